Background: an optimization exercise with open tools, aiming at small area and a short achievable clock period. Do not read the settings as production practice.
RTL that was checked went through simulation tests only; none was proved equivalent to the original.
Order is by start time. A run may have started before the one above it ended, and the first run may already hold edits.
Some runs may be left out. An edit can pass the tests and still lose a function that they never use.
No functional check of the RTL was part of runs 2 to 9, 13, 14, 16 to 18, 28, 31 and 32.
Power and IR drop assume default switching activity.

--- design/flow/config.mk ---
export PLATFORM = sky130hd
export DESIGN_NAME = scopeCore
export DESIGN_NICKNAME = scopeCore
export VERILOG_FILES = /design/flow/design.v
export SDC_FILE = /design/flow/constraint.sdc
export NUM_CORES = 4
export LEC_CHECK = 0
export CAP_MARGIN = 20
export CORE_MARGIN = 2
export CORE_UTILIZATION = 40
export SLEW_MARGIN = 20
--- design/flow/constraint.sdc ---
create_clock -name core_clock -period 5.0 [get_ports {clk_flash}]
set_input_delay 1.0000 -clock core_clock [delete_from_list [all_inputs] [get_ports {clk_flash}]]
set_output_delay 1.0000 -clock core_clock [all_outputs]
set_load 0.01 [all_outputs]
--- design/flow/design.v ---
`timescale 1ns/1ps
module channelTrigger (
	input logic clk_flash,
	input logic rstN,
	input logic [8-1:0] sample,  
	input logic [8-1:0] threshLow,  
	input logic [8-1:0] threshHigh,  
	input logic fallingEdge,  
	input logic [(10 + 1)-1:0] tot,  
	input logic dsGo,  
	output logic fire,  
	output logic inRange  
);
	logic wasInRange;  
	logic edgeSeen;  
	logic levelHeld;  
	logic totStep;  
	logic [10-1:0] totLimit;  
	logic [(10 + 1)-1:0] totCount;  
	assign edgeSeen = fallingEdge ? (wasInRange & ~inRange) : (inRange & ~wasInRange);
	assign levelHeld = fallingEdge ? ~inRange : inRange;
	assign totLimit = tot[(10 + 1)-2:0];
	assign totStep = ~tot[(10 + 1)-1] | dsGo;  
	always_ff @(posedge clk_flash) begin
		if (!rstN) begin
			inRange <= 1'b0;
			wasInRange <= 1'b0;
			fire <= 1'b0;
			totCount <= '0;
		end else begin
			inRange <= (sample >= threshLow) && (sample <= threshHigh);
			wasInRange <= inRange;
			if (totLimit == '0) begin
				fire <= edgeSeen;  
				totCount <= '0;
			end else begin
				fire <= 1'b0;
				if (totCount != '0) begin
					if (totStep) begin
						totCount <= levelHeld ? totCount + 1'b1 : '0;  
					end
					if (totCount > {1'b0, totLimit}) begin
						fire <= 1'b1;  
						totCount <= '0;  
					end
				end else if (edgeSeen) begin
					totCount <= (10 + 1)'(1);  
				end
			end
		end
	end
endmodule
`timescale 1ns/1ps
module coincidenceTrigger (
	input logic clk_flash,
	input logic rstN,
	input logic [4-1:0] fire,  
	input logic [4-1:0] chanEnable,  
	input logic [1:0] coinReq,  
	input logic [8-1:0] holdTime,  
	input logic allowSameChan,  
	input logic dsGo,
	input logic noSelfTrig,  
	input logic isFirst,  
	input logic isLast,  
	input logic [1:0] trigIn,  
	output logic trigger,  
	output logic [1:0] trigOut  
);
	localparam int SUM_W = $clog2(4+1);  
	logic [8-1:0] holdLeft [4];  
	logic [4-1:0] fired;  
	logic [4-1:0] held;  
	logic [4-1:0] chanHit;  
	logic [SUM_W-1:0] nHeld [4];  
	logic selfTrig;
	logic goingLeft;  
	logic goingRight;  
	always_ff @(posedge clk_flash) begin
		if (!rstN) begin
			fired <= '0;
			for (int i = 0; i < 4; i++) begin
				holdLeft[i] <= '0;
			end
		end else begin
			fired <= fire;
			for (int i = 0; i < 4; i++) begin
				if (fire[i]) begin
					holdLeft[i] <= holdTime;  
				end else if (dsGo && holdLeft[i] != '0) begin
					holdLeft[i] <= holdLeft[i] - 1'b1;  
				end
			end
		end
	end
	always_comb begin
		for (int i = 0; i < 4; i++) begin
			held[i] = chanEnable[i] && (holdLeft[i] != '0);
		end
		for (int i = 0; i < 4; i++) begin
			nHeld[i] = '0;
			for (int j = 0; j < 4; j++) begin
				if ((j != i || allowSameChan) && held[j]) begin
					nHeld[i] = nHeld[i] + 1'b1;
				end
			end
			chanHit[i] = chanEnable[i] && fired[i] && (nHeld[i] >= {1'b0, coinReq});
		end
	end
	assign selfTrig = |chanHit;
	assign goingLeft = trigIn[0] & ~isFirst;  
	assign goingRight = trigIn[1] & ~isLast;
	always_ff @(posedge clk_flash) begin
		if (!rstN) begin
			trigger <= 1'b0;
			trigOut <= '0;
		end else if (noSelfTrig) begin
			trigger <= trigIn[1];  
			trigOut <= {trigIn[1], 1'b0};
		end else begin
			trigger <= selfTrig | goingLeft | goingRight;
			trigOut <= {selfTrig | goingRight, selfTrig | goingLeft};
		end
	end
endmodule
`timescale 1ns/1ps
module acquireControl (
	input logic clk_flash,
	input logic rstN,
	input logic startTrigger,  
	input logic trigger,  
	input logic [10-1:0] triggerPoint,  
	input logic [10-1:0] nsmp,  
	input logic [5-1:0] downsample,  
	output logic dsGo,  
	output logic acquiring,
	output logic [10-1:0] wrAddress,  
	output logic [10-1:0] trigPointAddr,  
	output logic dataReady  
);
	localparam logic [1:0] INIT = 2'd0;  
	localparam logic [1:0] PREACQ = 2'd1;  
	localparam logic [1:0] WAITING = 2'd2;  
	localparam logic [1:0] POSTACQ = 2'd3;  
	logic [1:0] state;
	logic [10-1:0] sampleCount;  
	logic [5-1:0] dsEff;  
	logic [22:0] dsCount;
	logic postDone;  
	logic wrStep;  
	assign dsEff = (downsample > 5'(22)) ? 5'(22) : downsample;
	assign dsGo = (dsEff == '0) || dsCount[dsEff];
	assign postDone = (state == POSTACQ) && (sampleCount == nsmp);
	assign wrStep = dsGo && acquiring && !postDone;
	always_ff @(posedge clk_flash) begin
		if (!rstN || dsGo) begin
			dsCount <= {{22{1'b0}}, 1'b1};
		end else begin
			dsCount <= dsCount + 1'b1;
		end
	end
	always_ff @(posedge clk_flash) begin
		if (!rstN) begin
			state <= INIT;
			acquiring <= 1'b0;
			dataReady <= 1'b0;
			wrAddress <= '0;
			sampleCount <= '0;
		end else begin
			if (wrStep) begin
				wrAddress <= wrAddress + 1'b1;  
			end
			case (state)
				INIT: begin
					if (startTrigger) begin
						sampleCount <= '0;
						acquiring <= 1'b1;
						dataReady <= 1'b0;  
						state <= PREACQ;
					end
				end
				PREACQ: begin
					if (sampleCount == triggerPoint) begin
						state <= WAITING;
					end else if (wrStep) begin
						sampleCount <= sampleCount + 1'b1;
					end
				end
				WAITING: begin
					if (trigger) begin
						sampleCount <= triggerPoint;  
						state <= POSTACQ;
					end
				end
				POSTACQ: begin
					if (postDone) begin
						acquiring <= 1'b0;
						dataReady <= 1'b1;
						state <= INIT;
					end else if (wrStep) begin
						sampleCount <= sampleCount + 1'b1;
					end
				end
				default: state <= INIT;
			endcase
		end
	end
	always_ff @(posedge clk_flash) begin
		if (state == WAITING && trigger) begin
			trigPointAddr <= wrAddress + 10'(wrStep);
		end
	end
endmodule
`timescale 1ns/1ps
module sampleAverager (
	input logic clk_flash,
	input logic rstN,
	input logic [4*8-1:0] samples,  
	input logic highRes,  
	input logic dsGo,
	input logic [5-1:0] downsample,
	output logic [4*8-1:0] dout  
);
	localparam int ACC_W = 8 + 5;  
	logic [ACC_W-1:0] acc [4];  
	logic [ACC_W-1:0] accSum [4];  
	logic [ACC_W-1:0] accShift [4];  
	logic [5:0] hrCount;  
	logic [5:0] hrNext;
	logic [5-1:0] shiftBy;  
	logic flush;  
	assign shiftBy = (downsample > 5'(5)) ?
		5'(5) : downsample;
	assign hrNext = hrCount + 1'b1;
	assign flush = dsGo || hrNext[5];  
	always_comb begin
		for (int i = 0; i < 4; i++) begin
			accSum[i] = acc[i] + ACC_W'(samples[i*8 +: 8]);
			accShift[i] = accSum[i] >> shiftBy;
		end
	end
	always_ff @(posedge clk_flash) begin
		if (!rstN) begin
			hrCount <= '0;
			dout <= '0;
			for (int i = 0; i < 4; i++) begin
				acc[i] <= '0;
			end
		end else if (highRes) begin
			hrCount <= flush ? '0 : hrNext;
			for (int i = 0; i < 4; i++) begin
				if (flush) begin
					dout[i*8 +: 8] <= accShift[i][8-1:0];
					acc[i] <= '0;  
				end else begin
					acc[i] <= accSum[i];
				end
			end
		end else begin
			hrCount <= '0;
			dout <= samples;  
			for (int i = 0; i < 4; i++) begin
				acc[i] <= '0;
			end
		end
	end
endmodule
`timescale 1ns/1ps
module scopeCore (
	input logic clk_flash,
	input logic rstN,
	input logic [4*8-1:0] flashData,  
	input logic [8-1:0] threshLow,  
	input logic [8-1:0] threshHigh,
	input logic fallingEdge,
	input logic [(10 + 1)-1:0] tot,
	input logic [4-1:0] chanEnable,
	input logic [1:0] coinReq,
	input logic [8-1:0] holdTime,
	input logic allowSameChan,
	input logic noSelfTrig,
	input logic isFirst,
	input logic isLast,
	input logic [1:0] trigIn,  
	input logic startTrigger,
	input logic [10-1:0] triggerPoint,
	input logic [10-1:0] nsmp,
	input logic [5-1:0] downsample,
	input logic highRes,
	output logic [1:0] trigOut,  
	output logic trigger,
	output logic [4-1:0] inRange,  
	output logic acquiring,
	output logic dataReady,
	output logic [10-1:0] wrAddress,
	output logic [10-1:0] trigPointAddr,
	output logic [4*8-1:0] dout  
);
	logic [4*8-1:0] samples;  
	logic [4-1:0] fire;
	logic dsGo;
	always_ff @(posedge clk_flash) begin
		samples <= flashData;  
	end
	for (genvar i = 0; i < 4; i++) begin : gChan
		channelTrigger uChan (
			.clk_flash(clk_flash),
			.rstN(rstN),
			.sample(samples[i*8 +: 8]),
			.threshLow(threshLow),
			.threshHigh(threshHigh),
			.fallingEdge(fallingEdge),
			.tot(tot),
			.dsGo(dsGo),
			.fire(fire[i]),
			.inRange(inRange[i])
		);
	end
	coincidenceTrigger uCoin (
		.clk_flash(clk_flash),
		.rstN(rstN),
		.fire(fire),
		.chanEnable(chanEnable),
		.coinReq(coinReq),
		.holdTime(holdTime),
		.allowSameChan(allowSameChan),
		.dsGo(dsGo),
		.noSelfTrig(noSelfTrig),
		.isFirst(isFirst),
		.isLast(isLast),
		.trigIn(trigIn),
		.trigger(trigger),
		.trigOut(trigOut)
	);
	acquireControl uAcq (
		.clk_flash(clk_flash),
		.rstN(rstN),
		.startTrigger(startTrigger),
		.trigger(trigger),
		.triggerPoint(triggerPoint),
		.nsmp(nsmp),
		.downsample(downsample),
		.dsGo(dsGo),
		.acquiring(acquiring),
		.wrAddress(wrAddress),
		.trigPointAddr(trigPointAddr),
		.dataReady(dataReady)
	);
	sampleAverager uAvg (
		.clk_flash(clk_flash),
		.rstN(rstN),
		.samples(samples),
		.highRes(highRes),
		.dsGo(dsGo),
		.downsample(downsample),
		.dout(dout)
	);
endmodule
--- design/flow/run.sh ---
#!/bin/bash
# synth_recipe.tcl (not shown) runs the flow's synth.tcl, then flattens the netlist and writes it again
# the make line also repeats each setting of config.mk as NAME=value (left out here)
make -C /OpenROAD-flow-scripts/flow DESIGN_CONFIG=/design/flow/config.mk WORK_HOME=/design/flow/orfs CLKGATE_MAP_FILE= SYNTH_SCRIPT=/design/flow/synth_recipe.tcl finish
==> metrics.md, run 1 <==
| Metric | Value |
|---|---|
| Register area share after synthesis | `0.309` |
| Total power density per cell area | `363 nW/µm²` |
| Max-cap viol count | `0` |
| HP Class | `reg2reg` |
| Num Clock Sinks | `274` |
| Worst-Skew Late Latency | `0.54 ns` |
| Fin Hold WS | `0.461 ns` |
| Post-synth top area cell | `dfxtp_1` |
| Mean Syn Cell Area | `8.38 µm²` |
| RSZ-0062 raised after global routing | `false` |
| CTS resizes | `0` |
| Horiz. Die Dim | `216 µm` |
| Clock Tree Buf Depth | `3` |
| Total Wirelength | `53300 µm` |
| DRC viols | `0` |
| Ranking of synthesized cells by area | `dfxtp_1 29%, ha_1 13%, a21oi_1 4.4%` |
| Outcome | `finished clean` |
| CTS Hold Bufs | `0` |
| Worst setup EP type | `flip-flop` |
| Setup Skew | `0.0139 ns` |
| Detailed Routing Iterations Pass 1 | `5` |
| Worst r2r src | `uCoin.holdLeft[1][2]` |
| Worst path bufs/invs | `2` |
| Slew at the pin closest to its max-slew limit | `1.09 ns` |
| Area delta synth->final | `18.5%` |
| Initial Util | `0.406` |
| Worst path slowest cell | `clkdlybuf4s50_1` |
| Sw frac | `0.352` |
| Synth top area share | `0.293` |
| IR drop worst, VDD | `0.000259 V` |
| Vias in the first global route | `16228` |
| Most common cell in the synthesized netlist | `dfxtp_1` |
| First-pass GRT wire length | `85800 µm` |
| Internal | `5.03 mW` |
| Core Area | `44400 µm²` |
| Hold path start | `uAvg.dout[17]` |
| Final critical-path share of the clock period | `0.802` |
| Root buffer cell | `clkbuf_16` |
| DIE AREA | `46800 µm²` |
| Final setup violation count | `0` |
| Hold Crit Depth | `2` |
| Largest net degree at the start of global routing | `46` |
| Standby leakage power | `8.53 nW` |
| Initial DRC Count | `1135` |
| Cell variety after synth | `95` |
| Worst path cell trace | `clkdlybuf4s50_1 -> a21oi_2 -> nand2b_1 -> a2bb2oi_1 -> o311ai_2 -> nand4_2 -> buf_12 -> nor3_1 -> nor2_1 -> o2111a_1` |
| CP max FO | `43` |
| Final Hold Fails | `0` |
| Remaining global-route overflow | `0` |
| Routability cong. | `0.910` |
| Avg WL per Cell | `18.4 µm` |
| Antenna-violating nets left | `0` |
| Vias per cell | `5.65` |
| Fin. max-slew vios | `0` |
| Reg2reg end | `uCoin.trigger` |
| Cell Rows | `77` |
| Comb power frac | `0.341` |
| Post-synthesis cell count | `2155` |
| Hold Path End | `uAvg.dout[17]` |
| Initial antenna violation count | `0` |
| Peak Freq | `249 MHz` |
| Post-CTS setup buffer count | `0` |
| Total GRT Usage | `0.226` |
| Worst setup SP type | `input pin` |
| Biggest cell delay along the critical path | `0.67 ns` |
| Nets@finish | `2581` |
| Worst R2R Path Depth | `17` |
| Top cell family by delay on the critical path | `simple AND/OR/NAND/NOR gates` |
| Worst Path Class, Setup | `in2reg` |
| Fin crit period | `4.01 ns` |
| Psw | `2.73 mW` |
| Num CTS Buffers | `34` |
| Ys Warns | `10` |
| Main flop type after synthesis | `dfxtp_1` |
| Post-Route Setup TNS | `0 ns` |
| DP HPWL | `39000 µm` |
| Mapped cell area | `18100 µm²` |
| H-Tree Depth | `2` |
| Flops & latches, synth | `274` |
| Die Span Y | `216 µm` |
| Ports | `170` |
| EDFF count, synth | `10` |
| Register-to-register setup slack | `1.10 ns` |
| Worst Path Required | `5.43 ns` |
| Clk pwr share | `0.335` |
| Diodes inserted | `0` |
| Flop pwr share | `0.324` |
| Vias | `16403` |
| Clock slew at reported path FFs | `0.06 ns` |
| CTS tree | `built` |
| PortBufs | `169` |
| Ys async rst share | `0` |
| Top cells by count, synth | `264 x dfxtp_1, 197 x nor2_1, 181 x ha_1` |
| Synth Net Count | `2449` |
| CP arrival | `4.44 ns` |
| Rel. slew slack | `0.274` |
| Share of cells above drive strength 1 | `0.0593` |
## metal layers
layer / track usage / routed length, µm / vias to the layer above
met5: 0 / 0 / -
met4: 0.104 / 2440 / 0
li1: - / - / 8092
met3: 0.0347 / 2780 / 124
met2: 0.377 / 24300 / 474
met1: 0.288 / 23800 / 7713
## layout by cell type (no fill, tap or decap), types with 76 or more instances in the layout
cell type and n:
o21ai_0 136, nand2_1 157, ha_1 181, inv_1 88, nand3_1 98, clkdlybuf4s50_1 167
a21oi_1 160, nor2_1 197, xnor2_1 76, dfxtp_1 264
## cell families (layout without fill, tap and decap cells)
kind of cell | after synthesis | in the layout | share of synthesized area
multiplexers | 54 | 54 | 0.0310
AND/OR/NAND/NOR | 752 | 752 | 0.212
adder cells (fa/ha/maj) | 185 | 185 | 0.130
XOR/XNOR | 144 | 144 | 0.0699
other | 1 | 1 | 0.000208
AO/OA/AOI/OAI | 561 | 561 | 0.203
flip-flops | 274 | 274 | 0.309
buffers and inverters | 184 | 340 | 0.0444
## worst reg2reg max path, stage by stage (launching register included)
cell	delay, ns
dfxtp_1	0.35
nor4_2	0.36
nand4_1	0.39
nand2_1	0.25
inv_1	0.14
nand2_1	0.14
inv_1	0.07
ha_1	0.33
xnor2_1	0.20
ha_1	0.26
nand2_1	0.06
nand2_1	0.05
ha_1	0.27
a21oi_1	0.13
a21oi_1	0.10
a311oi_1	0.37
a31o_2	0.24
a21oi_1	0.06
## flip-flops by register name, indices dropped and copies added, names as in the netlist, 6 cells and up
name,count
uAvg.hrCount,6
uAcq.wrAddress,10
samples,32
uAvg.dout,32
uCoin.holdLeft,32
uAvg.acc,52
uAcq.trigPointAddr,10
uAcq.dsCount,23
uAcq.sampleCount,10
gChan.uChan.totCount,44
## worst max-delay path by stage
stage	from	endpoint	cells after the start
floorplan	downsample[2]	uAcq.trigPointAddr[8]	15
global placement	downsample[3]	gChan[3].uChan.totCount[0]	10
detailed placement	downsample[3]	gChan[3].uChan.totCount[0]	10
CTS	uCoin.holdLeft[1][2]	uCoin.trigger	17
global route	uCoin.holdLeft[1][2]	uCoin.trigger	13
finish	downsample[3]	gChan[3].uChan.totCount[0]	10
## per-stage QoR
stage	instance area (µm²)	utilization	power, mW	cells	worst slack [ns]
final	21400	0.481	7.76	2903	0.989
after CTS	21400	0.481	7.82	2903	1.02
after floorplan	18100	-	4.45	2155	1.41
after global routing	21400	0.481	8.26	2903	0.758
after detailed placement	20200	0.455	5.18	2843	0.495
after global placement	20200	0.455	5.07	2843	0.549
## power by group through the flow
stage               clock network, mW  logic, mW  registers [mW]
floorplan                           0       1.94            2.51
CTS                              2.67       2.64            2.51
global placement                    0       2.52            2.55
global route                     2.75       2.98            2.53
finish                           2.60       2.65            2.51
detailed placement                  0       2.62            2.55
## cell type report
type / instances / area (µm²)
fillers: 4268 / 23000
multi-input cells: 1697 / 11700
flip-flops and latches: 274 / 5590
repair buffers: 191 / 1870
clock buffers: 41 / 928
well taps: 592 / 741
inverters: 89 / 334
clock inverters: 19 / 231
==> inputs of run 2 (changes only) <==
--- a/design/flow/design.v
+++ b/design/flow/design.v
@@ -15,12 +15,20 @@
 	logic edgeSeen;  
 	logic levelHeld;  
 	logic totStep;  
-	logic [10-1:0] totLimit;  
+	logic limZero;  
+	logic cntZero;  
+	logic over;  
+	logic clear;  
+	logic inc;  
 	logic [(10 + 1)-1:0] totCount;  
 	assign edgeSeen = fallingEdge ? (wasInRange & ~inRange) : (inRange & ~wasInRange);
-	assign levelHeld = fallingEdge ? ~inRange : inRange;
-	assign totLimit = tot[(10 + 1)-2:0];
-	assign totStep = ~tot[(10 + 1)-1] | dsGo;  
+	assign levelHeld = inRange ^ fallingEdge;
+	assign totStep = ~tot[(10 + 1)-1] | dsGo;
+	assign limZero = (tot[(10 + 1)-2:0] == '0);
+	assign cntZero = (totCount == '0);
+	assign over = (totCount > {1'b0, tot[(10 + 1)-2:0]});  
+	assign clear = limZero | over | (~cntZero & totStep & ~levelHeld);
+	assign inc = cntZero ? edgeSeen : totStep;  
 	always_ff @(posedge clk_flash) begin
 		if (!rstN) begin
 			inRange <= 1'b0;
@@ -30,22 +38,11 @@
 		end else begin
 			inRange <= (sample >= threshLow) && (sample <= threshHigh);
 			wasInRange <= inRange;
-			if (totLimit == '0) begin
-				fire <= edgeSeen;  
+			fire <= limZero ? edgeSeen : over;
+			if (clear) begin
 				totCount <= '0;
-			end else begin
-				fire <= 1'b0;
-				if (totCount != '0) begin
-					if (totStep) begin
-						totCount <= levelHeld ? totCount + 1'b1 : '0;  
-					end
-					if (totCount > {1'b0, totLimit}) begin
-						fire <= 1'b1;  
-						totCount <= '0;  
-					end
-				end else if (edgeSeen) begin
-					totCount <= (10 + 1)'(1);  
-				end
+			end else if (inc) begin
+				totCount <= totCount + 1'b1;
 			end
 		end
 	end
@@ -67,15 +64,27 @@
 	output logic trigger,  
 	output logic [1:0] trigOut  
 );
-	localparam int SUM_W = $clog2(4+1);  
 	logic [8-1:0] holdLeft [4];  
 	logic [4-1:0] fired;  
+	logic [4-1:0] running;  
 	logic [4-1:0] held;  
 	logic [4-1:0] chanHit;  
-	logic [SUM_W-1:0] nHeld [4];  
+	logic [2:0] nAll;  
+	logic [2:0] nHeld [4];  
 	logic selfTrig;
 	logic goingLeft;  
 	logic goingRight;  
+	always_comb begin
+		for (int i = 0; i < 4; i++) begin
+			running[i] = (holdLeft[i] != '0);
+			held[i] = chanEnable[i] & running[i];
+		end
+		nAll = 3'(held[0]) + 3'(held[1]) + 3'(held[2]) + 3'(held[3]);
+		for (int i = 0; i < 4; i++) begin
+			nHeld[i] = nAll - 3'(held[i] & ~allowSameChan);
+			chanHit[i] = chanEnable[i] & fired[i] & (nHeld[i] >= {1'b0, coinReq});
+		end
+	end
 	always_ff @(posedge clk_flash) begin
 		if (!rstN) begin
 			fired <= '0;
@@ -87,28 +96,14 @@
 			for (int i = 0; i < 4; i++) begin
 				if (fire[i]) begin
 					holdLeft[i] <= holdTime;  
-				end else if (dsGo && holdLeft[i] != '0) begin
+				end else if (dsGo && running[i]) begin
 					holdLeft[i] <= holdLeft[i] - 1'b1;  
 				end
 			end
 		end
 	end
-	always_comb begin
-		for (int i = 0; i < 4; i++) begin
-			held[i] = chanEnable[i] && (holdLeft[i] != '0);
-		end
-		for (int i = 0; i < 4; i++) begin
-			nHeld[i] = '0;
-			for (int j = 0; j < 4; j++) begin
-				if ((j != i || allowSameChan) && held[j]) begin
-					nHeld[i] = nHeld[i] + 1'b1;
-				end
-			end
-			chanHit[i] = chanEnable[i] && fired[i] && (nHeld[i] >= {1'b0, coinReq});
-		end
-	end
 	assign selfTrig = |chanHit;
-	assign goingLeft = trigIn[0] & ~isFirst;  
+	assign goingLeft = trigIn[0] & ~isFirst;
 	assign goingRight = trigIn[1] & ~isLast;
 	always_ff @(posedge clk_flash) begin
 		if (!rstN) begin
@@ -144,14 +139,24 @@
 	localparam logic [1:0] POSTACQ = 2'd3;  
 	logic [1:0] state;
 	logic [10-1:0] sampleCount;  
-	logic [5-1:0] dsEff;  
 	logic [22:0] dsCount;
+	logic [31:0] dsSel;  
+	logic atTrigPoint;  
+	logic atEnd;  
 	logic postDone;  
 	logic wrStep;  
-	assign dsEff = (downsample > 5'(22)) ? 5'(22) : downsample;
-	assign dsGo = (dsEff == '0) || dsCount[dsEff];
-	assign postDone = (state == POSTACQ) && (sampleCount == nsmp);
+	logic [10-1:0] wrNext;  
+	always_comb begin
+		dsSel = {32{dsCount[22]}};  
+		dsSel[22:1] = dsCount[22:1];
+		dsSel[0] = 1'b1;
+	end
+	assign dsGo = dsSel[downsample];
+	assign atTrigPoint = (sampleCount == triggerPoint);
+	assign atEnd = (sampleCount == nsmp);
+	assign postDone = (state == POSTACQ) && atEnd;
 	assign wrStep = dsGo && acquiring && !postDone;
+	assign wrNext = wrStep ? wrAddress + 1'b1 : wrAddress;
 	always_ff @(posedge clk_flash) begin
 		if (!rstN || dsGo) begin
 			dsCount <= {{22{1'b0}}, 1'b1};
@@ -167,47 +172,44 @@
 			wrAddress <= '0;
 			sampleCount <= '0;
 		end else begin
-			if (wrStep) begin
-				wrAddress <= wrAddress + 1'b1;  
-			end
+			wrAddress <= wrNext;
 			case (state)
 				INIT: begin
 					if (startTrigger) begin
 						sampleCount <= '0;
 						acquiring <= 1'b1;
-						dataReady <= 1'b0;  
+						dataReady <= 1'b0;
 						state <= PREACQ;
 					end
 				end
 				PREACQ: begin
-					if (sampleCount == triggerPoint) begin
+					if (atTrigPoint) begin
 						state <= WAITING;
-					end else if (wrStep) begin
+					end else if (dsGo) begin
 						sampleCount <= sampleCount + 1'b1;
 					end
 				end
 				WAITING: begin
 					if (trigger) begin
-						sampleCount <= triggerPoint;  
+						sampleCount <= triggerPoint;
 						state <= POSTACQ;
 					end
 				end
-				POSTACQ: begin
-					if (postDone) begin
+				default: begin
+					if (atEnd) begin
 						acquiring <= 1'b0;
 						dataReady <= 1'b1;
 						state <= INIT;
-					end else if (wrStep) begin
+					end else if (dsGo) begin
 						sampleCount <= sampleCount + 1'b1;
 					end
 				end
-				default: state <= INIT;
 			endcase
 		end
 	end
 	always_ff @(posedge clk_flash) begin
 		if (state == WAITING && trigger) begin
-			trigPointAddr <= wrAddress + 10'(wrStep);
+			trigPointAddr <= wrNext;
 		end
 	end
 endmodule
@@ -224,19 +226,21 @@
 	localparam int ACC_W = 8 + 5;  
 	logic [ACC_W-1:0] acc [4];  
 	logic [ACC_W-1:0] accSum [4];  
-	logic [ACC_W-1:0] accShift [4];  
-	logic [5:0] hrCount;  
-	logic [5:0] hrNext;
-	logic [5-1:0] shiftBy;  
+	logic [8-1:0] accShift [4];  
+	logic [5-1:0] hrCount;  
 	logic flush;  
-	assign shiftBy = (downsample > 5'(5)) ?
-		5'(5) : downsample;
-	assign hrNext = hrCount + 1'b1;
-	assign flush = dsGo || hrNext[5];  
+	assign flush = dsGo || (&hrCount);  
 	always_comb begin
 		for (int i = 0; i < 4; i++) begin
 			accSum[i] = acc[i] + ACC_W'(samples[i*8 +: 8]);
-			accShift[i] = accSum[i] >> shiftBy;
+			case (downsample)
+				5'd0: accShift[i] = accSum[i][7:0];
+				5'd1: accShift[i] = accSum[i][8:1];
+				5'd2: accShift[i] = accSum[i][9:2];
+				5'd3: accShift[i] = accSum[i][10:3];
+				5'd4: accShift[i] = accSum[i][11:4];
+				default: accShift[i] = accSum[i][12:5];
+			endcase
 		end
 	end
 	always_ff @(posedge clk_flash) begin
@@ -247,10 +251,10 @@
 				acc[i] <= '0;
 			end
 		end else if (highRes) begin
-			hrCount <= flush ? '0 : hrNext;
+			hrCount <= flush ? '0 : hrCount + 1'b1;
 			for (int i = 0; i < 4; i++) begin
 				if (flush) begin
-					dout[i*8 +: 8] <= accShift[i][8-1:0];
+					dout[i*8 +: 8] <= accShift[i];
 					acc[i] <= '0;  
 				end else begin
 					acc[i] <= accSum[i];
--- a/design/flow/config.mk
+++ b/design/flow/config.mk
@@ -5,7 +5,9 @@
 export SDC_FILE = /design/flow/constraint.sdc
 export NUM_CORES = 4
 export LEC_CHECK = 0
+export ABC_CLOCK_PERIOD_IN_PS = 2000
 export CAP_MARGIN = 20
 export CORE_MARGIN = 2
 export CORE_UTILIZATION = 40
+export SETUP_SLACK_MARGIN = 2.6
 export SLEW_MARGIN = 20
==> run 2 against run 1 <==
Largest cell class unchanged. Hold slack worse by 0.036 ns. Combinational power grew 42%. Non-clock buffer count rose by 152. Sequential power is 5% higher.
==> metrics.md, run 2 <==
| Metric | Value |
|---|---|
| Outcome | `finished clean` |
| Sw frac | `0.345 (-0.00698)` |
| Number of flip-flops in the largest register | `52 (unchanged)` |
| Cell Rows | `75 (-2.6%)` |
| Routability cong. | `0.884 (-2.9%)` |
| Most common cell in the synthesized netlist | `dfxtp_1` |
| Horiz. Die Dim | `209 µm (-3.4%)` |
| Final setup violation count | `0 (unchanged)` |
| Avg WL per Cell | `20.6 µm (+12%)` |
| Initial Util | `0.403 (-0.00376)` |
| HP Class | `reg2reg` |
| CTS tree | `built` |
| Post-Route Setup TNS | `0 ns (unchanged)` |
| First-pass GRT wire length | `89100 µm (+3.9%)` |
| Most frequent cells in the layout | `228 x dfxtp_1, 150 x nor2_1, 141 x ha_1` |
| Share of cells above drive strength 1 | `0.289 (+0.230)` |
| Psw | `3.09 mW (+13%)` |
| Die Span Y | `209 µm (-3.4%)` |
| Nets@finish | `2566 (-0.58%)` |
| Final critical-path share of the clock period | `0.706 (-0.0963)` |
| CP arrival | `3.91 ns (-0.53 ns)` |
| Worst path bufs/invs | `1 (-1)` |
| Fin. max-slew vios | `0 (unchanged)` |
| Top cell family by delay on the critical path | `adder cells` |
| DRC viols | `0 (unchanged)` |
| Num CTS Buffers | `34 (unchanged)` |
| Ports | `170 (unchanged)` |
| IR drop worst, VDD | `0.000316 V (+22%)` |
| DP HPWL | `37300 µm (-4.5%)` |
| Comb power frac | `0.421 (+0.080)` |
| GRT met3 Usage | `0.0334 (-0.00130)` |
| Slew at the pin closest to its max-slew limit | `0.844 ns (-0.245 ns)` |
| Clk pwr share | `0.284 (-0.051)` |
| Final Hold Fails | `0 (unchanged)` |
| Post-synth top area cell | `dfxtp_1` |
| Worst Path Class, Setup | `reg2reg` |
| Critical path's most frequent cell | `ha_4` |
| Mapped cell area | `16800 µm² (-6.8%)` |
| Main flop type after synthesis | `dfxtp_1` |
| Antenna-violating nets left | `0 (unchanged)` |
| Clock slew at reported path FFs | `0.06 ns (about the same)` |
| Synth top area share | `0.313 (+0.0203)` |
| RSZ-0062 raised after global routing | `true` |
| Total power density per cell area | `367 nW/µm² (+1.2%)` |
| Max-cap viol count | `0 (unchanged)` |
| Mean Syn Cell Area | `8.49 µm² (+1.4%)` |
| Area delta synth->final | `45.1%` |
| Flop pwr share | `0.295 (-0.029)` |
| Vias in the first global route | `15989 (-1.5%)` |
| Worst path cell trace | `nor3_4 -> nand2b_1 -> nor2_2 -> nand3b_1 -> and2_4 -> ha_4 -> inv_2 -> fa_2 -> ha_4 -> ha_4 -> nand2b_4 -> a21oi_4 -> a21oi_2 -> a31oi_2 -> a21o_1 -> a31oi_1` |
| Most common cell after layout, fill and taps aside | `dfxtp_1` |
| Worst path slowest cell | `fa_2` |
| Final worst setup slack | `1.47 ns (+0.481 ns)` |
| DIE AREA | `43700 µm² (-6.7%)` |
| Largest net degree at the start of global routing | `65 (+41%)` |
| Register area share after synthesis | `0.331 (+0.0216)` |
| Worst Path Required | `5.38 ns (-0.05 ns)` |
| Internal | `5.87 mW (+17%)` |
| GRT met2 Usage | `0.428 (+0.0508)` |
| Fin crit period | `3.53 ns (-0.481 ns)` |
| DP Worst Slack | `0.570 ns (+0.0758 ns)` |
| PortBufs | `169 (unchanged)` |
| Root buffer cell | `clkbuf_16` |
| Biggest cell delay along the critical path | `0.65 ns (-0.02 ns)` |
| # fillers | `3518 (-18%)` |
| H-Tree Depth | `2 (unchanged)` |
| Ranking of synthesized cells by area | `dfxtp_1 31%, ha_1 13%, nor2_1 4.4%` |
| Busiest grt layer | `met2` |
| Synth Net Count | `2273 (-7.2%)` |
| CP max FO | `4 (-91%)` |
| Ys async rst share | `0 (unchanged)` |
| Worst setup SP type | `flip-flop` |
| Initial DRC Count | `1358 (+20%)` |
| Clock Tree Buf Depth | `3 (unchanged)` |
| Ys Warns | `10 (unchanged)` |
| Worst-Skew Late Latency | `0.54 ns (about the same)` |
| Core Area | `41800 µm² (-6.0%)` |
| Biggest register | `uAvg.acc` |
| Num Clock Sinks | `273 (-0.36%)` |
| Post-synthesis cell count | `1980 (-8.1%)` |
| Remaining global-route overflow | `0 (unchanged)` |
| Total GRT Usage | `0.256 (+0.0295)` |
| Total Wirelength | `58400 µm (+9.6%)` |
| Grt met1 use | `0.332 (+0.0437)` |
| Rel. slew slack | `0.437 (+0.163)` |
| Worst setup EP type | `flip-flop` |
| Flops & latches, synth | `273 (-0.36%)` |
| EDFF count, synth | `10 (unchanged)` |
| Top cells by count, synth | `263 x dfxtp_1, 196 x nor2_1, 179 x ha_1` |
| Detailed Routing Iterations Pass 1 | `6 (+1)` |
| Initial antenna violation count | `3 (+3)` |
| Peak Freq | `283 MHz (+14%)` |
| Vias | `16406 (+0.018%)` |
| Top Registers | `uAvg.acc x52, gChan.uChan.totCount x44` |
| Cell variety after synth | `80 (-16%)` |
| Vias per cell | `5.78 (+2.3%)` |
| Setup Skew | `0.0148 ns (+0.000913 ns)` |
| Standby leakage power | `9.98 nW (+17%)` |
## run 2: changes by cell type in the layout (fill, tap and decap cells not counted), moves of 34 or more
cell | before | now
nand2_1 | 157 | 81
ha_4 | 0 | 34
xnor2_1 | 76 | 41
o21ai_0 | 136 | 76
a21oi_1 | 160 | 97
buf_4 | 20 | 85
dlygate4sd2_1 | 0 | 71
clkdlybuf4s50_1 | 167 | 83
nor2_1 | 197 | 150
nand3_1 | 98 | 50
dfxtp_1 | 264 | 228
a21oi_2 | 1 | 37
buf_6 | 0 | 52
ha_1 | 181 | 141
## run 2: worst paths after layout
check / startpoint / to / slack, ns / cells after the start
setup reg to reg: uCoin.holdLeft[1][4] / uCoin.trigger / 1.47 / 16
setup / recovery: uCoin.holdLeft[1][4] / uCoin.trigger / 1.47 / 16
hold / removal: uAcq.dsCount[0] / uAcq.dsCount[0] / 0.43 / 1
hold reg to reg: uAcq.dsCount[0] / uAcq.dsCount[0] / 0.43 / 1
## run 2: layout make-up
class	count	area (µm²)	share of cell area
multi-input cells	1528	12900	0.529
flip-flops and latches	273	5620	0.231
repair buffers	343	3650	0.150
clock buffers	53	1060	0.0433
well taps	539	674	0.0276
inverters	93	382	0.0156
clock inverters	9	97.6	0.00400
diodes	1	2.50	0.000103
## run 2: power by group through the flow
stage,combinational [mW],sequential (mW),clock (mW)
global route,4.12,2.66,2.68
CTS,3.42,2.62,2.59
global placement,2.43,2.65,0
floorplan,1.96,2.59,0
finish,3.77,2.64,2.54
detailed placement,2.50,2.65,0
## run 2: layer usage
metal  part of all wire  routed length [µm]
met3              0.058                3400
met2               0.47               27500
met5            0.00022                  13
met1               0.43               25000
met4              0.044                2540
## run 2: per-stage QoR
stage	cells	hold slack, ns	instance area (µm²)	total power [mW]	utilization
after floorplan	1980	0.391	17600	4.54	-
after global placement	2617	0.414	19500	5.07	0.467
final	2839	0.426	24400	8.96	0.584
after CTS	2809	0.429	23300	8.63	0.559
after global routing	2839	0.463	24400	9.47	0.584
after detailed placement	2617	0.418	19500	5.15	0.467
## run 2: cells by family after synthesis
logic type,synth area share
AND/OR/NAND/NOR,0.189
XOR/XNOR,0.0755
buffers and inverters,0.0432
adder cells (fa/ha/maj),0.139
multiplexers,0.0249
AO/OA/AOI/OAI,0.197
flip-flops,0.331
## run 2: timing repair
action	CTS	global route
setup endpoints to repair	290	208
setup buffers	115	27
cloned	15	2
resized for setup	457	190
hold buffers	0	0
pin swaps	127	96
==> inputs of run 3 (changes only) <==
==> design/flow/config.mk (replaced) <==
export PLATFORM = sky130hd
export DESIGN_NAME = scopeCore
export DESIGN_NICKNAME = scopeCore
export VERILOG_FILES = /design/flow/design.v
export SDC_FILE = /design/flow/constraint.sdc
export NUM_CORES = 4
export LEC_CHECK = 0
export CAP_MARGIN = 20
export CORE_MARGIN = 2
export CORE_UTILIZATION = 40
export SLEW_MARGIN = 20
==> run 3 against run 2 <==
Power shrank 16%. Flip-flop and latch count unchanged. Clock skew is 0.013 ns higher. Routed wire length decreased by 13%. Sequential share of layout area rose by 4.5 points. Maximum frequency down 8.4%. Largest cell class unchanged. Largest power group is now the clock network. Highest routed layer is now met4.
==> metrics.md, run 3 <==
| Metric | Value |
|---|---|
| DP HPWL | `37300 µm (about the same)` |
| Most common cell in the synthesized netlist | `dfxtp_1` |
| Standby leakage power | `8.29 nW (-17%)` |
| Post-synth top area cell | `dfxtp_1` |
| Vias in the first global route | `14989 (-6.3%)` |
| Final setup violation count | `0 (unchanged)` |
| Worst setup EP type | `flip-flop` |
| Synth Net Count | `2273 (unchanged)` |
| Num CTS Buffers | `34 (unchanged)` |
| Final Hold Fails | `0 (unchanged)` |
| Mapped cell area | `16800 µm² (unchanged)` |
| Antenna-violating nets left | `0 (unchanged)` |
| Slew at the pin closest to its max-slew limit | `0.912 ns (+0.0679 ns)` |
| Main flop type after synthesis | `dfxtp_1` |
| Clock Tree Buf Depth | `3 (unchanged)` |
| Ys async rst share | `0 (unchanged)` |
| Peak Freq | `259 MHz (-8.4%)` |
| CTS Hold Bufs | `0 (unchanged)` |
| Num Clock Sinks | `273 (unchanged)` |
| Worst setup SP type | `input pin` |
| Top Registers | `uAvg.acc x52, gChan.uChan.totCount x44` |
| Fin. max-slew vios | `0 (unchanged)` |
| Share of cells above drive strength 1 | `0.0499 (-0.239)` |
| Nets@finish | `2415 (-5.9%)` |
| Register area share after synthesis | `0.331 (unchanged)` |
| Synth top area share | `0.313 (unchanged)` |
| Total GRT Usage | `0.227 (-0.0285)` |
| CP max FO | `12 (+8)` |
| Design Area, Final | `20200 µm² (-17%)` |
| Largest net degree at the start of global routing | `57 (-12%)` |
| Cell Rows | `75 (unchanged)` |
| Ports | `170 (unchanged)` |
| Initial DRC Count | `1143 (-16%)` |
| Top cell family by delay on the critical path | `buffers and inverters` |
| Initial Util | `0.403 (unchanged)` |
| Worst path bufs/invs | `2 (+1)` |
| HP Class | `reg2reg` |
| Most common cell after layout, fill and taps aside | `dfxtp_1` |
| Vias | `15270 (-6.9%)` |
| Rel. slew slack | `0.376 (-0.0610)` |
| Worst path cell trace | `clkdlybuf4s50_1 -> mux2i_1 -> mux4_2 -> a32o_2 -> nor2_4 -> nor2b_2 -> buf_4 -> mux2_4 -> or3b_1 -> a21oi_1` |
| Fin Hold WS | `0.423 ns (-0.00212 ns)` |
| DRC viols | `0 (unchanged)` |
| Worst Path Required | `5.45 ns (+0.07 ns)` |
| Fin crit period | `3.86 ns (+0.325 ns)` |
| Worst path slowest cell | `clkdlybuf4s50_1` |
| H-Tree Depth | `2 (unchanged)` |
| Ranking of synthesized cells by area | `dfxtp_1 31%, ha_1 13%, nor2_1 4.4%` |
| Most frequent cells in the layout | `263 x dfxtp_1, 196 x nor2_1, 179 x ha_1` |
| DP Worst Slack | `0.606 ns (+0.0360 ns)` |
| Top cells by count, synth | `263 x dfxtp_1, 196 x nor2_1, 179 x ha_1` |
| Area delta synth->final | `20.1%` |
| Final worst setup slack | `1.14 ns (-0.325 ns)` |
| Max-cap viol count | `0 (unchanged)` |
| CTS tree | `built` |
| RSZ-0062 raised after global routing | `false` |
| Tot Pwr | `7.50 mW (-16%)` |
| Avg WL per Cell | `18.9 µm (-8.3%)` |
| EDFF count, synth | `10 (unchanged)` |
| Cell variety after synth | `80 (unchanged)` |
| Post-synthesis cell count | `1980 (unchanged)` |
| IR drop worst, VDD | `0.000227 V (-28%)` |
| DIE AREA | `43700 µm² (unchanged)` |
| Detailed Routing Iterations Pass 1 | `5 (-1)` |
| Worst Path Class, Setup | `in2reg` |
| CTS resizes | `0 (-100%)` |
| # fillers | `3943 (+12%)` |
| Number of flip-flops in the largest register | `52 (unchanged)` |
| Horiz. Die Dim | `209 µm (unchanged)` |
| Outcome | `finished clean` |
| Post-CTS setup buffer count | `0 (-100%)` |
| Post-Route Setup TNS | `0 ns (unchanged)` |
| Ys Warns | `10 (unchanged)` |
| Die Span Y | `209 µm (unchanged)` |
| Mean Syn Cell Area | `8.49 µm² (unchanged)` |
| Clock slew at reported path FFs | `0.06 ns (about the same)` |
| Biggest cell delay along the critical path | `0.88 ns (+0.23 ns)` |
| CP arrival | `4.30 ns (+0.39 ns)` |
| Worst-Skew Late Latency | `0.55 ns (about the same)` |
| Total Wirelength | `50700 µm (-13%)` |
| Final critical-path share of the clock period | `0.771 (+0.0651)` |
| Core Area | `41800 µm² (unchanged)` |
| Remaining global-route overflow | `0 (unchanged)` |
| Root buffer cell | `clkbuf_16` |
| Initial antenna violation count | `1 (-2)` |
| PortBufs | `169 (unchanged)` |
| Biggest register | `uAvg.acc` |
| Setup Skew | `0.0283 ns (+0.0135 ns)` |
| Flops & latches, synth | `273 (unchanged)` |
| Area after DPL | `19000 µm² (-2.6%)` |
| Total power density per cell area | `371 nW/µm² (+1.1%)` |
| Routability cong. | `0.900 (+1.9%)` |
| First-pass GRT wire length | `80000 µm (-10%)` |
| Vias per cell | `5.69 (-1.6%)` |
[run 3: through the flow]
stage	std cells	utilization
after floorplan	1980	-
after global placement	2625	0.455
after detailed placement	2625	0.455
after CTS	2685	0.484
after global routing	2686	0.484
final	2686	0.484
[run 3: cells by family after synthesis]
logic type,share of synthesized area
XOR/XNOR,0.0755
adder cells (fa/ha/maj),0.139
AO/OA/AOI/OAI,0.197
buffers and inverters,0.0432
flip-flops,0.331
multiplexers,0.0249
AND/OR/NAND/NOR,0.189
[run 3: path summary, 6_finish.rpt]
| check | startpoint | end | slack (ns) | cells after the start |
|---|---|---|---|---|
| hold reg to reg | uAcq.dsCount[0] | uAcq.dsCount[0] | 0.42 | 1 |
| hold / removal | uAcq.dsCount[0] | uAcq.dsCount[0] | 0.42 | 1 |
| setup / recovery | downsample[0] | gChan[3].uChan.totCount[2] | 1.14 | 10 |
| setup reg to reg | uCoin.holdLeft[0][2] | uCoin.trigger | 1.19 | 17 |
[run 3: layout make-up]
class | count | area, µm² | area share
timing repair buffer | 196 | 1890 | 0.0935
inverter | 93 | 349 | 0.0173
tap | 539 | 674 | 0.0334
clock inverter | 17 | 256 | 0.0127
clock buffer | 43 | 936 | 0.0463
sequential | 273 | 5570 | 0.276
multi-input combinational | 1524 | 10500 | 0.521
antenna | 1 | 2.50 | 0.000124
[run 3: power by group]
group / internal (mW) / switching [mW]
clock: 1.64 / 0.996
combinational: 1.01 / 1.24
sequential: 2.39 / 0.212
[run 3: per-layer routing]
| metal | vias to the layer above | track usage | wire (µm) |
|---|---|---|---|
| met5 | - | 0 | 0 |
| met4 | 0 | 0.0655 | 1230 |
| met3 | 94 | 0.0446 | 3140 |
| met2 | 492 | 0.384 | 23600 |
| met1 | 7254 | 0.294 | 22600 |
| li1 | 7430 | - | - |
==> inputs of run 4 (changes only) <==
--- a/design/flow/design.v
+++ b/design/flow/design.v
@@ -11,6 +11,24 @@
 	output logic fire,  
 	output logic inRange  
 );
+	localparam int CW = (10 + 1);
+	function automatic logic gt8(input logic [7:0] a, input logic [7:0] b);
+		logic r;
+		r = 1'b0;
+		for (int i = 0; i < 8; i++) r = (a[i] & ~b[i]) | (~(a[i] ^ b[i]) & r);
+		gt8 = r;
+	endfunction
+	function automatic logic gt10(input logic [9:0] a, input logic [9:0] b);
+		logic r;
+		r = 1'b0;
+		for (int i = 0; i < 10; i++) r = (a[i] & ~b[i]) | (~(a[i] ^ b[i]) & r);
+		gt10 = r;
+	endfunction
+	function automatic logic [CW-1:0] inc(input logic [CW-1:0] a);
+		logic [CW-1:0] r;
+		for (int i = 0; i < CW; i++) r[i] = a[i] ^ (&(a | ~((CW'(1) << i) - CW'(1))));
+		inc = r;
+	endfunction
 	logic wasInRange;  
 	logic edgeSeen;  
 	logic levelHeld;  
@@ -19,16 +37,16 @@
 	logic cntZero;  
 	logic over;  
 	logic clear;  
-	logic inc;  
-	logic [(10 + 1)-1:0] totCount;  
+	logic step;  
+	logic [CW-1:0] totCount;  
 	assign edgeSeen = fallingEdge ? (wasInRange & ~inRange) : (inRange & ~wasInRange);
 	assign levelHeld = inRange ^ fallingEdge;
-	assign totStep = ~tot[(10 + 1)-1] | dsGo;
-	assign limZero = (tot[(10 + 1)-2:0] == '0);
-	assign cntZero = (totCount == '0);
-	assign over = (totCount > {1'b0, tot[(10 + 1)-2:0]});  
+	assign totStep = ~tot[CW-1] | dsGo;
+	assign limZero = ~|tot[CW-2:0];
+	assign cntZero = ~|totCount;
+	assign over = totCount[CW-1] | gt10(totCount[CW-2:0], tot[CW-2:0]);  
 	assign clear = limZero | over | (~cntZero & totStep & ~levelHeld);
-	assign inc = cntZero ? edgeSeen : totStep;  
+	assign step = cntZero ? edgeSeen : totStep;  
 	always_ff @(posedge clk_flash) begin
 		if (!rstN) begin
 			inRange <= 1'b0;
@@ -36,13 +54,13 @@
 			fire <= 1'b0;
 			totCount <= '0;
 		end else begin
-			inRange <= (sample >= threshLow) && (sample <= threshHigh);
+			inRange <= ~gt8(threshLow, sample) & ~gt8(sample, threshHigh);
 			wasInRange <= inRange;
 			fire <= limZero ? edgeSeen : over;
 			if (clear) begin
 				totCount <= '0;
-			end else if (inc) begin
-				totCount <= totCount + 1'b1;
+			end else if (step) begin
+				totCount <= inc(totCount);
 			end
 		end
 	end
@@ -64,25 +82,41 @@
 	output logic trigger,  
 	output logic [1:0] trigOut  
 );
-	logic [8-1:0] holdLeft [4];  
+	localparam int HW = 8;
+	function automatic logic [HW-1:0] dec(input logic [HW-1:0] a);
+		logic [HW-1:0] r;
+		for (int i = 0; i < HW; i++) r[i] = a[i] ^ ~|(a & ((HW'(1) << i) - HW'(1)));
+		dec = r;
+	endfunction
+	logic [HW-1:0] holdLeft [4];  
 	logic [4-1:0] fired;  
 	logic [4-1:0] running;  
 	logic [4-1:0] held;  
 	logic [4-1:0] chanHit;  
-	logic [2:0] nAll;  
-	logic [2:0] nHeld [4];  
 	logic selfTrig;
 	logic goingLeft;  
 	logic goingRight;  
 	always_comb begin
 		for (int i = 0; i < 4; i++) begin
-			running[i] = (holdLeft[i] != '0);
+			running[i] = |holdLeft[i];
 			held[i] = chanEnable[i] & running[i];
 		end
-		nAll = 3'(held[0]) + 3'(held[1]) + 3'(held[2]) + 3'(held[3]);
 		for (int i = 0; i < 4; i++) begin
-			nHeld[i] = nAll - 3'(held[i] & ~allowSameChan);
-			chanHit[i] = chanEnable[i] & fired[i] & (nHeld[i] >= {1'b0, coinReq});
+			logic o1, o2, o3, s;  
+			logic [2:0] h;  
+			h = (i == 0) ? held[3:1] : (i == 1) ? {held[3:2], held[0]} :
+				(i == 2) ? {held[3], held[1:0]} : held[2:0];
+			o1 = |h;
+			o2 = (h[0] & h[1]) | (h[0] & h[2]) | (h[1] & h[2]);
+			o3 = &h;
+			s = allowSameChan & held[i];
+			case (coinReq)
+				2'd0: chanHit[i] = 1'b1;
+				2'd1: chanHit[i] = o1 | s;
+				2'd2: chanHit[i] = o2 | (s & o1);
+				default: chanHit[i] = o3 | (s & o2);
+			endcase
+			chanHit[i] = chanHit[i] & chanEnable[i] & fired[i];
 		end
 	end
 	always_ff @(posedge clk_flash) begin
@@ -97,7 +131,7 @@
 				if (fire[i]) begin
 					holdLeft[i] <= holdTime;  
 				end else if (dsGo && running[i]) begin
-					holdLeft[i] <= holdLeft[i] - 1'b1;  
+					holdLeft[i] <= dec(holdLeft[i]);  
 				end
 			end
 		end
@@ -137,6 +171,20 @@
 	localparam logic [1:0] PREACQ = 2'd1;  
 	localparam logic [1:0] WAITING = 2'd2;  
 	localparam logic [1:0] POSTACQ = 2'd3;  
+	localparam int DW = 22 + 1;
+	localparam int AW = 10;
+	function automatic logic [10-1:0] incA(input logic [10-1:0] a);
+		logic [10-1:0] r;
+		for (int i = 0; i < 10; i++)
+			r[i] = a[i] ^ (&(a | ~((AW'(1) << i) - AW'(1))));
+		incA = r;
+	endfunction
+	function automatic logic [22:0] incD(input logic [22:0] a);
+		logic [22:0] r;
+		for (int i = 0; i <= 22; i++)
+			r[i] = a[i] ^ (&(a | ~((DW'(1) << i) - DW'(1))));
+		incD = r;
+	endfunction
 	logic [1:0] state;
 	logic [10-1:0] sampleCount;  
 	logic [22:0] dsCount;
@@ -156,12 +204,12 @@
 	assign atEnd = (sampleCount == nsmp);
 	assign postDone = (state == POSTACQ) && atEnd;
 	assign wrStep = dsGo && acquiring && !postDone;
-	assign wrNext = wrStep ? wrAddress + 1'b1 : wrAddress;
+	assign wrNext = wrStep ? incA(wrAddress) : wrAddress;
 	always_ff @(posedge clk_flash) begin
 		if (!rstN || dsGo) begin
 			dsCount <= {{22{1'b0}}, 1'b1};
 		end else begin
-			dsCount <= dsCount + 1'b1;
+			dsCount <= incD(dsCount);
 		end
 	end
 	always_ff @(posedge clk_flash) begin
@@ -186,7 +234,7 @@
 					if (atTrigPoint) begin
 						state <= WAITING;
 					end else if (dsGo) begin
-						sampleCount <= sampleCount + 1'b1;
+						sampleCount <= incA(sampleCount);
 					end
 				end
 				WAITING: begin
@@ -201,7 +249,7 @@
 						dataReady <= 1'b1;
 						state <= INIT;
 					end else if (dsGo) begin
-						sampleCount <= sampleCount + 1'b1;
+						sampleCount <= incA(sampleCount);
 					end
 				end
 			endcase
@@ -224,6 +272,22 @@
 	output logic [4*8-1:0] dout  
 );
 	localparam int ACC_W = 8 + 5;  
+	function automatic logic [ACC_W-1:0] add(input logic [ACC_W-1:0] a, input logic [8-1:0] b);
+		logic [ACC_W-1:0] p, g, r;
+		logic c, t;
+		p = a ^ ACC_W'(b);
+		g = a & ACC_W'(b);
+		for (int i = 0; i < ACC_W; i++) begin
+			c = 1'b0;
+			for (int j = 0; j < i; j++) begin
+				t = g[j];
+				for (int k = j + 1; k < i; k++) t = t & p[k];
+				c = c | t;
+			end
+			r[i] = p[i] ^ c;
+		end
+		add = r;
+	endfunction
 	logic [ACC_W-1:0] acc [4];  
 	logic [ACC_W-1:0] accSum [4];  
 	logic [8-1:0] accShift [4];  
@@ -232,7 +296,7 @@
 	assign flush = dsGo || (&hrCount);  
 	always_comb begin
 		for (int i = 0; i < 4; i++) begin
-			accSum[i] = acc[i] + ACC_W'(samples[i*8 +: 8]);
+			accSum[i] = add(acc[i], samples[i*8 +: 8]);
 			case (downsample)
 				5'd0: accShift[i] = accSum[i][7:0];
 				5'd1: accShift[i] = accSum[i][8:1];
--- a/design/flow/config.mk
+++ b/design/flow/config.mk
@@ -5,7 +5,9 @@
 export SDC_FILE = /design/flow/constraint.sdc
 export NUM_CORES = 4
 export LEC_CHECK = 0
+export ABC_CLOCK_PERIOD_IN_PS = 2000
 export CAP_MARGIN = 20
 export CORE_MARGIN = 2
 export CORE_UTILIZATION = 40
+export SETUP_SLACK_MARGIN = 2.6
 export SLEW_MARGIN = 20
==> run 4 against run 3 <==
Maximum frequency up 52%. Still clean. Largest cell class unchanged. Flip-flop and latch count unchanged. Design area rose by 17%. Synthesized cell count decreased by 5.8%.
==> metrics.md, run 4 <==
| Metric | Value |
|---|---|
| Total Wirelength | `56100 µm (+11%)` |
| DP Worst Slack | `0.640 ns (+0.0331 ns)` |
| Ys Warns | `9 (-1)` |
| Clock slew at reported path FFs | `0.05 ns (about the same)` |
| H-Tree Depth | `2 (unchanged)` |
| Crit path to | `uAcq.wrAddress[9]` |
| Total power density per cell area | `351 nW/µm² (-5.4%)` |
| Avg WL per Cell | `20.7 µm (+9.7%)` |
| Initial DRC Count | `1126 (-1.5%)` |
| Clock Tree Buf Depth | `3 (unchanged)` |
| Internal | `5.45 mW (+8.0%)` |
| Flop pwr share | `0.317 (-0.030)` |
| Ys async rst share | `0 (unchanged)` |
| Biggest cell delay along the critical path | `0.53 ns (-0.35 ns)` |
| Final critical-path share of the clock period | `0.508 (-0.263)` |
| Ranking of synthesized cells by area | `dfxtp_1 32%, ha_1 14%, nor2_1 4.3%` |
| Main flop type after synthesis | `dfxtp_1` |
| Area delta synth->final | `43.7%` |
| RSZ-0062 raised after global routing | `true` |
| Simple-gate share of the synthesized area | `0.178 (-0.0113)` |
| CP arrival | `2.97 ns (-1.33 ns)` |
| Comb power frac | `0.371 (+0.070)` |
| Fin Hold WS | `0.395 ns (-0.0282 ns)` |
| Largest net degree at the start of global routing | `81 (+42%)` |
| Ports | `170 (unchanged)` |
| Standby leakage power | `9.46 nW (+14%)` |
| Final Hold Fails | `0 (unchanged)` |
| Critical path's most frequent cell | `buf_12` |
| Vias in the first global route | `15294 (+2.0%)` |
| Crit path depth | `11 (+1)` |
| Cell variety after synth | `102 (+28%)` |
| Post-Route Setup TNS | `0 ns (unchanged)` |
| Worst Path Class, Setup | `in2reg` |
| Synth Net Count | `2157 (-5.1%)` |
| Number of flip-flops in the largest register | `52 (unchanged)` |
| Die Span Y | `207 µm (-0.90%)` |
| Remaining global-route overflow | `0 (unchanged)` |
| Critical path startpoint | `downsample[0]` |
| # fillers | `3507 (-11%)` |
| Sw frac | `0.346 (+0.0186)` |
| Main combinational cell family by area after synthesis | `compound AO/OA/AOI/OAI gates` |
| Worst path bufs/invs | `4 (+2)` |
| Synth top area share | `0.319 (+0.00581)` |
| Max-cap viol count | `0 (unchanged)` |
| Worst r2r src | `samples[11]` |
| Top cells by count, synth | `263 x dfxtp_1, 187 x nor2_1, 179 x ha_1` |
| Total GRT Usage | `0.243 (+0.0161)` |
| Register-to-register setup slack | `2.50 ns (+1.31 ns)` |
| Antenna-violating nets left | `0 (unchanged)` |
| Num CTS Buffers | `34 (unchanged)` |
| Cell Rows | `74 (-1.3%)` |
| Mux cell area share after synthesis | `0.0212 (-0.00371)` |
| DIE AREA | `42900 µm² (-1.8%)` |
| Most common cell after layout, fill and taps aside | `dfxtp_1` |
| Register area share after synthesis | `0.337 (+0.00615)` |
| Mean Syn Cell Area | `8.85 µm² (+4.2%)` |
| First-pass GRT wire length | `84200 µm (+5.3%)` |
| Root buffer cell | `clkbuf_16` |
| Num Clock Sinks | `273 (unchanged)` |
| Top cell family by delay on the critical path | `multiplexers` |
| Psw | `2.88 mW (+17%)` |
| Vias per cell | `5.87 (+3.3%)` |
| Rel. slew slack | `0.296 (-0.0802)` |
| Slew at the pin closest to its max-slew limit | `1.06 ns (+0.144 ns)` |
| Peak Freq | `394 MHz (+52%)` |
| DP HPWL | `35500 µm (-4.7%)` |
| CP max FO | `7 (-5)` |
| EDFF count, synth | `10 (unchanged)` |
| Fin. max-slew vios | `0 (unchanged)` |
| HP Class | `reg2reg` |
| IR drop worst, VDD | `0.000215 V (-5.3%)` |
| Post-synth top area cell | `dfxtp_1` |
| Share of cells above drive strength 1 | `0.286 (+0.236)` |
| Hold path start | `uAcq.dsCount[0]` |
| Adder-Cell Fraction of Synth Area | `0.141 (+0.00198)` |
| Top Registers | `uAvg.acc x52, gChan.uChan.totCount x44` |
| Nets@finish | `2448 (+1.4%)` |
| Worst path slowest cell | `mux4_2` |
| Biggest register | `uAvg.acc` |
| CTS tree | `built` |
| Mapped cell area | `16500 µm² (-1.8%)` |
| Initial antenna violation count | `1 (unchanged)` |
| Final worst setup slack | `2.46 ns (+1.32 ns)` |
| Post-synthesis cell count | `1865 (-5.8%)` |
| Final setup violation count | `0 (unchanged)` |
| Worst-Skew Late Latency | `0.56 ns (about the same)` |
| Most common cell in the synthesized netlist | `dfxtp_1` |
| Post-synthesis xor/xnor area fraction | `0.0562 (-0.0193)` |
| Diodes inserted | `0 (-1)` |
| Worst R2R Path Depth | `9 (-8)` |
| Vias | `15929 (+4.3%)` |
| Worst Path Required | `5.43 ns (-0.02 ns)` |
| Core Area | `40700 µm² (-2.4%)` |
| PortBufs | `169 (unchanged)` |
| Worst setup EP type | `flip-flop` |
| Worst path cell trace | `buf_12 -> mux4_2 -> mux2i_4 -> and3b_2 -> buf_12 -> nor3_4 -> buf_6 -> buf_12 -> and3_4 -> xor2_2 -> and2_1` |
| Fin crit period | `2.54 ns (-1.32 ns)` |
| Post-synthesis compound-gate area fraction | `0.215 (+0.0172)` |
| Initial Util | `0.405 (+0.00255)` |
| Area after DPL | `18800 µm² (-1.1%)` |
| Most frequent cells in the layout | `240 x dfxtp_1, 147 x ha_1, 135 x nor2_1` |
| Reg2reg end | `uAvg.dout[13]` |
| Detailed Routing Iterations Pass 1 | `5 (unchanged)` |
| Design Area, Final | `23700 µm² (+17%)` |
| Setup Skew | `0.0312 ns (+0.00288 ns)` |
| Worst setup SP type | `input pin` |
| Routability cong. | `0.894 (-0.74%)` |
| DRC viols | `0 (unchanged)` |
| Horiz. Die Dim | `207 µm (-0.90%)` |
| Flops & latches, synth | `273 (unchanged)` |
| Clk pwr share | `0.313 (-0.039)` |
| Outcome | `finished clean` |
run 4: kinds of logic (layout without fill, tap and decap cells):
group | count (synthesis) | in the layout
AOI/OAI and AO/OA | 500 | 507
xor gates and xnor gates | 106 | 106
adders and majority gates | 184 | 184
buffers and inverters | 203 | 506
DFF | 273 | 273
muxes | 29 | 30
and+or+nand+nor | 570 | 574
run 4: stage by stage:
step / total power [mW] / utilization / instances
floorplan: 4.22 / - / 1865
global placement: 4.77 / 0.461 / 2505
detailed placement: 4.82 / 0.461 / 2505
CTS: 7.83 / 0.542 / 2667
global route: 8.78 / 0.582 / 2712
finish: 8.33 / 0.582 / 2712
run 4: cell type report:
| class | count | area [µm²] | area share |
|---|---|---|---|
| inverters | 116 | 438 | 0.0185 |
| multi-input cells | 1401 | 12600 | 0.530 |
| clock buffers | 42 | 931 | 0.0392 |
| flip-flops and latches | 273 | 5610 | 0.236 |
| well taps | 532 | 666 | 0.0281 |
| repair buffers | 330 | 3280 | 0.138 |
| clock inverters | 18 | 234 | 0.00986 |
run 4: layer usage:
layer	wire length [µm]	GRT usage	vias up
met1	23600	0.314	7651
met2	26100	0.403	672
met3	4030	0.0502	158
met4	2350	0.0869	0
li1	-	-	7448
met5	0	0	-
run 4: worst min path at each step:
stage / to / slack, ns / cells past startpoint
finish: uAcq.dsCount[0] / 0.40 / 1
global placement: uAcq.dsCount[0] / 0.37 / 1
CTS: uAcq.dsCount[0] / 0.39 / 1
floorplan: uAcq.dsCount[0] / 0.36 / 1
detailed placement: uAcq.dsCount[0] / 0.38 / 1
global route: uAcq.dsCount[0] / 0.42 / 1
run 4: timing repair:
item / in CTS / in global routing
pin swaps: 130 / 158
setup buffers: 86 / 39
resized for setup: 371 / 287
endpoints found under the setup margin: 291 / 209
gates cloned: 16 / 6
hold buffers: 0 / 0
run 4: power by group through the flow:
stage	clock [mW]	sequential (mW)	combinational [mW]
after global routing	2.75	2.66	3.36
after floorplan	0	2.61	1.61
after global placement	0	2.66	2.12
after detailed placement	0	2.66	2.16
final	2.61	2.64	3.09
after CTS	2.67	2.62	2.54
run 4: worst register-to-register path: cells and delay by family, from the launching register on:
| family | cells | cell delay, ns |
|---|---|---|
| compound gates | 5 | 0.79 |
| xor+xnor | 1 | 0.44 |
| fa+ha+maj | 1 | 0.38 |
| flops | 1 | 0.36 |
| simple gates | 1 | 0.26 |
| buf+inv | 1 | 0.15 |
==> inputs of run 5 (changes only) <==
==> design/flow/config.mk (replaced) <==
export PLATFORM = sky130hd
export DESIGN_NAME = scopeCore
export DESIGN_NICKNAME = scopeCore
export VERILOG_FILES = /design/flow/design.v
export SDC_FILE = /design/flow/constraint.sdc
export NUM_CORES = 4
export LEC_CHECK = 0
export ABC_CLOCK_PERIOD_IN_PS = 2500
export CAP_MARGIN = 20
export CORE_MARGIN = 2
export CORE_UTILIZATION = 40
export SETUP_SLACK_MARGIN = 2.0
export SLEW_MARGIN = 20
==> run 5 against run 4 <==
Still clean. Design area is 15% lower. Cell count decreased by 4.9%. Sequential power barely moved. Utilization shrank 8.8 points. Via count shrank 7.9%. Global-route usage fell by 2.0 points. Sequential share of layout area up 4.0 points. Area after synthesis did not move. Count of clock-buffer cells in the layout rose by 2. Register-to-register slack worse by 0.43 ns. Worst setup slack got worse by 0.39 ns. Critical path type is now reg2reg. Highest routed layer unchanged.
==> metrics.md, run 5 <==
| Metric | Value |
|---|---|
| Flops & latches, synth | `273 (unchanged)` |
| Tot Pwr | `7.50 mW (-10%)` |
| H-Tree Depth | `2 (unchanged)` |
| Cell Rows | `74 (unchanged)` |
| Hold Crit Depth | `1 (unchanged)` |
| Final core occ | `0.494 (-0.0878)` |
| Vias per cell | `5.69 (-3.1%)` |
| Num CTS Buffers | `34 (unchanged)` |
| Post-Route Setup TNS | `0 ns (unchanged)` |
| Register Area | `5570 µm² (-0.78%)` |
| Number of flip-flops in the largest register | `52 (unchanged)` |
| Design Area, Final | `20100 µm² (-15%)` |
| Ports | `170 (unchanged)` |
| Main flop type after synthesis | `dfxtp_1` |
| Cell variety after synth | `102 (unchanged)` |
| Register area share after synthesis | `0.337 (unchanged)` |
| DRC viols | `0 (unchanged)` |
| Peak Freq | `342 MHz (-13%)` |
| DIE AREA | `42900 µm² (unchanged)` |
| Ranking of synthesized cells by area | `dfxtp_1 32%, ha_1 14%, nor2_1 4.3%` |
| Worst R2R Path Depth | `8 (-1)` |
| Total power density per cell area | `372 nW/µm² (+5.9%)` |
| Max-cap viol count | `0 (unchanged)` |
| Root buffer cell | `clkbuf_16` |
| Inst Count DP | `2504 (-0.040%)` |
| Outcome | `finished clean` |
| Mean Syn Cell Area | `8.85 µm² (unchanged)` |
| Synth top area share | `0.319 (unchanged)` |
| Hold path start | `uAcq.dsCount[0]` |
| Antenna-violating nets left | `0 (unchanged)` |
| Worst setup EP type | `flip-flop` |
| Most common cell in the synthesized netlist | `dfxtp_1` |
| Area of the multi-input gates | `10300 µm² (-18%)` |
| RSZ-0062 raised after global routing | `true` |
| Final worst setup slack | `2.07 ns (-0.387 ns)` |
| Mapped cell area | `16500 µm² (unchanged)` |
| Num Clock Sinks | `273 (unchanged)` |
| HP Class | `reg2reg` |
| CP max FO | `6 (-1)` |
| Vias | `14671 (-7.9%)` |
| Reg2reg end | `uAvg.dout[31]` |
| Top cells by count, synth | `263 x dfxtp_1, 187 x nor2_1, 179 x ha_1` |
| Standby leakage power | `8.20 nW (-13%)` |
| Hold Path End | `uAcq.dsCount[0]` |
| Register-to-register setup slack | `2.07 ns (-0.43 ns)` |
| CTS Hold Bufs | `0 (unchanged)` |
| Largest net degree at the start of global routing | `78 (-3.7%)` |
| Slew at the pin closest to its max-slew limit | `0.970 ns (-0.0857 ns)` |
| Synth Net Count | `2157 (unchanged)` |
| Most common cell after layout, fill and taps aside | `dfxtp_1` |
| Biggest register | `uAvg.acc` |
| PortBufs | `169 (unchanged)` |
| Most frequent cells in the layout | `263 x dfxtp_1, 187 x nor2_1, 179 x ha_1` |
| EDFF count, synth | `10 (unchanged)` |
| Final critical-path share of the clock period | `0.585 (+0.0773)` |
| Post-synth top area cell | `dfxtp_1` |
| CP arrival | `3.39 ns (+0.42 ns)` |
| Detailed Routing Iterations Pass 1 | `5 (unchanged)` |
| Remaining global-route overflow | `0 (unchanged)` |
| Top Registers | `uAvg.acc x52, gChan.uChan.totCount x44` |
| Worst r2r src | `samples[27]` |
| Worst Path Class, Setup | `reg2reg` |
| Setup Skew | `0.0136 ns (-0.0176 ns)` |
| # fillers | `3840 (+9.5%)` |
| Area delta synth->final | `22.0%` |
| Ys Warns | `9 (unchanged)` |
| Nets@finish | `2315 (-5.4%)` |
| Fin Hold WS | `0.385 ns (-0.0106 ns)` |
| Total Wirelength | `49200 µm (-12%)` |
| Worst setup SP type | `flip-flop` |
| Worst-Skew Late Latency | `0.54 ns (-0.02 ns)` |
| Fin. max-slew vios | `0 (unchanged)` |
| Share of cells above drive strength 1 | `0.0943 (-0.192)` |
| Rel. slew slack | `0.353 (+0.0571)` |
| Initial antenna violation count | `0 (-1)` |
| Horiz. Die Dim | `207 µm (unchanged)` |
| Initial DRC Count | `1024 (-9.1%)` |
| IR drop worst, VDD | `0.000208 V (-3.5%)` |
| CTS tree | `built` |
| Initial Util | `0.405 (unchanged)` |
| Final Hold Fails | `0 (unchanged)` |
| Core Area | `40700 µm² (unchanged)` |
| Clock Tree Buf Depth | `3 (unchanged)` |
| Worst Path Required | `5.46 ns (+0.03 ns)` |
| Total GRT Usage | `0.224 (-0.0199)` |
| Die Span Y | `207 µm (unchanged)` |
| Diodes inserted | `0 (unchanged)` |
| Clock slew at reported path FFs | `0.06 ns (about the same)` |
| Area after DPL | `18600 µm² (-0.89%)` |
| Ys async rst share | `0 (unchanged)` |
| DP Worst Slack | `0.599 ns (-0.0402 ns)` |
| First-pass GRT wire length | `77700 µm (-7.7%)` |
| Vias in the first global route | `14202 (-7.1%)` |
| Post-synthesis cell count | `1865 (unchanged)` |
| Finished Layout Cells | `2579 (-4.9%)` |
| DP HPWL | `35600 µm (+0.14%)` |
| Avg WL per Cell | `19.1 µm (-7.8%)` |
| Routability cong. | `0.869 (-2.8%)` |
| Final setup violation count | `0 (unchanged)` |
| Fin crit period | `2.93 ns (+0.387 ns)` |
[run 5: area by class of cell]
cell class	instances	share of cell area
repair buffers	209	0.0990
clock buffers	44	0.0471
flip-flops and latches	273	0.276
multi-input cells	1389	0.511
inverters	116	0.0216
well taps	532	0.0330
clock inverters	16	0.0124
[run 5: kinds of logic after synthesis]
kind of cell	after synthesis	synth area share
AND/OR/NAND/NOR	570	0.178
multiplexers	29	0.0212
adder cells (fa/ha/maj)	184	0.141
flip-flops	273	0.337
AO/OA/AOI/OAI	500	0.215
buffers and inverters	203	0.0521
XOR/XNOR	106	0.0562
[run 5: layer usage]
metal / GRT usage / routed length [µm]
met1: 0.295 / 21700
met2: 0.365 / 22700
met3: 0.0318 / 2880
met4: 0.0938 / 1930
met5: 0 / 0
[run 5: worst max path at each step]
| stage | start | end | cells past startpoint |
|---|---|---|---|
| floorplan | downsample[0] | gChan[1].uChan.totCount[7] | 10 |
| global placement | downsample[0] | gChan[0].uChan.totCount[3] | 8 |
| detailed placement | downsample[0] | gChan[1].uChan.totCount[3] | 8 |
| CTS | downsample[1] | uAvg.dout[31] | 9 |
| global route | downsample[0] | gChan[1].uChan.totCount[3] | 10 |
| finish | samples[27] | uAvg.dout[31] | 8 |
[run 5: repair_timing]
item	in CTS	in global routing
setup buffers	11	4
setup endpoints to repair	218	74
gates resized for setup	31	22
pin swaps	3	2
endpoints found under the hold margin	0	0
[run 5: power by group]
part | internal, mW | switching [mW] | leakage (nW)
Combinational | 0.959 | 1.26 | 5.38
Clock | 1.66 | 1.00 | 0.580
Sequential | 2.41 | 0.207 | 2.24
[run 5: critical path, cell delays in order (launching register included)]
cell,delay (ns)
dfxtp_1,0.45
ha_1,0.32
a21oi_1,0.51
a21oi_1,0.21
o31a_1,0.38
a21oi_1,0.53
a221oi_1,0.20
o211a_1,0.16
a21oi_1,0.11
==> inputs of run 6 (changes only) <==
--- a/design/flow/design.v
+++ b/design/flow/design.v
@@ -194,6 +194,7 @@
 	logic postDone;  
 	logic wrStep;  
 	logic [10-1:0] wrNext;  
+	logic trigCapture;  
 	always_comb begin
 		dsSel = {32{dsCount[22]}};  
 		dsSel[22:1] = dsCount[22:1];
@@ -256,8 +257,9 @@
 		end
 	end
 	always_ff @(posedge clk_flash) begin
-		if (state == WAITING && trigger) begin
-			trigPointAddr <= wrNext;
+		trigCapture <= rstN && state == WAITING && trigger;
+		if (trigCapture) begin
+			trigPointAddr <= wrAddress;
 		end
 	end
 endmodule
@@ -265,6 +267,7 @@
 module sampleAverager (
 	input logic clk_flash,
 	input logic rstN,
+	input logic [4*8-1:0] flashData,  
 	input logic [4*8-1:0] samples,  
 	input logic highRes,  
 	input logic dsGo,
@@ -288,15 +291,15 @@
 		end
 		add = r;
 	endfunction
-	logic [ACC_W-1:0] acc [4];  
-	logic [ACC_W-1:0] accSum [4];  
+	logic [ACC_W-1:0] accSum [4];
 	logic [8-1:0] accShift [4];  
 	logic [5-1:0] hrCount;  
 	logic flush;  
+	logic restart;  
 	assign flush = dsGo || (&hrCount);  
+	assign restart = !rstN || !highRes || flush;
 	always_comb begin
 		for (int i = 0; i < 4; i++) begin
-			accSum[i] = add(acc[i], samples[i*8 +: 8]);
 			case (downsample)
 				5'd0: accShift[i] = accSum[i][7:0];
 				5'd1: accShift[i] = accSum[i][8:1];
@@ -308,28 +311,23 @@
 		end
 	end
 	always_ff @(posedge clk_flash) begin
+		for (int i = 0; i < 4; i++) begin
+			accSum[i] <= restart ? ACC_W'(flashData[i*8 +: 8]) :
+				add(accSum[i], flashData[i*8 +: 8]);
+		end
 		if (!rstN) begin
 			hrCount <= '0;
 			dout <= '0;
-			for (int i = 0; i < 4; i++) begin
-				acc[i] <= '0;
-			end
 		end else if (highRes) begin
 			hrCount <= flush ? '0 : hrCount + 1'b1;
 			for (int i = 0; i < 4; i++) begin
 				if (flush) begin
 					dout[i*8 +: 8] <= accShift[i];
-					acc[i] <= '0;  
-				end else begin
-					acc[i] <= accSum[i];
 				end
 			end
 		end else begin
 			hrCount <= '0;
 			dout <= samples;  
-			for (int i = 0; i < 4; i++) begin
-				acc[i] <= '0;
-			end
 		end
 	end
 endmodule
@@ -417,6 +415,7 @@
 	sampleAverager uAvg (
 		.clk_flash(clk_flash),
 		.rstN(rstN),
+		.flashData(flashData),
 		.samples(samples),
 		.highRes(highRes),
 		.dsGo(dsGo),
==> design/flow/config.mk (replaced) <==
export PLATFORM = sky130hd
export DESIGN_NAME = scopeCore
export DESIGN_NICKNAME = scopeCore
export VERILOG_FILES = /design/flow/design.v
export SDC_FILE = /design/flow/constraint.sdc
export NUM_CORES = 4
export LEC_CHECK = 0
export ABC_CLOCK_PERIOD_IN_PS = 1800
export CAP_MARGIN = 20
export CORE_MARGIN = 2
export CORE_UTILIZATION = 40
export SETUP_SLACK_MARGIN = 2.9
export SLEW_MARGIN = 20
==> run 6 against run 5 <==
Via count is 3.8% higher. Maximum frequency is 4.4% lower. Routed wire length is 11% higher. First-iteration DRC count is 27% higher. Hold slack better by 0.031 ns. Synthesized cell count is 2.4% lower. Sequential power hardly changed. Global-route usage is 2.8 points higher. Critical path depth is 2 higher. Power is 0.53% higher. Critical path type is now in2reg.
==> metrics.md, run 6 <==
| Metric | Value |
|---|---|
| Peak Freq | `327 MHz (-4.4%)` |
| Initial DRC Count | `1304 (+27%)` |
| Biggest register | `uAvg.accSum` |
| Grt met1 use | `0.305 (+0.00922)` |
| Total power density per cell area | `327 nW/µm² (-12%)` |
| Worst path cell trace | `buf_12 -> mux4_2 -> mux4_2 -> buf_6 -> a2111oi_4 -> buf_4 -> nand2_4 -> buf_12 -> buf_16 -> mux2_2` |
| DP HPWL | `33200 µm (-6.7%)` |
| Total Wirelength | `54600 µm (+11%)` |
| Most common cell after layout, fill and taps aside | `dfxtp_1` |
| GRT met3 Usage | `0.0353 (+0.00348)` |
| Clock Tree Buf Depth | `3 (unchanged)` |
| Cell Rows | `73 (-1.4%)` |
| Top cells by count, synth | `264 x dfxtp_1, 179 x ha_1, 143 x nor2_1` |
| Max-cap viol count | `0 (unchanged)` |
| Top Registers | `uAvg.accSum x52, gChan.uChan.totCount x44` |
| Avg WL per Cell | `20.5 µm (+7.7%)` |
| Fin Hold WS | `0.415 ns (+0.0308 ns)` |
| Hold Crit Depth | `1 (unchanged)` |
| Worst-Skew Late Latency | `0.53 ns (about the same)` |
| Standby leakage power | `9.55 nW (+17%)` |
| Vias per cell | `5.73 (+0.79%)` |
| IR drop worst, VDD | `0.000217 V (+4.3%)` |
| Antenna-violating nets left | `0 (unchanged)` |
| Register Area | `5660 µm² (+1.7%)` |
| Post-synthesis cell count | `1820 (-2.4%)` |
| Share of cells above drive strength 1 | `0.296 (+0.202)` |
| Tot Pwr | `7.53 mW (+0.53%)` |
| Number of flip-flops in the largest register | `52 (unchanged)` |
| CTS Hold Bufs | `0 (unchanged)` |
| Ranking of synthesized cells by area | `dfxtp_1 33%, ha_1 14%, xnor2_1 3.5%` |
| Initial antenna violation count | `0 (unchanged)` |
| PortBufs | `169 (unchanged)` |
| Hold path start | `uAcq.dsCount[0]` |
| Worst setup EP type | `flip-flop` |
| Worst Path Required | `5.41 ns (-0.05 ns)` |
| Cell variety after synth | `72 (-29%)` |
| Main flop type after synthesis | `dfxtp_1` |
| Post-synth top area cell | `dfxtp_1` |
| GRT met2 Usage | `0.436 (+0.0704)` |
| Area of the multi-input gates | `11400 µm² (+11%)` |
| Finished Layout Cells | `2656 (+3.0%)` |
| Worst r2r src | `uAcq.dsCount[11]` |
| Largest net degree at the start of global routing | `61 (-22%)` |
| Fin. max-slew vios | `0 (unchanged)` |
| Core Area | `39800 µm² (-2.2%)` |
| Outcome | `finished clean` |
| Vias in the first global route | `14904 (+4.9%)` |
| Area delta synth->final | `42.5%` |
| CTS tree | `built` |
| Ports | `170 (unchanged)` |
| Register-to-register setup slack | `2.16 ns (+0.09 ns)` |
| H-Tree Depth | `2 (unchanged)` |
| Mean Syn Cell Area | `8.89 µm² (+0.41%)` |
| Initial Util | `0.406 (+0.000962)` |
| Flops & latches, synth | `274 (+0.37%)` |
| Slew at the pin closest to its max-slew limit | `0.782 ns (-0.188 ns)` |
| Busiest grt layer | `met2` |
| DRC viols | `0 (unchanged)` |
| EDFF count, synth | `10 (unchanged)` |
| Total GRT Usage | `0.252 (+0.0281)` |
| CP arrival | `3.47 ns (+0.08 ns)` |
| Biggest cell delay along the critical path | `0.55 ns (+0.02 ns)` |
| DIE AREA | `42100 µm² (-2.0%)` |
| Nets@finish | `2397 (+3.5%)` |
| Detailed Routing Iterations Pass 1 | `7 (+2)` |
| Post-Route Setup TNS | `0 ns (unchanged)` |
| Vias | `15228 (+3.8%)` |
| Routability cong. | `0.837 (-3.7%)` |
| Clock slew at reported path FFs | `0.06 ns (about the same)` |
| Num Clock Sinks | `274 (+0.37%)` |
| Remaining global-route overflow | `0 (unchanged)` |
| Register area share after synthesis | `0.345 (+0.00817)` |
| Hold Path End | `uAcq.dsCount[0]` |
| Synth top area share | `0.327 (+0.00780)` |
| Reg2reg end | `uAvg.accSum[0][1]` |
| Area after DPL | `18600 µm² (-0.27%)` |
| Worst path slowest cell | `mux4_2` |
| Ys Warns | `8 (-1)` |
| Inst Count DP | `2442 (-2.5%)` |
| Horiz. Die Dim | `205 µm (-0.99%)` |
| CP max FO | `6 (unchanged)` |
| Die Span Y | `205 µm (-0.99%)` |
| Ys async rst share | `0 (unchanged)` |
| Fin crit period | `3.06 ns (+0.136 ns)` |
| Mapped cell area | `16200 µm² (-2.0%)` |
| Root buffer cell | `clkbuf_16` |
| Setup Skew | `0.0160 ns (+0.00244 ns)` |
| RSZ-0062 raised after global routing | `true` |
| Worst Path Class, Setup | `in2reg` |
| Critical path startpoint | `downsample[0]` |
| Most frequent cells in the layout | `221 x dfxtp_1, 150 x ha_1, 106 x inv_1` |
| First-pass GRT wire length | `83100 µm (+6.9%)` |
| Worst R2R Path Depth | `9 (+1)` |
| Design Area, Final | `23000 µm² (+14%)` |
| Most common cell in the synthesized netlist | `dfxtp_1` |
| Final critical-path share of the clock period | `0.612 (+0.0272)` |
| Final Hold Fails | `0 (unchanged)` |
| HP Class | `reg2reg` |
| Num CTS Buffers | `34 (unchanged)` |
| Worst setup SP type | `input pin` |
| # fillers | `3405 (-11%)` |
| Rel. slew slack | `0.479 (+0.126)` |
| Synth Net Count | `2112 (-2.1%)` |
| Final setup violation count | `0 (unchanged)` |
==> run 6: how the worst max path moves through the flow <==
stage | end | slack (ns) | cells after the start
detailed placement | gChan[3].uChan.totCount[3] | 0.96 | 8
global placement | gChan[3].uChan.totCount[9] | 1.04 | 8
floorplan | gChan[3].uChan.totCount[5] | 1.62 | 8
global route | uAvg.accSum[1][8] | 1.89 | 13
CTS | gChan[3].uChan.totCount[9] | 1.96 | 8
finish | uAvg.accSum[0][1] | 1.94 | 10
==> run 6: cells by family (layout without fill, tap and decap cells) <==
kind of cell / Yosys count / in the layout / share of synthesized area
AND/OR/NAND/NOR: 517 / 522 / 0.163
AO/OA/AOI/OAI: 483 / 485 / 0.202
flip-flops: 274 / 274 / 0.345
buffers and inverters: 219 / 522 / 0.0524
adder cells (fa/ha/maj): 186 / 186 / 0.145
XOR/XNOR: 88 / 88 / 0.0476
multiplexers: 53 / 53 / 0.0435
other: 0 / 1 / 0
==> run 6: area by class of cell <==
cell class	count	share of cell area
multi-input combinational	1334	0.494
clock inverter	12	0.00668
inverter	129	0.0224
antenna	1	0.000109
tap	525	0.0285
sequential	274	0.246
timing repair buffer	332	0.160
clock buffer	49	0.0429
==> run 6: repair_timing <==
| item | 4_1_cts | 5_1_grt |
|---|---|---|
| pin swaps | 113 | 97 |
| cloned | 38 | 2 |
| setup buffers | 84 | 28 |
| gates resized for setup | 589 | 199 |
| setup endpoints to repair | 284 | 233 |
==> run 6: power by group <==
part | switching [mW] | internal, mW | total, mW
combinational | 1.26 | 1.16 | 2.41
sequential | 0.230 | 2.37 | 2.60
clock | 0.985 | 1.54 | 2.52
==> run 6: metrics by stage <==
step,setup slack (ns),util
after floorplan,1.62,-
after global placement,1.04,0.466
after detailed placement,0.963,0.466
after CTS,1.96,0.555
after global routing,1.89,0.579
final,1.94,0.579
==> run 6: metal layers <==
metal,share of wire,vias to the layer above
met2,0.50,476
met5,0,-
li1,-,7281
met3,0.046,119
met1,0.41,7352
met4,0.051,0
==> run 6: worst max-delay path, delay by kind of cell <==
kind	cells	cell delay [ns]
muxes	3	1.32
buffers and inverters	5	0.78
AOI/OAI and AO/OA	1	0.28
and+or+nand+nor	1	0.08
==> inputs of run 7 (changes only) <==
==> design/flow/config.mk (replaced) <==
export PLATFORM = sky130hd
export DESIGN_NAME = scopeCore
export DESIGN_NICKNAME = scopeCore
export VERILOG_FILES = /design/flow/design.v
export SDC_FILE = /design/flow/constraint.sdc
export NUM_CORES = 4
export LEC_CHECK = 0
export ABC_CLOCK_PERIOD_IN_PS = 2000
export CAP_MARGIN = 20
export CORE_MARGIN = 2
export CORE_UTILIZATION = 40
export SETUP_SLACK_MARGIN = 2.6
export SLEW_MARGIN = 20
==> run 7 against run 6 <==
Still clean. Count of clock-buffer cells in the layout fell by 3. Clock skew rose by 0.011 ns. Critical path depth shrank 1. Critical endpoint is now gChan[3].uChan.totCount[1]. Largest cell class unchanged.
==> metrics.md, run 7 <==
| Metric | Value |
|---|---|
| Outcome | `finished clean` |
| Worst-Skew Late Latency | `0.53 ns (about the same)` |
| Post-synthesis cell count | `1820 (unchanged)` |
| Nets@finish | `2381 (-0.67%)` |
| # fillers | `3544 (+4.1%)` |
| Vias in the first global route | `14595 (-2.1%)` |
| Initial antenna violation count | `0 (unchanged)` |
| Ports | `170 (unchanged)` |
| Most frequent cells in the layout | `257 x dfxtp_1, 166 x ha_1, 111 x inv_1` |
| Final worst setup slack | `2.03 ns (+0.0898 ns)` |
| First-pass GRT wire length | `80600 µm (-3.0%)` |
| Detailed Routing Iterations Pass 1 | `9 (+2)` |
| Largest net degree at the start of global routing | `58 (-4.9%)` |
| Peak Freq | `336 MHz (+3.0%)` |
| Mapped cell area | `16200 µm² (unchanged)` |
| Initial Util | `0.406 (unchanged)` |
| CP max FO | `7 (+1)` |
| Vias per cell | `5.74 (about the same)` |
| Most common cell after layout, fill and taps aside | `dfxtp_1` |
| Worst Path Required | `5.45 ns (+0.04 ns)` |
| CP arrival | `3.42 ns (-0.05 ns)` |
| DP HPWL | `33300 µm (+0.24%)` |
| Ys Warns | `8 (unchanged)` |
| Biggest cell delay along the critical path | `0.55 ns (about the same)` |
| Clock slew at reported path FFs | `0.06 ns (about the same)` |
| Area delta synth->final | `40.8%` |
| Biggest register | `uAvg.accSum` |
| Worst setup EP type | `flip-flop` |
| Worst path cell trace | `buf_12 -> mux4_2 -> mux4_2 -> a211oi_4 -> buf_12 -> and4b_1 -> buf_4 -> or3_4 -> nor2_2` |
| Mean Syn Cell Area | `8.89 µm² (unchanged)` |
| HP Class | `reg2reg` |
| Standby leakage power | `9.57 nW (+0.17%)` |
| Share of cells above drive strength 1 | `0.245 (-0.0509)` |
| Initial DRC Count | `1058 (-19%)` |
| Total GRT Usage | `0.243 (-0.00903)` |
| Synth top area share | `0.327 (unchanged)` |
| Remaining global-route overflow | `0 (unchanged)` |
| Worst Path Class, Setup | `in2reg` |
| Top Registers | `uAvg.accSum x52, gChan.uChan.totCount x44` |
| Die Span Y | `205 µm (unchanged)` |
| Num CTS Buffers | `34 (unchanged)` |
| Slew at the pin closest to its max-slew limit | `0.759 ns (-0.0226 ns)` |
| Fin crit period | `2.97 ns (-0.0898 ns)` |
| Final Hold Fails | `0 (unchanged)` |
| Worst path slowest cell | `mux4_2` |
| Cell Rows | `73 (unchanged)` |
| Setup Skew | `0.0268 ns (+0.0108 ns)` |
| Tot Pwr | `7.48 mW (-0.79%)` |
| Most common cell in the synthesized netlist | `dfxtp_1` |
| IR drop worst, VDD | `0.000203 V (-6.5%)` |
| Main flop type after synthesis | `dfxtp_1` |
| Flops & latches, synth | `274 (unchanged)` |
| Routability cong. | `0.831 (-0.73%)` |
| RSZ-0062 raised after global routing | `true` |
| DRC viols | `0 (unchanged)` |
| Avg WL per Cell | `20.1 µm (-1.9%)` |
| Top cells by count, synth | `264 x dfxtp_1, 179 x ha_1, 143 x nor2_1` |
| Root buffer cell | `clkbuf_16` |
| Ys async rst share | `0 (unchanged)` |
| Post-Route Setup TNS | `0 ns (unchanged)` |
| H-Tree Depth | `2 (unchanged)` |
| Rel. slew slack | `0.494 (+0.0151)` |
| CTS Hold Bufs | `0 (unchanged)` |
| DP Worst Slack | `0.857 ns (-0.106 ns)` |
| Clock Tree Buf Depth | `3 (unchanged)` |
| Ranking of synthesized cells by area | `dfxtp_1 33%, ha_1 14%, xnor2_1 3.5%` |
| CTS tree | `built` |
| Total power density per cell area | `328 nW/µm² (+0.38%)` |
| Fin. max-slew vios | `0 (unchanged)` |
| EDFF count, synth | `10 (unchanged)` |
| Final setup violation count | `0 (unchanged)` |
| Post-synth top area cell | `dfxtp_1` |
| Synth Net Count | `2112 (unchanged)` |
| Vias | `15121 (-0.70%)` |
| Cell variety after synth | `72 (unchanged)` |
| Diodes inserted | `0 (-1)` |
| Antenna-violating nets left | `0 (unchanged)` |
| Finished Layout Cells | `2636 (-0.75%)` |
| PortBufs | `169 (unchanged)` |
| Register area share after synthesis | `0.345 (unchanged)` |
| Final critical-path share of the clock period | `0.594 (-0.0180)` |
| Max-cap viol count | `0 (unchanged)` |
| DIE AREA | `42100 µm² (unchanged)` |
| Num Clock Sinks | `274 (unchanged)` |
| Inst Count DP | `2453 (+0.45%)` |
| Total Wirelength | `53100 µm (-2.6%)` |
| Number of flip-flops in the largest register | `52 (unchanged)` |
| Core Area | `39800 µm² (unchanged)` |
| Horiz. Die Dim | `205 µm (unchanged)` |
| Worst setup SP type | `input pin` |
-- run 7: per-layer routing --
metal | vias up | part of all wire | track usage
met5 | - | 0 | 0
met4 | 0 | 0.039 | 0.0930
met3 | 124 | 0.050 | 0.0328
met2 | 497 | 0.50 | 0.425
met1 | 7277 | 0.41 | 0.301
li1 | 7223 | - | -
-- run 7: worst paths after layout --
path,start,endpoint,slack (ns),depth (start not counted)
worst max-delay path,downsample[1],gChan[3].uChan.totCount[1],2.03,9
worst min-delay path,uAcq.dsCount[0],uAcq.dsCount[0],0.42,1
worst max register to register,uAcq.dsCount[14],gChan[3].uChan.totCount[1],2.26,8
worst min register to register,uAcq.dsCount[0],uAcq.dsCount[0],0.42,1
-- run 7: kinds of logic after synthesis --
group	count (synthesis)	synth area share
xor gates and xnor gates	88	0.0476
DFF	274	0.345
adders and majority gates	186	0.145
muxes	53	0.0435
buffers and inverters	219	0.0524
AOI/OAI and AO/OA	483	0.202
and+or+nand+nor	517	0.163
-- run 7: stage by stage --
stage	hold WS (ns)	utilization	instance area, µm²
global route	0.433	0.572	22800
finish	0.422	0.572	22800
floorplan	0.387	-	16400
global placement	0.397	0.465	18500
CTS	0.423	0.539	21500
detailed placement	0.404	0.465	18500
-- run 7: worst max-delay path: cells and delay by family --
family,cells,cell delay [ns]
mux,2,1.04
simple gates,3,0.68
buf+inv,3,0.40
compound gates,1,0.30
-- run 7: where the power goes --
| part | switching (mW) | internal, mW |
|---|---|---|
| combinational | 1.28 | 1.12 |
| sequential | 0.217 | 2.37 |
| clock | 0.985 | 1.51 |
| total | 2.48 | 4.99 |
-- run 7: layout make-up --
| class | count | area, µm² | share of cell area |
|---|---|---|---|
| Clock buffer | 46 | 967 | 0.0425 |
| Tap cell | 525 | 657 | 0.0288 |
| Inverter | 129 | 494 | 0.0217 |
| Timing Repair Buffer | 315 | 3470 | 0.152 |
| Sequential cell | 274 | 5590 | 0.246 |
| Multi-Input combinational cell | 1335 | 11500 | 0.503 |
| Clock inverter | 12 | 146 | 0.00643 |
-- run 7: repair_timing --
action / in CTS / in global routing
pin swaps: 74 / 124
gates resized for setup: 332 / 244
endpoints found under the setup margin: 276 / 223
setup buffers: 62 / 37
cloned: 23 / 3
==> inputs of run 8 (changes only) <==
--- a/design/flow/design.v
+++ b/design/flow/design.v
@@ -194,7 +194,6 @@
 	logic postDone;  
 	logic wrStep;  
 	logic [10-1:0] wrNext;  
-	logic trigCapture;  
 	always_comb begin
 		dsSel = {32{dsCount[22]}};  
 		dsSel[22:1] = dsCount[22:1];
@@ -257,9 +256,8 @@
 		end
 	end
 	always_ff @(posedge clk_flash) begin
-		trigCapture <= rstN && state == WAITING && trigger;
-		if (trigCapture) begin
-			trigPointAddr <= wrAddress;
+		if (state == WAITING && trigger) begin
+			trigPointAddr <= wrNext;
 		end
 	end
 endmodule
@@ -267,7 +265,6 @@
 module sampleAverager (
 	input logic clk_flash,
 	input logic rstN,
-	input logic [4*8-1:0] flashData,  
 	input logic [4*8-1:0] samples,  
 	input logic highRes,  
 	input logic dsGo,
@@ -291,15 +288,15 @@
 		end
 		add = r;
 	endfunction
-	logic [ACC_W-1:0] accSum [4];
+	logic [ACC_W-1:0] acc [4];  
+	logic [ACC_W-1:0] accSum [4];  
 	logic [8-1:0] accShift [4];  
 	logic [5-1:0] hrCount;  
 	logic flush;  
-	logic restart;  
 	assign flush = dsGo || (&hrCount);  
-	assign restart = !rstN || !highRes || flush;
 	always_comb begin
 		for (int i = 0; i < 4; i++) begin
+			accSum[i] = add(acc[i], samples[i*8 +: 8]);
 			case (downsample)
 				5'd0: accShift[i] = accSum[i][7:0];
 				5'd1: accShift[i] = accSum[i][8:1];
@@ -311,23 +308,28 @@
 		end
 	end
 	always_ff @(posedge clk_flash) begin
-		for (int i = 0; i < 4; i++) begin
-			accSum[i] <= restart ? ACC_W'(flashData[i*8 +: 8]) :
-				add(accSum[i], flashData[i*8 +: 8]);
-		end
 		if (!rstN) begin
 			hrCount <= '0;
 			dout <= '0;
+			for (int i = 0; i < 4; i++) begin
+				acc[i] <= '0;
+			end
 		end else if (highRes) begin
 			hrCount <= flush ? '0 : hrCount + 1'b1;
 			for (int i = 0; i < 4; i++) begin
 				if (flush) begin
 					dout[i*8 +: 8] <= accShift[i];
+					acc[i] <= '0;  
+				end else begin
+					acc[i] <= accSum[i];
 				end
 			end
 		end else begin
 			hrCount <= '0;
 			dout <= samples;  
+			for (int i = 0; i < 4; i++) begin
+				acc[i] <= '0;
+			end
 		end
 	end
 endmodule
@@ -415,7 +417,6 @@
 	sampleAverager uAvg (
 		.clk_flash(clk_flash),
 		.rstN(rstN),
-		.flashData(flashData),
 		.samples(samples),
 		.highRes(highRes),
 		.dsGo(dsGo),
==> design/flow/config.mk (replaced) <==
export PLATFORM = sky130hd
export DESIGN_NAME = scopeCore
export DESIGN_NICKNAME = scopeCore
export VERILOG_FILES = /design/flow/design.v
export SDC_FILE = /design/flow/constraint.sdc
export NUM_CORES = 4
export LEC_CHECK = 0
export CAP_MARGIN = 20
export CORE_MARGIN = 2
export CORE_UTILIZATION = 40
export SETUP_SLACK_MARGIN = 2.9
export SLEW_MARGIN = 20
export TNS_END_PERCENT = 5
==> run 8 against run 7 <==
Count of clock-buffer cells in the layout is 7 higher. Die area is 2.0% higher. Worst setup slack gained 0.35 ns. Critical path type unchanged. Global-route usage fell by 0.73 points. Combinational power grew 4%.
==> metrics.md, run 8 <==
| Metric | Value |
|---|---|
| CTS tree | `built` |
| Worst Path Class, Setup | `in2reg` |
| CP arrival | `3.09 ns (-0.33 ns)` |
| DP Worst Slack | `0.566 ns (-0.291 ns)` |
| Core Area | `40700 µm² (+2.3%)` |
| Biggest register | `uAvg.acc` |
| Final Hold Fails | `0 (unchanged)` |
| Root buffer cell | `clkbuf_16` |
| Largest net degree at the start of global routing | `81 (+40%)` |
| Max-cap viol count | `0 (unchanged)` |
| Initial Util | `0.405 (-0.000962)` |
| Diodes inserted | `0 (unchanged)` |
| Share of cells above drive strength 1 | `0.182 (-0.0631)` |
| Routability cong. | `0.899 (+8.2%)` |
| Most common cell after layout, fill and taps aside | `dfxtp_1` |
| HP Class | `reg2reg` |
| Total GRT Usage | `0.235 (-0.00728)` |
| Setup Skew | `0.0216 ns (-0.00524 ns)` |
| Initial antenna violation count | `1 (+1)` |
| Post-synth top area cell | `dfxtp_1` |
| Mean Syn Cell Area | `8.85 µm² (-0.40%)` |
| First-pass GRT wire length | `81700 µm (+1.4%)` |
| Peak Freq | `381 MHz (+13%)` |
| Clock slew at reported path FFs | `0.06 ns (about the same)` |
| Fin Hold WS | `0.386 ns (-0.0358 ns)` |
| Ys async rst share | `0 (unchanged)` |
| Antenna-violating nets left | `0 (unchanged)` |
| Total power density per cell area | `353 nW/µm² (+7.5%)` |
| Number of flip-flops in the largest register | `52 (unchanged)` |
| Critical path's most frequent cell | `buf_12` |
| Final critical-path share of the clock period | `0.524 (-0.0701)` |
| Most frequent cells in the layout | `249 x dfxtp_1, 176 x nor2_1, 165 x ha_1` |
| Remaining global-route overflow | `0 (unchanged)` |
| Synth Net Count | `2157 (+2.1%)` |
| Cell variety after synth | `102 (+42%)` |
| H-Tree Depth | `2 (unchanged)` |
| CP max FO | `6 (-1)` |
| Ys Warns | `9 (+1)` |
| Worst path slowest cell | `mux4_2` |
| Horiz. Die Dim | `207 µm (+1.0%)` |
| Outcome | `finished clean` |
| Post-synthesis cell count | `1865 (+2.5%)` |
| Vias | `15244 (+0.81%)` |
| Top cell family by delay on the critical path | `multiplexers` |
| Synth top area share | `0.319 (-0.00780)` |
| Top Metal Used | `met5` |
| Slew at the pin closest to its max-slew limit | `1.02 ns (+0.265 ns)` |
| WL met1 | `22500 µm (+2.5%)` |
| Initial DRC Count | `1037 (-2.0%)` |
| Met3 wire len | `3940 µm (+48%)` |
| Biggest cell delay along the critical path | `0.52 ns (-0.03 ns)` |
| Main flop type after synthesis | `dfxtp_1` |
| EDFF count, synth | `10 (unchanged)` |
| Top Registers | `uAvg.acc x52, gChan.uChan.totCount x44` |
| Detailed Routing Iterations Pass 1 | `8 (-1)` |
| Nets@finish | `2374 (-0.29%)` |
| Fin. max-slew vios | `0 (unchanged)` |
| Worst path bufs/invs | `3 (unchanged)` |
| Cell Rows | `74 (+1.4%)` |
| Total Wirelength | `52600 µm (-0.89%)` |
| Wire length on met2 | `24400 µm (-7.4%)` |
| Most common cell in the synthesized netlist | `dfxtp_1` |
| Worst setup EP type | `flip-flop` |
| Final worst setup slack | `2.38 ns (+0.351 ns)` |
| DIE AREA | `42900 µm² (+2.0%)` |
| DP HPWL | `35000 µm (+5.0%)` |
| Rel. slew slack | `0.317 (-0.177)` |
| Clock Tree Buf Depth | `3 (unchanged)` |
| Worst-Skew Late Latency | `0.54 ns (about the same)` |
| Worst setup SP type | `input pin` |
| Standby leakage power | `8.74 nW (-8.7%)` |
| RSZ-0062 raised after global routing | `true` |
| DRC viols | `0 (unchanged)` |
| Mapped cell area | `16500 µm² (+2.1%)` |
| Final setup violation count | `0 (unchanged)` |
| Post-Route Setup TNS | `0 ns (unchanged)` |
| Num Clock Sinks | `273 (-0.36%)` |
| Final core occ | `0.533 (-0.0394)` |
| Register area share after synthesis | `0.337 (-0.00817)` |
| Top cells by count, synth | `263 x dfxtp_1, 187 x nor2_1, 179 x ha_1` |
| Area delta synth->final | `31.4%` |
| Ranking of synthesized cells by area | `dfxtp_1 32%, ha_1 14%, nor2_1 4.3%` |
| Fin crit period | `2.62 ns (-0.351 ns)` |
| Ports | `170 (unchanged)` |
| Num CTS Buffers | `34 (unchanged)` |
| Die Span Y | `207 µm (+1.0%)` |
| PortBufs | `169 (unchanged)` |
| Vias in the first global route | `14899 (+2.1%)` |
| Avg WL per Cell | `19.9 µm (-1.0%)` |
| Worst Path Required | `5.47 ns (+0.02 ns)` |
| Worst path cell trace | `buf_12 -> mux4_2 -> mux2i_4 -> and3b_2 -> buf_6 -> o31ai_4 -> buf_12 -> nand4_1 -> o2111ai_2 -> nor2_1` |
| Vias per cell | `5.78 (+0.70%)` |
| Flops & latches, synth | `273 (-0.36%)` |
| IR drop worst, VDD | `0.000172 V (-15%)` |
-- run 8: changes by cell type after synthesis, sizes merged, moves of 14 or more --
cell    change
buf        +15
mux2i      -14
o211ai     -20
o22ai      +26
a211oi     -31
a222oi     -19
and2       +18
nand2      -21
nor2       +44
a21oi      +25
o221ai     +34
clkbuf     -18
-- run 8: per-layer routing --
metal  track usage  up-vias
li1              -     7288
met1         0.306     7238
met2         0.382      591
met3        0.0476      125
met4        0.0941        2
met5             0        -
-- run 8: metrics by stage --
stage / power [mW] / instances / instance area [µm²]
floorplan: 4.19 / 1865 / 16600
global placement: 4.78 / 2504 / 18700
detailed placement: 4.82 / 2504 / 18700
CTS: 7.58 / 2618 / 20900
global route: 8.09 / 2639 / 21700
finish: 7.65 / 2639 / 21700
-- run 8: path summary, 6_finish.rpt --
kind | startpoint | endpoint | slack [ns] | cells past startpoint
worst max-delay path | downsample[0] | gChan[3].uChan.totCount[4] | 2.38 | 10
worst min-delay path | uAcq.dsCount[0] | uAcq.dsCount[0] | 0.39 | 1
worst max register to register | samples[10] | uAvg.dout[14] | 2.44 | 9
worst min register to register | uAcq.dsCount[0] | uAcq.dsCount[0] | 0.39 | 1
-- run 8: where the power goes --
part / internal (mW) / total (mW) / switching (mW)
Clock: 1.56 / 2.55 / 0.993
Sequential: 2.42 / 2.63 / 0.211
Combinational: 1.11 / 2.48 / 1.36
Total: 5.09 / 7.65 / 2.57
-- run 8: kinds of logic (layout without fill, tap and decap cells) --
family	Yosys count	after routing	share of synthesized area
xor+xnor	106	106	0.0562
compound gates	500	507	0.215
fa+ha+maj	184	184	0.141
mux	29	30	0.0212
flops	273	273	0.337
simple gates	570	576	0.178
buf+inv	203	431	0.0521
-- run 8: cell type report --
| type | count | area [µm²] |
|---|---|---|
| fillers | 3657 | 19000 |
| multi-input cells | 1403 | 11300 |
| flip-flops and latches | 273 | 5590 |
| repair buffers | 254 | 2530 |
| clock buffers | 53 | 1100 |
| well taps | 532 | 666 |
| inverters | 116 | 443 |
| clock inverters | 8 | 68.8 |
-- run 8: repair_timing --
action,CTS,global route
cloned,15,2
setup buffers,38,19
setup endpoints to repair,294,292
endpoints found under the hold margin,0,0
resized for setup,154,150
pin swaps,52,44
hold buffers,0,0
-- run 8: worst reg2reg max path, stage by stage (launching register included) --
cell	delay, ns
dfxtp_1	0.37
ha_1	0.40
o21ai_4	0.10
a2111oi_4	0.37
buf_6	0.18
a31oi_4	0.13
or3_1	0.40
a32oi_1	0.25
mux2i_1	0.11
a211oi_1	0.18
==> inputs of run 9 (changes only) <==
--- a/design/flow/design.v
+++ b/design/flow/design.v
@@ -194,12 +194,21 @@
 	logic postDone;  
 	logic wrStep;  
 	logic [10-1:0] wrNext;  
+	logic trigCapture;  
 	always_comb begin
 		dsSel = {32{dsCount[22]}};  
 		dsSel[22:1] = dsCount[22:1];
 		dsSel[0] = 1'b1;
 	end
-	assign dsGo = dsSel[downsample];
+	logic [3:0] dsLo;  
+	logic [7:0] dsHi;  
+	logic [7:0] dsGrp;  
+	always_comb begin
+		for (int i = 0; i < 4; i++) dsLo[i] = (downsample[1:0] == 2'(i));
+		for (int h = 0; h < 8; h++) dsHi[h] = (downsample[4:2] == 3'(h));
+		for (int h = 0; h < 8; h++) dsGrp[h] = |(dsSel[4*h +: 4] & dsLo);
+	end
+	assign dsGo = |(dsGrp & dsHi);
 	assign atTrigPoint = (sampleCount == triggerPoint);
 	assign atEnd = (sampleCount == nsmp);
 	assign postDone = (state == POSTACQ) && atEnd;
@@ -256,8 +265,9 @@
 		end
 	end
 	always_ff @(posedge clk_flash) begin
-		if (state == WAITING && trigger) begin
-			trigPointAddr <= wrNext;
+		trigCapture <= rstN && state == WAITING && trigger;
+		if (trigCapture) begin
+			trigPointAddr <= wrAddress;
 		end
 	end
 endmodule
@@ -265,6 +275,7 @@
 module sampleAverager (
 	input logic clk_flash,
 	input logic rstN,
+	input logic [4*8-1:0] flashData,  
 	input logic [4*8-1:0] samples,  
 	input logic highRes,  
 	input logic dsGo,
@@ -288,15 +299,15 @@
 		end
 		add = r;
 	endfunction
-	logic [ACC_W-1:0] acc [4];  
-	logic [ACC_W-1:0] accSum [4];  
+	logic [ACC_W-1:0] accSum [4];
 	logic [8-1:0] accShift [4];  
 	logic [5-1:0] hrCount;  
 	logic flush;  
+	logic restart;  
 	assign flush = dsGo || (&hrCount);  
+	assign restart = !rstN || !highRes || flush;
 	always_comb begin
 		for (int i = 0; i < 4; i++) begin
-			accSum[i] = add(acc[i], samples[i*8 +: 8]);
 			case (downsample)
 				5'd0: accShift[i] = accSum[i][7:0];
 				5'd1: accShift[i] = accSum[i][8:1];
@@ -308,28 +319,23 @@
 		end
 	end
 	always_ff @(posedge clk_flash) begin
+		for (int i = 0; i < 4; i++) begin
+			accSum[i] <= restart ? ACC_W'(flashData[i*8 +: 8]) :
+				add(accSum[i], flashData[i*8 +: 8]);
+		end
 		if (!rstN) begin
 			hrCount <= '0;
 			dout <= '0;
-			for (int i = 0; i < 4; i++) begin
-				acc[i] <= '0;
-			end
 		end else if (highRes) begin
 			hrCount <= flush ? '0 : hrCount + 1'b1;
 			for (int i = 0; i < 4; i++) begin
 				if (flush) begin
 					dout[i*8 +: 8] <= accShift[i];
-					acc[i] <= '0;  
-				end else begin
-					acc[i] <= accSum[i];
 				end
 			end
 		end else begin
 			hrCount <= '0;
 			dout <= samples;  
-			for (int i = 0; i < 4; i++) begin
-				acc[i] <= '0;
-			end
 		end
 	end
 endmodule
@@ -417,6 +423,7 @@
 	sampleAverager uAvg (
 		.clk_flash(clk_flash),
 		.rstN(rstN),
+		.flashData(flashData),
 		.samples(samples),
 		.highRes(highRes),
 		.dsGo(dsGo),
--- a/design/flow/config.mk
+++ b/design/flow/config.mk
@@ -5,6 +5,7 @@
 export SDC_FILE = /design/flow/constraint.sdc
 export NUM_CORES = 4
 export LEC_CHECK = 0
+export ABC_AREA = 1
 export CAP_MARGIN = 20
 export CORE_MARGIN = 2
 export CORE_UTILIZATION = 40
==> run 9 against run 8 <==
Combinational power fell by 27%. Cell count rose by 18%. Area after synthesis rose by 1.1%. Maximum frequency rose by 3.0%. Clock power fell by 2%. Synthesized cell count rose by 23%. Power fell by 11%. Sequential power fell by 4%. Sequential share of layout area fell by 0.81 points. Critical path depth rose by 6. Worst setup slack improved by 0.076 ns. Via count rose by 7.9%. Critical endpoint is now uAvg.accSum[2][3]. Highest routed layer unchanged.
==> metrics.md, run 9 <==
| Metric | Value |
|---|---|
| Critical path startpoint | `flashData[17]` |
| Total GRT Usage | `0.237 (+0.00179)` |
| Root buffer cell | `clkbuf_16` |
| Num Clock Sinks | `274 (+0.37%)` |
| Worst r2r src | `uAvg.accSum[2][1]` |
| Post-synthesis cell count | `2285 (+23%)` |
| Fin crit period | `2.55 ns (-0.0760 ns)` |
| Vias in the first global route | `15652 (+5.1%)` |
| Reg2reg end | `uAvg.accSum[2][3]` |
| Outcome | `finished clean` |
| Diodes inserted | `0 (unchanged)` |
| EDFF count, synth | `10 (unchanged)` |
| DIE AREA | `43400 µm² (+1.1%)` |
| Antenna-violating nets left | `0 (unchanged)` |
| RSZ-0062 raised after global routing | `true` |
| Ys Warns | `8 (-1)` |
| Clock Tree Buf Depth | `3 (unchanged)` |
| Final setup violation count | `0 (unchanged)` |
| Top Registers | `uAvg.accSum x52, gChan.uChan.totCount x44` |
| Synth Net Count | `2577 (+19%)` |
| Standby leakage power | `10.1 nW (+16%)` |
| Avg WL per Cell | `17.2 µm (-14%)` |
| Worst Path Class, Setup | `in2reg` |
| Mapped cell area | `16700 µm² (+1.1%)` |
| Most common cell after layout, fill and taps aside | `nand2_1` |
| Num CTS Buffers | `34 (unchanged)` |
| Worst setup EP type | `flip-flop` |
| Initial Util | `0.407 (+0.00174)` |
| Register area share after synthesis | `0.335 (-0.00252)` |
| HP Class | `reg2reg` |
| Routability cong. | `0.910 (+1.3%)` |
| Setup Skew | `0.0246 ns (+0.00299 ns)` |
| Final critical-path share of the clock period | `0.509 (-0.0152)` |
| Cell Rows | `74 (unchanged)` |
| Register-to-register setup slack | `2.57 ns (+0.13 ns)` |
| Ys async rst share | `0 (unchanged)` |
| First-pass GRT wire length | `82400 µm (+0.77%)` |
| IR drop worst, VDD | `0.000247 V (+44%)` |
| Initial DRC Count | `1077 (+3.9%)` |
| Clock slew at reported path FFs | `0.06 ns (about the same)` |
| Top cells by count, synth | `422 x nand2_1, 356 x inv_1, 264 x dfxtp_1` |
| Final Hold Fails | `0 (unchanged)` |
| Worst setup SP type | `input pin` |
| Worst Path Required | `5.42 ns (-0.05 ns)` |
| Remaining global-route overflow | `0 (unchanged)` |
| DP HPWL | `36300 µm (+3.7%)` |
| Worst-Skew Late Latency | `0.54 ns (about the same)` |
| Rel. slew slack | `0.475 (+0.158)` |
| Final core occ | `0.548 (+0.0152)` |
| Slew at the pin closest to its max-slew limit | `0.778 ns (-0.247 ns)` |
| Vias per cell | `5.29 (-8.4%)` |
| Fin. max-slew vios | `0 (unchanged)` |
| Nets@finish | `2843 (+20%)` |
| Most common cell in the synthesized netlist | `nand2_1` |
| DP Worst Slack | `0.810 ns (+0.244 ns)` |
| Most frequent cells in the layout | `369 x nand2_1, 330 x inv_1, 253 x dfxtp_1` |
| Mean Syn Cell Area | `7.31 µm² (-17%)` |
| Biggest register | `uAvg.accSum` |
| Fin Hold WS | `0.399 ns (+0.0137 ns)` |
| PortBufs | `169 (unchanged)` |
| H-Tree Depth | `2 (unchanged)` |
| Synth top area share | `0.317 (-0.00231)` |
| Vias | `16448 (+7.9%)` |
| Share of cells above drive strength 1 | `0.188 (+0.00525)` |
| Cell variety after synth | `53 (-48%)` |
| Ranking of synthesized cells by area | `dfxtp_1 32%, ha_1 13%, nand2_1 9.5%` |
| Crit path to | `uAvg.accSum[2][3]` |
| CTS tree | `built` |
| Detailed Routing Iterations Pass 1 | `5 (-3)` |
| Number of flip-flops in the largest register | `52 (unchanged)` |
| Peak Freq | `393 MHz (+3.0%)` |
| Horiz. Die Dim | `208 µm (+0.55%)` |
| CP arrival | `2.97 ns (-0.12 ns)` |
| DRC viols | `0 (unchanged)` |
| Core Area | `41000 µm² (+0.68%)` |
| Worst R2R Path Depth | `15 (+6)` |
| CP max FO | `2 (-4)` |
| Post-Route Setup TNS | `0 ns (unchanged)` |
| Hold Crit Depth | `1 (unchanged)` |
| Flops & latches, synth | `274 (+0.37%)` |
| Ports | `170 (unchanged)` |
| Main flop type after synthesis | `dfxtp_1` |
| Post-synth top area cell | `dfxtp_1` |
| Die Span Y | `208 µm (+0.55%)` |
| Max-cap viol count | `0 (unchanged)` |
| Total power density per cell area | `304 nW/µm² (-14%)` |
| Final worst setup slack | `2.45 ns (+0.0760 ns)` |
| Initial antenna violation count | `3 (+2)` |
| Area delta synth->final | `34.6%` |
| Total Wirelength | `53500 µm (+1.7%)` |
| Largest net degree at the start of global routing | `48 (-41%)` |
| # fillers | `3764 (+2.9%)` |
## run 9: through the flow
stage                     cells  area (µm²)  total power, mW
final                      3108       22500             6.84
after global routing       3108       22500             7.18
after CTS                  3073       21500             6.78
after detailed placement   2924       18900             4.01
after global placement     2924       18900             3.97
after floorplan            2285       16800             3.52
## run 9: worst min path at each step
stage	start	end	slack, ns
2_1_floorplan	uAcq.dsCount[0]	uAcq.dsCount[0]	0.37
3_3_place_gp	uAcq.dsCount[0]	uAcq.dsCount[0]	0.38
3_5_place_dp	uAcq.dsCount[0]	uAcq.dsCount[0]	0.39
4_1_cts	uAcq.dsCount[0]	uAcq.dsCount[0]	0.40
5_1_grt	uAcq.dsCount[0]	uAcq.dsCount[0]	0.43
6_report	uAcq.dsCount[0]	uAcq.dsCount[0]	0.40
## run 9: power by group
group          internal [mW]  switching, mW
logic                  0.759           1.04
registers               2.36          0.172
clock network           1.50           1.01
total                   4.61           2.22
## run 9: routing by layer
metal	part of all wire	wire length, µm	GRT usage	up-vias
met5	0.00024	13	0	-
met4	0.031	1670	0.0903	2
met3	0.073	3890	0.0485	109
met2	0.46	24800	0.391	571
met1	0.43	23200	0.305	7653
li1	-	-	-	8113
## run 9: cells by family after synthesis
group                      share of synthesized area
DFF                                            0.335
and+or+nand+nor                                0.209
buffers and inverters                          0.106
adders and majority gates                      0.139
xor gates and xnor gates                      0.0362
AOI/OAI and AO/OA                              0.176
## run 9: repair_timing
| item | 4_1_cts | 5_1_grt |
|---|---|---|
| gates resized for setup | 281 | 180 |
| setup buffers | 75 | 32 |
| hold buffers | 0 | 0 |
| gates cloned | 13 | 3 |
| endpoints found under the setup margin | 284 | 282 |
| pin swaps | 82 | 77 |
## run 9: critical path: stages
cell	delay, ns
buf_8	0.10
ha_4	0.21
ha_4	0.15
nand2_1	0.06
nand3b_1	0.13
buf_4	0.17
buf_4	0.12
buf_4	0.12
buf_4	0.12
buf_4	0.12
buf_4	0.12
buf_4	0.12
buf_4	0.12
buf_4	0.12
xnor2_1	0.12
o21ai_1	0.08
## run 9: final cells by class
type / count / area [µm²] / area share
Tap cell: 532 / 666 / 0.0296
Timing Repair Buffer: 299 / 2880 / 0.128
Multi-Input combinational cell: 1573 / 10700 / 0.477
Clock inverter: 11 / 116 / 0.00518
Inverter: 365 / 1440 / 0.0639
Sequential cell: 274 / 5600 / 0.249
Clock buffer: 50 / 1000 / 0.0446
Timing Repair inverter: 4 / 43.8 / 0.00195
==> inputs of run 10 (changes only) <==
--- a/design/flow/design.v
+++ b/design/flow/design.v
@@ -12,17 +12,19 @@
 	output logic inRange  
 );
 	localparam int CW = (10 + 1);
-	function automatic logic gt8(input logic [7:0] a, input logic [7:0] b);
-		logic r;
-		r = 1'b0;
-		for (int i = 0; i < 8; i++) r = (a[i] & ~b[i]) | (~(a[i] ^ b[i]) & r);
-		gt8 = r;
-	endfunction
-	function automatic logic gt10(input logic [9:0] a, input logic [9:0] b);
-		logic r;
-		r = 1'b0;
-		for (int i = 0; i < 10; i++) r = (a[i] & ~b[i]) | (~(a[i] ^ b[i]) & r);
-		gt10 = r;
+	function automatic logic gt(input logic [15:0] a, input logic [15:0] b);
+		logic [15:0] g, e;
+		for (int i = 0; i < 16; i++) begin
+			g[i] = a[i] & ~b[i];
+			e[i] = ~(g[i] | (~a[i] & b[i]));
+		end
+		for (int s = 1; s < 16; s = s * 2) begin
+			for (int i = 0; i < 16; i = i + 2 * s) begin
+				g[i] = g[i + s] | (e[i + s] & g[i]);
+				e[i] = e[i + s] & e[i];
+			end
+		end
+		gt = g[0];
 	endfunction
 	function automatic logic [CW-1:0] inc(input logic [CW-1:0] a);
 		logic [CW-1:0] r;
@@ -44,7 +46,7 @@
 	assign totStep = ~tot[CW-1] | dsGo;
 	assign limZero = ~|tot[CW-2:0];
 	assign cntZero = ~|totCount;
-	assign over = totCount[CW-1] | gt10(totCount[CW-2:0], tot[CW-2:0]);  
+	assign over = gt(16'(totCount), 16'(tot[CW-2:0]));  
 	assign clear = limZero | over | (~cntZero & totStep & ~levelHeld);
 	assign step = cntZero ? edgeSeen : totStep;  
 	always_ff @(posedge clk_flash) begin
@@ -54,7 +56,7 @@
 			fire <= 1'b0;
 			totCount <= '0;
 		end else begin
-			inRange <= ~gt8(threshLow, sample) & ~gt8(sample, threshHigh);
+			inRange <= ~gt(16'(threshLow), 16'(sample)) & ~gt(16'(sample), 16'(threshHigh));
 			wasInRange <= inRange;
 			fire <= limZero ? edgeSeen : over;
 			if (clear) begin
@@ -284,38 +286,39 @@
 );
 	localparam int ACC_W = 8 + 5;  
 	function automatic logic [ACC_W-1:0] add(input logic [ACC_W-1:0] a, input logic [8-1:0] b);
-		logic [ACC_W-1:0] p, g, r;
-		logic c, t;
-		p = a ^ ACC_W'(b);
-		g = a & ACC_W'(b);
-		for (int i = 0; i < ACC_W; i++) begin
-			c = 1'b0;
-			for (int j = 0; j < i; j++) begin
-				t = g[j];
-				for (int k = j + 1; k < i; k++) t = t & p[k];
-				c = c | t;
+		logic [15:0] p, g, gg, pp;
+		logic [ACC_W-1:0] r;
+		p = 16'(a ^ ACC_W'(b));
+		g = 16'(a & ACC_W'(b));
+		gg = g;
+		pp = p;
+		for (int l = 0; l < 4; l++) begin
+			for (int i = 0; i < 16; i++) begin
+				if (((i >> l) & 1) == 1) begin
+					gg[i] = gg[i] | (pp[i] & gg[((i >> l) << l) - 1]);
+					pp[i] = pp[i] & pp[((i >> l) << l) - 1];
+				end
 			end
-			r[i] = p[i] ^ c;
 		end
+		r[0] = p[0];
+		for (int i = 1; i < ACC_W; i++) r[i] = p[i] ^ gg[i - 1];
 		add = r;
 	endfunction
 	logic [ACC_W-1:0] accSum [4];
 	logic [8-1:0] accShift [4];  
 	logic [5-1:0] hrCount;  
+	logic [5:0] shiftSel;  
 	logic flush;  
 	logic restart;  
 	assign flush = dsGo || (&hrCount);  
 	assign restart = !rstN || !highRes || flush;
 	always_comb begin
+		for (int k = 0; k < 5; k++) shiftSel[k] = (downsample == 5'(k));
+		shiftSel[5] = (downsample >= 5'(5));
 		for (int i = 0; i < 4; i++) begin
-			case (downsample)
-				5'd0: accShift[i] = accSum[i][7:0];
-				5'd1: accShift[i] = accSum[i][8:1];
-				5'd2: accShift[i] = accSum[i][9:2];
-				5'd3: accShift[i] = accSum[i][10:3];
-				5'd4: accShift[i] = accSum[i][11:4];
-				default: accShift[i] = accSum[i][12:5];
-			endcase
+			accShift[i] = '0;
+			for (int k = 0; k <= 5; k++)
+				accShift[i] = accShift[i] | (accSum[i][k +: 8] & {8{shiftSel[k]}});
 		end
 	end
 	always_ff @(posedge clk_flash) begin
--- a/design/flow/config.mk
+++ b/design/flow/config.mk
@@ -8,7 +8,7 @@
 export ABC_AREA = 1
 export CAP_MARGIN = 20
 export CORE_MARGIN = 2
-export CORE_UTILIZATION = 40
-export SETUP_SLACK_MARGIN = 2.9
+export CORE_UTILIZATION = 60
+export SETUP_SLACK_MARGIN = 3.1
 export SLEW_MARGIN = 20
-export TNS_END_PERCENT = 5
+export TNS_END_PERCENT = 1
==> run 10 against run 9 <==
Still clean. Register-to-register slack better by 0.38 ns. Sequential power about the same. Area after synthesis up 1.1%. Die area down 32%. Worst setup slack better by 0.33 ns. Critical path depth down 3. Synthesized cell count up 2.8%. Routed wire length up 1.1%. Critical endpoint is now uAvg.accSum[1][7].
==> metrics.md, run 10 <==
| Metric | Value |
|---|---|
| HP Class | `reg2reg` |
| Number of flip-flops in the largest register | `52 (unchanged)` |
| DP HPWL | `34600 µm (-4.7%)` |
| Biggest register | `uAvg.accSum` |
| Worst path cell trace | `buf_16 -> nor2_4 -> nand2_1 -> nand2_1 -> o21ai_1 -> nand2_1 -> nor2_4 -> nand2_8 -> inv_8 -> nand4_4 -> bufbuf_16 -> nand2_1 -> o21ai_1` |
| Fin. max-slew vios | `0 (unchanged)` |
| Initial DRC Count | `1434 (+33%)` |
| Ranking of synthesized cells by area | `dfxtp_1 31%, ha_1 13%, nand2_1 12%` |
| Share of cells above drive strength 1 | `0.187 (about the same)` |
| First-pass GRT wire length | `82400 µm (about the same)` |
| Worst setup SP type | `input pin` |
| Most common cell in the synthesized netlist | `nand2_1` |
| Remaining global-route overflow | `0 (unchanged)` |
| Synth Net Count | `2646 (+2.7%)` |
| Largest net degree at the start of global routing | `47 (-2.1%)` |
| Ys async rst share | `0 (unchanged)` |
| Register area share after synthesis | `0.331 (-0.00365)` |
| DRC viols | `0 (unchanged)` |
| Initial antenna violation count | `2 (-1)` |
| DP Worst Slack | `0.911 ns (+0.101 ns)` |
| Most frequent cells in the layout | `521 x nand2_1, 244 x inv_1, 230 x dfxtp_1` |
| Mapped cell area | `16900 µm² (+1.1%)` |
| Final setup violation count | `0 (unchanged)` |
| Most common cell after layout, fill and taps aside | `nand2_1` |
| Vias per cell | `5.90 (+11%)` |
| Cell variety after synth | `51 (-3.8%)` |
| Num Clock Sinks | `274 (unchanged)` |
| CTS tree | `built` |
| Main flop type after synthesis | `dfxtp_1` |
| Final core occ | `0.792 (+0.245)` |
| Standby leakage power | `9.93 nW (-2.1%)` |
| Tot Pwr | `6.76 mW (-1.1%)` |
| Worst path slowest cell | `bufbuf_16` |
| Slew at the pin closest to its max-slew limit | `0.928 ns (+0.151 ns)` |
| Final critical-path share of the clock period | `0.443 (-0.0662)` |
| Flops & latches, synth | `274 (unchanged)` |
| Area after DPL | `19000 µm² (+0.49%)` |
| Top Registers | `uAvg.accSum x52, gChan.uChan.totCount x44` |
| Post-synthesis cell count | `2350 (+2.8%)` |
| Routability cong. | `0.919 (+0.98%)` |
| Worst Path Class, Setup | `in2reg` |
| Design Area, Final | `22000 µm² (-2.3%)` |
| Final Hold Fails | `0 (unchanged)` |
| Biggest cell delay along the critical path | `0.37 ns (+0.16 ns)` |
| H-Tree Depth | `1 (-1)` |
| Worst setup EP type | `flip-flop` |
| Vias | `17473 (+6.2%)` |
| Vias in the first global route | `16656 (+6.4%)` |
| Nets@finish | `2855 (+0.42%)` |
| Worst Path Required | `5.45 ns (+0.03 ns)` |
| Worst-Skew Late Latency | `0.58 ns (+0.04 ns)` |
| EDFF count, synth | `10 (unchanged)` |
| Ys Warns | `8 (unchanged)` |
| Post-Route Setup TNS | `0 ns (unchanged)` |
| Ports | `170 (unchanged)` |
| Register-to-register setup slack | `2.95 ns (+0.38 ns)` |
| Synth top area share | `0.313 (-0.00345)` |
| Total GRT Usage | `0.348 (+0.111)` |
| Final worst setup slack | `2.79 ns (+0.331 ns)` |
| Total Wirelength | `54100 µm (+1.1%)` |
| Post-synth top area cell | `dfxtp_1` |
| Clock slew at reported path FFs | `0.07 ns (about the same)` |
| Fin crit period | `2.21 ns (-0.331 ns)` |
| IR drop worst, VDD | `0.000283 V (+14%)` |
| Clock Tree Buf Depth | `3 (unchanged)` |
| Cell Rows | `61 (-18%)` |
| Total power density per cell area | `308 nW/µm² (+1.2%)` |
| Num CTS Buffers | `30 (-12%)` |
| Core Area | `27700 µm² (-32%)` |
| Setup Skew | `0.0272 ns (+0.00261 ns)` |
| Avg WL per Cell | `18.3 µm (+6.0%)` |
| Initial Util | `0.609 (+0.202)` |
| Mean Syn Cell Area | `7.18 µm² (-1.7%)` |
| Area delta synth->final | `30.1%` |
| CP max FO | `18 (+16)` |
| RSZ-0062 raised after global routing | `true` |
| Die Span Y | `172 µm (-18%)` |
| CP arrival | `2.66 ns (-0.31 ns)` |
| Top cells by count, synth | `558 x nand2_1, 269 x inv_1, 264 x dfxtp_1` |
| Outcome | `finished clean` |
| Rel. slew slack | `0.381 (-0.0936)` |
| Root buffer cell | `clkbuf_16` |
| Horiz. Die Dim | `172 µm (-18%)` |
| Detailed Routing Iterations Pass 1 | `6 (+1)` |
| PortBufs | `169 (unchanged)` |
| DIE AREA | `29500 µm² (-32%)` |
| Peak Freq | `452 MHz (+15%)` |
| Antenna-violating nets left | `0 (unchanged)` |
| Critical path's most frequent cell | `nand2_1` |
| Max-cap viol count | `0 (unchanged)` |
[run 10: cell count changes in the layout (fill, tap and decap cells not counted), moves of 24 or more]
cell             before  now
o21ai_0             111   82
o21ai_1              56   32
a21oi_1             122  165
clkdlybuf4s50_1     111   48
buf_2                 9   47
o22ai_1              63   30
inv_1               330  244
nand3_1              48  174
nand2_1             369  521
nor2_1              194  168
buf_4               106   53
[run 10: cells by family after synthesis]
| family | Yosys count | share of synthesized area |
|---|---|---|
| AO/OA/AOI/OAI | 428 | 0.144 |
| flip-flops | 274 | 0.331 |
| adder cells (fa/ha/maj) | 187 | 0.144 |
| XOR/XNOR | 72 | 0.0374 |
| buffers and inverters | 361 | 0.0864 |
| AND/OR/NAND/NOR | 1028 | 0.257 |
[run 10: report_power, final]
group | internal, mW | switching (mW) | total [mW] | leakage (nW)
Clock | 1.37 | 0.955 | 2.32 | 0.497
Sequential | 2.35 | 0.187 | 2.54 | 2.27
Combinational | 0.789 | 1.11 | 1.90 | 7.16
[run 10: path summary, 6_finish.rpt]
kind / endpoint / start / depth (start not counted)
hold / removal: uAcq.dsCount[0] / uAcq.dsCount[0] / 1
setup reg to reg: uAcq.sampleCount[8] / uAcq.sampleCount[0] / 11
hold reg to reg: uAcq.dsCount[0] / uAcq.dsCount[0] / 1
setup / recovery: uAvg.accSum[1][7] / downsample[1] / 13
[run 10: per-stage QoR]
stage,hold slack [ns],std cells
2_1_floorplan,0.370,2350
3_3_place_gp,0.386,2830
3_5_place_dp,0.384,2830
4_1_cts,0.397,2940
5_1_grt,0.432,2962
6_report,0.415,2963
[run 10: area by class of cell]
type | instances | area [µm²]
multi-input cells | 1721 | 11200
fillers | 1965 | 5750
flip-flops and latches | 274 | 5650
repair buffers | 250 | 2430
inverters | 280 | 1150
clock buffers | 33 | 805
well taps | 378 | 473
clock inverters | 23 | 229
repair inverters | 2 | 16.3
diodes | 2 | 5.00
[run 10: repair_timing]
| item | 4_1_cts | 5_1_grt |
|---|---|---|
| cloned | 14 | 5 |
| hold buffers | 0 | 0 |
| resized for setup | 543 | 117 |
| setup buffers | 40 | 16 |
| setup endpoints to repair | 284 | 282 |
| pin swaps | 44 | 45 |
[run 10: metal layers]
layer  GRT usage  vias to the layer above  share of wire
met5           0                        -              0
met4       0.151                        0          0.041
met3      0.0474                      196          0.083
met2       0.606                      887           0.49
met1       0.429                     8139           0.39
li1            -                     8251              -
[run 10: critical path, delay by kind of cell]
kind	cells	cell delay (ns)
AO/OA/AOI/OAI	2	0.23
buffers and inverters	3	0.55
AND/OR/NAND/NOR	8	0.85
==> inputs of run 11 (changes only) <==
--- a/design/flow/config.mk
+++ b/design/flow/config.mk
@@ -8,7 +8,7 @@
 export ABC_AREA = 1
 export CAP_MARGIN = 20
 export CORE_MARGIN = 2
-export CORE_UTILIZATION = 60
-export SETUP_SLACK_MARGIN = 3.1
+export CORE_UTILIZATION = 40
+export SETUP_SLACK_MARGIN = 2.9
 export SLEW_MARGIN = 20
-export TNS_END_PERCENT = 1
+export TNS_END_PERCENT = 5
==> run 11 against run 10 <==
Power grew 4.6%. Cell count grew 5.6%. Synthesized cell count is the same. Largest power group is now the clock network. Die area grew 49%. Register-to-register slack lost 0.08 ns. Non-clock buffer count grew 3. Worst setup slack gained 0.011 ns. Routed wire length grew 4.4%. Design area grew 2.9%. Maximum frequency grew 0.52%. Area after synthesis is the same. Highest routed layer unchanged. Hold slack gained 0.029 ns.
==> metrics.md, run 11 <==
| Metric | Value |
|---|---|
| Worst path slowest cell | `buf_12` |
| Most common cell in the synthesized netlist | `nand2_1` |
| Register area share after synthesis | `0.331 (unchanged)` |
| Design Area, Final | `22600 µm² (+2.9%)` |
| Nets@finish | `2862 (+0.25%)` |
| Horiz. Die Dim | `209 µm (+22%)` |
| Total GRT Usage | `0.245 (-0.103)` |
| Area after DPL | `19200 µm² (+1.1%)` |
| Worst path bufs/invs | `3 (unchanged)` |
| IR drop worst, VDD | `0.000177 V (-37%)` |
| Post-synthesis cell count | `2350 (unchanged)` |
| DIE AREA | `43900 µm² (+49%)` |
| Fin. max-slew vios | `0 (unchanged)` |
| Most frequent cells in the layout | `515 x nand2_1, 246 x dfxtp_1, 245 x inv_1` |
| Worst setup SP type | `input pin` |
| Psw | `2.31 mW (+2.6%)` |
| Final critical-path share of the clock period | `0.441 (-0.00228)` |
| HP Class | `reg2reg` |
| Worst path cell trace | `buf_12 -> nor2_4 -> nand2_1 -> nand2_1 -> o21ai_1 -> nand2_1 -> nor2_4 -> nand2_8 -> inv_8 -> nand3_4 -> buf_12 -> o211ai_1 -> nand2_1` |
| Share of cells above drive strength 1 | `0.173 (-0.0143)` |
| PortBufs | `169 (unchanged)` |
| Flops & latches, synth | `274 (unchanged)` |
| Worst setup EP type | `flip-flop` |
| Worst-Skew Late Latency | `0.54 ns (-0.04 ns)` |
| Area of the multi-input gates | `11300 µm² (+0.63%)` |
| RSZ-0062 raised after global routing | `true` |
| Antenna-violating nets left | `0 (unchanged)` |
| Ys async rst share | `0 (unchanged)` |
| Register Area | `5610 µm² (-0.71%)` |
| Area delta synth->final | `33.8%` |
| Rel. slew slack | `0.590 (+0.209)` |
| # fillers | `3871 (+97%)` |
| Max-cap viol count | `0 (unchanged)` |
| Post-synth top area cell | `dfxtp_1` |
| Routability cong. | `0.895 (-2.6%)` |
| Diodes inserted | `0 (-2)` |
| Final core occ | `0.541 (-0.252)` |
| Sw frac | `0.327 (-0.00647)` |
| Mean Syn Cell Area | `7.18 µm² (unchanged)` |
| Num CTS Buffers | `34 (+13%)` |
| Initial Util | `0.404 (-0.205)` |
| Top cells by count, synth | `558 x nand2_1, 269 x inv_1, 264 x dfxtp_1` |
| Remaining global-route overflow | `0 (unchanged)` |
| DP Worst Slack | `0.933 ns (+0.0219 ns)` |
| Peak Freq | `454 MHz (+0.52%)` |
| Fin crit period | `2.20 ns (-0.0114 ns)` |
| Biggest cell delay along the critical path | `0.21 ns (-0.16 ns)` |
| Synth Net Count | `2646 (unchanged)` |
| Initial antenna violation count | `0 (-2)` |
| Vias per cell | `5.40 (-8.5%)` |
| DP HPWL | `37500 µm (+8.6%)` |
| Ys Warns | `8 (unchanged)` |
| Cell Rows | `75 (+23%)` |
| Setup Skew | `0.0167 ns (-0.0105 ns)` |
| Comb power frac | `0.275 (-0.006)` |
| CTS tree | `built` |
| Top cell family by delay on the critical path | `simple AND/OR/NAND/NOR gates` |
| Main flop type after synthesis | `dfxtp_1` |
| CP arrival | `2.61 ns (-0.05 ns)` |
| Critical path's most frequent cell | `nand2_1` |
| Final worst setup slack | `2.80 ns (+0.0114 ns)` |
| Ranking of synthesized cells by area | `dfxtp_1 31%, ha_1 13%, nand2_1 12%` |
| Number of flip-flops in the largest register | `52 (unchanged)` |
| Vias | `16886 (-3.4%)` |
| Clk pwr share | `0.364 (+0.021)` |
| Final setup violation count | `0 (unchanged)` |
| Total power density per cell area | `313 nW/µm² (+1.7%)` |
| Root buffer cell | `clkbuf_16` |
| Ports | `170 (unchanged)` |
| CP max FO | `8 (-10)` |
| Cell variety after synth | `51 (unchanged)` |
| Fin Hold WS | `0.444 ns (+0.0287 ns)` |
| Num Clock Sinks | `274 (unchanged)` |
| EDFF count, synth | `10 (unchanged)` |
| Clock slew at reported path FFs | `0.06 ns (about the same)` |
| Post-Route Setup TNS | `0 ns (unchanged)` |
| Die Span Y | `209 µm (+22%)` |
| Outcome | `finished clean` |
| First-pass GRT wire length | `86000 µm (+4.4%)` |
| Initial DRC Count | `1344 (-6.3%)` |
| Biggest register | `uAvg.accSum` |
| Slew at the pin closest to its max-slew limit | `0.615 ns (-0.314 ns)` |
| Final Hold Fails | `0 (unchanged)` |
| Core Area | `41800 µm² (+51%)` |
| H-Tree Depth | `2 (+1)` |
| Worst Path Required | `5.41 ns (-0.04 ns)` |
| Standby leakage power | `10.2 nW (+2.7%)` |
| Largest net degree at the start of global routing | `47 (unchanged)` |
| Clock Tree Buf Depth | `3 (unchanged)` |
| Mapped cell area | `16900 µm² (unchanged)` |
| Most common cell after layout, fill and taps aside | `nand2_1` |
| Total Wirelength | `56500 µm (+4.4%)` |
| Detailed Routing Iterations Pass 1 | `6 (unchanged)` |
| Internal | `4.76 mW (+5.6%)` |
| Vias in the first global route | `16046 (-3.7%)` |
| Synth top area share | `0.313 (unchanged)` |
| CTS Hold Bufs | `0 (unchanged)` |
| DRC viols | `0 (unchanged)` |
| Flop pwr share | `0.361 (-0.015)` |
| Avg WL per Cell | `18.1 µm (-1.1%)` |
| Worst Path Class, Setup | `in2reg` |
| Top Registers | `uAvg.accSum x52, gChan.uChan.totCount x44` |
## run 11: cell counts after synthesis
No cell type changed its count.
## run 11: worst paths after layout
check	end	slack, ns	cells past startpoint	from
worst max-delay path	uAvg.dout[8]	2.80	13	downsample[0]
worst min-delay path	uAvg.dout[17]	0.44	2	uAvg.dout[17]
worst max register to register	uAcq.dsCount[17]	2.87	12	uAcq.dsCount[1]
worst min register to register	uAvg.dout[17]	0.44	2	uAvg.dout[17]
## run 11: power groups by stage
stage          logic [mW]  clock network (mW)  registers, mW
3_3_place_gp         1.50                   0           2.57
4_1_cts              1.71                2.64           2.53
5_1_grt              2.15                2.71           2.57
3_5_place_dp         1.53                   0           2.57
6_report             1.95                2.58           2.55
2_1_floorplan        1.09                   0           2.52
## run 11: final cells by class
type                    count  share of cell area
repair buffers            253               0.122
inverters                 280              0.0498
repair inverters            1            0.000277
multi-input cells        1722               0.499
clock inverters            16             0.00970
well taps                 539              0.0299
flip-flops and latches    274               0.249
clock buffers              43              0.0414
## run 11: per-stage QoR
step                power, mW  cells
detailed placement       4.10   2991
global route             7.42   3128
CTS                      6.87   3089
global placement         4.06   2991
finish                   7.07   3128
floorplan                3.61   2350
## run 11: logic make-up (layout without fill, tap and decap cells)
| family | Yosys count | in the layout | share of synthesized area |
|---|---|---|---|
| adder cells (fa/ha/maj) | 187 | 187 | 0.144 |
| AND/OR/NAND/NOR | 1028 | 1035 | 0.257 |
| flip-flops | 274 | 274 | 0.331 |
| XOR/XNOR | 72 | 72 | 0.0374 |
| buffers and inverters | 361 | 593 | 0.0864 |
| AO/OA/AOI/OAI | 428 | 428 | 0.144 |
## run 11: per-layer routing
layer,vias up,routed length (µm),GRT usage
met4,0,2150,0.105
met5,-,0,0
met3,146,3750,0.0371
li1,8264,-,-
met1,7877,24500,0.322
met2,599,26100,0.401
## run 11: tightest hold or removal path, delay by kind of cell, from the launching register on
kind | cells | cell delay [ns]
flops | 1 | 0.31
simple gates | 2 | 0.10
## run 11: what timing repair did
item | CTS | global route
gates cloned | 12 | 10
pin swaps | 43 | 62
resized for setup | 380 | 172
setup endpoints to repair | 280 | 270
setup buffers | 27 | 29
==> inputs of run 12 (changes only) <==
--- a/design/flow/config.mk
+++ b/design/flow/config.mk
@@ -11,4 +11,3 @@
 export CORE_UTILIZATION = 40
 export SETUP_SLACK_MARGIN = 2.9
 export SLEW_MARGIN = 20
-export TNS_END_PERCENT = 5
==> run 12 against run 11 <==
Worst setup slack gained 0.065 ns. Clock skew up 0.018 ns. Sequential power about the same. Count of clock-buffer cells in the layout increased by 3. Utilization up 1.8 points.
==> metrics.md, run 12 <==
| Metric | Value |
|---|---|
| Final core occ | `0.559 (+0.0180)` |
| First-pass GRT wire length | `88000 µm (+2.3%)` |
| PortBufs | `169 (unchanged)` |
| Standby leakage power | `10.6 nW (+3.9%)` |
| Final critical-path share of the clock period | `0.428 (-0.0130)` |
| Ranking of synthesized cells by area | `dfxtp_1 31%, ha_1 13%, nand2_1 12%` |
| Biggest register | `uAvg.accSum` |
| Post-synthesis xor/xnor area fraction | `0.0374 (unchanged)` |
| Ys async rst share | `0 (unchanged)` |
| Share of cells above drive strength 1 | `0.260 (+0.0870)` |
| Peak Freq | `468 MHz (+3.0%)` |
| Num CTS Buffers | `34 (unchanged)` |
| Number of flip-flops in the largest register | `52 (unchanged)` |
| Final setup violation count | `0 (unchanged)` |
| Post-synthesis cell count | `2350 (unchanged)` |
| Most frequent cells in the layout | `457 x nand2_1, 240 x inv_1, 221 x dfxtp_1` |
| Most common cell after layout, fill and taps aside | `nand2_1` |
| Reg2reg end | `uAcq.sampleCount[9]` |
| Post-synth top area cell | `dfxtp_1` |
| Outcome | `finished clean` |
| Cell variety after synth | `51 (unchanged)` |
| CTS Hold Bufs | `0 (unchanged)` |
| Worst setup SP type | `input pin` |
| Ys Warns | `8 (unchanged)` |
| Initial Util | `0.404 (unchanged)` |
| RSZ-0062 raised after global routing | `true` |
| Worst Path Required | `5.40 ns (about the same)` |
| CP arrival | `2.54 ns (-0.07 ns)` |
| Most common cell in the synthesized netlist | `nand2_1` |
| Cell Rows | `75 (unchanged)` |
| Root buffer cell | `clkbuf_16` |
| Detailed Routing Iterations Pass 1 | `6 (unchanged)` |
| Avg WL per Cell | `18.6 µm (+3.0%)` |
| Fin crit period | `2.14 ns (-0.0649 ns)` |
| IR drop worst, VDD | `0.000206 V (+17%)` |
| Nets@finish | `2913 (+1.8%)` |
| Setup Skew | `0.0347 ns (+0.0180 ns)` |
| Initial DRC Count | `1411 (+5.0%)` |
| Simple-gate share of the synthesized area | `0.257 (unchanged)` |
| Total GRT Usage | `0.252 (+0.00725)` |
| Final Hold Fails | `0 (unchanged)` |
| Horiz. Die Dim | `209 µm (unchanged)` |
| Crit path to | `uAvg.dout[19]` |
| Register area share after synthesis | `0.331 (unchanged)` |
| Initial antenna violation count | `5 (+5)` |
| Flops & latches, synth | `274 (unchanged)` |
| Core Area | `41800 µm² (unchanged)` |
| Worst Path Class, Setup | `in2reg` |
| Total Wirelength | `59200 µm (+4.8%)` |
| Slew at the pin closest to its max-slew limit | `0.647 ns (+0.0326 ns)` |
| Tot Pwr | `7.33 mW (+3.6%)` |
| Worst R2R Path Depth | `12 (unchanged)` |
| Top cells by count, synth | `558 x nand2_1, 269 x inv_1, 264 x dfxtp_1` |
| Critical path startpoint | `downsample[1]` |
| CP max FO | `7 (-1)` |
| Mux cell area share after synthesis | `0 (unchanged)` |
| EDFF count, synth | `10 (unchanged)` |
| Worst r2r src | `uAcq.sampleCount[0]` |
| CTS tree | `built` |
| Main flop type after synthesis | `dfxtp_1` |
| Largest net degree at the start of global routing | `47 (unchanged)` |
| Routability cong. | `0.885 (-1.2%)` |
| Mapped cell area | `16900 µm² (unchanged)` |
| Register-to-register setup slack | `3.00 ns (+0.13 ns)` |
| Adder-Cell Fraction of Synth Area | `0.144 (unchanged)` |
| Clock slew at reported path FFs | `0.06 ns (about the same)` |
| H-Tree Depth | `2 (unchanged)` |
| Ports | `170 (unchanged)` |
| Synth top area share | `0.313 (unchanged)` |
| DP HPWL | `38200 µm (+1.9%)` |
| Area delta synth->final | `38.3%` |
| Main combinational cell family by area after synthesis | `simple AND/OR/NAND/NOR gates` |
| Worst-Skew Late Latency | `0.54 ns (about the same)` |
| DIE AREA | `43900 µm² (unchanged)` |
| Antenna-violating nets left | `0 (unchanged)` |
| Total power density per cell area | `314 nW/µm² (+0.23%)` |
| Num Clock Sinks | `274 (unchanged)` |
| Remaining global-route overflow | `0 (unchanged)` |
| Top Registers | `uAvg.accSum x52, gChan.uChan.totCount x44` |
| Rel. slew slack | `0.568 (-0.0222)` |
| Max-cap viol count | `0 (unchanged)` |
| Post-synthesis compound-gate area fraction | `0.144 (unchanged)` |
| Die Span Y | `209 µm (unchanged)` |
| Vias per cell | `5.46 (+1.2%)` |
| Fin. max-slew vios | `0 (unchanged)` |
| Vias in the first global route | `16181 (+0.84%)` |
| Synth Net Count | `2646 (unchanged)` |
| Post-Route Setup TNS | `0 ns (unchanged)` |
| Worst setup EP type | `flip-flop` |
| DRC viols | `0 (unchanged)` |
| Mean Syn Cell Area | `7.18 µm² (unchanged)` |
| Clock Tree Buf Depth | `3 (unchanged)` |
| HP Class | `reg2reg` |
| Vias | `17401 (+3.0%)` |
[run 12: metrics by stage]
step                      hold WS [ns]  instance area (µm²)  cells  setup WS, ns
after floorplan                  0.370                17400   2350          2.66
after global routing             0.436                23300   3181          2.78
after detailed placement         0.391                19300   2990         0.864
final                            0.424                23300   3185          2.86
after global placement           0.381                19300   2990         0.887
after CTS                        0.404                21900   3121          2.86
[run 12: power by group]
| part | leakage, nW | internal [mW] | switching (mW) | total [mW] |
|---|---|---|---|---|
| logic | 7.79 | 0.969 | 1.24 | 2.21 |
| registers | 2.28 | 2.36 | 0.211 | 2.57 |
| clock network | 0.542 | 1.52 | 1.03 | 2.55 |
[run 12: worst min path at each step]
stage / start / to / depth (start not counted)
floorplan: uAcq.dsCount[0] / uAcq.dsCount[0] / 1
global placement: uAcq.dsCount[0] / uAcq.dsCount[0] / 1
detailed placement: uAcq.dsCount[0] / uAcq.dsCount[0] / 1
CTS: uAcq.dsCount[0] / uAcq.dsCount[0] / 1
global route: uAcq.dsCount[0] / uAcq.dsCount[0] / 1
finish: uAcq.dsCount[0] / uAcq.dsCount[0] / 1
[run 12: repair_timing]
item                                    in CTS  in global routing
gates resized for setup                    630                272
endpoints found under the setup margin     279                220
pin swaps                                   70                 85
setup buffers                               56                 41
gates cloned                                14                 19
[run 12: routing by layer]
layer | vias up | part of all wire | global-route usage
li1 | 8399 | - | -
met1 | 8186 | 0.42 | 0.323
met2 | 679 | 0.47 | 0.425
met3 | 135 | 0.075 | 0.0473
met4 | 2 | 0.035 | 0.0906
met5 | - | 0.00022 | 0
[run 12: cell type report]
cell class              count  area (µm²)
diodes                      4        10.0
clock buffers              46         967
clock inverters            15         173
fillers                  3846       18400
inverters                 280        1150
multi-input cells        1730       11900
flip-flops and latches    274        5670
well taps                 539         674
repair buffers            292        2720
repair inverters            5        43.8
[run 12: cell families (layout without fill, tap and decap cells)]
group | Yosys count | count (layout)
XOR/XNOR | 72 | 72
buffers and inverters | 361 | 638
other | 0 | 4
AO/OA/AOI/OAI | 428 | 428
adder cells (fa/ha/maj) | 187 | 187
AND/OR/NAND/NOR | 1028 | 1043
flip-flops | 274 | 274
[run 12: critical path, cell delays in order]
cell and delay (ns):
buf_16 0.13, nor2_4 0.20, nand2_1 0.08, nand2_1 0.07
o21ai_1 0.06, nand2_1 0.11, nor2_4 0.07, nand2_8 0.12
inv_8 0.04, nand4_4 0.06, buf_12 0.20, clkinv_16 0.10
clkbuf_16 0.18, nand2_2 0.05, nand2_1 0.04
==> inputs of run 13 (changes only) <==
--- a/design/flow/design.v
+++ b/design/flow/design.v
@@ -27,8 +27,16 @@
 		gt = g[0];
 	endfunction
 	function automatic logic [CW-1:0] inc(input logic [CW-1:0] a);
+		logic [31:0] pp;
 		logic [CW-1:0] r;
-		for (int i = 0; i < CW; i++) r[i] = a[i] ^ (&(a | ~((CW'(1) << i) - CW'(1))));
+		pp = 32'(a);
+		for (int l = 0; l < 5; l++) begin
+			for (int i = 0; i < 32; i++) begin
+				if (((i >> l) & 1) == 1) pp[i] = pp[i] & pp[((i >> l) << l) - 1];
+			end
+		end
+		r[0] = ~a[0];
+		for (int i = 1; i < CW; i++) r[i] = a[i] ^ pp[i - 1];
 		inc = r;
 	endfunction
 	logic wasInRange;  
@@ -86,8 +94,17 @@
 );
 	localparam int HW = 8;
 	function automatic logic [HW-1:0] dec(input logic [HW-1:0] a);
+		logic [31:0] pp;
 		logic [HW-1:0] r;
-		for (int i = 0; i < HW; i++) r[i] = a[i] ^ ~|(a & ((HW'(1) << i) - HW'(1)));
+		pp = 32'(a);
+		pp = ~pp;
+		for (int l = 0; l < 5; l++) begin
+			for (int i = 0; i < 32; i++) begin
+				if (((i >> l) & 1) == 1) pp[i] = pp[i] & pp[((i >> l) << l) - 1];
+			end
+		end
+		r[0] = ~a[0];
+		for (int i = 1; i < HW; i++) r[i] = a[i] ^ pp[i - 1];
 		dec = r;
 	endfunction
 	logic [HW-1:0] holdLeft [4];  
@@ -164,6 +181,7 @@
 	input logic [10-1:0] nsmp,  
 	input logic [5-1:0] downsample,  
 	output logic dsGo,  
+	output logic [31:0] dsSel,  
 	output logic acquiring,
 	output logic [10-1:0] wrAddress,  
 	output logic [10-1:0] trigPointAddr,  
@@ -173,24 +191,46 @@
 	localparam logic [1:0] PREACQ = 2'd1;  
 	localparam logic [1:0] WAITING = 2'd2;  
 	localparam logic [1:0] POSTACQ = 2'd3;  
+	function automatic logic dsPick(input logic [31:0] sel, input logic [4:0] ds);
+		logic [3:0] lo;
+		logic [7:0] hi, grp;
+		for (int i = 0; i < 4; i++) lo[i] = (ds[1:0] == 2'(i));
+		for (int h = 0; h < 8; h++) hi[h] = (ds[4:2] == 3'(h));
+		for (int h = 0; h < 8; h++) grp[h] = |(sel[4*h +: 4] & lo);
+		dsPick = |(grp & hi);
+	endfunction
 	localparam int DW = 22 + 1;
 	localparam int AW = 10;
-	function automatic logic [10-1:0] incA(input logic [10-1:0] a);
-		logic [10-1:0] r;
-		for (int i = 0; i < 10; i++)
-			r[i] = a[i] ^ (&(a | ~((AW'(1) << i) - AW'(1))));
+	function automatic logic [AW-1:0] incA(input logic [AW-1:0] a);
+		logic [31:0] pp;
+		logic [AW-1:0] r;
+		pp = 32'(a);
+		for (int l = 0; l < 5; l++) begin
+			for (int i = 0; i < 32; i++) begin
+				if (((i >> l) & 1) == 1) pp[i] = pp[i] & pp[((i >> l) << l) - 1];
+			end
+		end
+		r[0] = ~a[0];
+		for (int i = 1; i < AW; i++) r[i] = a[i] ^ pp[i - 1];
 		incA = r;
 	endfunction
-	function automatic logic [22:0] incD(input logic [22:0] a);
-		logic [22:0] r;
-		for (int i = 0; i <= 22; i++)
-			r[i] = a[i] ^ (&(a | ~((DW'(1) << i) - DW'(1))));
+	function automatic logic [DW-1:0] incD(input logic [DW-1:0] a);
+		logic [31:0] pp;
+		logic [DW-1:0] r;
+		pp = 32'(a);
+		for (int l = 0; l < 5; l++) begin
+			for (int i = 0; i < 32; i++) begin
+				if (((i >> l) & 1) == 1) pp[i] = pp[i] & pp[((i >> l) << l) - 1];
+			end
+		end
+		r[0] = ~a[0];
+		for (int i = 1; i < DW; i++) r[i] = a[i] ^ pp[i - 1];
 		incD = r;
 	endfunction
 	logic [1:0] state;
 	logic [10-1:0] sampleCount;  
 	logic [22:0] dsCount;
-	logic [31:0] dsSel;  
+	logic acqGo;  
 	logic atTrigPoint;  
 	logic atEnd;  
 	logic postDone;  
@@ -202,19 +242,12 @@
 		dsSel[22:1] = dsCount[22:1];
 		dsSel[0] = 1'b1;
 	end
-	logic [3:0] dsLo;  
-	logic [7:0] dsHi;  
-	logic [7:0] dsGrp;  
-	always_comb begin
-		for (int i = 0; i < 4; i++) dsLo[i] = (downsample[1:0] == 2'(i));
-		for (int h = 0; h < 8; h++) dsHi[h] = (downsample[4:2] == 3'(h));
-		for (int h = 0; h < 8; h++) dsGrp[h] = |(dsSel[4*h +: 4] & dsLo);
-	end
-	assign dsGo = |(dsGrp & dsHi);
+	assign dsGo = dsPick(dsSel, downsample);
+	assign acqGo = dsPick(dsSel & {32{acquiring}}, downsample);  
 	assign atTrigPoint = (sampleCount == triggerPoint);
 	assign atEnd = (sampleCount == nsmp);
 	assign postDone = (state == POSTACQ) && atEnd;
-	assign wrStep = dsGo && acquiring && !postDone;
+	assign wrStep = acqGo && !postDone;
 	assign wrNext = wrStep ? incA(wrAddress) : wrAddress;
 	always_ff @(posedge clk_flash) begin
 		if (!rstN || dsGo) begin
@@ -244,7 +277,7 @@
 				PREACQ: begin
 					if (atTrigPoint) begin
 						state <= WAITING;
-					end else if (dsGo) begin
+					end else if (acqGo) begin
 						sampleCount <= incA(sampleCount);
 					end
 				end
@@ -259,7 +292,7 @@
 						acquiring <= 1'b0;
 						dataReady <= 1'b1;
 						state <= INIT;
-					end else if (dsGo) begin
+					end else if (acqGo) begin
 						sampleCount <= incA(sampleCount);
 					end
 				end
@@ -280,7 +313,7 @@
 	input logic [4*8-1:0] flashData,  
 	input logic [4*8-1:0] samples,  
 	input logic highRes,  
-	input logic dsGo,
+	input logic [31:0] dsSel,  
 	input logic [5-1:0] downsample,
 	output logic [4*8-1:0] dout  
 );
@@ -304,13 +337,21 @@
 		for (int i = 1; i < ACC_W; i++) r[i] = p[i] ^ gg[i - 1];
 		add = r;
 	endfunction
+	function automatic logic dsPick(input logic [31:0] sel, input logic [4:0] ds);
+		logic [3:0] lo;
+		logic [7:0] hi, grp;
+		for (int i = 0; i < 4; i++) lo[i] = (ds[1:0] == 2'(i));
+		for (int h = 0; h < 8; h++) hi[h] = (ds[4:2] == 3'(h));
+		for (int h = 0; h < 8; h++) grp[h] = |(sel[4*h +: 4] & lo);
+		dsPick = |(grp & hi);
+	endfunction
 	logic [ACC_W-1:0] accSum [4];
 	logic [8-1:0] accShift [4];  
 	logic [5-1:0] hrCount;  
 	logic [5:0] shiftSel;  
 	logic flush;  
 	logic restart;  
-	assign flush = dsGo || (&hrCount);  
+	assign flush = dsPick(dsSel | {32{&hrCount}}, downsample);  
 	assign restart = !rstN || !highRes || flush;
 	always_comb begin
 		for (int k = 0; k < 5; k++) shiftSel[k] = (downsample == 5'(k));
@@ -376,6 +417,7 @@
 	logic [4*8-1:0] samples;  
 	logic [4-1:0] fire;
 	logic dsGo;
+	logic [31:0] dsSel;
 	always_ff @(posedge clk_flash) begin
 		samples <= flashData;  
 	end
@@ -418,6 +460,7 @@
 		.nsmp(nsmp),
 		.downsample(downsample),
 		.dsGo(dsGo),
+		.dsSel(dsSel),
 		.acquiring(acquiring),
 		.wrAddress(wrAddress),
 		.trigPointAddr(trigPointAddr),
@@ -429,7 +472,7 @@
 		.flashData(flashData),
 		.samples(samples),
 		.highRes(highRes),
-		.dsGo(dsGo),
+		.dsSel(dsSel),
 		.downsample(downsample),
 		.dout(dout)
 	);
--- a/design/flow/config.mk
+++ b/design/flow/config.mk
@@ -8,6 +8,7 @@
 export ABC_AREA = 1
 export CAP_MARGIN = 20
 export CORE_MARGIN = 2
-export CORE_UTILIZATION = 40
-export SETUP_SLACK_MARGIN = 2.9
+export CORE_UTILIZATION = 60
+export SETUP_SLACK_MARGIN = 3.1
 export SLEW_MARGIN = 20
+export TNS_END_PERCENT = 1
==> run 13 against run 12 <==
Sequential share of layout area is 1.3 points higher. Clock skew is 0.016 ns lower. Die area is 32% lower. Synthesized cell count is 2.0% higher. Non-clock buffer count is 49 lower. Critical path type unchanged. Critical endpoint is now uAvg.dout[23].
==> metrics.md, run 13 <==
| Metric | Value |
|---|---|
| Outcome | `finished clean` |
| Antenna-violating nets left | `0 (unchanged)` |
| Num CTS Buffers | `30 (-12%)` |
| Total GRT Usage | `0.334 (+0.0814)` |
| Final Hold Fails | `0 (unchanged)` |
| Final worst setup slack | `2.68 ns (-0.183 ns)` |
| Ys Warns | `8 (unchanged)` |
| Top cells by count, synth | `579 x nand2_1, 270 x inv_1, 264 x dfxtp_1` |
| Most common cell in the synthesized netlist | `nand2_1` |
| Worst setup EP type | `flip-flop` |
| Vias per cell | `5.89 (+7.8%)` |
| Core Area | `27900 µm² (-33%)` |
| Post-synth top area cell | `dfxtp_1` |
| DP HPWL | `34700 µm (-9.3%)` |
| Final critical-path share of the clock period | `0.464 (+0.0367)` |
| PortBufs | `169 (unchanged)` |
| Vias in the first global route | `16439 (+1.6%)` |
| CTS tree | `built` |
| Initial DRC Count | `1630 (+16%)` |
| Post-synthesis cell count | `2396 (+2.0%)` |
| Worst path bufs/invs | `4 (-1)` |
| Number of flip-flops in the largest register | `52 (unchanged)` |
| Mean Syn Cell Area | `7.10 µm² (-1.1%)` |
| Register area share after synthesis | `0.328 (-0.00263)` |
| Mapped cell area | `17000 µm² (+0.80%)` |
| Worst path slowest cell | `a221oi_1` |
| Nets@finish | `2897 (-0.55%)` |
| Final setup violation count | `0 (unchanged)` |
| Worst setup SP type | `input pin` |
| Routability cong. | `0.971 (+9.8%)` |
| Worst path cell trace | `buf_2 -> inv_4 -> nand2_1 -> nor2_4 -> nand2_1 -> buf_12 -> clkinvlp_4 -> a221oi_1 -> nand2_1 -> nand3_1 -> nand2_1` |
| Synth Net Count | `2692 (+1.7%)` |
| Critical path's most frequent cell | `nand2_1` |
| Slew at the pin closest to its max-slew limit | `0.670 ns (+0.0222 ns)` |
| Max-cap viol count | `0 (unchanged)` |
| Post-Route Setup TNS | `0 ns (unchanged)` |
| Remaining global-route overflow | `0 (unchanged)` |
| RSZ-0062 raised after global routing | `true` |
| Most frequent cells in the layout | `543 x nand2_1, 255 x dfxtp_1, 239 x inv_1` |
| Total Wirelength | `53200 µm (-10%)` |
| DRC viols | `0 (unchanged)` |
| Top cell family by delay on the critical path | `buffers and inverters` |
| Fin. max-slew vios | `0 (unchanged)` |
| Flops & latches, synth | `274 (unchanged)` |
| Fin crit period | `2.32 ns (+0.183 ns)` |
| Largest net degree at the start of global routing | `55 (+17%)` |
| Cell Rows | `61 (-19%)` |
| CP arrival | `2.78 ns (+0.24 ns)` |
| CP max FO | `25 (+18)` |
| Ranking of synthesized cells by area | `dfxtp_1 31%, ha_1 13%, nand2_1 13%` |
| DIE AREA | `29700 µm² (-32%)` |
| IR drop worst, VDD | `0.000254 V (+23%)` |
| Root buffer cell | `clkbuf_16` |
| Share of cells above drive strength 1 | `0.152 (-0.108)` |
| EDFF count, synth | `10 (unchanged)` |
| H-Tree Depth | `1 (-1)` |
| Worst-Skew Late Latency | `0.57 ns (+0.03 ns)` |
| Die Span Y | `172 µm (-18%)` |
| Horiz. Die Dim | `172 µm (-18%)` |
| Initial Util | `0.611 (+0.207)` |
| Initial antenna violation count | `2 (-3)` |
| Standby leakage power | `9.87 nW (-7.0%)` |
| Cell variety after synth | `45 (-12%)` |
| Clock Tree Buf Depth | `3 (unchanged)` |
| Ys async rst share | `0 (unchanged)` |
| HP Class | `reg2reg` |
| Vias | `17678 (+1.6%)` |
| Synth top area share | `0.311 (-0.00249)` |
| DP Worst Slack | `0.716 ns (-0.148 ns)` |
| Total power density per cell area | `284 nW/µm² (-9.5%)` |
| Most common cell after layout, fill and taps aside | `nand2_1` |
| Worst Path Class, Setup | `in2reg` |
| First-pass GRT wire length | `79800 µm (-9.3%)` |
| Biggest register | `uAvg.accSum` |
| Avg WL per Cell | `17.7 µm (-4.6%)` |
| Num Clock Sinks | `274 (unchanged)` |
| Top Registers | `uAvg.accSum x52, gChan.uChan.totCount x44` |
| Ports | `170 (unchanged)` |
| # fillers | `1995 (-48%)` |
| Peak Freq | `431 MHz (-7.9%)` |
| Area delta synth->final | `28.7%` |
| CTS Hold Bufs | `0 (unchanged)` |
| Worst Path Required | `5.46 ns (+0.06 ns)` |
| Rel. slew slack | `0.549 (-0.0191)` |
| Biggest cell delay along the critical path | `0.34 ns (+0.14 ns)` |
| Detailed Routing Iterations Pass 1 | `5 (-1)` |
| Main flop type after synthesis | `dfxtp_1` |
| Clock slew at reported path FFs | `0.06 ns (about the same)` |
| Setup Skew | `0.0184 ns (-0.0164 ns)` |
==> run 13: cell count changes after synthesis, sizes merged, moves of 9 or more <==
cell,previous run,this run
buf,42,31
xnor2,31,43
o2111ai,17,26
nand3,199,180
clkbuf,39,53
nor2,192,213
nand2,562,580
==> run 13: metrics by stage <==
stage / power (mW) / cell area (µm²) / cells / util / hold WS (ns)
final: 6.22 / 21900 / 3002 / 0.786 / 0.399
after global routing: 6.49 / 21900 / 3002 / 0.786 / 0.410
after CTS: 6.04 / 20900 / 2965 / 0.749 / 0.397
after detailed placement: 3.79 / 19100 / 2874 / 0.686 / 0.385
after global placement: 3.74 / 19100 / 2874 / 0.686 / 0.385
after floorplan: 3.36 / 17200 / 2396 / - / 0.369
==> run 13: final timing paths <==
kind                                      start                  to  slack (ns)  depth (start not counted)
worst max register to register  uAvg.hrCount[0]  uAvg.accSum[3][11]        2.70                         17
worst min-delay path            uAcq.dsCount[0]     uAcq.dsCount[0]        0.40                          1
worst max-delay path              downsample[3]       uAvg.dout[23]        2.68                         11
worst min register to register  uAcq.dsCount[0]     uAcq.dsCount[0]        0.40                          1
==> run 13: kinds of logic (layout without fill, tap and decap cells) <==
family | after synthesis | after routing | share of synthesized area
buffers and inverters | 365 | 581 | 0.0837
and+or+nand+nor | 1048 | 1054 | 0.256
xor gates and xnor gates | 81 | 81 | 0.0417
other | 0 | 2 | 0
adders and majority gates | 187 | 187 | 0.143
AOI/OAI and AO/OA | 441 | 445 | 0.147
DFF | 274 | 274 | 0.328
==> run 13: worst register-to-register path, stage by stage, from the launching register on <==
cell	delay, ns
dfxtp_2	0.33
ha_4	0.16
inv_4	0.06
nor2_4	0.03
ha_4	0.17
buf_8	0.14
o21ai_2	0.13
nand4_1	0.12
nand2_1	0.07
nand2_1	0.06
nor2_2	0.12
buf_4	0.13
nand4_4	0.11
buf_6	0.17
clkinv_8	0.11
buf_16	0.15
nand2_2	0.05
nor2_1	0.11
==> run 13: timing repair <==
item | in CTS | in global routing
endpoints found under the setup margin | 284 | 284
pin swaps | 22 | 57
setup buffers | 28 | 24
resized for setup | 247 | 213
gates cloned | 10 | 11
==> run 13: layout make-up <==
cell class	instances	area [µm²]	area share
Multi-Input combinational cell	1767	11300	0.515
Sequential cell	274	5600	0.256
Timing Repair Buffer	243	2440	0.111
Inverter	281	1130	0.0515
Clock buffer	45	837	0.0382
Tap cell	378	473	0.0216
Clock inverter	8	109	0.00497
Timing Repair inverter	4	30.0	0.00137
Antenna cell	2	5.00	0.000229
==> run 13: where the power goes <==
group / internal (mW) / switching, mW / leakage [nW]
Combinational: 0.637 / 0.924 / 7.16
Sequential: 2.33 / 0.156 / 2.26
Clock: 1.25 / 0.922 / 0.449
==> run 13: layer usage <==
metal  track usage  wire (µm)  vias to the layer above  part of all wire
met1         0.413      20900                     8203              0.39
met4         0.161       2720                        0             0.051
li1              -          -                     8393                 -
met2         0.572      25300                      872              0.48
met3        0.0458       4230                      210             0.079
met5             0          0                        -                 0
==> inputs of run 14 (changes only) <==
--- a/design/flow/design.v
+++ b/design/flow/design.v
@@ -46,32 +46,34 @@
 	logic limZero;  
 	logic cntZero;  
 	logic over;  
-	logic clear;  
-	logic step;  
+	logic running;  
+	logic [CW-1:0] totBase;
+	logic totInc;
+	logic totClr;
 	logic [CW-1:0] totCount;  
+	assign totCount = totClr ? '0 : totInc ? inc(totBase) : totBase;
 	assign edgeSeen = fallingEdge ? (wasInRange & ~inRange) : (inRange & ~wasInRange);
 	assign levelHeld = inRange ^ fallingEdge;
 	assign totStep = ~tot[CW-1] | dsGo;
 	assign limZero = ~|tot[CW-2:0];
-	assign cntZero = ~|totCount;
-	assign over = gt(16'(totCount), 16'(tot[CW-2:0]));  
-	assign clear = limZero | over | (~cntZero & totStep & ~levelHeld);
-	assign step = cntZero ? edgeSeen : totStep;  
+	assign cntZero = totClr | (~totInc & ~|totBase);  
+	assign over = ~totClr & (totInc ? ~gt(16'(tot[CW-2:0]), 16'(totBase)) : gt(16'(totBase), 16'(tot[CW-2:0])));
+	assign running = ~limZero & ~over & ~cntZero;
 	always_ff @(posedge clk_flash) begin
 		if (!rstN) begin
 			inRange <= 1'b0;
 			wasInRange <= 1'b0;
 			fire <= 1'b0;
-			totCount <= '0;
+			totBase <= '0;
+			totInc <= 1'b0;
+			totClr <= 1'b0;
 		end else begin
 			inRange <= ~gt(16'(threshLow), 16'(sample)) & ~gt(16'(sample), 16'(threshHigh));
 			wasInRange <= inRange;
 			fire <= limZero ? edgeSeen : over;
-			if (clear) begin
-				totCount <= '0;
-			end else if (step) begin
-				totCount <= inc(totCount);
-			end
+			totBase <= running ? totCount : CW'(~limZero & cntZero & edgeSeen);
+			totInc <= running & totStep & levelHeld;
+			totClr <= running & totStep & ~levelHeld;
 		end
 	end
 endmodule
@@ -107,7 +109,9 @@
 		for (int i = 1; i < HW; i++) r[i] = a[i] ^ pp[i - 1];
 		dec = r;
 	endfunction
-	logic [HW-1:0] holdLeft [4];  
+	logic [HW-1:0] holdBase [4];
+	logic [4-1:0] holdDec;
+	logic [HW-1:0] holdLeft [4];
 	logic [4-1:0] fired;  
 	logic [4-1:0] running;  
 	logic [4-1:0] held;  
@@ -117,7 +121,8 @@
 	logic goingRight;  
 	always_comb begin
 		for (int i = 0; i < 4; i++) begin
-			running[i] = |holdLeft[i];
+			holdLeft[i] = holdDec[i] ? dec(holdBase[i]) : holdBase[i];
+			running[i] = holdDec[i] ? (holdBase[i] != HW'(1)) : (holdBase[i] != '0);
 			held[i] = chanEnable[i] & running[i];
 		end
 		for (int i = 0; i < 4; i++) begin
@@ -141,17 +146,15 @@
 	always_ff @(posedge clk_flash) begin
 		if (!rstN) begin
 			fired <= '0;
+			holdDec <= '0;
 			for (int i = 0; i < 4; i++) begin
-				holdLeft[i] <= '0;
+				holdBase[i] <= '0;
 			end
 		end else begin
 			fired <= fire;
 			for (int i = 0; i < 4; i++) begin
-				if (fire[i]) begin
-					holdLeft[i] <= holdTime;  
-				end else if (dsGo && running[i]) begin
-					holdLeft[i] <= dec(holdLeft[i]);  
-				end
+				holdBase[i] <= fire[i] ? holdTime : holdLeft[i];  
+				holdDec[i] <= !fire[i] && dsGo && running[i];  
 			end
 		end
 	end
@@ -181,7 +184,6 @@
 	input logic [10-1:0] nsmp,  
 	input logic [5-1:0] downsample,  
 	output logic dsGo,  
-	output logic [31:0] dsSel,  
 	output logic acquiring,
 	output logic [10-1:0] wrAddress,  
 	output logic [10-1:0] trigPointAddr,  
@@ -191,14 +193,6 @@
 	localparam logic [1:0] PREACQ = 2'd1;  
 	localparam logic [1:0] WAITING = 2'd2;  
 	localparam logic [1:0] POSTACQ = 2'd3;  
-	function automatic logic dsPick(input logic [31:0] sel, input logic [4:0] ds);
-		logic [3:0] lo;
-		logic [7:0] hi, grp;
-		for (int i = 0; i < 4; i++) lo[i] = (ds[1:0] == 2'(i));
-		for (int h = 0; h < 8; h++) hi[h] = (ds[4:2] == 3'(h));
-		for (int h = 0; h < 8; h++) grp[h] = |(sel[4*h +: 4] & lo);
-		dsPick = |(grp & hi);
-	endfunction
 	localparam int DW = 22 + 1;
 	localparam int AW = 10;
 	function automatic logic [AW-1:0] incA(input logic [AW-1:0] a);
@@ -228,47 +222,59 @@
 		incD = r;
 	endfunction
 	logic [1:0] state;
+	logic [10-1:0] scBase;
+	logic scInc;
 	logic [10-1:0] sampleCount;  
+	logic [22:0] dsBase;
+	logic dsRst;
 	logic [22:0] dsCount;
-	logic acqGo;  
+	logic [31:0] dsSel;  
 	logic atTrigPoint;  
 	logic atEnd;  
 	logic postDone;  
 	logic wrStep;  
 	logic [10-1:0] wrNext;  
 	logic trigCapture;  
+	assign sampleCount = scInc ? incA(scBase) : scBase;
+	assign dsCount = dsRst ? DW'(1) : dsBase;
 	always_comb begin
 		dsSel = {32{dsCount[22]}};  
 		dsSel[22:1] = dsCount[22:1];
 		dsSel[0] = 1'b1;
 	end
-	assign dsGo = dsPick(dsSel, downsample);
-	assign acqGo = dsPick(dsSel & {32{acquiring}}, downsample);  
+	logic [3:0] dsLo;  
+	logic [7:0] dsHi;  
+	logic [7:0] dsGrp;  
+	always_comb begin
+		for (int i = 0; i < 4; i++) dsLo[i] = (downsample[1:0] == 2'(i));
+		for (int h = 0; h < 8; h++) dsHi[h] = (downsample[4:2] == 3'(h));
+		for (int h = 0; h < 8; h++) dsGrp[h] = |(dsSel[4*h +: 4] & dsLo);
+	end
+	assign dsGo = |(dsGrp & dsHi);
 	assign atTrigPoint = (sampleCount == triggerPoint);
 	assign atEnd = (sampleCount == nsmp);
 	assign postDone = (state == POSTACQ) && atEnd;
-	assign wrStep = acqGo && !postDone;
+	assign wrStep = dsGo && acquiring && !postDone;
 	assign wrNext = wrStep ? incA(wrAddress) : wrAddress;
 	always_ff @(posedge clk_flash) begin
-		if (!rstN || dsGo) begin
-			dsCount <= {{22{1'b0}}, 1'b1};
-		end else begin
-			dsCount <= incD(dsCount);
-		end
+		dsRst <= !rstN || dsGo;
+		dsBase <= incD(dsCount);
 	end
 	always_ff @(posedge clk_flash) begin
+		scInc <= 1'b0;
+		scBase <= sampleCount;
 		if (!rstN) begin
 			state <= INIT;
 			acquiring <= 1'b0;
 			dataReady <= 1'b0;
 			wrAddress <= '0;
-			sampleCount <= '0;
+			scBase <= '0;
 		end else begin
 			wrAddress <= wrNext;
 			case (state)
 				INIT: begin
 					if (startTrigger) begin
-						sampleCount <= '0;
+						scBase <= '0;
 						acquiring <= 1'b1;
 						dataReady <= 1'b0;
 						state <= PREACQ;
@@ -277,13 +283,13 @@
 				PREACQ: begin
 					if (atTrigPoint) begin
 						state <= WAITING;
-					end else if (acqGo) begin
-						sampleCount <= incA(sampleCount);
+					end else begin
+						scInc <= dsGo;
 					end
 				end
 				WAITING: begin
 					if (trigger) begin
-						sampleCount <= triggerPoint;
+						scBase <= triggerPoint;
 						state <= POSTACQ;
 					end
 				end
@@ -292,8 +298,8 @@
 						acquiring <= 1'b0;
 						dataReady <= 1'b1;
 						state <= INIT;
-					end else if (acqGo) begin
-						sampleCount <= incA(sampleCount);
+					end else begin
+						scInc <= dsGo;
 					end
 				end
 			endcase
@@ -313,7 +319,7 @@
 	input logic [4*8-1:0] flashData,  
 	input logic [4*8-1:0] samples,  
 	input logic highRes,  
-	input logic [31:0] dsSel,  
+	input logic dsGo,
 	input logic [5-1:0] downsample,
 	output logic [4*8-1:0] dout  
 );
@@ -337,48 +343,46 @@
 		for (int i = 1; i < ACC_W; i++) r[i] = p[i] ^ gg[i - 1];
 		add = r;
 	endfunction
-	function automatic logic dsPick(input logic [31:0] sel, input logic [4:0] ds);
-		logic [3:0] lo;
-		logic [7:0] hi, grp;
-		for (int i = 0; i < 4; i++) lo[i] = (ds[1:0] == 2'(i));
-		for (int h = 0; h < 8; h++) hi[h] = (ds[4:2] == 3'(h));
-		for (int h = 0; h < 8; h++) grp[h] = |(sel[4*h +: 4] & lo);
-		dsPick = |(grp & hi);
-	endfunction
+	logic [ACC_W-1:0] accBase [4];
+	logic [5-1:0] hrBase;
+	logic winNew;
 	logic [ACC_W-1:0] accSum [4];
 	logic [8-1:0] accShift [4];  
 	logic [5-1:0] hrCount;  
 	logic [5:0] shiftSel;  
+	logic hrFull;  
 	logic flush;  
 	logic restart;  
-	assign flush = dsPick(dsSel | {32{&hrCount}}, downsample);  
-	assign restart = !rstN || !highRes || flush;
+	assign hrCount = winNew ? '0 : hrBase;
+	assign hrFull = ~winNew & (&hrBase);
+	assign flush = dsGo || hrFull;
+	assign restart = !rstN || !highRes || hrFull;
 	always_comb begin
 		for (int k = 0; k < 5; k++) shiftSel[k] = (downsample == 5'(k));
 		shiftSel[5] = (downsample >= 5'(5));
 		for (int i = 0; i < 4; i++) begin
+			accSum[i] = winNew ? ACC_W'(samples[i*8 +: 8]) : accBase[i];
 			accShift[i] = '0;
 			for (int k = 0; k <= 5; k++)
 				accShift[i] = accShift[i] | (accSum[i][k +: 8] & {8{shiftSel[k]}});
 		end
 	end
 	always_ff @(posedge clk_flash) begin
+		winNew <= dsGo;
 		for (int i = 0; i < 4; i++) begin
-			accSum[i] <= restart ? ACC_W'(flashData[i*8 +: 8]) :
+			accBase[i] <= restart ? ACC_W'(flashData[i*8 +: 8]) :
 				add(accSum[i], flashData[i*8 +: 8]);
 		end
+		hrBase <= restart ? '0 : hrCount + 1'b1;
 		if (!rstN) begin
-			hrCount <= '0;
 			dout <= '0;
 		end else if (highRes) begin
-			hrCount <= flush ? '0 : hrCount + 1'b1;
 			for (int i = 0; i < 4; i++) begin
 				if (flush) begin
 					dout[i*8 +: 8] <= accShift[i];
 				end
 			end
 		end else begin
-			hrCount <= '0;
 			dout <= samples;  
 		end
 	end
@@ -417,7 +421,6 @@
 	logic [4*8-1:0] samples;  
 	logic [4-1:0] fire;
 	logic dsGo;
-	logic [31:0] dsSel;
 	always_ff @(posedge clk_flash) begin
 		samples <= flashData;  
 	end
@@ -460,7 +463,6 @@
 		.nsmp(nsmp),
 		.downsample(downsample),
 		.dsGo(dsGo),
-		.dsSel(dsSel),
 		.acquiring(acquiring),
 		.wrAddress(wrAddress),
 		.trigPointAddr(trigPointAddr),
@@ -472,7 +474,7 @@
 		.flashData(flashData),
 		.samples(samples),
 		.highRes(highRes),
-		.dsSel(dsSel),
+		.dsGo(dsGo),
 		.downsample(downsample),
 		.dout(dout)
 	);
--- a/design/flow/config.mk
+++ b/design/flow/config.mk
@@ -8,7 +8,7 @@
 export ABC_AREA = 1
 export CAP_MARGIN = 20
 export CORE_MARGIN = 2
-export CORE_UTILIZATION = 60
+export CORE_UTILIZATION = 50
 export SETUP_SLACK_MARGIN = 3.1
 export SLEW_MARGIN = 20
 export TNS_END_PERCENT = 1
==> run 14 against run 13 <==
Still clean on timing, DRC and antenna. Routed wire length increased by 12%. Utilization decreased by 14 points. First-iteration DRC count fell by 12%. Die area is 30% higher. Worst setup slack got worse by 0.27 ns. Synthesized cell count increased by 8.1%. Power rose by 7.4%. Via count grew 3.7%. Hold slack worse by 0.012 ns. Largest cell class unchanged.
==> metrics.md, run 14 <==
| Metric | Value |
|---|---|
| Outcome | `finished clean` |
| Ys Warns | `10 (+2)` |
| Finished Layout Cells | `3313 (+10%)` |
| Final Hold Fails | `0 (unchanged)` |
| Worst-Skew Late Latency | `0.55 ns (-0.02 ns)` |
| Die Span Y | `197 µm (+14%)` |
| Most common cell after layout, fill and taps aside | `nand2_1` |
| Rel. slew slack | `0.376 (-0.172)` |
| DRC viols | `0 (unchanged)` |
| Setup Skew | `0.0173 ns (-0.00104 ns)` |
| Worst setup EP type | `flip-flop` |
| Area after DPL | `20600 µm² (+7.7%)` |
| Fin. max-slew vios | `0 (unchanged)` |
| Max-cap viol count | `0 (unchanged)` |
| Worst Path Class, Setup | `reg2reg` |
| Top cells by count, synth | `581 x nand2_1, 373 x inv_1, 279 x dfxtp_1` |
| Nets@finish | `3157 (+9.0%)` |
| Top Registers | `uAvg.accBase x52, gChan.uChan.totBase x44` |
| Biggest cell delay along the critical path | `0.37 ns (+0.03 ns)` |
| Inst Count DP | `3157 (+9.8%)` |
| Final core occ | `0.644 (-0.142)` |
| Share of cells above drive strength 1 | `0.139 (-0.0132)` |
| Worst setup SP type | `flip-flop` |
| Total Wirelength | `59500 µm (+12%)` |
| CTS Hold Bufs | `0 (unchanged)` |
| Area delta synth->final | `26.9%` |
| Post-Route Setup TNS | `0 ns (unchanged)` |
| Initial DRC Count | `1433 (-12%)` |
| Worst path cell trace | `buf_12 -> buf_12 -> buf_4 -> nand2_1 -> o21ai_4 -> inv_1 -> ha_1 -> a21oi_2 -> nand2_2 -> nand2_2 -> inv_2 -> o21ai_2 -> nand2_2 -> ha_4 -> xor2_2 -> nor2_1` |
| Post-synthesis cell count | `2589 (+8.1%)` |
| CTS tree | `built` |
| Num CTS Buffers | `36 (+20%)` |
| Vias per cell | `5.53 (-6.0%)` |
| Ranking of synthesized cells by area | `dfxtp_1 30%, ha_1 14%, nand2_1 12%` |
| Ports | `170 (unchanged)` |
| PortBufs | `169 (unchanged)` |
| Cell variety after synth | `55 (+22%)` |
| Num Clock Sinks | `289 (+5.5%)` |
| # fillers | `3240 (+62%)` |
| Synth Net Count | `2925 (+8.7%)` |
| Root buffer cell | `clkbuf_16` |
| Register-to-register setup slack | `2.41 ns (-0.29 ns)` |
| HP Class | `reg2reg` |
| Mean Syn Cell Area | `7.17 µm² (+0.99%)` |
| CP max FO | `7 (-72%)` |
| Clock Tree Buf Depth | `3 (unchanged)` |
| Critical path's most frequent cell | `nand2_2` |
| Number of flip-flops in the largest register | `52 (unchanged)` |
| Worst path slowest cell | `dfxtp_4` |
| Final setup violation count | `0 (unchanged)` |
| Ys async rst share | `0 (unchanged)` |
| Fin crit period | `2.59 ns (+0.267 ns)` |
| Biggest register | `uAvg.accBase` |
| Most frequent cells in the layout | `548 x nand2_1, 336 x inv_1, 269 x dfxtp_1` |
| Mapped cell area | `18600 µm² (+9.1%)` |
| Vias | `18334 (+3.7%)` |
| DP Worst Slack | `1.19 ns (+0.478 ns)` |
| First-pass GRT wire length | `93100 µm (+17%)` |
| Main flop type after synthesis | `dfxtp_1` |
| Worst Path Required | `5.49 ns (+0.03 ns)` |
| Post-synth top area cell | `dfxtp_1` |
| Initial antenna violation count | `3 (+1)` |
| Synth top area share | `0.301 (-0.00979)` |
| Slew at the pin closest to its max-slew limit | `0.929 ns (+0.259 ns)` |
| Design Area, Final | `23600 µm² (+7.6%)` |
| Horiz. Die Dim | `197 µm (+14%)` |
| Register area share after synthesis | `0.317 (-0.0113)` |
| Total power density per cell area | `284 nW/µm² (-0.20%)` |
| Tot Pwr | `6.68 mW (+7.4%)` |
| IR drop worst, VDD | `0.000265 V (+4.4%)` |
| Remaining global-route overflow | `0 (unchanged)` |
| Core Area | `36600 µm² (+31%)` |
| Antenna-violating nets left | `0 (unchanged)` |
| EDFF count, synth | `10 (unchanged)` |
| Avg WL per Cell | `17.9 µm (+1.2%)` |
| Cell Rows | `70 (+15%)` |
| H-Tree Depth | `2 (+1)` |
| Routability cong. | `0.934 (-3.9%)` |
| RSZ-0062 raised after global routing | `true` |
| Vias in the first global route | `17611 (+7.1%)` |
| Final worst setup slack | `2.41 ns (-0.267 ns)` |
| Detailed Routing Iterations Pass 1 | `6 (+1)` |
| Final critical-path share of the clock period | `0.518 (+0.0534)` |
| DIE AREA | `38700 µm² (+30%)` |
| CP arrival | `3.08 ns (+0.30 ns)` |
| Fin Hold WS | `0.388 ns (-0.0117 ns)` |
| Clock slew at reported path FFs | `0.06 ns (about the same)` |
| DP HPWL | `41100 µm (+19%)` |
| Total GRT Usage | `0.304 (-0.0302)` |
| Peak Freq | `386 MHz (-10%)` |
| Flops & latches, synth | `289 (+5.5%)` |
| Largest net degree at the start of global routing | `60 (+9.1%)` |
| Most common cell in the synthesized netlist | `nand2_1` |
| Initial Util | `0.507 (-0.104)` |
| Standby leakage power | `10.7 nW (+8.2%)` |
## run 14: cell type report
cell class	instances	area, µm²	area share
antenna	2	5.00	0.000212
tap	468	586	0.0249
clock buffer	50	1030	0.0439
timing repair buffer	270	2640	0.112
timing repair inverter	2	27.5	0.00117
inverter	384	1520	0.0644
multi-input combinational	1838	11700	0.497
clock inverter	10	150	0.00637
sequential	289	5900	0.251
## run 14: cells by family after synthesis
| logic type | count (synthesis) | share of synthesized area |
|---|---|---|
| AND/OR/NAND/NOR | 1062 | 0.245 |
| flip-flops | 289 | 0.317 |
| XOR/XNOR | 64 | 0.0302 |
| adder cells (fa/ha/maj) | 227 | 0.158 |
| buffers and inverters | 466 | 0.101 |
| AO/OA/AOI/OAI | 481 | 0.149 |
## run 14: path summary, 6_finish.rpt
path / startpoint / endpoint / depth (start not counted)
setup / recovery: uAvg.winNew / uAvg.accBase[3][9] / 16
hold reg to reg: uAcq.dsBase[0] / uAcq.dsBase[0] / 1
setup reg to reg: uAvg.winNew / uAvg.accBase[3][9] / 16
hold / removal: uAcq.dsBase[0] / uAcq.dsBase[0] / 1
## run 14: report_power, final
part	leakage [nW]	total, mW	internal [mW]	switching, mW
Sequential	2.38	2.55	2.44	0.107
Combinational	7.71	1.48	0.626	0.849
Clock	0.587	2.66	1.64	1.02
Total	10.7	6.68	4.71	1.98
## run 14: timing repair
item                                    4_1_cts  5_1_grt
setup buffers                                64       19
cloned                                       11        0
resized for setup                           267      117
pin swaps                                    51       36
endpoints found under the setup margin      265      274
## run 14: critical path: cells and delay by family, from the launching register on
kind,cells,cell delay [ns]
and+or+nand+nor,5,0.48
AOI/OAI and AO/OA,3,0.41
adders and majority gates,2,0.54
DFF,1,0.37
xor gates and xnor gates,1,0.13
buffers and inverters,5,0.60
## run 14: routing by layer
metal	track usage	wire length, µm	vias up
met3	0.0464	3880	171
li1	-	-	9007
met5	0	17	-
met1	0.377	25100	8492
met2	0.521	27900	662
met4	0.137	2540	2
==> inputs of run 15 (changes only) <==
==> design/flow/design.v: back to that of run 10 <==
==> design/flow/flow/run.sh (new file) <==
#!/bin/bash
# Layout flow: the standard ORFS flow (standard synthesis included), with the
# ports buffered by a plain buffer instead of the weakest delay cell;
# nothing else changed.
set -euo pipefail
export BUFFER_PORTS_ARGS="-buffer_cell sky130_fd_sc_hd__buf_2"

bash standard.sh finish > make_finish.log 2>&1
==> design/flow/standard.sh (new file) <==
#!/bin/bash
# synth_recipe.tcl (not shown) runs the flow's synth.tcl, then flattens the netlist and writes it again
# the make line also repeats each setting of config.mk as NAME=value (left out here)
make -C /OpenROAD-flow-scripts/flow DESIGN_CONFIG=/design/flow/config.mk WORK_HOME=/design/flow/orfs CLKGATE_MAP_FILE= SYNTH_SCRIPT=/design/flow/synth_recipe.tcl "${@:-finish}"
--- a/design/flow/config.mk
+++ b/design/flow/config.mk
@@ -8,7 +8,7 @@
 export ABC_AREA = 1
 export CAP_MARGIN = 20
 export CORE_MARGIN = 2
-export CORE_UTILIZATION = 50
+export CORE_UTILIZATION = 60
 export SETUP_SLACK_MARGIN = 3.1
 export SLEW_MARGIN = 20
 export TNS_END_PERCENT = 1
removed: design/flow/run.sh
==> run 15 against run 14 <==
Cell count is 12% lower. Critical path type is now reg2out. Design area decreased by 14%. Sequential power about the same.
==> metrics.md, run 15 <==
| Metric | Value |
|---|---|
| Outcome | `finished clean` |
| Root buffer cell | `clkbuf_16` |
| Initial DRC Count | `1117 (-22%)` |
| DRC viols | `0 (unchanged)` |
| Final worst setup slack | `2.89 ns (+0.480 ns)` |
| Finished Layout Cells | `2931 (-12%)` |
| Final critical-path share of the clock period | `0.422 (-0.0959)` |
| Max-cap viol count | `0 (unchanged)` |
| Antenna-violating nets left | `0 (unchanged)` |
| Largest net degree at the start of global routing | `37 (-38%)` |
| Post-Route Setup TNS | `0 ns (unchanged)` |
| Clock Tree Buf Depth | `3 (unchanged)` |
| Clock slew at reported path FFs | `0.07 ns (about the same)` |
| RSZ-0062 raised after global routing | `true` |
| Cell variety after synth | `51 (-7.3%)` |
| Number of flip-flops in the largest register | `52 (unchanged)` |
| Area delta synth->final | `19.8%` |
| CP max FO | `3 (-4)` |
| First-pass GRT wire length | `78300 µm (-16%)` |
| Standby leakage power | `9.59 nW (-10%)` |
| PortBufs | `169 (unchanged)` |
| Core Area | `27700 µm² (-24%)` |
| Post-synthesis cell count | `2350 (-9.2%)` |
| Biggest cell delay along the critical path | `0.39 ns (+0.02 ns)` |
| IR drop worst, VDD | `0.000356 V (+34%)` |
| Main flop type after synthesis | `dfxtp_1` |
| Nets@finish | `2825 (-11%)` |
| DP Worst Slack | `1.63 ns (+0.439 ns)` |
| Num Clock Sinks | `274 (-5.2%)` |
| Peak Freq | `474 MHz (+23%)` |
| HP Class | `reg2reg` |
| Fin. max-slew vios | `0 (unchanged)` |
| Worst path cell trace | `buf_2` |
| Initial antenna violation count | `2 (-1)` |
| Initial Util | `0.609 (+0.102)` |
| Synth top area share | `0.313 (+0.0123)` |
| Setup Skew | `0.0166 ns (-0.000714 ns)` |
| Top cell family by delay on the critical path | `flip-flops` |
| Worst setup SP type | `flip-flop` |
| Total Wirelength | `49400 µm (-17%)` |
| Worst-Skew Late Latency | `0.56 ns (about the same)` |
| Worst Path Required | `4.00 ns (-1.49 ns)` |
| Die Span Y | `172 µm (-13%)` |
| Num CTS Buffers | `30 (-17%)` |
| Mapped cell area | `16900 µm² (-9.1%)` |
| CP arrival | `1.11 ns (-1.97 ns)` |
| Rel. slew slack | `0.541 (+0.165)` |
| Avg WL per Cell | `16.9 µm (-6.0%)` |
| Cell Rows | `61 (-13%)` |
| Vias per cell | `5.70 (+3.0%)` |
| Inst Count DP | `2830 (-10%)` |
| Worst path slowest cell | `dfxtp_1` |
| Share of cells above drive strength 1 | `0.168 (+0.0299)` |
| DP HPWL | `34800 µm (-15%)` |
| Slew at the pin closest to its max-slew limit | `0.688 ns (-0.241 ns)` |
| Most common cell after layout, fill and taps aside | `nand2_1` |
| Total GRT Usage | `0.329 (+0.0256)` |
| Vias in the first global route | `15757 (-11%)` |
| Worst Path Class, Setup | `reg2out` |
| Fin crit period | `2.11 ns (-0.480 ns)` |
| Post-synth top area cell | `dfxtp_1` |
| Most common cell in the synthesized netlist | `nand2_1` |
| Synth Net Count | `2646 (-9.5%)` |
| Flops & latches, synth | `274 (-5.2%)` |
| Total power density per cell area | `323 nW/µm² (+14%)` |
| Top Registers | `uAvg.accSum x52, gChan.uChan.totCount x44` |
| Ports | `170 (unchanged)` |
| CTS tree | `built` |
| Ranking of synthesized cells by area | `dfxtp_1 31%, ha_1 13%, nand2_1 12%` |
| Ys Warns | `8 (-2)` |
| Mean Syn Cell Area | `7.18 µm² (+0.16%)` |
| Worst path bufs/invs | `1 (-4)` |
| Remaining global-route overflow | `0 (unchanged)` |
| DIE AREA | `29500 µm² (-24%)` |
| H-Tree Depth | `1 (-1)` |
| Top cells by count, synth | `558 x nand2_1, 269 x inv_1, 264 x dfxtp_1` |
| Routability cong. | `0.927 (-0.78%)` |
| Final setup violation count | `0 (unchanged)` |
| Horiz. Die Dim | `172 µm (-13%)` |
| Ys async rst share | `0 (unchanged)` |
| Worst setup EP type | `primary output` |
| Final Hold Fails | `0 (unchanged)` |
| Vias | `16703 (-8.9%)` |
| EDFF count, synth | `10 (unchanged)` |
| Biggest register | `uAvg.accSum` |
| Most frequent cells in the layout | `532 x nand2_1, 254 x inv_1, 242 x dfxtp_1` |
| Register area share after synthesis | `0.331 (+0.0139)` |
| Detailed Routing Iterations Pass 1 | `7 (+1)` |
run 15: cell count changes after synthesis, moves of 38 or more:
cell / before / now
nor2_1: 223 / 185
inv_1: 373 / 269
a21oi_1: 156 / 199
o21ai_0: 145 / 92
nand3_1: 130 / 198
ha_1: 215 / 175
run 15: final timing paths:
check,end,slack [ns],start,cells after the start
worst max-delay path,acquiring,2.89,uAcq.acquiring,1
worst min register to register,uAcq.dsCount[0],0.41,uAcq.dsCount[0],1
worst min-delay path,uAcq.dsCount[0],0.41,uAcq.dsCount[0],1
worst max register to register,uAcq.dsCount[16],2.95,uAcq.dsCount[1],12
run 15: cell type report:
cell class	instances	area (µm²)
fillers	2254	7490
repair buffers	221	1510
inverters	280	1100
clock buffers	40	840
multi-input cells	1720	10400
clock inverters	15	216
well taps	378	473
diodes	1	2.50
repair inverters	2	13.8
flip-flops and latches	274	5620
run 15: timing repair:
| item | CTS | global route |
|---|---|---|
| hold buffers | 0 | 0 |
| gates resized for setup | 120 | 37 |
| setup buffers | 35 | 1 |
| pin swaps | 16 | 9 |
| cloned | 6 | 3 |
| endpoints found under the setup margin | 275 | 279 |
run 15: cells by family after synthesis:
| logic type | count (synthesis) | synth area share |
|---|---|---|
| xor gates and xnor gates | 72 | 0.0374 |
| DFF | 274 | 0.331 |
| and+or+nand+nor | 1028 | 0.257 |
| buffers and inverters | 361 | 0.0864 |
| AOI/OAI and AO/OA | 428 | 0.144 |
| adders and majority gates | 187 | 0.144 |
run 15: where the power goes:
part	internal (mW)	total (mW)	switching, mW
Sequential	2.35	2.53	0.182
Clock	1.44	2.36	0.928
Combinational	0.626	1.62	0.997
Total	4.41	6.52	2.11
run 15: per-layer routing:
| metal | GRT usage | vias to the layer above | part of all wire |
|---|---|---|---|
| met5 | 0 | - | 0 |
| met2 | 0.577 | 634 | 0.48 |
| li1 | - | 8169 | - |
| met4 | 0.118 | 0 | 0.034 |
| met3 | 0.0400 | 135 | 0.070 |
| met1 | 0.416 | 7765 | 0.41 |
run 15: per-stage QoR:
step	hold slack [ns]	area [µm²]	power [mW]	utilization
final	0.408	20200	6.52	0.730
after global routing	0.422	20200	6.84	0.730
after CTS	0.414	20000	6.48	0.723
after detailed placement	0.397	18100	3.99	0.655
after global placement	0.381	18100	3.94	0.655
after floorplan	0.370	17200	3.61	-
==> inputs of run 16 (changes only) <==
--- a/design/flow/design.v
+++ b/design/flow/design.v
@@ -27,8 +27,16 @@
 		gt = g[0];
 	endfunction
 	function automatic logic [CW-1:0] inc(input logic [CW-1:0] a);
+		logic [31:0] pp;
 		logic [CW-1:0] r;
-		for (int i = 0; i < CW; i++) r[i] = a[i] ^ (&(a | ~((CW'(1) << i) - CW'(1))));
+		pp = 32'(a);
+		for (int l = 0; l < 5; l++) begin
+			for (int i = 0; i < 32; i++) begin
+				if (((i >> l) & 1) == 1) pp[i] = pp[i] & pp[((i >> l) << l) - 1];
+			end
+		end
+		r[0] = ~a[0];
+		for (int i = 1; i < CW; i++) r[i] = a[i] ^ pp[i - 1];
 		inc = r;
 	endfunction
 	logic wasInRange;  
@@ -86,8 +94,17 @@
 );
 	localparam int HW = 8;
 	function automatic logic [HW-1:0] dec(input logic [HW-1:0] a);
+		logic [31:0] pp;
 		logic [HW-1:0] r;
-		for (int i = 0; i < HW; i++) r[i] = a[i] ^ ~|(a & ((HW'(1) << i) - HW'(1)));
+		pp = 32'(a);
+		pp = ~pp;
+		for (int l = 0; l < 5; l++) begin
+			for (int i = 0; i < 32; i++) begin
+				if (((i >> l) & 1) == 1) pp[i] = pp[i] & pp[((i >> l) << l) - 1];
+			end
+		end
+		r[0] = ~a[0];
+		for (int i = 1; i < HW; i++) r[i] = a[i] ^ pp[i - 1];
 		dec = r;
 	endfunction
 	logic [HW-1:0] holdLeft [4];  
@@ -175,16 +192,30 @@
 	localparam logic [1:0] POSTACQ = 2'd3;  
 	localparam int DW = 22 + 1;
 	localparam int AW = 10;
-	function automatic logic [10-1:0] incA(input logic [10-1:0] a);
-		logic [10-1:0] r;
-		for (int i = 0; i < 10; i++)
-			r[i] = a[i] ^ (&(a | ~((AW'(1) << i) - AW'(1))));
+	function automatic logic [AW-1:0] incA(input logic [AW-1:0] a);
+		logic [31:0] pp;
+		logic [AW-1:0] r;
+		pp = 32'(a);
+		for (int l = 0; l < 5; l++) begin
+			for (int i = 0; i < 32; i++) begin
+				if (((i >> l) & 1) == 1) pp[i] = pp[i] & pp[((i >> l) << l) - 1];
+			end
+		end
+		r[0] = ~a[0];
+		for (int i = 1; i < AW; i++) r[i] = a[i] ^ pp[i - 1];
 		incA = r;
 	endfunction
-	function automatic logic [22:0] incD(input logic [22:0] a);
-		logic [22:0] r;
-		for (int i = 0; i <= 22; i++)
-			r[i] = a[i] ^ (&(a | ~((DW'(1) << i) - DW'(1))));
+	function automatic logic [DW-1:0] incD(input logic [DW-1:0] a);
+		logic [31:0] pp;
+		logic [DW-1:0] r;
+		pp = 32'(a);
+		for (int l = 0; l < 5; l++) begin
+			for (int i = 0; i < 32; i++) begin
+				if (((i >> l) & 1) == 1) pp[i] = pp[i] & pp[((i >> l) << l) - 1];
+			end
+		end
+		r[0] = ~a[0];
+		for (int i = 1; i < DW; i++) r[i] = a[i] ^ pp[i - 1];
 		incD = r;
 	endfunction
 	logic [1:0] state;
==> design/flow/flow/run.sh (replaced) <==
#!/bin/bash
# Layout flow: the standard ORFS flow (standard synthesis included), with the
# ports buffered by a plain buffer instead of the weakest delay cell, and clock
# tree synthesis without dummy loads; nothing else changed.
set -euo pipefail
export BUFFER_PORTS_ARGS="-buffer_cell sky130_fd_sc_hd__buf_2"
export CTS_ARGS="-sink_clustering_enable -repair_clock_nets -dont_use_dummy_load"
bash standard.sh finish > make_finish.log 2>&1
==> run 16 against run 15 <==
Still clean. Clock power down 22%. Sequential share of layout area up 0.46 points. Hold slack better by 0.0078 ns. Via count down 2.1%. Combinational power down 12%. Flip-flop and latch count unchanged. Power down 12%. Cell count down 3.9%. Critical path type is now in2reg. Largest power group unchanged.
==> metrics.md, run 16 <==
| Metric | Value |
|---|---|
| Peak Freq | `414 MHz (-13%)` |
| Final Hold Fails | `0 (unchanged)` |
| CTS tree | `built` |
| Top cells by count, synth | `458 x nand2_1, 288 x inv_1, 264 x dfxtp_1` |
| Biggest cell delay along the critical path | `0.23 ns (-0.16 ns)` |
| Register area share after synthesis | `0.338 (+0.00676)` |
| Setup Skew | `0.0455 ns (+0.0289 ns)` |
| Num CTS Buffers | `29 (-3.3%)` |
| Cell Rows | `60 (-1.6%)` |
| Initial Util | `0.612 (+0.00281)` |
| Worst setup EP type | `flip-flop` |
| CP max FO | `5 (+2)` |
| Cell variety after synth | `49 (-3.9%)` |
| Clock Tree Buf Depth | `3 (unchanged)` |
| Worst setup SP type | `input pin` |
| Critical path's most frequent cell | `buf_4` |
| Largest net degree at the start of global routing | `57 (+54%)` |
| Number of flip-flops in the largest register | `52 (unchanged)` |
| DP Worst Slack | `1.04 ns (-0.595 ns)` |
| Worst Path Class, Setup | `in2reg` |
| Total GRT Usage | `0.323 (-0.00581)` |
| DIE AREA | `28900 µm² (-2.0%)` |
| Top Registers | `uAvg.accSum x52, gChan.uChan.totCount x44` |
| Initial DRC Count | `1347 (+21%)` |
| RSZ-0062 raised after global routing | `true` |
| Worst path slowest cell | `buf_2` |
| Vias per cell | `5.81 (+1.9%)` |
| Remaining global-route overflow | `0 (unchanged)` |
| Vias in the first global route | `15228 (-3.4%)` |
| Mapped cell area | `16500 µm² (-2.0%)` |
| Post-synth top area cell | `dfxtp_1` |
| Flops & latches, synth | `274 (unchanged)` |
| Synth top area share | `0.320 (+0.00640)` |
| Nets@finish | `2772 (-1.9%)` |
| Worst path bufs/invs | `6 (+5)` |
| Rel. slew slack | `0.581 (+0.0397)` |
| Fin Hold WS | `0.416 ns (+0.00779 ns)` |
| Core Area | `27000 µm² (-2.5%)` |
| Worst path cell trace | `buf_4 -> nor2_4 -> nand2_4 -> inv_2 -> nand3_4 -> inv_8 -> nand2_1 -> nand3_2 -> nor2_4 -> buf_4 -> buf_4 -> nand3_4 -> nand2_8 -> o21ai_2 -> buf_2 -> a21oi_1` |
| Antenna-violating nets left | `0 (unchanged)` |
| DP HPWL | `34200 µm (-1.6%)` |
| HP Class | `reg2reg` |
| Worst r2r src | `uAcq.dsCount[0]` |
| PortBufs | `169 (unchanged)` |
| Most frequent cells in the layout | `421 x nand2_1, 270 x inv_1, 264 x dfxtp_1` |
| Root buffer cell | `clkbuf_16` |
| # fillers | `2176 (-3.5%)` |
| Detailed Routing Iterations Pass 1 | `5 (-2)` |
| EDFF count, synth | `10 (unchanged)` |
| DRC viols | `0 (unchanged)` |
| Critical path startpoint | `downsample[3]` |
| Most common cell after layout, fill and taps aside | `nand2_1` |
| Initial antenna violation count | `3 (+1)` |
| First-pass GRT wire length | `75500 µm (-3.5%)` |
| Hold path start | `uAcq.dsCount[0]` |
| Main flop type after synthesis | `dfxtp_1` |
| H-Tree Depth | `1 (unchanged)` |
| Worst-Skew Late Latency | `0.56 ns (about the same)` |
| Final critical-path share of the clock period | `0.483 (+0.0609)` |
| Fin crit period | `2.41 ns (+0.305 ns)` |
| Most common cell in the synthesized netlist | `nand2_1` |
| Mean Syn Cell Area | `7.30 µm² (+1.7%)` |
| Post-synthesis cell count | `2264 (-3.7%)` |
| Ports | `170 (unchanged)` |
| Avg WL per Cell | `17.4 µm (+3.1%)` |
| Die Span Y | `170 µm (-0.98%)` |
| Final setup violation count | `0 (unchanged)` |
| Slew at the pin closest to its max-slew limit | `0.623 ns (-0.0647 ns)` |
| IR drop worst, VDD | `0.000222 V (-38%)` |
| Ys async rst share | `0 (unchanged)` |
| Num Clock Sinks | `274 (unchanged)` |
| Biggest register | `uAvg.accSum` |
| Max-cap viol count | `0 (unchanged)` |
| Vias | `16360 (-2.1%)` |
| CP arrival | `2.86 ns (+1.75 ns)` |
| Total Wirelength | `49000 µm (-0.88%)` |
| Standby leakage power | `9.34 nW (-2.6%)` |
| Clock slew at reported path FFs | `0.06 ns (about the same)` |
| Worst Path Required | `5.45 ns (+1.45 ns)` |
| Fin. max-slew vios | `0 (unchanged)` |
| Share of cells above drive strength 1 | `0.174 (+0.00531)` |
| Ranking of synthesized cells by area | `dfxtp_1 32%, ha_1 13%, nand2_1 10%` |
| Ys Warns | `8 (unchanged)` |
| Post-Route Setup TNS | `0 ns (unchanged)` |
| Total power density per cell area | `290 nW/µm² (-9.9%)` |
| Horiz. Die Dim | `170 µm (-0.98%)` |
| Area delta synth->final | `19.5%` |
| Outcome | `finished clean` |
| Routability cong. | `0.914 (-1.4%)` |
| Synth Net Count | `2560 (-3.3%)` |
| Top cell family by delay on the critical path | `simple AND/OR/NAND/NOR gates` |
| Final worst setup slack | `2.59 ns (-0.305 ns)` |
[run 16: changes by cell type in the layout (fill, tap and decap cells not counted), sizes merged, moves of 19 or more]
cell,delta
a221oi,+22
nor2,+19
nand2,-104
nand3,-50
buf,+30
o21ai,+62
a21oi,-50
[run 16: path summary, 6_finish.rpt]
path,to,slack [ns],cells after the start
min reg2reg,uAcq.dsCount[0],0.42,1
min,uAcq.dsCount[0],0.42,1
max reg2reg,uAcq.dsCount[17],2.69,12
max,gChan[0].uChan.totCount[5],2.59,16
[run 16: kinds of logic after synthesis]
logic type,synth area share
xor gates and xnor gates,0.0339
DFF,0.338
and+or+nand+nor,0.227
adders and majority gates,0.147
buffers and inverters,0.0893
AOI/OAI and AO/OA,0.165
[run 16: through the flow]
stage / instances / power [mW] / cell area, µm² / utilization
3_5_place_dp: 2711 / 3.71 / 17700 / 0.657
3_3_place_gp: 2711 / 3.68 / 17700 / 0.657
4_1_cts: 2779 / 5.62 / 19200 / 0.710
5_1_grt: 2816 / 6.01 / 19800 / 0.731
6_report: 2817 / 5.74 / 19800 / 0.731
2_1_floorplan: 2264 / 3.35 / 16700 / -
[run 16: what timing repair did]
action | 4_1_cts | 5_1_grt
gates resized for setup | 91 | 74
hold buffers | 0 | 0
setup buffers | 32 | 28
pin swaps | 22 | 43
setup endpoints to repair | 277 | 278
gates cloned | 7 | 8
[run 16: area by class of cell]
type,instances,area [µm²],area share
Timing Repair inverter,2,13.8,0.000697
Antenna cell,2,5.00,0.000253
Multi-Input combinational cell,1620,10100,0.509
Clock buffer,29,726,0.0367
Timing Repair Buffer,254,1780,0.0901
Sequential cell,274,5590,0.283
Inverter,295,1160,0.0587
Tap cell,341,427,0.0216
[run 16: worst register-to-register path, delay by kind of cell (launching register included)]
kind          cells  cell delay [ns]
fa+ha+maj         2             0.41
simple gates      9             1.32
flops             1             0.35
xor+xnor          1             0.12
[run 16: power breakdown]
group | internal, mW | switching [mW] | total [mW]
combinational | 0.583 | 0.833 | 1.42
clock | 1.01 | 0.817 | 1.83
sequential | 2.33 | 0.163 | 2.50
[run 16: per-layer routing]
layer	up-vias	part of all wire	track usage
met5	-	0.00027	0
met4	2	0.040	0.127
met3	159	0.088	0.0660
met2	701	0.46	0.536
met1	7507	0.41	0.415
li1	7991	-	-
==> inputs of run 17 (changes only) <==
==> design/flow/flow/run.sh (replaced) <==
#!/bin/bash
# Layout flow: the standard ORFS flow (standard synthesis included), with the
# ports buffered by a plain buffer instead of the weakest delay cell, and clock
# tree synthesis without dummy loads and with clkbuf_8 tree buffers; nothing else changed.
set -euo pipefail
export BUFFER_PORTS_ARGS="-buffer_cell sky130_fd_sc_hd__buf_2"
export CTS_ARGS="-sink_clustering_enable -repair_clock_nets -dont_use_dummy_load -buf_list sky130_fd_sc_hd__clkbuf_8"
bash standard.sh finish > make_finish.log 2>&1
==> run 17 against run 16 <==
Combinational power about the same. Sequential share of layout area decreased by 0.15 points. Routed wire length increased by 0.92%. Utilization increased by 0.38 points. Hold slack got worse by 0.017 ns. Flip-flop and latch count unchanged. Clock power decreased by 9.8%.
==> metrics.md, run 17 <==
| Metric | Value |
|---|---|
| Worst Path Class, Setup | `in2reg` |
| Worst setup SP type | `input pin` |
| Register-to-register setup slack | `2.73 ns (+0.04 ns)` |
| Area delta synth->final | `20.1%` |
| Horiz. Die Dim | `170 µm (unchanged)` |
| Worst Path Required | `5.45 ns (about the same)` |
| Final Hold Fails | `0 (unchanged)` |
| Total power density per cell area | `282 nW/µm² (-3.1%)` |
| Cell Rows | `60 (unchanged)` |
| H-Tree Depth | `2 (+1)` |
| Clk pwr share | `0.295 (-0.023)` |
| PortBufs | `169 (unchanged)` |
| Ys async rst share | `0 (unchanged)` |
| Root buffer cell | `clkbuf_8` |
| Worst-Skew Late Latency | `0.59 ns (+0.03 ns)` |
| Top cell family by delay on the critical path | `compound AO/OA/AOI/OAI gates` |
| RSZ-0062 raised after global routing | `true` |
| Standby leakage power | `9.38 nW (+0.49%)` |
| Num Clock Sinks | `274 (unchanged)` |
| Detailed Routing Iterations Pass 1 | `8 (+3)` |
| Initial DRC Count | `1401 (+4.0%)` |
| Die Span Y | `170 µm (unchanged)` |
| Post-Route Setup TNS | `0 ns (unchanged)` |
| Ports | `170 (unchanged)` |
| # fillers | `2176 (unchanged)` |
| Sw frac | `0.328 (+0.0120)` |
| Peak Freq | `420 MHz (+1.4%)` |
| Fin crit period | `2.38 ns (-0.0332 ns)` |
| Antenna-violating nets left | `0 (unchanged)` |
| Synth Net Count | `2560 (unchanged)` |
| Worst path cell trace | `buf_12 -> nor2_4 -> nand2_1 -> nand2_4 -> clkinvlp_4 -> buf_4 -> a221oi_1 -> o2111ai_1 -> o211ai_1 -> o21ai_0` |
| Ys Warns | `8 (unchanged)` |
| Core Area | `27000 µm² (unchanged)` |
| Mapped cell area | `16500 µm² (unchanged)` |
| Worst setup EP type | `flip-flop` |
| Total Wirelength | `49500 µm (+0.92%)` |
| Cell variety after synth | `49 (unchanged)` |
| Rel. slew slack | `0.576 (-0.00538)` |
| Final critical-path share of the clock period | `0.476 (-0.00663)` |
| Final setup violation count | `0 (unchanged)` |
| DP Worst Slack | `1.04 ns (unchanged)` |
| Psw | `1.83 mW (+1.1%)` |
| Internal | `3.76 mW (-4.3%)` |
| First-pass GRT wire length | `77700 µm (+2.9%)` |
| CP arrival | `2.83 ns (-0.03 ns)` |
| Final core occ | `0.735 (+0.00380)` |
| Final worst setup slack | `2.62 ns (+0.0332 ns)` |
| Post-synth top area cell | `dfxtp_1` |
| Tot Pwr | `5.59 mW (-2.6%)` |
| Initial antenna violation count | `2 (-1)` |
| Setup Skew | `0.0624 ns (+0.0169 ns)` |
| Design Area, Final | `19900 µm² (+0.52%)` |
| Biggest register | `uAvg.accSum` |
| Most common cell after layout, fill and taps aside | `nand2_1` |
| Total GRT Usage | `0.335 (+0.0113)` |
| Slew at the pin closest to its max-slew limit | `0.631 ns (+0.00800 ns)` |
| Vias in the first global route | `15641 (+2.7%)` |
| Fin. max-slew vios | `0 (unchanged)` |
| Vias per cell | `5.81 (about the same)` |
| HP Class | `reg2reg` |
| DP HPWL | `34200 µm (unchanged)` |
| IR drop worst, VDD | `0.000237 V (+6.9%)` |
| Top cells by count, synth | `458 x nand2_1, 288 x inv_1, 264 x dfxtp_1` |
| Avg WL per Cell | `17.4 µm (+0.24%)` |
| Top Registers | `uAvg.accSum x52, gChan.uChan.totCount x44` |
| Worst path slowest cell | `a221oi_1` |
| Diodes inserted | `0 (-2)` |
| Largest net degree at the start of global routing | `57 (unchanged)` |
| Remaining global-route overflow | `0 (unchanged)` |
| Share of cells above drive strength 1 | `0.187 (+0.0134)` |
| Clock Tree Buf Depth | `3 (unchanged)` |
| Num CTS Buffers | `47 (+62%)` |
| Mean Syn Cell Area | `7.30 µm² (unchanged)` |
| Main flop type after synthesis | `dfxtp_1` |
| Number of flip-flops in the largest register | `52 (unchanged)` |
| Comb power frac | `0.258 (+0.011)` |
| Vias | `16475 (+0.70%)` |
| Clock slew at reported path FFs | `0.05 ns (about the same)` |
| CTS Hold Bufs | `0 (unchanged)` |
| Nets@finish | `2793 (+0.76%)` |
| Outcome | `finished clean` |
| Synth top area share | `0.320 (unchanged)` |
| Most common cell in the synthesized netlist | `nand2_1` |
| Worst path bufs/invs | `3 (-3)` |
| Biggest cell delay along the critical path | `0.31 ns (+0.08 ns)` |
| Most frequent cells in the layout | `421 x nand2_1, 268 x inv_1, 264 x dfxtp_1` |
| Routability cong. | `0.914 (unchanged)` |
| Ranking of synthesized cells by area | `dfxtp_1 32%, ha_1 13%, nand2_1 10%` |
| Register area share after synthesis | `0.338 (unchanged)` |
| Area after DPL | `17700 µm² (unchanged)` |
| Post-synthesis cell count | `2264 (unchanged)` |
| Initial Util | `0.612 (unchanged)` |
| CP max FO | `17 (+12)` |
| EDFF count, synth | `10 (unchanged)` |
| Max-cap viol count | `0 (unchanged)` |
| CTS tree | `built` |
| Flop pwr share | `0.447 (+0.012)` |
| Flops & latches, synth | `274 (unchanged)` |
| DRC viols | `0 (unchanged)` |
| DIE AREA | `28900 µm² (unchanged)` |
-- run 17: cell types whose count changed in the layout (fill, tap and decap cells not counted), moves of 4 or more --
cell	previous run	this run
buf_12	6	10
clkbuf_16	32	2
nand3_2	11	18
nand3_1	136	129
clkbuf_8	0	47
-- run 17: layout make-up --
class / instances / area (µm²) / share of cell area
Timing Repair Buffer: 259 / 1900 / 0.0956
Inverter: 295 / 1170 / 0.0590
Clock buffer: 47 / 647 / 0.0326
Tap cell: 341 / 427 / 0.0215
Sequential cell: 274 / 5590 / 0.281
Multi-Input combinational cell: 1619 / 10100 / 0.510
Timing Repair inverter: 1 / 6.26 / 0.000315
-- run 17: final timing paths --
check	start	cells after the start	end
setup reg to reg	uAcq.dsCount[0]	12	uAcq.dsCount[17]
hold / removal	uAcq.dsCount[0]	1	uAcq.dsCount[0]
setup / recovery	downsample[0]	10	uAvg.dout[23]
hold reg to reg	uAcq.dsCount[0]	1	uAcq.dsCount[0]
-- run 17: cell families (layout without fill, tap and decap cells) --
| group | after synthesis | in the layout | share of synthesized area |
|---|---|---|---|
| buf+inv | 372 | 602 | 0.0893 |
| fa+ha+maj | 187 | 187 | 0.147 |
| xor+xnor | 64 | 64 | 0.0339 |
| flops | 274 | 274 | 0.338 |
| compound gates | 470 | 470 | 0.165 |
| simple gates | 897 | 898 | 0.227 |
-- run 17: metrics by stage --
step | cells | hold WS, ns
3_5_place_dp | 2711 | 0.384
4_1_cts | 2814 | 0.396
3_3_place_gp | 2711 | 0.379
2_1_floorplan | 2264 | 0.370
6_report | 2836 | 0.399
5_1_grt | 2836 | 0.414
-- run 17: worst reg2reg max path, stage by stage, from the launching register on --
cell,delay (ns)
dfxtp_1,0.34
ha_1,0.22
nand2_1,0.10
nor3_2,0.18
nand2_2,0.13
nor2_4,0.13
nand2_2,0.10
nor4_4,0.27
nand2_2,0.14
nor3_4,0.19
ha_1,0.20
xnor2_1,0.11
nor2_1,0.06
-- run 17: timing repair --
action	4_1_cts	5_1_grt
setup buffers	44	19
gates cloned	12	3
gates resized for setup	156	35
endpoints found under the setup margin	278	279
pin swaps	42	27
-- run 17: per-layer routing --
layer	global-route usage	routed length, µm
met4	0.137	2060
met5	0	13
met3	0.0742	4440
met1	0.424	20400
met2	0.554	22500
-- run 17: power groups by stage --
stage	clock (mW)	sequential [mW]	combinational, mW
floorplan	0	2.50	0.853
global placement	0	2.53	1.14
detailed placement	0	2.54	1.18
CTS	1.67	2.49	1.36
global route	1.77	2.51	1.60
finish	1.65	2.50	1.44
==> inputs of run 18 (changes only) <==
--- a/design/flow/design.v
+++ b/design/flow/design.v
@@ -46,32 +46,34 @@
 	logic limZero;  
 	logic cntZero;  
 	logic over;  
-	logic clear;  
-	logic step;  
+	logic running;  
+	logic [CW-1:0] totBase;
+	logic totInc;
+	logic totClr;
 	logic [CW-1:0] totCount;  
+	assign totCount = totClr ? '0 : totInc ? inc(totBase) : totBase;
 	assign edgeSeen = fallingEdge ? (wasInRange & ~inRange) : (inRange & ~wasInRange);
 	assign levelHeld = inRange ^ fallingEdge;
 	assign totStep = ~tot[CW-1] | dsGo;
 	assign limZero = ~|tot[CW-2:0];
-	assign cntZero = ~|totCount;
-	assign over = gt(16'(totCount), 16'(tot[CW-2:0]));  
-	assign clear = limZero | over | (~cntZero & totStep & ~levelHeld);
-	assign step = cntZero ? edgeSeen : totStep;  
+	assign cntZero = totClr | (~totInc & ~|totBase);  
+	assign over = ~totClr & (totInc ? ~gt(16'(tot[CW-2:0]), 16'(totBase)) : gt(16'(totBase), 16'(tot[CW-2:0])));
+	assign running = ~limZero & ~over & ~cntZero;
 	always_ff @(posedge clk_flash) begin
 		if (!rstN) begin
 			inRange <= 1'b0;
 			wasInRange <= 1'b0;
 			fire <= 1'b0;
-			totCount <= '0;
+			totBase <= '0;
+			totInc <= 1'b0;
+			totClr <= 1'b0;
 		end else begin
 			inRange <= ~gt(16'(threshLow), 16'(sample)) & ~gt(16'(sample), 16'(threshHigh));
 			wasInRange <= inRange;
 			fire <= limZero ? edgeSeen : over;
-			if (clear) begin
-				totCount <= '0;
-			end else if (step) begin
-				totCount <= inc(totCount);
-			end
+			totBase <= running ? totCount : CW'(~limZero & cntZero & edgeSeen);
+			totInc <= running & totStep & levelHeld;
+			totClr <= running & totStep & ~levelHeld;
 		end
 	end
 endmodule
@@ -94,17 +96,8 @@
 );
 	localparam int HW = 8;
 	function automatic logic [HW-1:0] dec(input logic [HW-1:0] a);
-		logic [31:0] pp;
 		logic [HW-1:0] r;
-		pp = 32'(a);
-		pp = ~pp;
-		for (int l = 0; l < 5; l++) begin
-			for (int i = 0; i < 32; i++) begin
-				if (((i >> l) & 1) == 1) pp[i] = pp[i] & pp[((i >> l) << l) - 1];
-			end
-		end
-		r[0] = ~a[0];
-		for (int i = 1; i < HW; i++) r[i] = a[i] ^ pp[i - 1];
+		for (int i = 0; i < HW; i++) r[i] = a[i] ^ ~|(a & ((HW'(1) << i) - HW'(1)));
 		dec = r;
 	endfunction
 	logic [HW-1:0] holdLeft [4];  
@@ -192,34 +185,22 @@
 	localparam logic [1:0] POSTACQ = 2'd3;  
 	localparam int DW = 22 + 1;
 	localparam int AW = 10;
-	function automatic logic [AW-1:0] incA(input logic [AW-1:0] a);
-		logic [31:0] pp;
-		logic [AW-1:0] r;
-		pp = 32'(a);
-		for (int l = 0; l < 5; l++) begin
-			for (int i = 0; i < 32; i++) begin
-				if (((i >> l) & 1) == 1) pp[i] = pp[i] & pp[((i >> l) << l) - 1];
-			end
-		end
-		r[0] = ~a[0];
-		for (int i = 1; i < AW; i++) r[i] = a[i] ^ pp[i - 1];
+	function automatic logic [10-1:0] incA(input logic [10-1:0] a);
+		logic [10-1:0] r;
+		for (int i = 0; i < 10; i++)
+			r[i] = a[i] ^ (&(a | ~((AW'(1) << i) - AW'(1))));
 		incA = r;
 	endfunction
-	function automatic logic [DW-1:0] incD(input logic [DW-1:0] a);
-		logic [31:0] pp;
-		logic [DW-1:0] r;
-		pp = 32'(a);
-		for (int l = 0; l < 5; l++) begin
-			for (int i = 0; i < 32; i++) begin
-				if (((i >> l) & 1) == 1) pp[i] = pp[i] & pp[((i >> l) << l) - 1];
-			end
-		end
-		r[0] = ~a[0];
-		for (int i = 1; i < DW; i++) r[i] = a[i] ^ pp[i - 1];
+	function automatic logic [22:0] incD(input logic [22:0] a);
+		logic [22:0] r;
+		for (int i = 0; i <= 22; i++)
+			r[i] = a[i] ^ (&(a | ~((DW'(1) << i) - DW'(1))));
 		incD = r;
 	endfunction
 	logic [1:0] state;
 	logic [10-1:0] sampleCount;  
+	logic [22:0] dsBase;
+	logic dsRst;
 	logic [22:0] dsCount;
 	logic [31:0] dsSel;  
 	logic atTrigPoint;  
@@ -247,12 +228,10 @@
 	assign postDone = (state == POSTACQ) && atEnd;
 	assign wrStep = dsGo && acquiring && !postDone;
 	assign wrNext = wrStep ? incA(wrAddress) : wrAddress;
+	assign dsCount = dsRst ? DW'(1) : dsBase;
 	always_ff @(posedge clk_flash) begin
-		if (!rstN || dsGo) begin
-			dsCount <= {{22{1'b0}}, 1'b1};
-		end else begin
-			dsCount <= incD(dsCount);
-		end
+		dsRst <= !rstN || dsGo;
+		dsBase <= incD(dsCount);
 	end
 	always_ff @(posedge clk_flash) begin
 		if (!rstN) begin
==> design/flow/flow/run.sh (replaced) <==
#!/bin/bash
# Layout flow: the standard ORFS flow (standard synthesis included), with the
# ports buffered by a plain buffer instead of the weakest delay cell;
# nothing else changed.
set -euo pipefail
export BUFFER_PORTS_ARGS="-buffer_cell sky130_fd_sc_hd__buf_2"

bash standard.sh finish > make_finish.log 2>&1
==> run 18 against run 17 <==
Hold slack improved by 0.0078 ns. Still clean. Highest routed layer unchanged. Synthesized cell count rose by 10%. Global-route usage is 1.1 points higher.
==> metrics.md, run 18 <==
| Metric | Value |
|---|---|
| Fin. max-slew vios | `0 (unchanged)` |
| Rel. slew slack | `0.636 (+0.0609)` |
| HP Class | `reg2reg` |
| Post-synthesis cell count | `2494 (+10%)` |
| # fillers | `2351 (+8.0%)` |
| Slew at the pin closest to its max-slew limit | `0.545 ns (-0.0861 ns)` |
| DIE AREA | `31500 µm² (+8.8%)` |
| Simple-gate share of the synthesized area | `0.258 (+0.0308)` |
| Number of flip-flops in the largest register | `52 (unchanged)` |
| Final Hold Fails | `0 (unchanged)` |
| Most common cell after layout, fill and taps aside | `nand2_1` |
| Outcome | `finished clean` |
| Internal | `4.77 mW (+27%)` |
| Most common cell in the synthesized netlist | `nand2_1` |
| Adder-Cell Fraction of Synth Area | `0.160 (+0.0128)` |
| Post-synthesis xor/xnor area fraction | `0.0364 (+0.00253)` |
| Clock Tree Buf Depth | `3 (unchanged)` |
| Standby leakage power | `10.1 nW (+8.2%)` |
| Root buffer cell | `clkbuf_16` |
| Synth Net Count | `2826 (+10%)` |
| Total Wirelength | `55800 µm (+13%)` |
| Die Span Y | `177 µm (+4.3%)` |
| Ys Warns | `8 (unchanged)` |
| Worst setup SP type | `input pin` |
| Wire length on met2 | `26300 µm (+17%)` |
| IR drop worst, VDD | `0.000294 V (+24%)` |
| Horiz. Die Dim | `177 µm (+4.3%)` |
| Initial antenna violation count | `4 (+2)` |
| Critical path startpoint | `tot[4]` |
| Sw frac | `0.327 (-0.000623)` |
| Routability cong. | `0.948 (+3.7%)` |
| Hold path start | `uAcq.dsBase[0]` |
| Vias per cell | `5.82 (+0.26%)` |
| CP max FO | `6 (-11)` |
| Setup Skew | `0.0218 ns (-0.0406 ns)` |
| Worst Path Class, Setup | `in2reg` |
| Main combinational cell family by area after synthesis | `simple AND/OR/NAND/NOR gates` |
| DP HPWL | `37500 µm (+9.6%)` |
| Post-synth top area cell | `dfxtp_1` |
| WL met1 | `22200 µm (+8.8%)` |
| CTS Hold Bufs | `0 (unchanged)` |
| Num Clock Sinks | `283 (+3.3%)` |
| Vias in the first global route | `17225 (+10%)` |
| Psw | `2.32 mW (+27%)` |
| Comb power frac | `0.268 (+0.010)` |
| Num CTS Buffers | `34 (-28%)` |
| Mux cell area share after synthesis | `0.000624 (+0.000624)` |
| Cell variety after synth | `48 (-2.0%)` |
| Flop pwr share | `0.370 (-0.077)` |
| CTS tree | `built` |
| Ranking of synthesized cells by area | `dfxtp_1 30%, ha_1 15%, nand2_1 11%` |
| Clock slew at reported path FFs | `0.05 ns (about the same)` |
| Final worst setup slack | `2.62 ns (+0.00129 ns)` |
| Biggest register | `uAvg.accSum` |
| Remaining global-route overflow | `0 (unchanged)` |
| Critical path's most frequent cell | `nand2_1` |
| Worst setup EP type | `flip-flop` |
| Initial DRC Count | `1943 (+39%)` |
| Core Area | `29600 µm² (+9.7%)` |
| Max-cap viol count | `0 (unchanged)` |
| Share of cells above drive strength 1 | `0.201 (+0.0141)` |
| Post-synthesis compound-gate area fraction | `0.133 (-0.0321)` |
| Ports | `170 (unchanged)` |
| PortBufs | `169 (unchanged)` |
| CP arrival | `2.81 ns (-0.02 ns)` |
| Final setup violation count | `0 (unchanged)` |
| Worst path cell trace | `buf_8 -> clkinvlp_4 -> ha_4 -> a21oi_2 -> nor2_1 -> nor3_2 -> nand2_1 -> nand2_1 -> a21oi_1 -> nand2_2 -> nand4_1 -> buf_6 -> nor3b_2` |
| Avg WL per Cell | `17.9 µm (+2.5%)` |
| Peak Freq | `420 MHz (about the same)` |
| Inst Count DP | `2978 (+9.8%)` |
| Finished Layout Cells | `3124 (+10%)` |
| Total power density per cell area | `321 nW/µm² (+14%)` |
| Synth top area share | `0.303 (-0.0165)` |
| Register area share after synthesis | `0.320 (-0.0180)` |
| Met3 wire len | `4080 µm (-7.9%)` |
| Nets@finish | `3043 (+9.0%)` |
| Vias | `18195 (+10%)` |
| Worst path slowest cell | `ha_4` |
| Top Registers | `uAvg.accSum x52, gChan.uChan.totBase x44` |
| Total GRT Usage | `0.345 (+0.0106)` |
| Biggest cell delay along the critical path | `0.26 ns (-0.05 ns)` |
| Largest net degree at the start of global routing | `56 (-1.8%)` |
| Mean Syn Cell Area | `7.23 µm² (-1.0%)` |
| Top Metal Used | `met5` |
| Worst-Skew Late Latency | `0.51 ns (-0.08 ns)` |
| H-Tree Depth | `2 (unchanged)` |
| Ys async rst share | `0 (unchanged)` |
| Register Area | `5770 µm² (+3.3%)` |
| Antenna-violating nets left | `0 (unchanged)` |
| Area delta synth->final | `22.4%` |
| Clk pwr share | `0.363 (+0.068)` |
| Cell Rows | `63 (+5.0%)` |
| Top cells by count, synth | `519 x nand2_1, 330 x inv_1, 273 x dfxtp_1` |
| First-pass GRT wire length | `87400 µm (+13%)` |
| DP Worst Slack | `1.34 ns (+0.299 ns)` |
| Worst Path Required | `5.43 ns (-0.02 ns)` |
| Final critical-path share of the clock period | `0.476 (about the same)` |
| Fin crit period | `2.38 ns (-0.00129 ns)` |
| Register-to-register setup slack | `2.76 ns (+0.03 ns)` |
| RSZ-0062 raised after global routing | `true` |
| DRC viols | `0 (unchanged)` |
| Mapped cell area | `18000 µm² (+9.0%)` |
| Main flop type after synthesis | `dfxtp_1` |
| Detailed Routing Iterations Pass 1 | `6 (-2)` |
| Initial Util | `0.608 (-0.00354)` |
| Most frequent cells in the layout | `460 x nand2_1, 299 x inv_1, 272 x dfxtp_1` |
| Flops & latches, synth | `283 (+3.3%)` |
| EDFF count, synth | `10 (unchanged)` |
| Area of the multi-input gates | `11600 µm² (+14%)` |
| Post-Route Setup TNS | `0 ns (unchanged)` |
| Worst r2r src | `uAcq.dsRst` |
## run 18: cells by family after synthesis
| logic type | after synthesis |
|---|---|
| buf+inv | 421 |
| xor+xnor | 75 |
| flops | 283 |
| fa+ha+maj | 223 |
| compound gates | 415 |
| simple gates | 1076 |
| mux | 1 |
## run 18: cell type report
cell class / instances / share of cell area
multi-input cells: 1795 / 0.524
flip-flops and latches: 283 / 0.261
repair buffers: 255 / 0.0776
inverters: 340 / 0.0617
clock buffers: 44 / 0.0445
well taps: 390 / 0.0221
clock inverters: 13 / 0.00777
repair inverters: 2 / 0.000680
diodes: 2 / 0.000227
## run 18: path summary, 6_finish.rpt
kind | endpoint | cells past startpoint
hold / removal | uAcq.dsBase[0] | 1
setup / recovery | gChan[2].uChan.totBase[6] | 13
setup reg to reg | uAcq.dsBase[16] | 13
hold reg to reg | uAcq.dsBase[0] | 1
## run 18: what timing repair did
item / in CTS / in global routing
gates cloned: 9 / 0
setup buffers: 63 / 15
pin swaps: 39 / 37
endpoints found under the setup margin: 285 / 284
resized for setup: 164 / 88
## run 18: metal layers
metal	GRT usage	up-vias
li1	-	8733
met1	0.425	8437
met2	0.586	783
met3	0.0523	238
met4	0.178	4
met5	0	-
## run 18: power groups by stage
stage	Clock, mW	Combinational [mW]	Sequential (mW)
4_1_cts	2.60	1.76	2.61
3_5_place_dp	0	1.56	2.66
6_report	2.57	1.90	2.62
2_1_floorplan	0	1.15	2.61
3_3_place_gp	0	1.51	2.65
5_1_grt	2.70	2.11	2.63
## run 18: critical path: cells and delay by family
kind / cells / cell delay (ns)
AO/OA/AOI/OAI: 2 / 0.24
adder cells (fa/ha/maj): 1 / 0.26
buffers and inverters: 3 / 0.53
AND/OR/NAND/NOR: 7 / 0.78
## run 18: through the flow
step           total power [mW]  hold slack [ns]  area, µm²  utilization
2_1_floorplan              3.76            0.374      18200            -
3_3_place_gp               4.16            0.379      19200        0.647
3_5_place_dp               4.21            0.382      19200        0.647
4_1_cts                    6.97            0.405      21600        0.730
5_1_grt                    7.44            0.417      22100        0.745
6_report                   7.09            0.407      22100        0.745
==> inputs of run 19 (changes only) <==
==> design/flow/design.v: back to that of run 10 <==
--- a/design/flow/config.mk
+++ b/design/flow/config.mk
@@ -5,7 +5,6 @@
 export SDC_FILE = /design/flow/constraint.sdc
 export NUM_CORES = 4
 export LEC_CHECK = 0
-export ABC_AREA = 1
 export CAP_MARGIN = 20
 export CORE_MARGIN = 2
 export CORE_UTILIZATION = 60
==> run 19 against run 18 <==
First-iteration DRC count fell by 32%. Flip-flop and latch count shrank 9. Largest cell class unchanged. Non-clock buffer count decreased by 36. Sequential share of layout area increased by 4.0 points. Still clean. Critical endpoint is now uAvg.dout[1]. Power is 3.5% lower. Hold slack got worse by 0.021 ns. Clock power fell by 17%. Combinational power grew 7%.
==> metrics.md, run 19 <==
| Metric | Value |
|---|---|
| Outcome | `finished clean` |
| Biggest cell delay along the critical path | `0.48 ns (+0.22 ns)` |
| DRC viols | `0 (unchanged)` |
| Number of flip-flops in the largest register | `52 (unchanged)` |
| Main flop type after synthesis | `dfxtp_1` |
| Worst path bufs/invs | `5 (+2)` |
| Standby leakage power | `8.34 nW (-18%)` |
| Worst setup SP type | `input pin` |
| Synth top area share | `0.334 (+0.0305)` |
| Final critical-path share of the clock period | `0.589 (+0.113)` |
| Post-synthesis xor/xnor area fraction | `0.0586 (+0.0222)` |
| CP arrival | `3.39 ns (+0.58 ns)` |
| Ys Warns | `8 (unchanged)` |
| Share of cells above drive strength 1 | `0.164 (-0.0378)` |
| Vias | `14095 (-23%)` |
| DIE AREA | `27700 µm² (-12%)` |
| Ranking of synthesized cells by area | `dfxtp_1 33%, ha_1 14%, nor2_1 3.8%` |
| Most common cell in the synthesized netlist | `dfxtp_1` |
| Inst Count DP | `2212 (-26%)` |
| Main combinational cell family by area after synthesis | `compound AO/OA/AOI/OAI gates` |
| Busiest grt layer | `met2` |
| Initial DRC Count | `1330 (-32%)` |
| Fin. max-slew vios | `0 (unchanged)` |
| Grt met1 use | `0.393 (-0.0317)` |
| Mux cell area share after synthesis | `0.0246 (+0.0240)` |
| Routability cong. | `0.848 (-10%)` |
| Num CTS Buffers | `29 (-15%)` |
| Finished Layout Cells | `2305 (-26%)` |
| Die Span Y | `166 µm (-6.1%)` |
| Simple-gate share of the synthesized area | `0.173 (-0.0856)` |
| Most frequent cells in the layout | `264 x dfxtp_1, 175 x ha_1, 167 x buf_2` |
| Rel. slew slack | `0.521 (-0.116)` |
| Detailed Routing Iterations Pass 1 | `7 (+1)` |
| Top cells by count, synth | `264 x dfxtp_1, 175 x ha_1, 161 x nor2_1` |
| Hold path start | `uAcq.dsCount[0]` |
| Total Wirelength | `42500 µm (-24%)` |
| Cell variety after synth | `71 (+48%)` |
| DP HPWL | `27400 µm (-27%)` |
| Max-cap viol count | `0 (unchanged)` |
| H-Tree Depth | `1 (-1)` |
| Avg WL per Cell | `18.4 µm (+3.1%)` |
| First-pass GRT wire length | `68000 µm (-22%)` |
| Critical path startpoint | `downsample[0]` |
| RSZ-0062 raised after global routing | `true` |
| Initial Util | `0.610 (+0.00128)` |
| Total power density per cell area | `369 nW/µm² (+15%)` |
| Initial antenna violation count | `2 (-2)` |
| Mean Syn Cell Area | `8.88 µm² (+23%)` |
| Adder-Cell Fraction of Synth Area | `0.154 (-0.00572)` |
| Setup Skew | `0.0171 ns (-0.00464 ns)` |
| PortBufs | `169 (unchanged)` |
| Synth Net Count | `2080 (-26%)` |
| Worst path cell trace | `buf_12 -> mux4_2 -> and3b_2 -> or4_4 -> o31ai_4 -> buf_12 -> buf_12 -> buf_6 -> a21oi_4 -> buf_12 -> a22o_1` |
| Final Hold Fails | `0 (unchanged)` |
| Most common cell after layout, fill and taps aside | `dfxtp_1` |
| Top cell family by delay on the critical path | `buffers and inverters` |
| Post-synthesis compound-gate area fraction | `0.186 (+0.0536)` |
| Post-synthesis cell count | `1784 (-28%)` |
| Ys async rst share | `0 (unchanged)` |
| GRT met3 Usage | `0.0501 (-0.00213)` |
| Vias in the first global route | `13199 (-23%)` |
| Peak Freq | `340 MHz (-19%)` |
| Ports | `170 (unchanged)` |
| Worst setup EP type | `flip-flop` |
| Nets@finish | `2245 (-26%)` |
| Num Clock Sinks | `274 (-3.2%)` |
| IR drop worst, VDD | `0.000358 V (+22%)` |
| Slew at the pin closest to its max-slew limit | `0.718 ns (+0.173 ns)` |
| EDFF count, synth | `10 (unchanged)` |
| Worst Path Required | `5.45 ns (+0.02 ns)` |
| Biggest register | `uAvg.accSum` |
| Flops & latches, synth | `274 (-3.2%)` |
| Worst Path Class, Setup | `in2reg` |
| Register area share after synthesis | `0.353 (+0.0328)` |
| Horiz. Die Dim | `166 µm (-6.1%)` |
| Largest net degree at the start of global routing | `65 (+16%)` |
| Critical path's most frequent cell | `buf_12` |
| Clock slew at reported path FFs | `0.06 ns (about the same)` |
| Root buffer cell | `clkbuf_16` |
| Worst path slowest cell | `mux4_2` |
| Clock Tree Buf Depth | `3 (unchanged)` |
| CP max FO | `8 (+2)` |
| Remaining global-route overflow | `0 (unchanged)` |
| Mapped cell area | `15800 µm² (-12%)` |
| Core Area | `26000 µm² (-12%)` |
| Worst r2r src | `uAvg.hrCount[0]` |
| Antenna-violating nets left | `0 (unchanged)` |
| Fin crit period | `2.95 ns (+0.567 ns)` |
| Top Registers | `uAvg.accSum x52, gChan.uChan.totCount x44` |
| HP Class | `reg2reg` |
| CTS tree | `built` |
| Post-synth top area cell | `dfxtp_1` |
| GRT met2 Usage | `0.485 (-0.101)` |
| Worst-Skew Late Latency | `0.56 ns (+0.05 ns)` |
| Cell Rows | `59 (-6.3%)` |
| Area delta synth->final | `17.1%` |
| CTS Hold Bufs | `0 (unchanged)` |
| Final setup violation count | `0 (unchanged)` |
| Vias per cell | `6.11 (+5.0%)` |
| Post-Route Setup TNS | `0 ns (unchanged)` |
| Total GRT Usage | `0.295 (-0.0506)` |
[run 19: cell count changes after synthesis, sizes merged, moves of 37 or more]
cell   previous run  this run
a21oi           189        95
and3              0        37
inv             338       114
nand2           523       157
nand3           205        67
nor2            222       162
o21ai           118        50
[run 19: routing by layer]
layer	vias up	wire length, µm
met1	6554	18400
met5	-	11
met4	2	1710
met2	598	19300
met3	106	3070
li1	6835	-
[run 19: power by group]
part / total, mW / switching [mW] / leakage [nW] / internal [mW]
clock network: 2.13 / 0.869 / 0.459 / 1.26
registers: 2.67 / 0.243 / 2.27 / 2.43
logic: 2.04 / 1.18 / 5.61 / 0.862
total: 6.84 / 2.29 / 8.34 / 4.55
[run 19: cell type report]
class | instances | area [µm²]
Multi-Input combinational cell | 1310 | 9750
Fill cell | 2058 | 7440
Sequential cell | 274 | 5590
Timing Repair Buffer | 219 | 1430
Clock buffer | 38 | 790
Inverter | 115 | 432
Tap cell | 335 | 419
Clock inverter | 13 | 143
Antenna cell | 1 | 2.50
[run 19: path summary, 6_finish.rpt]
kind	slack (ns)	to	depth (start not counted)
worst max register to register	2.24	uAvg.accSum[3][4]	8
worst min-delay path	0.39	uAcq.dsCount[0]	1
worst max-delay path	2.05	uAvg.dout[1]	11
worst min register to register	0.39	uAcq.dsCount[0]	1
[run 19: what timing repair did]
| action | CTS | global route |
|---|---|---|
| hold endpoints to repair | 0 | 0 |
| pin swaps | 9 | 8 |
| gates resized for setup | 42 | 21 |
| setup buffers | 18 | 12 |
| gates cloned | 9 | 2 |
| endpoints found under the setup margin | 282 | 282 |
[run 19: logic make-up after synthesis]
logic type,Yosys count
compound gates,405
xor+xnor,106
fa+ha+maj,188
buf+inv,206
flops,274
mux,36
simple gates,569
[run 19: metrics by stage]
stage / util / cell area, µm² / hold slack (ns) / total power [mW] / setup slack [ns]
finish: 0.714 / 18500 / 0.386 / 6.84 / 2.05
global route: 0.714 / 18500 / 0.398 / 7.25 / 2.01
CTS: 0.705 / 18300 / 0.391 / 6.79 / 2.13
detailed placement: 0.649 / 16900 / 0.377 / 4.55 / 0.629
global placement: 0.648 / 16800 / 0.373 / 4.48 / 0.693
floorplan: - / 15900 / 0.362 / 4.04 / 1.62
==> inputs of run 20 (changes only) <==
==> design/flow/flow/run.sh (replaced) <==
#!/bin/bash
# Layout flow: the standard ORFS flow (standard synthesis included), with the
# ports buffered by a plain buffer instead of the weakest delay cell, and clock
# tree synthesis without dummy loads; nothing else changed.
set -euo pipefail
export BUFFER_PORTS_ARGS="-buffer_cell sky130_fd_sc_hd__buf_2"
export CTS_ARGS="-sink_clustering_enable -repair_clock_nets -dont_use_dummy_load"
bash standard.sh finish > make_finish.log 2>&1
--- a/design/flow/config.mk
+++ b/design/flow/config.mk
@@ -5,6 +5,7 @@
 export SDC_FILE = /design/flow/constraint.sdc
 export NUM_CORES = 4
 export LEC_CHECK = 0
+export ABC_AREA = 1
 export CAP_MARGIN = 20
 export CORE_MARGIN = 2
 export CORE_UTILIZATION = 60
==> run 20 against run 19 <==
Still clean on timing, DRC and antenna. Critical path depth unchanged. Register-to-register slack gained 0.69 ns. Utilization grew 1.1 points. First-iteration DRC count shrank 16%. Global-route usage increased by 3.6 points. Sequential share of layout area shrank 2.1 points. Area after synthesis is 6.5% higher.
==> metrics.md, run 20 <==
| Metric | Value |
|---|---|
| Outcome | `finished clean` |
| Synth top area share | `0.313 (-0.0204)` |
| CP arrival | `2.57 ns (-0.82 ns)` |
| Mux cell area share after synthesis | `0 (-0.0246)` |
| Post-Route Setup TNS | `0 ns (unchanged)` |
| Comb power frac | `0.272 (-0.027)` |
| Post-synthesis compound-gate area fraction | `0.144 (-0.0423)` |
| Worst Path Required | `5.43 ns (-0.02 ns)` |
| Rel. slew slack | `0.547 (+0.0260)` |
| Biggest register | `uAvg.accSum` |
| Inst Count DP | `2830 (+28%)` |
| Vias in the first global route | `15925 (+21%)` |
| Routability cong. | `0.927 (+9.2%)` |
| Initial Util | `0.609 (about the same)` |
| Fin crit period | `2.14 ns (-0.808 ns)` |
| Vias | `16785 (+19%)` |
| Final core occ | `0.724 (+0.0108)` |
| Internal | `4.03 mW (-11%)` |
| Adder-Cell Fraction of Synth Area | `0.144 (-0.0100)` |
| Clk pwr share | `0.308 (-0.003)` |
| Hold path start | `uAcq.dsCount[0]` |
| Remaining global-route overflow | `0 (unchanged)` |
| Register area share after synthesis | `0.331 (-0.0216)` |
| Final setup violation count | `0 (unchanged)` |
| CP max FO | `24 (+16)` |
| Final worst setup slack | `2.86 ns (+0.808 ns)` |
| CTS tree | `built` |
| Ys Warns | `8 (unchanged)` |
| Top Registers | `uAvg.accSum x52, gChan.uChan.totCount x44` |
| PortBufs | `169 (unchanged)` |
| Most frequent cells in the layout | `531 x nand2_1, 254 x inv_1, 243 x dfxtp_1` |
| Sw frac | `0.332 (-0.00281)` |
| Flops & latches, synth | `274 (unchanged)` |
| Final Hold Fails | `0 (unchanged)` |
| Vias per cell | `5.76 (-5.8%)` |
| Main combinational cell family by area after synthesis | `simple AND/OR/NAND/NOR gates` |
| Horiz. Die Dim | `172 µm (+3.1%)` |
| Ranking of synthesized cells by area | `dfxtp_1 31%, ha_1 13%, nand2_1 12%` |
| Post-synth top area cell | `dfxtp_1` |
| Num CTS Buffers | `30 (+3.4%)` |
| Clock slew at reported path FFs | `0.06 ns (about the same)` |
| DRC viols | `0 (unchanged)` |
| Worst-Skew Late Latency | `0.55 ns (about the same)` |
| DIE AREA | `29500 µm² (+6.4%)` |
| DP Worst Slack | `1.63 ns (+1.00 ns)` |
| DP HPWL | `34800 µm (+27%)` |
| HP Class | `reg2reg` |
| Fin Hold WS | `0.406 ns (+0.0199 ns)` |
| Largest net degree at the start of global routing | `37 (-43%)` |
| Worst r2r src | `gChan[2].uChan.totCount[0]` |
| Total power density per cell area | `301 nW/µm² (-18%)` |
| H-Tree Depth | `1 (unchanged)` |
| Antenna-violating nets left | `0 (unchanged)` |
| Critical path startpoint | `downsample[2]` |
| Worst setup SP type | `input pin` |
| Slew at the pin closest to its max-slew limit | `0.680 ns (-0.0382 ns)` |
| IR drop worst, VDD | `0.000271 V (-24%)` |
| Ports | `170 (unchanged)` |
| Most common cell after layout, fill and taps aside | `nand2_1` |
| Design Area, Final | `20100 µm² (+8.2%)` |
| Simple-gate share of the synthesized area | `0.257 (+0.0848)` |
| Die Span Y | `172 µm (+3.1%)` |
| Cell Rows | `61 (+3.4%)` |
| Tot Pwr | `6.03 mW (-12%)` |
| Final critical-path share of the clock period | `0.428 (-0.162)` |
| Initial antenna violation count | `3 (+1)` |
| Most common cell in the synthesized netlist | `nand2_1` |
| Core Area | `27700 µm² (+6.6%)` |
| Mean Syn Cell Area | `7.18 µm² (-19%)` |
| Root buffer cell | `clkbuf_16` |
| Nets@finish | `2833 (+26%)` |
| Clock Tree Buf Depth | `3 (unchanged)` |
| Mapped cell area | `16900 µm² (+6.5%)` |
| Num Clock Sinks | `274 (unchanged)` |
| EDFF count, synth | `10 (unchanged)` |
| Psw | `2.01 mW (-12%)` |
| Setup Skew | `0.0134 ns (-0.00372 ns)` |
| Post-synthesis xor/xnor area fraction | `0.0374 (-0.0212)` |
| Flop pwr share | `0.420 (+0.029)` |
| Finished Layout Cells | `2915 (+26%)` |
| Initial DRC Count | `1117 (-16%)` |
| Number of flip-flops in the largest register | `52 (unchanged)` |
| Post-synthesis cell count | `2350 (+32%)` |
| Peak Freq | `468 MHz (+38%)` |
| Main flop type after synthesis | `dfxtp_1` |
| Area of the multi-input gates | `10500 µm² (+7.4%)` |
| # fillers | `2259 (+9.8%)` |
| Synth Net Count | `2646 (+27%)` |
| Register Area | `5620 µm² (+0.60%)` |
| Worst Path Class, Setup | `in2reg` |
| First-pass GRT wire length | `78500 µm (+15%)` |
| Share of cells above drive strength 1 | `0.165 (+0.00175)` |
| Standby leakage power | `9.53 nW (+14%)` |
| Worst setup EP type | `flip-flop` |
| Avg WL per Cell | `17.0 µm (-7.7%)` |
| Max-cap viol count | `0 (unchanged)` |
| Total GRT Usage | `0.330 (+0.0357)` |
| Ys async rst share | `0 (unchanged)` |
| Area after DPL | `18100 µm² (+7.6%)` |
| Detailed Routing Iterations Pass 1 | `6 (-1)` |
| Total Wirelength | `49500 µm (+17%)` |
| Area delta synth->final | `18.9%` |
| Cell variety after synth | `51 (-28%)` |
| RSZ-0062 raised after global routing | `true` |
| Fin. max-slew vios | `0 (unchanged)` |
| Top cells by count, synth | `558 x nand2_1, 269 x inv_1, 264 x dfxtp_1` |
==> run 20: cell count changes after synthesis, sizes merged, moves of 32 or more <==
| cell | delta |
|---|---|
| a222oi | -32 |
| nand3 | +132 |
| and3 | -34 |
| o21ai | +68 |
| a21oi | +105 |
| a22o | -33 |
| inv | +162 |
| nand2 | +405 |
==> run 20: kinds of logic (layout without fill, tap and decap cells) <==
family | count (synthesis) | in the layout
AOI/OAI and AO/OA | 428 | 428
xor gates and xnor gates | 72 | 72
adders and majority gates | 187 | 187
buffers and inverters | 361 | 541
DFF | 274 | 274
other | 0 | 2
and+or+nand+nor | 1028 | 1033
==> run 20: critical path, stage by stage <==
cell	delay, ns
buf_2	0.15
inv_2	0.08
nand2_4	0.10
inv_1	0.06
nand2_1	0.05
buf_4	0.30
clkinv_4	0.18
nand2_1	0.09
o221ai_1	0.11
o211ai_1	0.32
nand2_1	0.09
==> run 20: final cells by class <==
type	count	area share
multi-input combinational	1720	0.521
sequential	274	0.280
timing repair buffer	227	0.0804
inverter	280	0.0554
clock buffer	30	0.0374
tap	378	0.0236
timing repair inverter	4	0.00168
antenna	2	0.000249
==> run 20: what timing repair did <==
item	in CTS	in global routing
resized for setup	138	33
setup buffers	32	6
pin swaps	19	10
cloned	12	3
setup endpoints to repair	277	280
hold buffers	0	0
==> run 20: worst paths after layout <==
| path | endpoint | slack (ns) | depth (start not counted) |
|---|---|---|---|
| min reg2reg | uAcq.dsCount[0] | 0.41 | 1 |
| max reg2reg | gChan[2].uChan.totCount[3] | 2.93 | 9 |
| max | uAvg.dout[2] | 2.86 | 11 |
| min | uAcq.dsCount[0] | 0.41 | 1 |
==> run 20: per-layer routing <==
| metal | vias up | GRT usage | share of wire |
|---|---|---|---|
| met4 | 0 | 0.134 | 0.035 |
| li1 | 8175 | - | - |
| met1 | 7809 | 0.418 | 0.41 |
| met3 | 139 | 0.0407 | 0.072 |
| met5 | - | 0 | 0 |
| met2 | 662 | 0.571 | 0.48 |
==> run 20: power by group through the flow <==
stage,clock [mW],sequential (mW),combinational [mW]
floorplan,0,2.52,1.09
global placement,0,2.56,1.38
detailed placement,0,2.57,1.42
CTS,1.88,2.53,1.58
global route,1.97,2.55,1.84
finish,1.86,2.53,1.64
==> inputs of run 21 (changes only) <==
==> design/flow/flow/run.sh (replaced) <==
#!/bin/bash
# Layout flow: the standard ORFS flow (standard synthesis included), with the
# ports buffered by a plain buffer instead of the weakest delay cell;
# nothing else changed.
set -euo pipefail
export BUFFER_PORTS_ARGS="-buffer_cell sky130_fd_sc_hd__buf_2"

bash standard.sh finish > make_finish.log 2>&1
--- a/design/flow/config.mk
+++ b/design/flow/config.mk
@@ -9,6 +9,6 @@
 export CAP_MARGIN = 20
 export CORE_MARGIN = 2
 export CORE_UTILIZATION = 60
-export SETUP_SLACK_MARGIN = 3.1
+export SETUP_SLACK_MARGIN = 3.3
 export SLEW_MARGIN = 20
 export TNS_END_PERCENT = 1
==> run 21 against run 20 <==
Non-clock buffer count down 6. Still clean. Count of clock-buffer cells in the layout is 10 higher. First-iteration DRC count is 0.63% lower. Sequential power barely moved. Routed wire length is essentially flat. Largest power group unchanged. Cell count is 0.62% higher. Via count decreased by 0.56%. Sequential share of layout area down 0.23 points. Register-to-register slack lost 0.02 ns. Worst setup slack got worse by 0.015 ns.
==> metrics.md, run 21 <==
| Metric | Value |
|---|---|
| Comb power frac | `0.251 (-0.021)` |
| Ranking of synthesized cells by area | `dfxtp_1 31%, ha_1 13%, nand2_1 12%` |
| Vias per cell | `5.69 (-1.2%)` |
| Avg WL per Cell | `16.9 µm (-0.63%)` |
| Peak Freq | `464 MHz (-0.71%)` |
| DP Worst Slack | `1.63 ns (unchanged)` |
| Post-synthesis cell count | `2350 (unchanged)` |
| Worst setup SP type | `input pin` |
| Register-to-register setup slack | `2.91 ns (-0.02 ns)` |
| Post-Route Setup TNS | `0 ns (unchanged)` |
| Setup Skew | `0.0171 ns (+0.00364 ns)` |
| Hold path start | `uAcq.dsCount[0]` |
| Flop pwr share | `0.387 (-0.033)` |
| PortBufs | `169 (unchanged)` |
| H-Tree Depth | `1 (unchanged)` |
| Biggest register | `uAvg.accSum` |
| Num Clock Sinks | `274 (unchanged)` |
| Synth top area share | `0.313 (unchanged)` |
| DIE AREA | `29500 µm² (unchanged)` |
| Post-synth top area cell | `dfxtp_1` |
| Total Wirelength | `49500 µm (about the same)` |
| Design Area, Final | `20200 µm² (+0.86%)` |
| Initial antenna violation count | `2 (-1)` |
| Area delta synth->final | `20.0%` |
| Worst path cell trace | `buf_2 -> inv_2 -> nand2_2 -> inv_1 -> nand2_1 -> buf_4 -> clkinv_4 -> nand2_1 -> o221ai_1 -> o211ai_1 -> nand2_1` |
| Final critical-path share of the clock period | `0.431 (+0.00305)` |
| Sw frac | `0.323 (-0.00897)` |
| Share of cells above drive strength 1 | `0.170 (+0.00425)` |
| Ys async rst share | `0 (unchanged)` |
| Nets@finish | `2827 (-0.21%)` |
| IR drop worst, VDD | `0.000354 V (+31%)` |
| Worst r2r src | `gChan[2].uChan.totCount[0]` |
| Vias in the first global route | `15780 (-0.91%)` |
| Worst path bufs/invs | `5 (unchanged)` |
| Routability cong. | `0.927 (unchanged)` |
| Register area share after synthesis | `0.331 (unchanged)` |
| CP max FO | `24 (unchanged)` |
| Worst-Skew Late Latency | `0.56 ns (about the same)` |
| Synth Net Count | `2646 (unchanged)` |
| Worst Path Required | `5.44 ns (about the same)` |
| Hold Crit Depth | `1 (unchanged)` |
| Outcome | `finished clean` |
| Cell Rows | `61 (unchanged)` |
| Clock slew at reported path FFs | `0.07 ns (about the same)` |
| Max-cap viol count | `0 (unchanged)` |
| Worst path slowest cell | `buf_4` |
| Mapped cell area | `16900 µm² (unchanged)` |
| Num CTS Buffers | `30 (unchanged)` |
| Top Registers | `uAvg.accSum x52, gChan.uChan.totCount x44` |
| Mean Syn Cell Area | `7.18 µm² (unchanged)` |
| Ys Warns | `8 (unchanged)` |
| Worst R2R Path Depth | `9 (unchanged)` |
| Area after DPL | `18100 µm² (unchanged)` |
| Main flop type after synthesis | `dfxtp_1` |
| Vias | `16691 (-0.56%)` |
| Final setup violation count | `0 (unchanged)` |
| Horiz. Die Dim | `172 µm (unchanged)` |
| Remaining global-route overflow | `0 (unchanged)` |
| Top cell family by delay on the critical path | `buffers and inverters` |
| Psw | `2.11 mW (+5.4%)` |
| Standby leakage power | `9.60 nW (+0.65%)` |
| EDFF count, synth | `10 (unchanged)` |
| Detailed Routing Iterations Pass 1 | `6 (unchanged)` |
| Total GRT Usage | `0.330 (-0.000477)` |
| HP Class | `reg2reg` |
| CP arrival | `2.59 ns (+0.02 ns)` |
| DRC viols | `0 (unchanged)` |
| Initial DRC Count | `1110 (-0.63%)` |
| Rel. slew slack | `0.539 (-0.00782)` |
| Clk pwr share | `0.361 (+0.053)` |
| Worst setup EP type | `flip-flop` |
| First-pass GRT wire length | `78400 µm (about the same)` |
| Total power density per cell area | `323 nW/µm² (+7.4%)` |
| Ports | `170 (unchanged)` |
| Flops & latches, synth | `274 (unchanged)` |
| Final worst setup slack | `2.85 ns (-0.0152 ns)` |
| Fin. max-slew vios | `0 (unchanged)` |
| Slew at the pin closest to its max-slew limit | `0.692 ns (+0.0117 ns)` |
| Cell variety after synth | `51 (unchanged)` |
| Most common cell after layout, fill and taps aside | `nand2_1` |
| Fin crit period | `2.15 ns (+0.0152 ns)` |
| Most common cell in the synthesized netlist | `nand2_1` |
| Top cells by count, synth | `558 x nand2_1, 269 x inv_1, 264 x dfxtp_1` |
| Most frequent cells in the layout | `532 x nand2_1, 254 x inv_1, 242 x dfxtp_1` |
| Core Area | `27700 µm² (unchanged)` |
| Die Span Y | `172 µm (unchanged)` |
| Largest net degree at the start of global routing | `37 (unchanged)` |
| Worst Path Class, Setup | `in2reg` |
| RSZ-0062 raised after global routing | `true` |
| Critical path's most frequent cell | `nand2_1` |
| Crit path depth | `11 (unchanged)` |
| Clock Tree Buf Depth | `3 (unchanged)` |
| Critical path startpoint | `downsample[2]` |
| Number of flip-flops in the largest register | `52 (unchanged)` |
| DP HPWL | `34800 µm (unchanged)` |
| Initial Util | `0.609 (unchanged)` |
| Final core occ | `0.731 (+0.00623)` |
| Internal | `4.42 mW (+9.7%)` |
| Root buffer cell | `clkbuf_16` |
| Antenna-violating nets left | `0 (unchanged)` |
| CTS tree | `built` |
| Biggest cell delay along the critical path | `0.31 ns (about the same)` |
| Final Hold Fails | `0 (unchanged)` |
-- run 21: cell types whose count changed in the layout (fill, tap and decap cells not counted), sizes merged, moves of 2 or more --
cell      previous run  this run
clkbuf              30        41
buf                227       220
clkinv               4        11
bufinv               0         5
clkinvlp             6         8
nand2              566       568
-- run 21: cells by family after synthesis --
kind of cell / Yosys count / share of synthesized area
AND/OR/NAND/NOR: 1028 / 0.257
flip-flops: 274 / 0.331
AO/OA/AOI/OAI: 428 / 0.144
adder cells (fa/ha/maj): 187 / 0.144
XOR/XNOR: 72 / 0.0374
buffers and inverters: 361 / 0.0864
-- run 21: power by group through the flow --
stage,sequential [mW],clock [mW],combinational (mW)
floorplan,2.52,0,1.09
CTS,2.52,2.39,1.59
detailed placement,2.57,0,1.42
finish,2.53,2.36,1.64
global placement,2.56,0,1.38
global route,2.55,2.47,1.84
-- run 21: worst reg2reg max path: cells and delay by family (launching register included) --
| family | cells | cell delay, ns |
|---|---|---|
| and+or+nand+nor | 6 | 1.31 |
| adders and majority gates | 1 | 0.16 |
| DFF | 1 | 0.34 |
| AOI/OAI and AO/OA | 1 | 0.13 |
| buffers and inverters | 1 | 0.09 |
-- run 21: final timing paths --
path	end
max reg2reg	gChan[2].uChan.totCount[3]
min reg2reg	uAcq.dsCount[0]
min	uAcq.dsCount[0]
max	uAvg.dout[2]
-- run 21: metal layers --
metal | GRT usage | vias to the layer above | share of wire
met5 | 0 | - | 0
met4 | 0.118 | 0 | 0.034
met3 | 0.0400 | 121 | 0.065
met2 | 0.578 | 609 | 0.48
met1 | 0.417 | 7777 | 0.42
li1 | - | 8184 | -
-- run 21: cell type report --
cell class              count  area (µm²)
diodes                      1        2.50
clock buffers              40         840
clock inverters            15         216
fillers                  2251        7460
inverters                 280        1100
multi-input cells        1722       10500
flip-flops and latches    274        5620
well taps                 378         473
repair buffers            221        1510
repair inverters            2        13.8
-- run 21: repair_timing --
action	CTS	global route
setup buffers	35	1
hold buffers	0	0
gates resized for setup	122	35
endpoints found under the setup margin	284	285
pin swaps	16	10
gates cloned	7	4
-- run 21: stage by stage --
step | power, mW | hold WS [ns] | cells
floorplan | 3.61 | 0.370 | 2350
global placement | 3.94 | 0.381 | 2830
detailed placement | 3.99 | 0.397 | 2830
CTS | 6.50 | 0.414 | 2927
global route | 6.86 | 0.422 | 2933
finish | 6.53 | 0.408 | 2933
==> inputs of run 22 (changes only) <==
--- a/design/flow/config.mk
+++ b/design/flow/config.mk
@@ -9,6 +9,6 @@
 export CAP_MARGIN = 20
 export CORE_MARGIN = 2
 export CORE_UTILIZATION = 60
-export SETUP_SLACK_MARGIN = 3.3
+export SETUP_SLACK_MARGIN = 3.1
 export SLEW_MARGIN = 20
-export TNS_END_PERCENT = 1
+export TNS_END_PERCENT = 0
==> run 22 against run 21 <==
Clock skew decreased by 0.010 ns. Count of clock-buffer cells in the layout decreased by 7. Power decreased by 0.48%. Register-to-register slack about the same. Cell count fell by 0.17%. Non-clock buffer count grew 3. Area after synthesis stayed put.
==> metrics.md, run 22 <==
| Metric | Value |
|---|---|
| RSZ-0062 raised after global routing | `true` |
| IR drop worst, VDD | `0.000265 V (-25%)` |
| Area after DPL | `18100 µm² (-0.20%)` |
| Final Hold Fails | `0 (unchanged)` |
| Most common cell after layout, fill and taps aside | `nand2_1` |
| Ranking of synthesized cells by area | `dfxtp_1 31%, ha_1 13%, nand2_1 12%` |
| Synth Net Count | `2646 (unchanged)` |
| Detailed Routing Iterations Pass 1 | `6 (unchanged)` |
| Psw | `2.11 mW (-0.18%)` |
| Inst Count DP | `2828 (-0.071%)` |
| Area delta synth->final | `20.6%` |
| Register area share after synthesis | `0.331 (unchanged)` |
| Final core occ | `0.735 (+0.00415)` |
| Flops & latches, synth | `274 (unchanged)` |
| EDFF count, synth | `10 (unchanged)` |
| Top Registers | `uAvg.accSum x52, gChan.uChan.totCount x44` |
| # fillers | `2248 (-0.13%)` |
| Die Span Y | `172 µm (unchanged)` |
| Cell Rows | `61 (unchanged)` |
| Vias per cell | `5.74 (+0.91%)` |
| Ys Warns | `8 (unchanged)` |
| H-Tree Depth | `1 (unchanged)` |
| DIE AREA | `29500 µm² (unchanged)` |
| Finished Layout Cells | `2928 (-0.17%)` |
| First-pass GRT wire length | `78700 µm (+0.35%)` |
| Clock slew at reported path FFs | `0.06 ns (about the same)` |
| Sw frac | `0.324 (+0.000973)` |
| Outcome | `finished clean` |
| Top cells by count, synth | `558 x nand2_1, 269 x inv_1, 264 x dfxtp_1` |
| Setup Skew | `0.00708 ns (-0.00999 ns)` |
| Routability cong. | `0.946 (+2.1%)` |
| Initial DRC Count | `1283 (+16%)` |
| DRC viols | `0 (unchanged)` |
| CP arrival | `2.61 ns (+0.02 ns)` |
| Most common cell in the synthesized netlist | `nand2_1` |
| Mapped cell area | `16900 µm² (unchanged)` |
| Horiz. Die Dim | `172 µm (unchanged)` |
| Cell variety after synth | `51 (unchanged)` |
| Worst Path Class, Setup | `in2reg` |
| Remaining global-route overflow | `0 (unchanged)` |
| Total power density per cell area | `319 nW/µm² (-1.0%)` |
| Number of flip-flops in the largest register | `52 (unchanged)` |
| Total GRT Usage | `0.331 (+0.000544)` |
| Clock Tree Buf Depth | `3 (unchanged)` |
| Fin. max-slew vios | `0 (unchanged)` |
| Worst setup EP type | `flip-flop` |
| Slew at the pin closest to its max-slew limit | `0.592 ns (-0.100 ns)` |
| Vias in the first global route | `15972 (+1.2%)` |
| Fin crit period | `2.17 ns (+0.0204 ns)` |
| Vias | `16814 (+0.74%)` |
| Nets@finish | `2829 (+0.071%)` |
| CTS tree | `built` |
| Antenna-violating nets left | `0 (unchanged)` |
| Num CTS Buffers | `29 (-3.3%)` |
| Max-cap viol count | `0 (unchanged)` |
| Peak Freq | `460 MHz (-0.94%)` |
| CP max FO | `13 (-46%)` |
| Standby leakage power | `9.66 nW (+0.64%)` |
| Clk pwr share | `0.350 (-0.011)` |
| Final setup violation count | `0 (unchanged)` |
| Internal | `4.39 mW (-0.62%)` |
| Worst setup SP type | `input pin` |
| Final critical-path share of the clock period | `0.435 (+0.00409)` |
| Worst-Skew Late Latency | `0.55 ns (about the same)` |
| Core Area | `27700 µm² (unchanged)` |
| Post-synthesis cell count | `2350 (unchanged)` |
| PortBufs | `169 (unchanged)` |
| Initial Util | `0.609 (unchanged)` |
| Comb power frac | `0.260 (+0.009)` |
| Worst Path Required | `5.44 ns (about the same)` |
| Mean Syn Cell Area | `7.18 µm² (unchanged)` |
| Post-synth top area cell | `dfxtp_1` |
| Avg WL per Cell | `17.3 µm (+2.7%)` |
| Post-Route Setup TNS | `0 ns (unchanged)` |
| DP HPWL | `34400 µm (-1.0%)` |
| Total Wirelength | `50800 µm (+2.6%)` |
| Synth top area share | `0.313 (unchanged)` |
| Design Area, Final | `20400 µm² (+0.57%)` |
| Biggest register | `uAvg.accSum` |
| Root buffer cell | `clkbuf_16` |
| Main flop type after synthesis | `dfxtp_1` |
| Ports | `170 (unchanged)` |
| Initial antenna violation count | `2 (unchanged)` |
| HP Class | `reg2reg` |
| Share of cells above drive strength 1 | `0.175 (+0.00589)` |
| Flop pwr share | `0.390 (+0.003)` |
| Ys async rst share | `0 (unchanged)` |
| Most frequent cells in the layout | `522 x nand2_1, 257 x inv_1, 246 x dfxtp_1` |
| Largest net degree at the start of global routing | `49 (+32%)` |
| Num Clock Sinks | `274 (unchanged)` |
| Rel. slew slack | `0.605 (+0.0662)` |
## run 22: worst max-delay path, cell delays in order
cell	delay [ns]
buf_12	0.13
inv_4	0.09
nor2_1	0.05
nand2_1	0.06
nand3_1	0.08
nand2_1	0.10
nand2_2	0.06
nor2_4	0.17
buf_6	0.13
nand3_4	0.13
buf_12	0.20
nand2_8	0.14
nand2_8	0.10
nand2_2	0.09
a21oi_2	0.05
## run 22: through the flow
step	setup slack, ns	total power, mW	hold slack (ns)
final	2.83	6.50	0.399
after global routing	2.74	6.81	0.418
after CTS	2.92	6.38	0.399
after detailed placement	1.60	3.99	0.385
after global placement	1.69	3.95	0.381
after floorplan	2.65	3.61	0.370
## run 22: cells by family (layout without fill, tap and decap cells)
logic type      count (synthesis)  in the layout  synth area share
simple gates                 1028           1037             0.257
compound gates                428            428             0.144
buf+inv                       361            550            0.0864
flops                         274            274             0.331
fa+ha+maj                     187            187             0.144
xor+xnor                       72             72            0.0374
other cells                     0              2                 0
## run 22: per-layer routing
metal / GRT usage / wire (µm) / vias up
li1: - / - / 8186
met1: 0.421 / 21000 / 7809
met2: 0.569 / 24300 / 680
met3: 0.0522 / 3920 / 139
met4: 0.113 / 1520 / 0
met5: 0 / 0 / -
## run 22: worst paths after layout
check,start,slack (ns),end,cells after the start
min,uAcq.dsCount[0],0.40,uAcq.dsCount[0],1
max,downsample[1],2.83,gChan[3].uChan.totCount[6],15
min reg2reg,uAcq.dsCount[0],0.40,uAcq.dsCount[0],1
max reg2reg,uAcq.sampleCount[0],2.90,uAcq.sampleCount[9],12
## run 22: timing repair
item | 4_1_cts | 5_1_grt
resized for setup | 123 | 69
endpoints found under the hold margin | 0 | 0
hold buffers | 0 | 0
pin swaps | 12 | 20
gates cloned | 4 | 10
setup endpoints to repair | 276 | 278
setup buffers | 27 | 11
## run 22: power by group through the flow
stage / Clock (mW) / Combinational, mW / Sequential [mW]
6_report: 2.28 / 1.69 / 2.54
4_1_cts: 2.29 / 1.56 / 2.52
3_5_place_dp: 0 / 1.42 / 2.57
5_1_grt: 2.38 / 1.88 / 2.55
3_3_place_gp: 0 / 1.38 / 2.56
2_1_floorplan: 0 / 1.09 / 2.52
## run 22: area by class of cell
type,count,area (µm²),share of cell area
repair buffers,224,1530,0.0750
inverters,280,1130,0.0553
clock buffers,33,771,0.0379
well taps,378,473,0.0232
diodes,2,5.00,0.000246
clock inverters,13,214,0.0105
flip-flops and latches,274,5610,0.276
multi-input cells,1724,10600,0.522
==> inputs of run 23 (changes only) <==
--- a/design/flow/config.mk
+++ b/design/flow/config.mk
@@ -8,7 +8,7 @@
 export ABC_AREA = 1
 export CAP_MARGIN = 20
 export CORE_MARGIN = 2
-export CORE_UTILIZATION = 60
+export CORE_UTILIZATION = 70
 export SETUP_SLACK_MARGIN = 3.1
 export SLEW_MARGIN = 20
-export TNS_END_PERCENT = 0
+export TNS_END_PERCENT = 1
==> run 23 against run 22 <==
Non-clock buffer count is 12 higher. Area after synthesis stayed put. Sequential power hardly changed. Cell count is 1.1% lower. Maximum frequency is 7.5% lower. Sequential share of layout area is 0.51 points lower.
==> metrics.md, run 23 <==
| Metric | Value |
|---|---|
| Outcome | `finished clean` |
| Initial Util | `0.717 (+0.108)` |
| Worst path cell trace | `buf_2 -> clkinvlp_4 -> buf_4 -> ha_4 -> nand3_1 -> nand2_1 -> nand3_1 -> nand2_1 -> nand2_1 -> nand2_1 -> nand3_1 -> nand2_2 -> nor2_4 -> nand2_4 -> a21oi_1` |
| Final setup violation count | `0 (unchanged)` |
| Ys async rst share | `0 (unchanged)` |
| Area delta synth->final | `23.1%` |
| Total Wirelength | `63000 µm (+24%)` |
| Main flop type after synthesis | `dfxtp_1` |
| Register Area | `5620 µm² (+0.16%)` |
| Clock Tree Buf Depth | `3 (unchanged)` |
| Mapped cell area | `16900 µm² (unchanged)` |
| Finished Layout Cells | `2895 (-1.1%)` |
| Ports | `170 (unchanged)` |
| Biggest register | `uAvg.accSum` |
| Num Clock Sinks | `274 (unchanged)` |
| Critical path startpoint | `tot[1]` |
| Most frequent cells in the layout | `525 x nand2_1, 257 x inv_1, 243 x dfxtp_1` |
| Clock slew at reported path FFs | `0.07 ns (about the same)` |
| CP max FO | `5 (-8)` |
| Worst Path Class, Setup | `in2reg` |
| Routability cong. | `0.971 (+2.6%)` |
| DRC viols | `0 (unchanged)` |
| Worst path slowest cell | `ha_4` |
| Area after DPL | `18000 µm² (-0.48%)` |
| Ys Warns | `8 (unchanged)` |
| Worst setup SP type | `input pin` |
| Nets@finish | `2847 (+0.64%)` |
| Worst setup EP type | `flip-flop` |
| Design Area, Final | `20800 µm² (+2.0%)` |
| Worst r2r src | `gChan[0].uChan.totCount[0]` |
| Synth top area share | `0.313 (unchanged)` |
| H-Tree Depth | `1 (unchanged)` |
| Final critical-path share of the clock period | `0.470 (+0.0353)` |
| Post-synthesis cell count | `2350 (unchanged)` |
| Share of cells above drive strength 1 | `0.189 (+0.0140)` |
| RSZ-0062 raised after global routing | `true` |
| Fin. max-slew vios | `0 (unchanged)` |
| Post-synth top area cell | `dfxtp_1` |
| Critical path's most frequent cell | `nand2_1` |
| Initial DRC Count | `3076 (+140%)` |
| Core Area | `23500 µm² (-15%)` |
| Vias | `19115 (+14%)` |
| DP HPWL | `34300 µm (-0.17%)` |
| Rel. slew slack | `0.568 (-0.0368)` |
| Largest net degree at the start of global routing | `47 (-4.1%)` |
| Setup Skew | `0.0117 ns (+0.00459 ns)` |
| Mean Syn Cell Area | `7.18 µm² (unchanged)` |
| Num CTS Buffers | `29 (unchanged)` |
| Cell variety after synth | `51 (unchanged)` |
| Top Registers | `uAvg.accSum x52, gChan.uChan.totCount x44` |
| Detailed Routing Iterations Pass 1 | `8 (+2)` |
| Post-Route Setup TNS | `0 ns (unchanged)` |
| Worst-Skew Late Latency | `0.58 ns (+0.03 ns)` |
| Horiz. Die Dim | `159 µm (-7.2%)` |
| Most common cell in the synthesized netlist | `nand2_1` |
| CTS tree | `built` |
| Vias per cell | `6.60 (+15%)` |
| Ranking of synthesized cells by area | `dfxtp_1 31%, ha_1 13%, nand2_1 12%` |
| PortBufs | `169 (unchanged)` |
| Fin Hold WS | `0.444 ns (+0.0455 ns)` |
| Top cells by count, synth | `558 x nand2_1, 269 x inv_1, 264 x dfxtp_1` |
| Vias in the first global route | `16840 (+5.4%)` |
| EDFF count, synth | `10 (unchanged)` |
| HP Class | `reg2reg` |
| CTS Hold Bufs | `0 (unchanged)` |
| Most common cell after layout, fill and taps aside | `nand2_1` |
| Inst Count DP | `2766 (-2.2%)` |
| Flops & latches, synth | `274 (unchanged)` |
| Total power density per cell area | `328 nW/µm² (+2.8%)` |
| Top cell family by delay on the critical path | `simple AND/OR/NAND/NOR gates` |
| Initial antenna violation count | `4 (+2)` |
| Remaining global-route overflow | `0 (unchanged)` |
| IR drop worst, VDD | `0.000294 V (+11%)` |
| Hold path start | `uAvg.dout[3]` |
| Tot Pwr | `6.82 mW (+4.9%)` |
| Biggest cell delay along the critical path | `0.23 ns (+0.03 ns)` |
| Standby leakage power | `9.79 nW (+1.4%)` |
| Root buffer cell | `clkbuf_16` |
| Die Span Y | `159 µm (-7.2%)` |
| Area of the multi-input gates | `10900 µm² (+2.2%)` |
| CP arrival | `2.84 ns (+0.23 ns)` |
| DIE AREA | `25400 µm² (-14%)` |
| Avg WL per Cell | `21.8 µm (+25%)` |
| Number of flip-flops in the largest register | `52 (unchanged)` |
| Total GRT Usage | `0.395 (+0.0644)` |
| Final Hold Fails | `0 (unchanged)` |
| First-pass GRT wire length | `82700 µm (+5.1%)` |
| Synth Net Count | `2646 (unchanged)` |
| Register area share after synthesis | `0.331 (unchanged)` |
| Worst Path Required | `5.49 ns (+0.05 ns)` |
| Antenna-violating nets left | `0 (unchanged)` |
| Cell Rows | `56 (-8.2%)` |
| Peak Freq | `426 MHz (-7.5%)` |
| Slew at the pin closest to its max-slew limit | `0.648 ns (+0.0560 ns)` |
| Max-cap viol count | `0 (unchanged)` |
| Worst path bufs/invs | `3 (-1)` |
| # fillers | `1173 (-48%)` |
| Fin crit period | `2.35 ns (+0.176 ns)` |
==> run 23: changes by cell type in the layout (fill, tap and decap cells not counted), moves of 4 or more <==
| cell | previous run | this run |
|---|---|---|
| a21oi_1 | 191 | 184 |
| nand2_2 | 24 | 18 |
| clkbuf_1 | 1 | 5 |
| clkbuf_16 | 31 | 36 |
| clkbuf_8 | 3 | 7 |
| a21oi_2 | 8 | 15 |
| ha_1 | 169 | 159 |
| nand2_4 | 13 | 21 |
| buf_4 | 42 | 50 |
| ha_4 | 5 | 15 |
==> run 23: kinds of logic after synthesis <==
kind of cell,share of synthesized area
buffers and inverters,0.0864
adders and majority gates,0.144
and+or+nand+nor,0.257
xor gates and xnor gates,0.0374
AOI/OAI and AO/OA,0.144
DFF,0.331
==> run 23: cell type report <==
cell class,instances,area share
diodes,5,0.000602
clock buffers,41,0.0405
clock inverters,10,0.00982
inverters,280,0.0541
multi-input cells,1728,0.523
flip-flops and latches,274,0.271
well taps,319,0.0192
repair buffers,236,0.0812
repair inverters,2,0.00102
==> run 23: worst min-delay path, cell delays in order (launching register included) <==
cell and delay, ns:
dfxtp_1 0.32, nand2_1 0.05, nand2_1 0.04
==> run 23: power breakdown <==
group / leakage (nW) / internal [mW] / switching, mW
Clock: 0.515 / 1.47 / 0.961
Sequential: 2.27 / 2.35 / 0.196
Combinational: 7.01 / 0.677 / 1.17
==> run 23: through the flow <==
stage,worst slack (ns),util
floorplan,2.65,-
detailed placement,1.51,0.765
finish,2.65,0.882
global placement,1.68,0.765
global route,2.47,0.882
CTS,2.91,0.841
==> run 23: path summary, 6_finish.rpt <==
path / to / slack (ns) / depth (start not counted)
worst max-delay path: gChan[1].uChan.totCount[4] / 2.65 / 15
worst min-delay path: uAvg.dout[3] / 0.44 / 2
worst max register to register: gChan[0].uChan.totCount[5] / 2.66 / 9
worst min register to register: uAvg.dout[3] / 0.44 / 2
==> run 23: routing by layer <==
layer	track usage	vias up	wire length [µm]
met2	0.666	1728	28400
met4	0.212	0	5610
met5	0	-	0
met3	0.0742	593	7640
li1	-	8216	-
met1	0.479	8578	21300
==> run 23: repair_timing <==
item / CTS / global route
gates cloned: 4 / 20
setup buffers: 32 / 17
setup endpoints to repair: 278 / 277
gates resized for setup: 116 / 114
pin swaps: 14 / 37
==> inputs of run 24 (changes only) <==
--- a/design/flow/config.mk
+++ b/design/flow/config.mk
@@ -6,9 +6,9 @@
 export NUM_CORES = 4
 export LEC_CHECK = 0
 export ABC_AREA = 1
-export CAP_MARGIN = 20
+export CAP_MARGIN = 0
 export CORE_MARGIN = 2
-export CORE_UTILIZATION = 70
+export CORE_UTILIZATION = 60
 export SETUP_SLACK_MARGIN = 3.1
-export SLEW_MARGIN = 20
+export SLEW_MARGIN = 0
 export TNS_END_PERCENT = 1
==> run 24 against run 23 <==
Synthesized cell count did not move. Non-clock buffer count fell by 15. Via count fell by 13%. Worst setup slack better by 0.24 ns. Power is 4.4% lower. Hold slack got worse by 0.036 ns. Critical endpoint is now acquiring. Highest routed layer unchanged.
==> metrics.md, run 24 <==
| Metric | Value |
|---|---|
| Worst Path Required | `4.00 ns (-1.49 ns)` |
| First-pass GRT wire length | `78300 µm (-5.4%)` |
| Total Wirelength | `49400 µm (-22%)` |
| Final critical-path share of the clock period | `0.422 (-0.0482)` |
| Final Hold Fails | `0 (unchanged)` |
| Initial DRC Count | `1117 (-64%)` |
| Ys Warns | `8 (unchanged)` |
| Hold Path End | `uAcq.dsCount[0]` |
| Sw frac | `0.323 (-0.0177)` |
| CTS tree | `built` |
| Post-synthesis cell count | `2350 (unchanged)` |
| DIE AREA | `29500 µm² (+16%)` |
| Internal | `4.41 mW (-1.9%)` |
| Initial antenna violation count | `2 (-2)` |
| RSZ-0062 raised after global routing | `true` |
| CP max FO | `3 (-2)` |
| Mapped cell area | `16900 µm² (unchanged)` |
| Worst-Skew Late Latency | `0.56 ns (-0.02 ns)` |
| Post-Route Setup TNS | `0 ns (unchanged)` |
| Remaining global-route overflow | `0 (unchanged)` |
| Register area share after synthesis | `0.331 (unchanged)` |
| Fin. max-slew vios | `0 (unchanged)` |
| IR drop worst, VDD | `0.000356 V (+21%)` |
| Top Registers | `uAvg.accSum x52, gChan.uChan.totCount x44` |
| Psw | `2.11 mW (-9.4%)` |
| Register-to-register setup slack | `2.95 ns (+0.29 ns)` |
| Worst r2r src | `uAcq.dsCount[1]` |
| Total GRT Usage | `0.329 (-0.0657)` |
| Worst path slowest cell | `dfxtp_1` |
| Die Span Y | `172 µm (+7.8%)` |
| Flop pwr share | `0.389 (+0.016)` |
| Largest net degree at the start of global routing | `37 (-21%)` |
| Clk pwr share | `0.363 (+0.007)` |
| Max-cap viol count | `0 (unchanged)` |
| Ranking of synthesized cells by area | `dfxtp_1 31%, ha_1 13%, nand2_1 12%` |
| Routability cong. | `0.927 (-4.6%)` |
| Share of cells above drive strength 1 | `0.168 (-0.0209)` |
| Core Area | `27700 µm² (+18%)` |
| CTS Hold Bufs | `0 (unchanged)` |
| Post-synth top area cell | `dfxtp_1` |
| Total power density per cell area | `323 nW/µm² (-1.8%)` |
| Outcome | `finished clean` |
| Setup Skew | `0.0166 ns (+0.00494 ns)` |
| Reg2reg end | `uAcq.dsCount[16]` |
| Vias | `16703 (-13%)` |
| Worst path bufs/invs | `1 (-2)` |
| Main flop type after synthesis | `dfxtp_1` |
| Horiz. Die Dim | `172 µm (+7.8%)` |
| Avg WL per Cell | `16.9 µm (-22%)` |
| Worst setup EP type | `primary output` |
| Comb power frac | `0.249 (-0.021)` |
| Ports | `170 (unchanged)` |
| Clock Tree Buf Depth | `3 (unchanged)` |
| Worst R2R Path Depth | `12 (+3)` |
| Synth Net Count | `2646 (unchanged)` |
| Cell variety after synth | `51 (unchanged)` |
| Clock slew at reported path FFs | `0.07 ns (about the same)` |
| Hold path start | `uAcq.dsCount[0]` |
| Nets@finish | `2825 (-0.77%)` |
| Num CTS Buffers | `30 (+3.4%)` |
| CP arrival | `1.11 ns (-1.73 ns)` |
| Vias in the first global route | `15757 (-6.4%)` |
| DP HPWL | `34800 µm (+1.2%)` |
| Standby leakage power | `9.59 nW (-2.1%)` |
| Final core occ | `0.730 (-0.153)` |
| EDFF count, synth | `10 (unchanged)` |
| DRC viols | `0 (unchanged)` |
| Cell Rows | `61 (+8.9%)` |
| Initial Util | `0.609 (-0.108)` |
| Detailed Routing Iterations Pass 1 | `7 (-1)` |
| Peak Freq | `474 MHz (+11%)` |
| H-Tree Depth | `1 (unchanged)` |
| Area delta synth->final | `19.8%` |
| Tot Pwr | `6.52 mW (-4.4%)` |
| Synth top area share | `0.313 (unchanged)` |
| Top cells by count, synth | `558 x nand2_1, 269 x inv_1, 264 x dfxtp_1` |
| Biggest cell delay along the critical path | `0.39 ns (+0.16 ns)` |
| Biggest register | `uAvg.accSum` |
| Number of flip-flops in the largest register | `52 (unchanged)` |
| Rel. slew slack | `0.541 (-0.0269)` |
| Num Clock Sinks | `274 (unchanged)` |
| Most frequent cells in the layout | `532 x nand2_1, 254 x inv_1, 242 x dfxtp_1` |
| Most common cell after layout, fill and taps aside | `nand2_1` |
| Most common cell in the synthesized netlist | `nand2_1` |
| Slew at the pin closest to its max-slew limit | `0.688 ns (+0.0403 ns)` |
| Mean Syn Cell Area | `7.18 µm² (unchanged)` |
| Final setup violation count | `0 (unchanged)` |
| Worst path cell trace | `buf_2` |
| Ys async rst share | `0 (unchanged)` |
| Flops & latches, synth | `274 (unchanged)` |
| Top cell family by delay on the critical path | `flip-flops` |
| Fin crit period | `2.11 ns (-0.241 ns)` |
| Vias per cell | `5.70 (-14%)` |
| Worst Path Class, Setup | `reg2out` |
| Antenna-violating nets left | `0 (unchanged)` |
| Root buffer cell | `clkbuf_16` |
| PortBufs | `169 (unchanged)` |
| Hold Crit Depth | `1 (-1)` |
| HP Class | `reg2reg` |
| Worst setup SP type | `flip-flop` |
==> run 24: logic make-up after synthesis <==
family / share of synthesized area
adders and majority gates: 0.144
AOI/OAI and AO/OA: 0.144
xor gates and xnor gates: 0.0374
and+or+nand+nor: 0.257
DFF: 0.331
buffers and inverters: 0.0864
==> run 24: worst max-delay path by stage <==
stage | from | endpoint | slack [ns] | depth (start not counted)
2_1_floorplan | downsample[0] | uAvg.accSum[0][3] | 2.65 | 13
3_3_place_gp | downsample[1] | gChan[1].uChan.totCount[1] | 1.67 | 12
3_5_place_dp | downsample[1] | gChan[2].uChan.totCount[3] | 1.63 | 12
4_1_cts | uAcq.trigPointAddr[6] | trigPointAddr[6] | 2.90 | 1
5_1_grt | downsample[1] | gChan[2].uChan.totCount[1] | 2.81 | 14
6_report | uAcq.acquiring | acquiring | 2.89 | 1
==> run 24: what timing repair did <==
action / in CTS / in global routing
setup buffers: 35 / 1
pin swaps: 16 / 9
cloned: 6 / 3
endpoints found under the setup margin: 275 / 279
gates resized for setup: 120 / 37
==> run 24: area by class of cell <==
| type | count | area [µm²] |
|---|---|---|
| inverters | 280 | 1100 |
| repair inverters | 2 | 13.8 |
| well taps | 378 | 473 |
| multi-input cells | 1720 | 10400 |
| clock inverters | 15 | 216 |
| flip-flops and latches | 274 | 5620 |
| fillers | 2254 | 7490 |
| diodes | 1 | 2.50 |
| repair buffers | 221 | 1510 |
| clock buffers | 40 | 840 |
==> run 24: through the flow <==
stage	setup WS, ns	hold WS (ns)	cell area, µm²	instances
finish	2.89	0.408	20200	2931
CTS	2.90	0.414	20000	2926
global route	2.81	0.422	20200	2931
global placement	1.67	0.381	18100	2830
floorplan	2.65	0.370	17200	2350
detailed placement	1.63	0.397	18100	2830
==> run 24: power by group through the flow <==
| stage | combinational (mW) | clock (mW) | sequential (mW) |
|---|---|---|---|
| final | 1.62 | 2.36 | 2.53 |
| after global routing | 1.82 | 2.47 | 2.55 |
| after CTS | 1.57 | 2.39 | 2.52 |
| after detailed placement | 1.42 | 0 | 2.57 |
| after global placement | 1.38 | 0 | 2.56 |
| after floorplan | 1.09 | 0 | 2.52 |
==> run 24: routing by layer <==
metal | share of wire | GRT usage | wire length (µm) | vias up
met3 | 0.070 | 0.0400 | 3480 | 135
met4 | 0.034 | 0.118 | 1680 | 0
met2 | 0.48 | 0.577 | 23900 | 634
met5 | 0 | 0 | 0 | -
li1 | - | - | - | 8169
met1 | 0.41 | 0.416 | 20400 | 7765
==> inputs of run 25 (changes only) <==
--- a/design/flow/config.mk
+++ b/design/flow/config.mk
@@ -6,9 +6,10 @@
 export NUM_CORES = 4
 export LEC_CHECK = 0
 export ABC_AREA = 1
-export CAP_MARGIN = 0
+export CAP_MARGIN = 20
 export CORE_MARGIN = 2
 export CORE_UTILIZATION = 60
+export PLACE_DENSITY = 0.7
 export SETUP_SLACK_MARGIN = 3.1
-export SLEW_MARGIN = 0
+export SLEW_MARGIN = 20
 export TNS_END_PERCENT = 1
==> run 25 against run 24 <==
Still clean. Worst setup slack is the same. Sequential share of layout area is the same. Non-clock buffer count is the same. Sequential power is essentially flat. First-iteration DRC count is the same. Flip-flop and latch count is the same. Die area is the same. Area after synthesis is the same. Largest power group unchanged.
==> metrics.md, run 25 <==
| Metric | Value |
|---|---|
| HP Class | `reg2reg` |
| Psw | `2.11 mW (unchanged)` |
| Post-Route Setup TNS | `0 ns (unchanged)` |
| Worst path slowest cell | `dfxtp_1` |
| Core Area | `27700 µm² (unchanged)` |
| Initial antenna violation count | `2 (unchanged)` |
| First-pass GRT wire length | `78300 µm (unchanged)` |
| Ports | `170 (unchanged)` |
| Crit path depth | `1 (unchanged)` |
| Outcome | `finished clean` |
| Biggest cell delay along the critical path | `0.39 ns (about the same)` |
| Worst-Skew Late Latency | `0.56 ns (about the same)` |
| Flop pwr share | `0.389 (about the same)` |
| Grt met1 use | `0.416 (unchanged)` |
| GRT met2 Usage | `0.577 (unchanged)` |
| Top cell family by delay on the critical path | `flip-flops` |
| Synth top area share | `0.313 (unchanged)` |
| Biggest register | `uAvg.accSum` |
| DIE AREA | `29500 µm² (unchanged)` |
| Initial DRC Count | `1117 (unchanged)` |
| Largest net degree at the start of global routing | `37 (unchanged)` |
| Most frequent cells in the layout | `532 x nand2_1, 254 x inv_1, 242 x dfxtp_1` |
| Nets@finish | `2825 (unchanged)` |
| Antenna-violating nets left | `0 (unchanged)` |
| Standby leakage power | `9.59 nW (unchanged)` |
| Final Hold Fails | `0 (unchanged)` |
| Sw frac | `0.323 (unchanged)` |
| Number of flip-flops in the largest register | `52 (unchanged)` |
| Most common cell after layout, fill and taps aside | `nand2_1` |
| Total Wirelength | `49400 µm (unchanged)` |
| Comb power frac | `0.249 (about the same)` |
| Finished Layout Cells | `2931 (unchanged)` |
| Fin. max-slew vios | `0 (unchanged)` |
| # fillers | `2254 (unchanged)` |
| Hold Crit Depth | `1 (unchanged)` |
| Area delta synth->final | `19.8% (unchanged)` |
| H-Tree Depth | `1 (unchanged)` |
| Rel. slew slack | `0.541 (unchanged)` |
| Worst R2R Path Depth | `12 (unchanged)` |
| Cell Rows | `61 (unchanged)` |
| Register area share after synthesis | `0.331 (unchanged)` |
| Slew at the pin closest to its max-slew limit | `0.688 ns (unchanged)` |
| Clk pwr share | `0.363 (about the same)` |
| Final setup violation count | `0 (unchanged)` |
| Routability cong. | `0.927 (unchanged)` |
| DRC viols | `0 (unchanged)` |
| Internal | `4.41 mW (unchanged)` |
| Vias per cell | `5.70 (unchanged)` |
| Die Span Y | `172 µm (unchanged)` |
| Clock slew at reported path FFs | `0.07 ns (about the same)` |
| Root buffer cell | `clkbuf_16` |
| Synth Net Count | `2646 (unchanged)` |
| Inst Count DP | `2830 (unchanged)` |
| Top Registers | `uAvg.accSum x52, gChan.uChan.totCount x44` |
| Vias | `16703 (unchanged)` |
| Total power density per cell area | `323 nW/µm² (unchanged)` |
| EDFF count, synth | `10 (unchanged)` |
| Tot Pwr | `6.52 mW (unchanged)` |
| CP max FO | `3 (unchanged)` |
| Busiest grt layer | `met2` |
| Ys async rst share | `0 (unchanged)` |
| Cell variety after synth | `51 (unchanged)` |
| GRT met3 Usage | `0.0400 (unchanged)` |
| Avg WL per Cell | `16.9 µm (unchanged)` |
| Flops & latches, synth | `274 (unchanged)` |
| Remaining global-route overflow | `0 (unchanged)` |
| CTS tree | `built` |
| RSZ-0062 raised after global routing | `true` |
| Total GRT Usage | `0.329 (unchanged)` |
| Num CTS Buffers | `30 (unchanged)` |
| Worst path cell trace | `buf_2` |
| Mean Syn Cell Area | `7.18 µm² (unchanged)` |
| CP arrival | `1.11 ns (about the same)` |
| DP HPWL | `34800 µm (unchanged)` |
| Ranking of synthesized cells by area | `dfxtp_1 31%, ha_1 13%, nand2_1 12%` |
| Vias in the first global route | `15757 (unchanged)` |
| Worst setup SP type | `flip-flop` |
| Post-synth top area cell | `dfxtp_1` |
| Initial Util | `0.609 (unchanged)` |
| Ys Warns | `8 (unchanged)` |
| Worst path bufs/invs | `1 (unchanged)` |
| Worst setup EP type | `primary output` |
| Detailed Routing Iterations Pass 1 | `7 (unchanged)` |
| Top cells by count, synth | `558 x nand2_1, 269 x inv_1, 264 x dfxtp_1` |
| Setup Skew | `0.0166 ns (unchanged)` |
| Most common cell in the synthesized netlist | `nand2_1` |
| Mapped cell area | `16900 µm² (unchanged)` |
| Num Clock Sinks | `274 (unchanged)` |
| Horiz. Die Dim | `172 µm (unchanged)` |
| Fin crit period | `2.11 ns (unchanged)` |
| Worst Path Required | `4.00 ns (about the same)` |
| Post-synthesis cell count | `2350 (unchanged)` |
| Main flop type after synthesis | `dfxtp_1` |
| Final critical-path share of the clock period | `0.422 (unchanged)` |
| Clock Tree Buf Depth | `3 (unchanged)` |
| PortBufs | `169 (unchanged)` |
| Worst Path Class, Setup | `reg2out` |
| Peak Freq | `474 MHz (unchanged)` |
| IR drop worst, VDD | `0.000356 V (unchanged)` |
| Share of cells above drive strength 1 | `0.168 (unchanged)` |
| Max-cap viol count | `0 (unchanged)` |
[run 25: cell counts after synthesis]
Identical to the previous run, type by type.
[run 25: area by class of cell]
class / instances / area [µm²] / area share
Clock inverter: 15 / 216 / 0.0107
Sequential cell: 274 / 5620 / 0.278
Inverter: 280 / 1100 / 0.0544
Timing Repair inverter: 2 / 13.8 / 0.000681
Tap cell: 378 / 473 / 0.0234
Multi-Input combinational cell: 1720 / 10400 / 0.517
Clock buffer: 40 / 840 / 0.0415
Antenna cell: 1 / 2.50 / 0.000124
Timing Repair Buffer: 221 / 1510 / 0.0744
[run 25: metrics by stage]
step | hold slack [ns] | utilization | worst slack, ns | area (µm²)
after CTS | 0.414 | 0.723 | 2.90 | 20000
after detailed placement | 0.397 | 0.655 | 1.63 | 18100
after global placement | 0.381 | 0.655 | 1.67 | 18100
final | 0.408 | 0.730 | 2.89 | 20200
after global routing | 0.422 | 0.730 | 2.81 | 20200
after floorplan | 0.370 | - | 2.65 | 17200
[run 25: repair_timing]
item / 4_1_cts / 5_1_grt
setup buffers: 35 / 1
pin swaps: 16 / 9
hold buffers: 0 / 0
resized for setup: 120 / 37
endpoints found under the setup margin: 275 / 279
endpoints found under the hold margin: 0 / 0
cloned: 6 / 3
[run 25: worst paths after layout]
path,start,to,slack [ns]
min reg2reg,uAcq.dsCount[0],uAcq.dsCount[0],0.41
max,uAcq.acquiring,acquiring,2.89
min,uAcq.dsCount[0],uAcq.dsCount[0],0.41
max reg2reg,uAcq.dsCount[1],uAcq.dsCount[16],2.95
[run 25: cell families (layout without fill, tap and decap cells)]
family | count (synthesis) | count (layout) | share of synthesized area
DFF | 274 | 274 | 0.331
adders and majority gates | 187 | 187 | 0.144
buffers and inverters | 361 | 558 | 0.0864
other | 0 | 1 | 0
AOI/OAI and AO/OA | 428 | 428 | 0.144
xor gates and xnor gates | 72 | 72 | 0.0374
and+or+nand+nor | 1028 | 1033 | 0.257
[run 25: metal layers]
metal	vias up	share of wire
met4	0	0.034
met3	135	0.070
met2	634	0.48
met1	7765	0.41
li1	8169	-
met5	-	0
[run 25: power groups by stage]
stage          sequential [mW]  combinational, mW  clock [mW]
2_1_floorplan             2.52               1.09           0
3_3_place_gp              2.56               1.38           0
3_5_place_dp              2.57               1.42           0
4_1_cts                   2.52               1.57        2.39
5_1_grt                   2.55               1.82        2.47
6_report                  2.53               1.62        2.36
==> inputs of run 26 (changes only) <==
--- a/design/flow/config.mk
+++ b/design/flow/config.mk
@@ -8,8 +8,7 @@
 export ABC_AREA = 1
 export CAP_MARGIN = 20
 export CORE_MARGIN = 2
-export CORE_UTILIZATION = 60
-export PLACE_DENSITY = 0.7
+export CORE_UTILIZATION = 50
 export SETUP_SLACK_MARGIN = 3.1
 export SLEW_MARGIN = 20
 export TNS_END_PERCENT = 1
==> run 26 against run 25 <==
Count of clock-buffer cells in the layout rose by 1. Clock skew down 0.0088 ns. Power fell by 0.35%. Critical path depth did not move. Global-route usage is 5.1 points lower. Still clean on timing, DRC and antenna. Critical path type unchanged. Area after synthesis is the same. Routed wire length increased by 2.4%. Utilization fell by 12 points. First-iteration DRC count is 2.4% higher. Critical endpoint is now dout[17].
==> metrics.md, run 26 <==
| Metric | Value |
|---|---|
| Cell Rows | `67 (+9.8%)` |
| Post-synth top area cell | `dfxtp_1` |
| RSZ-0062 raised after global routing | `true` |
| Worst path bufs/invs | `1 (unchanged)` |
| Clock slew at reported path FFs | `0.06 ns (about the same)` |
| Routability cong. | `0.903 (-2.6%)` |
| Root buffer cell | `clkbuf_16` |
| Vias in the first global route | `15383 (-2.4%)` |
| IR drop worst, VDD | `0.000266 V (-25%)` |
| Ys Warns | `8 (unchanged)` |
| Fin. max-slew vios | `0 (unchanged)` |
| First-pass GRT wire length | `80100 µm (+2.3%)` |
| Hold Path End | `uAcq.dsCount[0]` |
| Setup Skew | `0.00780 ns (-0.00881 ns)` |
| DRC viols | `0 (unchanged)` |
| Ys async rst share | `0 (unchanged)` |
| DP HPWL | `35200 µm (+1.1%)` |
| Post-Route Setup TNS | `0 ns (unchanged)` |
| Mean Syn Cell Area | `7.18 µm² (unchanged)` |
| Worst path slowest cell | `dfxtp_1` |
| Register-to-register setup slack | `2.98 ns (+0.03 ns)` |
| Clock Tree Buf Depth | `3 (unchanged)` |
| Biggest cell delay along the critical path | `0.36 ns (-0.03 ns)` |
| # fillers | `3131 (+39%)` |
| Worst R2R Path Depth | `12 (unchanged)` |
| Most frequent cells in the layout | `524 x nand2_1, 257 x inv_1, 241 x dfxtp_1` |
| EDFF count, synth | `10 (unchanged)` |
| CTS tree | `built` |
| Synth Net Count | `2646 (unchanged)` |
| Hold Crit Depth | `1 (unchanged)` |
| Design Area, Final | `20500 µm² (+1.4%)` |
| CP max FO | `2 (-1)` |
| Synth top area share | `0.313 (unchanged)` |
| Initial Util | `0.506 (-0.103)` |
| Outcome | `finished clean` |
| Nets@finish | `2829 (+0.14%)` |
| Mapped cell area | `16900 µm² (unchanged)` |
| Initial DRC Count | `1144 (+2.4%)` |
| Detailed Routing Iterations Pass 1 | `6 (-1)` |
| Final setup violation count | `0 (unchanged)` |
| PortBufs | `169 (unchanged)` |
| Worst path cell trace | `buf_4` |
| Worst r2r src | `uAcq.dsCount[0]` |
| Final Hold Fails | `0 (unchanged)` |
| Num Clock Sinks | `274 (unchanged)` |
| Total Wirelength | `50600 µm (+2.4%)` |
| Top cells by count, synth | `558 x nand2_1, 269 x inv_1, 264 x dfxtp_1` |
| HP Class | `reg2reg` |
| Initial antenna violation count | `1 (-1)` |
| Number of flip-flops in the largest register | `52 (unchanged)` |
| Worst setup SP type | `flip-flop` |
| Total power density per cell area | `317 nW/µm² (-1.8%)` |
| Vias | `16328 (-2.2%)` |
| Rel. slew slack | `0.574 (+0.0331)` |
| Vias per cell | `5.43 (-4.7%)` |
| CP arrival | `1.11 ns (about the same)` |
| Fin crit period | `2.11 ns (-0.00339 ns)` |
| Standby leakage power | `9.66 nW (+0.81%)` |
| Biggest register | `uAvg.accSum` |
| Worst Path Required | `4.00 ns (about the same)` |
| Die Span Y | `188 µm (+9.3%)` |
| Largest net degree at the start of global routing | `47 (+27%)` |
| Num CTS Buffers | `31 (+3.3%)` |
| Top Registers | `uAvg.accSum x52, gChan.uChan.totCount x44` |
| Worst setup EP type | `primary output` |
| Cell variety after synth | `51 (unchanged)` |
| Ranking of synthesized cells by area | `dfxtp_1 31%, ha_1 13%, nand2_1 12%` |
| Ports | `170 (unchanged)` |
| Flops & latches, synth | `274 (unchanged)` |
| Register area share after synthesis | `0.331 (unchanged)` |
| DIE AREA | `35200 µm² (+20%)` |
| Area delta synth->final | `21.5%` |
| Share of cells above drive strength 1 | `0.172 (+0.00351)` |
| Total GRT Usage | `0.279 (-0.0507)` |
| Peak Freq | `475 MHz (+0.16%)` |
| Worst-Skew Late Latency | `0.58 ns (+0.02 ns)` |
| Area after DPL | `18200 µm² (+0.29%)` |
| Remaining global-route overflow | `0 (unchanged)` |
| Crit path depth | `1 (unchanged)` |
| Top cell family by delay on the critical path | `flip-flops` |
| Max-cap viol count | `0 (unchanged)` |
| Core Area | `33400 µm² (+20%)` |
| Worst Path Class, Setup | `reg2out` |
| Hold path start | `uAcq.dsCount[0]` |
| Post-synthesis cell count | `2350 (unchanged)` |
| Antenna-violating nets left | `0 (unchanged)` |
| Avg WL per Cell | `16.8 µm (-0.16%)` |
| Reg2reg end | `uAcq.dsCount[17]` |
| Horiz. Die Dim | `188 µm (+9.3%)` |
| H-Tree Depth | `1 (unchanged)` |
| Main flop type after synthesis | `dfxtp_1` |
| Most common cell in the synthesized netlist | `nand2_1` |
| Slew at the pin closest to its max-slew limit | `0.638 ns (-0.0497 ns)` |
| Most common cell after layout, fill and taps aside | `nand2_1` |
| Final critical-path share of the clock period | `0.421 (-0.000678)` |
[run 26: cell counts after synthesis]
No cell type changed its count.
[run 26: area by class of cell]
type / instances / area [µm²] / share of cell area
inverter: 280 / 1110 / 0.0542
multi-input combinational: 1721 / 10600 / 0.515
tap: 448 / 561 / 0.0273
antenna: 1 / 2.50 / 0.000122
timing repair inverter: 1 / 16.3 / 0.000793
sequential: 274 / 5620 / 0.274
timing repair buffer: 224 / 1620 / 0.0791
clock buffer: 41 / 853 / 0.0416
clock inverter: 17 / 160 / 0.00781
[run 26: routing by layer]
metal / vias up / track usage / wire, µm
met3: 103 / 0.0367 / 3080
met2: 503 / 0.465 / 23400
met4: 0 / 0.0824 / 1480
met1: 7532 / 0.376 / 22700
li1: 8190 / - / -
met5: - / 0 / 0
[run 26: through the flow]
step	utilization	setup slack (ns)	hold slack (ns)	total power [mW]	std cells
finish	0.615	2.89	0.404	6.50	3007
global route	0.615	2.81	0.424	6.84	3007
CTS	0.598	2.88	0.399	6.44	2991
detailed placement	0.545	1.52	0.382	4.00	2897
global placement	0.545	1.60	0.381	3.96	2897
floorplan	-	2.65	0.370	3.61	2350
[run 26: what timing repair did]
| item | 4_1_cts | 5_1_grt |
|---|---|---|
| pin swaps | 15 | 24 |
| setup buffers | 33 | 3 |
| gates resized for setup | 113 | 75 |
| cloned | 3 | 12 |
| setup endpoints to repair | 274 | 273 |
| hold buffers | 0 | 0 |
[run 26: worst max path at each step]
stage / from / end
6_report: uAvg.dout[17] / dout[17]
3_3_place_gp: downsample[1] / uAvg.accSum[2][11]
4_1_cts: uAcq.trigPointAddr[6] / trigPointAddr[6]
3_5_place_dp: downsample[1] / uAvg.accSum[3][11]
5_1_grt: downsample[1] / uAvg.dout[8]
2_1_floorplan: downsample[0] / uAvg.accSum[0][3]
[run 26: power breakdown]
part	switching [mW]	internal, mW
clock	0.946	1.35
sequential	0.175	2.35
combinational	1.02	0.662
total	2.14	4.36
[run 26: kinds of logic after synthesis]
family | after synthesis | synth area share
adder cells (fa/ha/maj) | 187 | 0.144
XOR/XNOR | 72 | 0.0374
flip-flops | 274 | 0.331
buffers and inverters | 361 | 0.0864
AO/OA/AOI/OAI | 428 | 0.144
AND/OR/NAND/NOR | 1028 | 0.257
==> inputs of run 27 (changes only) <==
--- a/design/flow/config.mk
+++ b/design/flow/config.mk
@@ -8,7 +8,7 @@
 export ABC_AREA = 1
 export CAP_MARGIN = 20
 export CORE_MARGIN = 2
-export CORE_UTILIZATION = 50
-export SETUP_SLACK_MARGIN = 3.1
+export CORE_UTILIZATION = 60
+export SETUP_SLACK_MARGIN = 2.9
 export SLEW_MARGIN = 20
 export TNS_END_PERCENT = 1
==> run 27 against run 26 <==
Die area is 16% lower. Clock power is 3% higher. First-iteration DRC count is 8.7% higher. Power hardly changed.
==> metrics.md, run 27 <==
| Metric | Value |
|---|---|
| Number of flip-flops in the largest register | `52 (unchanged)` |
| Antenna-violating nets left | `0 (unchanged)` |
| Clock slew at reported path FFs | `0.07 ns (about the same)` |
| Reg2reg end | `uAcq.dsCount[16]` |
| Total Wirelength | `50300 µm (-0.58%)` |
| Setup Skew | `0.0172 ns (+0.00940 ns)` |
| Sw frac | `0.323 (-0.00634)` |
| Psw | `2.10 mW (-2.0%)` |
| Final core occ | `0.727 (+0.112)` |
| Nets@finish | `2822 (-0.25%)` |
| DP Worst Slack | `1.63 ns (+0.117 ns)` |
| Worst Path Class, Setup | `reg2out` |
| Num Clock Sinks | `274 (unchanged)` |
| Vias | `16751 (+2.6%)` |
| Biggest cell delay along the critical path | `0.45 ns (+0.09 ns)` |
| Worst-Skew Late Latency | `0.57 ns (about the same)` |
| Fin. max-slew vios | `0 (unchanged)` |
| Most common cell in the synthesized netlist | `nand2_1` |
| HP Class | `reg2reg` |
| Share of cells above drive strength 1 | `0.161 (-0.0112)` |
| First-pass GRT wire length | `76500 µm (-4.5%)` |
| Design Area, Final | `20100 µm² (-1.8%)` |
| Ys async rst share | `0 (unchanged)` |
| Fin crit period | `2.18 ns (+0.0751 ns)` |
| Area after DPL | `18100 µm² (-0.29%)` |
| Total GRT Usage | `0.321 (+0.0422)` |
| DRC viols | `0 (unchanged)` |
| Initial Util | `0.609 (+0.103)` |
| Synth Net Count | `2646 (unchanged)` |
| Worst r2r src | `uAcq.dsCount[0]` |
| Register area share after synthesis | `0.331 (unchanged)` |
| Comb power frac | `0.246 (-0.013)` |
| Internal | `4.40 mW (+0.91%)` |
| Hold Path End | `uAcq.dsCount[0]` |
| Flops & latches, synth | `274 (unchanged)` |
| Post-Route Setup TNS | `0 ns (unchanged)` |
| Max-cap viol count | `0 (unchanged)` |
| DP HPWL | `34800 µm (-1.1%)` |
| WL met1 | `20900 µm (-8.0%)` |
| Total power density per cell area | `322 nW/µm² (+1.8%)` |
| Initial DRC Count | `1243 (+8.7%)` |
| Clock Tree Buf Depth | `3 (unchanged)` |
| Peak Freq | `459 MHz (-3.4%)` |
| Top Registers | `uAvg.accSum x52, gChan.uChan.totCount x44` |
| Wire length on met2 | `24400 µm (+4.1%)` |
| Final critical-path share of the clock period | `0.436 (+0.0150)` |
| Slew at the pin closest to its max-slew limit | `0.698 ns (+0.0594 ns)` |
| Die Span Y | `172 µm (-8.5%)` |
| Top cells by count, synth | `558 x nand2_1, 269 x inv_1, 264 x dfxtp_1` |
| Most common cell after layout, fill and taps aside | `nand2_1` |
| Outcome | `finished clean` |
| Worst path bufs/invs | `1 (unchanged)` |
| Hold Crit Depth | `1 (unchanged)` |
| CTS tree | `built` |
| Top cell family by delay on the critical path | `flip-flops` |
| Avg WL per Cell | `17.2 µm (+2.1%)` |
| Clk pwr share | `0.365 (+0.012)` |
| Top Metal Used | `met4` |
| Mapped cell area | `16900 µm² (unchanged)` |
| Final setup violation count | `0 (unchanged)` |
| H-Tree Depth | `1 (unchanged)` |
| Rel. slew slack | `0.535 (-0.0396)` |
| Remaining global-route overflow | `0 (unchanged)` |
| Root buffer cell | `clkbuf_16` |
| Worst path cell trace | `buf_2` |
| Worst setup EP type | `primary output` |
| Worst R2R Path Depth | `12 (unchanged)` |
| Synth top area share | `0.313 (unchanged)` |
| CP max FO | `5 (+3)` |
| DIE AREA | `29500 µm² (-16%)` |
| Standby leakage power | `9.60 nW (-0.64%)` |
| Ports | `170 (unchanged)` |
| Vias in the first global route | `15556 (+1.1%)` |
| Area delta synth->final | `19.4%` |
| Cell Rows | `61 (-9.0%)` |
| Detailed Routing Iterations Pass 1 | `6 (unchanged)` |
| Post-synth top area cell | `dfxtp_1` |
| Biggest register | `uAvg.accSum` |
| IR drop worst, VDD | `0.000328 V (+23%)` |
| Main flop type after synthesis | `dfxtp_1` |
| Core Area | `27700 µm² (-17%)` |
| Worst path slowest cell | `dfxtp_1` |
| Num CTS Buffers | `30 (-3.2%)` |
| RSZ-0062 raised after global routing | `true` |
| Ys Warns | `8 (unchanged)` |
| Most frequent cells in the layout | `530 x nand2_1, 260 x dfxtp_1, 256 x inv_1` |
| Worst Path Required | `4.00 ns (about the same)` |
| CP arrival | `1.18 ns (+0.07 ns)` |
| Cell variety after synth | `51 (unchanged)` |
| Final Hold Fails | `0 (unchanged)` |
| Mean Syn Cell Area | `7.18 µm² (unchanged)` |
| PortBufs | `169 (unchanged)` |
| Vias per cell | `5.72 (+5.4%)` |
| Flop pwr share | `0.390 (about the same)` |
| Hold path start | `uAcq.dsCount[0]` |
| Ranking of synthesized cells by area | `dfxtp_1 31%, ha_1 13%, nand2_1 12%` |
| Register-to-register setup slack | `2.84 ns (-0.14 ns)` |
| Initial antenna violation count | `2 (+1)` |
| Final worst setup slack | `2.82 ns (-0.0751 ns)` |
| Post-synthesis cell count | `2350 (unchanged)` |
| Tot Pwr | `6.50 mW (about the same)` |
| Met3 wire len | `3330 µm (+8.3%)` |
| Worst setup SP type | `flip-flop` |
| Largest net degree at the start of global routing | `38 (-19%)` |
| EDFF count, synth | `10 (unchanged)` |
| Routability cong. | `0.927 (+2.6%)` |
| Horiz. Die Dim | `172 µm (-8.5%)` |
## run 27: worst max-delay path by stage
stage / startpoint / end / slack [ns] / cells past startpoint
after floorplan: downsample[0] / uAvg.accSum[0][3] / 2.65 / 13
after CTS: downsample[1] / uAvg.dout[19] / 2.77 / 15
final: gChan[1].uChan.inRange / inRange[1] / 2.82 / 1
after detailed placement: downsample[1] / gChan[2].uChan.totCount[3] / 1.63 / 12
after global routing: uAcq.dsCount[0] / uAcq.dsCount[17] / 2.70 / 12
after global placement: downsample[1] / gChan[1].uChan.totCount[1] / 1.67 / 12
## run 27: what timing repair did
action                     CTS  global route
pin swaps                    4            17
gates resized for setup     46            83
setup buffers               18            15
setup endpoints to repair  217           225
cloned                       3             6
hold buffers                 0             0
## run 27: layout make-up
class	instances	area, µm²
Clock inverter	15	216
Inverter	280	1100
Sequential cell	274	5590
Tap cell	378	473
Timing Repair inverter	2	13.8
Clock buffer	40	840
Timing Repair Buffer	222	1580
Antenna cell	1	2.50
Fill cell	2275	7560
Multi-Input combinational cell	1716	10300
## run 27: power groups by stage
stage	logic (mW)	clock network (mW)	registers, mW
floorplan	1.09	0	2.52
global placement	1.38	0	2.56
detailed placement	1.42	0	2.57
CTS	1.50	2.39	2.52
global route	1.79	2.47	2.54
finish	1.60	2.37	2.53
## run 27: cell families after synthesis
logic type      count (synthesis)  share of synthesized area
buf+inv                       361                     0.0864
flops                         274                      0.331
fa+ha+maj                     187                      0.144
simple gates                 1028                      0.257
compound gates                428                      0.144
xor+xnor                       72                     0.0374
## run 27: through the flow
stage	hold slack, ns	instances
2_1_floorplan	0.370	2350
3_3_place_gp	0.381	2830
3_5_place_dp	0.397	2830
4_1_cts	0.413	2906
5_1_grt	0.426	2928
6_report	0.416	2928
## run 27: routing by layer
layer / vias to the layer above / global-route usage
li1: 8150 / -
met1: 7791 / 0.407
met2: 667 / 0.564
met3: 143 / 0.0364
met4: 0 / 0.111
met5: - / 0
==> inputs of run 28 (changes only) <==
--- a/design/flow/design.v
+++ b/design/flow/design.v
@@ -34,21 +34,20 @@
 	logic wasInRange;  
 	logic edgeSeen;  
 	logic levelHeld;  
-	logic totStep;  
 	logic limZero;  
 	logic cntZero;  
 	logic over;  
-	logic clear;  
-	logic step;  
 	logic [CW-1:0] totCount;  
 	assign edgeSeen = fallingEdge ? (wasInRange & ~inRange) : (inRange & ~wasInRange);
 	assign levelHeld = inRange ^ fallingEdge;
-	assign totStep = ~tot[CW-1] | dsGo;
 	assign limZero = ~|tot[CW-2:0];
 	assign cntZero = ~|totCount;
 	assign over = gt(16'(totCount), 16'(tot[CW-2:0]));  
-	assign clear = limZero | over | (~cntZero & totStep & ~levelHeld);
-	assign step = cntZero ? edgeSeen : totStep;  
+	logic [CW-1:0] nextGo, nextNo;
+	assign nextGo = (limZero | over | (~cntZero & ~levelHeld)) ? '0 :
+		(~cntZero | edgeSeen) ? inc(totCount) : totCount;
+	assign nextNo = (limZero | over | (~cntZero & ~tot[CW-1] & ~levelHeld)) ? '0 :
+		(cntZero ? edgeSeen : ~tot[CW-1]) ? inc(totCount) : totCount;
 	always_ff @(posedge clk_flash) begin
 		if (!rstN) begin
 			inRange <= 1'b0;
@@ -59,11 +58,7 @@
 			inRange <= ~gt(16'(threshLow), 16'(sample)) & ~gt(16'(sample), 16'(threshHigh));
 			wasInRange <= inRange;
 			fire <= limZero ? edgeSeen : over;
-			if (clear) begin
-				totCount <= '0;
-			end else if (step) begin
-				totCount <= inc(totCount);
-			end
+			totCount <= dsGo ? nextGo : nextNo;
 		end
 	end
 endmodule
@@ -93,6 +88,7 @@
 	logic [HW-1:0] holdLeft [4];  
 	logic [4-1:0] fired;  
 	logic [4-1:0] running;  
+	logic [HW-1:0] holdGo [4];  
 	logic [4-1:0] held;  
 	logic [4-1:0] chanHit;  
 	logic selfTrig;
@@ -101,6 +97,7 @@
 	always_comb begin
 		for (int i = 0; i < 4; i++) begin
 			running[i] = |holdLeft[i];
+			holdGo[i] = running[i] ? dec(holdLeft[i]) : holdLeft[i];
 			held[i] = chanEnable[i] & running[i];
 		end
 		for (int i = 0; i < 4; i++) begin
@@ -130,11 +127,7 @@
 		end else begin
 			fired <= fire;
 			for (int i = 0; i < 4; i++) begin
-				if (fire[i]) begin
-					holdLeft[i] <= holdTime;  
-				end else if (dsGo && running[i]) begin
-					holdLeft[i] <= dec(holdLeft[i]);  
-				end
+				holdLeft[i] <= fire[i] ? holdTime : (dsGo ? holdGo[i] : holdLeft[i]);
 			end
 		end
 	end
@@ -194,7 +187,6 @@
 	logic atTrigPoint;  
 	logic atEnd;  
 	logic postDone;  
-	logic wrStep;  
 	logic [10-1:0] wrNext;  
 	logic trigCapture;  
 	always_comb begin
@@ -214,8 +206,7 @@
 	assign atTrigPoint = (sampleCount == triggerPoint);
 	assign atEnd = (sampleCount == nsmp);
 	assign postDone = (state == POSTACQ) && atEnd;
-	assign wrStep = dsGo && acquiring && !postDone;
-	assign wrNext = wrStep ? incA(wrAddress) : wrAddress;
+	assign wrNext = dsGo ? ((acquiring && !postDone) ? incA(wrAddress) : wrAddress) : wrAddress;
 	always_ff @(posedge clk_flash) begin
 		if (!rstN || dsGo) begin
 			dsCount <= {{22{1'b0}}, 1'b1};
@@ -310,9 +301,19 @@
 	logic [5:0] shiftSel;  
 	logic flush;  
 	logic restart;  
+	logic [4*8-1:0] doutGo, doutNo;  
 	assign flush = dsGo || (&hrCount);  
 	assign restart = !rstN || !highRes || flush;
 	always_comb begin
+		for (int i = 0; i < 4; i++) begin
+			doutGo[i*8 +: 8] = highRes ? accShift[i] :
+				samples[i*8 +: 8];
+			doutNo[i*8 +: 8] = highRes ?
+				((&hrCount) ? accShift[i] : dout[i*8 +: 8]) :
+				samples[i*8 +: 8];
+		end
+	end
+	always_comb begin
 		for (int k = 0; k < 5; k++) shiftSel[k] = (downsample == 5'(k));
 		shiftSel[5] = (downsample >= 5'(5));
 		for (int i = 0; i < 4; i++) begin
@@ -326,19 +327,11 @@
 			accSum[i] <= restart ? ACC_W'(flashData[i*8 +: 8]) :
 				add(accSum[i], flashData[i*8 +: 8]);
 		end
+		hrCount <= restart ? '0 : hrCount + 1'b1;
 		if (!rstN) begin
-			hrCount <= '0;
 			dout <= '0;
-		end else if (highRes) begin
-			hrCount <= flush ? '0 : hrCount + 1'b1;
-			for (int i = 0; i < 4; i++) begin
-				if (flush) begin
-					dout[i*8 +: 8] <= accShift[i];
-				end
-			end
 		end else begin
-			hrCount <= '0;
-			dout <= samples;  
+			dout <= dsGo ? doutGo : doutNo;
 		end
 	end
 endmodule
--- a/design/flow/config.mk
+++ b/design/flow/config.mk
@@ -9,6 +9,6 @@
 export CAP_MARGIN = 20
 export CORE_MARGIN = 2
 export CORE_UTILIZATION = 60
-export SETUP_SLACK_MARGIN = 2.9
+export SETUP_SLACK_MARGIN = 3.1
 export SLEW_MARGIN = 20
 export TNS_END_PERCENT = 1
==> run 28 against run 27 <==
Cell count fell by 2.5%. Combinational power rose by 32%. Global-route usage rose by 0.43 points. Synthesized cell count fell by 3.9%. Worst setup slack got worse by 0.19 ns. Design area rose by 0.13%. Sequential power rose by 4%. Largest power group unchanged.
==> metrics.md, run 28 <==
| Metric | Value |
|---|---|
| Post-synthesis compound-gate area fraction | `0.182 (+0.0379)` |
| Horiz. Die Dim | `170 µm (-0.87%)` |
| Die Span Y | `170 µm (-0.87%)` |
| Setup Skew | `0.0205 ns (+0.00334 ns)` |
| Register area share after synthesis | `0.337 (+0.00600)` |
| Top Registers | `uAvg.accSum x52, gChan.uChan.totCount x44` |
| Ys async rst share | `0 (unchanged)` |
| Post-Route Setup TNS | `0 ns (unchanged)` |
| Most common cell in the synthesized netlist | `nand2_1` |
| Post-synthesis xor/xnor area fraction | `0.0243 (-0.0131)` |
| Most frequent cells in the layout | `438 x nand2_1, 271 x inv_1, 262 x dfxtp_1` |
| Final core occ | `0.746 (+0.0193)` |
| Largest net degree at the start of global routing | `60 (+58%)` |
| Final worst setup slack | `2.63 ns (-0.190 ns)` |
| Busiest grt layer | `met2` |
| Internal | `4.58 mW (+4.1%)` |
| Flops & latches, synth | `274 (unchanged)` |
| Critical path's most frequent cell | `nand2_2` |
| Adder-Cell Fraction of Synth Area | `0.147 (+0.00261)` |
| Post-synthesis cell count | `2258 (-3.9%)` |
| Worst Path Required | `5.47 ns (+1.47 ns)` |
| Fin. max-slew vios | `0 (unchanged)` |
| Detailed Routing Iterations Pass 1 | `6 (unchanged)` |
| Worst Path Class, Setup | `in2reg` |
| Main flop type after synthesis | `dfxtp_1` |
| Clock slew at reported path FFs | `0.07 ns (about the same)` |
| Total power density per cell area | `350 nW/µm² (+8.5%)` |
| PortBufs | `169 (unchanged)` |
| Routability cong. | `0.921 (-0.65%)` |
| Core Area | `27000 µm² (-2.5%)` |
| First-pass GRT wire length | `76400 µm (-0.11%)` |
| Standby leakage power | `9.52 nW (-0.80%)` |
| Worst path cell trace | `buf_2 -> ha_1 -> a21oi_2 -> nand2_2 -> nand3_2 -> nand2_2 -> nand2_2 -> nand2_2 -> nand2_2 -> nand2_2 -> buf_4 -> buf_4 -> ha_1 -> xnor2_1 -> nor2_1` |
| Synth Net Count | `2554 (-3.5%)` |
| HP Class | `reg2reg` |
| Biggest register | `uAvg.accSum` |
| RSZ-0062 raised after global routing | `true` |
| Cell Rows | `60 (-1.6%)` |
| CTS Hold Bufs | `0 (unchanged)` |
| Remaining global-route overflow | `0 (unchanged)` |
| Vias per cell | `5.83 (+1.9%)` |
| Most common cell after layout, fill and taps aside | `nand2_1` |
| CP max FO | `3 (-2)` |
| Synth top area share | `0.319 (+0.00567)` |
| Final Hold Fails | `0 (unchanged)` |
| H-Tree Depth | `1 (unchanged)` |
| Fin crit period | `2.37 ns (+0.190 ns)` |
| Vias in the first global route | `15507 (-0.31%)` |
| IR drop worst, VDD | `0.000286 V (-13%)` |
| Vias | `16646 (-0.63%)` |
| # fillers | `2160 (-5.1%)` |
| Peak Freq | `422 MHz (-8.0%)` |
| Worst path bufs/invs | `3 (+2)` |
| Final setup violation count | `0 (unchanged)` |
| Comb power frac | `0.301 (+0.055)` |
| Clk pwr share | `0.326 (-0.039)` |
| Rel. slew slack | `0.529 (-0.00633)` |
| Mux cell area share after synthesis | `0.00136 (+0.00136)` |
| Sw frac | `0.351 (+0.0283)` |
| Slew at the pin closest to its max-slew limit | `0.701 ns (+0.00320 ns)` |
| DP HPWL | `33100 µm (-4.7%)` |
| Mapped cell area | `16600 µm² (-1.8%)` |
| Clock Tree Buf Depth | `3 (unchanged)` |
| Grt met1 use | `0.418 (+0.0115)` |
| Flop pwr share | `0.374 (-0.016)` |
| Initial DRC Count | `1519 (+22%)` |
| Initial antenna violation count | `2 (unchanged)` |
| Worst path slowest cell | `ha_1` |
| Ranking of synthesized cells by area | `dfxtp_1 32%, ha_1 13%, nand2_1 11%` |
| DRC viols | `0 (unchanged)` |
| CP arrival | `2.85 ns (+1.67 ns)` |
| Post-synth top area cell | `dfxtp_1` |
| Root buffer cell | `clkbuf_16` |
| Num Clock Sinks | `274 (unchanged)` |
| Antenna-violating nets left | `0 (unchanged)` |
| Worst setup EP type | `flip-flop` |
| Cell variety after synth | `57 (+12%)` |
| CTS tree | `built` |
| Number of flip-flops in the largest register | `52 (unchanged)` |
| Share of cells above drive strength 1 | `0.195 (+0.0341)` |
| Psw | `2.48 mW (+18%)` |
| Worst-Skew Late Latency | `0.58 ns (about the same)` |
| Initial Util | `0.613 (+0.00420)` |
| Worst setup SP type | `input pin` |
| Ports | `170 (unchanged)` |
| GRT met2 Usage | `0.541 (-0.0230)` |
| Final critical-path share of the clock period | `0.474 (+0.0380)` |
| Max-cap viol count | `0 (unchanged)` |
| Outcome | `finished clean` |
| Total GRT Usage | `0.325 (+0.00427)` |
| GRT met3 Usage | `0.0591 (+0.0227)` |
| Avg WL per Cell | `17.3 µm (+0.33%)` |
| DP Worst Slack | `1.26 ns (-0.374 ns)` |
| DIE AREA | `29000 µm² (-1.7%)` |
| Biggest cell delay along the critical path | `0.38 ns (-0.07 ns)` |
| Ys Warns | `9 (+1)` |
| Area delta synth->final | `21.7%` |
| Top cells by count, synth | `470 x nand2_1, 299 x inv_1, 264 x dfxtp_1` |
| Simple-gate share of the synthesized area | `0.217 (-0.0407)` |
| Total Wirelength | `49300 µm (-2.2%)` |
| Mean Syn Cell Area | `7.34 µm² (+2.2%)` |
| EDFF count, synth | `10 (unchanged)` |
| Top cell family by delay on the critical path | `adder cells` |
| Nets@finish | `2786 (-1.3%)` |
| Main combinational cell family by area after synthesis | `simple AND/OR/NAND/NOR gates` |
| Num CTS Buffers | `29 (-3.3%)` |
run 28: area by class of cell:
class / count / area, µm² / share of cell area
Sequential cell: 274 / 5590 / 0.277
Tap cell: 341 / 427 / 0.0211
Timing Repair inverter: 2 / 13.8 / 0.000682
Antenna cell: 1 / 2.50 / 0.000124
Multi-Input combinational cell: 1602 / 10100 / 0.499
Timing Repair Buffer: 267 / 1830 / 0.0906
Clock inverter: 21 / 253 / 0.0125
Clock buffer: 33 / 761 / 0.0377
Inverter: 314 / 1240 / 0.0613
run 28: power by group through the flow:
stage	registers, mW	clock network (mW)	logic (mW)
final	2.64	2.30	2.12
after global routing	2.66	2.40	2.38
after CTS	2.62	2.32	2.00
after detailed placement	2.67	0	1.79
after global placement	2.66	0	1.73
after floorplan	2.60	0	1.36
run 28: what timing repair did:
item	CTS	global route
setup buffers	59	20
resized for setup	132	77
gates cloned	7	4
pin swaps	47	38
setup endpoints to repair	283	284
run 28: worst reg2reg max path, delay by kind of cell (launching register included):
kind                     cells  cell delay (ns)
AND/OR/NAND/NOR              5             0.88
buffers and inverters        3             0.46
flip-flops                   1             0.36
adder cells (fa/ha/maj)      1             0.35
AO/OA/AOI/OAI                1             0.10
run 28: final timing paths:
kind                   start                  end  slack, ns  cells after the start
min          uAcq.dsCount[0]      uAcq.dsCount[0]       0.42                      1
max reg2reg    uAcq.state[0]  uAcq.sampleCount[5]       2.74                     10
min reg2reg  uAcq.dsCount[0]      uAcq.dsCount[0]       0.42                      1
max            flashData[27]    uAvg.accSum[3][9]       2.63                     15
run 28: layer usage:
layer / share of wire / routed length, µm
met5: 0.00026 / 13
met4: 0.043 / 2130
met3: 0.091 / 4470
met2: 0.45 / 22300
met1: 0.41 / 20300
run 28: per-stage QoR:
| stage | instance area (µm²) | std cells | total power, mW | hold slack [ns] |
|---|---|---|---|---|
| 2_1_floorplan | 16600 | 2258 | 3.96 | 0.370 |
| 3_3_place_gp | 17600 | 2710 | 4.39 | 0.380 |
| 3_5_place_dp | 17600 | 2710 | 4.46 | 0.381 |
| 4_1_cts | 19700 | 2830 | 6.94 | 0.400 |
| 5_1_grt | 20200 | 2854 | 7.44 | 0.439 |
| 6_report | 20200 | 2855 | 7.06 | 0.422 |
run 28: kinds of logic after synthesis:
logic type	count (synthesis)
AO/OA/AOI/OAI	507
flip-flops	274
buffers and inverters	385
adder cells (fa/ha/maj)	187
XOR/XNOR	46
multiplexers	2
AND/OR/NAND/NOR	857
==> inputs of run 29 (changes only) <==
==> design/flow/design.v: back to that of run 10 <==
--- a/design/flow/config.mk
+++ b/design/flow/config.mk
@@ -9,6 +9,7 @@
 export CAP_MARGIN = 20
 export CORE_MARGIN = 2
 export CORE_UTILIZATION = 60
+export CTS_CLUSTER_SIZE = 40
 export SETUP_SLACK_MARGIN = 3.1
 export SLEW_MARGIN = 20
 export TNS_END_PERCENT = 1
==> run 29 against run 28 <==
Maximum frequency up 9.5%. Flip-flop and latch count unchanged. Power down 5.6%. Highest routed layer is now met4. Register-to-register slack better by 0.16 ns. Clock power up 5%. Still clean. Hold slack worse by 0.015 ns. Largest power group unchanged. First-iteration DRC count down 25%.
==> metrics.md, run 29 <==
| Metric | Value |
|---|---|
| Hold path start | `uAcq.dsCount[0]` |
| Worst Path Class, Setup | `in2reg` |
| Mean Syn Cell Area | `7.18 µm² (-2.2%)` |
| Vias in the first global route | `15843 (+2.2%)` |
| Worst path bufs/invs | `5 (+2)` |
| Vias per cell | `5.75 (-1.4%)` |
| CTS tree | `built` |
| Hold Path End | `uAcq.dsCount[0]` |
| Initial Util | `0.609 (-0.00420)` |
| Most common cell after layout, fill and taps aside | `nand2_1` |
| CP max FO | `24 (+21)` |
| Worst r2r src | `gChan[2].uChan.totCount[0]` |
| Biggest cell delay along the critical path | `0.32 ns (-0.06 ns)` |
| Initial DRC Count | `1138 (-25%)` |
| Finished Layout Cells | `2951 (+3.4%)` |
| IR drop worst, VDD | `0.000300 V (+4.8%)` |
| Horiz. Die Dim | `172 µm (+0.88%)` |
| Synth top area share | `0.313 (-0.00567)` |
| Top Registers | `uAvg.accSum x52, gChan.uChan.totCount x44` |
| Ranking of synthesized cells by area | `dfxtp_1 31%, ha_1 13%, nand2_1 12%` |
| H-Tree Depth | `1 (unchanged)` |
| Area after DPL | `18100 µm² (+3.0%)` |
| Design Area, Final | `20600 µm² (+2.0%)` |
| Total power density per cell area | `324 nW/µm² (-7.5%)` |
| Antenna-violating nets left | `0 (unchanged)` |
| Tot Pwr | `6.66 mW (-5.6%)` |
| Clock slew at reported path FFs | `0.06 ns (about the same)` |
| Total Wirelength | `50900 µm (+3.3%)` |
| Total GRT Usage | `0.331 (+0.00590)` |
| Clock Tree Buf Depth | `3 (unchanged)` |
| Main flop type after synthesis | `dfxtp_1` |
| Ys async rst share | `0 (unchanged)` |
| Num CTS Buffers | `30 (+3.4%)` |
| Core Area | `27700 µm² (+2.5%)` |
| Reg2reg end | `gChan[2].uChan.totCount[2]` |
| Vias | `16973 (+2.0%)` |
| HP Class | `reg2reg` |
| Inst Count DP | `2830 (+4.4%)` |
| Register area share after synthesis | `0.331 (-0.00600)` |
| Mapped cell area | `16900 µm² (+1.8%)` |
| Worst setup SP type | `input pin` |
| Hold Crit Depth | `1 (unchanged)` |
| Most frequent cells in the layout | `527 x nand2_1, 255 x inv_1, 244 x dfxtp_1` |
| EDFF count, synth | `10 (unchanged)` |
| DP HPWL | `34800 µm (+5.0%)` |
| Worst Path Required | `5.43 ns (-0.04 ns)` |
| Initial antenna violation count | `3 (+1)` |
| Cell Rows | `61 (+1.7%)` |
| Nets@finish | `2845 (+2.1%)` |
| Post-Route Setup TNS | `0 ns (unchanged)` |
| Fin crit period | `2.16 ns (-0.206 ns)` |
| RSZ-0062 raised after global routing | `true` |
| Post-synth top area cell | `dfxtp_1` |
| Detailed Routing Iterations Pass 1 | `6 (unchanged)` |
| Top cell family by delay on the critical path | `buffers and inverters` |
| Cell variety after synth | `51 (-11%)` |
| Worst R2R Path Depth | `9 (-1)` |
| Final setup violation count | `0 (unchanged)` |
| Largest net degree at the start of global routing | `37 (-38%)` |
| Most common cell in the synthesized netlist | `nand2_1` |
| Peak Freq | `462 MHz (+9.5%)` |
| Number of flip-flops in the largest register | `52 (unchanged)` |
| Synth Net Count | `2646 (+3.6%)` |
| Ys Warns | `8 (-1)` |
| Critical path's most frequent cell | `nand2_1` |
| DIE AREA | `29500 µm² (+1.8%)` |
| # fillers | `2210 (+2.3%)` |
| Rel. slew slack | `0.542 (+0.0136)` |
| Num Clock Sinks | `274 (unchanged)` |
| Remaining global-route overflow | `0 (unchanged)` |
| Fin. max-slew vios | `0 (unchanged)` |
| Area delta synth->final | `21.9%` |
| Biggest register | `uAvg.accSum` |
| Root buffer cell | `clkbuf_16` |
| Outcome | `finished clean` |
| Worst setup EP type | `flip-flop` |
| CP arrival | `2.60 ns (-0.25 ns)` |
| Die Span Y | `172 µm (+0.88%)` |
| Post-synthesis cell count | `2350 (+4.1%)` |
| DRC viols | `0 (unchanged)` |
| Register-to-register setup slack | `2.90 ns (+0.16 ns)` |
| Routability cong. | `0.927 (+0.65%)` |
| First-pass GRT wire length | `78700 µm (+3.0%)` |
| Setup Skew | `0.00736 ns (-0.0132 ns)` |
| Worst path cell trace | `buf_2 -> inv_2 -> nand2_2 -> inv_1 -> nand2_1 -> buf_4 -> clkinv_4 -> nand2_1 -> o221ai_1 -> o211ai_1 -> nand2_1` |
| Worst-Skew Late Latency | `0.56 ns (-0.02 ns)` |
| Avg WL per Cell | `17.2 µm (-0.10%)` |
| Final critical-path share of the clock period | `0.433 (-0.0413)` |
| Slew at the pin closest to its max-slew limit | `0.687 ns (-0.0141 ns)` |
| CTS Hold Bufs | `0 (unchanged)` |
| Standby leakage power | `9.78 nW (+2.7%)` |
| PortBufs | `169 (unchanged)` |
| Share of cells above drive strength 1 | `0.179 (-0.0165)` |
| Final Hold Fails | `0 (unchanged)` |
| Top cells by count, synth | `558 x nand2_1, 269 x inv_1, 264 x dfxtp_1` |
| Max-cap viol count | `0 (unchanged)` |
| Worst path slowest cell | `o211ai_1` |
| Ports | `170 (unchanged)` |
| Flops & latches, synth | `274 (unchanged)` |
==> run 29: cell count changes after synthesis, moves of 25 or more <==
cell      previous run  this run
nand3_1            115       198
inv_1              299       269
nand2_1            470       558
o21ai_0            158        92
o221ai_1            32         6
xor2_1              16        41
==> run 29: cell families (layout without fill, tap and decap cells) <==
group	count (synthesis)	count (layout)	share of synthesized area
and+or+nand+nor	1028	1042	0.257
AOI/OAI and AO/OA	428	428	0.144
buffers and inverters	361	568	0.0864
DFF	274	274	0.331
adders and majority gates	187	187	0.144
xor gates and xnor gates	72	72	0.0374
other	0	2	0
==> run 29: area by class of cell <==
type / instances / area (µm²) / area share
Antenna cell: 2 / 5.00 / 0.000243
Multi-Input combinational cell: 1729 / 10600 / 0.517
Clock buffer: 40 / 840 / 0.0408
Tap cell: 378 / 473 / 0.0230
Clock inverter: 14 / 236 / 0.0115
Inverter: 280 / 1110 / 0.0539
Sequential cell: 274 / 5620 / 0.273
Timing Repair Buffer: 232 / 1660 / 0.0804
Timing Repair inverter: 2 / 13.8 / 0.000669
==> run 29: worst register-to-register path: cells and delay by family, from the launching register on <==
kind            cells  cell delay [ns]
buf+inv             1             0.09
fa+ha+maj           1             0.16
compound gates      1             0.14
flops               1             0.34
simple gates        6             1.29
==> run 29: worst max path at each step <==
stage | from | to | slack (ns) | cells after the start
after floorplan | downsample[0] | uAvg.accSum[0][3] | 2.65 | 13
after global placement | downsample[1] | gChan[1].uChan.totCount[1] | 1.67 | 12
after detailed placement | downsample[1] | gChan[2].uChan.totCount[3] | 1.63 | 12
after CTS | uAcq.dsCount[1] | uAcq.dsCount[17] | 2.90 | 12
after global routing | uAcq.dsCount[0] | uAcq.dsCount[17] | 2.72 | 12
final | downsample[2] | uAvg.dout[2] | 2.84 | 11
==> run 29: what timing repair did <==
action | CTS | global route
hold endpoints to repair | 0 | 0
endpoints found under the setup margin | 275 | 283
setup buffers | 36 | 7
pin swaps | 23 | 23
cloned | 10 | 12
gates resized for setup | 132 | 52
==> run 29: metrics by stage <==
step / util / setup WS (ns) / hold slack (ns)
2_1_floorplan: - / 2.65 / 0.370
3_3_place_gp: 0.655 / 1.67 / 0.381
3_5_place_dp: 0.655 / 1.63 / 0.397
4_1_cts: 0.727 / 2.90 / 0.412
5_1_grt: 0.743 / 2.72 / 0.424
6_report: 0.743 / 2.84 / 0.408
==> run 29: report_power, final <==
group          switching (mW)  internal [mW]
Combinational            1.06          0.662
Sequential              0.184           2.35
Clock                   0.921           1.49
==> run 29: per-layer routing <==
metal / share of wire / vias to the layer above / global-route usage
li1: - / 8239 / -
met1: 0.41 / 7918 / 0.419
met2: 0.48 / 683 / 0.580
met3: 0.070 / 133 / 0.0370
met4: 0.035 / 0 / 0.120
met5: 0 / - / 0
==> inputs of run 30 (changes only) <==
--- a/design/flow/config.mk
+++ b/design/flow/config.mk
@@ -9,7 +9,7 @@
 export CAP_MARGIN = 20
 export CORE_MARGIN = 2
 export CORE_UTILIZATION = 60
-export CTS_CLUSTER_SIZE = 40
+export CTS_CLUSTER_SIZE = 12
 export SETUP_SLACK_MARGIN = 3.1
 export SLEW_MARGIN = 20
 export TNS_END_PERCENT = 1
==> run 30 against run 29 <==
Still clean on timing, DRC and antenna. Sequential share of layout area increased by 0.40 points. First-iteration DRC count increased by 4.7%. Routed wire length down 1.7%. Hold slack got worse by 0.0011 ns. Critical path type is now reg2out. Highest routed layer unchanged.
==> metrics.md, run 30 <==
| Metric | Value |
|---|---|
| Post-synth top area cell | `dfxtp_1` |
| Vias | `16768 (-1.2%)` |
| Most frequent cells in the layout | `528 x nand2_1, 254 x inv_1, 242 x dfxtp_1` |
| RSZ-0062 raised after global routing | `true` |
| Biggest register | `uAvg.accSum` |
| Antenna-violating nets left | `0 (unchanged)` |
| Number of flip-flops in the largest register | `52 (unchanged)` |
| Worst setup SP type | `flip-flop` |
| CTS Hold Bufs | `0 (unchanged)` |
| Vias per cell | `5.71 (-0.67%)` |
| Fin. max-slew vios | `0 (unchanged)` |
| CTS tree | `built` |
| Mapped cell area | `16900 µm² (unchanged)` |
| Final worst setup slack | `2.89 ns (+0.0526 ns)` |
| DRC viols | `0 (unchanged)` |
| CP arrival | `1.11 ns (-1.49 ns)` |
| Final Hold Fails | `0 (unchanged)` |
| Area delta synth->final | `20.3%` |
| Top cells by count, synth | `558 x nand2_1, 269 x inv_1, 264 x dfxtp_1` |
| Fin crit period | `2.11 ns (-0.0526 ns)` |
| Final setup violation count | `0 (unchanged)` |
| First-pass GRT wire length | `77900 µm (-0.93%)` |
| Share of cells above drive strength 1 | `0.171 (-0.00743)` |
| Top cell family by delay on the critical path | `flip-flops` |
| Routability cong. | `0.927 (unchanged)` |
| Most common cell in the synthesized netlist | `nand2_1` |
| Die Span Y | `172 µm (unchanged)` |
| Num Clock Sinks | `274 (unchanged)` |
| Root buffer cell | `clkbuf_16` |
| Cell variety after synth | `51 (unchanged)` |
| Main flop type after synthesis | `dfxtp_1` |
| Max-cap viol count | `0 (unchanged)` |
| Initial antenna violation count | `4 (+1)` |
| Ys async rst share | `0 (unchanged)` |
| Post-Route Setup TNS | `0 ns (unchanged)` |
| Total Wirelength | `50000 µm (-1.7%)` |
| CP max FO | `3 (-88%)` |
| Avg WL per Cell | `17.0 µm (-1.1%)` |
| Most common cell after layout, fill and taps aside | `nand2_1` |
| PortBufs | `169 (unchanged)` |
| DIE AREA | `29500 µm² (unchanged)` |
| Worst Path Class, Setup | `reg2out` |
| Worst-Skew Late Latency | `0.56 ns (about the same)` |
| EDFF count, synth | `10 (unchanged)` |
| Total power density per cell area | `314 nW/µm² (-2.9%)` |
| Flops & latches, synth | `274 (unchanged)` |
| Initial DRC Count | `1192 (+4.7%)` |
| IR drop worst, VDD | `0.000302 V (+0.87%)` |
| Total GRT Usage | `0.328 (-0.00276)` |
| Setup Skew | `0.0156 ns (+0.00821 ns)` |
| Worst path bufs/invs | `1 (-4)` |
| Post-synthesis cell count | `2350 (unchanged)` |
| Worst setup EP type | `primary output` |
| Detailed Routing Iterations Pass 1 | `6 (unchanged)` |
| Clock slew at reported path FFs | `0.06 ns (about the same)` |
| H-Tree Depth | `1 (unchanged)` |
| Nets@finish | `2830 (-0.53%)` |
| Outcome | `finished clean` |
| Ys Warns | `8 (unchanged)` |
| DP HPWL | `34800 µm (unchanged)` |
| Ranking of synthesized cells by area | `dfxtp_1 31%, ha_1 13%, nand2_1 12%` |
| Synth Net Count | `2646 (unchanged)` |
| Worst path slowest cell | `dfxtp_1` |
| Register area share after synthesis | `0.331 (unchanged)` |
| Ports | `170 (unchanged)` |
| Final critical-path share of the clock period | `0.422 (-0.0105)` |
| Horiz. Die Dim | `172 µm (unchanged)` |
| Slew at the pin closest to its max-slew limit | `0.551 ns (-0.136 ns)` |
| Mean Syn Cell Area | `7.18 µm² (unchanged)` |
| HP Class | `reg2reg` |
| Rel. slew slack | `0.632 (+0.0902)` |
| DP Worst Slack | `1.63 ns (unchanged)` |
| Worst path cell trace | `buf_2` |
| Core Area | `27700 µm² (unchanged)` |
| Clock Tree Buf Depth | `3 (unchanged)` |
| Largest net degree at the start of global routing | `37 (unchanged)` |
| Biggest cell delay along the critical path | `0.39 ns (+0.07 ns)` |
| Vias in the first global route | `15746 (-0.61%)` |
| Final core occ | `0.733 (-0.0102)` |
| # fillers | `2219 (+0.41%)` |
| Remaining global-route overflow | `0 (unchanged)` |
| Standby leakage power | `9.62 nW (-1.6%)` |
| Peak Freq | `474 MHz (+2.5%)` |
| Num CTS Buffers | `30 (unchanged)` |
| Top Registers | `uAvg.accSum x52, gChan.uChan.totCount x44` |
| Cell Rows | `61 (unchanged)` |
| Worst Path Required | `4.00 ns (-1.43 ns)` |
| Initial Util | `0.609 (unchanged)` |
| Synth top area share | `0.313 (unchanged)` |
run 30: changes by cell type in the layout (fill, tap and decap cells not counted), sizes merged:
cell / change
bufinv: -4
buf: -6
diode: +1
clkinv: +1
nand2: -10
inv: -3
clkbuf: +5
run 30: timing repair:
action,CTS,global route
pin swaps,16,15
cloned,6,5
endpoints found under the setup margin,275,280
setup buffers,36,3
gates resized for setup,120,57
run 30: report_power, final:
group	switching, mW	internal, mW	leakage [nW]	total [mW]
Clock	0.891	1.32	0.482	2.21
Sequential	0.183	2.35	2.27	2.53
Combinational	1.00	0.633	6.88	1.64
run 30: area by class of cell:
| cell class | count | area (µm²) | share of cell area |
|---|---|---|---|
| Antenna cell | 3 | 7.51 | 0.000370 |
| Clock buffer | 44 | 885 | 0.0436 |
| Clock inverter | 8 | 96.3 | 0.00475 |
| Inverter | 280 | 1110 | 0.0548 |
| Multi-Input combinational cell | 1719 | 10500 | 0.516 |
| Sequential cell | 274 | 5620 | 0.277 |
| Tap cell | 378 | 473 | 0.0233 |
| Timing Repair Buffer | 227 | 1610 | 0.0792 |
| Timing Repair inverter | 2 | 13.8 | 0.000678 |
run 30: kinds of logic after synthesis:
group,synth area share
fa+ha+maj,0.144
flops,0.331
simple gates,0.257
buf+inv,0.0864
compound gates,0.144
xor+xnor,0.0374
run 30: path summary, 6_finish.rpt:
kind	start	end	slack [ns]	cells after the start
min reg2reg	uAcq.dsCount[0]	uAcq.dsCount[0]	0.41	1
max reg2reg	gChan[3].uChan.totCount[0]	gChan[3].uChan.totCount[9]	2.99	9
max	uAcq.acquiring	acquiring	2.89	1
min	uAcq.dsCount[0]	uAcq.dsCount[0]	0.41	1
run 30: per-layer routing:
metal / vias up / share of wire / wire length, µm / GRT usage
li1: 8181 / - / - / -
met1: 7823 / 0.41 / 20600 / 0.414
met2: 629 / 0.48 / 24200 / 0.572
met3: 135 / 0.071 / 3560 / 0.0412
met4: 0 / 0.034 / 1710 / 0.123
met5: - / 0 / 0 / 0.00348
run 30: metrics by stage:
stage	std cells	hold WS, ns	instance area [µm²]	power, mW
floorplan	2350	0.370	17200	3.61
global placement	2830	0.381	18100	3.94
detailed placement	2830	0.397	18100	3.99
CTS	2924	0.413	19900	6.34
global route	2935	0.420	20300	6.71
finish	2935	0.406	20300	6.38
==> inputs of run 31 (changes only) <==
--- a/design/flow/design.v
+++ b/design/flow/design.v
@@ -277,7 +277,6 @@
 module sampleAverager (
 	input logic clk_flash,
 	input logic rstN,
-	input logic [4*8-1:0] flashData,  
 	input logic [4*8-1:0] samples,  
 	input logic highRes,  
 	input logic dsGo,
@@ -304,41 +303,46 @@
 		for (int i = 1; i < ACC_W; i++) r[i] = p[i] ^ gg[i - 1];
 		add = r;
 	endfunction
-	logic [ACC_W-1:0] accSum [4];
+	logic [ACC_W-1:0] acc [4];  
+	logic [ACC_W-1:0] accSum [4];  
 	logic [8-1:0] accShift [4];  
 	logic [5-1:0] hrCount;  
 	logic [5:0] shiftSel;  
 	logic flush;  
-	logic restart;  
 	assign flush = dsGo || (&hrCount);  
-	assign restart = !rstN || !highRes || flush;
 	always_comb begin
 		for (int k = 0; k < 5; k++) shiftSel[k] = (downsample == 5'(k));
 		shiftSel[5] = (downsample >= 5'(5));
 		for (int i = 0; i < 4; i++) begin
+			accSum[i] = add(acc[i], samples[i*8 +: 8]);
 			accShift[i] = '0;
 			for (int k = 0; k <= 5; k++)
 				accShift[i] = accShift[i] | (accSum[i][k +: 8] & {8{shiftSel[k]}});
 		end
 	end
 	always_ff @(posedge clk_flash) begin
-		for (int i = 0; i < 4; i++) begin
-			accSum[i] <= restart ? ACC_W'(flashData[i*8 +: 8]) :
-				add(accSum[i], flashData[i*8 +: 8]);
-		end
 		if (!rstN) begin
 			hrCount <= '0;
 			dout <= '0;
+			for (int i = 0; i < 4; i++) begin
+				acc[i] <= '0;
+			end
 		end else if (highRes) begin
 			hrCount <= flush ? '0 : hrCount + 1'b1;
 			for (int i = 0; i < 4; i++) begin
 				if (flush) begin
 					dout[i*8 +: 8] <= accShift[i];
+					acc[i] <= '0;  
+				end else begin
+					acc[i] <= accSum[i];
 				end
 			end
 		end else begin
 			hrCount <= '0;
 			dout <= samples;  
+			for (int i = 0; i < 4; i++) begin
+				acc[i] <= '0;
+			end
 		end
 	end
 endmodule
@@ -426,7 +430,6 @@
 	sampleAverager uAvg (
 		.clk_flash(clk_flash),
 		.rstN(rstN),
-		.flashData(flashData),
 		.samples(samples),
 		.highRes(highRes),
 		.dsGo(dsGo),
--- a/design/flow/config.mk
+++ b/design/flow/config.mk
@@ -9,7 +9,6 @@
 export CAP_MARGIN = 20
 export CORE_MARGIN = 2
 export CORE_UTILIZATION = 60
-export CTS_CLUSTER_SIZE = 12
 export SETUP_SLACK_MARGIN = 3.1
 export SLEW_MARGIN = 20
 export TNS_END_PERCENT = 1
==> run 31 against run 30 <==
Still clean on timing, DRC and antenna. Area after synthesis is 0.58% higher. Sequential power is 2% lower. Clock power hardly changed. Cell count is 1.5% higher. Hold slack worse by 0.0050 ns. Largest cell class unchanged.
==> metrics.md, run 31 <==
| Metric | Value |
|---|---|
| Remaining global-route overflow | `0 (unchanged)` |
| Ports | `170 (unchanged)` |
| Psw | `1.97 mW (-5.2%)` |
| Flops & latches, synth | `274 (unchanged)` |
| DP Worst Slack | `1.37 ns (-0.264 ns)` |
| Horiz. Die Dim | `172 µm (+0.28%)` |
| Nets@finish | `2873 (+1.5%)` |
| Area delta synth->final | `15.6%` |
| Routability cong. | `0.918 (-0.95%)` |
| Total Wirelength | `47100 µm (-5.8%)` |
| DIE AREA | `29700 µm² (+0.57%)` |
| Final Hold Fails | `0 (unchanged)` |
| Worst setup EP type | `flip-flop` |
| Slew at the pin closest to its max-slew limit | `0.983 ns (+0.432 ns)` |
| Register area share after synthesis | `0.329 (-0.00190)` |
| Clock Tree Buf Depth | `3 (unchanged)` |
| Peak Freq | `363 MHz (-23%)` |
| Clk pwr share | `0.360 (+0.014)` |
| Top cells by count, synth | `579 x nand2_1, 266 x inv_1, 264 x dfxtp_1` |
| Internal | `4.17 mW (-2.9%)` |
| EDFF count, synth | `10 (unchanged)` |
| Initial Util | `0.611 (+0.00184)` |
| Most frequent cells in the layout | `560 x nand2_1, 258 x inv_1, 257 x dfxtp_1` |
| Worst Path Class, Setup | `reg2reg` |
| Total GRT Usage | `0.313 (-0.0155)` |
| Flop pwr share | `0.402 (+0.005)` |
| Worst-Skew Late Latency | `0.57 ns (about the same)` |
| Root buffer cell | `clkbuf_16` |
| HP Class | `reg2reg` |
| Setup Skew | `0.0161 ns (+0.000544 ns)` |
| Num Clock Sinks | `274 (unchanged)` |
| Antenna-violating nets left | `0 (unchanged)` |
| Worst setup SP type | `flip-flop` |
| Fin. max-slew vios | `0 (unchanged)` |
| Comb power frac | `0.238 (-0.019)` |
| Mean Syn Cell Area | `7.05 µm² (-1.8%)` |
| Cell variety after synth | `47 (-7.8%)` |
| DRC viols | `0 (unchanged)` |
| Initial antenna violation count | `2 (-2)` |
| CTS Hold Bufs | `0 (unchanged)` |
| Most common cell after layout, fill and taps aside | `nand2_1` |
| Biggest register | `uAvg.acc` |
| Post-Route Setup TNS | `0 ns (unchanged)` |
| Most common cell in the synthesized netlist | `nand2_1` |
| IR drop worst, VDD | `0.000272 V (-10%)` |
| Fin crit period | `2.75 ns (+0.641 ns)` |
| Core Area | `27800 µm² (+0.28%)` |
| CP arrival | `3.20 ns (+2.09 ns)` |
| Standby leakage power | `9.44 nW (-1.9%)` |
| Die Span Y | `172 µm (+0.28%)` |
| Ys async rst share | `0 (unchanged)` |
| Outcome | `finished clean` |
| DP HPWL | `33200 µm (-4.6%)` |
| Num CTS Buffers | `31 (+3.3%)` |
| Final critical-path share of the clock period | `0.550 (+0.128)` |
| Initial DRC Count | `1229 (+3.1%)` |
| Final core occ | `0.706 (-0.0262)` |
| Post-synthesis cell count | `2407 (+2.4%)` |
| Clock slew at reported path FFs | `0.06 ns (about the same)` |
| Avg WL per Cell | `15.8 µm (-7.1%)` |
| Ranking of synthesized cells by area | `dfxtp_1 31%, ha_1 13%, nand2_1 13%` |
| Final setup violation count | `0 (unchanged)` |
| Vias in the first global route | `15441 (-1.9%)` |
| Top Registers | `uAvg.acc x52, gChan.uChan.totCount x44` |
| Rel. slew slack | `0.339 (-0.293)` |
| Main flop type after synthesis | `dfxtp_1` |
| Worst Path Required | `5.45 ns (+1.45 ns)` |
| Vias | `16656 (-0.67%)` |
| Share of cells above drive strength 1 | `0.137 (-0.0342)` |
| Largest net degree at the start of global routing | `46 (+24%)` |
| Ys Warns | `9 (+1)` |
| Synth Net Count | `2703 (+2.2%)` |
| CP max FO | `6 (+3)` |
| Synth top area share | `0.311 (-0.00180)` |
| Total power density per cell area | `313 nW/µm² (-0.34%)` |
| CTS tree | `built` |
| Vias per cell | `5.59 (-2.1%)` |
| Sw frac | `0.321 (-0.00519)` |
| Final worst setup slack | `2.25 ns (-0.641 ns)` |
| Detailed Routing Iterations Pass 1 | `6 (unchanged)` |
| Number of flip-flops in the largest register | `52 (unchanged)` |
| H-Tree Depth | `1 (unchanged)` |
| RSZ-0062 raised after global routing | `true` |
| Mapped cell area | `17000 µm² (+0.58%)` |
| First-pass GRT wire length | `74700 µm (-4.1%)` |
| PortBufs | `169 (unchanged)` |
| Post-synth top area cell | `dfxtp_1` |
| Cell Rows | `61 (unchanged)` |
| Max-cap viol count | `0 (unchanged)` |
[run 31: cell count changes after synthesis, sizes merged, moves of 5 or more]
cell     delta
o21ai      -13
nand3b     +11
xnor2       -5
nand3      +42
buf         -7
nand4       +8
o2111ai    -17
nor2       +48
a221oi      -9
o22ai       -9
o221ai      -6
nand2      +21
a21oi      -11
[run 31: repair_timing]
item | CTS | global route
setup buffers | 17 | 12
pin swaps | 13 | 15
gates cloned | 3 | 0
resized for setup | 48 | 29
endpoints found under the setup margin | 281 | 281
[run 31: cell families (layout without fill, tap and decap cells)]
logic type	Yosys count	after routing	share of synthesized area
and+or+nand+nor	1165	1165	0.294
other	0	1	0
xor gates and xnor gates	69	69	0.0356
DFF	274	274	0.329
buffers and inverters	354	547	0.0840
adders and majority gates	187	187	0.143
AOI/OAI and AO/OA	358	358	0.114
[run 31: per-layer routing]
metal	track usage	routed length (µm)
met5	0.00348	9
met4	0.109	1550
met3	0.0549	3270
met2	0.545	22500
met1	0.389	19800
[run 31: metrics by stage]
stage          hold WS [ns]  total power, mW  cell area (µm²)  cells
6_report              0.401             6.14            19600   2979
5_1_grt               0.420             6.45            19600   2978
4_1_cts               0.405             6.11            19400   2966
3_5_place_dp          0.390             3.86            18100   2890
3_3_place_gp          0.383             3.82            18100   2890
2_1_floorplan         0.370             3.51            17100   2407
[run 31: worst paths after layout]
kind,start,endpoint,cells past startpoint,slack (ns)
worst min register to register,uAcq.dsCount[0],uAcq.dsCount[0],1,0.40
worst max-delay path,samples[8],uAvg.dout[13],14,2.25
worst max register to register,samples[8],uAvg.dout[13],14,2.25
worst min-delay path,uAcq.dsCount[0],uAcq.dsCount[0],1,0.40
[run 31: power groups by stage]
stage	registers (mW)	clock network [mW]	logic, mW
floorplan	2.48	0	1.02
global placement	2.51	0	1.30
detailed placement	2.52	0	1.34
CTS	2.47	2.23	1.40
global route	2.49	2.32	1.64
finish	2.47	2.21	1.46
[run 31: final cells by class]
cell class              instances  area, µm²
repair buffers                210       1230
clock inverters                 7       70.1
fillers                      2409       8160
repair inverters                2       17.5
multi-input cells            1779      10200
diodes                          1       2.50
well taps                     378        473
clock buffers                  49        913
inverters                     279       1080
flip-flops and latches        274       5590
[run 31: critical path: stages (launching register included)]
cell	delay (ns)
dfxtp_2	0.35
ha_4	0.13
inv_2	0.03
fa_2	0.35
nand3b_1	0.18
nand2_2	0.15
inv_2	0.05
fa_2	0.38
xor2_4	0.31
buf_6	0.16
o22ai_1	0.07
nor2_1	0.19
nand3_1	0.09
nor2_1	0.13
o21ai_1	0.07
==> inputs of run 32 (changes only) <==
--- a/design/flow/design.v
+++ b/design/flow/design.v
@@ -214,7 +214,7 @@
 	assign atTrigPoint = (sampleCount == triggerPoint);
 	assign atEnd = (sampleCount == nsmp);
 	assign postDone = (state == POSTACQ) && atEnd;
-	assign wrStep = dsGo && acquiring && !postDone;
+	assign wrStep = dsGo && (state != INIT) && !postDone;
 	assign wrNext = wrStep ? incA(wrAddress) : wrAddress;
 	always_ff @(posedge clk_flash) begin
 		if (!rstN || dsGo) begin
@@ -277,6 +277,7 @@
 module sampleAverager (
 	input logic clk_flash,
 	input logic rstN,
+	input logic [4*8-1:0] flashData,  
 	input logic [4*8-1:0] samples,  
 	input logic highRes,  
 	input logic dsGo,
@@ -303,46 +304,41 @@
 		for (int i = 1; i < ACC_W; i++) r[i] = p[i] ^ gg[i - 1];
 		add = r;
 	endfunction
-	logic [ACC_W-1:0] acc [4];  
-	logic [ACC_W-1:0] accSum [4];  
+	logic [ACC_W-1:0] accSum [4];
 	logic [8-1:0] accShift [4];  
 	logic [5-1:0] hrCount;  
 	logic [5:0] shiftSel;  
 	logic flush;  
+	logic restart;  
 	assign flush = dsGo || (&hrCount);  
+	assign restart = !rstN || !highRes || flush;
 	always_comb begin
 		for (int k = 0; k < 5; k++) shiftSel[k] = (downsample == 5'(k));
 		shiftSel[5] = (downsample >= 5'(5));
 		for (int i = 0; i < 4; i++) begin
-			accSum[i] = add(acc[i], samples[i*8 +: 8]);
 			accShift[i] = '0;
 			for (int k = 0; k <= 5; k++)
 				accShift[i] = accShift[i] | (accSum[i][k +: 8] & {8{shiftSel[k]}});
 		end
 	end
 	always_ff @(posedge clk_flash) begin
+		for (int i = 0; i < 4; i++) begin
+			accSum[i] <= restart ? ACC_W'(flashData[i*8 +: 8]) :
+				add(accSum[i], flashData[i*8 +: 8]);
+		end
 		if (!rstN) begin
 			hrCount <= '0;
 			dout <= '0;
-			for (int i = 0; i < 4; i++) begin
-				acc[i] <= '0;
-			end
 		end else if (highRes) begin
 			hrCount <= flush ? '0 : hrCount + 1'b1;
 			for (int i = 0; i < 4; i++) begin
 				if (flush) begin
 					dout[i*8 +: 8] <= accShift[i];
-					acc[i] <= '0;  
-				end else begin
-					acc[i] <= accSum[i];
 				end
 			end
 		end else begin
 			hrCount <= '0;
 			dout <= samples;  
-			for (int i = 0; i < 4; i++) begin
-				acc[i] <= '0;
-			end
 		end
 	end
 endmodule
@@ -430,6 +426,7 @@
 	sampleAverager uAvg (
 		.clk_flash(clk_flash),
 		.rstN(rstN),
+		.flashData(flashData),
 		.samples(samples),
 		.highRes(highRes),
 		.dsGo(dsGo),
==> run 32 against run 31 <==
Worst setup slack gained 0.38 ns. Still clean. Count of clock-buffer cells in the layout shrank 11. Critical path depth shrank 4. Sequential share of layout area shrank 1.3 points. Highest routed layer unchanged. Flip-flop and latch count is the same. Power grew 3.0%. Register-to-register slack gained 0.57 ns. Hold slack gained 0.038 ns. Non-clock buffer count grew 52. Clock power is essentially flat. Global-route usage grew 2.0 points. Combinational power grew 8%.
==> metrics.md, run 32 <==
| Metric | Value |
|---|---|
| Outcome | `finished clean` |
| Worst Path Required | `5.47 ns (+0.02 ns)` |
| CTS tree | `built` |
| Worst setup EP type | `flip-flop` |
| Cell variety after synth | `45 (-4.3%)` |
| Most frequent cells in the layout | `475 x nand2_1, 260 x dfxtp_1, 241 x inv_1` |
| Top cells by count, synth | `524 x nand2_1, 267 x inv_1, 264 x dfxtp_1` |
| Clock slew at reported path FFs | `0.06 ns (about the same)` |
| Initial Util | `0.605 (-0.00645)` |
| Register area share after synthesis | `0.334 (+0.00535)` |
| Sw frac | `0.331 (+0.0106)` |
| DP HPWL | `34800 µm (+5.0%)` |
| Largest net degree at the start of global routing | `47 (+2.2%)` |
| Nets@finish | `2822 (-1.8%)` |
| Initial DRC Count | `1362 (+11%)` |
| Clk pwr share | `0.349 (-0.011)` |
| Biggest register | `uAvg.accSum` |
| H-Tree Depth | `1 (unchanged)` |
| Num CTS Buffers | `30 (-3.2%)` |
| DP Worst Slack | `1.43 ns (+0.0623 ns)` |
| Total GRT Usage | `0.333 (+0.0199)` |
| First-pass GRT wire length | `77700 µm (+4.0%)` |
| # fillers | `2166 (-10%)` |
| Top Registers | `uAvg.accSum x52, gChan.uChan.totCount x44` |
| Most common cell after layout, fill and taps aside | `nand2_1` |
| Flops & latches, synth | `274 (unchanged)` |
| Area of the multi-input gates | `10500 µm² (+2.9%)` |
| RSZ-0062 raised after global routing | `true` |
| Post-synthesis cell count | `2309 (-4.1%)` |
| CP max FO | `23 (+17)` |
| Clock Tree Buf Depth | `3 (unchanged)` |
| Remaining global-route overflow | `0 (unchanged)` |
| Share of cells above drive strength 1 | `0.206 (+0.0690)` |
| Area delta synth->final | `23.1%` |
| Slew at the pin closest to its max-slew limit | `0.704 ns (-0.279 ns)` |
| Top Metal Used | `met5` |
| Biggest cell delay along the critical path | `0.36 ns (-0.02 ns)` |
| Ys async rst share | `0 (unchanged)` |
| Wire length on met2 | `25100 µm (+12%)` |
| Total power density per cell area | `308 nW/µm² (-1.7%)` |
| Root buffer cell | `clkbuf_16` |
| Mapped cell area | `16700 µm² (-1.6%)` |
| Worst setup SP type | `input pin` |
| Synth Net Count | `2605 (-3.6%)` |
| Cell Rows | `61 (unchanged)` |
| Post-synth top area cell | `dfxtp_1` |
| Max-cap viol count | `0 (unchanged)` |
| Worst-Skew Late Latency | `0.58 ns (about the same)` |
| Synth top area share | `0.316 (+0.00506)` |
| Vias | `16886 (+1.4%)` |
| Post-Route Setup TNS | `0 ns (unchanged)` |
| Most common cell in the synthesized netlist | `nand2_1` |
| Num Clock Sinks | `274 (unchanged)` |
| CP arrival | `2.85 ns (-0.35 ns)` |
| Internal | `4.23 mW (+1.4%)` |
| Peak Freq | `421 MHz (+16%)` |
| EDFF count, synth | `10 (unchanged)` |
| Die Span Y | `171 µm (-0.78%)` |
| Standby leakage power | `9.60 nW (+1.7%)` |
| Comb power frac | `0.250 (+0.012)` |
| IR drop worst, VDD | `0.000301 V (+11%)` |
| Top cell family by delay on the critical path | `buffers and inverters` |
| Main flop type after synthesis | `dfxtp_1` |
| Routability cong. | `0.930 (+1.3%)` |
| DRC viols | `0 (unchanged)` |
| Ranking of synthesized cells by area | `dfxtp_1 32%, ha_1 13%, nand2_1 12%` |
| Ports | `170 (unchanged)` |
| Initial antenna violation count | `5 (+3)` |
| CTS Hold Bufs | `0 (unchanged)` |
| Fin. max-slew vios | `0 (unchanged)` |
| Rel. slew slack | `0.528 (+0.189)` |
| Vias per cell | `5.76 (+2.9%)` |
| Worst path bufs/invs | `4 (+1)` |
| Final Hold Fails | `0 (unchanged)` |
| Detailed Routing Iterations Pass 1 | `6 (unchanged)` |
| Antenna-violating nets left | `0 (unchanged)` |
| Worst Path Class, Setup | `in2reg` |
| WL met1 | `20400 µm (+3.0%)` |
| Horiz. Die Dim | `171 µm (-0.78%)` |
| Met3 wire len | `3810 µm (+16%)` |
| Worst path slowest cell | `a221oi_1` |
| Avg WL per Cell | `17.7 µm (+12%)` |
| Fin crit period | `2.38 ns (-0.377 ns)` |
| Vias in the first global route | `15615 (+1.1%)` |
| Setup Skew | `0.0165 ns (+0.000355 ns)` |
| Flop pwr share | `0.401 (about the same)` |
| Final worst setup slack | `2.62 ns (+0.377 ns)` |
| Psw | `2.10 mW (+6.4%)` |
| Ys Warns | `8 (-1)` |
| Final core occ | `0.744 (+0.0377)` |
| Mean Syn Cell Area | `7.23 µm² (+2.6%)` |
| Total Wirelength | `51900 µm (+10%)` |
| DIE AREA | `29200 µm² (-1.6%)` |
| Number of flip-flops in the largest register | `52 (unchanged)` |
| Core Area | `27600 µm² (-0.55%)` |
| Register Area | `5590 µm² (about the same)` |
| PortBufs | `169 (unchanged)` |
| Final critical-path share of the clock period | `0.475 (-0.0754)` |
| HP Class | `reg2reg` |
| Worst path cell trace | `buf_2 -> nor2_1 -> nand3_1 -> buf_4 -> clkinvlp_4 -> buf_4 -> a221oi_1 -> nand2_1 -> nand3_1 -> nand2_1` |
| Final setup violation count | `0 (unchanged)` |
## run 32: cell count changes after synthesis, sizes merged, moves of 11 or more
cell / previous run / this run
nand3: 241 / 189
o22ai: 21 / 34
nor3: 35 / 24
nor2: 240 / 194
a221oi: 0 / 20
clkbuf: 40 / 54
nand2: 583 / 525
o2111ai: 0 / 18
o21ai: 105 / 125
nand3b: 15 / 1
## run 32: power by group through the flow
stage	combinational, mW	clock [mW]	sequential [mW]
after global routing	1.76	2.31	2.55
after global placement	1.25	0	2.57
final	1.58	2.21	2.54
after floorplan	0.951	0	2.51
after detailed placement	1.28	0	2.57
after CTS	1.46	2.22	2.53
## run 32: cell type report
type                    instances  area share
diodes                          6    0.000730
clock buffers                  38      0.0409
clock inverters                18     0.00736
inverters                     273      0.0534
multi-input cells            1679       0.513
flip-flops and latches        274       0.272
well taps                     378      0.0230
repair buffers                262      0.0879
repair inverters                6     0.00219
## run 32: through the flow
| step | hold WS (ns) | instance area, µm² | cells | total power, mW |
|---|---|---|---|---|
| 6_report | 0.440 | 20600 | 2934 | 6.33 |
| 5_1_grt | 0.470 | 20600 | 2932 | 6.63 |
| 4_1_cts | 0.427 | 19800 | 2895 | 6.21 |
| 3_5_place_dp | 0.416 | 17800 | 2782 | 3.85 |
| 3_3_place_gp | 0.410 | 17800 | 2782 | 3.81 |
| 2_1_floorplan | 0.386 | 16700 | 2309 | 3.46 |
## run 32: final timing paths
| path | slack, ns | end | startpoint | cells after the start |
|---|---|---|---|---|
| setup / recovery | 2.62 | uAvg.dout[16] | downsample[4] | 10 |
| hold / removal | 0.44 | uAcq.acquiring | uAcq.acquiring | 2 |
| setup reg to reg | 2.82 | uAcq.dsCount[17] | uAcq.dsCount[0] | 14 |
| hold reg to reg | 0.44 | uAcq.acquiring | uAcq.acquiring | 2 |
## run 32: repair_timing
action | CTS | global route
setup endpoints to repair | 279 | 280
pin swaps | 35 | 47
cloned | 8 | 8
setup buffers | 49 | 25
gates resized for setup | 145 | 129
## run 32: logic make-up after synthesis
family / Yosys count / synth area share
AOI/OAI and AO/OA: 418 / 0.143
xor gates and xnor gates: 77 / 0.0404
adders and majority gates: 187 / 0.145
buffers and inverters: 359 / 0.0846
DFF: 274 / 0.334
and+or+nand+nor: 994 / 0.252
## run 32: tightest hold or removal path, stage by stage (launching register included)
cell	delay, ns
dfxtp_1	0.30
inv_1	0.04
a21oi_1	0.05
## run 32: per-layer routing
layer	vias up	track usage
met5	-	0
met4	2	0.152
met3	176	0.0497
met2	700	0.575
met1	7860	0.409
li1	8148	-
==> inputs of run 33 (changes only) <==
--- a/design/flow/design.v
+++ b/design/flow/design.v
@@ -214,7 +214,7 @@
 	assign atTrigPoint = (sampleCount == triggerPoint);
 	assign atEnd = (sampleCount == nsmp);
 	assign postDone = (state == POSTACQ) && atEnd;
-	assign wrStep = dsGo && (state != INIT) && !postDone;
+	assign wrStep = dsGo && acquiring && !postDone;
 	assign wrNext = wrStep ? incA(wrAddress) : wrAddress;
 	always_ff @(posedge clk_flash) begin
 		if (!rstN || dsGo) begin
--- a/design/flow/config.mk
+++ b/design/flow/config.mk
@@ -8,7 +8,7 @@
 export ABC_AREA = 1
 export CAP_MARGIN = 20
 export CORE_MARGIN = 2
-export CORE_UTILIZATION = 60
+export CORE_UTILIZATION = 55
 export SETUP_SLACK_MARGIN = 3.1
 export SLEW_MARGIN = 20
 export TNS_END_PERCENT = 1
==> run 33 against run 32 <==
Design area is 0.14% lower. Highest routed layer is now met4. Cell count is 0.89% higher. Sequential share of layout area is 0.20 points higher. Maximum frequency is 10% higher. Critical endpoint is now gChan[1].uChan.totCount[4]. Largest power group unchanged.
==> metrics.md, run 33 <==
| Metric | Value |
|---|---|
| Outcome | `finished clean` |
| Clock Tree Buf Depth | `3 (unchanged)` |
| Total Wirelength | `51100 µm (-1.6%)` |
| Ys async rst share | `0 (unchanged)` |
| Mux cell area share after synthesis | `0 (unchanged)` |
| Slew at the pin closest to its max-slew limit | `0.880 ns (+0.176 ns)` |
| Rel. slew slack | `0.413 (-0.114)` |
| Worst Path Required | `5.44 ns (-0.03 ns)` |
| Ys Warns | `8 (unchanged)` |
| Initial Util | `0.555 (-0.0499)` |
| Largest net degree at the start of global routing | `49 (+4.3%)` |
| Area delta synth->final | `21.7%` |
| Nets@finish | `2832 (+0.35%)` |
| Worst setup EP type | `flip-flop` |
| Top Registers | `uAvg.accSum x52, gChan.uChan.totCount x44` |
| Most common cell in the synthesized netlist | `nand2_1` |
| Max-cap viol count | `0 (unchanged)` |
| Ports | `170 (unchanged)` |
| Core Area | `30400 µm² (+10%)` |
| CTS Hold Bufs | `0 (unchanged)` |
| Biggest register | `uAvg.accSum` |
| Fin crit period | `2.16 ns (-0.216 ns)` |
| Clock slew at reported path FFs | `0.06 ns (about the same)` |
| Post-synthesis xor/xnor area fraction | `0.0374 (-0.00301)` |
| Mean Syn Cell Area | `7.18 µm² (-0.72%)` |
| Cell variety after synth | `51 (+13%)` |
| First-pass GRT wire length | `78300 µm (+0.85%)` |
| Ranking of synthesized cells by area | `dfxtp_1 31%, ha_1 13%, nand2_1 12%` |
| IR drop worst, VDD | `0.000274 V (-8.8%)` |
| Post-Route Setup TNS | `0 ns (unchanged)` |
| Post-synth top area cell | `dfxtp_1` |
| Worst Path Class, Setup | `in2reg` |
| Total power density per cell area | `321 nW/µm² (+4.3%)` |
| Setup Skew | `0.0209 ns (+0.00444 ns)` |
| Share of cells above drive strength 1 | `0.180 (-0.0258)` |
| Horiz. Die Dim | `179 µm (+4.9%)` |
| CP arrival | `2.60 ns (-0.25 ns)` |
| Worst setup SP type | `input pin` |
| DRC viols | `0 (unchanged)` |
| Remaining global-route overflow | `0 (unchanged)` |
| Main flop type after synthesis | `dfxtp_1` |
| Flops & latches, synth | `274 (unchanged)` |
| Vias per cell | `5.65 (-1.8%)` |
| HP Class | `reg2reg` |
| Initial DRC Count | `1209 (-11%)` |
| Initial antenna violation count | `4 (-1)` |
| Antenna-violating nets left | `0 (unchanged)` |
| CP max FO | `8 (-65%)` |
| Synth Net Count | `2646 (+1.6%)` |
| Register area share after synthesis | `0.331 (-0.00345)` |
| Fin. max-slew vios | `0 (unchanged)` |
| Fin Hold WS | `0.443 ns (+0.00315 ns)` |
| Standby leakage power | `9.69 nW (+0.97%)` |
| Final core occ | `0.675 (-0.0694)` |
| EDFF count, synth | `10 (unchanged)` |
| Synth top area share | `0.313 (-0.00326)` |
| Post-synthesis cell count | `2350 (+1.8%)` |
| Cell Rows | `64 (+4.9%)` |
| Most frequent cells in the layout | `531 x nand2_1, 254 x inv_1, 245 x dfxtp_1` |
| Simple-gate share of the synthesized area | `0.257 (+0.00564)` |
| PortBufs | `169 (unchanged)` |
| Root buffer cell | `clkbuf_16` |
| Die Span Y | `179 µm (+4.9%)` |
| DP HPWL | `35100 µm (+0.75%)` |
| Tot Pwr | `6.59 mW (+4.1%)` |
| Top cells by count, synth | `558 x nand2_1, 269 x inv_1, 264 x dfxtp_1` |
| Vias in the first global route | `15526 (-0.57%)` |
| Num CTS Buffers | `31 (+3.3%)` |
| Avg WL per Cell | `17.3 µm (-2.5%)` |
| Worst-Skew Late Latency | `0.57 ns (about the same)` |
| Num Clock Sinks | `274 (unchanged)` |
| CTS tree | `built` |
| H-Tree Depth | `1 (unchanged)` |
| Total GRT Usage | `0.305 (-0.0272)` |
| Most common cell after layout, fill and taps aside | `nand2_1` |
| DIE AREA | `32100 µm² (+10%)` |
| Mapped cell area | `16900 µm² (+1.0%)` |
| Final critical-path share of the clock period | `0.432 (-0.0432)` |
| Final Hold Fails | `0 (unchanged)` |
| Vias | `16721 (-0.98%)` |
| Adder-Cell Fraction of Synth Area | `0.144 (-0.00150)` |
| Peak Freq | `463 MHz (+10%)` |
| Routability cong. | `0.933 (+0.28%)` |
| Detailed Routing Iterations Pass 1 | `6 (unchanged)` |
| Final setup violation count | `0 (unchanged)` |
| Main combinational cell family by area after synthesis | `simple AND/OR/NAND/NOR gates` |
| RSZ-0062 raised after global routing | `true` |
| Post-synthesis compound-gate area fraction | `0.144 (+0.000449)` |
| Number of flip-flops in the largest register | `52 (unchanged)` |
[run 33: changes by cell type after synthesis, sizes merged, moves of 6 or more]
cell | before | now
a21oi | 179 | 200
a221oi | 20 | 9
a22oi | 0 | 6
buf | 32 | 42
clkbuf | 54 | 39
nand2 | 525 | 562
nand3 | 189 | 199
nand4 | 32 | 16
nor3 | 24 | 31
o21ai | 125 | 118
o221ai | 0 | 6
[run 33: cell type report]
cell class	instances	area, µm²
Timing Repair Buffer	227	1570
Sequential cell	274	5620
Multi-Input combinational cell	1720	10600
Clock buffer	39	877
Tap cell	396	495
Timing Repair inverter	2	15.0
Fill cell	2734	9900
Antenna cell	4	10.0
Clock inverter	18	210
Inverter	280	1110
[run 33: cell families (layout without fill, tap and decap cells)]
group,count (synthesis),after routing
xor gates and xnor gates,72,72
DFF,274,274
AOI/OAI and AO/OA,428,428
and+or+nand+nor,1028,1033
other,0,4
buffers and inverters,361,566
adders and majority gates,187,187
[run 33: path summary, 6_finish.rpt]
kind | start | endpoint | slack, ns | cells past startpoint
worst max register to register | gChan[3].uChan.totCount[0] | gChan[3].uChan.totCount[7] | 3.00 | 9
worst min-delay path | uAvg.dout[27] | uAvg.dout[27] | 0.44 | 2
worst max-delay path | downsample[0] | gChan[1].uChan.totCount[4] | 2.84 | 13
worst min register to register | uAvg.dout[27] | uAvg.dout[27] | 0.44 | 2
[run 33: per-layer routing]
metal | GRT usage | vias up | routed length (µm)
li1 | - | 8201 | -
met1 | 0.390 | 7800 | 21500
met2 | 0.531 | 602 | 24400
met3 | 0.0411 | 118 | 3510
met4 | 0.0998 | 0 | 1690
met5 | 0 | - | 0
[run 33: through the flow]
stage	area, µm²	setup WS (ns)	std cells
final	20500	2.84	2960
after global routing	20500	2.80	2960
after CTS	19900	2.89	2934
after detailed placement	18100	1.56	2846
after global placement	18100	1.64	2846
after floorplan	17200	2.65	2350
[run 33: timing repair]
item,in CTS,in global routing
resized for setup,116,86
pin swaps,12,26
cloned,5,9
setup buffers,26,13
endpoints found under the setup margin,276,276
[run 33: critical path, stage by stage]
cell and delay [ns]:
buf_16 0.12, nor2_4 0.19, nand2_1 0.07, nand2_1 0.06
o21ai_1 0.06, nand2_1 0.12, nor2_4 0.06, buf_4 0.15
nand3_4 0.07, buf_12 0.18, nand3_1 0.19, nand2_2 0.21
a21oi_1 0.07
[run 33: power by group]
group / total [mW] / leakage, nW / internal, mW / switching, mW
combinational: 1.66 / 6.89 / 0.642 / 1.02
sequential: 2.53 / 2.27 / 2.35 / 0.175
clock: 2.40 / 0.538 / 1.45 / 0.953
total: 6.59 / 9.69 / 4.44 / 2.15
==> inputs of run 34 (changes only) <==
--- a/design/flow/config.mk
+++ b/design/flow/config.mk
@@ -8,7 +8,8 @@
 export ABC_AREA = 1
 export CAP_MARGIN = 20
 export CORE_MARGIN = 2
-export CORE_UTILIZATION = 55
+export CORE_UTILIZATION = 60
+export GPL_ROUTABILITY_DRIVEN = 0
 export SETUP_SLACK_MARGIN = 3.1
 export SLEW_MARGIN = 20
 export TNS_END_PERCENT = 1
==> run 34 against run 33 <==
Hold slack worse by 0.025 ns. Combinational power fell by 5%. Worst setup slack lost 0.023 ns. Maximum frequency down 1.1%. Power fell by 3.6%. Area after synthesis did not move. Clock skew about the same. Clock power down 7%. Die area decreased by 8.2%. Design area is 1.0% lower. Highest routed layer unchanged.
==> metrics.md, run 34 <==
| Metric | Value |
|---|---|
| Outcome | `finished clean` |
| Top Registers | `uAvg.accSum x52, gChan.uChan.totCount x44` |
| Horiz. Die Dim | `172 µm (-4.2%)` |
| Worst path bufs/invs | `3 (unchanged)` |
| Antenna-violating nets left | `0 (unchanged)` |
| Setup Skew | `0.0213 ns (+0.000448 ns)` |
| Fin. max-slew vios | `0 (unchanged)` |
| Critical path startpoint | `highRes` |
| Ranking of synthesized cells by area | `dfxtp_1 31%, ha_1 13%, nand2_1 12%` |
| RSZ-0062 raised after global routing | `true` |
| Top cell family by delay on the critical path | `buffers and inverters` |
| Synth top area share | `0.313 (unchanged)` |
| Area after DPL | `18100 µm² (about the same)` |
| Root buffer cell | `clkbuf_16` |
| PortBufs | `169 (unchanged)` |
| Core Area | `27700 µm² (-9.0%)` |
| Final setup violation count | `0 (unchanged)` |
| CTS Hold Bufs | `0 (unchanged)` |
| Total GRT Usage | `0.328 (+0.0224)` |
| Cell variety after synth | `51 (unchanged)` |
| Ys Warns | `8 (unchanged)` |
| Initial Util | `0.609 (+0.0545)` |
| Post-Route Setup TNS | `0 ns (unchanged)` |
| Number of flip-flops in the largest register | `52 (unchanged)` |
| Remaining global-route overflow | `0 (unchanged)` |
| DP HPWL | `34300 µm (-2.1%)` |
| Peak Freq | `458 MHz (-1.1%)` |
| Avg WL per Cell | `16.7 µm (-3.3%)` |
| Register area share after synthesis | `0.331 (unchanged)` |
| Largest net degree at the start of global routing | `49 (unchanged)` |
| Most common cell in the synthesized netlist | `nand2_1` |
| Final critical-path share of the clock period | `0.436 (+0.00465)` |
| Critical path's most frequent cell | `buf_4` |
| HP Class | `reg2reg` |
| Register-to-register setup slack | `2.92 ns (-0.08 ns)` |
| DRC viols | `0 (unchanged)` |
| Share of cells above drive strength 1 | `0.173 (-0.00659)` |
| Worst setup EP type | `flip-flop` |
| Biggest cell delay along the critical path | `0.38 ns (+0.17 ns)` |
| Tot Pwr | `6.35 mW (-3.6%)` |
| Fin crit period | `2.18 ns (+0.0232 ns)` |
| Initial antenna violation count | `5 (+1)` |
| Mapped cell area | `16900 µm² (unchanged)` |
| Num CTS Buffers | `31 (unchanged)` |
| Crit path to | `uAvg.dout[20]` |
| Total Wirelength | `49200 µm (-3.7%)` |
| Cell Rows | `61 (-4.7%)` |
| Worst setup SP type | `input pin` |
| Post-synthesis cell count | `2350 (unchanged)` |
| Area delta synth->final | `20.4%` |
| Synth Net Count | `2646 (unchanged)` |
| Worst Path Class, Setup | `in2reg` |
| First-pass GRT wire length | `77600 µm (-0.96%)` |
| Crit path depth | `7 (-6)` |
| Initial DRC Count | `1292 (+6.9%)` |
| Flops & latches, synth | `274 (unchanged)` |
| Vias in the first global route | `15541 (+0.097%)` |
| Clock Tree Buf Depth | `3 (unchanged)` |
| Slew at the pin closest to its max-slew limit | `0.593 ns (-0.287 ns)` |
| CP arrival | `2.64 ns (+0.04 ns)` |
| Worst path cell trace | `buf_4 -> clkinvlp_4 -> buf_4 -> a21oi_1 -> nand4_1 -> nand3_1 -> nand2_1` |
| Biggest register | `uAvg.accSum` |
| Post-synth top area cell | `dfxtp_1` |
| Final Hold Fails | `0 (unchanged)` |
| Max-cap viol count | `0 (unchanged)` |
| CP max FO | `31 (+23)` |
| Reg2reg end | `uAcq.sampleCount[8]` |
| Die Span Y | `172 µm (-4.2%)` |
| H-Tree Depth | `1 (unchanged)` |
| Worst-Skew Late Latency | `0.57 ns (about the same)` |
| Mean Syn Cell Area | `7.18 µm² (unchanged)` |
| Total power density per cell area | `313 nW/µm² (-2.6%)` |
| Worst path slowest cell | `clkinvlp_4` |
| Most frequent cells in the layout | `532 x nand2_1, 257 x inv_1, 237 x dfxtp_1` |
| Rel. slew slack | `0.604 (+0.191)` |
| Ys async rst share | `0 (unchanged)` |
| Vias | `16781 (+0.36%)` |
| CTS tree | `built` |
| Nets@finish | `2837 (+0.18%)` |
| Worst r2r src | `uAcq.state[0]` |
| Num Clock Sinks | `274 (unchanged)` |
| Top cells by count, synth | `558 x nand2_1, 269 x inv_1, 264 x dfxtp_1` |
| Fin Hold WS | `0.418 ns (-0.0251 ns)` |
| Worst R2R Path Depth | `10 (+1)` |
| Most common cell after layout, fill and taps aside | `nand2_1` |
| IR drop worst, VDD | `0.000288 V (+5.1%)` |
| Vias per cell | `5.69 (+0.77%)` |
| Standby leakage power | `9.68 nW (about the same)` |
| Ports | `170 (unchanged)` |
| DIE AREA | `29500 µm² (-8.2%)` |
| Clock slew at reported path FFs | `0.06 ns (about the same)` |
| Detailed Routing Iterations Pass 1 | `6 (unchanged)` |
| EDFF count, synth | `10 (unchanged)` |
| # fillers | `2220 (-19%)` |
| Main flop type after synthesis | `dfxtp_1` |
| Worst Path Required | `5.46 ns (+0.02 ns)` |
| Design Area, Final | `20300 µm² (-1.0%)` |
[run 34: worst min-delay path by stage]
stage                                 end            start  depth (start not counted)
after floorplan           uAcq.dsCount[0]  uAcq.dsCount[0]                          1
after global placement    uAcq.dsCount[0]  uAcq.dsCount[0]                          1
after detailed placement  uAcq.dsCount[0]  uAcq.dsCount[0]                          1
after CTS                 uAcq.dsCount[0]  uAcq.dsCount[0]                          1
after global routing      uAcq.dsCount[0]  uAcq.dsCount[0]                          1
final                     uAcq.dsCount[0]  uAcq.dsCount[0]                          1
[run 34: stage by stage]
stage | std cells | setup WS [ns] | utilization
detailed placement | 2829 | 1.52 | 0.654
floorplan | 2350 | 2.65 | -
global placement | 2829 | 1.61 | 0.654
finish | 2948 | 2.82 | 0.734
CTS | 2936 | 2.92 | 0.728
global route | 2948 | 2.76 | 0.734
[run 34: area by class of cell]
| class | count | area [µm²] | area share |
|---|---|---|---|
| repair buffers | 235 | 1680 | 0.0829 |
| inverters | 280 | 1120 | 0.0550 |
| multi-input cells | 1717 | 10400 | 0.511 |
| repair inverters | 2 | 12.5 | 0.000616 |
| clock inverters | 17 | 144 | 0.00708 |
| flip-flops and latches | 274 | 5630 | 0.277 |
| clock buffers | 40 | 860 | 0.0423 |
| well taps | 378 | 473 | 0.0233 |
| diodes | 5 | 12.5 | 0.000616 |
[run 34: timing repair]
| item | 4_1_cts | 5_1_grt |
|---|---|---|
| pin swaps | 18 | 16 |
| gates cloned | 10 | 1 |
| setup buffers | 40 | 6 |
| endpoints found under the setup margin | 281 | 275 |
| resized for setup | 147 | 20 |
[run 34: routing by layer]
metal | track usage | share of wire
met3 | 0.0527 | 0.080
met4 | 0.158 | 0.050
met1 | 0.405 | 0.40
met5 | 0 | 0
met2 | 0.556 | 0.47
[run 34: cell families after synthesis]
family	share of synthesized area
adder cells (fa/ha/maj)	0.144
buffers and inverters	0.0864
flip-flops	0.331
AO/OA/AOI/OAI	0.144
AND/OR/NAND/NOR	0.257
XOR/XNOR	0.0374
[run 34: power breakdown]
group / internal, mW / switching (mW) / leakage [nW] / total [mW]
Clock: 1.31 / 0.931 / 0.506 / 2.24
Sequential: 2.35 / 0.181 / 2.27 / 2.53
Combinational: 0.615 / 0.967 / 6.91 / 1.58

-- static timing again, ports no longer ideal --
In the flow no input, the clock included, has a driving cell. The finished layouts below were timed again as built, in two steps. Step 1: set_driving_cell puts a clkbuf_16 on clk_flash and a buf_2 on each other input, an assumption about the parent block. Step 2, shift: input delay + t, output delay - t, t = (earliest + latest rising clock arrival at the registers) / 2. This alone moves slack from input paths to output paths. Three values: no drivers, after step 1, after step 2; two values: the first two.
run | t (ns) | slack for setup (ns) | hold WS [ns]
run 1 | 0.593 | 0.989 / 1.017 / 0.425 | 0.461 / 0.461 / 0.461
run 2 | 0.586 | 1.470 / 1.470 / 0.918 | 0.426 / 0.426 / 0.426
run 3 | 0.584 | 1.145 / 1.142 / 0.558 | 0.423 / 0.423 / 0.423
run 4 | 0.601 | 2.461 / 2.378 / 1.777 | 0.395 / 0.395 / 0.395
run 5 | 0.585 | 2.074 / 2.074 / 1.510 | 0.385 / 0.385 / 0.385
run 6 | 0.573 | 1.938 / 1.898 / 1.324 | 0.415 / 0.415 / 0.415
run 7 | 0.572 | 2.028 / 1.988 / 1.416 | 0.422 / 0.422 / 0.422
run 8 | 0.586 | 2.379 / 2.327 / 1.741 | 0.386 / 0.386 / 0.386
run 9 | 0.585 | 2.455 / 2.469 / 1.884 | 0.399 / 0.399 / 0.399
run 10 | 0.621 | 2.786 / 2.700 / 2.078 | 0.415 / 0.415 / 0.415
run 11 | 0.587 | 2.797 / 2.715 / 2.129 | 0.444 / 0.444 / 0.444
run 12 | 0.583 | 2.862 / 2.806 / 2.224 | 0.424 / 0.424 / 0.424
run 13 | 0.621 | 2.679 / 2.641 / 2.090 | 0.399 / 0.399 / 0.399
run 14 | 0.598 | 2.412 / 2.412 / 1.859 | 0.388 / 0.388 / 0.388
run 15 | 0.608 | 2.891 / 2.839 / 2.291 | 0.408 / 0.408 / 0.408
run 16 | 0.597 | 2.587 / 2.558 / 1.961 | 0.416 / 0.416 / 0.416
run 17 | 0.610 | 2.620 / 2.538 / 1.928 | 0.399 / 0.399 / 0.399
run 18 | 0.557 | 2.621 / 2.623 / 2.066 | 0.407 / 0.407 / 0.407
run 19 | 0.596 | 2.055 / 2.040 / 1.444 | 0.386 / 0.386 / 0.386
run 20 | 0.597 | 2.862 / 2.838 / 2.240 | 0.406 / 0.406 / 0.406
run 21 | 0.607 | 2.847 / 2.838 / 2.268 | 0.408 / 0.408 / 0.408
run 22 | 0.601 | 2.827 / 2.806 / 2.204 | 0.399 / 0.399 / 0.399
run 23 | 0.626 | 2.650 / 2.640 / 2.014 | 0.444 / 0.444 / 0.444
run 24 | 0.608 | 2.891 / 2.839 / 2.291 | 0.408 / 0.408 / 0.408
run 25 | 0.608 | 2.891 / 2.839 / 2.291 | 0.408 / 0.408 / 0.408
run 26 | 0.629 | 2.895 / 2.841 / 2.215 | 0.404 / 0.404 / 0.404
run 27 | 0.611 | 2.820 / 2.766 / 2.157 | 0.416 / 0.416 / 0.416
run 28 | 0.619 | 2.630 / 2.588 / 1.969 | 0.422 / 0.422 / 0.422
run 29 | 0.603 | 2.836 / 2.785 / 2.182 | 0.408 / 0.408 / 0.408
run 30 | 0.610 | 2.889 / 2.835 / 2.265 | 0.406 / 0.406 / 0.406
run 31 | 0.613 | 2.248 / 2.248 / 1.822 | 0.401 / 0.401 / 0.401
run 32 | 0.624 | 2.625 / 2.656 / 2.032 | 0.440 / 0.440 / 0.440
run 33 | 0.616 | 2.841 / 2.783 / 2.167 | 0.443 / 0.443 / 0.443
run 34 | 0.615 | 2.818 / 2.741 / 2.126 | 0.418 / 0.418 / 0.418
After both steps setup and hold are still met in every run listed. For run 10, which loses most, drivers alone change the setup slack by -0.086 ns; drivers and shift together by -0.708 ns.
